Background: an optimization exercise with open tools, aiming at small area, a short achievable clock period and few clock cycles per item. Do not read the settings as production practice. At most, simulation tests tie the RTL to the original design; equivalence was not proved. Runs are listed by start time; runs that overlapped did not see each other's results, and the first one shown may already differ from the original design. Some runs may be left out. An edit can pass the tests and still lose a function that they never use. Function not checked in runs 4 to 8, 12 and 14 to 20: the RTL went through the layout flow alone.

--- flow/design.v ---
package rbst_pkg;
	localparam int COORD_W   = 32;
	localparam int FRAC_W    = 16;
	localparam int EPS_W     = 16;
	localparam int AXES      = 3;
	localparam int LANES     = 2 * AXES;
	localparam int DIV_STEPS = COORD_W;
	localparam int DIV_LAT   = DIV_STEPS + 1;
	localparam int IDX_W     = 3;
	localparam int IN_W      = 6 * COORD_W;
	localparam int IN_BYTES  = (IN_W + 7) / 8;
	localparam int OUT_BYTES = 1;
	typedef enum logic [IDX_W-1:0] {
		REG_LOW_X  = 3'd0,
		REG_LOW_Y  = 3'd1,
		REG_LOW_Z  = 3'd2,
		REG_HIGH_X = 3'd3,
		REG_HIGH_Y = 3'd4,
		REG_HIGH_Z = 3'd5,
		REG_EPS    = 3'd6
	} reg_idx_t;
	typedef logic signed [COORD_W-1:0] coord_t;
	typedef logic [COORD_W:0]          num_mag_t;
	typedef logic [COORD_W-1:0]        den_mag_t;
	typedef struct packed {
		logic [AXES-1:0]  dir_neg;
		logic [AXES-1:0]  dir_zero;
		logic [AXES-1:0]  in_slab;
		logic [LANES-1:0] quo_neg;
	} side_t;
	localparam coord_t POS_LIM = {1'b0, {(COORD_W-1){1'b1}}};
	localparam coord_t NEG_LIM = {1'b1, {(COORD_W-1){1'b0}}};
endpackage
module rbst_front (
	input  logic                                              clk,
	input  logic                                              en,
	input  logic [rbst_pkg::AXES*rbst_pkg::COORD_W-1:0]       lo,
	input  logic [rbst_pkg::AXES*rbst_pkg::COORD_W-1:0]       hi,
	input  logic [rbst_pkg::AXES*rbst_pkg::COORD_W-1:0]       org,
	input  logic [rbst_pkg::AXES*rbst_pkg::COORD_W-1:0]       dir,
	output logic [rbst_pkg::LANES*(rbst_pkg::COORD_W+1)-1:0]  num_s1,
	output logic [rbst_pkg::LANES*rbst_pkg::COORD_W-1:0]      den_s1,
	output rbst_pkg::side_t                                   side_s1
);
	localparam int CW = rbst_pkg::COORD_W;
	rbst_pkg::side_t side;
	for (genvar a = 0; a < rbst_pkg::AXES; a++) begin : g_axis
		wire signed [CW-1:0] lo_a  = lo[a*CW +: CW];
		wire signed [CW-1:0] hi_a  = hi[a*CW +: CW];
		wire signed [CW-1:0] org_a = org[a*CW +: CW];
		wire signed [CW-1:0] dir_a = dir[a*CW +: CW];
		wire signed [CW:0]   diff_lo = {lo_a[CW-1], lo_a} - {org_a[CW-1], org_a};
		wire signed [CW:0]   diff_hi = {hi_a[CW-1], hi_a} - {org_a[CW-1], org_a};
		wire [CW-1:0]        dmag    = dir_a[CW-1] ? CW'(-dir_a) : dir_a;
		assign side.dir_neg[a]      = dir_a[CW-1];
		assign side.dir_zero[a]     = (dir_a == '0);
		assign side.in_slab[a]      = (lo_a <= org_a) && (org_a <= hi_a);
		assign side.quo_neg[2*a]    = (diff_lo != '0) && (diff_lo[CW] ^ dir_a[CW-1]);
		assign side.quo_neg[2*a+1]  = (diff_hi != '0) && (diff_hi[CW] ^ dir_a[CW-1]);
		always_ff @(posedge clk) begin
			if (en) begin
				num_s1[(2*a)*(CW+1)   +: CW+1] <= diff_lo[CW] ? -diff_lo : diff_lo;
				num_s1[(2*a+1)*(CW+1) +: CW+1] <= diff_hi[CW] ? -diff_hi : diff_hi;
				den_s1[(2*a)*CW   +: CW] <= dmag;
				den_s1[(2*a+1)*CW +: CW] <= dmag;
			end
		end
	end
	always_ff @(posedge clk) begin
		if (en) side_s1 <= side;
	end
endmodule
module rbst_div_lane (
	input  logic               clk,
	input  logic               en,
	input  rbst_pkg::num_mag_t num,
	input  rbst_pkg::den_mag_t den,
	output rbst_pkg::den_mag_t quo,
	output logic               sat
);
	localparam int CW = rbst_pkg::COORD_W;
	localparam int FW = rbst_pkg::FRAC_W;
	localparam int ST = rbst_pkg::DIV_STEPS;
	logic [(ST+1)*CW-1:0] rem_s;
	logic [(ST+1)*CW-1:0] quo_s;
	logic [(ST+1)*CW-1:0] dvd_s;
	logic [(ST+1)*CW-1:0] den_s;
	logic [ST:0]          sat_s;
	always_ff @(posedge clk) begin
		if (en) begin
			rem_s[0 +: CW] <= CW'(num[CW:CW-FW]);
			sat_s[0]       <= CW'(num[CW:CW-FW]) >= den;
			dvd_s[0 +: CW] <= {num[CW-FW-1:0], {FW{1'b0}}};
			quo_s[0 +: CW] <= '0;
			den_s[0 +: CW] <= den;
		end
	end
	for (genvar i = 0; i < ST; i++) begin : g_step
		wire [CW-1:0] rem_i = rem_s[i*CW +: CW];
		wire [CW-1:0] dvd_i = dvd_s[i*CW +: CW];
		wire [CW-1:0] den_i = den_s[i*CW +: CW];
		wire [CW-1:0] quo_i = quo_s[i*CW +: CW];
		wire [CW:0]   trial = {rem_i, dvd_i[CW-1]};
		wire          ge    = trial >= {1'b0, den_i};
		wire [CW:0]   dif   = trial - {1'b0, den_i};
		always_ff @(posedge clk) begin
			if (en) begin
				rem_s[(i+1)*CW +: CW] <= ge ? dif[CW-1:0] : trial[CW-1:0];
				quo_s[(i+1)*CW +: CW] <= {quo_i[CW-2:0], ge};
				dvd_s[(i+1)*CW +: CW] <= {dvd_i[CW-2:0], 1'b0};
				den_s[(i+1)*CW +: CW] <= den_i;
				sat_s[i+1]            <= sat_s[i];
			end
		end
	end
	assign quo = quo_s[ST*CW +: CW];
	assign sat = sat_s[ST];
endmodule
module rbst_back (
	input  logic                                          clk,
	input  logic                                          en,
	input  logic [rbst_pkg::LANES*rbst_pkg::COORD_W-1:0]  quo,
	input  logic [rbst_pkg::LANES-1:0]                    sat,
	input  rbst_pkg::side_t                               side,
	input  logic [rbst_pkg::EPS_W-1:0]                    eps,
	output logic                                          hit_s3
);
	localparam int CW = rbst_pkg::COORD_W;
	logic [rbst_pkg::LANES*CW-1:0] tdist;
	logic [rbst_pkg::AXES*CW-1:0]  entry_s1;
	logic [rbst_pkg::AXES*CW-1:0]  exit_s1;
	logic                          ok_s1;
	rbst_pkg::coord_t              near_s2, far_s2;
	logic                          ok_s2;
	rbst_pkg::coord_t              near_c, far_c;
	for (genvar l = 0; l < rbst_pkg::LANES; l++) begin : g_lane
		wire [CW-1:0] q = quo[l*CW +: CW];
		assign tdist[l*CW +: CW] = side.quo_neg[l] ?
			((sat[l] || q > CW'(rbst_pkg::NEG_LIM)) ? rbst_pkg::NEG_LIM : CW'(-q)) :
			((sat[l] || q > CW'(rbst_pkg::POS_LIM)) ? rbst_pkg::POS_LIM : q);
	end
	for (genvar a = 0; a < rbst_pkg::AXES; a++) begin : g_axis
		always_ff @(posedge clk) begin
			if (en) begin
				if (side.dir_zero[a]) begin
					entry_s1[a*CW +: CW] <= rbst_pkg::NEG_LIM;
					exit_s1[a*CW +: CW]  <= rbst_pkg::POS_LIM;
				end else if (side.dir_neg[a]) begin
					entry_s1[a*CW +: CW] <= tdist[(2*a+1)*CW +: CW];
					exit_s1[a*CW +: CW]  <= tdist[(2*a)*CW +: CW];
				end else begin
					entry_s1[a*CW +: CW] <= tdist[(2*a)*CW +: CW];
					exit_s1[a*CW +: CW]  <= tdist[(2*a+1)*CW +: CW];
				end
			end
		end
	end
	always_ff @(posedge clk) begin
		if (en) ok_s1 <= &(~side.dir_zero | side.in_slab);
	end
	always_comb begin
		near_c = entry_s1[0 +: CW];
		far_c  = exit_s1[0 +: CW];
		for (int a = 1; a < rbst_pkg::AXES; a++) begin
			if ($signed(entry_s1[a*CW +: CW]) > near_c) near_c = entry_s1[a*CW +: CW];
			if ($signed(exit_s1[a*CW +: CW]) < far_c) far_c = exit_s1[a*CW +: CW];
		end
	end
	always_ff @(posedge clk) begin
		if (en) begin
			near_s2 <= near_c;
			far_s2  <= far_c;
			ok_s2   <= ok_s1;
			hit_s3  <= ok_s2 && (near_s2 < far_s2) &&
			           (far_s2 > $signed({{(CW-rbst_pkg::EPS_W){1'b0}}, eps}));
		end
	end
endmodule
module ray_box_slab_test (
	input  logic                                 clk,
	input  logic                                 arst_n,
	input  logic                                 cfg_we,
	input  logic [rbst_pkg::IDX_W-1:0]           cfg_index,
	input  logic [rbst_pkg::COORD_W-1:0]         cfg_wdata,
	input  logic                                 s_tvalid,
	output logic                                 s_tready,
	input  logic [8*rbst_pkg::IN_BYTES-1:0]      s_tdata,
	output logic                                 m_tvalid,
	input  logic                                 m_tready,
	output logic [8*rbst_pkg::OUT_BYTES-1:0]     m_tdata
);
	localparam int CW  = rbst_pkg::COORD_W;
	localparam int AX  = rbst_pkg::AXES;
	localparam int LN  = rbst_pkg::LANES;
	localparam int DL  = rbst_pkg::DIV_LAT;
	localparam int SW  = 3 * rbst_pkg::AXES + rbst_pkg::LANES;
	localparam int LAT = rbst_pkg::DIV_LAT + 4;
	logic [AX*CW-1:0]           lo_q;
	logic [AX*CW-1:0]           hi_q;
	logic [rbst_pkg::EPS_W-1:0] eps_q;
	logic [LAT-1:0]             vld_q;
	logic                       en;
	logic [LN*(CW+1)-1:0] num_s1;
	logic [LN*CW-1:0]     den_s1;
	rbst_pkg::side_t      side_s1;
	logic [DL*SW-1:0]     side_s;
	logic [LN*CW-1:0]     quo;
	logic [LN-1:0]        sat;
	logic                 hit_s3;
	assign en       = m_tready || !m_tvalid;
	assign s_tready = en;
	assign m_tvalid = vld_q[LAT-1];
	assign m_tdata  = {{(8*rbst_pkg::OUT_BYTES-1){1'b0}}, hit_s3};
	always_ff @(posedge clk or negedge arst_n) begin
		if (!arst_n) begin
			lo_q  <= '0;
			hi_q  <= '0;
			eps_q <= rbst_pkg::EPS_W'(66);
			vld_q <= '0;
		end else begin
			if (cfg_we) begin
				case (cfg_index)
					rbst_pkg::REG_LOW_X:  lo_q[0*CW +: CW] <= cfg_wdata;
					rbst_pkg::REG_LOW_Y:  lo_q[1*CW +: CW] <= cfg_wdata;
					rbst_pkg::REG_LOW_Z:  lo_q[2*CW +: CW] <= cfg_wdata;
					rbst_pkg::REG_HIGH_X: hi_q[0*CW +: CW] <= cfg_wdata;
					rbst_pkg::REG_HIGH_Y: hi_q[1*CW +: CW] <= cfg_wdata;
					rbst_pkg::REG_HIGH_Z: hi_q[2*CW +: CW] <= cfg_wdata;
					rbst_pkg::REG_EPS:    eps_q            <= cfg_wdata[rbst_pkg::EPS_W-1:0];
					default: ;
				endcase
			end
			if (en) vld_q <= {vld_q[LAT-2:0], s_tvalid};
		end
	end
	rbst_front u_front (
		.clk     (clk),
		.en      (en),
		.lo      (lo_q),
		.hi      (hi_q),
		.org     (s_tdata[0 +: AX*CW]),
		.dir     (s_tdata[AX*CW +: AX*CW]),
		.num_s1  (num_s1),
		.den_s1  (den_s1),
		.side_s1 (side_s1)
	);
	for (genvar l = 0; l < LN; l++) begin : g_lane
		rbst_div_lane u_div (
			.clk (clk),
			.en  (en),
			.num (num_s1[l*(CW+1) +: CW+1]),
			.den (den_s1[l*CW +: CW]),
			.quo (quo[l*CW +: CW]),
			.sat (sat[l])
		);
	end
	always_ff @(posedge clk) begin
		if (en) side_s <= {side_s[(DL-1)*SW-1:0], side_s1};
	end
	rbst_back u_back (
		.clk    (clk),
		.en     (en),
		.quo    (quo),
		.sat    (sat),
		.side   (side_s[(DL-1)*SW +: SW]),
		.eps    (eps_q),
		.hit_s3 (hit_s3)
	);
endmodule
--- flow/run.sh ---
#!/bin/bash
# synth_recipe.tcl (not shown) runs the flow's synth.tcl, then flattens the netlist and writes it again
# the make line also repeats each setting of config.mk as NAME=value (left out here)
make -C /OpenROAD-flow-scripts/flow DESIGN_CONFIG=/design/flow/config.mk WORK_HOME=/design/flow/orfs CLKGATE_MAP_FILE= SYNTH_SCRIPT=/design/flow/synth_recipe.tcl finish
--- flow/config.mk ---
export PLATFORM = sky130hd
export DESIGN_NAME = ray_box_slab_test
export DESIGN_NICKNAME = ray_box_slab_test
export VERILOG_FILES = /design/flow/design.v
export SDC_FILE = /design/flow/constraint.sdc
export NUM_CORES = 8
export LEC_CHECK = 0
export CAP_MARGIN = 20
export CORE_MARGIN = 2
export CORE_UTILIZATION = 40
export SLEW_MARGIN = 20
--- flow/constraint.sdc ---
create_clock -name core_clock -period 8.0 [get_ports {clk}]
set_input_delay 1.6000 -clock core_clock [delete_from_list [all_inputs] [get_ports {clk}]]
set_output_delay 1.6000 -clock core_clock [all_outputs]
set_load 0.01 [all_outputs]
==> flow_metrics.py, run 1 <==
metrics = {
    "run_status": {
        "status": "no timing/DRC/antenna violations",
    },
    "drt": {
        "routed.top_layer": "met5",
        "wl_met2_um": 1020000,
        "drc": 0,
        "wl_per_cell_um": 21.0,
        "wl_met1_um": 921000,
        "drtAntennaViolNets": 0,
        "drt_iter0_drc": 38300,
        "vias": 537000,
        "firstDrtPassIters": 7,
        "viasPerCell": 5.32,
        "wl_um": 2120000,
        "wl_met3_um": 68500,
    },
    "clock_network": {
        "cts_tree": "built",
        "clk_pin_slew_ns": 0.06,
        "clock_sinks": 14600,
        "cts_setup_buffers": 0,
        "numCtsBuffers": 1618,
        "cts_max_level": 7,
        "cts_resized": 0,
        "cts_root_buf": "clkbuf_16",
        "hold_buffers": 0,
        "clk_latency_ns": 1.42,
        "clock_tree.buffer_depth": 6,
    },
    "yosys": {
        "synth-edff-count": 14400,
        "yosys.cell_count.top_type": "edfxtp_1",
        "yosysWarnings": 4,
        "synthCells": 71500,
        "syn_avg_cell_area_um2": 11.4,
        "ys.flop_type": "edfxtp_1",
        "synth_area_mm2": 0.815,
        "synthTopCellsByArea": "edfxtp_1 (53%), ha_1 (10%), a21oi_1 (3.4%)",
        "yosysUniqueCellTypes": 102,
        "async_flop_share": 0.0168,
        "yosysSeqAreaShare": 0.537,
        "synth-seq-cells": 14600,
        "synthTopCellsByCount": "edfxtp_1 (14.4k), ha_1 (6548), a21oi_1 (5599), o21ai_0 (5533), nand2_1 (5524)",
        "synth_top_area_share": 0.529,
        "synth_area_leader_cell": "edfxtp_1",
    },
    "timing": {
        "maxSlewViolCount": 0,
        "relSlewSlack": 0.157,
        "fin_worst_skew_ns": 0.146,
        "rsz0062_at_grt": "false",
        "hold_viol": 0,
        "setup_tns_ns": 0,
        "fin_crit_ns": 6.45,
        "fin_crit_sh": 0.806,
        "max_freq_ghz": 0.155,
        "setup_violations": 0,
        "whs_ns": 0.195,
        "worst_slew_pin_slew_ns": 1.25,
    },
    "floorplan": {
        "dieArea_mm2": 2.05,
        "pin_count": 242,
        "die_width_um": 1430,
        "start_util": 0.401,
        "fp.dieH_um": 1430,
        "rows": 524,
        "coreArea_mm2": 2.03,
    },
    "finish": {
        "design_area_mm2": 0.905,
        "fin_nets": 79500,
        "post_route_cells_drive_above_1_share": 0.0716,
        "area_delta_synth_final_pct": 11.1,
    },
    "setup_path": {
        "crit_slowest_cell": "or3_2",
        "critPathMaxFanout": 10,
        "end_kind": "flip-flop",
        "critPathMaxStageDelay_ns": 0.66,
        "cp.arrival_ns": 7.52,
        "worst_ep_required_time_ns": 9.07,
        "worstSetupPathType": "reg2reg",
        "startpoint_type": "flip-flop",
        "crit_top_cell": "o21a_1",
    },
    "min_path": {
        "hold_class": "in2async",
    },
    "global_route": {
        "antenna_found_initial": 105,
        "first_global_vias": 530000,
        "grt_start_max_net_pins": 188,
        "grtUsageTotal": 0.199,
        "grt_pass1_wl_um": 3190000,
        "grt_overflow": 0,
    },
    "placement": {
        "place.gp.congestion": 0.946,
        "dp_hpwl_um": 1670000,
        "place_area_mm2": 0.852,
        "portBuffers": 234,
    },
    "run": {
        "max_cap_violations": 0,
    },
}
==> area by class of cell <==
type	instances	area (um2)
Clock buffer	1908	42100
Tap cell	27100	33900
Timing Repair Buffer	786	7520
Sequential cell	14600	438000
Multi-Input combinational cell	50200	354000
Clock inverter	1010	10700
Fill cell	187000	1130000
Antenna cell	65	163
Inverter	5306	19900
==> worst max-delay path, delay by kind of cell, from the launching register on <==
kind                       cells  cell delay, ns
AOI/OAI and AO/OA             17            2.84
and+or+nand+nor                6            1.32
buffers and inverters          3            0.60
adders and majority gates      2            0.52
muxes                          2            0.44
DFF                            1            0.41
==> worst paths after layout <==
check	to	depth (start not counted)	startpoint	slack [ns]
max	u_back.near_s2[8]$_DFFE_PP_	30	u_back.entry_s1[1]$_SDFFCE_PP0P_	1.55
min	vld_q[24]$_DFFE_PN0P_	1	arst_n	0.19
max reg2reg	u_back.near_s2[8]$_DFFE_PP_	30	u_back.entry_s1[1]$_SDFFCE_PP0P_	1.55
min reg2reg	g_lane[1].u_div.quo_s[624]$_DFFE_PP_	0	g_lane[1].u_div.quo_s[591]$_DFFE_PP_	0.36
max in group asynchronous	lo_q[40]$_DFFE_PN0P_	3	arst_n	6.14
min in group core_clock	g_lane[1].u_div.quo_s[624]$_DFFE_PP_	0	g_lane[1].u_div.quo_s[591]$_DFFE_PP_	0.36
==> placed cells by master (no fill, tap or decap), types with 302 or more instances in the layout <==
cell type / count
a211oi_1: 505
a21boi_0: 314
a21o_1: 2641
a21oi_1: 5592
a31oi_1: 493
and3_1: 457
buf_4: 467
clkbuf_16: 1639
edfxtp_1: 14400
ha_1: 6548
inv_1: 5298
mux2_2: 1697
nand2_1: 5514
nand2b_1: 1260
nand3_1: 996
nand4_1: 857
nor2_1: 4162
nor2b_1: 917
nor3_1: 1015
o21a_1: 847
o21ai_0: 5530
o21bai_1: 678
o31ai_1: 620
or2_2: 302
or3_1: 391
xnor2_1: 3076
xor2_1: 2033
==> routing by layer <==
layer / up-vias / track usage
met5: - / 0
met4: 14 / 0.0897
met3: 3780 / 0.0170
met2: 10500 / 0.345
met1: 256000 / 0.255
li1: 267000 / -
==> flip-flops by register name, indices dropped and copies added (netlist names) <==
register	flops
u_back.ok_s2	1
u_back.near_s2	32
g_lane.u_div.den_s	3072
g_lane.u_div.dvd_s	816
u_back.far_s2	32
hi_q	96
side_s	495
lo_q	96
g_lane.u_div.sat_s	198
u_back.entry_s1	96
u_front.den_s1	96
eps_q	16
vld_q	37
g_lane.u_div.rem_s	6054
u_back.hit_s3	1
u_back.ok_s1	1
g_lane.u_div.quo_s	3168
u_front.side_s1	15
u_front.num_s1	198
u_back.exit_s1	96
==> cell families after synthesis <==
group,after synthesis,share of synthesized area
AO/OA/AOI/OAI,19200,0.144
AND/OR/NAND/NOR,17200,0.101
flip-flops,14600,0.537
adder cells (fa/ha/maj),6740,0.105
buffers and inverters,6671,0.0308
XOR/XNOR,5110,0.0549
multiplexers,1994,0.0271
other,1,0.00000460
==> stage by stage <==
step / setup slack (ns) / util / cells
floorplan: -31.31 / - / 71500
CTS: 1.46 / 0.445 / 101000
global route: 1.07 / 0.445 / 101000
finish: 1.55 / 0.445 / 101000
global placement: 0.715 / 0.419 / 98000
detailed placement: 0.995 / 0.419 / 98000
Testbench counts, summed over its fixed seeds: cycles 8,296, items 8,000.
Power of run 1 is left out: the tool's default activity adds up to more than one toggle a clock period on the data nets, which glitch-free logic cannot reach.
==> inputs of run 2 (changes only) <==
==> flow/design.v (replaced) <==
package rbst_pkg;
	localparam int COORD_W   = 32;
	localparam int FRAC_W    = 16;
	localparam int EPS_W     = 16;
	localparam int AXES      = 3;
	localparam int LANES     = 2 * AXES;
	localparam int IDX_W     = 3;
	localparam int IN_BYTES  = 24;
	localparam int OUT_BYTES = 1;
	localparam int RW        = 34;
	localparam int DW        = 31;
	localparam int TW        = 15;    
	localparam int QBITS     = 31;    
	localparam int KSTEP     = 2;     
	localparam int NST       = (QBITS + KSTEP - 1) / KSTEP;
	localparam int NCMP      = AXES * AXES + AXES;
	localparam int FRONT_LAT = 3;
	localparam logic [IDX_W-1:0] REG_LOW_X  = 3'd0;
	localparam logic [IDX_W-1:0] REG_LOW_Y  = 3'd1;
	localparam logic [IDX_W-1:0] REG_LOW_Z  = 3'd2;
	localparam logic [IDX_W-1:0] REG_HIGH_X = 3'd3;
	localparam logic [IDX_W-1:0] REG_HIGH_Y = 3'd4;
	localparam logic [IDX_W-1:0] REG_HIGH_Z = 3'd5;
	localparam logic [IDX_W-1:0] REG_EPS    = 3'd6;
endpackage
module rbst_front (
	input  logic                                          clk,
	input  logic [rbst_pkg::AXES*32-1:0]                  lo,
	input  logic [rbst_pkg::AXES*32-1:0]                  hi,
	input  logic [rbst_pkg::AXES*32-1:0]                  org,
	input  logic [rbst_pkg::AXES*32-1:0]                  dir,
	output logic [rbst_pkg::LANES*32-1:0]                 r0_o,     
	output logic [rbst_pkg::LANES*rbst_pkg::TW-1:0]       tail_o,   
	output logic [rbst_pkg::AXES*rbst_pkg::DW-1:0]        den_o,    
	output logic [rbst_pkg::LANES-1:0]                    nrm_o,    
	output logic [rbst_pkg::LANES-1:0]                    ngt_o,    
	output logic [rbst_pkg::LANES-1:0]                    cmc_o,    
	output logic [rbst_pkg::NCMP*3-1:0]                   cmp_o,    
	output logic                                          blk_o     
);
	localparam int AX = rbst_pkg::AXES;
	localparam int LN = rbst_pkg::LANES;
	localparam int TW = rbst_pkg::TW;
	localparam int DW = rbst_pkg::DW;
	logic [AX*32-1:0] dmag_1;
	logic [LN*33-1:0] n_1;
	logic [AX-1:0]    dneg_1, dzero_1, inslab_1;
	for (genvar a = 0; a < AX; a++) begin : g_f1
		wire signed [31:0] lo_a  = lo[a*32 +: 32];
		wire signed [31:0] hi_a  = hi[a*32 +: 32];
		wire signed [31:0] o_a   = org[a*32 +: 32];
		wire signed [31:0] d_a   = dir[a*32 +: 32];
		wire        [31:0] fen   = d_a[31] ? hi_a : lo_a;
		wire        [31:0] fex   = d_a[31] ? lo_a : hi_a;
		always_ff @(posedge clk) begin
			dneg_1[a]             <= d_a[31];
			dzero_1[a]            <= (d_a == '0);
			inslab_1[a]           <= (lo_a <= o_a) && (o_a <= hi_a);
			dmag_1[a*32 +: 32]    <= d_a[31] ? 32'(-d_a) : d_a;
			n_1[(2*a)*33 +: 33]   <= {fen[31], fen} - {o_a[31], o_a};
			n_1[(2*a+1)*33 +: 33] <= {fex[31], fex} - {o_a[31], o_a};
		end
	end
	logic [LN*33-1:0] nmag_2;
	logic [LN-1:0]    ngt_2;
	logic [AX*32-1:0] dmag_2;
	logic [AX*5-1:0]  sh_2;
	logic [AX-1:0]    dzero_2;
	logic             blk_2;
	for (genvar a = 0; a < AX; a++) begin : g_f2
		wire [31:0] dm = dmag_1[a*32 +: 32];
		logic [4:0] lz;
		always_comb begin
			lz = 5'd0;
			for (int i = 0; i < 32; i++)
				if (dm[i]) lz = 5'(31 - i);
		end
		always_ff @(posedge clk) begin
			dmag_2[a*32 +: 32] <= dm;
			sh_2[a*5 +: 5]     <= lz;
			dzero_2[a]         <= dzero_1[a];
		end
		for (genvar e = 0; e < 2; e++) begin : g_lane
			wire [32:0] n = n_1[(2*a+e)*33 +: 33];
			always_ff @(posedge clk) begin
				nmag_2[(2*a+e)*33 +: 33] <= n[32] ? 33'(-n) : n;
				ngt_2[2*a+e]             <= (n != '0) && (n[32] ^ dneg_1[a]);
			end
		end
	end
	always_ff @(posedge clk) begin
		blk_2 <= |(dzero_1 & ~inslab_1);
	end
	logic [LN-1:0] top_neg, top_pos;   
	for (genvar a = 0; a < AX; a++) begin : g_f3
		wire [31:0] dm = dmag_2[a*32 +: 32];
		wire [4:0]  sh = sh_2[a*5 +: 5];
		wire [31:0] dn = dm << sh;
		always_ff @(posedge clk) begin
			den_o[a*DW +: DW] <= dn[DW-1:0];
		end
		for (genvar e = 0; e < 2; e++) begin : g_lane
			localparam int L = 2 * a + e;
			wire [32:0] nm  = nmag_2[L*33 +: 33];
			wire [63:0] zf  = {31'b0, nm} << sh;
			wire        sat = {15'b0, nm} >= {dm, 15'b0};
			wire        nrm = !dzero_2[a] && !sat;
			wire        cneg = dzero_2[a] ? (e == 0) : ngt_2[L];
			assign top_neg[L] = !nrm && cneg;
			assign top_pos[L] = !nrm && !cneg;
			always_ff @(posedge clk) begin
				r0_o[L*32 +: 32]   <= zf[46:15];
				tail_o[L*TW +: TW] <= zf[14:0];
				nrm_o[L]           <= nrm;
				ngt_o[L]           <= ngt_2[L];
				cmc_o[L]           <= !nrm && !cneg;
			end
		end
	end
	for (genvar a = 0; a < AX; a++) begin : g_ci
		for (genvar b = 0; b < AX; b++) begin : g_cj
			wire signed [2:0] ta = top_pos[2*a] ? 3'sd1 : (top_neg[2*a] ? -3'sd1 : 3'sd0);
			wire signed [2:0] tb = top_pos[2*b+1] ? 3'sd1 : (top_neg[2*b+1] ? -3'sd1 : 3'sd0);
			always_ff @(posedge clk) cmp_o[(3*a+b)*3 +: 3] <= ta - tb;
		end
	end
	for (genvar b = 0; b < AX; b++) begin : g_ce
		always_ff @(posedge clk)
			cmp_o[(9+b)*3 +: 3] <= top_pos[2*b+1] ? 3'sd1 : (top_neg[2*b+1] ? -3'sd1 : 3'sd0);
	end
	always_ff @(posedge clk) blk_o <= blk_2;
endmodule
module rbst_srt_step (
	input  logic [rbst_pkg::RW-1:0] s_in,
	input  logic [rbst_pkg::RW-1:0] c_in,
	input  logic [rbst_pkg::DW-1:0] d,
	input  logic                    b,
	output logic [rbst_pkg::RW-1:0] s_out,
	output logic [rbst_pkg::RW-1:0] c_out,
	output logic                    qp,
	output logic                    qm
);
	localparam int RW = rbst_pkg::RW;
	logic [RW-1:0] a_v, b_v, m_v, mj;
	logic [3:0]    est;
	assign a_v = {s_in[RW-2:0], b};
	assign b_v = {c_in[RW-2:0], 1'b0};
	assign est = {s_in[RW-1:RW-4]} + {c_in[RW-1:RW-4]};
	assign qp  = !est[3];
	assign qm  = est[3] && (est != 4'b1111);
	wire [RW-1:0] dfull = {{(RW-32){1'b0}}, 1'b1, d};
	assign m_v = qp ? ~dfull : (qm ? dfull : '0);
	assign mj    = (a_v & b_v) | (a_v & m_v) | (b_v & m_v);
	assign s_out = a_v ^ b_v ^ m_v;
	assign c_out = {mj[RW-2:0], qp};
endmodule
module rbst_cmp_step (
	input  logic [2:0] d_in,
	input  logic       ap,
	input  logic       an,
	input  logic       bp,
	input  logic       bn,
	output logic [2:0] d_out
);
	logic signed [4:0] t;
	always_comb begin
		t = $signed({d_in[2], d_in, 1'b0})
		  + $signed({4'b0, ap}) - $signed({4'b0, an})
		  - $signed({4'b0, bp}) + $signed({4'b0, bn});
		if (t > 5'sd3)       d_out = 3'sd3;
		else if (t < -5'sd3) d_out = -3'sd3;
		else                 d_out = t[2:0];
	end
endmodule
module ray_box_slab_test (
	input  logic                                 clk,
	input  logic                                 arst_n,
	input  logic                                 cfg_we,
	input  logic [rbst_pkg::IDX_W-1:0]           cfg_index,
	input  logic [rbst_pkg::COORD_W-1:0]         cfg_wdata,
	input  logic                                 s_tvalid,
	output logic                                 s_tready,
	input  logic [8*rbst_pkg::IN_BYTES-1:0]      s_tdata,
	output logic                                 m_tvalid,
	input  logic                                 m_tready,
	output logic [8*rbst_pkg::OUT_BYTES-1:0]     m_tdata
);
	localparam int AX   = rbst_pkg::AXES;
	localparam int LN   = rbst_pkg::LANES;
	localparam int RW   = rbst_pkg::RW;
	localparam int DW   = rbst_pkg::DW;
	localparam int TW   = rbst_pkg::TW;
	localparam int NST  = rbst_pkg::NST;
	localparam int KS   = rbst_pkg::KSTEP;
	localparam int NC   = rbst_pkg::NCMP;
	localparam int LAT  = 1 + rbst_pkg::FRONT_LAT + NST + 1;
	localparam int QD   = LAT + 2;
	localparam int CNTW = 5;    
	logic [AX*32-1:0] lo_q, hi_q;
	logic [15:0]      eps_q;
	always_ff @(posedge clk or negedge arst_n) begin
		if (!arst_n) begin
			lo_q  <= '0;
			hi_q  <= '0;
			eps_q <= 16'd66;
		end else if (cfg_we) begin
			case (cfg_index)
				rbst_pkg::REG_LOW_X:  lo_q[0 +: 32]  <= cfg_wdata;
				rbst_pkg::REG_LOW_Y:  lo_q[32 +: 32] <= cfg_wdata;
				rbst_pkg::REG_LOW_Z:  lo_q[64 +: 32] <= cfg_wdata;
				rbst_pkg::REG_HIGH_X: hi_q[0 +: 32]  <= cfg_wdata;
				rbst_pkg::REG_HIGH_Y: hi_q[32 +: 32] <= cfg_wdata;
				rbst_pkg::REG_HIGH_Z: hi_q[64 +: 32] <= cfg_wdata;
				rbst_pkg::REG_EPS:    eps_q          <= cfg_wdata[15:0];
				default: ;
			endcase
		end
	end
	logic [191:0]   in_q;
	logic [LAT-1:0] vld_q;
	logic           rdy_q;
	logic           acc;
	assign acc      = s_tvalid && rdy_q;
	assign s_tready = rdy_q;
	always_ff @(posedge clk) in_q <= s_tdata;
	always_ff @(posedge clk or negedge arst_n) begin
		if (!arst_n) vld_q <= '0;
		else         vld_q <= {vld_q[LAT-2:0], acc};
	end
	logic [LN*32-1:0] r0;
	logic [LN*TW-1:0] tail0;
	logic [AX*DW-1:0] den0;
	logic [LN-1:0]    nrm0, ngt0, cmc0;
	logic [NC*3-1:0]  cmp0;
	logic             blk0;
	rbst_front u_front (
		.clk    (clk),
		.lo     (lo_q),
		.hi     (hi_q),
		.org    (in_q[0 +: 96]),
		.dir    (in_q[96 +: 96]),
		.r0_o   (r0),
		.tail_o (tail0),
		.den_o  (den0),
		.nrm_o  (nrm0),
		.ngt_o  (ngt0),
		.cmc_o  (cmc0),
		.cmp_o  (cmp0),
		.blk_o  (blk0)
	);
	logic [(NST+1)*LN*RW-1:0] s_st, c_st;
	logic [(NST+1)*LN*TW-1:0] t_st;
	logic [(NST+1)*AX*DW-1:0] d_st;
	logic [(NST+1)*LN-1:0]    nrm_st, ngt_st, cmc_st;
	logic [(NST+1)*NC*3-1:0]  cmp_st;
	logic [NST:0]             blk_st;
	for (genvar l = 0; l < LN; l++) begin : g_in
		assign s_st[l*RW +: RW] = {{(RW-32){1'b0}}, r0[l*32 +: 32]};
		assign c_st[l*RW +: RW] = '0;
	end
	assign t_st[0 +: LN*TW]   = tail0;
	assign d_st[0 +: AX*DW]   = den0;
	assign nrm_st[0 +: LN]    = nrm0;
	assign ngt_st[0 +: LN]    = ngt0;
	assign cmc_st[0 +: LN]    = cmc0;
	assign cmp_st[0 +: NC*3]  = cmp0;
	assign blk_st[0]          = blk0;
	for (genvar j = 0; j < NST; j++) begin : g_st
		logic [(KS+1)*LN*RW-1:0] s_k, c_k;
		logic [KS*LN-1:0]        dp, dn;      
		logic [(KS+1)*NC*3-1:0]  cm_k;
		assign s_k[0 +: LN*RW] = s_st[j*LN*RW +: LN*RW];
		assign c_k[0 +: LN*RW] = c_st[j*LN*RW +: LN*RW];
		assign cm_k[0 +: NC*3] = cmp_st[j*NC*3 +: NC*3];
		for (genvar k = 0; k < KS; k++) begin : g_k
			localparam int P = 30 - KS * j - k;    
			if (P >= 0) begin : g_do
				for (genvar l = 0; l < LN; l++) begin : g_l
					logic qp, qm;
					wire  nrm = nrm_st[j*LN + l];
					wire  ngt = ngt_st[j*LN + l];
					rbst_srt_step u_step (
						.s_in  (s_k[(k*LN+l)*RW +: RW]),
						.c_in  (c_k[(k*LN+l)*RW +: RW]),
						.d     (d_st[(j*AX + l/2)*DW +: DW]),
						.b     ((P >= 16) ? t_st[(j*LN+l)*TW + ((P >= 16) ? P-16 : 0)] : 1'b0),
						.s_out (s_k[((k+1)*LN+l)*RW +: RW]),
						.c_out (c_k[((k+1)*LN+l)*RW +: RW]),
						.qp    (qp),
						.qm    (qm)
					);
					assign dp[k*LN+l] = nrm && (ngt ? qm : qp);
					assign dn[k*LN+l] = nrm && (ngt ? qp : qm);
				end
				for (genvar a = 0; a < AX; a++) begin : g_ca
					for (genvar b = 0; b < AX; b++) begin : g_cb
						rbst_cmp_step u_cmp (
							.d_in  (cm_k[(k*NC + 3*a+b)*3 +: 3]),
							.ap    (dp[k*LN + 2*a]),
							.an    (dn[k*LN + 2*a]),
							.bp    (dp[k*LN + 2*b+1]),
							.bn    (dn[k*LN + 2*b+1]),
							.d_out (cm_k[((k+1)*NC + 3*a+b)*3 +: 3])
						);
					end
				end
				for (genvar b = 0; b < AX; b++) begin : g_ce
					rbst_cmp_step u_cmp (
						.d_in  (cm_k[(k*NC + 9+b)*3 +: 3]),
						.ap    (dp[k*LN + 2*b+1]),
						.an    (dn[k*LN + 2*b+1]),
						.bp    ((P < 16) ? eps_q[(P < 16) ? P : 0] : 1'b0),
						.bn    (1'b0),
						.d_out (cm_k[((k+1)*NC + 9+b)*3 +: 3])
					);
				end
			end else begin : g_skip
				assign s_k[((k+1)*LN)*RW +: LN*RW] = s_k[(k*LN)*RW +: LN*RW];
				assign c_k[((k+1)*LN)*RW +: LN*RW] = c_k[(k*LN)*RW +: LN*RW];
				assign cm_k[(k+1)*NC*3 +: NC*3]    = cm_k[k*NC*3 +: NC*3];
			end
		end
		always_ff @(posedge clk) begin
			s_st[(j+1)*LN*RW +: LN*RW] <= s_k[KS*LN*RW +: LN*RW];
			c_st[(j+1)*LN*RW +: LN*RW] <= c_k[KS*LN*RW +: LN*RW];
			t_st[(j+1)*LN*TW +: LN*TW] <= t_st[j*LN*TW +: LN*TW];
			d_st[(j+1)*AX*DW +: AX*DW] <= d_st[j*AX*DW +: AX*DW];
			nrm_st[(j+1)*LN +: LN]     <= nrm_st[j*LN +: LN];
			ngt_st[(j+1)*LN +: LN]     <= ngt_st[j*LN +: LN];
			cmc_st[(j+1)*LN +: LN]     <= cmc_st[j*LN +: LN];
			cmp_st[(j+1)*NC*3 +: NC*3] <= cm_k[KS*NC*3 +: NC*3];
			blk_st[j+1]                <= blk_st[j];
		end
	end
	logic [LN-1:0] cp, cn;
	logic          hit_q;
	for (genvar l = 0; l < LN; l++) begin : g_fin
		wire [RW-1:0] w   = s_st[(NST*LN+l)*RW +: RW] + c_st[(NST*LN+l)*RW +: RW];
		wire          nrm = nrm_st[NST*LN + l];
		wire          ngt = ngt_st[NST*LN + l];
		wire          cmc = cmc_st[NST*LN + l];
		assign cp[l] = nrm && w[RW-1] && ngt;
		assign cn[l] = (nrm && w[RW-1] && !ngt) || (!nrm && cmc);
	end
	logic [NC-1:0] ok;
	for (genvar a = 0; a < AX; a++) begin : g_fa
		for (genvar b = 0; b < AX; b++) begin : g_fb
			wire signed [3:0] df = $signed({cmp_st[(NST*NC + 3*a+b)*3 + 2], cmp_st[(NST*NC + 3*a+b)*3 +: 3]})
			                     + $signed({3'b0, cp[2*a]}) - $signed({3'b0, cn[2*a]})
			                     - $signed({3'b0, cp[2*b+1]}) + $signed({3'b0, cn[2*b+1]});
			assign ok[3*a+b] = df[3];
		end
	end
	for (genvar b = 0; b < AX; b++) begin : g_fe
		wire signed [3:0] df = $signed({cmp_st[(NST*NC + 9+b)*3 + 2], cmp_st[(NST*NC + 9+b)*3 +: 3]})
		                     + $signed({3'b0, cp[2*b+1]}) - $signed({3'b0, cn[2*b+1]});
		assign ok[9+b] = !df[3] && (df != 4'sd0);
	end
	always_ff @(posedge clk) hit_q <= !blk_st[NST] && (&ok);
	logic [QD-1:0] qv, qd;
	logic [CNTW-1:0] cnt_q;
	logic          take;
	logic [QD:0]   vs;
	logic [QD-1:0] ds;
	assign take     = qv[0] && m_tready;
	assign m_tvalid = qv[0];
	assign m_tdata  = {{(8*rbst_pkg::OUT_BYTES-1){1'b0}}, qd[0]};
	always_comb begin
		vs = take ? {2'b00, qv[QD-1:1]} : {1'b0, qv};
		ds = take ? {1'b0, qd[QD-1:1]} : qd;
	end
	always_ff @(posedge clk or negedge arst_n) begin
		if (!arst_n) begin
			qv    <= '0;
			cnt_q <= '0;
			rdy_q <= 1'b1;
		end else begin
			for (int i = 0; i < QD; i++)
				qv[i] <= vs[i] || (vld_q[LAT-1] && (i == 0 || vs[i-1]));
			cnt_q <= cnt_q + CNTW'(acc) - CNTW'(take);
			rdy_q <= (cnt_q + CNTW'(acc) - CNTW'(take)) < CNTW'(QD);
		end
	end
	always_ff @(posedge clk) begin
		for (int i = 0; i < QD; i++)
			if (!vs[i] && (i == 0 || vs[i-1])) qd[i] <= hit_q;
			else                               qd[i] <= ds[i];
	end
endmodule
==> run 2 against run 1 <==
Still clean on timing, DRC and antenna. Non-clock buffer count down 68. Clock skew down 0.055 ns. Clock-buffer cell count fell by 305. Critical endpoint is now cmp_st[303]$_SDFF_PP1_. Largest cell class is now multi-input gates. Highest routed layer unchanged.
==> flow_metrics.py, run 2 <==
metrics = {
    "run_status": {
        "status": "no timing/DRC/antenna violations",
    },
    "finish": {
        "area_delta_synth_final_pct": 11.0,
        "top_regs": "s_st (3264), c_st (3210), d_st (1395)",
        "final_common_cell": "dfxtp_1",
        "layout_common_cells": "dfxtp_1 (10.3k), fa_1 (6425), inv_1 (5010), a21oi_1 (4428), nand2_1 (4336)",
        "regMostFlops": "s_st",
        "post_route_cells_drive_above_1_share": 0.0632,
        "fin_nets": 60200,
        "largest_reg_flops": 3264,
    },
    "drt": {
        "drtAntennaViolNets": 0,
        "wl_met3_um": 57300,
        "wl_per_cell_um": 19.5,
        "drc": 0,
        "wl_met1_um": 627000,
        "routed.top_layer": "met5",
        "vias": 334000,
        "wl_um": 1350000,
        "viasPerCell": 4.84,
        "wl_met2_um": 607000,
        "firstDrtPassIters": 7,
        "drt_iter0_drc": 21900,
    },
    "setup_path": {
        "crit_top_cell": "ha_1",
        "cp-startpoint": "c_st[1629]$_DFF_P_",
        "cpLargestDelayFamily": "adder cells",
        "worst_r2r_endpoint": "cmp_st[303]$_SDFF_PP1_",
        "ff2ff_path_depth": 27,
        "r2r-start": "c_st[1629]$_DFF_P_",
        "reg2reg_slack_ns": 0.71,
        "crit_buf_inv": 4,
        "worst_ep_required_time_ns": 9.11,
        "critPathMaxFanout": 35,
        "critPathMaxStageDelay_ns": 0.69,
        "startpoint_type": "flip-flop",
        "end_kind": "flip-flop",
        "worstSetupPathType": "reg2reg",
        "cp.arrival_ns": 8.39,
        "crit_slowest_cell": "o21ai_1",
    },
    "global_route": {
        "first_global_vias": 341000,
        "grt_start_max_net_pins": 126,
        "antenna_found_initial": 53,
        "grt_pass1_wl_um": 2090000,
        "grtUsageTotal": 0.196,
        "grt_overflow": 0,
    },
    "yosys": {
        "synth_area_leader_cell": "dfxtp_1",
        "syn_avg_cell_area_um2": 10.5,
        "ys.flop_type": "dfxtp_1",
        "async_flop_share": 0.0244,
        "yosys.cell_count.top_type": "dfxtp_1",
        "synth_top_area_share": 0.383,
        "yosysSeqAreaShare": 0.396,
        "synth-edff-count": 23,
        "synthCells": 51300,
        "synth-seq-cells": 10600,
        "synthTopCellsByArea": "dfxtp_1 (38%), fa_1 (24%), ha_1 (7.4%)",
        "synth_area_mm2": 0.538,
        "yosysUniqueCellTypes": 88,
        "synthTopCellsByCount": "dfxtp_1 (10.3k), fa_1 (6425), inv_1 (5013), a21oi_1 (4428), nand2_1 (4336)",
        "yosysWarnings": 5,
    },
    "min_path": {
        "hp-start": "cmc_st[90]$_DFF_P_",
        "hold_class": "reg2reg",
        "worstHoldEndpoint": "cmc_st[96]$_DFF_P_",
        "holdPathStages": 0,
    },
    "timing": {
        "hold_viol": 0,
        "maxSlewViolCount": 0,
        "setup_tns_ns": 0,
        "fin_crit_ns": 7.29,
        "max_freq_ghz": 0.137,
        "setup_violations": 0,
        "relSlewSlack": 0.132,
        "fin_crit_sh": 0.911,
        "worst_slew_pin_slew_ns": 1.29,
        "rsz0062_at_grt": "false",
        "fin_worst_skew_ns": 0.0910,
    },
    "floorplan": {
        "start_util": 0.400,
        "dieArea_mm2": 1.35,
        "die_width_um": 1160,
        "pin_count": 242,
        "coreArea_mm2": 1.34,
        "fp.dieH_um": 1160,
        "rows": 426,
    },
    "clock_network": {
        "hold_buffers": 0,
        "clock_tree.buffer_depth": 6,
        "cts_tree": "built",
        "numCtsBuffers": 1183,
        "clk_latency_ns": 1.29,
        "clk_pin_slew_ns": 0.06,
        "clock_sinks": 10600,
        "cts_max_level": 7,
        "cts_resized": 0,
        "cts_root_buf": "clkbuf_16",
        "cts_setup_buffers": 0,
    },
    "run": {
        "max_cap_violations": 0,
    },
    "placement": {
        "place.gp.congestion": 0.891,
        "portBuffers": 234,
        "dp_hpwl_um": 1080000,
    },
}
[run 2: stage by stage]
stage               instance area, um2  instances  setup WS [ns]  hold slack, ns   util
finish                          597000      69000          0.714           0.260  0.444
global route                    597000      69000          0.210           0.295  0.444
CTS                             597000      69000          0.581           0.274  0.444
detailed placement              557000      67000          0.607           0.312  0.415
global placement                557000      67000          0.629           0.310  0.415
floorplan                       538000      51300           1.38           0.310      -
[run 2: per-layer routing]
layer  vias up  track usage
li1     164000            -
met1    161000        0.274
met2      7085        0.315
met3      1838       0.0216
met4        12       0.0713
met5         -            0
[run 2: area by class of cell]
| class | count | area [um2] |
|---|---|---|
| inverters | 5020 | 18800 |
| clock buffers | 1603 | 34100 |
| well taps | 17800 | 22200 |
| fillers | 125000 | 746000 |
| clock inverters | 418 | 5430 |
| flip-flops and latches | 10600 | 213000 |
| multi-input cells | 32900 | 297000 |
| repair buffers | 718 | 6000 |
| diodes | 53 | 133 |
[run 2: worst max path at each step]
stage / end / slack (ns) / cells past startpoint
final: cmp_st[303]$_SDFF_PP1_ / 0.71 / 27
after CTS: cmp_st[132]$_SDFF_PP1_ / 0.58 / 26
after detailed placement: cmp_st[132]$_SDFF_PP1_ / 0.61 / 26
after global placement: cmp_st[132]$_SDFF_PP1_ / 0.63 / 27
after floorplan: cmp_st[123]$_SDFF_PP1_ / 1.38 / 27
after global routing: cmp_st[421]$_SDFF_PN1_ / 0.21 / 30
[run 2: worst register-to-register path, cell delays in order, from the launching register on]
cell and delay, ns:
dfxtp_1 0.34, ha_1 0.30, a21o_1 0.17, a21oi_1 0.24, xnor2_2 0.15, inv_1 0.19
a31oi_4 0.24, buf_4 0.35, nand2_1 0.09, o21ai_0 0.10, fa_1 0.47, ha_1 0.24
a21o_1 0.16, a21oi_1 0.18, xnor2_1 0.18, xnor2_2 0.14, buf_4 0.37, nand2_1 0.09
o21ai_1 0.69, nand2_1 0.38, fa_1 0.62, inv_1 0.04, ha_1 0.19, ha_1 0.23
fa_1 0.43, xor2_1 0.24, nand4_1 0.13, a21o_1 0.19
[run 2: cell families after synthesis]
group,after synthesis,synth area share
DFF,10600,0.396
muxes,946,0.0218
other,1,0.00000697
buffers and inverters,7880,0.0550
and+or+nand+nor,10500,0.0823
AOI/OAI and AO/OA,10300,0.107
adders and majority gates,9625,0.314
xor gates and xnor gates,1513,0.0246
Testbench counts for the RTL of run 2, summed over its fixed seeds: cycles 8,176, items 8,000.
Power of run 2 is left out for the same reason.
==> inputs of run 3 (changes only) <==
--- a/flow/design.v
+++ b/flow/design.v
@@ -50,15 +50,13 @@
 		wire signed [31:0] hi_a  = hi[a*32 +: 32];
 		wire signed [31:0] o_a   = org[a*32 +: 32];
 		wire signed [31:0] d_a   = dir[a*32 +: 32];
-		wire        [31:0] fen   = d_a[31] ? hi_a : lo_a;
-		wire        [31:0] fex   = d_a[31] ? lo_a : hi_a;
 		always_ff @(posedge clk) begin
 			dneg_1[a]             <= d_a[31];
 			dzero_1[a]            <= (d_a == '0);
 			inslab_1[a]           <= (lo_a <= o_a) && (o_a <= hi_a);
 			dmag_1[a*32 +: 32]    <= d_a[31] ? 32'(-d_a) : d_a;
-			n_1[(2*a)*33 +: 33]   <= {fen[31], fen} - {o_a[31], o_a};
-			n_1[(2*a+1)*33 +: 33] <= {fex[31], fex} - {o_a[31], o_a};
+			n_1[(2*a)*33 +: 33]   <= {lo_a[31], lo_a} - {o_a[31], o_a};
+			n_1[(2*a+1)*33 +: 33] <= {hi_a[31], hi_a} - {o_a[31], o_a};
 		end
 	end
 	logic [LN*33-1:0] nmag_2;
@@ -81,7 +79,7 @@
 			dzero_2[a]         <= dzero_1[a];
 		end
 		for (genvar e = 0; e < 2; e++) begin : g_lane
-			wire [32:0] n = n_1[(2*a+e)*33 +: 33];
+			wire [32:0] n = (dneg_1[a] ^ (e == 1)) ? n_1[(2*a+1)*33 +: 33] : n_1[(2*a)*33 +: 33];
 			always_ff @(posedge clk) begin
 				nmag_2[(2*a+e)*33 +: 33] <= n[32] ? 33'(-n) : n;
 				ngt_2[2*a+e]             <= (n != '0) && (n[32] ^ dneg_1[a]);
@@ -130,29 +128,69 @@
 	end
 	always_ff @(posedge clk) blk_o <= blk_2;
 endmodule
-module rbst_srt_step (
+module rbst_div_lane #(
+	parameter int KS = 2
+) (
 	input  logic [rbst_pkg::RW-1:0] s_in,
 	input  logic [rbst_pkg::RW-1:0] c_in,
 	input  logic [rbst_pkg::DW-1:0] d,
-	input  logic                    b,
+	input  logic                    b1,
+	input  logic                    b2,
 	output logic [rbst_pkg::RW-1:0] s_out,
 	output logic [rbst_pkg::RW-1:0] c_out,
-	output logic                    qp,
-	output logic                    qm
+	output logic [KS-1:0]           qp,
+	output logic [KS-1:0]           qm
 );
 	localparam int RW = rbst_pkg::RW;
-	logic [RW-1:0] a_v, b_v, m_v, mj;
-	logic [3:0]    est;
-	assign a_v = {s_in[RW-2:0], b};
-	assign b_v = {c_in[RW-2:0], 1'b0};
-	assign est = {s_in[RW-1:RW-4]} + {c_in[RW-1:RW-4]};
-	assign qp  = !est[3];
-	assign qm  = est[3] && (est != 4'b1111);
+	function automatic logic [1:0] qsel(input logic [3:0] s, input logic [3:0] c);
+		logic [3:0] x, g;
+		logic       k3, e3, z;
+		x  = s ^ c;
+		g  = s & c;
+		k3 = g[2] | (x[2] & (g[1] | (x[1] & g[0])));
+		e3 = x[3] ^ k3;
+		z  = &x;
+		qsel = {!e3, e3 && !z};
+	endfunction
+	function automatic logic [1:0] qsel_next(input logic [4:0] s, input logic [4:0] c,
+	                                         input logic [4:0] m);
+		logic [4:0] a, bb, mj;
+		a  = s;
+		bb = c;
+		mj = (a & bb) | (a & m) | (bb & m);
+		qsel_next = qsel(a[4:1] ^ bb[4:1] ^ m[4:1], mj[3:0]);
+	endfunction
 	wire [RW-1:0] dfull = {{(RW-32){1'b0}}, 1'b1, d};
-	assign m_v = qp ? ~dfull : (qm ? dfull : '0);
-	assign mj    = (a_v & b_v) | (a_v & m_v) | (b_v & m_v);
-	assign s_out = a_v ^ b_v ^ m_v;
-	assign c_out = {mj[RW-2:0], qp};
+	logic [1:0]    q1;
+	logic [RW-1:0] a1, bv1, m1, s1, mj1, c1;
+	assign q1  = qsel(s_in[RW-1:RW-4], c_in[RW-1:RW-4]);
+	assign a1  = {s_in[RW-2:0], b1};
+	assign bv1 = {c_in[RW-2:0], 1'b0};
+	assign m1  = q1[1] ? ~dfull : (q1[0] ? dfull : '0);
+	assign s1  = a1 ^ bv1 ^ m1;
+	assign mj1 = (a1 & bv1) | (a1 & m1) | (bv1 & m1);
+	assign c1  = {mj1[RW-2:0], q1[1]};
+	if (KS == 1) begin : g_one
+		assign s_out = s1;
+		assign c_out = c1;
+		assign qp    = q1[1];
+		assign qm    = q1[0];
+	end else begin : g_two
+		logic [1:0]    q2, q2p, q2z, q2m;
+		logic [RW-1:0] a2, bv2, m2, mj2;
+		assign q2p = qsel_next(s_in[RW-2:RW-6], c_in[RW-2:RW-6], ~dfull[RW-1:RW-5]);
+		assign q2z = qsel_next(s_in[RW-2:RW-6], c_in[RW-2:RW-6], 5'b0);
+		assign q2m = qsel_next(s_in[RW-2:RW-6], c_in[RW-2:RW-6], dfull[RW-1:RW-5]);
+		assign q2  = q1[1] ? q2p : (q1[0] ? q2m : q2z);
+		assign a2  = {s1[RW-2:0], b2};
+		assign bv2 = {c1[RW-2:0], 1'b0};
+		assign m2  = q2[1] ? ~dfull : (q2[0] ? dfull : '0);
+		assign s_out = a2 ^ bv2 ^ m2;
+		assign mj2   = (a2 & bv2) | (a2 & m2) | (bv2 & m2);
+		assign c_out = {mj2[RW-2:0], q2[1]};
+		assign qp    = {q1[1], q2[1]};
+		assign qm    = {q1[0], q2[0]};
+	end
 endmodule
 module rbst_cmp_step (
 	input  logic [2:0] d_in,
@@ -162,15 +200,255 @@
 	input  logic       bn,
 	output logic [2:0] d_out
 );
-	logic signed [4:0] t;
+	logic [2:0] r;
+	always_comb begin
+		case ({d_in, ap, an, bp, bn})
+			7'h00: r = 3'd0;
+			7'h01: r = 3'd1;
+			7'h02: r = 3'd7;
+			7'h03: r = 3'd0;
+			7'h04: r = 3'd7;
+			7'h05: r = 3'd0;
+			7'h06: r = 3'd6;
+			7'h07: r = 3'd7;
+			7'h08: r = 3'd1;
+			7'h09: r = 3'd2;
+			7'h0a: r = 3'd0;
+			7'h0b: r = 3'd1;
+			7'h0c: r = 3'd0;
+			7'h0d: r = 3'd1;
+			7'h0e: r = 3'd7;
+			7'h0f: r = 3'd0;
+			7'h10: r = 3'd2;
+			7'h11: r = 3'd3;
+			7'h12: r = 3'd1;
+			7'h13: r = 3'd2;
+			7'h14: r = 3'd1;
+			7'h15: r = 3'd2;
+			7'h16: r = 3'd0;
+			7'h17: r = 3'd1;
+			7'h18: r = 3'd3;
+			7'h19: r = 3'd3;
+			7'h1a: r = 3'd2;
+			7'h1b: r = 3'd3;
+			7'h1c: r = 3'd2;
+			7'h1d: r = 3'd3;
+			7'h1e: r = 3'd1;
+			7'h1f: r = 3'd2;
+			7'h20: r = 3'd3;
+			7'h21: r = 3'd3;
+			7'h22: r = 3'd3;
+			7'h23: r = 3'd3;
+			7'h24: r = 3'd3;
+			7'h25: r = 3'd3;
+			7'h26: r = 3'd2;
+			7'h27: r = 3'd3;
+			7'h28: r = 3'd3;
+			7'h29: r = 3'd3;
+			7'h2a: r = 3'd3;
+			7'h2b: r = 3'd3;
+			7'h2c: r = 3'd3;
+			7'h2d: r = 3'd3;
+			7'h2e: r = 3'd3;
+			7'h2f: r = 3'd3;
+			7'h30: r = 3'd3;
+			7'h31: r = 3'd3;
+			7'h32: r = 3'd3;
+			7'h33: r = 3'd3;
+			7'h34: r = 3'd3;
+			7'h35: r = 3'd3;
+			7'h36: r = 3'd3;
+			7'h37: r = 3'd3;
+			7'h38: r = 3'd3;
+			7'h39: r = 3'd3;
+			7'h3a: r = 3'd3;
+			7'h3b: r = 3'd3;
+			7'h3c: r = 3'd3;
+			7'h3d: r = 3'd3;
+			7'h3e: r = 3'd3;
+			7'h3f: r = 3'd3;
+			7'h50: r = 3'd5;
+			7'h51: r = 3'd5;
+			7'h52: r = 3'd5;
+			7'h53: r = 3'd5;
+			7'h54: r = 3'd5;
+			7'h55: r = 3'd5;
+			7'h56: r = 3'd5;
+			7'h57: r = 3'd5;
+			7'h58: r = 3'd5;
+			7'h59: r = 3'd5;
+			7'h5a: r = 3'd5;
+			7'h5b: r = 3'd5;
+			7'h5c: r = 3'd5;
+			7'h5d: r = 3'd5;
+			7'h5e: r = 3'd5;
+			7'h5f: r = 3'd5;
+			7'h60: r = 3'd5;
+			7'h61: r = 3'd5;
+			7'h62: r = 3'd5;
+			7'h63: r = 3'd5;
+			7'h64: r = 3'd5;
+			7'h65: r = 3'd5;
+			7'h66: r = 3'd5;
+			7'h67: r = 3'd5;
+			7'h68: r = 3'd5;
+			7'h69: r = 3'd6;
+			7'h6a: r = 3'd5;
+			7'h6b: r = 3'd5;
+			7'h6c: r = 3'd5;
+			7'h6d: r = 3'd5;
+			7'h6e: r = 3'd5;
+			7'h6f: r = 3'd5;
+			7'h70: r = 3'd6;
+			7'h71: r = 3'd7;
+			7'h72: r = 3'd5;
+			7'h73: r = 3'd6;
+			7'h74: r = 3'd5;
+			7'h75: r = 3'd6;
+			7'h76: r = 3'd5;
+			7'h77: r = 3'd5;
+			7'h78: r = 3'd7;
+			7'h79: r = 3'd0;
+			7'h7a: r = 3'd6;
+			7'h7b: r = 3'd7;
+			7'h7c: r = 3'd6;
+			7'h7d: r = 3'd7;
+			7'h7e: r = 3'd5;
+			7'h7f: r = 3'd6;
+			default: r = 3'd0;
+		endcase
+	end
+	assign d_out = r;
+endmodule
+module rbst_cmp_fin (
+	input  logic [2:0] d_in,
+	input  logic       ap,
+	input  logic       an,
+	input  logic       bp,
+	input  logic       bn,
+	output logic       neg,
+	output logic       pos
+);
+	logic [1:0] r;
 	always_comb begin
-		t = $signed({d_in[2], d_in, 1'b0})
-		  + $signed({4'b0, ap}) - $signed({4'b0, an})
-		  - $signed({4'b0, bp}) + $signed({4'b0, bn});
-		if (t > 5'sd3)       d_out = 3'sd3;
-		else if (t < -5'sd3) d_out = -3'sd3;
-		else                 d_out = t[2:0];
+		case ({d_in, ap, an, bp, bn})
+			7'h00: r = 2'b00;
+			7'h01: r = 2'b01;
+			7'h02: r = 2'b10;
+			7'h03: r = 2'b00;
+			7'h04: r = 2'b10;
+			7'h05: r = 2'b00;
+			7'h06: r = 2'b10;
+			7'h07: r = 2'b10;
+			7'h08: r = 2'b01;
+			7'h09: r = 2'b01;
+			7'h0a: r = 2'b00;
+			7'h0b: r = 2'b01;
+			7'h0c: r = 2'b00;
+			7'h0d: r = 2'b01;
+			7'h0e: r = 2'b10;
+			7'h0f: r = 2'b00;
+			7'h10: r = 2'b01;
+			7'h11: r = 2'b01;
+			7'h12: r = 2'b00;
+			7'h13: r = 2'b01;
+			7'h14: r = 2'b00;
+			7'h15: r = 2'b01;
+			7'h16: r = 2'b10;
+			7'h17: r = 2'b00;
+			7'h18: r = 2'b01;
+			7'h19: r = 2'b01;
+			7'h1a: r = 2'b01;
+			7'h1b: r = 2'b01;
+			7'h1c: r = 2'b01;
+			7'h1d: r = 2'b01;
+			7'h1e: r = 2'b00;
+			7'h1f: r = 2'b01;
+			7'h20: r = 2'b01;
+			7'h21: r = 2'b01;
+			7'h22: r = 2'b01;
+			7'h23: r = 2'b01;
+			7'h24: r = 2'b01;
+			7'h25: r = 2'b01;
+			7'h26: r = 2'b00;
+			7'h27: r = 2'b01;
+			7'h28: r = 2'b01;
+			7'h29: r = 2'b01;
+			7'h2a: r = 2'b01;
+			7'h2b: r = 2'b01;
+			7'h2c: r = 2'b01;
+			7'h2d: r = 2'b01;
+			7'h2e: r = 2'b01;
+			7'h2f: r = 2'b01;
+			7'h30: r = 2'b01;
+			7'h31: r = 2'b01;
+			7'h32: r = 2'b01;
+			7'h33: r = 2'b01;
+			7'h34: r = 2'b01;
+			7'h35: r = 2'b01;
+			7'h36: r = 2'b01;
+			7'h37: r = 2'b01;
+			7'h38: r = 2'b01;
+			7'h39: r = 2'b01;
+			7'h3a: r = 2'b01;
+			7'h3b: r = 2'b01;
+			7'h3c: r = 2'b01;
+			7'h3d: r = 2'b01;
+			7'h3e: r = 2'b01;
+			7'h3f: r = 2'b01;
+			7'h50: r = 2'b10;
+			7'h51: r = 2'b10;
+			7'h52: r = 2'b10;
+			7'h53: r = 2'b10;
+			7'h54: r = 2'b10;
+			7'h55: r = 2'b10;
+			7'h56: r = 2'b10;
+			7'h57: r = 2'b10;
+			7'h58: r = 2'b10;
+			7'h59: r = 2'b10;
+			7'h5a: r = 2'b10;
+			7'h5b: r = 2'b10;
+			7'h5c: r = 2'b10;
+			7'h5d: r = 2'b10;
+			7'h5e: r = 2'b10;
+			7'h5f: r = 2'b10;
+			7'h60: r = 2'b10;
+			7'h61: r = 2'b10;
+			7'h62: r = 2'b10;
+			7'h63: r = 2'b10;
+			7'h64: r = 2'b10;
+			7'h65: r = 2'b10;
+			7'h66: r = 2'b10;
+			7'h67: r = 2'b10;
+			7'h68: r = 2'b10;
+			7'h69: r = 2'b00;
+			7'h6a: r = 2'b10;
+			7'h6b: r = 2'b10;
+			7'h6c: r = 2'b10;
+			7'h6d: r = 2'b10;
+			7'h6e: r = 2'b10;
+			7'h6f: r = 2'b10;
+			7'h70: r = 2'b10;
+			7'h71: r = 2'b00;
+			7'h72: r = 2'b10;
+			7'h73: r = 2'b10;
+			7'h74: r = 2'b10;
+			7'h75: r = 2'b10;
+			7'h76: r = 2'b10;
+			7'h77: r = 2'b10;
+			7'h78: r = 2'b00;
+			7'h79: r = 2'b01;
+			7'h7a: r = 2'b10;
+			7'h7b: r = 2'b00;
+			7'h7c: r = 2'b10;
+			7'h7d: r = 2'b00;
+			7'h7e: r = 2'b10;
+			7'h7f: r = 2'b10;
+			default: r = 2'b00;
+		endcase
 	end
+	assign neg = r[1];
+	assign pos = r[0];
 endmodule
 module ray_box_slab_test (
 	input  logic                                 clk,
@@ -254,6 +532,7 @@
 	logic [(NST+1)*LN-1:0]    nrm_st, ngt_st, cmc_st;
 	logic [(NST+1)*NC*3-1:0]  cmp_st;
 	logic [NST:0]             blk_st;
+	logic [(NST+1)*2*LN-1:0]  pd_st;     
 	for (genvar l = 0; l < LN; l++) begin : g_in
 		assign s_st[l*RW +: RW] = {{(RW-32){1'b0}}, r0[l*32 +: 32]};
 		assign c_st[l*RW +: RW] = '0;
@@ -265,41 +544,53 @@
 	assign cmc_st[0 +: LN]    = cmc0;
 	assign cmp_st[0 +: NC*3]  = cmp0;
 	assign blk_st[0]          = blk0;
+	assign pd_st[0 +: 2*LN]   = '0;
 	for (genvar j = 0; j < NST; j++) begin : g_st
-		logic [(KS+1)*LN*RW-1:0] s_k, c_k;
-		logic [KS*LN-1:0]        dp, dn;      
-		logic [(KS+1)*NC*3-1:0]  cm_k;
-		assign s_k[0 +: LN*RW] = s_st[j*LN*RW +: LN*RW];
-		assign c_k[0 +: LN*RW] = c_st[j*LN*RW +: LN*RW];
+		localparam int P0 = 30 - KS * j;                
+		localparam int NK = (P0 >= KS - 1) ? KS : P0 + 1;   
+		logic [LN*RW-1:0]       s_n, c_n;
+		logic [KS*LN-1:0]       dp, dn;      
+		logic [3*NC*3-1:0]      cm_k;
 		assign cm_k[0 +: NC*3] = cmp_st[j*NC*3 +: NC*3];
-		for (genvar k = 0; k < KS; k++) begin : g_k
-			localparam int P = 30 - KS * j - k;    
-			if (P >= 0) begin : g_do
-				for (genvar l = 0; l < LN; l++) begin : g_l
-					logic qp, qm;
-					wire  nrm = nrm_st[j*LN + l];
-					wire  ngt = ngt_st[j*LN + l];
-					rbst_srt_step u_step (
-						.s_in  (s_k[(k*LN+l)*RW +: RW]),
-						.c_in  (c_k[(k*LN+l)*RW +: RW]),
-						.d     (d_st[(j*AX + l/2)*DW +: DW]),
-						.b     ((P >= 16) ? t_st[(j*LN+l)*TW + ((P >= 16) ? P-16 : 0)] : 1'b0),
-						.s_out (s_k[((k+1)*LN+l)*RW +: RW]),
-						.c_out (c_k[((k+1)*LN+l)*RW +: RW]),
-						.qp    (qp),
-						.qm    (qm)
-					);
-					assign dp[k*LN+l] = nrm && (ngt ? qm : qp);
-					assign dn[k*LN+l] = nrm && (ngt ? qp : qm);
+		for (genvar l = 0; l < LN; l++) begin : g_l
+			logic [NK-1:0] qp, qm;
+			wire  nrm = nrm_st[j*LN + l];
+			wire  ngt = ngt_st[j*LN + l];
+			rbst_div_lane #(.KS(NK)) u_div (
+				.s_in  (s_st[(j*LN+l)*RW +: RW]),
+				.c_in  (c_st[(j*LN+l)*RW +: RW]),
+				.d     (d_st[(j*AX + l/2)*DW +: DW]),
+				.b1    ((P0 >= 16) ? t_st[(j*LN+l)*TW + ((P0 >= 16) ? P0-16 : 0)] : 1'b0),
+				.b2    ((P0 >= 17) ? t_st[(j*LN+l)*TW + ((P0 >= 17) ? P0-17 : 0)] : 1'b0),
+				.s_out (s_n[l*RW +: RW]),
+				.c_out (c_n[l*RW +: RW]),
+				.qp    (qp),
+				.qm    (qm)
+			);
+			for (genvar k = 0; k < KS; k++) begin : g_k
+				if (k < NK) begin : g_d
+					assign dp[k*LN+l] = nrm && (ngt ? qm[NK-1-k] : qp[NK-1-k]);
+					assign dn[k*LN+l] = nrm && (ngt ? qp[NK-1-k] : qm[NK-1-k]);
+				end else begin : g_z
+					assign dp[k*LN+l] = 1'b0;
+					assign dn[k*LN+l] = 1'b0;
 				end
+			end
+		end
+		wire [2*LN-1:0] dig0 = pd_st[j*2*LN +: 2*LN];
+		wire [2*LN-1:0] dig1 = {dn[0 +: LN], dp[0 +: LN]};
+		for (genvar k = 0; k < 2; k++) begin : g_c
+			localparam int P = (k == 0) ? P0 + 1 : P0;    
+			wire [2*LN-1:0] dg = (k == 0) ? dig0 : dig1;
+			if (P <= 30 && (k == 1 || KS == 2)) begin : g_do
 				for (genvar a = 0; a < AX; a++) begin : g_ca
 					for (genvar b = 0; b < AX; b++) begin : g_cb
 						rbst_cmp_step u_cmp (
 							.d_in  (cm_k[(k*NC + 3*a+b)*3 +: 3]),
-							.ap    (dp[k*LN + 2*a]),
-							.an    (dn[k*LN + 2*a]),
-							.bp    (dp[k*LN + 2*b+1]),
-							.bn    (dn[k*LN + 2*b+1]),
+							.ap    (dg[2*a]),
+							.an    (dg[LN + 2*a]),
+							.bp    (dg[2*b+1]),
+							.bn    (dg[LN + 2*b+1]),
 							.d_out (cm_k[((k+1)*NC + 3*a+b)*3 +: 3])
 						);
 					end
@@ -307,28 +598,32 @@
 				for (genvar b = 0; b < AX; b++) begin : g_ce
 					rbst_cmp_step u_cmp (
 						.d_in  (cm_k[(k*NC + 9+b)*3 +: 3]),
-						.ap    (dp[k*LN + 2*b+1]),
-						.an    (dn[k*LN + 2*b+1]),
+						.ap    (dg[2*b+1]),
+						.an    (dg[LN + 2*b+1]),
 						.bp    ((P < 16) ? eps_q[(P < 16) ? P : 0] : 1'b0),
 						.bn    (1'b0),
 						.d_out (cm_k[((k+1)*NC + 9+b)*3 +: 3])
 					);
 				end
 			end else begin : g_skip
-				assign s_k[((k+1)*LN)*RW +: LN*RW] = s_k[(k*LN)*RW +: LN*RW];
-				assign c_k[((k+1)*LN)*RW +: LN*RW] = c_k[(k*LN)*RW +: LN*RW];
-				assign cm_k[(k+1)*NC*3 +: NC*3]    = cm_k[k*NC*3 +: NC*3];
+				assign cm_k[(k+1)*NC*3 +: NC*3] = cm_k[k*NC*3 +: NC*3];
 			end
 		end
+		if (KS == 2) begin : g_pd
+			always_ff @(posedge clk)
+				pd_st[(j+1)*2*LN +: 2*LN] <= {dn[LN +: LN], dp[LN +: LN]};
+		end else begin : g_nopd
+			assign pd_st[(j+1)*2*LN +: 2*LN] = '0;
+		end
 		always_ff @(posedge clk) begin
-			s_st[(j+1)*LN*RW +: LN*RW] <= s_k[KS*LN*RW +: LN*RW];
-			c_st[(j+1)*LN*RW +: LN*RW] <= c_k[KS*LN*RW +: LN*RW];
+			s_st[(j+1)*LN*RW +: LN*RW] <= s_n;
+			c_st[(j+1)*LN*RW +: LN*RW] <= c_n;
 			t_st[(j+1)*LN*TW +: LN*TW] <= t_st[j*LN*TW +: LN*TW];
 			d_st[(j+1)*AX*DW +: AX*DW] <= d_st[j*AX*DW +: AX*DW];
 			nrm_st[(j+1)*LN +: LN]     <= nrm_st[j*LN +: LN];
 			ngt_st[(j+1)*LN +: LN]     <= ngt_st[j*LN +: LN];
 			cmc_st[(j+1)*LN +: LN]     <= cmc_st[j*LN +: LN];
-			cmp_st[(j+1)*NC*3 +: NC*3] <= cm_k[KS*NC*3 +: NC*3];
+			cmp_st[(j+1)*NC*3 +: NC*3] <= cm_k[2*NC*3 +: NC*3];
 			blk_st[j+1]                <= blk_st[j];
 		end
 	end
@@ -345,16 +640,31 @@
 	logic [NC-1:0] ok;
 	for (genvar a = 0; a < AX; a++) begin : g_fa
 		for (genvar b = 0; b < AX; b++) begin : g_fb
-			wire signed [3:0] df = $signed({cmp_st[(NST*NC + 3*a+b)*3 + 2], cmp_st[(NST*NC + 3*a+b)*3 +: 3]})
-			                     + $signed({3'b0, cp[2*a]}) - $signed({3'b0, cn[2*a]})
-			                     - $signed({3'b0, cp[2*b+1]}) + $signed({3'b0, cn[2*b+1]});
-			assign ok[3*a+b] = df[3];
+			logic neg, pos;
+			rbst_cmp_fin u_fin (
+				.d_in (cmp_st[(NST*NC + 3*a+b)*3 +: 3]),
+				.ap   (cp[2*a]),
+				.an   (cn[2*a]),
+				.bp   (cp[2*b+1]),
+				.bn   (cn[2*b+1]),
+				.neg  (neg),
+				.pos  (pos)
+			);
+			assign ok[3*a+b] = neg;
 		end
 	end
 	for (genvar b = 0; b < AX; b++) begin : g_fe
-		wire signed [3:0] df = $signed({cmp_st[(NST*NC + 9+b)*3 + 2], cmp_st[(NST*NC + 9+b)*3 +: 3]})
-		                     + $signed({3'b0, cp[2*b+1]}) - $signed({3'b0, cn[2*b+1]});
-		assign ok[9+b] = !df[3] && (df != 4'sd0);
+		logic neg, pos;
+		rbst_cmp_fin u_fin (
+			.d_in (cmp_st[(NST*NC + 9+b)*3 +: 3]),
+			.ap   (cp[2*b+1]),
+			.an   (cn[2*b+1]),
+			.bp   (1'b0),
+			.bn   (1'b0),
+			.neg  (neg),
+			.pos  (pos)
+		);
+		assign ok[9+b] = pos;
 	end
 	always_ff @(posedge clk) hit_q <= !blk_st[NST] && (&ok);
 	logic [QD-1:0] qv, qd;
--- a/flow/config.mk
+++ b/flow/config.mk
@@ -8,4 +8,5 @@
 export CAP_MARGIN = 20
 export CORE_MARGIN = 2
 export CORE_UTILIZATION = 40
+export SETUP_SLACK_MARGIN = 4.5
 export SLEW_MARGIN = 20
==> run 3 against run 2 <==
Still clean. Cell count up 10%. Routed wire length up 28%. Critical path depth decreased by 9. Register-to-register slack better by 3.5 ns. Hold slack gained 0.015 ns. Flip-flop and latch count is 180 higher. First-iteration DRC count rose by 48%. Area after synthesis up 3.4%. Global-route usage up 3.4 points. Clock-buffer cell count is 27 higher. Sequential share of layout area shrank 2.9 points. Non-clock buffer count up 1775. Critical path type unchanged. Highest routed layer unchanged.
==> flow_metrics.py, run 3 <==
metrics = {
    "run_status": {
        "status": "no timing/DRC/antenna violations",
    },
    "finish": {
        "top_regs": "s_st (3264), c_st (3210), d_st (1395)",
        "area_delta_synth_final_pct": 19.0,
        "fillCellCount": 125000,
        "layout_common_cells": "dfxtp_1 (10.3k), nand2_1 (6214), fa_1 (5450), o21ai_0 (4754), nor2_1 (3991)",
        "utilization": 0.477,
        "final_common_cell": "dfxtp_1",
        "post_route_cells_drive_above_1_share": 0.146,
        "instances_no_fill": 76200,
        "regMostFlops": "s_st",
        "largest_reg_flops": 3264,
        "fin_nets": 65500,
    },
    "clock_network": {
        "cts_max_level": 7,
        "cts_root_buf": "clkbuf_16",
        "numCtsBuffers": 1230,
        "clock_sinks": 10700,
        "clock_tree.buffer_depth": 6,
        "cts_tree": "built",
        "clk_latency_ns": 1.28,
        "clk_pin_slew_ns": 0.06,
    },
    "setup_path": {
        "cp_cell_sequence": "ha_4, fa_2, a21oi_4, xnor2_4, buf_12, clkinvlp_4, a41oi_4, buf_12, buf_6, buf_6, o21ai_2, or3_1, a21oi_2, a21oi_4, buf_6, buf_16, a21oi_4, fa_2",
        "cp.arrival_ns": 4.93,
        "cpLargestDelayFamily": "adder cells",
        "critPathMaxFanout": 4,
        "critPathMaxStageDelay_ns": 0.46,
        "startpoint_type": "flip-flop",
        "crit_slowest_cell": "fa_2",
        "worstSetupPathType": "reg2reg",
        "crit_buf_inv": 7,
        "worst_ep_required_time_ns": 9.11,
        "end_kind": "flip-flop",
    },
    "yosys": {
        "synth_xor_area_frac": 0.0225,
        "yosysUniqueCellTypes": 103,
        "synth-simple-area-share": 0.106,
        "synthAdderAreaFrac": 0.270,
        "synthCells": 56300,
        "synth_compound_area_frac": 0.140,
        "muxShareOfSynthArea": 0.0253,
        "syn_avg_cell_area_um2": 9.88,
        "yosysWarnings": 8,
        "synthTopCellsByArea": "dfxtp_1 (38%), fa_1 (21%), ha_1 (6.1%)",
        "ys.flop_type": "dfxtp_1",
        "synth_comb_area_leader": "adder cells",
        "yosys.cell_count.top_type": "dfxtp_1",
        "synth-edff-count": 23,
        "synthTopCellsByCount": "dfxtp_1 (10.5k), nand2_1 (6451), fa_1 (5806), o21ai_0 (5380), a21oi_1 (4463)",
        "synth-seq-cells": 10700,
        "yosysSeqAreaShare": 0.389,
        "synth_area_leader_cell": "dfxtp_1",
        "synth_area_mm2": 0.556,
        "synth_top_area_share": 0.377,
        "async_flop_share": 0.0240,
    },
    "global_route": {
        "antenna_found_initial": 90,
        "first_global_vias": 390000,
        "grt_start_max_net_pins": 100,
        "grt_overflow": 0,
        "grt_pass1_wl_um": 2490000,
        "grtUsageTotal": 0.229,
    },
    "drt": {
        "viasPerCell": 5.25,
        "wl_per_cell_um": 22.6,
        "drtAntennaViolNets": 0,
        "drc": 0,
        "firstDrtPassIters": 12,
        "wl_met3_um": 100000,
        "wl_um": 1720000,
        "wl_met2_um": 797000,
        "routed.top_layer": "met5",
        "vias": 400000,
        "drt_iter0_drc": 32500,
        "wl_met1_um": 737000,
    },
    "floorplan": {
        "rows": 433,
        "start_util": 0.401,
        "pin_count": 242,
        "coreArea_mm2": 1.39,
        "die_width_um": 1180,
        "fp.dieH_um": 1180,
        "dieArea_mm2": 1.40,
    },
    "timing": {
        "max_freq_ghz": 0.262,
        "relSlewSlack": 0.218,
        "fin_worst_skew_ns": 0.110,
        "setup_tns_ns": 0,
        "hold_viol": 0,
        "rsz0062_at_grt": "true",
        "maxSlewViolCount": 0,
        "fin_crit_sh": 0.477,
        "fin_crit_ns": 3.82,
        "setup_violations": 0,
        "worst_slew_pin_slew_ns": 1.17,
    },
    "run": {
        "max_cap_violations": 0,
    },
    "placement": {
        "portBuffers": 234,
        "place_inst": 72200,
        "dp_hpwl_um": 1180000,
        "place.gp.congestion": 0.920,
    },
    "min_path": {
        "hold_class": "reg2reg",
    },
}
==> run 3: cell types whose count changed after synthesis, moves of 476 or more <==
cell,previous run,this run
fa_1,6425,5806
inv_1,5013,3551
nand2_1,4336,6451
ha_1,3199,2723
a21o_1,912,418
nand3_1,280,855
o21ai_0,3729,5380
==> run 3: layer usage <==
metal / vias up / global-route usage
met5: - / 0
met4: 22 / 0.0929
met1: 195000 / 0.308
li1: 189000 / -
met2: 12500 / 0.377
met3: 2956 / 0.0289
==> run 3: what timing repair did <==
action                     4_1_cts  5_1_grt
hold buffers                     0        0
pin swaps                      670     1239
setup buffers                  805      626
gates resized for setup       3417     2795
setup endpoints to repair     6670     4885
gates cloned                   249      153
==> run 3: worst paths after layout <==
| check | start | end | slack (ns) | cells past startpoint |
|---|---|---|---|---|
| worst max-delay path | s_st[268]$_DFF_P_ | s_st[460]$_DFF_P_ | 4.18 | 18 |
| worst min-delay path | t_st[100]$_DFF_P_ | g_st[2].g_l[0].u_div.a1[0]$_DFF_P_ | 0.27 | 0 |
| worst max register to register | s_st[268]$_DFF_P_ | s_st[460]$_DFF_P_ | 4.18 | 18 |
| worst min register to register | t_st[100]$_DFF_P_ | g_st[2].g_l[0].u_div.a1[0]$_DFF_P_ | 0.27 | 0 |
| max in group asynchronous | arst_n | eps_q[0]$_DFFE_PN0P_ | 6.45 | 2 |
| min in group asynchronous | arst_n | hi_q[77]$_DFFE_PN0P_ | 0.31 | 1 |
==> run 3: final cells by class <==
cell class              instances  area [um2]  area share
inverters                    3562       13700      0.0207
multi-input cells           38700      333000       0.503
repair buffers               2493       33700      0.0509
well taps                   18500       23100      0.0349
flip-flops and latches      10700      217000       0.328
diodes                        129         323    0.000488
clock buffers                1630       34900      0.0527
repair inverters                6         101    0.000153
clock inverters               478        6180     0.00934
==> run 3: kinds of logic (layout without fill, tap and decap cells) <==
family / count (synthesis) / after routing
simple gates: 13900 / 13900
compound gates: 13600 / 13600
flops: 10700 / 10700
fa+ha+maj: 8529 / 8529
buf+inv: 6898 / 8169
xor+xnor: 1426 / 1428
mux: 1210 / 1210
other cells: 1 / 136
==> run 3: metrics by stage <==
step	hold slack [ns]	instance area, um2	worst slack, ns
floorplan	0.310	557000	4.40
global placement	0.310	576000	2.50
detailed placement	0.312	576000	2.64
CTS	0.245	644000	4.19
global route	0.274	662000	4.06
finish	0.275	662000	4.18
Testbench counts for the RTL of run 3, summed over its fixed seeds: cycles 8,176, items 8,000.
Power of run 3 is left out for the same reason.
==> inputs of run 4 (changes only) <==
==> flow/design.v (replaced) <==
package rbst_pkg;
	localparam int COORD_W   = 32;
	localparam int FRAC_W    = 16;
	localparam int EPS_W     = 16;
	localparam int AXES      = 3;
	localparam int LANES     = 2 * AXES;
	localparam int IDX_W     = 3;
	localparam int IN_BYTES  = 24;
	localparam int OUT_BYTES = 1;
	localparam int RW        = 33;
	localparam int DW        = 31;
	localparam int TW        = 16;    
	localparam int NST       = 16;    
	localparam int NCMP      = AXES * AXES + AXES;
	localparam int FRONT_LAT = 2;
	localparam logic [IDX_W-1:0] REG_LOW_X  = 3'd0;
	localparam logic [IDX_W-1:0] REG_LOW_Y  = 3'd1;
	localparam logic [IDX_W-1:0] REG_LOW_Z  = 3'd2;
	localparam logic [IDX_W-1:0] REG_HIGH_X = 3'd3;
	localparam logic [IDX_W-1:0] REG_HIGH_Y = 3'd4;
	localparam logic [IDX_W-1:0] REG_HIGH_Z = 3'd5;
	localparam logic [IDX_W-1:0] REG_EPS    = 3'd6;
endpackage
module rbst_front (
	input  logic                                          clk,
	input  logic [rbst_pkg::AXES*32-1:0]                  lo,
	input  logic [rbst_pkg::AXES*32-1:0]                  hi,
	input  logic [rbst_pkg::AXES*32-1:0]                  org,
	input  logic [rbst_pkg::AXES*32-1:0]                  dir,
	output logic [rbst_pkg::LANES*31-1:0]                 r0_o,     
	output logic [rbst_pkg::LANES*rbst_pkg::TW-1:0]       tail_o,   
	output logic [rbst_pkg::AXES*rbst_pkg::DW-1:0]        den_o,    
	output logic [rbst_pkg::LANES-1:0]                    nrm_o,    
	output logic [rbst_pkg::LANES-1:0]                    ngt_o,    
	output logic [rbst_pkg::LANES-1:0]                    cneg_o,   
	output logic                                          blk_o     
);
	localparam int AX = rbst_pkg::AXES;
	localparam int LN = rbst_pkg::LANES;
	localparam int TW = rbst_pkg::TW;
	localparam int DW = rbst_pkg::DW;
	logic [AX*2*33-1:0] nm_1;
	logic [AX*2-1:0]    nn_1, nz_1;
	logic [AX*32-1:0]   dmag_1;
	logic [AX-1:0]      dneg_1, dzero_1, inslab_1;
	for (genvar a = 0; a < AX; a++) begin : g_f1
		wire signed [31:0] o_a = org[a*32 +: 32];
		wire signed [31:0] d_a = dir[a*32 +: 32];
		for (genvar e = 0; e < 2; e++) begin : g_face
			wire signed [31:0] f   = e ? hi[a*32 +: 32] : lo[a*32 +: 32];
			wire        [32:0] fmo = {f[31], f} - {o_a[31], o_a};
			wire        [32:0] omf = {o_a[31], o_a} - {f[31], f};
			always_ff @(posedge clk) begin
				nm_1[(2*a+e)*33 +: 33] <= fmo[32] ? omf : fmo;
				nn_1[2*a+e]            <= fmo[32];
				nz_1[2*a+e]            <= (f == o_a);
			end
		end
		always_ff @(posedge clk) begin
			dneg_1[a]          <= d_a[31];
			dzero_1[a]         <= (d_a == '0);
			inslab_1[a]        <= ($signed(lo[a*32 +: 32]) <= o_a) && (o_a <= $signed(hi[a*32 +: 32]));
			dmag_1[a*32 +: 32] <= d_a[31] ? 32'(-d_a) : d_a;
		end
	end
	for (genvar a = 0; a < AX; a++) begin : g_f2
		wire [31:0] dm = dmag_1[a*32 +: 32];
		logic [4:0] sh;
		always_comb begin
			sh = 5'd0;
			for (int i = 0; i < 32; i++)
				if (dm[i]) sh = 5'(31 - i);
		end
		wire [31:0] dn = dm << sh;
		always_ff @(posedge clk) den_o[a*DW +: DW] <= dn[DW-1:0];
		for (genvar e = 0; e < 2; e++) begin : g_lane
			localparam int L = 2 * a + e;
			wire        fsel = dneg_1[a] ^ (e == 1);
			wire [32:0] nm   = fsel ? nm_1[(2*a+1)*33 +: 33] : nm_1[(2*a)*33 +: 33];
			wire        nn   = fsel ? nn_1[2*a+1] : nn_1[2*a];
			wire        nz   = fsel ? nz_1[2*a+1] : nz_1[2*a];
			wire        ngt  = !nz && (nn ^ dneg_1[a]);
			wire [63:0] zf   = {31'b0, nm} << sh;
			wire        sat  = {15'b0, nm} >= {dm, 15'b0};
			wire        nrm  = !dzero_1[a] && !sat;
			always_ff @(posedge clk) begin
				r0_o[L*31 +: 31]   <= zf[46:16];
				tail_o[L*TW +: TW] <= zf[15:0];
				nrm_o[L]           <= nrm;
				ngt_o[L]           <= ngt;
				cneg_o[L]          <= dzero_1[a] ? (e == 0) : ngt;
			end
		end
	end
	always_ff @(posedge clk) blk_o <= |(dzero_1 & ~inslab_1);
endmodule
module rbst_div_lane (
	input  logic [rbst_pkg::RW-1:0] s_in,
	input  logic [rbst_pkg::RW-1:0] c_in,
	input  logic [rbst_pkg::DW-1:0] d,
	input  logic [1:0]              bb,
	output logic [rbst_pkg::RW-1:0] s_out,
	output logic [rbst_pkg::RW-1:0] c_out,
	output logic                    p2,      
	output logic                    p1,      
	output logic                    n1,      
	output logic                    n2       
);
	localparam int RW = rbst_pkg::RW;
	wire [RW-1:0] si = ~s_in;
	wire [RW-1:0] ci = ~c_in;
	logic [6:0] y;
	logic [3:0] q;
	assign y = si[RW-1:RW-7] + ci[RW-1:RW-7];
	always_comb begin
		case ({d[30:28], y})
			10'h000: q = 4'b0000;
			10'h001: q = 4'b0000;
			10'h002: q = 4'b0000;
			10'h003: q = 4'b0100;
			10'h004: q = 4'b0100;
			10'h005: q = 4'b0100;
			10'h006: q = 4'b0100;
			10'h007: q = 4'b0100;
			10'h008: q = 4'b0100;
			10'h009: q = 4'b0100;
			10'h00a: q = 4'b0100;
			10'h00b: q = 4'b0100;
			10'h00c: q = 4'b1000;
			10'h00d: q = 4'b1000;
			10'h00e: q = 4'b1000;
			10'h00f: q = 4'b1000;
			10'h010: q = 4'b1000;
			10'h011: q = 4'b1000;
			10'h012: q = 4'b1000;
			10'h013: q = 4'b1000;
			10'h014: q = 4'b1000;
			10'h015: q = 4'b1000;
			10'h016: q = 4'b1000;
			10'h017: q = 4'b1000;
			10'h018: q = 4'b1000;
			10'h019: q = 4'b1000;
			10'h01a: q = 4'b1000;
			10'h01b: q = 4'b1000;
			10'h01c: q = 4'b1000;
			10'h01d: q = 4'b1000;
			10'h01e: q = 4'b1000;
			10'h01f: q = 4'b1000;
			10'h020: q = 4'b1000;
			10'h021: q = 4'b1000;
			10'h022: q = 4'b1000;
			10'h023: q = 4'b1000;
			10'h024: q = 4'b1000;
			10'h025: q = 4'b1000;
			10'h026: q = 4'b1000;
			10'h027: q = 4'b1000;
			10'h028: q = 4'b1000;
			10'h029: q = 4'b1000;
			10'h02a: q = 4'b1000;
			10'h02b: q = 4'b1000;
			10'h02c: q = 4'b1000;
			10'h02d: q = 4'b1000;
			10'h02e: q = 4'b1000;
			10'h02f: q = 4'b1000;
			10'h030: q = 4'b1000;
			10'h031: q = 4'b1000;
			10'h032: q = 4'b1000;
			10'h033: q = 4'b1000;
			10'h034: q = 4'b1000;
			10'h035: q = 4'b1000;
			10'h036: q = 4'b1000;
			10'h037: q = 4'b1000;
			10'h038: q = 4'b1000;
			10'h039: q = 4'b1000;
			10'h03a: q = 4'b1000;
			10'h03b: q = 4'b1000;
			10'h03c: q = 4'b1000;
			10'h03d: q = 4'b1000;
			10'h03e: q = 4'b1000;
			10'h03f: q = 4'b1000;
			10'h040: q = 4'b0001;
			10'h041: q = 4'b0001;
			10'h042: q = 4'b0001;
			10'h043: q = 4'b0001;
			10'h044: q = 4'b0001;
			10'h045: q = 4'b0001;
			10'h046: q = 4'b0001;
			10'h047: q = 4'b0001;
			10'h048: q = 4'b0001;
			10'h049: q = 4'b0001;
			10'h04a: q = 4'b0001;
			10'h04b: q = 4'b0001;
			10'h04c: q = 4'b0001;
			10'h04d: q = 4'b0001;
			10'h04e: q = 4'b0001;
			10'h04f: q = 4'b0001;
			10'h050: q = 4'b0001;
			10'h051: q = 4'b0001;
			10'h052: q = 4'b0001;
			10'h053: q = 4'b0001;
			10'h054: q = 4'b0001;
			10'h055: q = 4'b0001;
			10'h056: q = 4'b0001;
			10'h057: q = 4'b0001;
			10'h058: q = 4'b0001;
			10'h059: q = 4'b0001;
			10'h05a: q = 4'b0001;
			10'h05b: q = 4'b0001;
			10'h05c: q = 4'b0001;
			10'h05d: q = 4'b0001;
			10'h05e: q = 4'b0001;
			10'h05f: q = 4'b0001;
			10'h060: q = 4'b0001;
			10'h061: q = 4'b0001;
			10'h062: q = 4'b0001;
			10'h063: q = 4'b0001;
			10'h064: q = 4'b0001;
			10'h065: q = 4'b0001;
			10'h066: q = 4'b0001;
			10'h067: q = 4'b0001;
			10'h068: q = 4'b0001;
			10'h069: q = 4'b0001;
			10'h06a: q = 4'b0001;
			10'h06b: q = 4'b0001;
			10'h06c: q = 4'b0001;
			10'h06d: q = 4'b0001;
			10'h06e: q = 4'b0001;
			10'h06f: q = 4'b0001;
			10'h070: q = 4'b0001;
			10'h071: q = 4'b0001;
			10'h072: q = 4'b0001;
			10'h073: q = 4'b0010;
			10'h074: q = 4'b0010;
			10'h075: q = 4'b0010;
			10'h076: q = 4'b0010;
			10'h077: q = 4'b0010;
			10'h078: q = 4'b0010;
			10'h079: q = 4'b0010;
			10'h07a: q = 4'b0010;
			10'h07b: q = 4'b0000;
			10'h07c: q = 4'b0000;
			10'h07d: q = 4'b0000;
			10'h07e: q = 4'b0000;
			10'h07f: q = 4'b0000;
			10'h080: q = 4'b0000;
			10'h081: q = 4'b0000;
			10'h082: q = 4'b0000;
			10'h083: q = 4'b0000;
			10'h084: q = 4'b0100;
			10'h085: q = 4'b0100;
			10'h086: q = 4'b0100;
			10'h087: q = 4'b0100;
			10'h088: q = 4'b0100;
			10'h089: q = 4'b0100;
			10'h08a: q = 4'b0100;
			10'h08b: q = 4'b0100;
			10'h08c: q = 4'b0100;
			10'h08d: q = 4'b0100;
			10'h08e: q = 4'b1000;
			10'h08f: q = 4'b1000;
			10'h090: q = 4'b1000;
			10'h091: q = 4'b1000;
			10'h092: q = 4'b1000;
			10'h093: q = 4'b1000;
			10'h094: q = 4'b1000;
			10'h095: q = 4'b1000;
			10'h096: q = 4'b1000;
			10'h097: q = 4'b1000;
			10'h098: q = 4'b1000;
			10'h099: q = 4'b1000;
			10'h09a: q = 4'b1000;
			10'h09b: q = 4'b1000;
			10'h09c: q = 4'b1000;
			10'h09d: q = 4'b1000;
			10'h09e: q = 4'b1000;
			10'h09f: q = 4'b1000;
			10'h0a0: q = 4'b1000;
			10'h0a1: q = 4'b1000;
			10'h0a2: q = 4'b1000;
			10'h0a3: q = 4'b1000;
			10'h0a4: q = 4'b1000;
			10'h0a5: q = 4'b1000;
			10'h0a6: q = 4'b1000;
			10'h0a7: q = 4'b1000;
			10'h0a8: q = 4'b1000;
			10'h0a9: q = 4'b1000;
			10'h0aa: q = 4'b1000;
			10'h0ab: q = 4'b1000;
			10'h0ac: q = 4'b1000;
			10'h0ad: q = 4'b1000;
			10'h0ae: q = 4'b1000;
			10'h0af: q = 4'b1000;
			10'h0b0: q = 4'b1000;
			10'h0b1: q = 4'b1000;
			10'h0b2: q = 4'b1000;
			10'h0b3: q = 4'b1000;
			10'h0b4: q = 4'b1000;
			10'h0b5: q = 4'b1000;
			10'h0b6: q = 4'b1000;
			10'h0b7: q = 4'b1000;
			10'h0b8: q = 4'b1000;
			10'h0b9: q = 4'b1000;
			10'h0ba: q = 4'b1000;
			10'h0bb: q = 4'b1000;
			10'h0bc: q = 4'b1000;
			10'h0bd: q = 4'b1000;
			10'h0be: q = 4'b1000;
			10'h0bf: q = 4'b1000;
			10'h0c0: q = 4'b0001;
			10'h0c1: q = 4'b0001;
			10'h0c2: q = 4'b0001;
			10'h0c3: q = 4'b0001;
			10'h0c4: q = 4'b0001;
			10'h0c5: q = 4'b0001;
			10'h0c6: q = 4'b0001;
			10'h0c7: q = 4'b0001;
			10'h0c8: q = 4'b0001;
			10'h0c9: q = 4'b0001;
			10'h0ca: q = 4'b0001;
			10'h0cb: q = 4'b0001;
			10'h0cc: q = 4'b0001;
			10'h0cd: q = 4'b0001;
			10'h0ce: q = 4'b0001;
			10'h0cf: q = 4'b0001;
			10'h0d0: q = 4'b0001;
			10'h0d1: q = 4'b0001;
			10'h0d2: q = 4'b0001;
			10'h0d3: q = 4'b0001;
			10'h0d4: q = 4'b0001;
			10'h0d5: q = 4'b0001;
			10'h0d6: q = 4'b0001;
			10'h0d7: q = 4'b0001;
			10'h0d8: q = 4'b0001;
			10'h0d9: q = 4'b0001;
			10'h0da: q = 4'b0001;
			10'h0db: q = 4'b0001;
			10'h0dc: q = 4'b0001;
			10'h0dd: q = 4'b0001;
			10'h0de: q = 4'b0001;
			10'h0df: q = 4'b0001;
			10'h0e0: q = 4'b0001;
			10'h0e1: q = 4'b0001;
			10'h0e2: q = 4'b0001;
			10'h0e3: q = 4'b0001;
			10'h0e4: q = 4'b0001;
			10'h0e5: q = 4'b0001;
			10'h0e6: q = 4'b0001;
			10'h0e7: q = 4'b0001;
			10'h0e8: q = 4'b0001;
			10'h0e9: q = 4'b0001;
			10'h0ea: q = 4'b0001;
			10'h0eb: q = 4'b0001;
			10'h0ec: q = 4'b0001;
			10'h0ed: q = 4'b0001;
			10'h0ee: q = 4'b0001;
			10'h0ef: q = 4'b0001;
			10'h0f0: q = 4'b0001;
			10'h0f1: q = 4'b0010;
			10'h0f2: q = 4'b0010;
			10'h0f3: q = 4'b0010;
			10'h0f4: q = 4'b0010;
			10'h0f5: q = 4'b0010;
			10'h0f6: q = 4'b0010;
			10'h0f7: q = 4'b0010;
			10'h0f8: q = 4'b0010;
			10'h0f9: q = 4'b0010;
			10'h0fa: q = 4'b0000;
			10'h0fb: q = 4'b0000;
			10'h0fc: q = 4'b0000;
			10'h0fd: q = 4'b0000;
			10'h0fe: q = 4'b0000;
			10'h0ff: q = 4'b0000;
			10'h100: q = 4'b0000;
			10'h101: q = 4'b0000;
			10'h102: q = 4'b0000;
			10'h103: q = 4'b0000;
			10'h104: q = 4'b0100;
			10'h105: q = 4'b0100;
			10'h106: q = 4'b0100;
			10'h107: q = 4'b0100;
			10'h108: q = 4'b0100;
			10'h109: q = 4'b0100;
			10'h10a: q = 4'b0100;
			10'h10b: q = 4'b0100;
			10'h10c: q = 4'b0100;
			10'h10d: q = 4'b0100;
			10'h10e: q = 4'b0100;
			10'h10f: q = 4'b1000;
			10'h110: q = 4'b1000;
			10'h111: q = 4'b1000;
			10'h112: q = 4'b1000;
			10'h113: q = 4'b1000;
			10'h114: q = 4'b1000;
			10'h115: q = 4'b1000;
			10'h116: q = 4'b1000;
			10'h117: q = 4'b1000;
			10'h118: q = 4'b1000;
			10'h119: q = 4'b1000;
			10'h11a: q = 4'b1000;
			10'h11b: q = 4'b1000;
			10'h11c: q = 4'b1000;
			10'h11d: q = 4'b1000;
			10'h11e: q = 4'b1000;
			10'h11f: q = 4'b1000;
			10'h120: q = 4'b1000;
			10'h121: q = 4'b1000;
			10'h122: q = 4'b1000;
			10'h123: q = 4'b1000;
			10'h124: q = 4'b1000;
			10'h125: q = 4'b1000;
			10'h126: q = 4'b1000;
			10'h127: q = 4'b1000;
			10'h128: q = 4'b1000;
			10'h129: q = 4'b1000;
			10'h12a: q = 4'b1000;
			10'h12b: q = 4'b1000;
			10'h12c: q = 4'b1000;
			10'h12d: q = 4'b1000;
			10'h12e: q = 4'b1000;
			10'h12f: q = 4'b1000;
			10'h130: q = 4'b1000;
			10'h131: q = 4'b1000;
			10'h132: q = 4'b1000;
			10'h133: q = 4'b1000;
			10'h134: q = 4'b1000;
			10'h135: q = 4'b1000;
			10'h136: q = 4'b1000;
			10'h137: q = 4'b1000;
			10'h138: q = 4'b1000;
			10'h139: q = 4'b1000;
			10'h13a: q = 4'b1000;
			10'h13b: q = 4'b1000;
			10'h13c: q = 4'b1000;
			10'h13d: q = 4'b1000;
			10'h13e: q = 4'b1000;
			10'h13f: q = 4'b1000;
			10'h140: q = 4'b0001;
			10'h141: q = 4'b0001;
			10'h142: q = 4'b0001;
			10'h143: q = 4'b0001;
			10'h144: q = 4'b0001;
			10'h145: q = 4'b0001;
			10'h146: q = 4'b0001;
			10'h147: q = 4'b0001;
			10'h148: q = 4'b0001;
			10'h149: q = 4'b0001;
			10'h14a: q = 4'b0001;
			10'h14b: q = 4'b0001;
			10'h14c: q = 4'b0001;
			10'h14d: q = 4'b0001;
			10'h14e: q = 4'b0001;
			10'h14f: q = 4'b0001;
			10'h150: q = 4'b0001;
			10'h151: q = 4'b0001;
			10'h152: q = 4'b0001;
			10'h153: q = 4'b0001;
			10'h154: q = 4'b0001;
			10'h155: q = 4'b0001;
			10'h156: q = 4'b0001;
			10'h157: q = 4'b0001;
			10'h158: q = 4'b0001;
			10'h159: q = 4'b0001;
			10'h15a: q = 4'b0001;
			10'h15b: q = 4'b0001;
			10'h15c: q = 4'b0001;
			10'h15d: q = 4'b0001;
			10'h15e: q = 4'b0001;
			10'h15f: q = 4'b0001;
			10'h160: q = 4'b0001;
			10'h161: q = 4'b0001;
			10'h162: q = 4'b0001;
			10'h163: q = 4'b0001;
			10'h164: q = 4'b0001;
			10'h165: q = 4'b0001;
			10'h166: q = 4'b0001;
			10'h167: q = 4'b0001;
			10'h168: q = 4'b0001;
			10'h169: q = 4'b0001;
			10'h16a: q = 4'b0001;
			10'h16b: q = 4'b0001;
			10'h16c: q = 4'b0001;
			10'h16d: q = 4'b0001;
			10'h16e: q = 4'b0001;
			10'h16f: q = 4'b0001;
			10'h170: q = 4'b0010;
			10'h171: q = 4'b0010;
			10'h172: q = 4'b0010;
			10'h173: q = 4'b0010;
			10'h174: q = 4'b0010;
			10'h175: q = 4'b0010;
			10'h176: q = 4'b0010;
			10'h177: q = 4'b0010;
			10'h178: q = 4'b0010;
			10'h179: q = 4'b0010;
			10'h17a: q = 4'b0000;
			10'h17b: q = 4'b0000;
			10'h17c: q = 4'b0000;
			10'h17d: q = 4'b0000;
			10'h17e: q = 4'b0000;
			10'h17f: q = 4'b0000;
			10'h180: q = 4'b0000;
			10'h181: q = 4'b0000;
			10'h182: q = 4'b0000;
			10'h183: q = 4'b0000;
			10'h184: q = 4'b0000;
			10'h185: q = 4'b0100;
			10'h186: q = 4'b0100;
			10'h187: q = 4'b0100;
			10'h188: q = 4'b0100;
			10'h189: q = 4'b0100;
			10'h18a: q = 4'b0100;
			10'h18b: q = 4'b0100;
			10'h18c: q = 4'b0100;
			10'h18d: q = 4'b0100;
			10'h18e: q = 4'b0100;
			10'h18f: q = 4'b0100;
			10'h190: q = 4'b1000;
			10'h191: q = 4'b1000;
			10'h192: q = 4'b1000;
			10'h193: q = 4'b1000;
			10'h194: q = 4'b1000;
			10'h195: q = 4'b1000;
			10'h196: q = 4'b1000;
			10'h197: q = 4'b1000;
			10'h198: q = 4'b1000;
			10'h199: q = 4'b1000;
			10'h19a: q = 4'b1000;
			10'h19b: q = 4'b1000;
			10'h19c: q = 4'b1000;
			10'h19d: q = 4'b1000;
			10'h19e: q = 4'b1000;
			10'h19f: q = 4'b1000;
			10'h1a0: q = 4'b1000;
			10'h1a1: q = 4'b1000;
			10'h1a2: q = 4'b1000;
			10'h1a3: q = 4'b1000;
			10'h1a4: q = 4'b1000;
			10'h1a5: q = 4'b1000;
			10'h1a6: q = 4'b1000;
			10'h1a7: q = 4'b1000;
			10'h1a8: q = 4'b1000;
			10'h1a9: q = 4'b1000;
			10'h1aa: q = 4'b1000;
			10'h1ab: q = 4'b1000;
			10'h1ac: q = 4'b1000;
			10'h1ad: q = 4'b1000;
			10'h1ae: q = 4'b1000;
			10'h1af: q = 4'b1000;
			10'h1b0: q = 4'b1000;
			10'h1b1: q = 4'b1000;
			10'h1b2: q = 4'b1000;
			10'h1b3: q = 4'b1000;
			10'h1b4: q = 4'b1000;
			10'h1b5: q = 4'b1000;
			10'h1b6: q = 4'b1000;
			10'h1b7: q = 4'b1000;
			10'h1b8: q = 4'b1000;
			10'h1b9: q = 4'b1000;
			10'h1ba: q = 4'b1000;
			10'h1bb: q = 4'b1000;
			10'h1bc: q = 4'b1000;
			10'h1bd: q = 4'b1000;
			10'h1be: q = 4'b1000;
			10'h1bf: q = 4'b1000;
			10'h1c0: q = 4'b0001;
			10'h1c1: q = 4'b0001;
			10'h1c2: q = 4'b0001;
			10'h1c3: q = 4'b0001;
			10'h1c4: q = 4'b0001;
			10'h1c5: q = 4'b0001;
			10'h1c6: q = 4'b0001;
			10'h1c7: q = 4'b0001;
			10'h1c8: q = 4'b0001;
			10'h1c9: q = 4'b0001;
			10'h1ca: q = 4'b0001;
			10'h1cb: q = 4'b0001;
			10'h1cc: q = 4'b0001;
			10'h1cd: q = 4'b0001;
			10'h1ce: q = 4'b0001;
			10'h1cf: q = 4'b0001;
			10'h1d0: q = 4'b0001;
			10'h1d1: q = 4'b0001;
			10'h1d2: q = 4'b0001;
			10'h1d3: q = 4'b0001;
			10'h1d4: q = 4'b0001;
			10'h1d5: q = 4'b0001;
			10'h1d6: q = 4'b0001;
			10'h1d7: q = 4'b0001;
			10'h1d8: q = 4'b0001;
			10'h1d9: q = 4'b0001;
			10'h1da: q = 4'b0001;
			10'h1db: q = 4'b0001;
			10'h1dc: q = 4'b0001;
			10'h1dd: q = 4'b0001;
			10'h1de: q = 4'b0001;
			10'h1df: q = 4'b0001;
			10'h1e0: q = 4'b0001;
			10'h1e1: q = 4'b0001;
			10'h1e2: q = 4'b0001;
			10'h1e3: q = 4'b0001;
			10'h1e4: q = 4'b0001;
			10'h1e5: q = 4'b0001;
			10'h1e6: q = 4'b0001;
			10'h1e7: q = 4'b0001;
			10'h1e8: q = 4'b0001;
			10'h1e9: q = 4'b0001;
			10'h1ea: q = 4'b0001;
			10'h1eb: q = 4'b0001;
			10'h1ec: q = 4'b0001;
			10'h1ed: q = 4'b0001;
			10'h1ee: q = 4'b0010;
			10'h1ef: q = 4'b0010;
			10'h1f0: q = 4'b0010;
			10'h1f1: q = 4'b0010;
			10'h1f2: q = 4'b0010;
			10'h1f3: q = 4'b0010;
			10'h1f4: q = 4'b0010;
			10'h1f5: q = 4'b0010;
			10'h1f6: q = 4'b0010;
			10'h1f7: q = 4'b0010;
			10'h1f8: q = 4'b0010;
			10'h1f9: q = 4'b0010;
			10'h1fa: q = 4'b0000;
			10'h1fb: q = 4'b0000;
			10'h1fc: q = 4'b0000;
			10'h1fd: q = 4'b0000;
			10'h1fe: q = 4'b0000;
			10'h1ff: q = 4'b0000;
			10'h200: q = 4'b0000;
			10'h201: q = 4'b0000;
			10'h202: q = 4'b0000;
			10'h203: q = 4'b0000;
			10'h204: q = 4'b0000;
			10'h205: q = 4'b0000;
			10'h206: q = 4'b0100;
			10'h207: q = 4'b0100;
			10'h208: q = 4'b0100;
			10'h209: q = 4'b0100;
			10'h20a: q = 4'b0100;
			10'h20b: q = 4'b0100;
			10'h20c: q = 4'b0100;
			10'h20d: q = 4'b0100;
			10'h20e: q = 4'b0100;
			10'h20f: q = 4'b0100;
			10'h210: q = 4'b0100;
			10'h211: q = 4'b0100;
			10'h212: q = 4'b1000;
			10'h213: q = 4'b1000;
			10'h214: q = 4'b1000;
			10'h215: q = 4'b1000;
			10'h216: q = 4'b1000;
			10'h217: q = 4'b1000;
			10'h218: q = 4'b1000;
			10'h219: q = 4'b1000;
			10'h21a: q = 4'b1000;
			10'h21b: q = 4'b1000;
			10'h21c: q = 4'b1000;
			10'h21d: q = 4'b1000;
			10'h21e: q = 4'b1000;
			10'h21f: q = 4'b1000;
			10'h220: q = 4'b1000;
			10'h221: q = 4'b1000;
			10'h222: q = 4'b1000;
			10'h223: q = 4'b1000;
			10'h224: q = 4'b1000;
			10'h225: q = 4'b1000;
			10'h226: q = 4'b1000;
			10'h227: q = 4'b1000;
			10'h228: q = 4'b1000;
			10'h229: q = 4'b1000;
			10'h22a: q = 4'b1000;
			10'h22b: q = 4'b1000;
			10'h22c: q = 4'b1000;
			10'h22d: q = 4'b1000;
			10'h22e: q = 4'b1000;
			10'h22f: q = 4'b1000;
			10'h230: q = 4'b1000;
			10'h231: q = 4'b1000;
			10'h232: q = 4'b1000;
			10'h233: q = 4'b1000;
			10'h234: q = 4'b1000;
			10'h235: q = 4'b1000;
			10'h236: q = 4'b1000;
			10'h237: q = 4'b1000;
			10'h238: q = 4'b1000;
			10'h239: q = 4'b1000;
			10'h23a: q = 4'b1000;
			10'h23b: q = 4'b1000;
			10'h23c: q = 4'b1000;
			10'h23d: q = 4'b1000;
			10'h23e: q = 4'b1000;
			10'h23f: q = 4'b1000;
			10'h240: q = 4'b0001;
			10'h241: q = 4'b0001;
			10'h242: q = 4'b0001;
			10'h243: q = 4'b0001;
			10'h244: q = 4'b0001;
			10'h245: q = 4'b0001;
			10'h246: q = 4'b0001;
			10'h247: q = 4'b0001;
			10'h248: q = 4'b0001;
			10'h249: q = 4'b0001;
			10'h24a: q = 4'b0001;
			10'h24b: q = 4'b0001;
			10'h24c: q = 4'b0001;
			10'h24d: q = 4'b0001;
			10'h24e: q = 4'b0001;
			10'h24f: q = 4'b0001;
			10'h250: q = 4'b0001;
			10'h251: q = 4'b0001;
			10'h252: q = 4'b0001;
			10'h253: q = 4'b0001;
			10'h254: q = 4'b0001;
			10'h255: q = 4'b0001;
			10'h256: q = 4'b0001;
			10'h257: q = 4'b0001;
			10'h258: q = 4'b0001;
			10'h259: q = 4'b0001;
			10'h25a: q = 4'b0001;
			10'h25b: q = 4'b0001;
			10'h25c: q = 4'b0001;
			10'h25d: q = 4'b0001;
			10'h25e: q = 4'b0001;
			10'h25f: q = 4'b0001;
			10'h260: q = 4'b0001;
			10'h261: q = 4'b0001;
			10'h262: q = 4'b0001;
			10'h263: q = 4'b0001;
			10'h264: q = 4'b0001;
			10'h265: q = 4'b0001;
			10'h266: q = 4'b0001;
			10'h267: q = 4'b0001;
			10'h268: q = 4'b0001;
			10'h269: q = 4'b0001;
			10'h26a: q = 4'b0001;
			10'h26b: q = 4'b0001;
			10'h26c: q = 4'b0010;
			10'h26d: q = 4'b0010;
			10'h26e: q = 4'b0010;
			10'h26f: q = 4'b0010;
			10'h270: q = 4'b0010;
			10'h271: q = 4'b0010;
			10'h272: q = 4'b0010;
			10'h273: q = 4'b0010;
			10'h274: q = 4'b0010;
			10'h275: q = 4'b0010;
			10'h276: q = 4'b0010;
			10'h277: q = 4'b0010;
			10'h278: q = 4'b0010;
			10'h279: q = 4'b0000;
			10'h27a: q = 4'b0000;
			10'h27b: q = 4'b0000;
			10'h27c: q = 4'b0000;
			10'h27d: q = 4'b0000;
			10'h27e: q = 4'b0000;
			10'h27f: q = 4'b0000;
			10'h280: q = 4'b0000;
			10'h281: q = 4'b0000;
			10'h282: q = 4'b0000;
			10'h283: q = 4'b0000;
			10'h284: q = 4'b0000;
			10'h285: q = 4'b0000;
			10'h286: q = 4'b0100;
			10'h287: q = 4'b0100;
			10'h288: q = 4'b0100;
			10'h289: q = 4'b0100;
			10'h28a: q = 4'b0100;
			10'h28b: q = 4'b0100;
			10'h28c: q = 4'b0100;
			10'h28d: q = 4'b0100;
			10'h28e: q = 4'b0100;
			10'h28f: q = 4'b0100;
			10'h290: q = 4'b0100;
			10'h291: q = 4'b0100;
			10'h292: q = 4'b0100;
			10'h293: q = 4'b1000;
			10'h294: q = 4'b1000;
			10'h295: q = 4'b1000;
			10'h296: q = 4'b1000;
			10'h297: q = 4'b1000;
			10'h298: q = 4'b1000;
			10'h299: q = 4'b1000;
			10'h29a: q = 4'b1000;
			10'h29b: q = 4'b1000;
			10'h29c: q = 4'b1000;
			10'h29d: q = 4'b1000;
			10'h29e: q = 4'b1000;
			10'h29f: q = 4'b1000;
			10'h2a0: q = 4'b1000;
			10'h2a1: q = 4'b1000;
			10'h2a2: q = 4'b1000;
			10'h2a3: q = 4'b1000;
			10'h2a4: q = 4'b1000;
			10'h2a5: q = 4'b1000;
			10'h2a6: q = 4'b1000;
			10'h2a7: q = 4'b1000;
			10'h2a8: q = 4'b1000;
			10'h2a9: q = 4'b1000;
			10'h2aa: q = 4'b1000;
			10'h2ab: q = 4'b1000;
			10'h2ac: q = 4'b1000;
			10'h2ad: q = 4'b1000;
			10'h2ae: q = 4'b1000;
			10'h2af: q = 4'b1000;
			10'h2b0: q = 4'b1000;
			10'h2b1: q = 4'b1000;
			10'h2b2: q = 4'b1000;
			10'h2b3: q = 4'b1000;
			10'h2b4: q = 4'b1000;
			10'h2b5: q = 4'b1000;
			10'h2b6: q = 4'b1000;
			10'h2b7: q = 4'b1000;
			10'h2b8: q = 4'b1000;
			10'h2b9: q = 4'b1000;
			10'h2ba: q = 4'b1000;
			10'h2bb: q = 4'b1000;
			10'h2bc: q = 4'b1000;
			10'h2bd: q = 4'b1000;
			10'h2be: q = 4'b1000;
			10'h2bf: q = 4'b1000;
			10'h2c0: q = 4'b0001;
			10'h2c1: q = 4'b0001;
			10'h2c2: q = 4'b0001;
			10'h2c3: q = 4'b0001;
			10'h2c4: q = 4'b0001;
			10'h2c5: q = 4'b0001;
			10'h2c6: q = 4'b0001;
			10'h2c7: q = 4'b0001;
			10'h2c8: q = 4'b0001;
			10'h2c9: q = 4'b0001;
			10'h2ca: q = 4'b0001;
			10'h2cb: q = 4'b0001;
			10'h2cc: q = 4'b0001;
			10'h2cd: q = 4'b0001;
			10'h2ce: q = 4'b0001;
			10'h2cf: q = 4'b0001;
			10'h2d0: q = 4'b0001;
			10'h2d1: q = 4'b0001;
			10'h2d2: q = 4'b0001;
			10'h2d3: q = 4'b0001;
			10'h2d4: q = 4'b0001;
			10'h2d5: q = 4'b0001;
			10'h2d6: q = 4'b0001;
			10'h2d7: q = 4'b0001;
			10'h2d8: q = 4'b0001;
			10'h2d9: q = 4'b0001;
			10'h2da: q = 4'b0001;
			10'h2db: q = 4'b0001;
			10'h2dc: q = 4'b0001;
			10'h2dd: q = 4'b0001;
			10'h2de: q = 4'b0001;
			10'h2df: q = 4'b0001;
			10'h2e0: q = 4'b0001;
			10'h2e1: q = 4'b0001;
			10'h2e2: q = 4'b0001;
			10'h2e3: q = 4'b0001;
			10'h2e4: q = 4'b0001;
			10'h2e5: q = 4'b0001;
			10'h2e6: q = 4'b0001;
			10'h2e7: q = 4'b0001;
			10'h2e8: q = 4'b0001;
			10'h2e9: q = 4'b0001;
			10'h2ea: q = 4'b0001;
			10'h2eb: q = 4'b0010;
			10'h2ec: q = 4'b0010;
			10'h2ed: q = 4'b0010;
			10'h2ee: q = 4'b0010;
			10'h2ef: q = 4'b0010;
			10'h2f0: q = 4'b0010;
			10'h2f1: q = 4'b0010;
			10'h2f2: q = 4'b0010;
			10'h2f3: q = 4'b0010;
			10'h2f4: q = 4'b0010;
			10'h2f5: q = 4'b0010;
			10'h2f6: q = 4'b0010;
			10'h2f7: q = 4'b0010;
			10'h2f8: q = 4'b0010;
			10'h2f9: q = 4'b0000;
			10'h2fa: q = 4'b0000;
			10'h2fb: q = 4'b0000;
			10'h2fc: q = 4'b0000;
			10'h2fd: q = 4'b0000;
			10'h2fe: q = 4'b0000;
			10'h2ff: q = 4'b0000;
			10'h300: q = 4'b0000;
			10'h301: q = 4'b0000;
			10'h302: q = 4'b0000;
			10'h303: q = 4'b0000;
			10'h304: q = 4'b0000;
			10'h305: q = 4'b0000;
			10'h306: q = 4'b0100;
			10'h307: q = 4'b0100;
			10'h308: q = 4'b0100;
			10'h309: q = 4'b0100;
			10'h30a: q = 4'b0100;
			10'h30b: q = 4'b0100;
			10'h30c: q = 4'b0100;
			10'h30d: q = 4'b0100;
			10'h30e: q = 4'b0100;
			10'h30f: q = 4'b0100;
			10'h310: q = 4'b0100;
			10'h311: q = 4'b0100;
			10'h312: q = 4'b0100;
			10'h313: q = 4'b0100;
			10'h314: q = 4'b0100;
			10'h315: q = 4'b1000;
			10'h316: q = 4'b1000;
			10'h317: q = 4'b1000;
			10'h318: q = 4'b1000;
			10'h319: q = 4'b1000;
			10'h31a: q = 4'b1000;
			10'h31b: q = 4'b1000;
			10'h31c: q = 4'b1000;
			10'h31d: q = 4'b1000;
			10'h31e: q = 4'b1000;
			10'h31f: q = 4'b1000;
			10'h320: q = 4'b1000;
			10'h321: q = 4'b1000;
			10'h322: q = 4'b1000;
			10'h323: q = 4'b1000;
			10'h324: q = 4'b1000;
			10'h325: q = 4'b1000;
			10'h326: q = 4'b1000;
			10'h327: q = 4'b1000;
			10'h328: q = 4'b1000;
			10'h329: q = 4'b1000;
			10'h32a: q = 4'b1000;
			10'h32b: q = 4'b1000;
			10'h32c: q = 4'b1000;
			10'h32d: q = 4'b1000;
			10'h32e: q = 4'b1000;
			10'h32f: q = 4'b1000;
			10'h330: q = 4'b1000;
			10'h331: q = 4'b1000;
			10'h332: q = 4'b1000;
			10'h333: q = 4'b1000;
			10'h334: q = 4'b1000;
			10'h335: q = 4'b1000;
			10'h336: q = 4'b1000;
			10'h337: q = 4'b1000;
			10'h338: q = 4'b1000;
			10'h339: q = 4'b1000;
			10'h33a: q = 4'b1000;
			10'h33b: q = 4'b1000;
			10'h33c: q = 4'b1000;
			10'h33d: q = 4'b1000;
			10'h33e: q = 4'b1000;
			10'h33f: q = 4'b1000;
			10'h340: q = 4'b0001;
			10'h341: q = 4'b0001;
			10'h342: q = 4'b0001;
			10'h343: q = 4'b0001;
			10'h344: q = 4'b0001;
			10'h345: q = 4'b0001;
			10'h346: q = 4'b0001;
			10'h347: q = 4'b0001;
			10'h348: q = 4'b0001;
			10'h349: q = 4'b0001;
			10'h34a: q = 4'b0001;
			10'h34b: q = 4'b0001;
			10'h34c: q = 4'b0001;
			10'h34d: q = 4'b0001;
			10'h34e: q = 4'b0001;
			10'h34f: q = 4'b0001;
			10'h350: q = 4'b0001;
			10'h351: q = 4'b0001;
			10'h352: q = 4'b0001;
			10'h353: q = 4'b0001;
			10'h354: q = 4'b0001;
			10'h355: q = 4'b0001;
			10'h356: q = 4'b0001;
			10'h357: q = 4'b0001;
			10'h358: q = 4'b0001;
			10'h359: q = 4'b0001;
			10'h35a: q = 4'b0001;
			10'h35b: q = 4'b0001;
			10'h35c: q = 4'b0001;
			10'h35d: q = 4'b0001;
			10'h35e: q = 4'b0001;
			10'h35f: q = 4'b0001;
			10'h360: q = 4'b0001;
			10'h361: q = 4'b0001;
			10'h362: q = 4'b0001;
			10'h363: q = 4'b0001;
			10'h364: q = 4'b0001;
			10'h365: q = 4'b0001;
			10'h366: q = 4'b0001;
			10'h367: q = 4'b0001;
			10'h368: q = 4'b0001;
			10'h369: q = 4'b0001;
			10'h36a: q = 4'b0010;
			10'h36b: q = 4'b0010;
			10'h36c: q = 4'b0010;
			10'h36d: q = 4'b0010;
			10'h36e: q = 4'b0010;
			10'h36f: q = 4'b0010;
			10'h370: q = 4'b0010;
			10'h371: q = 4'b0010;
			10'h372: q = 4'b0010;
			10'h373: q = 4'b0010;
			10'h374: q = 4'b0010;
			10'h375: q = 4'b0010;
			10'h376: q = 4'b0010;
			10'h377: q = 4'b0010;
			10'h378: q = 4'b0000;
			10'h379: q = 4'b0000;
			10'h37a: q = 4'b0000;
			10'h37b: q = 4'b0000;
			10'h37c: q = 4'b0000;
			10'h37d: q = 4'b0000;
			10'h37e: q = 4'b0000;
			10'h37f: q = 4'b0000;
			10'h380: q = 4'b0000;
			10'h381: q = 4'b0000;
			10'h382: q = 4'b0000;
			10'h383: q = 4'b0000;
			10'h384: q = 4'b0000;
			10'h385: q = 4'b0000;
			10'h386: q = 4'b0000;
			10'h387: q = 4'b0100;
			10'h388: q = 4'b0100;
			10'h389: q = 4'b0100;
			10'h38a: q = 4'b0100;
			10'h38b: q = 4'b0100;
			10'h38c: q = 4'b0100;
			10'h38d: q = 4'b0100;
			10'h38e: q = 4'b0100;
			10'h38f: q = 4'b0100;
			10'h390: q = 4'b0100;
			10'h391: q = 4'b0100;
			10'h392: q = 4'b0100;
			10'h393: q = 4'b0100;
			10'h394: q = 4'b0100;
			10'h395: q = 4'b0100;
			10'h396: q = 4'b0100;
			10'h397: q = 4'b1000;
			10'h398: q = 4'b1000;
			10'h399: q = 4'b1000;
			10'h39a: q = 4'b1000;
			10'h39b: q = 4'b1000;
			10'h39c: q = 4'b1000;
			10'h39d: q = 4'b1000;
			10'h39e: q = 4'b1000;
			10'h39f: q = 4'b1000;
			10'h3a0: q = 4'b1000;
			10'h3a1: q = 4'b1000;
			10'h3a2: q = 4'b1000;
			10'h3a3: q = 4'b1000;
			10'h3a4: q = 4'b1000;
			10'h3a5: q = 4'b1000;
			10'h3a6: q = 4'b1000;
			10'h3a7: q = 4'b1000;
			10'h3a8: q = 4'b1000;
			10'h3a9: q = 4'b1000;
			10'h3aa: q = 4'b1000;
			10'h3ab: q = 4'b1000;
			10'h3ac: q = 4'b1000;
			10'h3ad: q = 4'b1000;
			10'h3ae: q = 4'b1000;
			10'h3af: q = 4'b1000;
			10'h3b0: q = 4'b1000;
			10'h3b1: q = 4'b1000;
			10'h3b2: q = 4'b1000;
			10'h3b3: q = 4'b1000;
			10'h3b4: q = 4'b1000;
			10'h3b5: q = 4'b1000;
			10'h3b6: q = 4'b1000;
			10'h3b7: q = 4'b1000;
			10'h3b8: q = 4'b1000;
			10'h3b9: q = 4'b1000;
			10'h3ba: q = 4'b1000;
			10'h3bb: q = 4'b1000;
			10'h3bc: q = 4'b1000;
			10'h3bd: q = 4'b1000;
			10'h3be: q = 4'b1000;
			10'h3bf: q = 4'b1000;
			10'h3c0: q = 4'b0001;
			10'h3c1: q = 4'b0001;
			10'h3c2: q = 4'b0001;
			10'h3c3: q = 4'b0001;
			10'h3c4: q = 4'b0001;
			10'h3c5: q = 4'b0001;
			10'h3c6: q = 4'b0001;
			10'h3c7: q = 4'b0001;
			10'h3c8: q = 4'b0001;
			10'h3c9: q = 4'b0001;
			10'h3ca: q = 4'b0001;
			10'h3cb: q = 4'b0001;
			10'h3cc: q = 4'b0001;
			10'h3cd: q = 4'b0001;
			10'h3ce: q = 4'b0001;
			10'h3cf: q = 4'b0001;
			10'h3d0: q = 4'b0001;
			10'h3d1: q = 4'b0001;
			10'h3d2: q = 4'b0001;
			10'h3d3: q = 4'b0001;
			10'h3d4: q = 4'b0001;
			10'h3d5: q = 4'b0001;
			10'h3d6: q = 4'b0001;
			10'h3d7: q = 4'b0001;
			10'h3d8: q = 4'b0001;
			10'h3d9: q = 4'b0001;
			10'h3da: q = 4'b0001;
			10'h3db: q = 4'b0001;
			10'h3dc: q = 4'b0001;
			10'h3dd: q = 4'b0001;
			10'h3de: q = 4'b0001;
			10'h3df: q = 4'b0001;
			10'h3e0: q = 4'b0001;
			10'h3e1: q = 4'b0001;
			10'h3e2: q = 4'b0001;
			10'h3e3: q = 4'b0001;
			10'h3e4: q = 4'b0001;
			10'h3e5: q = 4'b0001;
			10'h3e6: q = 4'b0001;
			10'h3e7: q = 4'b0001;
			10'h3e8: q = 4'b0010;
			10'h3e9: q = 4'b0010;
			10'h3ea: q = 4'b0010;
			10'h3eb: q = 4'b0010;
			10'h3ec: q = 4'b0010;
			10'h3ed: q = 4'b0010;
			10'h3ee: q = 4'b0010;
			10'h3ef: q = 4'b0010;
			10'h3f0: q = 4'b0010;
			10'h3f1: q = 4'b0010;
			10'h3f2: q = 4'b0010;
			10'h3f3: q = 4'b0010;
			10'h3f4: q = 4'b0010;
			10'h3f5: q = 4'b0010;
			10'h3f6: q = 4'b0010;
			10'h3f7: q = 4'b0000;
			10'h3f8: q = 4'b0000;
			10'h3f9: q = 4'b0000;
			10'h3fa: q = 4'b0000;
			10'h3fb: q = 4'b0000;
			10'h3fc: q = 4'b0000;
			10'h3fd: q = 4'b0000;
			10'h3fe: q = 4'b0000;
			10'h3ff: q = 4'b0000;
			default: q = 4'b0000;
		endcase
	end
	assign p2 = q[3];
	assign p1 = q[2];
	assign n1 = q[1];
	assign n2 = q[0];
	wire [RW-1:0] d1 = {1'b0, 1'b1, d};
	wire [RW-1:0] d2 = {1'b1, d, 1'b0};
	wire          ps = p1 || p2;
	wire [RW-1:0] m  = ({RW{p2}} & ~d2) | ({RW{p1}} & ~d1) | ({RW{n1}} & d1) | ({RW{n2}} & d2);
	wire [RW-1:0] a  = {si[RW-3:0], bb};
	wire [RW-1:0] b  = {ci[RW-3:0], 2'b00};
	wire [RW-1:0] mj = (a & b) | (a & m) | (b & m);
	assign s_out = ~(a ^ b ^ m);
	assign c_out = ~{mj[RW-2:0], ps};
endmodule
module rbst_cmp_step (
	input  logic [2:0] d_in,
	input  logic [2:0] a,
	input  logic [2:0] b,
	output logic [2:0] d_out
);
	logic [2:0] r;
	always_comb begin
		case ({d_in, a, b})
			9'h000: r = 3'd0;
			9'h001: r = 3'd7;
			9'h002: r = 3'd6;
			9'h003: r = 3'd5;
			9'h006: r = 3'd2;
			9'h007: r = 3'd1;
			9'h008: r = 3'd1;
			9'h009: r = 3'd0;
			9'h00a: r = 3'd7;
			9'h00b: r = 3'd6;
			9'h00e: r = 3'd3;
			9'h00f: r = 3'd2;
			9'h010: r = 3'd2;
			9'h011: r = 3'd1;
			9'h012: r = 3'd0;
			9'h013: r = 3'd7;
			9'h016: r = 3'd3;
			9'h017: r = 3'd3;
			9'h030: r = 3'd6;
			9'h031: r = 3'd5;
			9'h032: r = 3'd5;
			9'h033: r = 3'd5;
			9'h036: r = 3'd0;
			9'h037: r = 3'd7;
			9'h038: r = 3'd7;
			9'h039: r = 3'd6;
			9'h03a: r = 3'd5;
			9'h03b: r = 3'd5;
			9'h03e: r = 3'd1;
			9'h03f: r = 3'd0;
			9'h040: r = 3'd3;
			9'h041: r = 3'd3;
			9'h042: r = 3'd2;
			9'h043: r = 3'd1;
			9'h046: r = 3'd3;
			9'h047: r = 3'd3;
			9'h048: r = 3'd3;
			9'h049: r = 3'd3;
			9'h04a: r = 3'd3;
			9'h04b: r = 3'd2;
			9'h04e: r = 3'd3;
			9'h04f: r = 3'd3;
			9'h050: r = 3'd3;
			9'h051: r = 3'd3;
			9'h052: r = 3'd3;
			9'h053: r = 3'd3;
			9'h056: r = 3'd3;
			9'h057: r = 3'd3;
			9'h070: r = 3'd2;
			9'h071: r = 3'd1;
			9'h072: r = 3'd0;
			9'h073: r = 3'd7;
			9'h076: r = 3'd3;
			9'h077: r = 3'd3;
			9'h078: r = 3'd3;
			9'h079: r = 3'd2;
			9'h07a: r = 3'd1;
			9'h07b: r = 3'd0;
			9'h07e: r = 3'd3;
			9'h07f: r = 3'd3;
			9'h080: r = 3'd3;
			9'h081: r = 3'd3;
			9'h082: r = 3'd3;
			9'h083: r = 3'd3;
			9'h086: r = 3'd3;
			9'h087: r = 3'd3;
			9'h088: r = 3'd3;
			9'h089: r = 3'd3;
			9'h08a: r = 3'd3;
			9'h08b: r = 3'd3;
			9'h08e: r = 3'd3;
			9'h08f: r = 3'd3;
			9'h090: r = 3'd3;
			9'h091: r = 3'd3;
			9'h092: r = 3'd3;
			9'h093: r = 3'd3;
			9'h096: r = 3'd3;
			9'h097: r = 3'd3;
			9'h0b0: r = 3'd3;
			9'h0b1: r = 3'd3;
			9'h0b2: r = 3'd3;
			9'h0b3: r = 3'd3;
			9'h0b6: r = 3'd3;
			9'h0b7: r = 3'd3;
			9'h0b8: r = 3'd3;
			9'h0b9: r = 3'd3;
			9'h0ba: r = 3'd3;
			9'h0bb: r = 3'd3;
			9'h0be: r = 3'd3;
			9'h0bf: r = 3'd3;
			9'h0c0: r = 3'd3;
			9'h0c1: r = 3'd3;
			9'h0c2: r = 3'd3;
			9'h0c3: r = 3'd3;
			9'h0c6: r = 3'd3;
			9'h0c7: r = 3'd3;
			9'h0c8: r = 3'd3;
			9'h0c9: r = 3'd3;
			9'h0ca: r = 3'd3;
			9'h0cb: r = 3'd3;
			9'h0ce: r = 3'd3;
			9'h0cf: r = 3'd3;
			9'h0d0: r = 3'd3;
			9'h0d1: r = 3'd3;
			9'h0d2: r = 3'd3;
			9'h0d3: r = 3'd3;
			9'h0d6: r = 3'd3;
			9'h0d7: r = 3'd3;
			9'h0f0: r = 3'd3;
			9'h0f1: r = 3'd3;
			9'h0f2: r = 3'd3;
			9'h0f3: r = 3'd3;
			9'h0f6: r = 3'd3;
			9'h0f7: r = 3'd3;
			9'h0f8: r = 3'd3;
			9'h0f9: r = 3'd3;
			9'h0fa: r = 3'd3;
			9'h0fb: r = 3'd3;
			9'h0fe: r = 3'd3;
			9'h0ff: r = 3'd3;
			9'h140: r = 3'd5;
			9'h141: r = 3'd5;
			9'h142: r = 3'd5;
			9'h143: r = 3'd5;
			9'h146: r = 3'd5;
			9'h147: r = 3'd5;
			9'h148: r = 3'd5;
			9'h149: r = 3'd5;
			9'h14a: r = 3'd5;
			9'h14b: r = 3'd5;
			9'h14e: r = 3'd5;
			9'h14f: r = 3'd5;
			9'h150: r = 3'd5;
			9'h151: r = 3'd5;
			9'h152: r = 3'd5;
			9'h153: r = 3'd5;
			9'h156: r = 3'd5;
			9'h157: r = 3'd5;
			9'h170: r = 3'd5;
			9'h171: r = 3'd5;
			9'h172: r = 3'd5;
			9'h173: r = 3'd5;
			9'h176: r = 3'd5;
			9'h177: r = 3'd5;
			9'h178: r = 3'd5;
			9'h179: r = 3'd5;
			9'h17a: r = 3'd5;
			9'h17b: r = 3'd5;
			9'h17e: r = 3'd5;
			9'h17f: r = 3'd5;
			9'h180: r = 3'd5;
			9'h181: r = 3'd5;
			9'h182: r = 3'd5;
			9'h183: r = 3'd5;
			9'h186: r = 3'd5;
			9'h187: r = 3'd5;
			9'h188: r = 3'd5;
			9'h189: r = 3'd5;
			9'h18a: r = 3'd5;
			9'h18b: r = 3'd5;
			9'h18e: r = 3'd5;
			9'h18f: r = 3'd5;
			9'h190: r = 3'd5;
			9'h191: r = 3'd5;
			9'h192: r = 3'd5;
			9'h193: r = 3'd5;
			9'h196: r = 3'd5;
			9'h197: r = 3'd5;
			9'h1b0: r = 3'd5;
			9'h1b1: r = 3'd5;
			9'h1b2: r = 3'd5;
			9'h1b3: r = 3'd5;
			9'h1b6: r = 3'd5;
			9'h1b7: r = 3'd5;
			9'h1b8: r = 3'd5;
			9'h1b9: r = 3'd5;
			9'h1ba: r = 3'd5;
			9'h1bb: r = 3'd5;
			9'h1be: r = 3'd5;
			9'h1bf: r = 3'd5;
			9'h1c0: r = 3'd5;
			9'h1c1: r = 3'd5;
			9'h1c2: r = 3'd5;
			9'h1c3: r = 3'd5;
			9'h1c6: r = 3'd6;
			9'h1c7: r = 3'd5;
			9'h1c8: r = 3'd5;
			9'h1c9: r = 3'd5;
			9'h1ca: r = 3'd5;
			9'h1cb: r = 3'd5;
			9'h1ce: r = 3'd7;
			9'h1cf: r = 3'd6;
			9'h1d0: r = 3'd6;
			9'h1d1: r = 3'd5;
			9'h1d2: r = 3'd5;
			9'h1d3: r = 3'd5;
			9'h1d6: r = 3'd0;
			9'h1d7: r = 3'd7;
			9'h1f0: r = 3'd5;
			9'h1f1: r = 3'd5;
			9'h1f2: r = 3'd5;
			9'h1f3: r = 3'd5;
			9'h1f6: r = 3'd5;
			9'h1f7: r = 3'd5;
			9'h1f8: r = 3'd5;
			9'h1f9: r = 3'd5;
			9'h1fa: r = 3'd5;
			9'h1fb: r = 3'd5;
			9'h1fe: r = 3'd5;
			9'h1ff: r = 3'd5;
			default: r = 3'd0;
		endcase
	end
	assign d_out = r;
endmodule
module rbst_cmp_fin (
	input  logic [2:0] d_in,
	input  logic       ap,
	input  logic       an,
	input  logic       bp,
	input  logic       bn,
	output logic       neg,
	output logic       pos
);
	logic [1:0] r;
	always_comb begin
		case ({d_in, ap, an, bp, bn})
			7'h00: r = 2'b00;
			7'h01: r = 2'b01;
			7'h02: r = 2'b10;
			7'h03: r = 2'b00;
			7'h04: r = 2'b10;
			7'h05: r = 2'b00;
			7'h06: r = 2'b10;
			7'h07: r = 2'b10;
			7'h08: r = 2'b01;
			7'h09: r = 2'b01;
			7'h0a: r = 2'b00;
			7'h0b: r = 2'b01;
			7'h0c: r = 2'b00;
			7'h0d: r = 2'b01;
			7'h0e: r = 2'b10;
			7'h0f: r = 2'b00;
			7'h10: r = 2'b01;
			7'h11: r = 2'b01;
			7'h12: r = 2'b00;
			7'h13: r = 2'b01;
			7'h14: r = 2'b00;
			7'h15: r = 2'b01;
			7'h16: r = 2'b10;
			7'h17: r = 2'b00;
			7'h18: r = 2'b01;
			7'h19: r = 2'b01;
			7'h1a: r = 2'b01;
			7'h1b: r = 2'b01;
			7'h1c: r = 2'b01;
			7'h1d: r = 2'b01;
			7'h1e: r = 2'b00;
			7'h1f: r = 2'b01;
			7'h20: r = 2'b01;
			7'h21: r = 2'b01;
			7'h22: r = 2'b01;
			7'h23: r = 2'b01;
			7'h24: r = 2'b01;
			7'h25: r = 2'b01;
			7'h26: r = 2'b00;
			7'h27: r = 2'b01;
			7'h28: r = 2'b01;
			7'h29: r = 2'b01;
			7'h2a: r = 2'b01;
			7'h2b: r = 2'b01;
			7'h2c: r = 2'b01;
			7'h2d: r = 2'b01;
			7'h2e: r = 2'b01;
			7'h2f: r = 2'b01;
			7'h30: r = 2'b01;
			7'h31: r = 2'b01;
			7'h32: r = 2'b01;
			7'h33: r = 2'b01;
			7'h34: r = 2'b01;
			7'h35: r = 2'b01;
			7'h36: r = 2'b01;
			7'h37: r = 2'b01;
			7'h38: r = 2'b01;
			7'h39: r = 2'b01;
			7'h3a: r = 2'b01;
			7'h3b: r = 2'b01;
			7'h3c: r = 2'b01;
			7'h3d: r = 2'b01;
			7'h3e: r = 2'b01;
			7'h3f: r = 2'b01;
			7'h50: r = 2'b10;
			7'h51: r = 2'b10;
			7'h52: r = 2'b10;
			7'h53: r = 2'b10;
			7'h54: r = 2'b10;
			7'h55: r = 2'b10;
			7'h56: r = 2'b10;
			7'h57: r = 2'b10;
			7'h58: r = 2'b10;
			7'h59: r = 2'b10;
			7'h5a: r = 2'b10;
			7'h5b: r = 2'b10;
			7'h5c: r = 2'b10;
			7'h5d: r = 2'b10;
			7'h5e: r = 2'b10;
			7'h5f: r = 2'b10;
			7'h60: r = 2'b10;
			7'h61: r = 2'b10;
			7'h62: r = 2'b10;
			7'h63: r = 2'b10;
			7'h64: r = 2'b10;
			7'h65: r = 2'b10;
			7'h66: r = 2'b10;
			7'h67: r = 2'b10;
			7'h68: r = 2'b10;
			7'h69: r = 2'b00;
			7'h6a: r = 2'b10;
			7'h6b: r = 2'b10;
			7'h6c: r = 2'b10;
			7'h6d: r = 2'b10;
			7'h6e: r = 2'b10;
			7'h6f: r = 2'b10;
			7'h70: r = 2'b10;
			7'h71: r = 2'b00;
			7'h72: r = 2'b10;
			7'h73: r = 2'b10;
			7'h74: r = 2'b10;
			7'h75: r = 2'b10;
			7'h76: r = 2'b10;
			7'h77: r = 2'b10;
			7'h78: r = 2'b00;
			7'h79: r = 2'b01;
			7'h7a: r = 2'b10;
			7'h7b: r = 2'b00;
			7'h7c: r = 2'b10;
			7'h7d: r = 2'b00;
			7'h7e: r = 2'b10;
			7'h7f: r = 2'b10;
			default: r = 2'b00;
		endcase
	end
	assign neg = r[1];
	assign pos = r[0];
endmodule
module ray_box_slab_test (
	input  logic                                 clk,
	input  logic                                 arst_n,
	input  logic                                 cfg_we,
	input  logic [rbst_pkg::IDX_W-1:0]           cfg_index,
	input  logic [rbst_pkg::COORD_W-1:0]         cfg_wdata,
	input  logic                                 s_tvalid,
	output logic                                 s_tready,
	input  logic [8*rbst_pkg::IN_BYTES-1:0]      s_tdata,
	output logic                                 m_tvalid,
	input  logic                                 m_tready,
	output logic [8*rbst_pkg::OUT_BYTES-1:0]     m_tdata
);
	localparam int AX   = rbst_pkg::AXES;
	localparam int LN   = rbst_pkg::LANES;
	localparam int RW   = rbst_pkg::RW;
	localparam int DW   = rbst_pkg::DW;
	localparam int TW   = rbst_pkg::TW;
	localparam int NST  = rbst_pkg::NST;
	localparam int NC   = rbst_pkg::NCMP;
	localparam int LAT  = rbst_pkg::FRONT_LAT + NST + 1;
	localparam int QD   = LAT + 2;
	localparam int CNTW = 5;    
	logic [AX*32-1:0] lo_q, hi_q;
	logic [15:0]      eps_q;
	always_ff @(posedge clk or negedge arst_n) begin
		if (!arst_n) begin
			lo_q  <= '0;
			hi_q  <= '0;
			eps_q <= 16'd66;
		end else if (cfg_we) begin
			case (cfg_index)
				rbst_pkg::REG_LOW_X:  lo_q[0 +: 32]  <= cfg_wdata;
				rbst_pkg::REG_LOW_Y:  lo_q[32 +: 32] <= cfg_wdata;
				rbst_pkg::REG_LOW_Z:  lo_q[64 +: 32] <= cfg_wdata;
				rbst_pkg::REG_HIGH_X: hi_q[0 +: 32]  <= cfg_wdata;
				rbst_pkg::REG_HIGH_Y: hi_q[32 +: 32] <= cfg_wdata;
				rbst_pkg::REG_HIGH_Z: hi_q[64 +: 32] <= cfg_wdata;
				rbst_pkg::REG_EPS:    eps_q          <= cfg_wdata[15:0];
				default: ;
			endcase
		end
	end
	logic [LAT-1:0] vld_q;
	logic           rdy_q;
	logic           acc;
	assign acc      = s_tvalid && rdy_q;
	assign s_tready = rdy_q;
	always_ff @(posedge clk or negedge arst_n) begin
		if (!arst_n) vld_q <= '0;
		else         vld_q <= {vld_q[LAT-2:0], acc};
	end
	logic [LN*31-1:0] r0;
	logic [LN*TW-1:0] tail0;
	logic [AX*DW-1:0] den0;
	logic [LN-1:0]    nrm0, ngt0, cneg0;
	logic             blk0;
	rbst_front u_front (
		.clk    (clk),
		.lo     (lo_q),
		.hi     (hi_q),
		.org    (s_tdata[0 +: 96]),
		.dir    (s_tdata[96 +: 96]),
		.r0_o   (r0),
		.tail_o (tail0),
		.den_o  (den0),
		.nrm_o  (nrm0),
		.ngt_o  (ngt0),
		.cneg_o (cneg0),
		.blk_o  (blk0)
	);
	logic [(NST+1)*LN*RW-1:0] s_st, c_st;
	logic [(NST+1)*LN*TW-1:0] t_st;
	logic [(NST+1)*AX*DW-1:0] d_st;
	logic [(NST+1)*LN-1:0]    nrm_st, ngt_st, cmc_st;
	logic [(NST+1)*NC*3-1:0]  cmp_st;
	logic [NST:0]             blk_st;
	logic [(NST+1)*LN*3-1:0]  pd_st;     
	for (genvar l = 0; l < LN; l++) begin : g_in
		assign s_st[l*RW +: RW] = ~{2'b00, r0[l*31 +: 31]};
		assign c_st[l*RW +: RW] = '1;
	end
	assign t_st[0 +: LN*TW]   = tail0;
	assign d_st[0 +: AX*DW]   = den0;
	assign nrm_st[0 +: LN]    = nrm0;
	assign ngt_st[0 +: LN]    = ngt0;
	assign cmc_st[0 +: LN]    = ~nrm0 & ~cneg0;
	assign cmp_st[0 +: NC*3]  = '0;
	assign blk_st[0]          = blk0;
	assign pd_st[0 +: LN*3]   = '0;
	for (genvar j = 0; j < NST; j++) begin : g_st
		localparam int EP = (j >= 9) ? 32 - 2*j : 0;    
		logic [LN*RW-1:0] s_n, c_n;
		logic [LN*3-1:0]  dg;       
		logic [NC*3-1:0]  cm_n;
		for (genvar l = 0; l < LN; l++) begin : g_l
			logic p2, p1, n1, n2, e2, e1, f1, f2;
			wire  nrm = nrm_st[j*LN + l];
			wire  ngt = ngt_st[j*LN + l];
			rbst_div_lane u_div (
				.s_in  (s_st[(j*LN+l)*RW +: RW]),
				.c_in  (c_st[(j*LN+l)*RW +: RW]),
				.d     (d_st[(j*AX + l/2)*DW +: DW]),
				.bb    ((j < 8) ? t_st[(j*LN+l)*TW + ((j < 8) ? 14-2*j : 0) +: 2] : 2'b00),
				.s_out (s_n[l*RW +: RW]),
				.c_out (c_n[l*RW +: RW]),
				.p2    (p2),
				.p1    (p1),
				.n1    (n1),
				.n2    (n2)
			);
			if (j == 0) begin : g_first
				wire cneg = !nrm && !cmc_st[l];
				assign e2 = nrm ? (ngt ? n2 : p2) : !cneg;
				assign f2 = nrm ? (ngt ? p2 : n2) : cneg;
			end else begin : g_rest
				assign e2 = nrm && (ngt ? n2 : p2);
				assign f2 = nrm && (ngt ? p2 : n2);
			end
			assign e1 = nrm && (ngt ? n1 : p1);
			assign f1 = nrm && (ngt ? p1 : n1);
			assign dg[l*3 +: 3] = {f1 || f2, e2 || f1 || f2, e1 || f1};
		end
		wire [LN*3-1:0] dq = pd_st[j*LN*3 +: LN*3];
		for (genvar a = 0; a < AX; a++) begin : g_ca
			for (genvar b = 0; b < AX; b++) begin : g_cb
				rbst_cmp_step u_cmp (
					.d_in  (cmp_st[(j*NC + 3*a+b)*3 +: 3]),
					.a     (dq[(2*a)*3 +: 3]),
					.b     (dq[(2*b+1)*3 +: 3]),
					.d_out (cm_n[(3*a+b)*3 +: 3])
				);
			end
		end
		for (genvar b = 0; b < AX; b++) begin : g_ce
			rbst_cmp_step u_cmp (
				.d_in  (cmp_st[(j*NC + 9+b)*3 +: 3]),
				.a     (dq[(2*b+1)*3 +: 3]),
				.b     ((j >= 9) ? {1'b0, eps_q[EP +: 2]} : 3'b000),
				.d_out (cm_n[(9+b)*3 +: 3])
			);
		end
		always_ff @(posedge clk) begin
			s_st[(j+1)*LN*RW +: LN*RW] <= s_n;
			c_st[(j+1)*LN*RW +: LN*RW] <= c_n;
			t_st[(j+1)*LN*TW +: LN*TW] <= t_st[j*LN*TW +: LN*TW];
			d_st[(j+1)*AX*DW +: AX*DW] <= d_st[j*AX*DW +: AX*DW];
			nrm_st[(j+1)*LN +: LN]     <= nrm_st[j*LN +: LN];
			ngt_st[(j+1)*LN +: LN]     <= ngt_st[j*LN +: LN];
			cmc_st[(j+1)*LN +: LN]     <= cmc_st[j*LN +: LN];
			cmp_st[(j+1)*NC*3 +: NC*3] <= (j == 0) ? '0 : cm_n;
			pd_st[(j+1)*LN*3 +: LN*3]  <= dg;
			blk_st[j+1]                <= blk_st[j];
		end
	end
	logic [LN-1:0] cp, cn;
	logic          hit_q;
	for (genvar l = 0; l < LN; l++) begin : g_fin
		wire [RW-1:0] w   = ~s_st[(NST*LN+l)*RW +: RW] + ~c_st[(NST*LN+l)*RW +: RW];
		wire          nrm = nrm_st[NST*LN + l];
		wire          ngt = ngt_st[NST*LN + l];
		wire          cmc = cmc_st[NST*LN + l];
		assign cp[l] = nrm && w[RW-1] && ngt;
		assign cn[l] = (nrm && w[RW-1] && !ngt) || cmc;
	end
	wire [LN*3-1:0] dql = pd_st[NST*LN*3 +: LN*3];
	logic [NC*3-1:0] cm_l;
	for (genvar a = 0; a < AX; a++) begin : g_la
		for (genvar b = 0; b < AX; b++) begin : g_lb
			rbst_cmp_step u_cmp (
				.d_in  (cmp_st[(NST*NC + 3*a+b)*3 +: 3]),
				.a     (dql[(2*a)*3 +: 3]),
				.b     (dql[(2*b+1)*3 +: 3]),
				.d_out (cm_l[(3*a+b)*3 +: 3])
			);
		end
	end
	for (genvar b = 0; b < AX; b++) begin : g_le
		rbst_cmp_step u_cmp (
			.d_in  (cmp_st[(NST*NC + 9+b)*3 +: 3]),
			.a     (dql[(2*b+1)*3 +: 3]),
			.b     ({1'b0, eps_q[1:0]}),
			.d_out (cm_l[(9+b)*3 +: 3])
		);
	end
	logic [NC-1:0] ok;
	for (genvar a = 0; a < AX; a++) begin : g_fa
		for (genvar b = 0; b < AX; b++) begin : g_fb
			logic neg, pos;
			rbst_cmp_fin u_fin (
				.d_in (cm_l[(3*a+b)*3 +: 3]),
				.ap   (cp[2*a]),
				.an   (cn[2*a]),
				.bp   (cp[2*b+1]),
				.bn   (cn[2*b+1]),
				.neg  (neg),
				.pos  (pos)
			);
			assign ok[3*a+b] = neg;
		end
	end
	for (genvar b = 0; b < AX; b++) begin : g_fe
		logic neg, pos;
		rbst_cmp_fin u_fin (
			.d_in (cm_l[(9+b)*3 +: 3]),
			.ap   (cp[2*b+1]),
			.an   (cn[2*b+1]),
			.bp   (1'b0),
			.bn   (1'b0),
			.neg  (neg),
			.pos  (pos)
		);
		assign ok[9+b] = pos;
	end
	always_ff @(posedge clk) hit_q <= !blk_st[NST] && (&ok);
	logic [QD-1:0] qv, qd;
	logic [CNTW-1:0] cnt_q;
	logic          take;
	logic [QD:0]   vs;
	logic [QD-1:0] ds;
	assign take     = qv[0] && m_tready;
	assign m_tvalid = qv[0];
	assign m_tdata  = {{(8*rbst_pkg::OUT_BYTES-1){1'b0}}, qd[0]};
	always_comb begin
		vs = take ? {2'b00, qv[QD-1:1]} : {1'b0, qv};
		ds = take ? {1'b0, qd[QD-1:1]} : qd;
	end
	always_ff @(posedge clk or negedge arst_n) begin
		if (!arst_n) begin
			qv    <= '0;
			cnt_q <= '0;
			rdy_q <= 1'b1;
		end else begin
			for (int i = 0; i < QD; i++)
				qv[i] <= vs[i] || (vld_q[LAT-1] && (i == 0 || vs[i-1]));
			cnt_q <= cnt_q + CNTW'(acc) - CNTW'(take);
			rdy_q <= (cnt_q + CNTW'(acc) - CNTW'(take)) < CNTW'(QD);
		end
	end
	always_ff @(posedge clk) begin
		for (int i = 0; i < QD; i++)
			if (!vs[i] && (i == 0 || vs[i-1])) qd[i] <= hit_q;
			else                               qd[i] <= ds[i];
	end
endmodule
==> run 4 against run 3 <==
Now fails the layout checks on antenna violations. Largest cell class unchanged. Critical path type unchanged. Routed wire length grew 27%. Clock skew grew 0.0045 ns. Hold slack is essentially flat.
==> flow_metrics.py, run 4 <==
metrics = {
    "finish": {
        "final_common_cell": "dfxtp_1",
        "layout_common_cells": "dfxtp_1 (9238), nor2_1 (3897), nand2_1 (3647), a21oi_1 (3550), inv_1 (3114)",
        "fin_nets": 65000,
        "instances_no_fill": 78200,
        "area_delta_synth_final_pct": 38.3,
        "utilization": 0.554,
        "post_route_cells_drive_above_1_share": 0.345,
        "regMostFlops": "s_st",
        "top_regs": "s_st (3168), c_st (3072), d_st (1395)",
        "largest_reg_flops": 3168,
    },
    "drt": {
        "firstDrtPassIters": 9,
        "drt_iter0_drc": 51000,
        "drc": 0,
        "wl_um": 2180000,
        "viasPerCell": 6.00,
        "vias": 469000,
        "drtAntennaViolNets": 1,
        "wl_per_cell_um": 27.9,
    },
    "yosys": {
        "yosysSeqAreaShare": 0.392,
        "synth-simple-area-share": 0.108,
        "yosysUniqueCellTypes": 109,
        "synth_comb_area_leader": "compound AO/OA/AOI/OAI gates",
        "synth_area_mm2": 0.518,
        "synth_area_leader_cell": "dfxtp_1",
        "synthTopCellsByCount": "dfxtp_1 (9813), a21oi_1 (5224), nor2_1 (4981), nand2_1 (4389), o21ai_0 (3964)",
        "synth-seq-cells": 10100,
        "synth-edff-count": 21,
        "synthAdderAreaFrac": 0.158,
        "synth_top_area_share": 0.379,
        "async_flop_share": 0.0252,
        "synthCells": 57300,
        "synth_xor_area_frac": 0.0227,
        "yosysWarnings": 7,
        "ys.flop_type": "dfxtp_1",
        "synthTopCellsByArea": "dfxtp_1 (38%), fa_1 (10%), ha_1 (5.2%)",
        "muxShareOfSynthArea": 0.0361,
        "yosys.cell_count.top_type": "dfxtp_1",
        "syn_avg_cell_area_um2": 9.04,
        "synth_compound_area_frac": 0.220,
    },
    "global_route": {
        "grt_start_max_net_pins": 111,
        "met2_usage": 0.441,
        "grtUsageTotal": 0.283,
        "grt_overflow": 0,
        "grt_pass1_wl_um": 2850000,
        "antenna_found_initial": 158,
        "first_global_vias": 424000,
        "grt.met3_usage": 0.0460,
        "busiest_layer": "met2",
        "use_met1": 0.384,
    },
    "setup_path": {
        "worst_ep_required_time_ns": 9.13,
        "worstSetupPathType": "reg2reg",
        "end_kind": "flip-flop",
        "cp.arrival_ns": 5.18,
        "startpoint_type": "flip-flop",
        "critPathMaxFanout": 4,
    },
    "floorplan": {
        "rows": 418,
        "start_util": 0.401,
        "fp.dieH_um": 1140,
        "coreArea_mm2": 1.29,
        "pin_count": 242,
        "die_width_um": 1140,
        "dieArea_mm2": 1.31,
    },
    "clock_network": {
        "clk_pin_slew_ns": 0.06,
        "clk_latency_ns": 1.31,
        "cts_root_buf": "clkbuf_16",
        "clock_sinks": 10100,
        "clock_tree.buffer_depth": 6,
        "numCtsBuffers": 1191,
        "cts_tree": "built",
        "cts_max_level": 7,
    },
    "timing": {
        "maxSlewViolCount": 0,
        "fin_crit_sh": 0.506,
        "fin_crit_ns": 4.05,
        "relSlewSlack": 0.119,
        "setup_violations": 0,
        "hold_viol": 0,
        "fin_worst_skew_ns": 0.115,
        "worst_slew_pin_slew_ns": 1.32,
        "setup_tns_ns": 0,
        "rsz0062_at_grt": "true",
        "max_freq_ghz": 0.247,
    },
    "placement": {
        "portBuffers": 234,
        "dp_hpwl_um": 1230000,
        "place_inst": 70700,
        "place.gp.congestion": 0.945,
    },
    "run_status": {
        "violations": "antenna violations",
        "status": "failed layout checks",
    },
    "run": {
        "max_cap_violations": 0,
    },
    "min_path": {
        "hold_class": "reg2reg",
    },
}
## run 4: changes by cell type in the layout (fill, tap and decap cells not counted), sizes merged, moves of 284 or more
| cell | before | now |
|---|---|---|
| dfxtp | 10465 | 9813 |
| o211ai | 224 | 508 |
| ha | 2723 | 2149 |
| mux2i | 674 | 1171 |
| o221ai | 83 | 1080 |
| a211oi | 377 | 1535 |
| nand2 | 6465 | 4419 |
| o21ai | 5459 | 3984 |
| a21oi | 4465 | 5225 |
| fa | 5806 | 2719 |
| nor2 | 4313 | 4994 |
| a221oi | 159 | 487 |
| o22ai | 403 | 1148 |
| buf | 2029 | 5417 |
## run 4: cells by family after synthesis
family | after synthesis
AOI/OAI and AO/OA | 17900
xor gates and xnor gates | 1342
adders and majority gates | 4953
buffers and inverters | 8466
DFF | 10100
muxes | 1748
other | 1
and+or+nand+nor | 12900
## run 4: metal layers
layer | vias up | wire length (um)
met4 | 82 | 174000
met2 | 24600 | 954000
li1 | 207000 | -
met1 | 230000 | 855000
met3 | 6950 | 197000
met5 | - | 553
## run 4: worst paths after layout
kind | startpoint | endpoint | slack (ns) | depth (start not counted)
min in group asynchronous | arst_n | cnt_q[0]$_DFF_PN0_ | 0.29 | 1
min | t_st[187]$_DFF_P_ | g_st[2].g_l[5].u_div.a[1]$_DFF_P_ | 0.27 | 0
max in group asynchronous | arst_n | hi_q[33]$_DFFE_PN0P_ | 6.17 | 2
min reg2reg | t_st[187]$_DFF_P_ | g_st[2].g_l[5].u_div.a[1]$_DFF_P_ | 0.27 | 0
max | s_st[3352]$_DFF_P_ | hit_q$_DFF_P_ | 3.95 | 13
max reg2reg | s_st[3352]$_DFF_P_ | hit_q$_DFF_P_ | 3.95 | 13
## run 4: critical path, stage by stage (launching register included)
cell and delay [ns]:
dfxtp_1 0.33, inv_1 0.05, ha_1 0.32, a21oi_1 0.28, o21ai_0 0.21, o221ai_1 0.45
nand4_1 0.20, and4_4 0.31, or3_4 0.40, o311ai_2 0.30, o311ai_1 0.14, or4_1 0.42
a2111o_1 0.35, a2111oi_4 0.18
## run 4: stage by stage
stage               setup WS (ns)  cell area (um2)  hold slack, ns
floorplan                    3.59           522000           0.310
global placement             1.63           534000           0.310
detailed placement           1.58           534000           0.312
CTS                          4.20           645000           0.276
global route                 3.79           717000           0.290
finish                       3.95           717000           0.274
## run 4: final cells by class
| class | instances | area [um2] |
|---|---|---|
| fill | 105000 | 577000 |
| multi-input combinational | 39000 | 363000 |
| sequential | 10100 | 204000 |
| timing repair buffer | 5908 | 74100 |
| clock buffer | 1629 | 34100 |
| tap | 17200 | 21500 |
| inverter | 3685 | 14300 |
| clock inverter | 413 | 5130 |
| antenna | 285 | 713 |
| timing repair inverter | 3 | 21.3 |
## run 4: what timing repair did
action / in CTS / in global routing
gates resized for setup: 8865 / 11000
pin swaps: 2577 / 4491
setup buffers: 2423 / 1857
hold buffers: 0 / 0
gates cloned: 530 / 355
endpoints found under the setup margin: 6592 / 6163
Power of run 4 is left out for the same reason.
==> inputs of run 5 (changes only) <==
--- a/flow/config.mk
+++ b/flow/config.mk
@@ -8,5 +8,7 @@
 export CAP_MARGIN = 20
 export CORE_MARGIN = 2
 export CORE_UTILIZATION = 40
+export CTS_CLUSTER_DIAMETER = 60
+export CTS_CLUSTER_SIZE = 30
 export SETUP_SLACK_MARGIN = 4.5
 export SLEW_MARGIN = 20
==> run 5 against run 4 <==
Now clean on timing, DRC and antenna. Non-clock buffer count decreased by 32. Sequential share of layout area increased by 0.37 points. Clock skew increased by 0.051 ns. Critical path type unchanged. Highest routed layer unchanged. Area after synthesis unchanged. Synthesized cell count unchanged.
==> flow_metrics.py, run 5 <==
metrics = {
    "yosys": {
        "yosysSeqAreaShare": 0.392,
        "synth-seq-cells": 10100,
        "yosysUniqueCellTypes": 109,
        "synth_top_area_share": 0.379,
        "synthCells": 57300,
        "synth_area_leader_cell": "dfxtp_1",
        "synth-edff-count": 21,
        "synthTopCellsByArea": "dfxtp_1 (38%), fa_1 (10%), ha_1 (5.2%)",
        "synthTopCellsByCount": "dfxtp_1 (9813), a21oi_1 (5224), nor2_1 (4981), nand2_1 (4389), o21ai_0 (3964)",
        "async_flop_share": 0.0252,
        "ys.flop_type": "dfxtp_1",
        "yosys.cell_count.top_type": "dfxtp_1",
        "synth_area_mm2": 0.518,
        "syn_avg_cell_area_um2": 9.04,
        "yosysWarnings": 7,
    },
    "min_path": {
        "hold_class": "reg2reg",
    },
    "floorplan": {
        "die_width_um": 1140,
        "dieArea_mm2": 1.31,
        "start_util": 0.401,
        "fp.dieH_um": 1140,
        "coreArea_mm2": 1.29,
        "rows": 418,
        "pin_count": 242,
    },
    "drt": {
        "drtAntennaViolNets": 0,
        "viasPerCell": 5.97,
        "vias": 464000,
        "drt_iter0_drc": 50800,
        "wl_um": 2150000,
        "drc": 0,
        "firstDrtPassIters": 10,
        "wl_per_cell_um": 27.6,
    },
    "finish": {
        "layout_common_cells": "dfxtp_1 (9237), nor2_1 (3966), nand2_1 (3675), a21oi_1 (3525), inv_1 (3134)",
        "largest_reg_flops": 3168,
        "post_route_cells_drive_above_1_share": 0.342,
        "final_common_cell": "dfxtp_1",
        "fin_nets": 64600,
        "fillCellCount": 107000,
        "regMostFlops": "s_st",
        "area_delta_synth_final_pct": 36.5,
        "top_regs": "s_st (3168), c_st (3072), d_st (1395)",
    },
    "timing": {
        "max_freq_ghz": 0.240,
        "fin_crit_sh": 0.521,
        "rsz0062_at_grt": "true",
        "relSlewSlack": 0.124,
        "fin_crit_ns": 4.17,
        "layout_setup_ws_ns": 3.83,
        "setup_tns_ns": 0,
        "worst_slew_pin_slew_ns": 1.31,
        "setup_violations": 0,
        "hold_viol": 0,
        "maxSlewViolCount": 0,
        "fin_worst_skew_ns": 0.166,
    },
    "placement": {
        "pre_cts_ws_ns": 1.58,
        "portBuffers": 234,
        "place.gp.congestion": 0.945,
        "dp_hpwl_um": 1230000,
    },
    "clock_network": {
        "clk_latency_ns": 1.31,
        "cts_root_buf": "clkbuf_16",
        "cts_max_level": 6,
        "numCtsBuffers": 820,
        "cts_tree": "built",
        "clock_sinks": 10100,
        "clock_tree.buffer_depth": 5,
        "hold_buffers": 0,
        "clk_pin_slew_ns": 0.10,
    },
    "global_route": {
        "first_global_vias": 419000,
        "grt_pass1_wl_um": 2830000,
        "antenna_found_initial": 151,
        "grtUsageTotal": 0.281,
        "grt_start_max_net_pins": 111,
        "grt_overflow": 0,
    },
    "setup_path": {
        "end_kind": "flip-flop",
        "crit_slowest_cell": "fa_2",
        "worst_ep_required_time_ns": 9.13,
        "startpoint_type": "flip-flop",
        "worstSetupPathType": "reg2reg",
        "cp_cell_sequence": "inv_2, ha_4, fa_2, nor2_4, a211o_1, a22o_1, a21oi_2, nor3b_4, nor3_4, buf_12, buf_12, buf_16, nor2_1, a21oi_1, a211oi_2, fa_2",
        "cp.arrival_ns": 5.30,
        "critPathMaxFanout": 6,
        "critPathMaxStageDelay_ns": 0.71,
    },
    "run_status": {
        "status": "no timing/DRC/antenna violations",
    },
    "run": {
        "max_cap_violations": 0,
    },
}
==> run 5: cell counts after synthesis <==
No cell type changed its count.
==> run 5: worst paths after layout <==
kind / startpoint / endpoint / slack, ns / depth (start not counted)
worst min-delay path: t_st[336]$_DFF_P_ / t_st[432]$_DFF_P_ / 0.25 / 0
worst min register to register: t_st[336]$_DFF_P_ / t_st[432]$_DFF_P_ / 0.25 / 0
max in group asynchronous: arst_n / lo_q[33]$_DFFE_PN0P_ / 6.18 / 2
worst max register to register: c_st[2270]$_DFF_P_ / s_st[2464]$_DFF_P_ / 3.83 / 16
min in group asynchronous: arst_n / cnt_q[3]$_DFF_PN0_ / 0.42 / 1
worst max-delay path: c_st[2270]$_DFF_P_ / s_st[2464]$_DFF_P_ / 3.83 / 16
==> run 5: layout make-up <==
class	count	area, um2	area share
repair inverters	3	21.3	0.0000300
flip-flops and latches	10100	204000	0.289
well taps	17200	21500	0.0304
diodes	262	656	0.000926
clock inverters	672	10400	0.0146
repair buffers	5876	73500	0.104
inverters	3685	14300	0.0202
multi-input cells	39000	362000	0.511
clock buffers	874	21200	0.0299
==> run 5: kinds of logic after synthesis <==
| family | after synthesis | share of synthesized area |
|---|---|---|
| flip-flops | 10100 | 0.392 |
| AO/OA/AOI/OAI | 17900 | 0.220 |
| other | 1 | 0.00000723 |
| buffers and inverters | 8466 | 0.0621 |
| XOR/XNOR | 1342 | 0.0227 |
| adder cells (fa/ha/maj) | 4953 | 0.158 |
| multiplexers | 1748 | 0.0361 |
| AND/OR/NAND/NOR | 12900 | 0.108 |
==> run 5: what timing repair did <==
| action | CTS | global route |
|---|---|---|
| pin swaps | 2606 | 4554 |
| resized for setup | 8931 | 10700 |
| setup endpoints to repair | 6596 | 6217 |
| setup buffers | 2417 | 1832 |
| gates cloned | 521 | 368 |
==> run 5: per-stage QoR <==
step	std cells	area, um2	util	hold WS [ns]
after floorplan	57300	522000	-	0.310
after global placement	70700	534000	0.413	0.310
after detailed placement	70700	534000	0.413	0.312
after CTS	75200	637000	0.492	0.259
after global routing	77600	708000	0.547	0.266
final	77700	708000	0.547	0.249
==> run 5: critical path, delay by kind of cell, from the launching register on <==
family	cells	cell delay [ns]
AOI/OAI and AO/OA	5	0.97
adders and majority gates	3	1.41
buffers and inverters	4	0.56
DFF	1	0.36
and+or+nand+nor	4	0.67
==> run 5: layer usage <==
layer  routed length (um)  global-route usage  up-vias
met5                  466                   0        -
met2               945000               0.440    23000
met3               183000              0.0414     6258
met1               853000               0.383   228000
met4               166000               0.130       70
li1                     -                   -   206000
Power of run 5 is left out for the same reason.
==> inputs of run 6 (changes only) <==
--- a/flow/design.v
+++ b/flow/design.v
@@ -1529,7 +1529,7 @@
 	localparam int TW   = rbst_pkg::TW;
 	localparam int NST  = rbst_pkg::NST;
 	localparam int NC   = rbst_pkg::NCMP;
-	localparam int LAT  = rbst_pkg::FRONT_LAT + NST + 1;
+	localparam int LAT  = rbst_pkg::FRONT_LAT + NST + 2;
 	localparam int QD   = LAT + 2;
 	localparam int CNTW = 5;    
 	logic [AX*32-1:0] lo_q, hi_q;
@@ -1664,18 +1664,26 @@
 			blk_st[j+1]                <= blk_st[j];
 		end
 	end
-	logic [LN-1:0] cp, cn;
-	logic          hit_q;
+	logic [LN-1:0]   wneg_q, nrm_q, ngt_q, cmc_q;
+	logic [NC*3-1:0] cm_q;
+	logic            blk_q;
+	logic [LN-1:0]   cp, cn;
+	logic            hit_q;
 	for (genvar l = 0; l < LN; l++) begin : g_fin
-		wire [RW-1:0] w   = ~s_st[(NST*LN+l)*RW +: RW] + ~c_st[(NST*LN+l)*RW +: RW];
-		wire          nrm = nrm_st[NST*LN + l];
-		wire          ngt = ngt_st[NST*LN + l];
-		wire          cmc = cmc_st[NST*LN + l];
-		assign cp[l] = nrm && w[RW-1] && ngt;
-		assign cn[l] = (nrm && w[RW-1] && !ngt) || cmc;
+		wire [RW-1:0] w = ~s_st[(NST*LN+l)*RW +: RW] + ~c_st[(NST*LN+l)*RW +: RW];
+		always_ff @(posedge clk) wneg_q[l] <= w[RW-1];
+		assign cp[l] = nrm_q[l] && wneg_q[l] && ngt_q[l];
+		assign cn[l] = (nrm_q[l] && wneg_q[l] && !ngt_q[l]) || cmc_q[l];
 	end
 	wire [LN*3-1:0] dql = pd_st[NST*LN*3 +: LN*3];
 	logic [NC*3-1:0] cm_l;
+	always_ff @(posedge clk) begin
+		nrm_q <= nrm_st[NST*LN +: LN];
+		ngt_q <= ngt_st[NST*LN +: LN];
+		cmc_q <= cmc_st[NST*LN +: LN];
+		cm_q  <= cm_l;
+		blk_q <= blk_st[NST];
+	end
 	for (genvar a = 0; a < AX; a++) begin : g_la
 		for (genvar b = 0; b < AX; b++) begin : g_lb
 			rbst_cmp_step u_cmp (
@@ -1699,7 +1707,7 @@
 		for (genvar b = 0; b < AX; b++) begin : g_fb
 			logic neg, pos;
 			rbst_cmp_fin u_fin (
-				.d_in (cm_l[(3*a+b)*3 +: 3]),
+				.d_in (cm_q[(3*a+b)*3 +: 3]),
 				.ap   (cp[2*a]),
 				.an   (cn[2*a]),
 				.bp   (cp[2*b+1]),
@@ -1713,7 +1721,7 @@
 	for (genvar b = 0; b < AX; b++) begin : g_fe
 		logic neg, pos;
 		rbst_cmp_fin u_fin (
-			.d_in (cm_l[(9+b)*3 +: 3]),
+			.d_in (cm_q[(9+b)*3 +: 3]),
 			.ap   (cp[2*b+1]),
 			.an   (cn[2*b+1]),
 			.bp   (1'b0),
@@ -1723,7 +1731,7 @@
 		);
 		assign ok[9+b] = pos;
 	end
-	always_ff @(posedge clk) hit_q <= !blk_st[NST] && (&ok);
+	always_ff @(posedge clk) hit_q <= !blk_q && (&ok);
 	logic [QD-1:0] qv, qd;
 	logic [CNTW-1:0] cnt_q;
 	logic          take;
--- a/flow/config.mk
+++ b/flow/config.mk
@@ -8,7 +8,5 @@
 export CAP_MARGIN = 20
 export CORE_MARGIN = 2
 export CORE_UTILIZATION = 40
-export CTS_CLUSTER_DIAMETER = 60
-export CTS_CLUSTER_SIZE = 30
-export SETUP_SLACK_MARGIN = 4.5
+export SETUP_SLACK_MARGIN = 4.2
 export SLEW_MARGIN = 20
==> run 6 against run 5 <==
Synthesized cell count down 0.34%. Cell area down 13%. Routed wire length down 15%. Via count down 7.1%. Area after synthesis up 0.69%. Hold slack better by 0.017 ns. Die area up 0.69%. Clock skew down 0.026 ns. Sequential share of layout area up 4.4 points. Critical path depth down 2. Non-clock buffer count down 3628. Highest routed layer unchanged.
==> flow_metrics.py, run 6 <==
metrics = {
    "finish": {
        "regMostFlops": "s_st",
        "post_route_cells_drive_above_1_share": 0.143,
        "final_common_cell": "dfxtp_1",
        "fin_nets": 61000,
        "largest_reg_flops": 3168,
        "area_delta_synth_final_pct": 17.9,
        "layout_common_cells": "dfxtp_1 (9629), a21oi_1 (4715), nor2_1 (4537), nand2_1 (3884), inv_1 (3557)",
        "top_regs": "s_st (3168), c_st (3072), d_st (1395)",
        "fillCellCount": 121000,
        "design_area_mm2": 0.616,
    },
    "drt": {
        "firstDrtPassIters": 12,
        "drt_iter0_drc": 43900,
        "wl_um": 1840000,
        "wl_per_cell_um": 24.7,
        "viasPerCell": 5.79,
        "vias": 431000,
        "drtAntennaViolNets": 0,
        "drc": 0,
    },
    "setup_path": {
        "reg2reg_slack_ns": 4.15,
        "crit_top_cell": "inv_1",
        "worstSetupPathType": "in2reg",
        "cpLargestDelayFamily": "compound AO/OA/AOI/OAI gates",
        "crit_path_end": "u_front.nm_1[195]$_DFF_P_",
        "cp.arrival_ns": 5.08,
        "worst_r2r_endpoint": "pd_st[68]$_DFF_P_",
        "critPathMaxStageDelay_ns": 0.52,
        "startpoint_type": "primary input",
        "critPathMaxFanout": 15,
        "cp-startpoint": "s_tdata[90]",
        "crit_buf_inv": 4,
        "path_depth": 14,
        "end_kind": "flip-flop",
        "worst_ep_required_time_ns": 9.20,
        "crit_slowest_cell": "clkdlybuf4s50_1",
        "ff2ff_path_depth": 15,
        "r2r-start": "c_st[554]$_DFF_P_",
        "cp_cell_sequence": "clkdlybuf4s50_1, inv_1, ha_2, inv_1, o21bai_1, a21oi_1, o221ai_2, nor2_1, nand4_1, o21ai_4, buf_12, mux2_4, o21a_1, o311ai_1",
    },
    "floorplan": {
        "rows": 419,
        "coreArea_mm2": 1.30,
        "pin_count": 242,
        "start_util": 0.401,
        "dieArea_mm2": 1.31,
        "die_width_um": 1150,
        "fp.dieH_um": 1150,
    },
    "clock_network": {
        "clk_pin_slew_ns": 0.06,
        "clock_tree.buffer_depth": 6,
        "cts_max_level": 7,
        "cts_root_buf": "clkbuf_16",
        "clk_latency_ns": 1.35,
        "cts_tree": "built",
        "clock_sinks": 10200,
        "hold_buffers": 0,
        "numCtsBuffers": 1195,
    },
    "timing": {
        "rsz0062_at_grt": "true",
        "hold_viol": 0,
        "setup_violations": 0,
        "fin_worst_skew_ns": 0.140,
        "relSlewSlack": 0.0974,
        "whs_ns": 0.266,
        "layout_setup_ws_ns": 4.12,
        "setup_tns_ns": 0,
        "maxSlewViolCount": 0,
        "fin_crit_ns": 3.88,
        "max_freq_ghz": 0.257,
        "worst_slew_pin_slew_ns": 1.35,
        "fin_crit_sh": 0.486,
    },
    "yosys": {
        "yosysWarnings": 7,
        "synth-seq-cells": 10200,
        "yosys.cell_count.top_type": "dfxtp_1",
        "yosysSeqAreaShare": 0.392,
        "yosysUniqueCellTypes": 109,
        "synthTopCellsByArea": "dfxtp_1 (38%), fa_1 (10%), ha_1 (5.2%)",
        "synthCells": 57100,
        "synth_area_leader_cell": "dfxtp_1",
        "synth_top_area_share": 0.379,
        "synth_area_mm2": 0.522,
        "synthTopCellsByCount": "dfxtp_1 (9874), a21oi_1 (5200), nor2_1 (4700), nand2_1 (3935), clkbuf_1 (3908)",
        "async_flop_share": 0.0252,
        "ys.flop_type": "dfxtp_1",
        "syn_avg_cell_area_um2": 9.14,
        "synth-edff-count": 22,
    },
    "placement": {
        "dp_hpwl_um": 1240000,
        "place_area_mm2": 0.536,
        "portBuffers": 234,
        "place.gp.congestion": 0.946,
        "pre_cts_ws_ns": 2.02,
    },
    "global_route": {
        "first_global_vias": 397000,
        "grt_start_max_net_pins": 117,
        "grtUsageTotal": 0.252,
        "antenna_found_initial": 123,
        "grt_overflow": 0,
        "grt_pass1_wl_um": 2610000,
    },
    "run": {
        "max_cap_violations": 0,
    },
    "min_path": {
        "hp-start": "u_front.tail_o[76]$_SDFF_PN0_",
        "hold_class": "reg2reg",
    },
    "run_status": {
        "status": "no timing/DRC/antenna violations",
    },
}
## run 6: cell types whose count changed in the layout (fill, tap and decap cells not counted), sizes merged, moves of 280 or more
cell / change
buf: -3512
o21ai: -666
clkbuf: +574
nand2: -478
o22ai: +364
inv: -280
nor2: -280
## run 6: final cells by class
cell class / instances / area (um2) / area share
Timing Repair inverter: 3 / 20.0 / 0.0000325
Timing Repair Buffer: 2248 / 26100 / 0.0424
Tap cell: 17300 / 21600 / 0.0351
Inverter: 3692 / 14100 / 0.0229
Clock buffer: 1623 / 34300 / 0.0556
Clock inverter: 410 / 5580 / 0.00906
Sequential cell: 10200 / 205000 / 0.333
Antenna cell: 320 / 801 / 0.00130
Multi-Input combinational cell: 38600 / 308000 / 0.500
## run 6: cells by family (layout without fill, tap and decap cells)
kind of cell,after synthesis,after routing,share of synthesized area
AO/OA/AOI/OAI,18100,18200,0.225
XOR/XNOR,1397,1400,0.0234
adder cells (fa/ha/maj),4962,4962,0.158
buffers and inverters,8505,7976,0.0622
flip-flops,10200,10200,0.392
multiplexers,1760,1760,0.0361
other,1,327,0.00000718
AND/OR/NAND/NOR,12300,12300,0.103
## run 6: stage by stage
step,cells,utilization
6_report,74300,0.473
5_1_grt,74300,0.473
4_1_cts,73100,0.455
3_5_place_dp,70500,0.412
3_3_place_gp,70500,0.412
2_1_floorplan,57100,-
## run 6: repair_timing
item                        CTS  global route
pin swaps                   269           864
cloned                      130           171
gates resized for setup    2062          2741
setup buffers               358           769
setup endpoints to repair  5781          5175
## run 6: worst min-delay path by stage
stage | depth (start not counted) | to
after CTS | 1 | hi_q[57]$_DFFE_PN0P_
final | 0 | g_st[1].g_l[4].u_div.a[0]$_DFF_P_
after floorplan | 0 | blk_q$_DFF_P_
after global routing | 1 | hi_q[57]$_DFFE_PN0P_
after global placement | 0 | blk_st[12]$_DFF_P_
after detailed placement | 0 | blk_st[10]$_DFF_P_
## run 6: layer usage
metal | routed length (um) | track usage | part of all wire | vias to the layer above
li1 | - | - | - | 200000
met1 | 803000 | 0.357 | 0.44 | 209000
met2 | 813000 | 0.393 | 0.44 | 18000
met3 | 132000 | 0.0340 | 0.072 | 3619
met4 | 87600 | 0.0963 | 0.048 | 40
met5 | 266 | 0 | 0.00014 | -
Power of run 6 is left out for the same reason.
==> inputs of run 7 (changes only) <==
--- a/flow/design.v
+++ b/flow/design.v
@@ -1161,219 +1161,138 @@
 	input  logic [2:0] b,
 	output logic [2:0] d_out
 );
+	wire [3:0] e = {a[2], a} - {b[2], b};
 	logic [2:0] r;
 	always_comb begin
-		case ({d_in, a, b})
-			9'h000: r = 3'd0;
-			9'h001: r = 3'd7;
-			9'h002: r = 3'd6;
-			9'h003: r = 3'd5;
-			9'h006: r = 3'd2;
-			9'h007: r = 3'd1;
-			9'h008: r = 3'd1;
-			9'h009: r = 3'd0;
-			9'h00a: r = 3'd7;
-			9'h00b: r = 3'd6;
-			9'h00e: r = 3'd3;
-			9'h00f: r = 3'd2;
-			9'h010: r = 3'd2;
-			9'h011: r = 3'd1;
-			9'h012: r = 3'd0;
-			9'h013: r = 3'd7;
-			9'h016: r = 3'd3;
-			9'h017: r = 3'd3;
-			9'h030: r = 3'd6;
-			9'h031: r = 3'd5;
-			9'h032: r = 3'd5;
-			9'h033: r = 3'd5;
-			9'h036: r = 3'd0;
-			9'h037: r = 3'd7;
-			9'h038: r = 3'd7;
-			9'h039: r = 3'd6;
-			9'h03a: r = 3'd5;
-			9'h03b: r = 3'd5;
-			9'h03e: r = 3'd1;
-			9'h03f: r = 3'd0;
-			9'h040: r = 3'd3;
-			9'h041: r = 3'd3;
-			9'h042: r = 3'd2;
-			9'h043: r = 3'd1;
-			9'h046: r = 3'd3;
-			9'h047: r = 3'd3;
-			9'h048: r = 3'd3;
-			9'h049: r = 3'd3;
-			9'h04a: r = 3'd3;
-			9'h04b: r = 3'd2;
-			9'h04e: r = 3'd3;
-			9'h04f: r = 3'd3;
-			9'h050: r = 3'd3;
-			9'h051: r = 3'd3;
-			9'h052: r = 3'd3;
-			9'h053: r = 3'd3;
-			9'h056: r = 3'd3;
-			9'h057: r = 3'd3;
-			9'h070: r = 3'd2;
-			9'h071: r = 3'd1;
-			9'h072: r = 3'd0;
-			9'h073: r = 3'd7;
-			9'h076: r = 3'd3;
-			9'h077: r = 3'd3;
-			9'h078: r = 3'd3;
-			9'h079: r = 3'd2;
-			9'h07a: r = 3'd1;
-			9'h07b: r = 3'd0;
-			9'h07e: r = 3'd3;
-			9'h07f: r = 3'd3;
-			9'h080: r = 3'd3;
-			9'h081: r = 3'd3;
-			9'h082: r = 3'd3;
-			9'h083: r = 3'd3;
-			9'h086: r = 3'd3;
-			9'h087: r = 3'd3;
-			9'h088: r = 3'd3;
-			9'h089: r = 3'd3;
-			9'h08a: r = 3'd3;
-			9'h08b: r = 3'd3;
-			9'h08e: r = 3'd3;
-			9'h08f: r = 3'd3;
-			9'h090: r = 3'd3;
-			9'h091: r = 3'd3;
-			9'h092: r = 3'd3;
-			9'h093: r = 3'd3;
-			9'h096: r = 3'd3;
-			9'h097: r = 3'd3;
-			9'h0b0: r = 3'd3;
-			9'h0b1: r = 3'd3;
-			9'h0b2: r = 3'd3;
-			9'h0b3: r = 3'd3;
-			9'h0b6: r = 3'd3;
-			9'h0b7: r = 3'd3;
-			9'h0b8: r = 3'd3;
-			9'h0b9: r = 3'd3;
-			9'h0ba: r = 3'd3;
-			9'h0bb: r = 3'd3;
-			9'h0be: r = 3'd3;
-			9'h0bf: r = 3'd3;
-			9'h0c0: r = 3'd3;
-			9'h0c1: r = 3'd3;
-			9'h0c2: r = 3'd3;
-			9'h0c3: r = 3'd3;
-			9'h0c6: r = 3'd3;
-			9'h0c7: r = 3'd3;
-			9'h0c8: r = 3'd3;
-			9'h0c9: r = 3'd3;
-			9'h0ca: r = 3'd3;
-			9'h0cb: r = 3'd3;
-			9'h0ce: r = 3'd3;
-			9'h0cf: r = 3'd3;
-			9'h0d0: r = 3'd3;
-			9'h0d1: r = 3'd3;
-			9'h0d2: r = 3'd3;
-			9'h0d3: r = 3'd3;
-			9'h0d6: r = 3'd3;
-			9'h0d7: r = 3'd3;
-			9'h0f0: r = 3'd3;
-			9'h0f1: r = 3'd3;
-			9'h0f2: r = 3'd3;
-			9'h0f3: r = 3'd3;
-			9'h0f6: r = 3'd3;
-			9'h0f7: r = 3'd3;
-			9'h0f8: r = 3'd3;
-			9'h0f9: r = 3'd3;
-			9'h0fa: r = 3'd3;
-			9'h0fb: r = 3'd3;
-			9'h0fe: r = 3'd3;
-			9'h0ff: r = 3'd3;
-			9'h140: r = 3'd5;
-			9'h141: r = 3'd5;
-			9'h142: r = 3'd5;
-			9'h143: r = 3'd5;
-			9'h146: r = 3'd5;
-			9'h147: r = 3'd5;
-			9'h148: r = 3'd5;
-			9'h149: r = 3'd5;
-			9'h14a: r = 3'd5;
-			9'h14b: r = 3'd5;
-			9'h14e: r = 3'd5;
-			9'h14f: r = 3'd5;
-			9'h150: r = 3'd5;
-			9'h151: r = 3'd5;
-			9'h152: r = 3'd5;
-			9'h153: r = 3'd5;
-			9'h156: r = 3'd5;
-			9'h157: r = 3'd5;
-			9'h170: r = 3'd5;
-			9'h171: r = 3'd5;
-			9'h172: r = 3'd5;
-			9'h173: r = 3'd5;
-			9'h176: r = 3'd5;
-			9'h177: r = 3'd5;
-			9'h178: r = 3'd5;
-			9'h179: r = 3'd5;
-			9'h17a: r = 3'd5;
-			9'h17b: r = 3'd5;
-			9'h17e: r = 3'd5;
-			9'h17f: r = 3'd5;
-			9'h180: r = 3'd5;
-			9'h181: r = 3'd5;
-			9'h182: r = 3'd5;
-			9'h183: r = 3'd5;
-			9'h186: r = 3'd5;
-			9'h187: r = 3'd5;
-			9'h188: r = 3'd5;
-			9'h189: r = 3'd5;
-			9'h18a: r = 3'd5;
-			9'h18b: r = 3'd5;
-			9'h18e: r = 3'd5;
-			9'h18f: r = 3'd5;
-			9'h190: r = 3'd5;
-			9'h191: r = 3'd5;
-			9'h192: r = 3'd5;
-			9'h193: r = 3'd5;
-			9'h196: r = 3'd5;
-			9'h197: r = 3'd5;
-			9'h1b0: r = 3'd5;
-			9'h1b1: r = 3'd5;
-			9'h1b2: r = 3'd5;
-			9'h1b3: r = 3'd5;
-			9'h1b6: r = 3'd5;
-			9'h1b7: r = 3'd5;
-			9'h1b8: r = 3'd5;
-			9'h1b9: r = 3'd5;
-			9'h1ba: r = 3'd5;
-			9'h1bb: r = 3'd5;
-			9'h1be: r = 3'd5;
-			9'h1bf: r = 3'd5;
-			9'h1c0: r = 3'd5;
-			9'h1c1: r = 3'd5;
-			9'h1c2: r = 3'd5;
-			9'h1c3: r = 3'd5;
-			9'h1c6: r = 3'd6;
-			9'h1c7: r = 3'd5;
-			9'h1c8: r = 3'd5;
-			9'h1c9: r = 3'd5;
-			9'h1ca: r = 3'd5;
-			9'h1cb: r = 3'd5;
-			9'h1ce: r = 3'd7;
-			9'h1cf: r = 3'd6;
-			9'h1d0: r = 3'd6;
-			9'h1d1: r = 3'd5;
-			9'h1d2: r = 3'd5;
-			9'h1d3: r = 3'd5;
-			9'h1d6: r = 3'd0;
-			9'h1d7: r = 3'd7;
-			9'h1f0: r = 3'd5;
-			9'h1f1: r = 3'd5;
-			9'h1f2: r = 3'd5;
-			9'h1f3: r = 3'd5;
-			9'h1f6: r = 3'd5;
-			9'h1f7: r = 3'd5;
-			9'h1f8: r = 3'd5;
-			9'h1f9: r = 3'd5;
-			9'h1fa: r = 3'd5;
-			9'h1fb: r = 3'd5;
-			9'h1fe: r = 3'd5;
-			9'h1ff: r = 3'd5;
+		case ({d_in, e})
+			7'h00: r = 3'd0;
+			7'h01: r = 3'd1;
+			7'h02: r = 3'd2;
+			7'h03: r = 3'd2;
+			7'h04: r = 3'd2;
+			7'h05: r = 3'd2;
+			7'h06: r = 3'd2;
+			7'h07: r = 3'd2;
+			7'h08: r = 3'd6;
+			7'h09: r = 3'd6;
+			7'h0a: r = 3'd6;
+			7'h0b: r = 3'd6;
+			7'h0c: r = 3'd6;
+			7'h0d: r = 3'd6;
+			7'h0e: r = 3'd6;
+			7'h0f: r = 3'd7;
+			7'h10: r = 3'd2;
+			7'h11: r = 3'd2;
+			7'h12: r = 3'd2;
+			7'h13: r = 3'd2;
+			7'h14: r = 3'd2;
+			7'h15: r = 3'd2;
+			7'h16: r = 3'd2;
+			7'h17: r = 3'd2;
+			7'h18: r = 3'd6;
+			7'h19: r = 3'd6;
+			7'h1a: r = 3'd6;
+			7'h1b: r = 3'd7;
+			7'h1c: r = 3'd0;
+			7'h1d: r = 3'd1;
+			7'h1e: r = 3'd2;
+			7'h1f: r = 3'd2;
+			7'h20: r = 3'd2;
+			7'h21: r = 3'd2;
+			7'h22: r = 3'd2;
+			7'h23: r = 3'd2;
+			7'h24: r = 3'd2;
+			7'h25: r = 3'd2;
+			7'h26: r = 3'd2;
+			7'h27: r = 3'd2;
+			7'h28: r = 3'd2;
+			7'h29: r = 3'd2;
+			7'h2a: r = 3'd2;
+			7'h2b: r = 3'd2;
+			7'h2c: r = 3'd2;
+			7'h2d: r = 3'd2;
+			7'h2e: r = 3'd2;
+			7'h2f: r = 3'd2;
+			7'h30: r = 3'd2;
+			7'h31: r = 3'd2;
+			7'h32: r = 3'd2;
+			7'h33: r = 3'd2;
+			7'h34: r = 3'd2;
+			7'h35: r = 3'd2;
+			7'h36: r = 3'd2;
+			7'h37: r = 3'd2;
+			7'h38: r = 3'd2;
+			7'h39: r = 3'd2;
+			7'h3a: r = 3'd2;
+			7'h3b: r = 3'd2;
+			7'h3c: r = 3'd2;
+			7'h3d: r = 3'd2;
+			7'h3e: r = 3'd2;
+			7'h3f: r = 3'd2;
+			7'h40: r = 3'd6;
+			7'h41: r = 3'd6;
+			7'h42: r = 3'd6;
+			7'h43: r = 3'd6;
+			7'h44: r = 3'd6;
+			7'h45: r = 3'd6;
+			7'h46: r = 3'd6;
+			7'h47: r = 3'd6;
+			7'h48: r = 3'd6;
+			7'h49: r = 3'd6;
+			7'h4a: r = 3'd6;
+			7'h4b: r = 3'd6;
+			7'h4c: r = 3'd6;
+			7'h4d: r = 3'd6;
+			7'h4e: r = 3'd6;
+			7'h4f: r = 3'd6;
+			7'h50: r = 3'd6;
+			7'h51: r = 3'd6;
+			7'h52: r = 3'd6;
+			7'h53: r = 3'd6;
+			7'h54: r = 3'd6;
+			7'h55: r = 3'd6;
+			7'h56: r = 3'd6;
+			7'h57: r = 3'd6;
+			7'h58: r = 3'd6;
+			7'h59: r = 3'd6;
+			7'h5a: r = 3'd6;
+			7'h5b: r = 3'd6;
+			7'h5c: r = 3'd6;
+			7'h5d: r = 3'd6;
+			7'h5e: r = 3'd6;
+			7'h5f: r = 3'd6;
+			7'h60: r = 3'd6;
+			7'h61: r = 3'd6;
+			7'h62: r = 3'd6;
+			7'h63: r = 3'd6;
+			7'h64: r = 3'd6;
+			7'h65: r = 3'd6;
+			7'h66: r = 3'd6;
+			7'h67: r = 3'd6;
+			7'h68: r = 3'd6;
+			7'h69: r = 3'd6;
+			7'h6a: r = 3'd6;
+			7'h6b: r = 3'd6;
+			7'h6c: r = 3'd6;
+			7'h6d: r = 3'd6;
+			7'h6e: r = 3'd6;
+			7'h6f: r = 3'd6;
+			7'h70: r = 3'd6;
+			7'h71: r = 3'd6;
+			7'h72: r = 3'd6;
+			7'h73: r = 3'd7;
+			7'h74: r = 3'd0;
+			7'h75: r = 3'd1;
+			7'h76: r = 3'd2;
+			7'h77: r = 3'd2;
+			7'h78: r = 3'd6;
+			7'h79: r = 3'd6;
+			7'h7a: r = 3'd6;
+			7'h7b: r = 3'd6;
+			7'h7c: r = 3'd6;
+			7'h7d: r = 3'd6;
+			7'h7e: r = 3'd6;
+			7'h7f: r = 3'd6;
 			default: r = 3'd0;
 		endcase
 	end
@@ -1381,6 +1300,8 @@
 endmodule
 module rbst_cmp_fin (
 	input  logic [2:0] d_in,
+	input  logic [2:0] a,
+	input  logic [2:0] b,
 	input  logic       ap,
 	input  logic       an,
 	input  logic       bp,
@@ -1388,126 +1309,13 @@
 	output logic       neg,
 	output logic       pos
 );
-	logic [1:0] r;
-	always_comb begin
-		case ({d_in, ap, an, bp, bn})
-			7'h00: r = 2'b00;
-			7'h01: r = 2'b01;
-			7'h02: r = 2'b10;
-			7'h03: r = 2'b00;
-			7'h04: r = 2'b10;
-			7'h05: r = 2'b00;
-			7'h06: r = 2'b10;
-			7'h07: r = 2'b10;
-			7'h08: r = 2'b01;
-			7'h09: r = 2'b01;
-			7'h0a: r = 2'b00;
-			7'h0b: r = 2'b01;
-			7'h0c: r = 2'b00;
-			7'h0d: r = 2'b01;
-			7'h0e: r = 2'b10;
-			7'h0f: r = 2'b00;
-			7'h10: r = 2'b01;
-			7'h11: r = 2'b01;
-			7'h12: r = 2'b00;
-			7'h13: r = 2'b01;
-			7'h14: r = 2'b00;
-			7'h15: r = 2'b01;
-			7'h16: r = 2'b10;
-			7'h17: r = 2'b00;
-			7'h18: r = 2'b01;
-			7'h19: r = 2'b01;
-			7'h1a: r = 2'b01;
-			7'h1b: r = 2'b01;
-			7'h1c: r = 2'b01;
-			7'h1d: r = 2'b01;
-			7'h1e: r = 2'b00;
-			7'h1f: r = 2'b01;
-			7'h20: r = 2'b01;
-			7'h21: r = 2'b01;
-			7'h22: r = 2'b01;
-			7'h23: r = 2'b01;
-			7'h24: r = 2'b01;
-			7'h25: r = 2'b01;
-			7'h26: r = 2'b00;
-			7'h27: r = 2'b01;
-			7'h28: r = 2'b01;
-			7'h29: r = 2'b01;
-			7'h2a: r = 2'b01;
-			7'h2b: r = 2'b01;
-			7'h2c: r = 2'b01;
-			7'h2d: r = 2'b01;
-			7'h2e: r = 2'b01;
-			7'h2f: r = 2'b01;
-			7'h30: r = 2'b01;
-			7'h31: r = 2'b01;
-			7'h32: r = 2'b01;
-			7'h33: r = 2'b01;
-			7'h34: r = 2'b01;
-			7'h35: r = 2'b01;
-			7'h36: r = 2'b01;
-			7'h37: r = 2'b01;
-			7'h38: r = 2'b01;
-			7'h39: r = 2'b01;
-			7'h3a: r = 2'b01;
-			7'h3b: r = 2'b01;
-			7'h3c: r = 2'b01;
-			7'h3d: r = 2'b01;
-			7'h3e: r = 2'b01;
-			7'h3f: r = 2'b01;
-			7'h50: r = 2'b10;
-			7'h51: r = 2'b10;
-			7'h52: r = 2'b10;
-			7'h53: r = 2'b10;
-			7'h54: r = 2'b10;
-			7'h55: r = 2'b10;
-			7'h56: r = 2'b10;
-			7'h57: r = 2'b10;
-			7'h58: r = 2'b10;
-			7'h59: r = 2'b10;
-			7'h5a: r = 2'b10;
-			7'h5b: r = 2'b10;
-			7'h5c: r = 2'b10;
-			7'h5d: r = 2'b10;
-			7'h5e: r = 2'b10;
-			7'h5f: r = 2'b10;
-			7'h60: r = 2'b10;
-			7'h61: r = 2'b10;
-			7'h62: r = 2'b10;
-			7'h63: r = 2'b10;
-			7'h64: r = 2'b10;
-			7'h65: r = 2'b10;
-			7'h66: r = 2'b10;
-			7'h67: r = 2'b10;
-			7'h68: r = 2'b10;
-			7'h69: r = 2'b00;
-			7'h6a: r = 2'b10;
-			7'h6b: r = 2'b10;
-			7'h6c: r = 2'b10;
-			7'h6d: r = 2'b10;
-			7'h6e: r = 2'b10;
-			7'h6f: r = 2'b10;
-			7'h70: r = 2'b10;
-			7'h71: r = 2'b00;
-			7'h72: r = 2'b10;
-			7'h73: r = 2'b10;
-			7'h74: r = 2'b10;
-			7'h75: r = 2'b10;
-			7'h76: r = 2'b10;
-			7'h77: r = 2'b10;
-			7'h78: r = 2'b00;
-			7'h79: r = 2'b01;
-			7'h7a: r = 2'b10;
-			7'h7b: r = 2'b00;
-			7'h7c: r = 2'b10;
-			7'h7d: r = 2'b00;
-			7'h7e: r = 2'b10;
-			7'h7f: r = 2'b10;
-			default: r = 2'b00;
-		endcase
-	end
-	assign neg = r[1];
-	assign pos = r[0];
+	wire signed [5:0] v = $signed({d_in[2], d_in, 2'b00})
+	                    + $signed({{3{a[2]}}, a}) - $signed({{3{b[2]}}, b})
+	                    + $signed({5'b0, ap}) - $signed({5'b0, an})
+	                    - $signed({5'b0, bp}) + $signed({5'b0, bn});
+	wire sat = d_in[1] && !d_in[0];    
+	assign neg = sat ? d_in[2] : v[5];
+	assign pos = sat ? !d_in[2] : (!v[5] && v != 6'sd0);
 endmodule
 module ray_box_slab_test (
 	input  logic                                 clk,
@@ -1666,6 +1474,7 @@
 	end
 	logic [LN-1:0]   wneg_q, nrm_q, ngt_q, cmc_q;
 	logic [NC*3-1:0] cm_q;
+	logic [LN*3-1:0] dl_q;
 	logic            blk_q;
 	logic [LN-1:0]   cp, cn;
 	logic            hit_q;
@@ -1675,39 +1484,22 @@
 		assign cp[l] = nrm_q[l] && wneg_q[l] && ngt_q[l];
 		assign cn[l] = (nrm_q[l] && wneg_q[l] && !ngt_q[l]) || cmc_q[l];
 	end
-	wire [LN*3-1:0] dql = pd_st[NST*LN*3 +: LN*3];
-	logic [NC*3-1:0] cm_l;
 	always_ff @(posedge clk) begin
 		nrm_q <= nrm_st[NST*LN +: LN];
 		ngt_q <= ngt_st[NST*LN +: LN];
 		cmc_q <= cmc_st[NST*LN +: LN];
-		cm_q  <= cm_l;
+		cm_q  <= cmp_st[NST*NC*3 +: NC*3];
+		dl_q  <= pd_st[NST*LN*3 +: LN*3];
 		blk_q <= blk_st[NST];
 	end
-	for (genvar a = 0; a < AX; a++) begin : g_la
-		for (genvar b = 0; b < AX; b++) begin : g_lb
-			rbst_cmp_step u_cmp (
-				.d_in  (cmp_st[(NST*NC + 3*a+b)*3 +: 3]),
-				.a     (dql[(2*a)*3 +: 3]),
-				.b     (dql[(2*b+1)*3 +: 3]),
-				.d_out (cm_l[(3*a+b)*3 +: 3])
-			);
-		end
-	end
-	for (genvar b = 0; b < AX; b++) begin : g_le
-		rbst_cmp_step u_cmp (
-			.d_in  (cmp_st[(NST*NC + 9+b)*3 +: 3]),
-			.a     (dql[(2*b+1)*3 +: 3]),
-			.b     ({1'b0, eps_q[1:0]}),
-			.d_out (cm_l[(9+b)*3 +: 3])
-		);
-	end
 	logic [NC-1:0] ok;
 	for (genvar a = 0; a < AX; a++) begin : g_fa
 		for (genvar b = 0; b < AX; b++) begin : g_fb
 			logic neg, pos;
 			rbst_cmp_fin u_fin (
 				.d_in (cm_q[(3*a+b)*3 +: 3]),
+				.a    (dl_q[(2*a)*3 +: 3]),
+				.b    (dl_q[(2*b+1)*3 +: 3]),
 				.ap   (cp[2*a]),
 				.an   (cn[2*a]),
 				.bp   (cp[2*b+1]),
@@ -1722,6 +1514,8 @@
 		logic neg, pos;
 		rbst_cmp_fin u_fin (
 			.d_in (cm_q[(9+b)*3 +: 3]),
+			.a    (dl_q[(2*b+1)*3 +: 3]),
+			.b    ({1'b0, eps_q[1:0]}),
 			.ap   (cp[2*b+1]),
 			.an   (cn[2*b+1]),
 			.bp   (1'b0),
--- a/flow/config.mk
+++ b/flow/config.mk
@@ -8,5 +8,6 @@
 export CAP_MARGIN = 20
 export CORE_MARGIN = 2
 export CORE_UTILIZATION = 40
-export SETUP_SLACK_MARGIN = 4.2
+export SETUP_SLACK_MARGIN = 4.5
 export SLEW_MARGIN = 20
+export TNS_END_PERCENT = 0
==> run 7 against run 6 <==
Still clean on timing, DRC and antenna. Routed wire length fell by 19%. Die area fell by 8.6%. Global-route usage down 1.6 points. Non-clock buffer count down 1204. Maximum frequency fell by 4.3%. Highest routed layer unchanged.
==> flow_metrics.py, run 7 <==
metrics = {
    "run_status": {
        "status": "no timing/DRC/antenna violations",
    },
    "setup_path": {
        "worstSetupPathType": "reg2reg",
        "reg2reg_slack_ns": 3.94,
        "cp.arrival_ns": 5.08,
        "critPathMaxFanout": 48,
        "startpoint_type": "flip-flop",
        "end_kind": "flip-flop",
        "worst_ep_required_time_ns": 9.02,
    },
    "finish": {
        "fillCellCount": 110000,
        "fin_nets": 52200,
        "top_regs": "s_st (3168), c_st (3072), d_st (1395)",
        "layout_common_cells": "dfxtp_1 (9852), inv_1 (3872), nor2_1 (3184), a21oi_1 (3091), fa_1 (2845)",
        "area_delta_synth_final_pct": 14.5,
        "final_common_cell": "dfxtp_1",
        "regMostFlops": "s_st",
        "largest_reg_flops": 3168,
        "post_route_cells_drive_above_1_share": 0.107,
    },
    "clock_network": {
        "clk_pin_slew_ns": 0.07,
        "cts_tree": "built",
        "hold_buffers": 0,
        "clock_tree.buffer_depth": 6,
        "cts_root_buf": "clkbuf_16",
        "cts_max_level": 7,
        "clock_sinks": 10200,
        "numCtsBuffers": 1180,
        "clk_latency_ns": 1.25,
    },
    "placement": {
        "dp_hpwl_um": 1110000,
        "portBuffers": 234,
        "place.gp.congestion": 0.930,
    },
    "drt": {
        "firstDrtPassIters": 12,
        "vias": 356000,
        "drt_iter0_drc": 32500,
        "viasPerCell": 5.57,
        "drc": 0,
        "wl_um": 1490000,
        "drtAntennaViolNets": 0,
        "wl_per_cell_um": 23.3,
    },
    "floorplan": {
        "die_width_um": 1100,
        "coreArea_mm2": 1.19,
        "rows": 401,
        "start_util": 0.401,
        "fp.dieH_um": 1100,
        "dieArea_mm2": 1.20,
        "pin_count": 242,
    },
    "timing": {
        "relSlewSlack": 0.168,
        "hold_viol": 0,
        "fin_worst_skew_ns": 0.101,
        "maxSlewViolCount": 0,
        "setup_tns_ns": 0,
        "rsz0062_at_grt": "true",
        "fin_crit_sh": 0.507,
        "worst_slew_pin_slew_ns": 1.24,
        "setup_violations": 0,
        "fin_crit_ns": 4.06,
        "max_freq_ghz": 0.246,
    },
    "global_route": {
        "grt_overflow": 0,
        "grt_pass1_wl_um": 2220000,
        "grtUsageTotal": 0.236,
        "antenna_found_initial": 105,
        "first_global_vias": 346000,
        "grt_start_max_net_pins": 120,
    },
    "yosys": {
        "yosysWarnings": 6,
        "yosys.cell_count.top_type": "dfxtp_1",
        "synth_area_leader_cell": "dfxtp_1",
        "synthCells": 48000,
        "ys.flop_type": "dfxtp_1",
        "async_flop_share": 0.0252,
        "syn_avg_cell_area_um2": 9.94,
        "synth-seq-cells": 10200,
        "synth-edff-count": 22,
        "synth_top_area_share": 0.415,
        "synthTopCellsByArea": "dfxtp_1 (42%), fa_1 (12%), ha_1 (5.6%)",
        "synthTopCellsByCount": "dfxtp_1 (9892), inv_1 (3905), a21oi_1 (3326), nor2_1 (3253), fa_1 (2929)",
        "yosysUniqueCellTypes": 124,
        "synth_area_mm2": 0.477,
        "yosysSeqAreaShare": 0.430,
    },
    "run": {
        "max_cap_violations": 0,
    },
    "min_path": {
        "hold_class": "reg2reg",
    },
}
-- run 7: cell types whose count changed in the layout (fill, tap and decap cells not counted), sizes merged, moves of 544 or more --
cell / previous run / this run
buf: 1855 / 796
a21oi: 5201 / 3331
o221ai: 1048 / 504
nor2: 4714 / 3270
nand2: 3941 / 2706
o21ai: 3318 / 2203
-- run 7: metrics by stage --
| stage | utilization | setup WS [ns] | instance area, um2 | hold slack (ns) | instances |
|---|---|---|---|---|---|
| 2_1_floorplan | - | 3.82 | 477000 | 0.310 | 48000 |
| 3_3_place_gp | 0.413 | 1.70 | 491000 | 0.310 | 61200 |
| 3_5_place_dp | 0.413 | 1.72 | 491000 | 0.312 | 61200 |
| 4_1_cts | 0.454 | 4.06 | 540000 | 0.240 | 63600 |
| 5_1_grt | 0.459 | 3.90 | 546000 | 0.258 | 63900 |
| 6_report | 0.459 | 3.94 | 546000 | 0.247 | 63900 |
-- run 7: final cells by class --
type | count | area [um2] | area share
inverters | 3919 | 14800 | 0.0271
multi-input cells | 30600 | 255000 | 0.468
well taps | 15900 | 19900 | 0.0365
clock inverters | 411 | 5130 | 0.00940
repair buffers | 1044 | 11100 | 0.0203
clock buffers | 1600 | 33900 | 0.0621
flip-flops and latches | 10200 | 205000 | 0.376
repair inverters | 2 | 17.5 | 0.0000321
diodes | 211 | 528 | 0.000967
-- run 7: worst max-delay path, cell delays in order, from the launching register on --
cell and delay [ns]:
dfxtp_1 0.42, or4_1 0.62, nor2_1 0.12, a21oi_1 0.10, o211ai_1 0.20, buf_4 0.51, buf_4 0.57, mux2i_1 0.43
nor2_1 0.07, a221oi_1 0.63, mux2i_1 0.18
-- run 7: final timing paths --
kind | depth (start not counted) | endpoint | from
hold reg to reg | 0 | t_st[129]$_DFF_P_ | u_front.tail_o[33]$_SDFF_PN0_
setup reg to reg | 10 | u_front.r0_o[136]$_DFF_P_ | u_front.dmag_1[72]$_DFF_P_
max in group asynchronous | 2 | eps_q[0]$_DFFE_PN0P_ | arst_n
hold / removal | 0 | t_st[129]$_DFF_P_ | u_front.tail_o[33]$_SDFF_PN0_
setup / recovery | 10 | u_front.r0_o[136]$_DFF_P_ | u_front.dmag_1[72]$_DFF_P_
min in group asynchronous | 1 | hi_q[65]$_DFFE_PN0P_ | arst_n
-- run 7: what timing repair did --
action                     in CTS  in global routing
resized for setup            1295                872
cloned                         71                 24
setup buffers                 257                102
setup endpoints to repair    6512               6580
pin swaps                     190                124
-- run 7: kinds of logic after synthesis --
logic type      after synthesis  synth area share
compound gates            13200             0.182
flops                     10200             0.430
simple gates               9399            0.0907
buf+inv                    7242            0.0581
fa+ha+maj                  5057             0.179
mux                        1562            0.0351
xor+xnor                   1345            0.0248
other cells                   1        0.00000786
-- run 7: routing by layer --
metal	track usage	wire, um	vias up
li1	-	-	166000
met1	0.348	705000	175000
met2	0.355	638000	12800
met3	0.0325	91500	2266
met4	0.0822	56400	52
met5	0	343	-
Power of run 7 is left out for the same reason.
==> inputs of run 8 (changes only) <==
--- a/flow/design.v
+++ b/flow/design.v
@@ -1298,10 +1298,18 @@
 	end
 	assign d_out = r;
 endmodule
-module rbst_cmp_fin (
+module rbst_cmp_last (
 	input  logic [2:0] d_in,
 	input  logic [2:0] a,
 	input  logic [2:0] b,
+	output logic [4:0] v
+);
+	wire [4:0] t   = {d_in[2], d_in[1:0], 2'b00} + {{2{a[2]}}, a} - {{2{b[2]}}, b};
+	wire       sat = d_in[1] && !d_in[0];    
+	assign v = sat ? (d_in[2] ? 5'b10000 : 5'b01111) : t;
+endmodule
+module rbst_cmp_fin (
+	input  logic [4:0] v,
 	input  logic       ap,
 	input  logic       an,
 	input  logic       bp,
@@ -1309,13 +1317,10 @@
 	output logic       neg,
 	output logic       pos
 );
-	wire signed [5:0] v = $signed({d_in[2], d_in, 2'b00})
-	                    + $signed({{3{a[2]}}, a}) - $signed({{3{b[2]}}, b})
-	                    + $signed({5'b0, ap}) - $signed({5'b0, an})
+	wire signed [5:0] u = $signed({v[4], v}) + $signed({5'b0, ap}) - $signed({5'b0, an})
 	                    - $signed({5'b0, bp}) + $signed({5'b0, bn});
-	wire sat = d_in[1] && !d_in[0];    
-	assign neg = sat ? d_in[2] : v[5];
-	assign pos = sat ? !d_in[2] : (!v[5] && v != 6'sd0);
+	assign neg = u[5];
+	assign pos = !u[5] && (u != 6'sd0);
 endmodule
 module ray_box_slab_test (
 	input  logic                                 clk,
@@ -1473,8 +1478,7 @@
 		end
 	end
 	logic [LN-1:0]   wneg_q, nrm_q, ngt_q, cmc_q;
-	logic [NC*3-1:0] cm_q;
-	logic [LN*3-1:0] dl_q;
+	logic [NC*5-1:0] cv_n, cv_q;
 	logic            blk_q;
 	logic [LN-1:0]   cp, cn;
 	logic            hit_q;
@@ -1488,18 +1492,34 @@
 		nrm_q <= nrm_st[NST*LN +: LN];
 		ngt_q <= ngt_st[NST*LN +: LN];
 		cmc_q <= cmc_st[NST*LN +: LN];
-		cm_q  <= cmp_st[NST*NC*3 +: NC*3];
-		dl_q  <= pd_st[NST*LN*3 +: LN*3];
+		cv_q  <= cv_n;
 		blk_q <= blk_st[NST];
 	end
+	wire [LN*3-1:0] dl = pd_st[NST*LN*3 +: LN*3];
+	for (genvar a = 0; a < AX; a++) begin : g_la
+		for (genvar b = 0; b < AX; b++) begin : g_lb
+			rbst_cmp_last u_last (
+				.d_in (cmp_st[(NST*NC + 3*a+b)*3 +: 3]),
+				.a    (dl[(2*a)*3 +: 3]),
+				.b    (dl[(2*b+1)*3 +: 3]),
+				.v    (cv_n[(3*a+b)*5 +: 5])
+			);
+		end
+	end
+	for (genvar b = 0; b < AX; b++) begin : g_le
+		rbst_cmp_last u_last (
+			.d_in (cmp_st[(NST*NC + 9+b)*3 +: 3]),
+			.a    (dl[(2*b+1)*3 +: 3]),
+			.b    ({1'b0, eps_q[1:0]}),
+			.v    (cv_n[(9+b)*5 +: 5])
+		);
+	end
 	logic [NC-1:0] ok;
 	for (genvar a = 0; a < AX; a++) begin : g_fa
 		for (genvar b = 0; b < AX; b++) begin : g_fb
 			logic neg, pos;
 			rbst_cmp_fin u_fin (
-				.d_in (cm_q[(3*a+b)*3 +: 3]),
-				.a    (dl_q[(2*a)*3 +: 3]),
-				.b    (dl_q[(2*b+1)*3 +: 3]),
+				.v    (cv_q[(3*a+b)*5 +: 5]),
 				.ap   (cp[2*a]),
 				.an   (cn[2*a]),
 				.bp   (cp[2*b+1]),
@@ -1513,9 +1533,7 @@
 	for (genvar b = 0; b < AX; b++) begin : g_fe
 		logic neg, pos;
 		rbst_cmp_fin u_fin (
-			.d_in (cm_q[(9+b)*3 +: 3]),
-			.a    (dl_q[(2*b+1)*3 +: 3]),
-			.b    ({1'b0, eps_q[1:0]}),
+			.v    (cv_q[(9+b)*5 +: 5]),
 			.ap   (cp[2*b+1]),
 			.an   (cn[2*b+1]),
 			.bp   (1'b0),
==> run 8 against run 7 <==
Still clean on timing, DRC and antenna. Routed wire length shrank 6.4%. Non-clock buffer count is 3 lower. Flip-flop and latch count up 6. Maximum frequency up 0.28%. Die area rose by 0.27%. Hold slack better by 0.035 ns. Cell area fell by 0.14%. Largest cell class unchanged. Highest routed layer unchanged.
==> flow_metrics.py, run 8 <==
metrics = {
    "timing": {
        "fin_crit_ns": 4.05,
        "fin_crit_sh": 0.506,
        "hold_viol": 0,
        "relSlewSlack": 0.147,
        "fin_worst_skew_ns": 0.0852,
        "worst_slew_pin_slew_ns": 1.27,
        "max_freq_ghz": 0.247,
        "setup_violations": 0,
        "setup_tns_ns": 0,
        "maxSlewViolCount": 0,
        "rsz0062_at_grt": "true",
    },
    "floorplan": {
        "rows": 401,
        "coreArea_mm2": 1.19,
        "die_width_um": 1100,
        "start_util": 0.401,
        "pin_count": 242,
        "dieArea_mm2": 1.20,
        "fp.dieH_um": 1100,
    },
    "global_route": {
        "grtUsageTotal": 0.217,
        "antenna_found_initial": 87,
        "first_global_vias": 329000,
        "grt_pass1_wl_um": 2080000,
        "grt_overflow": 0,
        "grt_start_max_net_pins": 119,
    },
    "finish": {
        "post_route_cells_drive_above_1_share": 0.0999,
        "final_common_cell": "dfxtp_1",
        "largest_reg_flops": 3168,
        "fillCellCount": 111000,
        "top_regs": "s_st (3168), c_st (3072), d_st (1395)",
        "fin_nets": 52900,
        "regMostFlops": "s_st",
        "area_delta_synth_final_pct": 14.0,
        "instances_no_fill": 64600,
        "layout_common_cells": "dfxtp_1 (9867), nor2_1 (3977), inv_1 (3893), a21oi_1 (3408), nand2_1 (2968)",
    },
    "yosys": {
        "synth_top_area_share": 0.414,
        "ys.flop_type": "dfxtp_1",
        "yosysWarnings": 6,
        "synth_area_mm2": 0.478,
        "synthCells": 48800,
        "syn_avg_cell_area_um2": 9.81,
        "synth-seq-cells": 10200,
        "synthTopCellsByArea": "dfxtp_1 (41%), fa_1 (12%), ha_1 (5.6%)",
        "synth_area_leader_cell": "dfxtp_1",
        "synth-edff-count": 22,
        "yosysUniqueCellTypes": 95,
        "synthTopCellsByCount": "dfxtp_1 (9898), nor2_1 (4065), inv_1 (3916), a21oi_1 (3605), nand2_1 (2984)",
        "async_flop_share": 0.0252,
        "yosysSeqAreaShare": 0.429,
        "yosys.cell_count.top_type": "dfxtp_1",
    },
    "setup_path": {
        "end_kind": "flip-flop",
        "crit_slowest_cell": "dfxtp_1",
        "cp.arrival_ns": 5.20,
        "critPathMaxStageDelay_ns": 0.58,
        "worstSetupPathType": "reg2reg",
        "critPathMaxFanout": 50,
        "crit_buf_inv": 1,
        "cp_cell_sequence": "nor2_1, o31a_1, o21ai_1, a22o_4, buf_6, o21ai_0, o21ai_1, nor2_1, a31oi_1, mux2i_1, a21oi_1",
        "worst_ep_required_time_ns": 9.15,
        "startpoint_type": "flip-flop",
        "cpLargestDelayFamily": "compound AO/OA/AOI/OAI gates",
    },
    "clock_network": {
        "clock_tree.buffer_depth": 5,
        "clock_sinks": 10200,
        "clk_latency_ns": 1.25,
        "numCtsBuffers": 1089,
        "cts_max_level": 7,
        "clk_pin_slew_ns": 0.06,
        "cts_root_buf": "clkbuf_16",
        "cts_tree": "built",
        "hold_buffers": 0,
    },
    "run_status": {
        "status": "no timing/DRC/antenna violations",
    },
    "placement": {
        "dp_hpwl_um": 1010000,
        "place.gp.congestion": 0.938,
        "portBuffers": 234,
        "place_inst": 62000,
    },
    "drt": {
        "wl_um": 1400000,
        "vias": 347000,
        "drt_iter0_drc": 30100,
        "viasPerCell": 5.37,
        "wl_per_cell_um": 21.6,
        "firstDrtPassIters": 8,
        "drtAntennaViolNets": 0,
        "drc": 0,
    },
    "min_path": {
        "hold_class": "in2async",
    },
    "run": {
        "max_cap_violations": 0,
    },
}
run 8: cell count changes after synthesis, sizes merged, moves of 70 or more:
cell	previous run	this run
a211oi	1101	1645
a21boi	197	127
a21o	501	420
a21oi	3328	3605
a221oi	1232	675
a22oi	110	207
buf	409	492
nand2	2705	2984
nor2	3255	4065
o21ai	2200	2409
o21bai	245	332
o221a	65	146
o22ai	1591	862
xnor2	882	977
run 8: layout make-up:
| type | count | area [um2] | share of cell area |
|---|---|---|---|
| flip-flops and latches | 10200 | 205000 | 0.377 |
| clock inverters | 439 | 6610 | 0.0121 |
| repair inverters | 1 | 8.76 | 0.0000161 |
| multi-input cells | 31400 | 255000 | 0.468 |
| repair buffers | 1041 | 11200 | 0.0205 |
| clock buffers | 1513 | 31500 | 0.0578 |
| inverters | 3927 | 14800 | 0.0271 |
| well taps | 15900 | 19900 | 0.0365 |
| diodes | 192 | 480 | 0.000881 |
run 8: per-stage QoR:
stage	hold slack (ns)	area, um2	utilization	setup slack (ns)
floorplan	0.310	478000	-	3.33
global placement	0.310	492000	0.413	1.65
detailed placement	0.312	492000	0.413	1.69
CTS	0.172	537000	0.451	4.06
global route	0.255	545000	0.457	3.82
finish	0.282	545000	0.457	3.95
run 8: cells by family (layout without fill, tap and decap cells):
family | Yosys count | in the layout | synth area share
buf+inv | 7273 | 6921 | 0.0583
fa+ha+maj | 5082 | 5082 | 0.179
simple gates | 10300 | 10300 | 0.0956
mux | 1565 | 1567 | 0.0356
flops | 10200 | 10200 | 0.429
compound gates | 13000 | 13000 | 0.176
other cells | 1 | 199 | 0.00000784
xor+xnor | 1422 | 1422 | 0.0260
run 8: worst paths after layout:
check / start / end / slack (ns) / cells after the start
max: u_front.dmag_1[33]$_DFF_P_ / u_front.r0_o[107]$_DFF_P_ / 3.95 / 11
min: arst_n / qv[13]$_DFF_PN0_ / 0.28 / 1
max reg2reg: u_front.dmag_1[33]$_DFF_P_ / u_front.r0_o[107]$_DFF_P_ / 3.95 / 11
min reg2reg: cmc_st[26]$_DFF_P_ / cmc_st[32]$_DFF_P_ / 0.28 / 0
max in group asynchronous: arst_n / eps_q[3]$_DFFE_PN0P_ / 6.61 / 2
min in group core_clock: cmc_st[26]$_DFF_P_ / cmc_st[32]$_DFF_P_ / 0.28 / 0
run 8: worst register-to-register path: stages (launching register included):
cell and delay [ns]:
dfxtp_1 0.58, nor2_1 0.10, o31a_1 0.25, o21ai_1 0.51, a22o_4 0.44, buf_6 0.44, o21ai_0 0.22, o21ai_1 0.53
nor2_1 0.08, a31oi_1 0.34, mux2i_1 0.23, a21oi_1 0.24
run 8: timing repair:
action | in CTS | in global routing
pin swaps | 116 | 150
setup endpoints to repair | 6467 | 6614
gates resized for setup | 897 | 1082
gates cloned | 63 | 45
setup buffers | 188 | 179
run 8: metal layers:
metal	up-vias	track usage	wire length, um
met5	-	0	209
met4	32	0.0665	45400
met3	1689	0.0283	81600
met2	10700	0.329	605000
met1	168000	0.322	664000
li1	167000	-	-
Power of run 8 is left out for the same reason.
==> inputs of run 9 (changes only) <==
--- a/flow/design.v
+++ b/flow/design.v
@@ -42,6 +42,7 @@
 	logic [AX*2*33-1:0] nm_1;
 	logic [AX*2-1:0]    nn_1, nz_1;
 	logic [AX*32-1:0]   dmag_1;
+	logic [AX*5-1:0]    sh_1;
 	logic [AX-1:0]      dneg_1, dzero_1, inslab_1;
 	for (genvar a = 0; a < AX; a++) begin : g_f1
 		wire signed [31:0] o_a = org[a*32 +: 32];
@@ -56,21 +57,24 @@
 				nz_1[2*a+e]            <= (f == o_a);
 			end
 		end
+		wire [31:0] dm = d_a[31] ? 32'(-d_a) : d_a;
+		logic [4:0] lz;
+		always_comb begin
+			lz = 5'd0;
+			for (int i = 0; i < 32; i++)
+				if (dm[i]) lz = 5'(31 - i);
+		end
 		always_ff @(posedge clk) begin
 			dneg_1[a]          <= d_a[31];
 			dzero_1[a]         <= (d_a == '0);
 			inslab_1[a]        <= ($signed(lo[a*32 +: 32]) <= o_a) && (o_a <= $signed(hi[a*32 +: 32]));
-			dmag_1[a*32 +: 32] <= d_a[31] ? 32'(-d_a) : d_a;
+			dmag_1[a*32 +: 32] <= dm;
+			sh_1[a*5 +: 5]     <= lz;
 		end
 	end
 	for (genvar a = 0; a < AX; a++) begin : g_f2
 		wire [31:0] dm = dmag_1[a*32 +: 32];
-		logic [4:0] sh;
-		always_comb begin
-			sh = 5'd0;
-			for (int i = 0; i < 32; i++)
-				if (dm[i]) sh = 5'(31 - i);
-		end
+		wire [4:0]  sh = sh_1[a*5 +: 5];
 		wire [31:0] dn = dm << sh;
 		always_ff @(posedge clk) den_o[a*DW +: DW] <= dn[DW-1:0];
 		for (genvar e = 0; e < 2; e++) begin : g_lane
@@ -1148,7 +1152,10 @@
 	wire [RW-1:0] d1 = {1'b0, 1'b1, d};
 	wire [RW-1:0] d2 = {1'b1, d, 1'b0};
 	wire          ps = p1 || p2;
-	wire [RW-1:0] m  = ({RW{p2}} & ~d2) | ({RW{p1}} & ~d1) | ({RW{n1}} & d1) | ({RW{n2}} & d2);
+	logic [RW-1:0] m;
+	for (genvar j = 0; j < RW; j++) begin : g_m
+		assign m[j] = (d1[j] ? n1 : p1) | (d2[j] ? n2 : p2);
+	end
 	wire [RW-1:0] a  = {si[RW-3:0], bb};
 	wire [RW-1:0] b  = {ci[RW-3:0], 2'b00};
 	wire [RW-1:0] mj = (a & b) | (a & m) | (b & m);
--- a/flow/config.mk
+++ b/flow/config.mk
@@ -8,6 +8,7 @@
 export CAP_MARGIN = 20
 export CORE_MARGIN = 2
 export CORE_UTILIZATION = 40
+export CTS_BUF_LIST = sky130_fd_sc_hd__clkbuf_8
 export SETUP_SLACK_MARGIN = 4.5
 export SLEW_MARGIN = 20
 export TNS_END_PERCENT = 0
==> run 9 against run 8 <==
Clock-buffer cell count increased by 530. Sequential share of layout area is 0.45 points lower. Maximum frequency rose by 3.4%. Core utilization grew 0.64 points. Die area grew 0.10%. Clock skew rose by 0.029 ns. Via count rose by 2.4%. First-iteration DRC count grew 3.0%. Critical path depth increased by 3.
==> flow_metrics.py, run 9 <==
metrics = {
    "timing": {
        "hold_viol": 0,
        "setup_violations": 0,
        "max_freq_ghz": 0.255,
        "layout_setup_ws_ns": 4.09,
        "maxSlewViolCount": 0,
        "relSlewSlack": 0.153,
        "setup_tns_ns": 0,
        "fin_crit_ns": 3.91,
        "fin_worst_skew_ns": 0.114,
        "rsz0062_at_grt": "true",
        "worst_slew_pin_slew_ns": 1.27,
        "fin_crit_sh": 0.489,
    },
    "clock_network": {
        "numCtsBuffers": 1614,
        "clk_latency_ns": 1.51,
        "clock_sinks": 10200,
        "cts_max_level": 7,
        "cts_tree": "built",
        "clk_pin_slew_ns": 0.07,
        "hold_buffers": 0,
        "cts_root_buf": "clkbuf_8",
        "clock_tree.buffer_depth": 5,
    },
    "finish": {
        "post_route_cells_drive_above_1_share": 0.133,
        "fin_nets": 53900,
        "regMostFlops": "s_st",
        "final_common_cell": "dfxtp_1",
        "area_delta_synth_final_pct": 15.5,
        "top_regs": "s_st (3168), c_st (3072), d_st (1395)",
        "layout_common_cells": "dfxtp_1 (9810), inv_1 (4401), nor2_1 (4008), nand2_1 (2953), fa_1 (2834)",
        "largest_reg_flops": 3168,
    },
    "floorplan": {
        "pin_count": 242,
        "fp.dieH_um": 1100,
        "coreArea_mm2": 1.19,
        "dieArea_mm2": 1.21,
        "rows": 401,
        "start_util": 0.401,
        "die_width_um": 1100,
    },
    "yosys": {
        "synth_top_area_share": 0.415,
        "yosysWarnings": 6,
        "synthTopCellsByArea": "dfxtp_1 (41%), fa_1 (12%), ha_1 (5.6%)",
        "synthCells": 48900,
        "yosysSeqAreaShare": 0.429,
        "yosys.cell_count.top_type": "dfxtp_1",
        "synth_area_mm2": 0.479,
        "synth_area_leader_cell": "dfxtp_1",
        "yosysUniqueCellTypes": 108,
        "ys.flop_type": "dfxtp_1",
        "async_flop_share": 0.0251,
        "syn_avg_cell_area_um2": 9.80,
        "synth-edff-count": 22,
        "synthTopCellsByCount": "dfxtp_1 (9913), nor2_1 (4066), inv_1 (4027), a21oi_1 (3065), nand2_1 (2990)",
        "synth-seq-cells": 10200,
    },
    "drt": {
        "drtAntennaViolNets": 0,
        "wl_um": 1470000,
        "vias": 355000,
        "viasPerCell": 5.39,
        "wl_per_cell_um": 22.3,
        "drt_iter0_drc": 31000,
        "drc": 0,
        "firstDrtPassIters": 8,
    },
    "placement": {
        "portBuffers": 234,
        "pre_cts_ws_ns": 1.61,
        "dp_hpwl_um": 1050000,
        "place.gp.congestion": 0.927,
    },
    "run_status": {
        "status": "no timing/DRC/antenna violations",
    },
    "global_route": {
        "first_global_vias": 335000,
        "grt_start_max_net_pins": 95,
        "antenna_found_initial": 75,
        "grtUsageTotal": 0.223,
        "grt_overflow": 0,
        "grt_pass1_wl_um": 2120000,
    },
    "setup_path": {
        "critPathMaxFanout": 10,
        "end_kind": "flip-flop",
        "worstSetupPathType": "in2reg",
        "startpoint_type": "primary input",
        "cp.arrival_ns": 5.25,
        "worst_ep_required_time_ns": 9.34,
    },
    "run": {
        "max_cap_violations": 0,
    },
    "min_path": {
        "hold_class": "in2async",
    },
}
run 9: repair_timing:
action | 4_1_cts | 5_1_grt
gates resized for setup | 890 | 2345
endpoints found under the hold margin | 0 | 0
setup endpoints to repair | 6172 | 6320
pin swaps | 78 | 341
setup buffers | 185 | 391
cloned | 47 | 115
run 9: cell families (layout without fill, tap and decap cells):
| logic type | Yosys count | in the layout | synth area share |
|---|---|---|---|
| AOI/OAI and AO/OA | 13200 | 13200 | 0.180 |
| and+or+nand+nor | 10200 | 10300 | 0.0955 |
| DFF | 10200 | 10200 | 0.429 |
| buffers and inverters | 7357 | 8276 | 0.0587 |
| adders and majority gates | 5090 | 5090 | 0.179 |
| xor gates and xnor gates | 1407 | 1408 | 0.0257 |
| muxes | 1403 | 1403 | 0.0319 |
| other | 1 | 163 | 0.00000784 |
run 9: worst paths after layout:
kind / slack, ns / end / cells past startpoint / startpoint
max: 4.09 / u_front.nm_1[56]$_DFF_P_ / 14 / s_tdata[20]
min: 0.14 / lo_q[67]$_DFFE_PN0P_ / 1 / arst_n
max reg2reg: 4.09 / s_st[3119]$_DFF_P_ / 12 / s_st[2930]$_DFF_P_
min reg2reg: 0.25 / t_st[531]$_DFF_P_ / 0 / t_st[435]$_DFF_P_
max in group asynchronous: 6.59 / hi_q[1]$_DFFE_PN0P_ / 2 / arst_n
min in group core_clock: 0.25 / t_st[531]$_DFF_P_ / 0 / t_st[435]$_DFF_P_
run 9: critical path, cell delays in order:
cell and delay [ns]:
clkdlybuf4s50_1 0.53, inv_1 0.13, ha_1 0.52, nand4_1 0.32, or2_2 0.43, nor3_1 0.35
nor2_1 0.09, o211ai_1 0.18, mux2i_4 0.14, buf_12 0.17, buf_4 0.17, mux2_4 0.32
a21oi_2 0.16, xnor2_1 0.13
run 9: per-stage QoR:
step	cells	instance area [um2]	hold WS (ns)	utilization
after floorplan	48900	479000	0.310	-
after global placement	62100	494000	0.310	0.414
after detailed placement	62100	494000	0.312	0.414
after CTS	65300	535000	0.0337	0.449
after global routing	65900	553000	0.123	0.464
final	65900	553000	0.138	0.464
run 9: routing by layer:
metal,part of all wire,vias up,wire [um],GRT usage
met2,0.44,11700,650000,0.345
met5,0.00018,-,257,0
met4,0.044,40,63900,0.0847
li1,-,169000,-,-
met1,0.46,172000,669000,0.318
met3,0.058,2372,85800,0.0309
run 9: final cells by class:
class / count / area (um2)
diodes: 156 / 390
clock buffers: 2043 / 28100
clock inverters: 866 / 6590
fillers: 111000 / 640000
inverters: 4041 / 15300
multi-input cells: 31400 / 262000
flip-flops and latches: 10200 / 206000
well taps: 15900 / 19900
repair buffers: 1325 / 15100
repair inverters: 1 / 8.76
Testbench counts for the RTL of run 9, summed over its fixed seeds: cycles 8,168, items 8,000.
Power of run 9 is left out for the same reason.
==> inputs of run 10 (changes only) <==
--- a/flow/config.mk
+++ b/flow/config.mk
@@ -8,7 +8,6 @@
 export CAP_MARGIN = 20
 export CORE_MARGIN = 2
 export CORE_UTILIZATION = 40
-export CTS_BUF_LIST = sky130_fd_sc_hd__clkbuf_8
 export SETUP_SLACK_MARGIN = 4.5
 export SLEW_MARGIN = 20
 export TNS_END_PERCENT = 0
==> run 10 against run 9 <==
Critical path depth is 2 higher. Core utilization is 0.36 points higher. Cell count is 1.3% lower. Area after synthesis stayed put. Clock skew is 0.045 ns lower. Largest cell class unchanged. Highest routed layer unchanged.
==> flow_metrics.py, run 10 <==
metrics = {
    "timing": {
        "fin_crit_ns": 3.91,
        "hold_viol": 0,
        "setup_tns_ns": 0,
        "layout_setup_ws_ns": 4.09,
        "rsz0062_at_grt": "true",
        "maxSlewViolCount": 0,
        "max_freq_ghz": 0.256,
        "whs_ns": 0.297,
        "worst_slew_pin_slew_ns": 1.29,
        "relSlewSlack": 0.139,
        "fin_crit_sh": 0.489,
        "setup_violations": 0,
        "fin_worst_skew_ns": 0.0691,
    },
    "placement": {
        "place_area_mm2": 0.494,
        "pre_cts_ws_ns": 1.61,
        "portBuffers": 234,
        "dp_hpwl_um": 1050000,
        "place.gp.congestion": 0.927,
    },
    "setup_path": {
        "critPathMaxStageDelay_ns": 0.55,
        "reg2reg_slack_ns": 4.09,
        "crit_top_cell": "a21oi_2",
        "cpLargestDelayFamily": "compound AO/OA/AOI/OAI gates",
        "worst_r2r_endpoint": "s_st[1100]$_DFF_P_",
        "end_kind": "flip-flop",
        "ff2ff_path_depth": 16,
        "cp_cell_sequence": "inv_1, ha_1, fa_2, a21o_1, a21oi_2, o21ai_0, a21oi_2, xor2_1, o2111ai_1, o41ai_4, buf_4, buf_12, nand2_1, o221ai_1, a21oi_1, fa_1",
        "cp-startpoint": "c_st[917]$_DFF_P_",
        "startpoint_type": "flip-flop",
        "cp.arrival_ns": 4.96,
        "path_depth": 16,
        "crit_path_end": "s_st[1100]$_DFF_P_",
        "worst_ep_required_time_ns": 9.05,
        "critPathMaxFanout": 16,
        "r2r-start": "c_st[917]$_DFF_P_",
        "worstSetupPathType": "reg2reg",
        "crit_buf_inv": 3,
        "crit_slowest_cell": "fa_1",
    },
    "yosys": {
        "synth-seq-cells": 10200,
        "ys.flop_type": "dfxtp_1",
        "yosysWarnings": 6,
        "async_flop_share": 0.0251,
        "synth_area_leader_cell": "dfxtp_1",
        "synth-edff-count": 22,
        "yosys.cell_count.top_type": "dfxtp_1",
        "syn_avg_cell_area_um2": 9.80,
        "synthTopCellsByArea": "dfxtp_1 (41%), fa_1 (12%), ha_1 (5.6%)",
        "yosysUniqueCellTypes": 108,
        "synth_area_mm2": 0.479,
        "synth_top_area_share": 0.415,
        "synthCells": 48900,
        "yosysSeqAreaShare": 0.429,
        "synthTopCellsByCount": "dfxtp_1 (9913), nor2_1 (4066), inv_1 (4027), a21oi_1 (3065), nand2_1 (2990)",
    },
    "floorplan": {
        "dieArea_mm2": 1.21,
        "start_util": 0.401,
        "coreArea_mm2": 1.19,
        "pin_count": 242,
        "rows": 401,
        "die_width_um": 1100,
        "fp.dieH_um": 1100,
    },
    "finish": {
        "largest_reg_flops": 3168,
        "area_delta_synth_final_pct": 16.4,
        "multi_input_area_mm2": 0.263,
        "design_area_mm2": 0.557,
        "layout_common_cells": "dfxtp_1 (9805), nor2_1 (4003), inv_1 (3965), nand2_1 (2952), fa_1 (2826)",
        "fin_nets": 53500,
        "top_regs": "s_st (3168), c_st (3072), d_st (1395)",
        "regArea_mm2": 0.206,
        "final_common_cell": "dfxtp_1",
        "fillCellCount": 110000,
        "regMostFlops": "s_st",
        "post_route_cells_drive_above_1_share": 0.126,
    },
    "clock_network": {
        "numCtsBuffers": 1081,
        "clock_sinks": 10200,
        "cts_root_buf": "clkbuf_16",
        "cts_max_level": 7,
        "clock_tree.buffer_depth": 5,
        "clk_pin_slew_ns": 0.06,
        "hold_buffers": 0,
        "clk_latency_ns": 1.24,
        "cts_tree": "built",
    },
    "global_route": {
        "antenna_found_initial": 77,
        "grtUsageTotal": 0.232,
        "grt_pass1_wl_um": 2180000,
        "grt_overflow": 0,
        "first_global_vias": 337000,
        "grt_start_max_net_pins": 95,
    },
    "min_path": {
        "hold_class": "reg2reg",
        "hp-start": "t_st[656]$_DFF_P_",
    },
    "run_status": {
        "status": "no timing/DRC/antenna violations",
    },
    "drt": {
        "wl_per_cell_um": 22.6,
        "viasPerCell": 5.43,
        "drt_iter0_drc": 31700,
        "drc": 0,
        "vias": 354000,
        "drtAntennaViolNets": 0,
        "firstDrtPassIters": 8,
        "wl_um": 1470000,
    },
    "run": {
        "max_cap_violations": 0,
    },
}
-- run 10: cell count changes in the layout (fill, tap and decap cells not counted), sizes merged, moves of 23 or more --
cell           previous run  this run
clkdlybuf4s50           201       170
bufbuf                    4        27
clkinv                  280       250
inv                    4501      4092
clkbuf                 2124      1494
diode                   156       182
buf                    1015      1160
-- run 10: through the flow --
step | utilization | std cells
6_report | 0.467 | 65100
5_1_grt | 0.467 | 65100
4_1_cts | 0.461 | 64700
3_5_place_dp | 0.414 | 62100
3_3_place_gp | 0.414 | 62100
2_1_floorplan | - | 48900
-- run 10: worst register-to-register path: cells and delay by family (launching register included) --
family / cells / cell delay [ns]
xor gates and xnor gates: 1 / 0.28
DFF: 1 / 0.40
AOI/OAI and AO/OA: 8 / 1.37
and+or+nand+nor: 1 / 0.09
adders and majority gates: 3 / 1.21
buffers and inverters: 3 / 0.41
-- run 10: repair_timing --
item | in CTS | in global routing
setup buffers | 527 | 166
pin swaps | 350 | 206
endpoints found under the hold margin | 0 | 0
gates cloned | 146 | 21
endpoints found under the setup margin | 6205 | 6056
gates resized for setup | 2477 | 970
-- run 10: logic make-up after synthesis --
| family | synth area share |
|---|---|
| mux | 0.0319 |
| simple gates | 0.0955 |
| fa+ha+maj | 0.179 |
| xor+xnor | 0.0257 |
| compound gates | 0.180 |
| other cells | 0.00000784 |
| buf+inv | 0.0587 |
| flops | 0.429 |
-- run 10: final cells by class --
type                            instances  area share
Tap cell                            15900      0.0357
Sequential cell                     10200       0.369
Clock inverter                        453      0.0105
Clock buffer                         1469      0.0554
Multi-Input combinational cell      31400       0.471
Antenna cell                          182    0.000817
Inverter                             4041      0.0274
Timing Repair Buffer                 1438      0.0295
Timing Repair inverter                  2   0.0000269
-- run 10: layer usage --
layer	global-route usage	up-vias	part of all wire
li1	-	168000	-
met5	0	-	0.00020
met1	0.326	171000	0.46
met4	0.0964	42	0.047
met2	0.360	11500	0.44
met3	0.0291	2370	0.057
-- run 10: worst min-delay path by stage --
| stage | slack (ns) | end | depth (start not counted) |
|---|---|---|---|
| 6_report | 0.30 | g_st[7].g_l[5].u_div.a[0]$_DFF_P_ | 0 |
| 5_1_grt | 0.30 | t_st[277]$_DFF_P_ | 0 |
| 4_1_cts | 0.29 | t_st[277]$_DFF_P_ | 0 |
| 3_5_place_dp | 0.31 | blk_st[15]$_DFF_P_ | 0 |
| 3_3_place_gp | 0.31 | t_st[107]$_DFF_P_ | 0 |
| 2_1_floorplan | 0.31 | blk_q$_DFF_P_ | 0 |
Power of run 10 is left out for the same reason.
==> inputs of run 11 (changes only) <==
--- a/flow/design.v
+++ b/flow/design.v
@@ -8,11 +8,13 @@
 	localparam int IN_BYTES  = 24;
 	localparam int OUT_BYTES = 1;
 	localparam int RW        = 33;
+	localparam int TB        = 7;     
+	localparam int LW        = RW - TB;
 	localparam int DW        = 31;
 	localparam int TW        = 16;    
 	localparam int NST       = 16;    
 	localparam int NCMP      = AXES * AXES + AXES;
-	localparam int FRONT_LAT = 2;
+	localparam int FRONT_LAT = 3;
 	localparam logic [IDX_W-1:0] REG_LOW_X  = 3'd0;
 	localparam logic [IDX_W-1:0] REG_LOW_Y  = 3'd1;
 	localparam logic [IDX_W-1:0] REG_LOW_Z  = 3'd2;
@@ -39,8 +41,7 @@
 	localparam int LN = rbst_pkg::LANES;
 	localparam int TW = rbst_pkg::TW;
 	localparam int DW = rbst_pkg::DW;
-	logic [AX*2*33-1:0] nm_1;
-	logic [AX*2-1:0]    nn_1, nz_1;
+	logic [AX*2*33-1:0] n_1;
 	logic [AX*32-1:0]   dmag_1;
 	logic [AX*5-1:0]    sh_1;
 	logic [AX-1:0]      dneg_1, dzero_1, inslab_1;
@@ -48,14 +49,8 @@
 		wire signed [31:0] o_a = org[a*32 +: 32];
 		wire signed [31:0] d_a = dir[a*32 +: 32];
 		for (genvar e = 0; e < 2; e++) begin : g_face
-			wire signed [31:0] f   = e ? hi[a*32 +: 32] : lo[a*32 +: 32];
-			wire        [32:0] fmo = {f[31], f} - {o_a[31], o_a};
-			wire        [32:0] omf = {o_a[31], o_a} - {f[31], f};
-			always_ff @(posedge clk) begin
-				nm_1[(2*a+e)*33 +: 33] <= fmo[32] ? omf : fmo;
-				nn_1[2*a+e]            <= fmo[32];
-				nz_1[2*a+e]            <= (f == o_a);
-			end
+			wire signed [31:0] f = e ? hi[a*32 +: 32] : lo[a*32 +: 32];
+			always_ff @(posedge clk) n_1[(2*a+e)*33 +: 33] <= {f[31], f} - {o_a[31], o_a};
 		end
 		wire [31:0] dm = d_a[31] ? 32'(-d_a) : d_a;
 		logic [4:0] lz;
@@ -72,50 +67,73 @@
 			sh_1[a*5 +: 5]     <= lz;
 		end
 	end
+	logic [LN*33-1:0] nm_2;
+	logic [LN-1:0]    ngt_2;
+	logic [AX-1:0]    dzero_2;
+	logic [AX*32-1:0] dmag_2;
+	logic [AX*5-1:0]  sh_2;
+	logic             blk_2;
 	for (genvar a = 0; a < AX; a++) begin : g_f2
 		wire [31:0] dm = dmag_1[a*32 +: 32];
-		wire [4:0]  sh = sh_1[a*5 +: 5];
-		wire [31:0] dn = dm << sh;
-		always_ff @(posedge clk) den_o[a*DW +: DW] <= dn[DW-1:0];
+		always_ff @(posedge clk) begin
+			dmag_2[a*32 +: 32] <= dm;
+			sh_2[a*5 +: 5]     <= sh_1[a*5 +: 5];
+			dzero_2[a]         <= dzero_1[a];
+		end
 		for (genvar e = 0; e < 2; e++) begin : g_lane
 			localparam int L = 2 * a + e;
 			wire        fsel = dneg_1[a] ^ (e == 1);
-			wire [32:0] nm   = fsel ? nm_1[(2*a+1)*33 +: 33] : nm_1[(2*a)*33 +: 33];
-			wire        nn   = fsel ? nn_1[2*a+1] : nn_1[2*a];
-			wire        nz   = fsel ? nz_1[2*a+1] : nz_1[2*a];
-			wire        ngt  = !nz && (nn ^ dneg_1[a]);
-			wire [63:0] zf   = {31'b0, nm} << sh;
-			wire        sat  = {15'b0, nm} >= {dm, 15'b0};
-			wire        nrm  = !dzero_1[a] && !sat;
+			wire [32:0] n    = fsel ? n_1[(2*a+1)*33 +: 33] : n_1[(2*a)*33 +: 33];
+			wire [32:0] nm   = n[32] ? 33'(-n) : n;
+			wire        ngt  = (n != '0) && (n[32] ^ dneg_1[a]);
+			always_ff @(posedge clk) begin
+				nm_2[L*33 +: 33] <= nm;
+				ngt_2[L]         <= ngt;
+			end
+		end
+	end
+	always_ff @(posedge clk) blk_2 <= |(dzero_1 & ~inslab_1);
+	for (genvar a = 0; a < AX; a++) begin : g_f3
+		wire [4:0]  sh = sh_2[a*5 +: 5];
+		wire [31:0] dn = dmag_2[a*32 +: 32] << sh;
+		always_ff @(posedge clk) den_o[a*DW +: DW] <= dn[DW-1:0];
+		for (genvar e = 0; e < 2; e++) begin : g_lane
+			localparam int L = 2 * a + e;
+			wire [32:0] nm  = nm_2[L*33 +: 33];
+			wire [63:0] zf  = {31'b0, nm} << sh;
+			wire        sat = {15'b0, nm} >= {dmag_2[a*32 +: 32], 15'b0};
 			always_ff @(posedge clk) begin
 				r0_o[L*31 +: 31]   <= zf[46:16];
 				tail_o[L*TW +: TW] <= zf[15:0];
-				nrm_o[L]           <= nrm;
-				ngt_o[L]           <= ngt;
-				cneg_o[L]          <= dzero_1[a] ? (e == 0) : ngt;
+				nrm_o[L]           <= !dzero_2[a] && !sat;
+				ngt_o[L]           <= ngt_2[L];
+				cneg_o[L]          <= dzero_2[a] ? (e == 0) : ngt_2[L];
 			end
 		end
 	end
-	always_ff @(posedge clk) blk_o <= |(dzero_1 & ~inslab_1);
+	always_ff @(posedge clk) blk_o <= blk_2;
 endmodule
 module rbst_div_lane (
-	input  logic [rbst_pkg::RW-1:0] s_in,
-	input  logic [rbst_pkg::RW-1:0] c_in,
+	input  logic [rbst_pkg::TB-1:0] t_in,     
+	input  logic [rbst_pkg::LW-1:0] s_in,     
+	input  logic [rbst_pkg::LW-1:0] c_in,     
 	input  logic [rbst_pkg::DW-1:0] d,
 	input  logic [1:0]              bb,
-	output logic [rbst_pkg::RW-1:0] s_out,
-	output logic [rbst_pkg::RW-1:0] c_out,
+	output logic [rbst_pkg::TB-1:0] t_out,
+	output logic [rbst_pkg::LW-1:0] s_out,
+	output logic [rbst_pkg::LW-1:0] c_out,
 	output logic                    p2,      
 	output logic                    p1,      
 	output logic                    n1,      
 	output logic                    n2       
 );
 	localparam int RW = rbst_pkg::RW;
-	wire [RW-1:0] si = ~s_in;
-	wire [RW-1:0] ci = ~c_in;
-	logic [6:0] y;
+	localparam int TB = rbst_pkg::TB;
+	localparam int LW = rbst_pkg::LW;
+	wire [LW-1:0] si = ~s_in;
+	wire [LW-1:0] ci = ~c_in;
+	wire [6:0] y = t_in;
 	logic [3:0] q;
-	assign y = si[RW-1:RW-7] + ci[RW-1:RW-7];
 	always_comb begin
 		case ({d[30:28], y})
 			10'h000: q = 4'b0000;
@@ -1156,11 +1174,14 @@
 	for (genvar j = 0; j < RW; j++) begin : g_m
 		assign m[j] = (d1[j] ? n1 : p1) | (d2[j] ? n2 : p2);
 	end
-	wire [RW-1:0] a  = {si[RW-3:0], bb};
-	wire [RW-1:0] b  = {ci[RW-3:0], 2'b00};
+	wire [RW-1:0] a  = {t_in[TB-3:0], si, bb};
+	wire [RW-1:0] b  = {{(TB-2){1'b0}}, ci, 2'b00};
 	wire [RW-1:0] mj = (a & b) | (a & m) | (b & m);
-	assign s_out = ~(a ^ b ^ m);
-	assign c_out = ~{mj[RW-2:0], ps};
+	wire [RW-1:0] sn = a ^ b ^ m;
+	wire [RW-1:0] cn = {mj[RW-2:0], ps};
+	assign t_out = sn[RW-1:LW] + cn[RW-1:LW];
+	assign s_out = ~sn[LW-1:0];
+	assign c_out = ~cn[LW-1:0];
 endmodule
 module rbst_cmp_step (
 	input  logic [2:0] d_in,
@@ -1345,6 +1366,8 @@
 	localparam int AX   = rbst_pkg::AXES;
 	localparam int LN   = rbst_pkg::LANES;
 	localparam int RW   = rbst_pkg::RW;
+	localparam int TB   = rbst_pkg::TB;
+	localparam int LW   = rbst_pkg::LW;
 	localparam int DW   = rbst_pkg::DW;
 	localparam int TW   = rbst_pkg::TW;
 	localparam int NST  = rbst_pkg::NST;
@@ -1400,7 +1423,8 @@
 		.cneg_o (cneg0),
 		.blk_o  (blk0)
 	);
-	logic [(NST+1)*LN*RW-1:0] s_st, c_st;
+	logic [(NST+1)*LN*TB-1:0] tp_st;
+	logic [(NST+1)*LN*LW-1:0] s_st, c_st;
 	logic [(NST+1)*LN*TW-1:0] t_st;
 	logic [(NST+1)*AX*DW-1:0] d_st;
 	logic [(NST+1)*LN-1:0]    nrm_st, ngt_st, cmc_st;
@@ -1408,8 +1432,9 @@
 	logic [NST:0]             blk_st;
 	logic [(NST+1)*LN*3-1:0]  pd_st;     
 	for (genvar l = 0; l < LN; l++) begin : g_in
-		assign s_st[l*RW +: RW] = ~{2'b00, r0[l*31 +: 31]};
-		assign c_st[l*RW +: RW] = '1;
+		assign tp_st[l*TB +: TB] = {2'b00, r0[l*31+LW +: 31-LW]};
+		assign s_st[l*LW +: LW]  = ~r0[l*31 +: LW];
+		assign c_st[l*LW +: LW]  = '1;
 	end
 	assign t_st[0 +: LN*TW]   = tail0;
 	assign d_st[0 +: AX*DW]   = den0;
@@ -1421,7 +1446,8 @@
 	assign pd_st[0 +: LN*3]   = '0;
 	for (genvar j = 0; j < NST; j++) begin : g_st
 		localparam int EP = (j >= 9) ? 32 - 2*j : 0;    
-		logic [LN*RW-1:0] s_n, c_n;
+		logic [LN*TB-1:0] t_n;
+		logic [LN*LW-1:0] s_n, c_n;
 		logic [LN*3-1:0]  dg;       
 		logic [NC*3-1:0]  cm_n;
 		for (genvar l = 0; l < LN; l++) begin : g_l
@@ -1429,12 +1455,14 @@
 			wire  nrm = nrm_st[j*LN + l];
 			wire  ngt = ngt_st[j*LN + l];
 			rbst_div_lane u_div (
-				.s_in  (s_st[(j*LN+l)*RW +: RW]),
-				.c_in  (c_st[(j*LN+l)*RW +: RW]),
+				.t_in  (tp_st[(j*LN+l)*TB +: TB]),
+				.s_in  (s_st[(j*LN+l)*LW +: LW]),
+				.c_in  (c_st[(j*LN+l)*LW +: LW]),
 				.d     (d_st[(j*AX + l/2)*DW +: DW]),
 				.bb    ((j < 8) ? t_st[(j*LN+l)*TW + ((j < 8) ? 14-2*j : 0) +: 2] : 2'b00),
-				.s_out (s_n[l*RW +: RW]),
-				.c_out (c_n[l*RW +: RW]),
+				.t_out (t_n[l*TB +: TB]),
+				.s_out (s_n[l*LW +: LW]),
+				.c_out (c_n[l*LW +: LW]),
 				.p2    (p2),
 				.p1    (p1),
 				.n1    (n1),
@@ -1472,8 +1500,9 @@
 			);
 		end
 		always_ff @(posedge clk) begin
-			s_st[(j+1)*LN*RW +: LN*RW] <= s_n;
-			c_st[(j+1)*LN*RW +: LN*RW] <= c_n;
+			tp_st[(j+1)*LN*TB +: LN*TB] <= t_n;
+			s_st[(j+1)*LN*LW +: LN*LW]  <= s_n;
+			c_st[(j+1)*LN*LW +: LN*LW]  <= c_n;
 			t_st[(j+1)*LN*TW +: LN*TW] <= t_st[j*LN*TW +: LN*TW];
 			d_st[(j+1)*AX*DW +: AX*DW] <= d_st[j*AX*DW +: AX*DW];
 			nrm_st[(j+1)*LN +: LN]     <= nrm_st[j*LN +: LN];
@@ -1490,7 +1519,9 @@
 	logic [LN-1:0]   cp, cn;
 	logic            hit_q;
 	for (genvar l = 0; l < LN; l++) begin : g_fin
-		wire [RW-1:0] w = ~s_st[(NST*LN+l)*RW +: RW] + ~c_st[(NST*LN+l)*RW +: RW];
+		wire [RW-1:0] w = {tp_st[(NST*LN+l)*TB +: TB], {LW{1'b0}}}
+		                + {{TB{1'b0}}, ~s_st[(NST*LN+l)*LW +: LW]}
+		                + {{TB{1'b0}}, ~c_st[(NST*LN+l)*LW +: LW]};
 		always_ff @(posedge clk) wneg_q[l] <= w[RW-1];
 		assign cp[l] = nrm_q[l] && wneg_q[l] && ngt_q[l];
 		assign cn[l] = (nrm_q[l] && wneg_q[l] && !ngt_q[l]) || cmc_q[l];
==> run 11 against run 10 <==
Still clean on timing, DRC and antenna. Clock-buffer cell count is 119 higher. Synthesized cell count down 7.5%. Cell count fell by 4.8%. Register-to-register slack improved by 0.20 ns. Hold slack got worse by 0.043 ns. Clock skew grew 0.036 ns. Cell area shrank 2.0%. Setup slack improved by 0.18 ns. Critical path type is now in2reg. Largest cell class unchanged.
==> flow_metrics.py, run 11 <==
metrics = {
    "run_status": {
        "status": "no timing/DRC/antenna violations",
    },
    "yosys": {
        "ys.flop_type": "dfxtp_1",
        "synth_area_leader_cell": "dfxtp_1",
        "async_flop_share": 0.0257,
        "yosysSeqAreaShare": 0.425,
        "synth_area_mm2": 0.476,
        "synth-edff-count": 23,
        "synthCells": 45200,
        "syn_avg_cell_area_um2": 10.5,
        "synth_top_area_share": 0.410,
        "yosys.cell_count.top_type": "dfxtp_1",
        "synthTopCellsByCount": "dfxtp_1 (9740), inv_1 (2950), mux2_2 (2740), nand2_1 (2723), nor2b_1 (2653)",
        "yosysUniqueCellTypes": 99,
        "yosysWarnings": 6,
        "synthTopCellsByArea": "dfxtp_1 (41%), fa_1 (11%), mux2_2 (6.5%)",
        "synth-seq-cells": 10000,
    },
    "floorplan": {
        "start_util": 0.401,
        "fp.dieH_um": 1090,
        "rows": 400,
        "die_width_um": 1090,
        "pin_count": 242,
        "dieArea_mm2": 1.20,
        "coreArea_mm2": 1.19,
    },
    "timing": {
        "fin_crit_sh": 0.467,
        "setup_violations": 0,
        "fin_crit_ns": 3.74,
        "hold_viol": 0,
        "maxSlewViolCount": 0,
        "fin_worst_skew_ns": 0.105,
        "setup_tns_ns": 0,
        "worst_slew_pin_slew_ns": 1.18,
        "relSlewSlack": 0.216,
        "max_freq_ghz": 0.268,
        "rsz0062_at_grt": "true",
    },
    "finish": {
        "largest_reg_flops": 2496,
        "final_common_cell": "dfxtp_1",
        "fin_nets": 50500,
        "post_route_cells_drive_above_1_share": 0.153,
        "area_delta_synth_final_pct": 14.8,
        "top_regs": "s_st (2496), c_st (2400), d_st (1395)",
        "layout_common_cells": "dfxtp_1 (9496), inv_1 (2874), mux2_2 (2740), nand2_1 (2715), nor2b_1 (2640)",
        "regMostFlops": "s_st",
    },
    "drt": {
        "wl_per_cell_um": 21.1,
        "drc": 0,
        "viasPerCell": 5.34,
        "wl_um": 1310000,
        "drt_iter0_drc": 25000,
        "vias": 331000,
        "drtAntennaViolNets": 0,
        "firstDrtPassIters": 9,
    },
    "placement": {
        "dp_hpwl_um": 971000,
        "portBuffers": 234,
        "place.gp.congestion": 0.902,
    },
    "clock_network": {
        "cts_root_buf": "clkbuf_16",
        "clk_latency_ns": 1.26,
        "cts_tree": "built",
        "clk_pin_slew_ns": 0.06,
        "numCtsBuffers": 1167,
        "clock_tree.buffer_depth": 6,
        "cts_max_level": 7,
        "hold_buffers": 0,
        "clock_sinks": 10000,
    },
    "global_route": {
        "grt_overflow": 0,
        "grt_pass1_wl_um": 1990000,
        "grt_start_max_net_pins": 147,
        "first_global_vias": 328000,
        "grtUsageTotal": 0.207,
        "antenna_found_initial": 72,
    },
    "setup_path": {
        "worst_ep_required_time_ns": 9.06,
        "cp.arrival_ns": 4.80,
        "worstSetupPathType": "in2reg",
        "startpoint_type": "primary input",
        "end_kind": "flip-flop",
        "critPathMaxFanout": 4,
    },
    "min_path": {
        "hold_class": "reg2reg",
    },
    "run": {
        "max_cap_violations": 0,
    },
}
run 11: logic make-up (layout without fill, tap and decap cells):
group           Yosys count  in the layout  synth area share
xor+xnor               1447           1450            0.0267
fa+ha+maj              4912           4912             0.169
flops                 10000          10000             0.425
compound gates         9253           9253             0.129
mux                    4236           4236             0.102
simple gates          10200          10200             0.107
other cells               1            119        0.00000788
buf+inv                5147           6124            0.0409
run 11: what timing repair did:
action | in CTS | in global routing
endpoints found under the setup margin | 597 | 520
pin swaps | 114 | 252
setup buffers | 187 | 258
gates resized for setup | 1279 | 977
cloned | 16 | 36
run 11: metal layers:
metal | GRT usage | part of all wire | vias up
li1 | - | - | 158000
met1 | 0.307 | 0.49 | 162000
met2 | 0.310 | 0.43 | 8908
met3 | 0.0283 | 0.050 | 2029
met4 | 0.0678 | 0.036 | 18
met5 | 0 | 0.00010 | -
run 11: path summary, 6_finish.rpt:
path / from / to / slack [ns] / cells after the start
worst min-delay path: t_st[181]$_DFF_P_ / t_st[277]$_DFF_P_ / 0.25 / 0
worst max-delay path: s_tdata[80] / u_front.n_1[196]$_DFF_P_ / 4.26 / 13
max in group asynchronous: arst_n / eps_q[0]$_DFFE_PN0P_ / 6.11 / 2
worst min register to register: t_st[181]$_DFF_P_ / t_st[277]$_DFF_P_ / 0.25 / 0
min in group asynchronous: arst_n / lo_q[69]$_DFFE_PN0P_ / 0.38 / 1
worst max register to register: g_st[2].g_l[5].u_div.q[3]$_DFF_P_ / g_st[3].g_l[5].u_div.q[1]$_DFF_P_ / 4.29 / 15
run 11: stage by stage:
step	area (um2)	hold WS, ns	setup slack, ns	utilization	cells
5_1_grt	546000	0.280	4.07	0.460	62000
6_report	546000	0.254	4.26	0.461	62000
2_1_floorplan	476000	0.310	3.68	-	45200
4_1_cts	539000	0.266	4.32	0.454	61600
3_3_place_gp	493000	0.311	2.09	0.415	59400
3_5_place_dp	493000	0.312	2.19	0.415	59400
run 11: worst max-delay path, stage by stage:
cell	delay (ns)
clkdlybuf4s15_1	0.27
inv_1	0.10
ha_1	0.36
a21o_1	0.19
a21o_1	0.19
a221o_1	0.41
or3_1	0.37
a211oi_4	0.27
o31ai_2	0.15
a221o_1	0.38
a31oi_4	0.23
o21ai_0	0.12
xor2_1	0.15
run 11: layout make-up:
type                    instances  area (um2)
diodes                        112         280
clock buffers                1588       33400
clock inverters               404        5550
fillers                    108000      640000
inverters                    3023       11500
multi-input cells           30000      261000
flip-flops and latches      10000      203000
well taps                   15700       19600
repair buffers               1102       12600
repair inverters                7        37.5
Testbench counts for the RTL of run 11, summed over its fixed seeds: cycles 8,176, items 8,000.
Power of run 11 is left out for the same reason.
==> inputs of run 12 (changes only) <==
--- a/flow/design.v
+++ b/flow/design.v
@@ -1372,7 +1372,7 @@
 	localparam int TW   = rbst_pkg::TW;
 	localparam int NST  = rbst_pkg::NST;
 	localparam int NC   = rbst_pkg::NCMP;
-	localparam int LAT  = rbst_pkg::FRONT_LAT + NST + 2;
+	localparam int LAT  = 1 + rbst_pkg::FRONT_LAT + NST + 2;
 	localparam int QD   = LAT + 2;
 	localparam int CNTW = 5;    
 	logic [AX*32-1:0] lo_q, hi_q;
@@ -1395,11 +1395,13 @@
 			endcase
 		end
 	end
+	logic [191:0]   in_q;
 	logic [LAT-1:0] vld_q;
 	logic           rdy_q;
 	logic           acc;
 	assign acc      = s_tvalid && rdy_q;
 	assign s_tready = rdy_q;
+	always_ff @(posedge clk) in_q <= s_tdata;
 	always_ff @(posedge clk or negedge arst_n) begin
 		if (!arst_n) vld_q <= '0;
 		else         vld_q <= {vld_q[LAT-2:0], acc};
@@ -1413,8 +1415,8 @@
 		.clk    (clk),
 		.lo     (lo_q),
 		.hi     (hi_q),
-		.org    (s_tdata[0 +: 96]),
-		.dir    (s_tdata[96 +: 96]),
+		.org    (in_q[0 +: 96]),
+		.dir    (in_q[96 +: 96]),
 		.r0_o   (r0),
 		.tail_o (tail0),
 		.den_o  (den0),
==> run 12 against run 11 <==
Area after synthesis grew 1.0%. Flip-flop and latch count up 195. Routed wire length fell by 2.1%. Non-clock buffer count is 116 lower. Setup slack lost 0.074 ns. Sequential share of layout area is 0.59 points higher. Register-to-register slack worse by 0.03 ns. Cell count grew 0.69%. Largest cell class unchanged. Synthesized cell count up 0.56%. Still clean. Via count is essentially flat.
==> flow_metrics.py, run 12 <==
metrics = {
    "min_path": {
        "hp-start": "t_st[512]$_DFF_P_",
        "hold_class": "reg2reg",
        "holdPathStages": 0,
        "worstHoldEndpoint": "t_st[608]$_DFF_P_",
    },
    "finish": {
        "top_regs": "s_st (2496), c_st (2400), d_st (1395)",
        "post_route_cells_drive_above_1_share": 0.145,
        "final_common_cell": "dfxtp_1",
        "fillCellCount": 109000,
        "area_delta_synth_final_pct": 14.0,
        "regMostFlops": "s_st",
        "design_area_mm2": 0.548,
        "layout_common_cells": "dfxtp_1 (9737), inv_1 (2932), mux2_2 (2742), nand2_1 (2684), nor2b_1 (2654)",
        "fin_nets": 50600,
        "largest_reg_flops": 2496,
        "utilization": 0.457,
    },
    "timing": {
        "fin_worst_skew_ns": 0.112,
        "whs_ns": 0.250,
        "setup_violations": 0,
        "fin_crit_ns": 3.81,
        "worst_slew_pin_slew_ns": 1.16,
        "max_freq_ghz": 0.262,
        "rsz0062_at_grt": "true",
        "maxSlewViolCount": 0,
        "setup_tns_ns": 0,
        "hold_viol": 0,
        "fin_crit_sh": 0.476,
        "relSlewSlack": 0.225,
    },
    "floorplan": {
        "start_util": 0.401,
        "fp.dieH_um": 1100,
        "pin_count": 242,
        "rows": 402,
        "dieArea_mm2": 1.21,
        "die_width_um": 1100,
        "coreArea_mm2": 1.20,
    },
    "drt": {
        "drc": 0,
        "viasPerCell": 5.30,
        "vias": 331000,
        "wl_um": 1280000,
        "wl_per_cell_um": 20.5,
        "firstDrtPassIters": 10,
        "drt_iter0_drc": 23200,
        "drtAntennaViolNets": 0,
    },
    "yosys": {
        "synth_top_area_share": 0.414,
        "async_flop_share": 0.0255,
        "synth_area_leader_cell": "dfxtp_1",
        "ys.flop_type": "dfxtp_1",
        "synth_area_mm2": 0.481,
        "synth-edff-count": 24,
        "synthTopCellsByArea": "dfxtp_1 (41%), fa_1 (11%), mux2_2 (6.4%)",
        "synthCells": 45500,
        "synth-seq-cells": 10200,
        "yosysWarnings": 6,
        "yosysSeqAreaShare": 0.429,
        "synthTopCellsByCount": "dfxtp_1 (9932), inv_1 (2983), mux2_2 (2742), nand2_1 (2690), nor2b_1 (2660)",
        "yosys.cell_count.top_type": "dfxtp_1",
        "yosysUniqueCellTypes": 104,
        "syn_avg_cell_area_um2": 10.6,
    },
    "clock_network": {
        "cts_root_buf": "clkbuf_16",
        "clk_latency_ns": 1.26,
        "cts_max_level": 7,
        "clk_pin_slew_ns": 0.06,
        "clock_sinks": 10200,
        "numCtsBuffers": 1167,
        "hold_buffers": 0,
        "cts_tree": "built",
        "clock_tree.buffer_depth": 6,
    },
    "setup_path": {
        "startpoint_type": "flip-flop",
        "worst_ep_required_time_ns": 6.40,
        "cp.arrival_ns": 2.21,
        "critPathMaxFanout": 2,
        "end_kind": "primary output",
        "r2r-start": "g_st[0].g_l[3].u_div.q[3]$_DFF_P_",
        "reg2reg_slack_ns": 4.26,
        "worst_r2r_endpoint": "g_st[1].g_l[3].u_div.q[2]$_DFF_P_",
        "ff2ff_path_depth": 15,
        "worstSetupPathType": "reg2out",
    },
    "global_route": {
        "first_global_vias": 327000,
        "antenna_found_initial": 67,
        "grt_start_max_net_pins": 104,
        "grt_pass1_wl_um": 1960000,
        "grtUsageTotal": 0.201,
        "grt_overflow": 0,
    },
    "placement": {
        "portBuffers": 234,
        "place.gp.congestion": 0.901,
        "place_area_mm2": 0.498,
        "dp_hpwl_um": 963000,
    },
    "run": {
        "max_cap_violations": 0,
    },
    "run_status": {
        "status": "no timing/DRC/antenna violations",
    },
}
## run 12: repair_timing
action / CTS / global route
gates cloned: 2 / 27
setup endpoints to repair: 555 / 539
pin swaps: 10 / 166
setup buffers: 26 / 276
gates resized for setup: 414 / 1323
## run 12: routing by layer
metal,up-vias,wire [um],GRT usage
li1,158000,-,-
met1,162000,624000,0.295
met2,8579,552000,0.304
met3,1897,64700,0.0290
met4,30,40200,0.0614
met5,-,195,0
## run 12: through the flow
step                setup WS [ns]  cells
floorplan                    4.32  45500
global placement             2.28  60000
detailed placement           2.57  60000
CTS                          4.09  62000
global route                 4.08  62400
finish                       4.19  62400
## run 12: worst max-delay path by stage
stage                                                 start                           endpoint  slack (ns)  cells after the start
final                                       rdy_q$_DFF_PN1_                           s_tready        4.19                      2
after global routing      g_st[1].g_l[5].u_div.q[0]$_DFF_P_  g_st[2].g_l[5].u_div.q[1]$_DFF_P_        4.08                     15
after CTS                                   rdy_q$_DFF_PN1_                           s_tready        4.09                      2
after detailed placement                           m_tready                    rdy_q$_DFF_PN1_        2.57                     13
after global placement                             m_tready                    rdy_q$_DFF_PN1_        2.28                     13
after floorplan                   u_front.dneg_1[0]$_DFF_P_        u_front.nm_2[32]$_SDFF_PP0_        4.32                     19
## run 12: cell type report
class	instances	area [um2]	area share
repair inverters	3	15.0	0.0000274
clock inverters	416	5310	0.00969
flip-flops and latches	10200	207000	0.377
well taps	16000	20000	0.0364
repair buffers	986	10500	0.0192
diodes	121	303	0.000553
clock buffers	1575	33100	0.0604
multi-input cells	30100	261000	0.476
inverters	3049	11600	0.0211
## run 12: cells by family after synthesis
family	after synthesis	share of synthesized area
XOR/XNOR	1435	0.0262
AND/OR/NAND/NOR	10200	0.107
other	1	0.00000780
multiplexers	4210	0.101
flip-flops	10200	0.429
buffers and inverters	5164	0.0407
adder cells (fa/ha/maj)	4904	0.168
AO/OA/AOI/OAI	9325	0.129
## run 12: worst max-delay path, cell delays in order (launching register included)
cell and delay (ns):
dfstp_4 0.62, buf_12 0.16, buf_6 0.14
Power of run 12 is left out for the same reason.
==> inputs of run 13 (changes only) <==
--- a/flow/design.v
+++ b/flow/design.v
@@ -1372,7 +1372,7 @@
 	localparam int TW   = rbst_pkg::TW;
 	localparam int NST  = rbst_pkg::NST;
 	localparam int NC   = rbst_pkg::NCMP;
-	localparam int LAT  = 1 + rbst_pkg::FRONT_LAT + NST + 2;
+	localparam int LAT  = rbst_pkg::FRONT_LAT + NST + 2;
 	localparam int QD   = LAT + 2;
 	localparam int CNTW = 5;    
 	logic [AX*32-1:0] lo_q, hi_q;
@@ -1395,13 +1395,11 @@
 			endcase
 		end
 	end
-	logic [191:0]   in_q;
 	logic [LAT-1:0] vld_q;
 	logic           rdy_q;
 	logic           acc;
 	assign acc      = s_tvalid && rdy_q;
 	assign s_tready = rdy_q;
-	always_ff @(posedge clk) in_q <= s_tdata;
 	always_ff @(posedge clk or negedge arst_n) begin
 		if (!arst_n) vld_q <= '0;
 		else         vld_q <= {vld_q[LAT-2:0], acc};
@@ -1415,8 +1413,8 @@
 		.clk    (clk),
 		.lo     (lo_q),
 		.hi     (hi_q),
-		.org    (in_q[0 +: 96]),
-		.dir    (in_q[96 +: 96]),
+		.org    (s_tdata[0 +: 96]),
+		.dir    (s_tdata[96 +: 96]),
 		.r0_o   (r0),
 		.tail_o (tail0),
 		.den_o  (den0),
--- a/flow/config.mk
+++ b/flow/config.mk
@@ -8,6 +8,7 @@
 export CAP_MARGIN = 20
 export CORE_MARGIN = 2
 export CORE_UTILIZATION = 40
+export PLACE_DENSITY = 0.7
 export SETUP_SLACK_MARGIN = 4.5
 export SLEW_MARGIN = 20
 export TNS_END_PERCENT = 0
==> run 13 against run 12 <==
Still clean. First-iteration DRC count up 3.4%. Cell area decreased by 1.6%. Hold slack gained 0.031 ns. Cell count down 1.1%. Via count is 2.5% lower. Clock skew fell by 0.0083 ns. Maximum frequency rose by 1.8%. Core utilization shrank 0.29 points. Clock-buffer cell count down 307. Die area fell by 1.0%. Register-to-register slack better by 0.05 ns. Area after synthesis shrank 1.0%. Largest cell class unchanged.
==> flow_metrics.py, run 13 <==
metrics = {
    "run": {
        "max_cap_violations": 0,
    },
    "finish": {
        "top_regs": "s_st (2496), c_st (2400), d_st (1395)",
        "final_common_cell": "dfxtp_1",
        "layout_common_cells": "dfxtp_1 (9526), inv_1 (2886), mux2_2 (2739), nand2_1 (2712), nor2b_1 (2645)",
        "largest_reg_flops": 2496,
        "fin_nets": 50200,
        "area_delta_synth_final_pct": 13.3,
        "post_route_cells_drive_above_1_share": 0.145,
        "design_area_mm2": 0.539,
        "instances_no_fill": 61700,
        "regMostFlops": "s_st",
    },
    "yosys": {
        "synth_area_leader_cell": "dfxtp_1",
        "muxShareOfSynthArea": 0.102,
        "synth-seq-cells": 10000,
        "yosysWarnings": 6,
        "yosysUniqueCellTypes": 99,
        "syn_avg_cell_area_um2": 10.5,
        "synthAdderAreaFrac": 0.169,
        "synthTopCellsByCount": "dfxtp_1 (9740), inv_1 (2950), mux2_2 (2740), nand2_1 (2723), nor2b_1 (2653)",
        "synth_xor_area_frac": 0.0267,
        "synth_comb_area_leader": "adder cells",
        "ys.flop_type": "dfxtp_1",
        "synthTopCellsByArea": "dfxtp_1 (41%), fa_1 (11%), mux2_2 (6.5%)",
        "async_flop_share": 0.0257,
        "synth_compound_area_frac": 0.129,
        "yosysSeqAreaShare": 0.425,
        "synth_top_area_share": 0.410,
        "synth-simple-area-share": 0.107,
        "synthCells": 45200,
        "synth-edff-count": 23,
        "synth_area_mm2": 0.476,
        "yosys.cell_count.top_type": "dfxtp_1",
    },
    "setup_path": {
        "crit_slowest_cell": "a2111oi_1",
        "end_kind": "flip-flop",
        "cp_cell_sequence": "clkdlybuf4s50_1, inv_1, ha_1, nor2b_1, o21ai_0, a21boi_1, o221ai_2, a21oi_1, a21o_1, o41a_1, a2111oi_1, xnor2_1",
        "worstSetupPathType": "in2reg",
        "cp.arrival_ns": 4.79,
        "worst_ep_required_time_ns": 9.05,
        "crit_buf_inv": 2,
        "critPathMaxFanout": 4,
        "cpLargestDelayFamily": "compound AO/OA/AOI/OAI gates",
        "critPathMaxStageDelay_ns": 0.49,
        "startpoint_type": "primary input",
    },
    "run_status": {
        "status": "no timing/DRC/antenna violations",
    },
    "timing": {
        "whs_ns": 0.281,
        "setup_tns_ns": 0,
        "setup_violations": 0,
        "hold_viol": 0,
        "rsz0062_at_grt": "true",
        "fin_crit_sh": 0.468,
        "relSlewSlack": 0.229,
        "max_freq_ghz": 0.267,
        "maxSlewViolCount": 0,
        "worst_slew_pin_slew_ns": 1.16,
        "fin_worst_skew_ns": 0.104,
        "fin_crit_ns": 3.74,
    },
    "drt": {
        "drtAntennaViolNets": 0,
        "firstDrtPassIters": 8,
        "drc": 0,
        "drt_iter0_drc": 24000,
        "wl_per_cell_um": 19.0,
        "wl_um": 1170000,
        "vias": 322000,
        "viasPerCell": 5.22,
    },
    "clock_network": {
        "numCtsBuffers": 962,
        "cts_root_buf": "clkbuf_16",
        "clock_tree.buffer_depth": 5,
        "clk_pin_slew_ns": 0.06,
        "clock_sinks": 10000,
        "cts_max_level": 6,
        "hold_buffers": 0,
        "clk_latency_ns": 1.15,
        "cts_tree": "built",
    },
    "floorplan": {
        "rows": 400,
        "fp.dieH_um": 1090,
        "coreArea_mm2": 1.19,
        "die_width_um": 1090,
        "start_util": 0.401,
        "pin_count": 242,
        "dieArea_mm2": 1.20,
    },
    "placement": {
        "dp_hpwl_um": 865000,
        "place.gp.congestion": 0.925,
        "place_inst": 59400,
        "portBuffers": 234,
        "place_area_mm2": 0.493,
    },
    "global_route": {
        "grt_pass1_wl_um": 1810000,
        "grt_overflow": 0,
        "grt_start_max_net_pins": 131,
        "antenna_found_initial": 43,
        "first_global_vias": 310000,
        "grtUsageTotal": 0.185,
    },
    "min_path": {
        "hold_class": "reg2reg",
    },
}
## run 13: cell count changes in the layout (fill, tap and decap cells not counted), moves of 28 or more
cell | previous run | this run
clkbuf_16 | 1215 | 996
dfxtp_1 | 9737 | 9526
clkbuf_1 | 194 | 121
nor2_1 | 1892 | 1960
a21oi_1 | 1942 | 1875
nor3_1 | 618 | 558
mux2i_1 | 1243 | 1297
inv_1 | 2932 | 2886
diode_2 | 121 | 166
clkinv_2 | 182 | 214
nor4_1 | 278 | 246
xnor2_2 | 158 | 190
dfxtp_2 | 107 | 135
nand2_1 | 2684 | 2712
## run 13: logic make-up (layout without fill, tap and decap cells)
group,after synthesis,count (layout)
AO/OA/AOI/OAI,9253,9253
XOR/XNOR,1447,1449
adder cells (fa/ha/maj),4912,4912
buffers and inverters,5147,5794
flip-flops,10000,10000
multiplexers,4236,4236
other,1,173
AND/OR/NAND/NOR,10200,10200
## run 13: through the flow
step,util,setup slack [ns]
3_5_place_dp,0.415,2.44
4_1_cts,0.448,4.28
6_report,0.454,4.26
3_3_place_gp,0.415,2.39
2_1_floorplan,-,3.68
5_1_grt,0.454,4.07
## run 13: worst paths after layout
path	depth (start not counted)	start	slack, ns	end
worst max-delay path	12	s_tdata[34]	4.26	u_front.n_1[96]$_DFF_P_
worst min-delay path	0	blk_st[9]$_DFF_P_	0.28	blk_st[10]$_DFF_P_
worst max register to register	17	g_st[3].g_l[1].u_div.q[0]$_DFF_P_	4.31	g_st[4].g_l[1].u_div.q[2]$_DFF_P_
worst min register to register	0	blk_st[9]$_DFF_P_	0.28	blk_st[10]$_DFF_P_
max in group asynchronous	2	arst_n	6.06	hi_q[30]$_DFFE_PN0P_
min in group asynchronous	1	arst_n	0.54	hi_q[95]$_DFFE_PN0P_
## run 13: cell type report
cell class	count	area [um2]
Fill cell	108000	647000
Multi-Input combinational cell	30000	260000
Sequential cell	10000	203000
Clock buffer	1268	27200
Tap cell	15700	19600
Inverter	3023	11400
Timing Repair Buffer	986	10800
Clock inverter	513	6890
Antenna cell	166	415
Timing Repair inverter	4	20.0
## run 13: per-layer routing
metal	track usage	wire length, um	vias up
li1	-	-	157000
met1	0.266	555000	155000
met2	0.289	519000	8052
met3	0.0222	56100	1638
met4	0.0649	42500	8
met5	0	57	-
## run 13: timing repair
item	in CTS	in global routing
gates cloned	6	20
endpoints found under the setup margin	566	511
setup buffers	106	219
pin swaps	55	208
resized for setup	848	1084
Testbench counts for the RTL of run 13, summed over its fixed seeds: cycles 8,176, items 8,000.
Power of run 13 is left out for the same reason.
==> inputs of run 14 (changes only) <==
--- a/flow/design.v
+++ b/flow/design.v
@@ -102,10 +102,11 @@
 			wire [32:0] nm  = nm_2[L*33 +: 33];
 			wire [63:0] zf  = {31'b0, nm} << sh;
 			wire        sat = {15'b0, nm} >= {dmag_2[a*32 +: 32], 15'b0};
+			wire        nrm = !dzero_2[a] && !sat;
 			always_ff @(posedge clk) begin
-				r0_o[L*31 +: 31]   <= zf[46:16];
-				tail_o[L*TW +: TW] <= zf[15:0];
-				nrm_o[L]           <= !dzero_2[a] && !sat;
+				r0_o[L*31 +: 31]   <= nrm ? zf[46:16] : '0;
+				tail_o[L*TW +: TW] <= nrm ? zf[15:0] : '0;
+				nrm_o[L]           <= nrm;
 				ngt_o[L]           <= ngt_2[L];
 				cneg_o[L]          <= dzero_2[a] ? (e == 0) : ngt_2[L];
 			end
@@ -1427,10 +1428,10 @@
 	logic [(NST+1)*LN*LW-1:0] s_st, c_st;
 	logic [(NST+1)*LN*TW-1:0] t_st;
 	logic [(NST+1)*AX*DW-1:0] d_st;
-	logic [(NST+1)*LN-1:0]    nrm_st, ngt_st, cmc_st;
+	logic [(NST+1)*LN-1:0]    ngt_st, cmc_st;
 	logic [(NST+1)*NC*3-1:0]  cmp_st;
 	logic [NST:0]             blk_st;
-	logic [(NST+1)*LN*3-1:0]  pd_st;     
+	logic [LN*3-1:0]          dl_st;     
 	for (genvar l = 0; l < LN; l++) begin : g_in
 		assign tp_st[l*TB +: TB] = {2'b00, r0[l*31+LW +: 31-LW]};
 		assign s_st[l*LW +: LW]  = ~r0[l*31 +: LW];
@@ -1438,21 +1439,18 @@
 	end
 	assign t_st[0 +: LN*TW]   = tail0;
 	assign d_st[0 +: AX*DW]   = den0;
-	assign nrm_st[0 +: LN]    = nrm0;
 	assign ngt_st[0 +: LN]    = ngt0;
 	assign cmc_st[0 +: LN]    = ~nrm0 & ~cneg0;
 	assign cmp_st[0 +: NC*3]  = '0;
 	assign blk_st[0]          = blk0;
-	assign pd_st[0 +: LN*3]   = '0;
 	for (genvar j = 0; j < NST; j++) begin : g_st
-		localparam int EP = (j >= 9) ? 32 - 2*j : 0;    
+		localparam int EP = (j >= 8) ? 30 - 2*j : 0;    
 		logic [LN*TB-1:0] t_n;
 		logic [LN*LW-1:0] s_n, c_n;
 		logic [LN*3-1:0]  dg;       
 		logic [NC*3-1:0]  cm_n;
 		for (genvar l = 0; l < LN; l++) begin : g_l
 			logic p2, p1, n1, n2, e2, e1, f1, f2;
-			wire  nrm = nrm_st[j*LN + l];
 			wire  ngt = ngt_st[j*LN + l];
 			rbst_div_lane u_div (
 				.t_in  (tp_st[(j*LN+l)*TB +: TB]),
@@ -1469,18 +1467,22 @@
 				.n2    (n2)
 			);
 			if (j == 0) begin : g_first
+				wire nrm  = nrm0[l];
 				wire cneg = !nrm && !cmc_st[l];
 				assign e2 = nrm ? (ngt ? n2 : p2) : !cneg;
 				assign f2 = nrm ? (ngt ? p2 : n2) : cneg;
 			end else begin : g_rest
-				assign e2 = nrm && (ngt ? n2 : p2);
-				assign f2 = nrm && (ngt ? p2 : n2);
+				assign e2 = ngt ? n2 : p2;
+				assign f2 = ngt ? p2 : n2;
 			end
-			assign e1 = nrm && (ngt ? n1 : p1);
-			assign f1 = nrm && (ngt ? p1 : n1);
+			assign e1 = ngt ? n1 : p1;
+			assign f1 = ngt ? p1 : n1;
 			assign dg[l*3 +: 3] = {f1 || f2, e2 || f1 || f2, e1 || f1};
 		end
-		wire [LN*3-1:0] dq = pd_st[j*LN*3 +: LN*3];
+		wire [LN*3-1:0] dq = dg;
+		if (j == NST - 1) begin : g_nocmp
+			assign cm_n = cmp_st[j*NC*3 +: NC*3];
+		end else begin : g_cmp
 		for (genvar a = 0; a < AX; a++) begin : g_ca
 			for (genvar b = 0; b < AX; b++) begin : g_cb
 				rbst_cmp_step u_cmp (
@@ -1495,25 +1497,25 @@
 			rbst_cmp_step u_cmp (
 				.d_in  (cmp_st[(j*NC + 9+b)*3 +: 3]),
 				.a     (dq[(2*b+1)*3 +: 3]),
-				.b     ((j >= 9) ? {1'b0, eps_q[EP +: 2]} : 3'b000),
+				.b     ((j >= 8) ? {1'b0, eps_q[EP +: 2]} : 3'b000),
 				.d_out (cm_n[(9+b)*3 +: 3])
 			);
 		end
+		end
 		always_ff @(posedge clk) begin
 			tp_st[(j+1)*LN*TB +: LN*TB] <= t_n;
 			s_st[(j+1)*LN*LW +: LN*LW]  <= s_n;
 			c_st[(j+1)*LN*LW +: LN*LW]  <= c_n;
 			t_st[(j+1)*LN*TW +: LN*TW] <= t_st[j*LN*TW +: LN*TW];
 			d_st[(j+1)*AX*DW +: AX*DW] <= d_st[j*AX*DW +: AX*DW];
-			nrm_st[(j+1)*LN +: LN]     <= nrm_st[j*LN +: LN];
 			ngt_st[(j+1)*LN +: LN]     <= ngt_st[j*LN +: LN];
 			cmc_st[(j+1)*LN +: LN]     <= cmc_st[j*LN +: LN];
-			cmp_st[(j+1)*NC*3 +: NC*3] <= (j == 0) ? '0 : cm_n;
-			pd_st[(j+1)*LN*3 +: LN*3]  <= dg;
+			cmp_st[(j+1)*NC*3 +: NC*3] <= cm_n;
+			if (j == NST - 1) dl_st    <= dg;
 			blk_st[j+1]                <= blk_st[j];
 		end
 	end
-	logic [LN-1:0]   wneg_q, nrm_q, ngt_q, cmc_q;
+	logic [LN-1:0]   wneg_q, ngt_q, cmc_q;
 	logic [NC*5-1:0] cv_n, cv_q;
 	logic            blk_q;
 	logic [LN-1:0]   cp, cn;
@@ -1523,17 +1525,16 @@
 		                + {{TB{1'b0}}, ~s_st[(NST*LN+l)*LW +: LW]}
 		                + {{TB{1'b0}}, ~c_st[(NST*LN+l)*LW +: LW]};
 		always_ff @(posedge clk) wneg_q[l] <= w[RW-1];
-		assign cp[l] = nrm_q[l] && wneg_q[l] && ngt_q[l];
-		assign cn[l] = (nrm_q[l] && wneg_q[l] && !ngt_q[l]) || cmc_q[l];
+		assign cp[l] = wneg_q[l] && ngt_q[l];
+		assign cn[l] = (wneg_q[l] && !ngt_q[l]) || cmc_q[l];
 	end
 	always_ff @(posedge clk) begin
-		nrm_q <= nrm_st[NST*LN +: LN];
 		ngt_q <= ngt_st[NST*LN +: LN];
 		cmc_q <= cmc_st[NST*LN +: LN];
 		cv_q  <= cv_n;
 		blk_q <= blk_st[NST];
 	end
-	wire [LN*3-1:0] dl = pd_st[NST*LN*3 +: LN*3];
+	wire [LN*3-1:0] dl = dl_st;
 	for (genvar a = 0; a < AX; a++) begin : g_la
 		for (genvar b = 0; b < AX; b++) begin : g_lb
 			rbst_cmp_last u_last (
==> run 14 against run 13 <==
Maximum frequency down 7.0%. Still clean. Die area down 1.6%. Critical path type is now reg2reg. Global-route usage up 0.88 points. Hold slack worse by 0.040 ns. Critical path depth up 11. Flip-flop and latch count down 348. Non-clock buffer count down 119. Cell count down 0.60%. Clock skew up 0.023 ns. Clock-buffer cell count down 12. Critical endpoint is now g_st[1].g_l[3].u_div.q[1]$_DFF_P_.
==> flow_metrics.py, run 14 <==
metrics = {
    "setup_path": {
        "critPathMaxStageDelay_ns": 0.52,
        "critPathMaxFanout": 5,
        "r2r-start": "u_front.den_o[59]$_DFF_P_",
        "reg2reg_slack_ns": 3.98,
        "crit_slowest_cell": "fa_2",
        "cp.arrival_ns": 5.13,
        "end_kind": "flip-flop",
        "cp_cell_sequence": "buf_12, clkinvlp_4, buf_6, o21ai_2, nand2_2, a31oi_4, o211ai_1, a21oi_2, nor2_4, buf_12, o22ai_4, ha_4, ha_4, inv_2, fa_2, nor2b_4, a21oi_2, o21a_1, a21oi_2, nor2_1, a211oi_2, o31ai_1, a21oi_1",
        "ff2ff_path_depth": 23,
        "startpoint_type": "flip-flop",
        "crit_top_cell": "a21oi_2",
        "worst_ep_required_time_ns": 9.11,
        "cp-startpoint": "u_front.den_o[59]$_DFF_P_",
        "worst_r2r_endpoint": "g_st[1].g_l[3].u_div.q[1]$_DFF_P_",
        "worstSetupPathType": "reg2reg",
    },
    "timing": {
        "whs_ns": 0.241,
        "maxSlewViolCount": 0,
        "hold_viol": 0,
        "setup_violations": 0,
        "fin_worst_skew_ns": 0.127,
        "max_freq_ghz": 0.248,
        "relSlewSlack": 0.203,
        "setup_tns_ns": 0,
        "worst_slew_pin_slew_ns": 1.20,
        "rsz0062_at_grt": "true",
        "fin_crit_sh": 0.503,
        "layout_setup_ws_ns": 3.98,
        "fin_crit_ns": 4.02,
    },
    "floorplan": {
        "die_width_um": 1090,
        "pin_count": 242,
        "rows": 397,
        "fp.dieH_um": 1090,
        "start_util": 0.401,
        "dieArea_mm2": 1.18,
        "coreArea_mm2": 1.17,
    },
    "finish": {
        "post_route_cells_drive_above_1_share": 0.125,
        "top_regs": "s_st (2496), c_st (2400), d_st (1395)",
        "largest_reg_flops": 2496,
        "area_delta_synth_final_pct": 11.8,
        "layout_common_cells": "dfxtp_1 (9319), nor2b_1 (2802), nand2_1 (2774), inv_1 (2771), mux2_2 (2662)",
        "fin_nets": 50000,
        "fillCellCount": 107000,
        "instances_no_fill": 61300,
        "final_common_cell": "dfxtp_1",
        "regMostFlops": "s_st",
    },
    "yosys": {
        "synth_area_mm2": 0.468,
        "yosysWarnings": 6,
        "yosysUniqueCellTypes": 100,
        "synthTopCellsByArea": "dfxtp_1 (40%), fa_1 (11%), mux2_2 (6.4%)",
        "syn_avg_cell_area_um2": 10.3,
        "yosys.cell_count.top_type": "dfxtp_1",
        "synth_area_leader_cell": "dfxtp_1",
        "synthTopCellsByCount": "dfxtp_1 (9392), nor2b_1 (2804), inv_1 (2799), nand2_1 (2784), mux2_2 (2662)",
        "synthCells": 45200,
        "async_flop_share": 0.0267,
        "synth_top_area_share": 0.402,
        "synth-edff-count": 23,
        "ys.flop_type": "dfxtp_1",
        "yosysSeqAreaShare": 0.417,
        "synth-seq-cells": 9673,
    },
    "clock_network": {
        "cts_max_level": 6,
        "hold_buffers": 0,
        "cts_root_buf": "clkbuf_16",
        "clk_pin_slew_ns": 0.07,
        "clock_tree.buffer_depth": 5,
        "numCtsBuffers": 941,
        "clk_latency_ns": 1.26,
        "cts_tree": "built",
        "clock_sinks": 9673,
    },
    "run_status": {
        "status": "no timing/DRC/antenna violations",
    },
    "global_route": {
        "grt_pass1_wl_um": 1860000,
        "grtUsageTotal": 0.194,
        "grt_start_max_net_pins": 141,
        "grt_overflow": 0,
        "first_global_vias": 313000,
        "antenna_found_initial": 43,
    },
    "min_path": {
        "hold_class": "reg2reg",
        "worstHoldEndpoint": "g_st[7].g_l[5].u_div.a[1]$_DFF_P_",
        "hp-start": "t_st[657]$_DFF_P_",
        "holdPathStages": 0,
    },
    "drt": {
        "viasPerCell": 5.23,
        "drt_iter0_drc": 24400,
        "wl_um": 1190000,
        "wl_per_cell_um": 19.4,
        "vias": 321000,
        "drtAntennaViolNets": 0,
        "drc": 0,
        "firstDrtPassIters": 8,
    },
    "run": {
        "max_cap_violations": 0,
    },
    "placement": {
        "place_inst": 59400,
        "portBuffers": 234,
        "pre_cts_ws_ns": 2.54,
        "place.gp.congestion": 0.929,
        "dp_hpwl_um": 898000,
    },
}
-- run 14: cell types whose count changed after synthesis, sizes merged, moves of 151 or more --
cell | previous run | this run
nor2b | 2653 | 2804
nand2b | 473 | 192
o22ai | 421 | 270
nor3 | 580 | 893
nor2 | 2034 | 2335
dfxtp | 9740 | 9392
-- run 14: stage by stage --
stage                     instance area (um2)  utilization
final                                  523000        0.448
after global routing                   523000        0.448
after CTS                              522000        0.447
after detailed placement               486000        0.416
after global placement                 486000        0.416
after floorplan                        468000            -
-- run 14: area by class of cell --
class	instances	area [um2]	share of cell area
clock inverter	504	6660	0.0127
antenna	56	140	0.000268
inverter	2876	10900	0.0208
timing repair buffer	867	7730	0.0148
sequential	9673	195000	0.373
multi-input combinational	30500	257000	0.490
tap	15600	19500	0.0372
clock buffer	1256	26500	0.0507
-- run 14: cell families (layout without fill, tap and decap cells) --
logic type      count (synthesis)  count (layout)  share of synthesized area
compound gates               9034            9034                      0.126
xor+xnor                     1506            1507                     0.0282
mux                          4218            4218                      0.101
simple gates                10900           10900                      0.115
buf+inv                      5043            5503                     0.0406
flops                        9673            9673                      0.417
fa+ha+maj                    4909            4909                      0.172
other cells                     1              63                 0.00000801
-- run 14: timing repair --
action                     4_1_cts  5_1_grt
setup buffers                  103       21
gates resized for setup        502      134
setup endpoints to repair      670      889
pin swaps                       98       28
gates cloned                     9        1
-- run 14: worst max-delay path, delay by kind of cell (launching register included) --
family | cells | cell delay (ns)
buffers and inverters | 5 | 0.61
and+or+nand+nor | 4 | 0.38
DFF | 1 | 0.36
adders and majority gates | 3 | 0.90
AOI/OAI and AO/OA | 11 | 1.69
-- run 14: worst max-delay path by stage --
stage / end
6_report: g_st[1].g_l[3].u_div.q[1]$_DFF_P_
5_1_grt: g_st[1].g_l[5].u_div.q[0]$_DFF_P_
3_5_place_dp: g_st[1].g_l[2].u_div.q[1]$_DFF_P_
2_1_floorplan: u_front.sh_1[11]$_SDFF_PP0_
4_1_cts: g_st[1].g_l[3].u_div.q[1]$_DFF_P_
3_3_place_gp: g_st[1].g_l[2].u_div.q[1]$_DFF_P_
-- run 14: routing by layer --
layer  global-route usage  wire length (um)
met4               0.0715             46800
met5                    0                59
met3               0.0201             54600
met1                0.275            561000
met2                0.308            528000
Power of run 14 is left out for the same reason.
==> inputs of run 15 (changes only) <==
--- a/flow/config.mk
+++ b/flow/config.mk
@@ -8,7 +8,7 @@
 export CAP_MARGIN = 20
 export CORE_MARGIN = 2
 export CORE_UTILIZATION = 40
-export PLACE_DENSITY = 0.7
+export PLACE_DENSITY = 0.8
 export SETUP_SLACK_MARGIN = 4.5
 export SLEW_MARGIN = 20
 export TNS_END_PERCENT = 0
==> run 15 against run 14 <==
First-iteration DRC count increased by 11%. Still clean on timing, DRC and antenna. Critical path depth decreased by 8. Global-route usage decreased by 0.15 points. Sequential share of layout area decreased by 0.075 points. Highest routed layer unchanged. Largest cell class unchanged. Area after synthesis unchanged. Die area unchanged. Maximum frequency increased by 0.29%. Register-to-register slack about the same.
==> flow_metrics.py, run 15 <==
metrics = {
    "drt": {
        "viasPerCell": 5.34,
        "vias": 328000,
        "wl_per_cell_um": 19.4,
        "wl_um": 1190000,
        "drt_iter0_drc": 27000,
        "drtAntennaViolNets": 0,
        "firstDrtPassIters": 9,
        "drc": 0,
    },
    "timing": {
        "max_freq_ghz": 0.249,
        "rsz0062_at_grt": "true",
        "fin_crit_ns": 4.01,
        "setup_tns_ns": 0,
        "worst_slew_pin_slew_ns": 1.33,
        "whs_ns": 0.215,
        "hold_viol": 0,
        "layout_setup_ws_ns": 3.99,
        "maxSlewViolCount": 0,
        "fin_worst_skew_ns": 0.151,
        "fin_crit_sh": 0.502,
        "setup_violations": 0,
        "relSlewSlack": 0.113,
    },
    "finish": {
        "top_regs": "s_st (2496), c_st (2400), d_st (1395)",
        "post_route_cells_drive_above_1_share": 0.128,
        "regMostFlops": "s_st",
        "regArea_mm2": 0.195,
        "area_delta_synth_final_pct": 12.0,
        "layout_common_cells": "dfxtp_1 (9319), nor2b_1 (2801), nand2_1 (2774), inv_1 (2771), mux2_2 (2662)",
        "fin_nets": 50100,
        "fillCellCount": 104000,
        "largest_reg_flops": 2496,
        "multi_input_area_mm2": 0.258,
        "final_common_cell": "dfxtp_1",
    },
    "setup_path": {
        "crit_buf_inv": 6,
        "crit_slowest_cell": "inv_1",
        "startpoint_type": "flip-flop",
        "critPathMaxFanout": 30,
        "worst_ep_required_time_ns": 9.07,
        "end_kind": "flip-flop",
        "worstSetupPathType": "reg2reg",
        "cp_cell_sequence": "buf_12, clkinvlp_4, buf_6, o31ai_2, a21oi_1, o21a_1, nor2_4, buf_4, buf_4, inv_1, ha_1, fa_1, xor2_1, or3_1, a21oi_1",
        "critPathMaxStageDelay_ns": 0.43,
        "cp.arrival_ns": 5.08,
        "cpLargestDelayFamily": "buffers and inverters",
    },
    "yosys": {
        "async_flop_share": 0.0267,
        "synthCells": 45200,
        "yosysSeqAreaShare": 0.417,
        "synthTopCellsByArea": "dfxtp_1 (40%), fa_1 (11%), mux2_2 (6.4%)",
        "synth_top_area_share": 0.402,
        "synthTopCellsByCount": "dfxtp_1 (9392), nor2b_1 (2804), inv_1 (2799), nand2_1 (2784), mux2_2 (2662)",
        "ys.flop_type": "dfxtp_1",
        "yosysUniqueCellTypes": 100,
        "synth_area_leader_cell": "dfxtp_1",
        "yosys.cell_count.top_type": "dfxtp_1",
        "syn_avg_cell_area_um2": 10.3,
        "synth_area_mm2": 0.468,
        "synth-seq-cells": 9673,
        "synth-edff-count": 23,
        "yosysWarnings": 6,
    },
    "floorplan": {
        "rows": 397,
        "fp.dieH_um": 1090,
        "coreArea_mm2": 1.17,
        "dieArea_mm2": 1.18,
        "start_util": 0.401,
        "die_width_um": 1090,
        "pin_count": 242,
    },
    "placement": {
        "dp_hpwl_um": 879000,
        "pre_cts_ws_ns": 2.41,
        "portBuffers": 234,
        "place.gp.congestion": 0.936,
    },
    "clock_network": {
        "clk_latency_ns": 1.24,
        "clock_sinks": 9673,
        "numCtsBuffers": 925,
        "cts_tree": "built",
        "clk_pin_slew_ns": 0.06,
        "cts_max_level": 6,
        "clock_tree.buffer_depth": 5,
        "cts_root_buf": "clkbuf_16",
    },
    "global_route": {
        "grt.met3_usage": 0.0256,
        "grt_pass1_wl_um": 1860000,
        "first_global_vias": 321000,
        "grt_overflow": 0,
        "grt_start_max_net_pins": 151,
        "antenna_found_initial": 42,
        "busiest_layer": "met2",
        "grtUsageTotal": 0.193,
        "met2_usage": 0.308,
        "use_met1": 0.262,
    },
    "run": {
        "max_cap_violations": 0,
    },
    "run_status": {
        "status": "no timing/DRC/antenna violations",
    },
    "min_path": {
        "hold_class": "reg2reg",
    },
}
-- run 15: final cells by class --
type / count / share of cell area
Inverter: 2876 / 0.0208
Tap cell: 15600 / 0.0371
Timing Repair inverter: 2 / 0.0000215
Sequential cell: 9673 / 0.372
Clock inverter: 498 / 0.0130
Antenna cell: 44 / 0.000210
Multi-Input combinational cell: 30500 / 0.491
Clock buffer: 1221 / 0.0498
Timing Repair Buffer: 915 / 0.0158
-- run 15: cell families (layout without fill, tap and decap cells) --
logic type / after synthesis / count (layout) / synth area share
adders and majority gates: 4909 / 4909 / 0.172
DFF: 9673 / 9673 / 0.417
and+or+nand+nor: 10900 / 10900 / 0.115
AOI/OAI and AO/OA: 9034 / 9035 / 0.126
xor gates and xnor gates: 1506 / 1506 / 0.0282
other: 1 / 51 / 0.00000801
muxes: 4218 / 4218 / 0.101
buffers and inverters: 5043 / 5512 / 0.0406
-- run 15: worst register-to-register path, delay by kind of cell, from the launching register on --
kind / cells / cell delay [ns]
AOI/OAI and AO/OA: 4 / 0.65
xor gates and xnor gates: 1 / 0.16
adders and majority gates: 2 / 0.79
buffers and inverters: 6 / 1.46
DFF: 1 / 0.36
and+or+nand+nor: 2 / 0.53
-- run 15: per-stage QoR --
stage / utilization / cell area (um2) / cells
floorplan: - / 468000 / 45300
global placement: 0.416 / 486000 / 59400
detailed placement: 0.416 / 486000 / 59400
CTS: 0.447 / 522000 / 61200
global route: 0.449 / 525000 / 61300
finish: 0.449 / 525000 / 61300
-- run 15: what timing repair did --
item,in CTS,in global routing
setup buffers,111,54
gates cloned,9,3
pin swaps,97,119
resized for setup,461,390
hold buffers,0,0
endpoints found under the setup margin,731,953
-- run 15: path summary, 6_finish.rpt --
path	startpoint	endpoint	slack [ns]	cells past startpoint
worst max-delay path	u_front.den_o[59]$_DFF_P_	cmp_st[39]$_DFF_P_	3.99	15
min in group asynchronous	arst_n	lo_q[55]$_DFFE_PN0P_	0.50	1
worst max register to register	u_front.den_o[59]$_DFF_P_	cmp_st[39]$_DFF_P_	3.99	15
worst min-delay path	t_st[384]$_DFF_P_	t_st[480]$_DFF_P_	0.21	0
max in group asynchronous	arst_n	eps_q[9]$_DFFE_PN0P_	6.08	2
worst min register to register	t_st[384]$_DFF_P_	t_st[480]$_DFF_P_	0.21	0
-- run 15: metal layers --
metal / vias to the layer above / part of all wire
li1: 156000 / -
met1: 159000 / 0.45
met2: 10300 / 0.45
met3: 2076 / 0.057
met4: 16 / 0.048
met5: - / 0.000092
Power of run 15 is left out for the same reason.
==> inputs of run 16 (changes only) <==
--- a/flow/design.v
+++ b/flow/design.v
@@ -1373,7 +1373,7 @@
 	localparam int TW   = rbst_pkg::TW;
 	localparam int NST  = rbst_pkg::NST;
 	localparam int NC   = rbst_pkg::NCMP;
-	localparam int LAT  = rbst_pkg::FRONT_LAT + NST + 2;
+	localparam int LAT  = 1 + rbst_pkg::FRONT_LAT + NST + 2;
 	localparam int QD   = LAT + 2;
 	localparam int CNTW = 5;    
 	logic [AX*32-1:0] lo_q, hi_q;
@@ -1396,11 +1396,13 @@
 			endcase
 		end
 	end
+	logic [191:0]   in_q;
 	logic [LAT-1:0] vld_q;
 	logic           rdy_q;
 	logic           acc;
 	assign acc      = s_tvalid && rdy_q;
 	assign s_tready = rdy_q;
+	always_ff @(posedge clk) in_q <= s_tdata;
 	always_ff @(posedge clk or negedge arst_n) begin
 		if (!arst_n) vld_q <= '0;
 		else         vld_q <= {vld_q[LAT-2:0], acc};
@@ -1414,8 +1416,8 @@
 		.clk    (clk),
 		.lo     (lo_q),
 		.hi     (hi_q),
-		.org    (s_tdata[0 +: 96]),
-		.dir    (s_tdata[96 +: 96]),
+		.org    (in_q[0 +: 96]),
+		.dir    (in_q[96 +: 96]),
 		.r0_o   (r0),
 		.tail_o (tail0),
 		.den_o  (den0),
--- a/flow/config.mk
+++ b/flow/config.mk
@@ -8,7 +8,7 @@
 export CAP_MARGIN = 20
 export CORE_MARGIN = 2
 export CORE_UTILIZATION = 40
-export PLACE_DENSITY = 0.8
+export PLACE_DENSITY = 0.7
 export SETUP_SLACK_MARGIN = 4.5
 export SLEW_MARGIN = 20
 export TNS_END_PERCENT = 0
==> run 16 against run 15 <==
Still clean on timing, DRC and antenna. Setup slack improved by 0.048 ns. Non-clock buffer count decreased by 39. Area after synthesis increased by 0.94%. Clock skew decreased by 0.047 ns. Critical path depth increased by 6.
==> flow_metrics.py, run 16 <==
metrics = {
    "global_route": {
        "grt_start_max_net_pins": 97,
        "grt_pass1_wl_um": 1820000,
        "first_global_vias": 312000,
        "grtUsageTotal": 0.186,
        "antenna_found_initial": 29,
        "grt_overflow": 0,
    },
    "yosys": {
        "synthTopCellsByCount": "dfxtp_1 (9584), nor2b_1 (2800), inv_1 (2794), nand2_1 (2732), mux2_2 (2662)",
        "synth_top_area_share": 0.406,
        "yosysWarnings": 6,
        "synth_area_leader_cell": "dfxtp_1",
        "synth-seq-cells": 9868,
        "synth_area_mm2": 0.473,
        "syn_avg_cell_area_um2": 10.4,
        "yosysSeqAreaShare": 0.421,
        "ys.flop_type": "dfxtp_1",
        "async_flop_share": 0.0263,
        "synthTopCellsByArea": "dfxtp_1 (41%), fa_1 (11%), mux2_2 (6.3%)",
        "synth-edff-count": 24,
        "synthCells": 45500,
        "yosysUniqueCellTypes": 104,
        "yosys.cell_count.top_type": "dfxtp_1",
    },
    "min_path": {
        "hold_class": "reg2reg",
        "hp-start": "t_st[97]$_DFF_P_",
        "holdPathStages": 0,
        "worstHoldEndpoint": "t_st[193]$_DFF_P_",
    },
    "setup_path": {
        "worstSetupPathType": "reg2reg",
        "cp.arrival_ns": 4.93,
        "startpoint_type": "flip-flop",
        "ff2ff_path_depth": 21,
        "critPathMaxFanout": 5,
        "worst_ep_required_time_ns": 8.97,
        "r2r-start": "u_front.den_o[90]$_DFF_P_",
        "worst_r2r_endpoint": "g_st[1].g_l[4].u_div.q[2]$_DFF_P_",
        "reg2reg_slack_ns": 4.04,
        "end_kind": "flip-flop",
    },
    "floorplan": {
        "start_util": 0.401,
        "die_width_um": 1090,
        "pin_count": 242,
        "rows": 399,
        "coreArea_mm2": 1.18,
        "dieArea_mm2": 1.19,
        "fp.dieH_um": 1090,
    },
    "finish": {
        "final_common_cell": "dfxtp_1",
        "fillCellCount": 108000,
        "utilization": 0.449,
        "fin_nets": 50300,
        "post_route_cells_drive_above_1_share": 0.125,
        "largest_reg_flops": 2496,
        "regMostFlops": "s_st",
        "top_regs": "s_st (2496), c_st (2400), d_st (1395)",
        "layout_common_cells": "dfxtp_1 (9497), nor2b_1 (2795), inv_1 (2766), nand2_1 (2725), mux2_2 (2662)",
        "area_delta_synth_final_pct": 11.9,
    },
    "placement": {
        "pre_cts_ws_ns": 2.61,
        "dp_hpwl_um": 870000,
        "portBuffers": 234,
        "place.gp.congestion": 0.919,
    },
    "clock_network": {
        "hold_buffers": 0,
        "clock_tree.buffer_depth": 5,
        "clock_sinks": 9868,
        "cts_max_level": 6,
        "cts_root_buf": "clkbuf_16",
        "clk_pin_slew_ns": 0.07,
        "clk_latency_ns": 1.17,
        "cts_tree": "built",
        "numCtsBuffers": 959,
    },
    "drt": {
        "drt_iter0_drc": 24100,
        "drtAntennaViolNets": 0,
        "viasPerCell": 5.22,
        "firstDrtPassIters": 12,
        "wl_per_cell_um": 18.7,
        "drc": 0,
        "wl_um": 1150000,
        "vias": 322000,
    },
    "timing": {
        "rsz0062_at_grt": "true",
        "fin_crit_sh": 0.496,
        "fin_crit_ns": 3.96,
        "setup_tns_ns": 0,
        "maxSlewViolCount": 0,
        "relSlewSlack": 0.235,
        "fin_worst_skew_ns": 0.104,
        "setup_violations": 0,
        "max_freq_ghz": 0.252,
        "worst_slew_pin_slew_ns": 1.14,
        "hold_viol": 0,
        "whs_ns": 0.281,
        "layout_setup_ws_ns": 4.04,
    },
    "run": {
        "max_cap_violations": 0,
    },
    "run_status": {
        "status": "no timing/DRC/antenna violations",
    },
}
-- run 16: layout make-up --
| type | count | area [um2] | area share |
|---|---|---|---|
| repair inverters | 1 | 5.00 | 0.00000946 |
| flip-flops and latches | 9868 | 199000 | 0.377 |
| multi-input cells | 30600 | 257000 | 0.486 |
| inverters | 2859 | 10800 | 0.0204 |
| well taps | 15600 | 19600 | 0.0370 |
| diodes | 35 | 87.6 | 0.000166 |
| repair buffers | 876 | 8010 | 0.0151 |
| clock inverters | 509 | 7130 | 0.0135 |
| clock buffers | 1258 | 26800 | 0.0507 |
-- run 16: through the flow --
step	cells	instance area, um2
floorplan	45500	473000
global placement	59700	491000
detailed placement	59700	491000
CTS	61600	527000
global route	61600	529000
finish	61600	529000
-- run 16: routing by layer --
metal  up-vias  GRT usage  part of all wire
met5         -          0          0.000050
met4         8     0.0688             0.039
met3      1767     0.0227             0.048
met2      8040      0.295              0.44
met1    155000      0.262              0.47
li1     157000          -                 -
-- run 16: worst max-delay path by stage --
stage               cells after the start                                  to                              start
floorplan                              23   g_st[1].g_l[4].u_div.q[2]$_DFF_P_          u_front.den_o[90]$_DFF_P_
CTS                                    20   g_st[1].g_l[4].u_div.q[2]$_DFF_P_          u_front.den_o[90]$_DFF_P_
global placement                       21   g_st[1].g_l[1].u_div.q[2]$_DFF_P_          u_front.den_o[28]$_DFF_P_
detailed placement                     21   g_st[1].g_l[1].u_div.q[2]$_DFF_P_          u_front.den_o[28]$_DFF_P_
finish                                 21   g_st[1].g_l[4].u_div.q[2]$_DFF_P_          u_front.den_o[90]$_DFF_P_
global route                           15  g_st[10].g_l[4].u_div.q[2]$_DFF_P_  g_st[9].g_l[4].u_div.q[2]$_DFF_P_
-- run 16: logic make-up (layout without fill, tap and decap cells) --
group / Yosys count / count (layout) / synth area share
xor gates and xnor gates: 1505 / 1505 / 0.0279
and+or+nand+nor: 10900 / 10900 / 0.115
DFF: 9868 / 9868 / 0.421
AOI/OAI and AO/OA: 9056 / 9056 / 0.126
muxes: 4225 / 4225 / 0.0997
buffers and inverters: 5027 / 5503 / 0.0401
adders and majority gates: 4915 / 4915 / 0.171
other: 1 / 42 / 0.00000793
-- run 16: repair_timing --
item	CTS	global route
cloned	12	1
resized for setup	363	283
pin swaps	52	41
setup buffers	84	35
setup endpoints to repair	599	856
-- run 16: worst max-delay path, cell delays in order (launching register included) --
cell	delay (ns)
dfxtp_4	0.38
buf_4	0.16
nand2b_1	0.07
o21ai_0	0.22
a21oi_1	0.11
nor2_1	0.18
nor3b_4	0.08
a21oi_4	0.17
buf_12	0.13
o22ai_2	0.06
ha_1	0.32
ha_2	0.19
inv_2	0.05
fa_2	0.51
nor2b_4	0.17
and2_1	0.15
o21ai_1	0.07
nor2_1	0.12
nor4_2	0.08
a31o_2	0.25
a221oi_2	0.24
nor2_1	0.08
Power of run 16 is left out for the same reason.
==> inputs of run 17 (changes only) <==
--- a/flow/design.v
+++ b/flow/design.v
@@ -1601,7 +1601,7 @@
 		if (!arst_n) begin
 			qv    <= '0;
 			cnt_q <= '0;
-			rdy_q <= 1'b1;
+			rdy_q <= 1'b0;    
 		end else begin
 			for (int i = 0; i < QD; i++)
 				qv[i] <= vs[i] || (vld_q[LAT-1] && (i == 0 || vs[i-1]));
==> run 17 against run 16 <==
Global-route usage down 0.11 points. Sequential share of layout area down 0.071 points. Area after synthesis about the same. Cell count up 0.40%. First-iteration DRC count up 1.6%. Synthesized cell count up 0.32%. Clock skew up 0.013 ns. Critical path type unchanged. Still clean on timing, DRC and antenna. Setup slack better by 0.049 ns. Routed wire length down 0.54%.
==> flow_metrics.py, run 17 <==
metrics = {
    "finish": {
        "multi_input_area_mm2": 0.258,
        "regArea_mm2": 0.199,
        "design_area_mm2": 0.530,
        "layout_common_cells": "dfxtp_1 (9490), nand2_1 (2847), nor2b_1 (2805), inv_1 (2767), a211oi_1 (2641)",
        "post_route_cells_drive_above_1_share": 0.128,
        "area_delta_synth_final_pct": 12.2,
        "regMostFlops": "s_st",
        "fillCellCount": 108000,
        "instances_no_fill": 61900,
        "largest_reg_flops": 2496,
        "fin_nets": 50500,
        "top_regs": "s_st (2496), c_st (2400), d_st (1395)",
        "final_common_cell": "dfxtp_1",
    },
    "yosys": {
        "ys.flop_type": "dfxtp_1",
        "synth-edff-count": 24,
        "synth-seq-cells": 9868,
        "yosysWarnings": 6,
        "synth_area_mm2": 0.472,
        "syn_avg_cell_area_um2": 10.4,
        "synth_area_leader_cell": "dfxtp_1",
        "synthTopCellsByCount": "dfxtp_1 (9584), nand2_1 (2860), nor2b_1 (2811), inv_1 (2799), a211oi_1 (2648)",
        "yosysSeqAreaShare": 0.421,
        "yosys.cell_count.top_type": "dfxtp_1",
        "synthTopCellsByArea": "dfxtp_1 (41%), fa_1 (11%), mux2_2 (6.3%)",
        "synthCells": 45600,
        "async_flop_share": 0.0263,
        "yosysUniqueCellTypes": 103,
        "synth_top_area_share": 0.406,
    },
    "setup_path": {
        "r2r-start": "g_st[2].g_l[0].u_div.q[0]$_DFF_P_",
        "worst_ep_required_time_ns": 9.03,
        "cp.arrival_ns": 4.95,
        "critPathMaxFanout": 34,
        "ff2ff_path_depth": 16,
        "startpoint_type": "flip-flop",
        "worst_r2r_endpoint": "g_st[3].g_l[0].u_div.q[2]$_DFF_P_",
        "critPathMaxStageDelay_ns": 0.47,
        "crit_slowest_cell": "fa_1",
        "cp_cell_sequence": "buf_4, mux2_2, a211oi_1, fa_1, inv_1, ha_1, a21o_1, a21oi_2, o21bai_1, a21oi_1, xor2_1, nand2_1, o31a_1, o21ai_0, a22oi_1, nor2_1",
        "cpLargestDelayFamily": "compound AO/OA/AOI/OAI gates",
        "worstSetupPathType": "reg2reg",
        "crit_buf_inv": 2,
        "end_kind": "flip-flop",
        "reg2reg_slack_ns": 4.08,
    },
    "placement": {
        "portBuffers": 234,
        "place.gp.congestion": 0.916,
        "place_inst": 59900,
        "dp_hpwl_um": 866000,
        "place_area_mm2": 0.491,
    },
    "drt": {
        "wl_met1_um": 543000,
        "routed.top_layer": "met5",
        "drtAntennaViolNets": 0,
        "vias": 322000,
        "wl_met3_um": 52800,
        "wl_met2_um": 509000,
        "viasPerCell": 5.20,
        "drt_iter0_drc": 24500,
        "wl_um": 1150000,
        "firstDrtPassIters": 10,
        "drc": 0,
        "wl_per_cell_um": 18.6,
    },
    "clock_network": {
        "clk_latency_ns": 1.15,
        "clock_sinks": 9868,
        "cts_root_buf": "clkbuf_16",
        "hold_buffers": 0,
        "clk_pin_slew_ns": 0.06,
        "numCtsBuffers": 947,
        "clock_tree.buffer_depth": 5,
        "cts_max_level": 6,
        "cts_tree": "built",
    },
    "timing": {
        "fin_crit_ns": 3.92,
        "setup_violations": 0,
        "hold_viol": 0,
        "fin_crit_sh": 0.489,
        "maxSlewViolCount": 0,
        "setup_tns_ns": 0,
        "rsz0062_at_grt": "true",
        "max_freq_ghz": 0.255,
        "worst_slew_pin_slew_ns": 1.18,
        "fin_worst_skew_ns": 0.117,
        "relSlewSlack": 0.210,
    },
    "floorplan": {
        "fp.dieH_um": 1090,
        "die_width_um": 1090,
        "dieArea_mm2": 1.19,
        "rows": 399,
        "coreArea_mm2": 1.18,
        "start_util": 0.401,
        "pin_count": 242,
    },
    "run_status": {
        "status": "no timing/DRC/antenna violations",
    },
    "global_route": {
        "grt_pass1_wl_um": 1810000,
        "grt_start_max_net_pins": 91,
        "grt_overflow": 0,
        "first_global_vias": 312000,
        "grtUsageTotal": 0.185,
        "antenna_found_initial": 42,
    },
    "min_path": {
        "worstHoldEndpoint": "cmc_st[31]$_DFF_P_",
        "hold_class": "reg2reg",
        "holdPathStages": 0,
        "hp-start": "cmc_st[25]$_DFF_P_",
    },
    "run": {
        "max_cap_violations": 0,
    },
}
## run 17: changes by cell type after synthesis, moves of 38 or more
cell,delta
nor3_1,+82
xor2_1,-47
o21ai_0,+73
nand2_1,+128
xnor2_1,+38
a21oi_1,+55
nor2_1,-42
a31oi_1,+50
## run 17: layout make-up
| cell class | instances | share of cell area |
|---|---|---|
| Clock buffer | 1282 | 0.0511 |
| Sequential cell | 9868 | 0.376 |
| Tap cell | 15600 | 0.0369 |
| Multi-Input combinational cell | 30700 | 0.486 |
| Timing Repair Buffer | 960 | 0.0164 |
| Clock inverter | 483 | 0.0126 |
| Antenna cell | 46 | 0.000217 |
| Inverter | 2880 | 0.0206 |
## run 17: cell families after synthesis
family | count (synthesis) | synth area share
other | 1 | 0.00000794
AOI/OAI and AO/OA | 9137 | 0.126
DFF | 9868 | 0.421
xor gates and xnor gates | 1496 | 0.0277
and+or+nand+nor | 11000 | 0.115
muxes | 4190 | 0.0988
adders and majority gates | 4910 | 0.171
buffers and inverters | 5040 | 0.0402
## run 17: routing by layer
| metal | global-route usage | vias to the layer above |
|---|---|---|
| met5 | 0 | - |
| met4 | 0.0650 | 14 |
| met3 | 0.0214 | 1673 |
| met2 | 0.294 | 7635 |
| met1 | 0.262 | 154000 |
| li1 | - | 158000 |
## run 17: through the flow
step	hold WS, ns	setup WS (ns)	utilization
floorplan	0.310	4.20	-
global placement	0.310	2.38	0.416
detailed placement	0.312	2.53	0.416
CTS	0.261	4.15	0.448
global route	0.274	3.86	0.450
finish	0.255	4.08	0.450
## run 17: worst max path at each step
| stage | endpoint | depth (start not counted) | from |
|---|---|---|---|
| floorplan | g_st[1].g_l[0].u_div.q[1]$_DFF_P_ | 23 | u_front.den_o[28]$_DFF_P_ |
| global placement | g_st[1].g_l[3].u_div.q[1]$_DFF_P_ | 21 | u_front.den_o[60]$_DFF_P_ |
| detailed placement | cmp_st[57]$_DFF_P_ | 16 | u_front.den_o[60]$_DFF_P_ |
| CTS | g_st[1].g_l[4].u_div.q[1]$_DFF_P_ | 23 | u_front.den_o[90]$_DFF_P_ |
| global route | g_st[7].g_l[2].u_div.q[1]$_DFF_P_ | 16 | g_st[6].g_l[2].u_div.q[0]$_DFF_P_ |
| finish | g_st[3].g_l[0].u_div.q[2]$_DFF_P_ | 16 | g_st[2].g_l[0].u_div.q[0]$_DFF_P_ |
## run 17: what timing repair did
action,in CTS,in global routing
setup endpoints to repair,636,820
cloned,12,0
setup buffers,155,39
gates resized for setup,552,230
pin swaps,89,54
Power of run 17 is left out for the same reason.
==> inputs of run 18 (changes only) <==
--- a/flow/design.v
+++ b/flow/design.v
@@ -1601,7 +1601,7 @@
 		if (!arst_n) begin
 			qv    <= '0;
 			cnt_q <= '0;
-			rdy_q <= 1'b0;    
+			rdy_q <= 1'b1;
 		end else begin
 			for (int i = 0; i < QD; i++)
 				qv[i] <= vs[i] || (vld_q[LAT-1] && (i == 0 || vs[i-1]));
--- a/flow/config.mk
+++ b/flow/config.mk
@@ -8,7 +8,7 @@
 export CAP_MARGIN = 20
 export CORE_MARGIN = 2
 export CORE_UTILIZATION = 40
-export PLACE_DENSITY = 0.7
+export PLACE_DENSITY = 0.65
 export SETUP_SLACK_MARGIN = 4.5
 export SLEW_MARGIN = 20
 export TNS_END_PERCENT = 0
==> run 18 against run 17 <==
Non-clock buffer count shrank 51. Hold slack got worse by 0.017 ns. Area after synthesis about the same. Die area barely moved. Cell count decreased by 0.30%.
==> flow_metrics.py, run 18 <==
metrics = {
    "finish": {
        "regArea_mm2": 0.199,
        "fillCellCount": 109000,
        "layout_common_cells": "dfxtp_1 (9474), nor2b_1 (2794), inv_1 (2753), nand2_1 (2723), mux2_2 (2662)",
        "largest_reg_flops": 2496,
        "top_regs": "s_st (2496), c_st (2400), d_st (1395)",
        "post_route_cells_drive_above_1_share": 0.130,
        "area_delta_synth_final_pct": 12.3,
        "multi_input_area_mm2": 0.258,
        "utilization": 0.450,
        "regMostFlops": "s_st",
        "fin_nets": 50300,
        "final_common_cell": "dfxtp_1",
    },
    "yosys": {
        "synth-edff-count": 24,
        "synthTopCellsByArea": "dfxtp_1 (41%), fa_1 (11%), mux2_2 (6.3%)",
        "yosysSeqAreaShare": 0.421,
        "synth-seq-cells": 9868,
        "async_flop_share": 0.0263,
        "synth_top_area_share": 0.406,
        "syn_avg_cell_area_um2": 10.4,
        "yosys.cell_count.top_type": "dfxtp_1",
        "synth_area_mm2": 0.473,
        "ys.flop_type": "dfxtp_1",
        "synthTopCellsByCount": "dfxtp_1 (9584), nor2b_1 (2800), inv_1 (2794), nand2_1 (2732), mux2_2 (2662)",
        "yosysUniqueCellTypes": 104,
        "synth_area_leader_cell": "dfxtp_1",
        "yosysWarnings": 6,
        "synthCells": 45500,
    },
    "setup_path": {
        "crit_buf_inv": 4,
        "critPathMaxStageDelay_ns": 0.51,
        "cp_cell_sequence": "nand2b_1, a211o_1, a21oi_1, a21o_1, o211ai_1, a21oi_2, nor2_4, buf_12, o22ai_4, ha_4, ha_4, inv_2, fa_2, inv_4, buf_4, o21ai_0, a31o_2, a211oi_2, o21ai_0, a21oi_1",
        "cpLargestDelayFamily": "compound AO/OA/AOI/OAI gates",
        "startpoint_type": "flip-flop",
        "crit_slowest_cell": "fa_2",
        "critPathMaxFanout": 7,
        "end_kind": "flip-flop",
        "worst_ep_required_time_ns": 9.05,
        "cp.arrival_ns": 4.92,
        "worstSetupPathType": "reg2reg",
    },
    "drt": {
        "viasPerCell": 5.18,
        "wl_per_cell_um": 19.0,
        "drt_iter0_drc": 22900,
        "wl_um": 1170000,
        "firstDrtPassIters": 9,
        "drc": 0,
        "drtAntennaViolNets": 0,
        "vias": 319000,
    },
    "floorplan": {
        "die_width_um": 1090,
        "coreArea_mm2": 1.18,
        "fp.dieH_um": 1090,
        "start_util": 0.401,
        "dieArea_mm2": 1.19,
        "rows": 399,
        "pin_count": 242,
    },
    "global_route": {
        "first_global_vias": 310000,
        "grt_overflow": 0,
        "antenna_found_initial": 30,
        "grtUsageTotal": 0.190,
        "grt_start_max_net_pins": 91,
        "grt_pass1_wl_um": 1840000,
    },
    "timing": {
        "max_freq_ghz": 0.258,
        "rsz0062_at_grt": "true",
        "worst_slew_pin_slew_ns": 1.21,
        "fin_worst_skew_ns": 0.142,
        "relSlewSlack": 0.191,
        "fin_crit_ns": 3.87,
        "setup_tns_ns": 0,
        "maxSlewViolCount": 0,
        "setup_violations": 0,
        "fin_crit_sh": 0.484,
        "hold_viol": 0,
    },
    "clock_network": {
        "clock_tree.buffer_depth": 5,
        "clk_latency_ns": 1.20,
        "clock_sinks": 9868,
        "clk_pin_slew_ns": 0.06,
        "cts_max_level": 6,
        "cts_tree": "built",
        "hold_buffers": 0,
        "numCtsBuffers": 968,
        "cts_root_buf": "clkbuf_16",
    },
    "run": {
        "max_cap_violations": 0,
    },
    "min_path": {
        "hold_class": "reg2reg",
    },
    "placement": {
        "portBuffers": 234,
        "dp_hpwl_um": 889000,
        "place.gp.congestion": 0.917,
    },
    "run_status": {
        "status": "no timing/DRC/antenna violations",
    },
}
run 18: cell types whose count changed in the layout (fill, tap and decap cells not counted), sizes merged, moves of 50 or more:
| cell | delta |
|---|---|
| o21ai | -63 |
| nand2 | -128 |
| a31oi | -50 |
| buf | -50 |
| nor3 | -81 |
| a21oi | -56 |
run 18: cells by family after synthesis:
group / Yosys count / share of synthesized area
muxes: 4225 / 0.0997
and+or+nand+nor: 10900 / 0.115
xor gates and xnor gates: 1505 / 0.0279
AOI/OAI and AO/OA: 9056 / 0.126
adders and majority gates: 4915 / 0.171
DFF: 9868 / 0.421
other: 1 / 0.00000793
buffers and inverters: 5027 / 0.0401
run 18: path summary, 6_finish.rpt:
kind / from / end / slack (ns) / cells after the start
setup / recovery: u_front.den_o[28]$_DFF_P_ / g_st[1].g_l[1].u_div.q[1]$_DFF_P_ / 4.13 / 20
min in group asynchronous: arst_n / hi_q[7]$_DFFE_PN0P_ / 0.45 / 1
max in group asynchronous: arst_n / hi_q[32]$_DFFE_PN0P_ / 6.15 / 2
hold / removal: t_st[305]$_DFF_P_ / t_st[401]$_DFF_P_ / 0.24 / 0
hold reg to reg: t_st[305]$_DFF_P_ / t_st[401]$_DFF_P_ / 0.24 / 0
setup reg to reg: u_front.den_o[28]$_DFF_P_ / g_st[1].g_l[1].u_div.q[1]$_DFF_P_ / 4.13 / 20
run 18: routing by layer:
layer	wire, um	track usage	up-vias
met3	50000	0.0214	1533
met4	38500	0.0594	10
met2	516000	0.299	7120
met1	566000	0.273	153000
met5	72	0	-
li1	-	-	157000
run 18: metrics by stage:
step | hold WS, ns | instances | cell area [um2] | worst slack, ns
2_1_floorplan | 0.310 | 45500 | 473000 | 4.19
3_3_place_gp | 0.310 | 59700 | 491000 | 2.50
3_5_place_dp | 0.312 | 59700 | 491000 | 2.55
4_1_cts | 0.247 | 61600 | 530000 | 4.23
5_1_grt | 0.246 | 61700 | 531000 | 3.95
6_report | 0.238 | 61700 | 531000 | 4.13
run 18: what timing repair did:
action | 4_1_cts | 5_1_grt
gates cloned | 8 | 1
gates resized for setup | 687 | 185
endpoints found under the setup margin | 666 | 803
pin swaps | 98 | 55
setup buffers | 126 | 25
run 18: final cells by class:
cell class | instances | area share
well taps | 15600 | 0.0369
repair inverters | 1 | 0.00000943
clock inverters | 509 | 0.0132
inverters | 2859 | 0.0204
diodes | 36 | 0.000170
multi-input cells | 30600 | 0.486
clock buffers | 1287 | 0.0518
flip-flops and latches | 9868 | 0.376
repair buffers | 909 | 0.0160
run 18: worst register-to-register path: cells and delay by family (launching register included):
family / cells / cell delay [ns]
AO/OA/AOI/OAI: 11 / 1.91
AND/OR/NAND/NOR: 2 / 0.13
adder cells (fa/ha/maj): 3 / 0.91
flip-flops: 1 / 0.42
buffers and inverters: 4 / 0.41
Power of run 18 is left out for the same reason.
==> inputs of run 19 (changes only) <==
--- a/flow/config.mk
+++ b/flow/config.mk
@@ -8,7 +8,7 @@
 export CAP_MARGIN = 20
 export CORE_MARGIN = 2
 export CORE_UTILIZATION = 40
-export PLACE_DENSITY = 0.65
+export PLACE_DENSITY = 0.75
 export SETUP_SLACK_MARGIN = 4.5
 export SLEW_MARGIN = 20
 export TNS_END_PERCENT = 0
==> run 19 against run 18 <==
Critical endpoint is now cmp_st[48]$_DFF_P_. Clock-buffer cell count fell by 40. Synthesized cell count did not move. Non-clock buffer count fell by 6. Largest cell class unchanged. Area after synthesis did not move. Still clean on timing, DRC and antenna.
==> flow_metrics.py, run 19 <==
metrics = {
    "setup_path": {
        "path_depth": 13,
        "worst_ep_required_time_ns": 9.01,
        "worstSetupPathType": "reg2reg",
        "end_kind": "flip-flop",
        "startpoint_type": "flip-flop",
        "crit_slowest_cell": "and3_1",
        "crit_top_cell": "buf_4",
        "critPathMaxStageDelay_ns": 0.65,
        "cp.arrival_ns": 4.93,
        "crit_buf_inv": 4,
        "ff2ff_path_depth": 13,
        "critPathMaxFanout": 16,
        "cp_cell_sequence": "clkinvlp_4, buf_4, a31oi_1, nor2_1, o211a_2, a21oi_4, buf_4, buf_4, nand2b_1, and3_1, fa_1, or3_1, a21oi_1",
        "cpLargestDelayFamily": "simple AND/OR/NAND/NOR gates",
    },
    "yosys": {
        "synth-edff-count": 24,
        "synth-seq-cells": 9868,
        "yosysUniqueCellTypes": 104,
        "synth_area_leader_cell": "dfxtp_1",
        "syn_avg_cell_area_um2": 10.4,
        "synth_top_area_share": 0.406,
        "synthTopCellsByArea": "dfxtp_1 (41%), fa_1 (11%), mux2_2 (6.3%)",
        "yosys.cell_count.top_type": "dfxtp_1",
        "synthTopCellsByCount": "dfxtp_1 (9584), nor2b_1 (2800), inv_1 (2794), nand2_1 (2732), mux2_2 (2662)",
        "synthCells": 45500,
        "async_flop_share": 0.0263,
        "synth_area_mm2": 0.473,
        "yosysSeqAreaShare": 0.421,
        "ys.flop_type": "dfxtp_1",
        "yosysWarnings": 6,
    },
    "finish": {
        "post_route_cells_drive_above_1_share": 0.126,
        "design_area_mm2": 0.528,
        "largest_reg_flops": 2496,
        "regMostFlops": "s_st",
        "layout_common_cells": "dfxtp_1 (9494), nor2b_1 (2795), inv_1 (2765), nand2_1 (2723), mux2_2 (2662)",
        "area_delta_synth_final_pct": 11.8,
        "top_regs": "s_st (2496), c_st (2400), d_st (1395)",
        "final_common_cell": "dfxtp_1",
        "utilization": 0.448,
        "fin_nets": 50300,
    },
    "floorplan": {
        "fp.dieH_um": 1090,
        "start_util": 0.401,
        "coreArea_mm2": 1.18,
        "die_width_um": 1090,
        "rows": 399,
        "pin_count": 242,
        "dieArea_mm2": 1.19,
    },
    "drt": {
        "firstDrtPassIters": 10,
        "wl_um": 1150000,
        "vias": 324000,
        "drt_iter0_drc": 25100,
        "drtAntennaViolNets": 0,
        "viasPerCell": 5.26,
        "wl_per_cell_um": 18.6,
        "drc": 0,
    },
    "clock_network": {
        "clk_latency_ns": 1.17,
        "cts_tree": "built",
        "cts_max_level": 6,
        "clock_sinks": 9868,
        "clk_pin_slew_ns": 0.07,
        "numCtsBuffers": 931,
        "clock_tree.buffer_depth": 5,
        "cts_root_buf": "clkbuf_16",
        "hold_buffers": 0,
    },
    "timing": {
        "rsz0062_at_grt": "true",
        "worst_slew_pin_slew_ns": 1.27,
        "hold_viol": 0,
        "fin_worst_skew_ns": 0.134,
        "setup_violations": 0,
        "relSlewSlack": 0.148,
        "max_freq_ghz": 0.255,
        "fin_crit_sh": 0.490,
        "maxSlewViolCount": 0,
        "fin_crit_ns": 3.92,
        "layout_setup_ws_ns": 4.08,
        "setup_tns_ns": 0,
    },
    "global_route": {
        "grt_overflow": 0,
        "antenna_found_initial": 28,
        "grtUsageTotal": 0.185,
        "grt_start_max_net_pins": 117,
        "grt_pass1_wl_um": 1810000,
        "first_global_vias": 316000,
    },
    "placement": {
        "dp_hpwl_um": 862000,
        "place_area_mm2": 0.491,
        "pre_cts_ws_ns": 2.61,
        "portBuffers": 234,
        "place.gp.congestion": 0.926,
    },
    "min_path": {
        "hold_class": "reg2reg",
        "holdPathStages": 0,
    },
    "run": {
        "max_cap_violations": 0,
    },
    "run_status": {
        "status": "no timing/DRC/antenna violations",
    },
}
## run 19: kinds of logic after synthesis
kind of cell    synth area share
simple gates               0.115
other cells           0.00000793
flops                      0.421
compound gates             0.126
mux                       0.0997
buf+inv                   0.0401
fa+ha+maj                  0.171
xor+xnor                  0.0279
## run 19: final timing paths
kind                                      startpoint                   end  slack, ns
max in group asynchronous                     arst_n  hi_q[50]$_DFFE_PN0P_       5.75
min                               cmc_st[30]$_DFF_P_    cmc_st[36]$_DFF_P_       0.23
min in group asynchronous                     arst_n  lo_q[71]$_DFFE_PN0P_       0.36
min reg2reg                       cmc_st[30]$_DFF_P_    cmc_st[36]$_DFF_P_       0.23
max                        u_front.den_o[60]$_DFF_P_    cmp_st[48]$_DFF_P_       4.08
max reg2reg                u_front.den_o[60]$_DFF_P_    cmp_st[48]$_DFF_P_       4.08
## run 19: cell type report
type	instances	area [um2]
fillers	107000	651000
multi-input cells	30600	258000
flip-flops and latches	9868	199000
clock buffers	1247	26400
well taps	15600	19600
inverters	2859	10800
repair buffers	903	8180
clock inverters	477	6390
diodes	51	128
## run 19: per-stage QoR
step / hold WS, ns / cells
after floorplan: 0.310 / 45500
after detailed placement: 0.312 / 59700
after global placement: 0.310 / 59700
after CTS: 0.227 / 61600
after global routing: 0.238 / 61600
final: 0.232 / 61600
## run 19: worst register-to-register path, cell delays in order, from the launching register on
cell,delay [ns]
dfxtp_4,0.37
clkinvlp_4,0.16
buf_4,0.17
a31oi_1,0.12
nor2_1,0.07
o211a_2,0.27
a21oi_4,0.21
buf_4,0.18
buf_4,0.34
nand2b_1,0.23
and3_1,0.65
fa_1,0.56
or3_1,0.38
a21oi_1,0.14
## run 19: what timing repair did
| item | 4_1_cts | 5_1_grt |
|---|---|---|
| pin swaps | 84 | 84 |
| endpoints found under the setup margin | 602 | 805 |
| gates cloned | 9 | 2 |
| setup buffers | 117 | 40 |
| gates resized for setup | 536 | 217 |
## run 19: metal layers
metal | GRT usage | vias to the layer above | routed length [um]
met3 | 0.0216 | 1795 | 58500
met5 | 0 | - | 27
met4 | 0.0702 | 4 | 47600
li1 | - | 157000 | -
met1 | 0.256 | 156000 | 529000
met2 | 0.297 | 8920 | 514000
Power of run 19 is left out for the same reason.
==> inputs of run 20 (changes only) <==
--- a/flow/design.v
+++ b/flow/design.v
@@ -1373,7 +1373,7 @@
 	localparam int TW   = rbst_pkg::TW;
 	localparam int NST  = rbst_pkg::NST;
 	localparam int NC   = rbst_pkg::NCMP;
-	localparam int LAT  = 1 + rbst_pkg::FRONT_LAT + NST + 2;
+	localparam int LAT  = rbst_pkg::FRONT_LAT + NST + 2;
 	localparam int QD   = LAT + 2;
 	localparam int CNTW = 5;    
 	logic [AX*32-1:0] lo_q, hi_q;
@@ -1396,13 +1396,11 @@
 			endcase
 		end
 	end
-	logic [191:0]   in_q;
 	logic [LAT-1:0] vld_q;
 	logic           rdy_q;
 	logic           acc;
 	assign acc      = s_tvalid && rdy_q;
 	assign s_tready = rdy_q;
-	always_ff @(posedge clk) in_q <= s_tdata;
 	always_ff @(posedge clk or negedge arst_n) begin
 		if (!arst_n) vld_q <= '0;
 		else         vld_q <= {vld_q[LAT-2:0], acc};
@@ -1416,8 +1414,8 @@
 		.clk    (clk),
 		.lo     (lo_q),
 		.hi     (hi_q),
-		.org    (in_q[0 +: 96]),
-		.dir    (in_q[96 +: 96]),
+		.org    (s_tdata[0 +: 96]),
+		.dir    (s_tdata[96 +: 96]),
 		.r0_o   (r0),
 		.tail_o (tail0),
 		.den_o  (den0),
@@ -1433,7 +1431,7 @@
 	logic [(NST+1)*LN-1:0]    ngt_st, cmc_st;
 	logic [(NST+1)*NC*3-1:0]  cmp_st;
 	logic [NST:0]             blk_st;
-	logic [LN*3-1:0]          dl_st;     
+	logic [(NST+1)*LN*3-1:0]  pd_st;     
 	for (genvar l = 0; l < LN; l++) begin : g_in
 		assign tp_st[l*TB +: TB] = {2'b00, r0[l*31+LW +: 31-LW]};
 		assign s_st[l*LW +: LW]  = ~r0[l*31 +: LW];
@@ -1445,8 +1443,9 @@
 	assign cmc_st[0 +: LN]    = ~nrm0 & ~cneg0;
 	assign cmp_st[0 +: NC*3]  = '0;
 	assign blk_st[0]          = blk0;
+	assign pd_st[0 +: LN*3]   = '0;
 	for (genvar j = 0; j < NST; j++) begin : g_st
-		localparam int EP = (j >= 8) ? 30 - 2*j : 0;    
+		localparam int EP = (j >= 9) ? 32 - 2*j : 0;    
 		logic [LN*TB-1:0] t_n;
 		logic [LN*LW-1:0] s_n, c_n;
 		logic [LN*3-1:0]  dg;       
@@ -1481,10 +1480,7 @@
 			assign f1 = ngt ? p1 : n1;
 			assign dg[l*3 +: 3] = {f1 || f2, e2 || f1 || f2, e1 || f1};
 		end
-		wire [LN*3-1:0] dq = dg;
-		if (j == NST - 1) begin : g_nocmp
-			assign cm_n = cmp_st[j*NC*3 +: NC*3];
-		end else begin : g_cmp
+		wire [LN*3-1:0] dq = pd_st[j*LN*3 +: LN*3];
 		for (genvar a = 0; a < AX; a++) begin : g_ca
 			for (genvar b = 0; b < AX; b++) begin : g_cb
 				rbst_cmp_step u_cmp (
@@ -1499,11 +1495,10 @@
 			rbst_cmp_step u_cmp (
 				.d_in  (cmp_st[(j*NC + 9+b)*3 +: 3]),
 				.a     (dq[(2*b+1)*3 +: 3]),
-				.b     ((j >= 8) ? {1'b0, eps_q[EP +: 2]} : 3'b000),
+				.b     ((j >= 9) ? {1'b0, eps_q[EP +: 2]} : 3'b000),
 				.d_out (cm_n[(9+b)*3 +: 3])
 			);
 		end
-		end
 		always_ff @(posedge clk) begin
 			tp_st[(j+1)*LN*TB +: LN*TB] <= t_n;
 			s_st[(j+1)*LN*LW +: LN*LW]  <= s_n;
@@ -1512,8 +1507,8 @@
 			d_st[(j+1)*AX*DW +: AX*DW] <= d_st[j*AX*DW +: AX*DW];
 			ngt_st[(j+1)*LN +: LN]     <= ngt_st[j*LN +: LN];
 			cmc_st[(j+1)*LN +: LN]     <= cmc_st[j*LN +: LN];
-			cmp_st[(j+1)*NC*3 +: NC*3] <= cm_n;
-			if (j == NST - 1) dl_st    <= dg;
+			cmp_st[(j+1)*NC*3 +: NC*3] <= (j == 0) ? '0 : cm_n;
+			pd_st[(j+1)*LN*3 +: LN*3]  <= dg;
 			blk_st[j+1]                <= blk_st[j];
 		end
 	end
@@ -1536,7 +1531,7 @@
 		cv_q  <= cv_n;
 		blk_q <= blk_st[NST];
 	end
-	wire [LN*3-1:0] dl = dl_st;
+	wire [LN*3-1:0] dl = pd_st[NST*LN*3 +: LN*3];
 	for (genvar a = 0; a < AX; a++) begin : g_la
 		for (genvar b = 0; b < AX; b++) begin : g_lb
 			rbst_cmp_last u_last (
@@ -1601,7 +1596,7 @@
 		if (!arst_n) begin
 			qv    <= '0;
 			cnt_q <= '0;
-			rdy_q <= 1'b1;
+			rdy_q <= 1'b0;    
 		end else begin
 			for (int i = 0; i < QD; i++)
 				qv[i] <= vs[i] || (vld_q[LAT-1] && (i == 0 || vs[i-1]));
--- a/flow/config.mk
+++ b/flow/config.mk
@@ -8,7 +8,7 @@
 export CAP_MARGIN = 20
 export CORE_MARGIN = 2
 export CORE_UTILIZATION = 40
-export PLACE_DENSITY = 0.75
+export PLACE_DENSITY = 0.7
 export SETUP_SLACK_MARGIN = 4.5
 export SLEW_MARGIN = 20
 export TNS_END_PERCENT = 0
==> run 20 against run 19 <==
Routed wire length is 2.3% higher. Largest cell class unchanged. Cell count rose by 0.58%. Register-to-register slack worse by 0.11 ns. Area after synthesis up 0.46%. Via count is 0.10% lower. Die area grew 0.46%. Hold slack gained 0.031 ns. Clock-buffer cell count up 46. First-iteration DRC count fell by 4.5%. Critical path type is now in2reg.
==> flow_metrics.py, run 20 <==
metrics = {
    "yosys": {
        "synthTopCellsByArea": "dfxtp_1 (41%), fa_1 (11%), mux2_2 (6.3%)",
        "synth_area_leader_cell": "dfxtp_1",
        "synthTopCellsByCount": "dfxtp_1 (9626), inv_1 (2984), nand2_1 (2696), nor2b_1 (2675), mux2_2 (2670)",
        "yosysSeqAreaShare": 0.421,
        "synth-edff-count": 23,
        "synth-seq-cells": 9907,
        "synthCells": 45800,
        "ys.flop_type": "dfxtp_1",
        "syn_avg_cell_area_um2": 10.4,
        "synth_area_mm2": 0.475,
        "yosys.cell_count.top_type": "dfxtp_1",
        "synth_top_area_share": 0.406,
        "yosysUniqueCellTypes": 97,
        "yosysWarnings": 6,
        "async_flop_share": 0.0260,
    },
    "setup_path": {
        "critPathMaxFanout": 5,
        "worst_r2r_endpoint": "g_st[1].g_l[4].u_div.q[1]$_DFF_P_",
        "crit_slowest_cell": "clkdlybuf4s50_1",
        "worstSetupPathType": "in2reg",
        "cpLargestDelayFamily": "compound AO/OA/AOI/OAI gates",
        "crit_buf_inv": 1,
        "crit_top_cell": "a21bo_2",
        "reg2reg_slack_ns": 3.97,
        "cp_cell_sequence": "clkdlybuf4s50_1, ha_1, fa_1, nor2b_1, o21ai_0, a21bo_2, a21oi_1, a211oi_1, o211ai_1, a311oi_1, o21a_1, a21bo_2",
        "worst_ep_required_time_ns": 8.99,
        "end_kind": "flip-flop",
        "critPathMaxStageDelay_ns": 0.44,
        "ff2ff_path_depth": 22,
        "startpoint_type": "primary input",
        "cp.arrival_ns": 5.04,
        "path_depth": 12,
        "r2r-start": "u_front.den_o[91]$_DFF_P_",
    },
    "clock_network": {
        "clock_tree.buffer_depth": 5,
        "numCtsBuffers": 956,
        "clk_latency_ns": 1.15,
        "cts_max_level": 6,
        "cts_tree": "built",
        "clock_sinks": 9907,
        "cts_root_buf": "clkbuf_16",
        "hold_buffers": 0,
        "clk_pin_slew_ns": 0.06,
    },
    "min_path": {
        "worstHoldEndpoint": "t_st[146]$_DFF_P_",
        "hp-start": "u_front.tail_o[50]$_SDFF_PP0_",
        "holdPathStages": 0,
        "hold_class": "reg2reg",
    },
    "finish": {
        "largest_reg_flops": 2496,
        "area_delta_synth_final_pct": 11.8,
        "fin_nets": 50500,
        "final_common_cell": "dfxtp_1",
        "top_regs": "s_st (2496), c_st (2400), d_st (1395)",
        "instances_no_fill": 62000,
        "post_route_cells_drive_above_1_share": 0.126,
        "layout_common_cells": "dfxtp_1 (9532), inv_1 (2948), nand2_1 (2687), nor2b_1 (2671), mux2_2 (2670)",
        "regMostFlops": "s_st",
    },
    "timing": {
        "relSlewSlack": 0.221,
        "maxSlewViolCount": 0,
        "worst_slew_pin_slew_ns": 1.17,
        "rsz0062_at_grt": "true",
        "max_freq_ghz": 0.247,
        "fin_crit_ns": 4.05,
        "hold_viol": 0,
        "fin_worst_skew_ns": 0.0936,
        "setup_violations": 0,
        "fin_crit_sh": 0.506,
        "setup_tns_ns": 0,
    },
    "placement": {
        "place_inst": 60000,
        "place.gp.congestion": 0.922,
        "portBuffers": 234,
        "dp_hpwl_um": 879000,
    },
    "floorplan": {
        "die_width_um": 1090,
        "coreArea_mm2": 1.18,
        "fp.dieH_um": 1090,
        "start_util": 0.401,
        "pin_count": 242,
        "rows": 400,
        "dieArea_mm2": 1.20,
    },
    "drt": {
        "viasPerCell": 5.23,
        "wl_per_cell_um": 19.0,
        "drtAntennaViolNets": 0,
        "wl_um": 1180000,
        "drt_iter0_drc": 24000,
        "vias": 324000,
        "drc": 0,
        "firstDrtPassIters": 9,
    },
    "global_route": {
        "first_global_vias": 313000,
        "grtUsageTotal": 0.189,
        "grt_start_max_net_pins": 144,
        "antenna_found_initial": 45,
        "grt_pass1_wl_um": 1840000,
        "grt_overflow": 0,
    },
    "run": {
        "max_cap_violations": 0,
    },
    "run_status": {
        "status": "no timing/DRC/antenna violations",
    },
}
[run 20: routing by layer]
layer	track usage	share of wire	vias up
met5	0	0.000037	-
met4	0.0677	0.037	6
met3	0.0218	0.046	1699
met2	0.296	0.44	7988
met1	0.269	0.48	156000
li1	-	-	159000
[run 20: logic make-up (layout without fill, tap and decap cells)]
family                     after synthesis  after routing  share of synthesized area
and+or+nand+nor                      10900          10900                      0.115
DFF                                   9907           9907                      0.421
AOI/OAI and AO/OA                     9265           9267                      0.129
buffers and inverters                 5245           5670                     0.0416
adders and majority gates             4906           4906                      0.170
muxes                                 4135           4135                     0.0974
xor gates and xnor gates              1431           1431                     0.0264
other                                    1            127                 0.00000790
[run 20: worst register-to-register path, stage by stage (launching register included)]
cell	delay, ns
dfxtp_4	0.36
buf_12	0.10
clkinvlp_4	0.22
a21oi_2	0.23
o2bb2ai_2	0.08
a31oi_2	0.22
buf_4	0.16
nor2_4	0.04
a21oi_4	0.17
buf_12	0.13
o22ai_4	0.06
ha_1	0.30
ha_2	0.18
inv_2	0.04
fa_2	0.63
buf_6	0.17
o21ai_2	0.05
nor2_1	0.14
a211oi_2	0.05
nor3_2	0.18
a21oi_1	0.06
o32ai_1	0.26
and2_1	0.15
[run 20: cell type report]
type / instances / area [um2]
Clock inverter: 461 / 5880
Sequential cell: 9907 / 200000
Clock buffer: 1293 / 27300
Timing Repair Buffer: 841 / 7820
Multi-Input combinational cell: 30600 / 258000
Antenna cell: 120 / 300
Inverter: 3075 / 11600
Tap cell: 15700 / 19600
Fill cell: 109000 / 654000
[run 20: worst max-delay path by stage]
stage | from | to | slack (ns)
after CTS | u_front.den_o[60]$_DFF_P_ | g_st[1].g_l[3].u_div.q[2]$_DFF_P_ | 4.01
final | s_tdata[0] | u_front.n_1[32]$_DFF_P_ | 3.95
after global placement | u_front.den_o[29]$_DFF_P_ | g_st[1].g_l[1].u_div.q[2]$_DFF_P_ | 2.13
after floorplan | s_tdata[165] | u_front.sh_1[10]$_SDFF_PP0_ | 3.78
after global routing | u_front.den_o[91]$_DFF_P_ | g_st[1].g_l[4].u_div.q[1]$_DFF_P_ | 3.72
after detailed placement | u_front.den_o[29]$_DFF_P_ | g_st[1].g_l[1].u_div.q[2]$_DFF_P_ | 2.28
[run 20: what timing repair did]
action                                  4_1_cts  5_1_grt
endpoints found under the setup margin      646      764
pin swaps                                    54       89
gates resized for setup                     343      423
setup buffers                                90       65
gates cloned                                 13        3
[run 20: metrics by stage]
step	instance area (um2)	setup slack [ns]	util	hold WS [ns]
after floorplan	475000	3.78	-	0.310
after global placement	492000	2.13	0.415	0.310
after detailed placement	492000	2.28	0.415	0.312
after CTS	528000	4.01	0.446	0.256
after global routing	531000	3.72	0.448	0.272
final	531000	3.95	0.448	0.264
Power of run 20 is left out for the same reason.
==> inputs of run 21 (changes only) <==
==> flow/design.v: back to that of run 11 <==
--- a/flow/config.mk
+++ b/flow/config.mk
@@ -8,7 +8,7 @@
 export CAP_MARGIN = 20
 export CORE_MARGIN = 2
 export CORE_UTILIZATION = 40
-export PLACE_DENSITY = 0.7
+export PLACE_DENSITY = 0.65
 export SETUP_SLACK_MARGIN = 4.5
 export SLEW_MARGIN = 20
 export TNS_END_PERCENT = 0
==> run 21 against run 20 <==
Sequential share of layout area decreased by 0.18 points. Cell count down 0.45%. Clock-buffer cell count up 7. Hold slack improved by 0.015 ns. Clock skew is 0.021 ns higher. Routed wire length grew 2.0%. Critical path depth rose by 2. Area after synthesis grew 0.20%. Critical endpoint is now u_front.inslab_1[2]$_DFF_P_.
==> flow_metrics.py, run 21 <==
metrics = {
    "placement": {
        "dp_hpwl_um": 894000,
        "place.gp.congestion": 0.925,
        "place_area_mm2": 0.493,
        "portBuffers": 234,
    },
    "finish": {
        "layout_common_cells": "dfxtp_1 (9527), inv_1 (2871), mux2_2 (2739), nand2_1 (2714), nor2b_1 (2647)",
        "area_delta_synth_final_pct": 13.5,
        "fillCellCount": 109000,
        "regMostFlops": "s_st",
        "post_route_cells_drive_above_1_share": 0.147,
        "fin_nets": 50200,
        "design_area_mm2": 0.540,
        "largest_reg_flops": 2496,
        "final_common_cell": "dfxtp_1",
        "top_regs": "s_st (2496), c_st (2400), d_st (1395)",
    },
    "setup_path": {
        "end_kind": "flip-flop",
        "cp.arrival_ns": 4.75,
        "startpoint_type": "primary input",
        "critPathMaxFanout": 4,
        "worst_ep_required_time_ns": 9.01,
        "worstSetupPathType": "in2reg",
    },
    "yosys": {
        "yosysUniqueCellTypes": 99,
        "yosys.cell_count.top_type": "dfxtp_1",
        "yosysWarnings": 6,
        "synthTopCellsByArea": "dfxtp_1 (41%), fa_1 (11%), mux2_2 (6.5%)",
        "synth-seq-cells": 10000,
        "synth_area_leader_cell": "dfxtp_1",
        "ys.flop_type": "dfxtp_1",
        "synth-edff-count": 23,
        "synthTopCellsByCount": "dfxtp_1 (9740), inv_1 (2950), mux2_2 (2740), nand2_1 (2723), nor2b_1 (2653)",
        "synth_area_mm2": 0.476,
        "synthCells": 45200,
        "synth_top_area_share": 0.410,
        "syn_avg_cell_area_um2": 10.5,
        "async_flop_share": 0.0257,
        "yosysSeqAreaShare": 0.425,
    },
    "drt": {
        "wl_um": 1200000,
        "viasPerCell": 5.20,
        "drt_iter0_drc": 22800,
        "drc": 0,
        "vias": 321000,
        "firstDrtPassIters": 10,
        "wl_per_cell_um": 19.4,
        "drtAntennaViolNets": 0,
    },
    "run_status": {
        "status": "no timing/DRC/antenna violations",
    },
    "timing": {
        "setup_tns_ns": 0,
        "setup_violations": 0,
        "maxSlewViolCount": 0,
        "rsz0062_at_grt": "true",
        "worst_slew_pin_slew_ns": 1.11,
        "relSlewSlack": 0.248,
        "hold_viol": 0,
        "fin_crit_sh": 0.468,
        "max_freq_ghz": 0.267,
        "whs_ns": 0.279,
        "fin_worst_skew_ns": 0.114,
        "fin_crit_ns": 3.75,
    },
    "global_route": {
        "grt_pass1_wl_um": 1850000,
        "antenna_found_initial": 40,
        "grtUsageTotal": 0.190,
        "first_global_vias": 307000,
        "grt_start_max_net_pins": 145,
        "grt_overflow": 0,
    },
    "clock_network": {
        "clk_pin_slew_ns": 0.06,
        "hold_buffers": 0,
        "clk_latency_ns": 1.17,
        "numCtsBuffers": 981,
        "cts_root_buf": "clkbuf_16",
        "clock_tree.buffer_depth": 5,
        "clock_sinks": 10000,
        "cts_tree": "built",
        "cts_max_level": 6,
    },
    "min_path": {
        "hold_class": "reg2reg",
    },
    "floorplan": {
        "pin_count": 242,
        "coreArea_mm2": 1.19,
        "rows": 400,
        "die_width_um": 1090,
        "fp.dieH_um": 1090,
        "start_util": 0.401,
        "dieArea_mm2": 1.20,
    },
    "run": {
        "max_cap_violations": 0,
    },
}
==> run 21: kinds of logic (layout without fill, tap and decap cells) <==
group,after synthesis,count (layout),share of synthesized area
multiplexers,4236,4236,0.102
XOR/XNOR,1447,1449,0.0267
adder cells (fa/ha/maj),4912,4912,0.169
AND/OR/NAND/NOR,10200,10200,0.107
flip-flops,10000,10000,0.425
AO/OA/AOI/OAI,9253,9253,0.129
buffers and inverters,5147,5838,0.0409
other,1,153,0.00000788
==> run 21: final cells by class <==
| cell class | count | area, um2 | share of cell area |
|---|---|---|---|
| diodes | 146 | 365 | 0.000677 |
| repair inverters | 3 | 15.0 | 0.0000278 |
| inverters | 3023 | 11400 | 0.0212 |
| repair buffers | 997 | 11100 | 0.0206 |
| well taps | 15700 | 19600 | 0.0363 |
| flip-flops and latches | 10000 | 203000 | 0.375 |
| clock inverters | 515 | 6800 | 0.0126 |
| clock buffers | 1300 | 28000 | 0.0518 |
| multi-input cells | 30000 | 260000 | 0.482 |
==> run 21: final timing paths <==
| check | from | to | slack [ns] | cells past startpoint |
|---|---|---|---|---|
| max | s_tdata[80] | u_front.inslab_1[2]$_DFF_P_ | 4.25 | 14 |
| min | t_st[136]$_DFF_P_ | t_st[232]$_DFF_P_ | 0.28 | 0 |
| max reg2reg | g_st[1].g_l[4].u_div.q[2]$_DFF_P_ | g_st[2].g_l[4].u_div.q[2]$_DFF_P_ | 4.26 | 16 |
| min reg2reg | t_st[136]$_DFF_P_ | t_st[232]$_DFF_P_ | 0.28 | 0 |
| max in group asynchronous | arst_n | lo_q[19]$_DFFE_PN0P_ | 6.09 | 2 |
| min in group asynchronous | arst_n | hi_q[93]$_DFFE_PN0P_ | 0.48 | 1 |
==> run 21: worst max-delay path, stage by stage <==
cell             delay (ns)
clkdlybuf4s50_1        0.49
inv_2                  0.06
ha_4                   0.25
a21o_1                 0.17
a21o_1                 0.20
a221o_1                0.35
or3_1                  0.33
a211oi_2               0.30
o31ai_2                0.12
a221o_1                0.38
a31oi_4                0.20
buf_4                  0.14
o21a_1                 0.10
nor3_1                 0.05
==> run 21: timing repair <==
item,in CTS,in global routing
setup buffers,23,291
pin swaps,15,255
gates cloned,2,29
endpoints found under the setup margin,564,544
resized for setup,405,1655
hold endpoints to repair,0,0
==> run 21: metrics by stage <==
| stage | utilization | setup slack, ns | instances |
|---|---|---|---|
| after global placement | 0.416 | 2.45 | 59400 |
| final | 0.455 | 4.25 | 61700 |
| after global routing | 0.455 | 4.09 | 61700 |
| after CTS | 0.447 | 4.15 | 61300 |
| after floorplan | - | 3.68 | 45200 |
| after detailed placement | 0.416 | 2.47 | 59400 |
==> run 21: routing by layer <==
layer / GRT usage / wire [um] / vias up
li1: - / - / 157000
met1: 0.279 / 581000 / 154000
met2: 0.291 / 524000 / 7357
met3: 0.0222 / 53600 / 1682
met4: 0.0601 / 41300 / 12
met5: 0 / 85 / -
Testbench counts for the RTL of run 21, summed over its fixed seeds: cycles 8,176, items 8,000.
Power of run 21 is left out for the same reason.
==> inputs of run 22 (changes only) <==
--- a/flow/config.mk
+++ b/flow/config.mk
@@ -8,7 +8,7 @@
 export CAP_MARGIN = 20
 export CORE_MARGIN = 2
 export CORE_UTILIZATION = 40
-export PLACE_DENSITY = 0.65
+export PLACE_DENSITY = 0.75
 export SETUP_SLACK_MARGIN = 4.5
 export SLEW_MARGIN = 20
 export TNS_END_PERCENT = 0
==> run 22 against run 21 <==
Sequential share of layout area decreased by 0.10 points. Core utilization increased by 0.16 points. Still clean on timing, DRC and antenna. Maximum frequency increased by 0.93%. Routed wire length decreased by 1.4%. Critical path depth increased by 1. Global-route usage decreased by 0.63 points. Cell count increased by 0.18%. Flip-flop and latch count unchanged. Area after synthesis unchanged. Setup slack improved by 0.035 ns.
==> flow_metrics.py, run 22 <==
metrics = {
    "clock_network": {
        "cts_root_buf": "clkbuf_16",
        "cts_max_level": 6,
        "numCtsBuffers": 953,
        "hold_buffers": 0,
        "clock_tree.buffer_depth": 5,
        "cts_tree": "built",
        "clock_sinks": 10000,
        "clk_pin_slew_ns": 0.07,
        "clk_latency_ns": 1.16,
    },
    "finish": {
        "layout_common_cells": "dfxtp_1 (9482), inv_1 (2854), mux2_2 (2738), nand2_1 (2713), nor2b_1 (2641)",
        "area_delta_synth_final_pct": 13.9,
        "top_regs": "s_st (2496), c_st (2400), d_st (1395)",
        "instances_no_fill": 61800,
        "post_route_cells_drive_above_1_share": 0.152,
        "fin_nets": 50300,
        "regMostFlops": "s_st",
        "final_common_cell": "dfxtp_1",
        "fillCellCount": 106000,
        "largest_reg_flops": 2496,
    },
    "global_route": {
        "grt_overflow": 0,
        "first_global_vias": 313000,
        "grt_start_max_net_pins": 145,
        "grtUsageTotal": 0.184,
        "antenna_found_initial": 37,
        "grt_pass1_wl_um": 1800000,
    },
    "min_path": {
        "holdPathStages": 0,
        "hp-start": "t_st[609]$_DFF_P_",
        "worstHoldEndpoint": "g_st[7].g_l[2].u_div.a[1]$_DFF_P_",
        "hold_class": "reg2reg",
    },
    "timing": {
        "max_freq_ghz": 0.269,
        "fin_crit_ns": 3.71,
        "worst_slew_pin_slew_ns": 1.11,
        "rsz0062_at_grt": "true",
        "fin_worst_skew_ns": 0.0925,
        "setup_violations": 0,
        "relSlewSlack": 0.261,
        "fin_crit_sh": 0.464,
        "maxSlewViolCount": 0,
        "hold_viol": 0,
        "setup_tns_ns": 0,
    },
    "drt": {
        "drtAntennaViolNets": 0,
        "viasPerCell": 5.29,
        "firstDrtPassIters": 10,
        "wl_um": 1180000,
        "vias": 327000,
        "wl_per_cell_um": 19.1,
        "drc": 0,
        "drt_iter0_drc": 25100,
    },
    "yosys": {
        "synth_area_leader_cell": "dfxtp_1",
        "synthAdderAreaFrac": 0.169,
        "synth-seq-cells": 10000,
        "synth_top_area_share": 0.410,
        "synthCells": 45200,
        "synth_compound_area_frac": 0.129,
        "ys.flop_type": "dfxtp_1",
        "yosysUniqueCellTypes": 99,
        "synthTopCellsByArea": "dfxtp_1 (41%), fa_1 (11%), mux2_2 (6.5%)",
        "yosysSeqAreaShare": 0.425,
        "yosys.cell_count.top_type": "dfxtp_1",
        "synth-edff-count": 23,
        "synth_area_mm2": 0.476,
        "syn_avg_cell_area_um2": 10.5,
        "yosysWarnings": 6,
        "synth_comb_area_leader": "adder cells",
        "synthTopCellsByCount": "dfxtp_1 (9740), inv_1 (2950), mux2_2 (2740), nand2_1 (2723), nor2b_1 (2653)",
        "async_flop_share": 0.0257,
        "muxShareOfSynthArea": 0.102,
        "synth-simple-area-share": 0.107,
        "synth_xor_area_frac": 0.0267,
    },
    "placement": {
        "place.gp.congestion": 0.928,
        "dp_hpwl_um": 855000,
        "portBuffers": 234,
        "place_inst": 59400,
    },
    "floorplan": {
        "start_util": 0.401,
        "dieArea_mm2": 1.20,
        "fp.dieH_um": 1090,
        "rows": 400,
        "coreArea_mm2": 1.19,
        "die_width_um": 1090,
        "pin_count": 242,
    },
    "setup_path": {
        "cp.arrival_ns": 4.74,
        "ff2ff_path_depth": 15,
        "critPathMaxFanout": 15,
        "worst_r2r_endpoint": "g_st[14].g_l[5].u_div.q[1]$_DFF_P_",
        "cp-startpoint": "g_st[13].g_l[5].u_div.q[1]$_DFF_P_",
        "end_kind": "flip-flop",
        "r2r-start": "g_st[13].g_l[5].u_div.q[1]$_DFF_P_",
        "worstSetupPathType": "reg2reg",
        "worst_ep_required_time_ns": 9.02,
        "reg2reg_slack_ns": 4.29,
        "startpoint_type": "flip-flop",
    },
    "run_status": {
        "status": "no timing/DRC/antenna violations",
    },
    "run": {
        "max_cap_violations": 0,
    },
}
==> run 22: changes by cell type in the layout (fill, tap and decap cells not counted), moves of 17 or more <==
cell        change
a211oi_1       -42
clkbuf_8       -23
xnor2_4        +26
clkbuf_1       +21
a211oi_2       +39
buf_4         +122
o21ai_0        -17
clkinvlp_4     -24
dfxtp_1        -45
inv_1          -17
dfxtp_4        +39
==> run 22: stage by stage <==
stage	hold slack [ns]	cell area (um2)	util	worst slack, ns
floorplan	0.310	476000	-	3.68
global placement	0.310	493000	0.415	2.53
detailed placement	0.312	493000	0.415	2.52
CTS	0.250	531000	0.447	4.28
global route	0.253	542000	0.457	4.04
finish	0.252	542000	0.457	4.29
==> run 22: logic make-up after synthesis <==
kind of cell | count (synthesis)
AOI/OAI and AO/OA | 9253
xor gates and xnor gates | 1447
adders and majority gates | 4912
buffers and inverters | 5147
DFF | 10000
muxes | 4236
other | 1
and+or+nand+nor | 10200
==> run 22: area by class of cell <==
cell class,count,area [um2],area share
clock buffers,1272,27000,0.0499
inverters,3023,11400,0.0211
well taps,15700,19600,0.0362
multi-input cells,30000,261000,0.482
diodes,152,380,0.000702
flip-flops and latches,10000,203000,0.374
clock inverters,493,6660,0.0123
repair buffers,1147,12800,0.0237
repair inverters,5,25.0,0.0000462
==> run 22: repair_timing <==
action / 4_1_cts / 5_1_grt
cloned: 3 / 55
setup endpoints to repair: 598 / 512
setup buffers: 90 / 385
resized for setup: 815 / 1500
pin swaps: 52 / 349
==> run 22: metal layers <==
metal,up-vias,GRT usage,routed length (um)
met4,6,0.0685,51500
met3,1983,0.0205,58600
met5,-,0,36
met2,9424,0.291,532000
met1,158000,0.259,541000
li1,157000,-,-
==> run 22: worst max path at each step <==
stage	to	slack (ns)	cells after the start
2_1_floorplan	u_front.sh_1[9]$_SDFF_PP0_	3.68	10
3_3_place_gp	u_front.n_1[62]$_DFF_P_	2.53	13
3_5_place_dp	u_front.n_1[62]$_DFF_P_	2.52	13
4_1_cts	u_front.nm_2[164]$_SDFF_PP0_	4.28	12
5_1_grt	g_st[3].g_l[2].u_div.q[2]$_DFF_P_	4.04	15
6_report	g_st[14].g_l[5].u_div.q[1]$_DFF_P_	4.29	15
==> run 22: worst max-delay path: stages (launching register included) <==
cell and delay, ns:
dfxtp_4 0.40, buf_12 0.16, mux2_2 0.27, a211oi_2 0.19
fa_1 0.46, inv_2 0.09, ha_1 0.23, a21o_1 0.21
a21oi_4 0.14, o21bai_1 0.10, a21oi_2 0.28, xor2_2 0.16
or4_1 0.57, a21oi_2 0.12, o21bai_1 0.08, a21oi_1 0.15
Power of run 22 is left out for the same reason.

## port drivers added, routing unchanged
Ports are ideal in the flow. The routed layouts listed here were re-timed in OpenROAD. Step 1 assumes that a clkbuf_16 drives the clock port and a buf_2 every other input. Step 2 also shifts input and output timing later by t, the mid clock arrival at the registers, as if the neighbouring blocks saw the same clock. Three values: ideal ports, drivers, drivers and shift; two values: the first two.
run | t, ns | slack for setup (ns) | worst setup path after step 2 | pins driven straight from the clock port
run 1 | 1.535 | 1.553 / 1.553 / 0.935 | input to register | 1
run 2 | 1.405 | 0.714 / 0.714 / 0.714 | register to register | 1
run 3 | 1.417 | 4.184 / 4.184 / 3.630 | input to register | 1
run 4 | 1.437 | 3.949 / 3.949 / 3.013 | input to register | 1
run 5 | 1.394 | 3.835 / 3.835 / 3.057 | input to register | 1
run 6 | 1.450 | 4.116 / 4.134 / 2.802 | input to register | 1
run 7 | 1.358 | 3.940 / 3.940 / 2.676 | input to register | 1
run 8 | 1.380 | 3.952 / 3.952 / 2.682 | input to register | 1
run 9 | 1.602 | 4.085 / 4.052 / 2.575 | input to register | 1
run 10 | 1.366 | 4.087 / 4.087 / 2.823 | input to register | 1
run 11 | 1.371 | 4.263 / 4.291 / 3.034 | input to register | 1
run 12 | 1.376 | 4.189 / 4.018 / 3.303 | input to register | 1
run 13 | 1.263 | 4.256 / 4.305 / 3.125 | input to register | 1
run 14 | 1.357 | 3.975 / 3.975 / 2.808 | input to register | 1
run 15 | 1.272 | 3.987 / 3.987 / 2.868 | input to register | 1
run 16 | 1.260 | 4.035 / 4.035 / 3.020 | input to register | 1
run 17 | 1.244 | 4.084 / 4.084 / 3.173 | input to register | 1
run 18 | 1.276 | 4.125 / 4.125 / 3.114 | input to register | 1
run 19 | 1.247 | 4.080 / 4.080 / 3.076 | input to register | 1
run 20 | 1.274 | 3.954 / 3.966 / 2.828 | input to register | 1
run 21 | 1.276 | 4.253 / 4.225 / 3.106 | input to register | 1
run 22 | 1.257 | 4.287 / 4.284 / 3.176 | input to register | 1
For run 9, which loses most, drivers alone change the setup slack by -0.033 ns; drivers and shift together by -1.510 ns.
